Background: an optimization exercise with open tools, aiming at small area. Do not read the settings as production practice.
Where RTL was checked, it was by simulation tests only, not by an equivalence proof against the original.
Runs are listed by start time; runs that overlapped did not see each other's results, and the first one shown may already differ from the original design.
Not every run is shown, and edits may drop behaviour that the tests do not exercise.
Only the layout flow was run in runs 2, 3, 6 to 9, 15 to 17, 19, 22 and 24; the RTL was not checked for function there.
Power figures rest on the tool's default switching activity, not on a simulated workload.

## flow/run.sh

```bash
#!/bin/bash
# synth_recipe.tcl (not shown) runs the flow's synth.tcl, then flattens the netlist and writes it again
# the make line also repeats each setting of config.mk as NAME=value (left out here)
make -C /OpenROAD-flow-scripts/flow DESIGN_CONFIG=/design/flow/config.mk WORK_HOME=/design/flow/orfs CLKGATE_MAP_FILE= SYNTH_SCRIPT=/design/flow/synth_recipe.tcl finish
```

## flow/config.mk

```make
export PLATFORM = sky130hd
export DESIGN_NAME = io_memory_bridge
export DESIGN_NICKNAME = io_memory_bridge
export VERILOG_FILES = /design/flow/design.v
export SDC_FILE = /design/flow/constraint.sdc
export NUM_CORES = 4
export LEC_CHECK = 0
export CAP_MARGIN = 20
export CORE_MARGIN = 2
export CORE_UTILIZATION = 40
export SLEW_MARGIN = 20
```

## flow/constraint.sdc

```tcl
create_clock -name core_clock -period 7.5 [get_ports {clock}]
set_input_delay 1.5000 -clock core_clock [delete_from_list [all_inputs] [get_ports {clock}]]
set_output_delay 1.5000 -clock core_clock [all_outputs]
set_load 0.01 [all_outputs]
```

## flow/design.v

```verilog
package iomem_pkg;
    localparam int ADDR_W = 32;
    localparam int DATA_W = 32;
    localparam int HALF_W = 16;
    localparam int NUM_BANKS = 5;
    localparam logic [ADDR_W-1:0] HDR_LEN_BYTES     = 32'd24;
    localparam logic [ADDR_W-1:0] HDR_LEN_MEMID_ADR = 32'd16;
    localparam logic [ADDR_W-1:0] HDR_N_TOTAL_ADR   = 32'd20;
    localparam logic [HALF_W-1:0] GLOBAL_MEM_ID = 16'h0400;
    localparam logic [ADDR_W-1:0] GLOBAL_BIAS = 32'd10;
    localparam logic [ADDR_W-1:0] LOCAL_BIAS  = 32'd26;
    localparam logic [ADDR_W-1:0] TX_PTR_WORD = 32'h0000_0011;
    localparam logic [ADDR_W-1:0] TX_LEN_WORD = 32'h0000_0010;
    localparam int CTRL_ACK_WAIT  = 2;
    localparam int TX_META_CYCLES = 5;
    typedef struct packed {
        logic [ADDR_W-1:0] adr;
        logic [DATA_W-1:0] dat;
        logic              we;
        logic              stb;
    } wb_req_t;
    typedef struct packed {
        logic [ADDR_W-1:0]    addr;
        logic [DATA_W-1:0]    data;
        logic [NUM_BANKS-1:0] we;
        logic                 gl_en;
    } mem_req_t;
    typedef struct packed {
        logic [HALF_W-1:0] length;
        logic [HALF_W-1:0] mem_id;
        logic [HALF_W-1:0] n;
        logic [HALF_W-1:0] total;
    } rx_header_t;
endpackage
`timescale 1ns/1ns
module rx_write_translator #(
    parameter int WRITE_WAIT = 3
) (
    input  logic                          clock,
    input  logic                          reset,
    input  iomem_pkg::wb_req_t            req_i,
    input  logic                          sel_i,
    output iomem_pkg::mem_req_t           mem_o,
    output logic                          ack_o,
    output logic [iomem_pkg::HALF_W-1:0]  total_packets_o
);
    localparam int CNT_W = (WRITE_WAIT > 0) ? $clog2(WRITE_WAIT + 1) : 1;
    localparam logic [CNT_W-1:0] WAIT_LAST = CNT_W'(WRITE_WAIT);
    iomem_pkg::rx_header_t           hdr;
    logic [iomem_pkg::ADDR_W-1:0]    addr_offset;
    logic [CNT_W-1:0]     wait_cnt;
    logic                 hdr_write;
    logic                 data_write;
    logic [iomem_pkg::ADDR_W-1:0]    word_idx;
    logic [iomem_pkg::ADDR_W-1:0]    bias;
    logic [iomem_pkg::NUM_BANKS-1:0] bank_we;
    assign hdr_write  = sel_i && (req_i.adr < iomem_pkg::HDR_LEN_BYTES);
    assign data_write = sel_i && (req_i.adr >= iomem_pkg::HDR_LEN_BYTES);
    always_ff @(posedge clock or posedge reset) begin
        if (reset) begin
            hdr         <= '0;
            addr_offset <= '0;
        end else if (hdr_write) begin
            if (req_i.adr == iomem_pkg::HDR_LEN_MEMID_ADR) begin
                hdr.length <= req_i.dat[31:16];
                hdr.mem_id <= req_i.dat[15:0];
            end else if (req_i.adr == iomem_pkg::HDR_N_TOTAL_ADR) begin
                hdr.n     <= req_i.dat[31:16];
                hdr.total <= req_i.dat[15:0];
                addr_offset <= iomem_pkg::ADDR_W'(req_i.dat[31:16]) * iomem_pkg::ADDR_W'(hdr.length >> 2);
            end
        end
    end
    always_ff @(posedge clock or posedge reset) begin
        if (reset) begin
            wait_cnt <= '0;
        end else if (!sel_i) begin
            wait_cnt <= '0;
        end else if (wait_cnt < WAIT_LAST) begin
            wait_cnt <= wait_cnt + 1'b1;
        end
    end
    always_comb begin
        case (hdr.mem_id)
            16'h0000, 16'h0001: bank_we = 5'b00001;
            16'h0100, 16'h0101: bank_we = 5'b00010;
            16'h0200, 16'h0201: bank_we = 5'b00100;
            16'h0300, 16'h0301: bank_we = 5'b01000;
            iomem_pkg::GLOBAL_MEM_ID:      bank_we = 5'b10000;
            default:            bank_we = 5'b00000;
        endcase
    end
    assign word_idx = {10'd0, req_i.adr[23:2]};
    assign bias     = (hdr.mem_id == iomem_pkg::GLOBAL_MEM_ID) ? iomem_pkg::GLOBAL_BIAS : iomem_pkg::LOCAL_BIAS;
    always_comb begin
        mem_o = '0;
        if (data_write) begin
            mem_o.addr = word_idx + addr_offset + bias;
            mem_o.data = req_i.dat;
            mem_o.we   = bank_we;
        end
    end
    assign ack_o = hdr_write || (data_write && (wait_cnt >= WAIT_LAST));
    assign total_packets_o = hdr.total;
endmodule
`timescale 1ns/1ns
module tx_global_reader #(
    parameter int TX_META_CYCLES = iomem_pkg::TX_META_CYCLES
) (
    input  logic                          clock,
    input  logic                          reset,
    input  iomem_pkg::wb_req_t            req_i,
    input  logic                          sel_i,
    output iomem_pkg::mem_req_t           mem_o,
    input  logic [iomem_pkg::DATA_W-1:0]  mem_rdata_i,
    output logic [iomem_pkg::DATA_W-1:0]  rdata_o,
    output logic                          ack_o,
    output logic [iomem_pkg::HALF_W-1:0]  tx_len_o
);
    localparam int CNT_W = $clog2(TX_META_CYCLES + 2);
    localparam logic [CNT_W-1:0] PTR_LAST = CNT_W'(TX_META_CYCLES - 2);
    localparam logic [CNT_W-1:0] LEN_CYC  = CNT_W'(TX_META_CYCLES - 1);
    localparam logic [CNT_W-1:0] DATA_CYC = CNT_W'(TX_META_CYCLES);
    localparam logic [CNT_W-1:0] CNT_MAX  = CNT_W'(TX_META_CYCLES + 1);
    logic [CNT_W-1:0]  cyc_cnt;
    logic [iomem_pkg::DATA_W-1:0] tx_ptr;
    logic [iomem_pkg::HALF_W-1:0] tx_len;
    logic              data_ready;
    logic [iomem_pkg::ADDR_W-1:0] word_idx;
    logic              in_range;
    assign word_idx = {5'd0, req_i.adr[28:2]};
    assign in_range = word_idx < {16'd0, tx_len};
    always_ff @(posedge clock or posedge reset) begin
        if (reset) begin
            cyc_cnt    <= '0;
            data_ready <= 1'b0;
        end else if (!sel_i) begin
            cyc_cnt    <= '0;
            data_ready <= 1'b0;
        end else begin
            if (cyc_cnt < CNT_MAX) begin
                cyc_cnt <= cyc_cnt + 1'b1;
            end
            if (cyc_cnt == DATA_CYC) begin
                data_ready <= 1'b1;
            end
        end
    end
    always_ff @(posedge clock) begin
        if (sel_i && (cyc_cnt == PTR_LAST)) begin
            tx_ptr <= mem_rdata_i;
        end
    end
    always_ff @(posedge clock or posedge reset) begin
        if (reset) begin
            tx_len <= '0;
        end else if (sel_i && (cyc_cnt == DATA_CYC)) begin
            tx_len <= mem_rdata_i[iomem_pkg::HALF_W-1:0];
        end
    end
    always_comb begin
        mem_o = '0;
        if (sel_i) begin
            mem_o.gl_en = 1'b1;
            if (cyc_cnt <= PTR_LAST) begin
                mem_o.addr = iomem_pkg::TX_PTR_WORD;
            end else if (cyc_cnt == LEN_CYC) begin
                mem_o.addr = iomem_pkg::TX_LEN_WORD;
            end else begin
                mem_o.addr = tx_ptr + word_idx;
            end
        end
    end
    assign rdata_o = (sel_i && data_ready && in_range) ? mem_rdata_i : '0;
    assign ack_o    = sel_i && data_ready;
    assign tx_len_o = tx_len;
endmodule
`timescale 1ns/1ns
module ctrl_packet_rom #(
    parameter int CTRL_ACK_WAIT = iomem_pkg::CTRL_ACK_WAIT
) (
    input  logic                          clock,
    input  logic                          reset,
    input  iomem_pkg::wb_req_t            req_i,
    input  logic                          sel_i,
    input  logic                          is_arq_i,
    input  logic [iomem_pkg::HALF_W-1:0]  arq_n_i,
    output logic [iomem_pkg::DATA_W-1:0]  rdata_o,
    output logic                          ack_o
);
    localparam int CNT_W = (CTRL_ACK_WAIT > 0) ? $clog2(CTRL_ACK_WAIT + 1) : 1;
    localparam logic [CNT_W-1:0] WAIT_LAST = CNT_W'(CTRL_ACK_WAIT);
    localparam logic [iomem_pkg::DATA_W-1:0] WORD_HOST = 32'h484f_5354;
    localparam logic [iomem_pkg::DATA_W-1:0] WORD_PCPU = 32'h5043_5055;
    localparam logic [iomem_pkg::DATA_W-1:0] WORD_RISC = 32'h5249_5343;
    localparam logic [iomem_pkg::DATA_W-1:0] WORD_FILL = 32'hfafa_fafa;
    logic [CNT_W-1:0]  wait_cnt;
    logic [21:0]       word_idx;
    assign word_idx = req_i.adr[23:2];
    always_ff @(posedge clock or posedge reset) begin
        if (reset) begin
            wait_cnt <= '0;
        end else if (!sel_i) begin
            wait_cnt <= '0;
        end else if (wait_cnt < WAIT_LAST) begin
            wait_cnt <= wait_cnt + 1'b1;
        end
    end
    always_comb begin
        case (word_idx)
            22'd0:   rdata_o = WORD_HOST;
            22'd1:   rdata_o = WORD_PCPU;
            22'd2:   rdata_o = WORD_RISC;
            22'd3:   rdata_o = '0;
            22'd4:   rdata_o = {16'd64, 16'd0};
            22'd5:   rdata_o = {16'd0, 16'd1};
            22'd6:   rdata_o = is_arq_i ? {arq_n_i, 16'hfafa} : 32'h00fa_fafa;
            default: rdata_o = WORD_FILL;
        endcase
    end
    assign ack_o = sel_i && (wait_cnt >= WAIT_LAST);
endmodule
`timescale 1ns/1ns
module io_memory_bridge #(
    parameter int WRITE_WAIT     = 3,
    parameter int TX_META_CYCLES = iomem_pkg::TX_META_CYCLES,
    parameter int CTRL_ACK_WAIT  = iomem_pkg::CTRL_ACK_WAIT
) (
    input  logic                             clock,
    input  logic                             reset,
    input  logic [iomem_pkg::ADDR_W-1:0]     wb_adr_i,
    input  logic [3:0]                       wb_sel_i,
    input  logic                             wb_we_i,
    input  logic                             wb_cyc_i,
    input  logic                             wb_stb_i,
    input  logic [iomem_pkg::DATA_W-1:0]     wb_dat_i,
    output logic                             wb_ack_o,
    output logic [iomem_pkg::DATA_W-1:0]     wb_dat_o,
    output logic [iomem_pkg::ADDR_W-1:0]     mem_addr_o,
    output logic [iomem_pkg::DATA_W-1:0]     mem_data_o,
    output logic [iomem_pkg::NUM_BANKS-1:0]  mem_we_o,
    output logic                             mem_gl_en_o,
    input  logic [iomem_pkg::DATA_W-1:0]     mem_rdata_i,
    input  logic [iomem_pkg::HALF_W-1:0]     arq_n_i,
    output logic [iomem_pkg::HALF_W-1:0]     tx_len_o,
    output logic [iomem_pkg::HALF_W-1:0]     total_packets_o
);
    iomem_pkg::wb_req_t           wb_req;
    iomem_pkg::mem_req_t          rx_mem;
    iomem_pkg::mem_req_t          gl_mem;
    iomem_pkg::mem_req_t          mem_req;
    logic [iomem_pkg::DATA_W-1:0] lane_mask;
    logic              rx_sel;
    logic              gl_sel;
    logic              ctrl_sel;
    logic              rx_ack;
    logic              gl_ack;
    logic              ctrl_ack;
    logic [iomem_pkg::DATA_W-1:0] gl_rdata;
    logic [iomem_pkg::DATA_W-1:0] ctrl_rdata;
    assign lane_mask = {{8{wb_sel_i[3]}}, {8{wb_sel_i[2]}},
                        {8{wb_sel_i[1]}}, {8{wb_sel_i[0]}}};
    assign wb_req.adr = wb_adr_i;
    assign wb_req.dat = wb_dat_i & lane_mask;
    assign wb_req.we  = wb_we_i;
    assign wb_req.stb = wb_cyc_i & wb_stb_i;
    assign rx_sel   = wb_req.stb && wb_req.we;
    assign gl_sel   = wb_req.stb && !wb_req.we && wb_req.adr[29];
    assign ctrl_sel = wb_req.stb && !wb_req.we && !wb_req.adr[29] &&
                      (wb_req.adr[31] || wb_req.adr[30]);
    rx_write_translator #(
        .WRITE_WAIT (WRITE_WAIT)
    ) u_rx_write_translator (
        .clock           (clock),
        .reset           (reset),
        .req_i           (wb_req),
        .sel_i           (rx_sel),
        .mem_o           (rx_mem),
        .ack_o           (rx_ack),
        .total_packets_o (total_packets_o)
    );
    tx_global_reader #(
        .TX_META_CYCLES (TX_META_CYCLES)
    ) u_tx_global_reader (
        .clock       (clock),
        .reset       (reset),
        .req_i       (wb_req),
        .sel_i       (gl_sel),
        .mem_o       (gl_mem),
        .mem_rdata_i (mem_rdata_i),
        .rdata_o     (gl_rdata),
        .ack_o       (gl_ack),
        .tx_len_o    (tx_len_o)
    );
    ctrl_packet_rom #(
        .CTRL_ACK_WAIT (CTRL_ACK_WAIT)
    ) u_ctrl_packet_rom (
        .clock    (clock),
        .reset    (reset),
        .req_i    (wb_req),
        .sel_i    (ctrl_sel),
        .is_arq_i (wb_req.adr[31]),
        .arq_n_i  (arq_n_i),
        .rdata_o  (ctrl_rdata),
        .ack_o    (ctrl_ack)
    );
    assign wb_ack_o = rx_ack | gl_ack | ctrl_ack;
    assign wb_dat_o = gl_sel ? gl_rdata : (ctrl_sel ? ctrl_rdata : '0);
    assign mem_req = rx_sel ? rx_mem : (gl_sel ? gl_mem : '0);
    assign mem_addr_o  = mem_req.addr;
    assign mem_data_o  = mem_req.data;
    assign mem_we_o    = mem_req.we;
    assign mem_gl_en_o = mem_req.gl_en;
endmodule
```

==> results of run 1 <==
[flip-flops by register name, summed over array words and instances (netlist names)]
| register | count |
|---|---|
| u_rx_write_translator.wait_cnt | 2 |
| u_ctrl_packet_rom.wait_cnt | 2 |
| u_tx_global_reader.data_ready | 1 |
| u_rx_write_translator.addr_offset | 30 |
| u_rx_write_translator.hdr | 46 |
| u_tx_global_reader.tx_len | 16 |
| u_tx_global_reader.cyc_cnt | 3 |
| u_tx_global_reader.tx_ptr | 32 |
[per-layer routing]
layer,up-vias,wire length [µm],global-route usage
met1,7456,25600,0.365
met4,0,918,0.0608
met5,-,0,0
li1,7146,-,-
met2,465,26400,0.422
met3,50,3100,0.0328
[critical path: cells and delay by family]
| family | cells | cell delay (ps) |
|---|---|---|
| adders and majority gates | 7 | 3420 |
| buffers and inverters | 4 | 770 |
| and+or+nand+nor | 4 | 540 |
| AOI/OAI and AO/OA | 4 | 1020 |
| xor gates and xnor gates | 1 | 150 |
| muxes | 1 | 260 |
[cell type report]
type                       instances  area (µm²)  area share
multi-input combinational       1484       12100       0.570
clock buffer                      23         500      0.0236
timing repair buffer             376        3550       0.167
clock inverter                     9        90.1     0.00424
tap                              539         674      0.0317
inverter                         229         862      0.0406
sequential                       132        3460       0.163
[cell usage after synthesis (9+ instances only)]
cell,count
nor4_1,9
o21ai_1,31
dfrtp_1,100
nand4_1,11
a21o_1,50
o21ai_0,112
and2_1,21
a211oi_1,13
ha_1,185
xor2_1,32
nand2_1,306
nand2b_1,18
nand3_1,22
buf_2,10
a22o_1,13
and3_1,110
o21bai_1,11
inv_1,229
buf_4,19
xnor2_1,49
clkbuf_1,71
edfxtp_1,32
o22ai_1,22
nor3_1,16
fa_1,168
a21oi_1,88
o21a_1,12
nor2b_1,9
nor2_1,80
[power by group]
group | total, W | internal (W) | switching, W
registers | 0.000737 | 0.000737 | 0.000000568
logic | 0.000345 | 0.000158 | 0.000188
clock network | 0.000861 | 0.000507 | 0.000353
[worst paths after layout]
path	slack, ps	endpoint	depth (start not counted)	start
worst max-delay path	190	u_rx_write_translator.addr_offset[28]	21	wb_dat_i[22]
worst min-delay path	470	u_rx_write_translator.addr_offset[17]	2	u_rx_write_translator.addr_offset[17]
worst max register to register	1100	u_rx_write_translator.addr_offset[28]	20	u_rx_write_translator.hdr[54]
worst min register to register	470	u_rx_write_translator.addr_offset[17]	2	u_rx_write_translator.addr_offset[17]
max in group asynchronous	4800	u_rx_write_translator.addr_offset[11]	3	reset
min in group asynchronous	1450	u_rx_write_translator.hdr[9]	2	reset
[timing repair]
| item | 4_1_cts | 5_1_grt |
|---|---|---|
| endpoints found under the setup margin | 0 | 20 |
| gates resized for setup | 0 | 29 |
| setup buffers | 0 | 1 |
[kinds of logic (layout without fill, tap and decap cells)]
kind of cell               Yosys count  after routing  share of synthesized area
AOI/OAI and AO/OA                  411            411                      0.153
muxes                                7              7                    0.00454
DFF                                132            132                      0.206
xor gates and xnor gates            81             81                     0.0422
and+or+nand+nor                    632            632                      0.178
adders and majority gates          353            353                      0.337
buffers and inverters              335            637                     0.0797
[stage by stage]
stage                     area (µm²)   util  cells  TNS, ps  setup slack [ps]
after CTS                      21100  0.505   2789        0              14.7
after global placement         20500  0.491   2757    -3120              -430
after detailed placement       20500  0.491   2757    -3850              -446
final                          21200  0.509   2792        0               187
after floorplan                16800      -   1951        0              66.8
after global routing           21200  0.509   2792    -21.5             -21.5
==> reports/qor.txt, run 1 <==
Routed vias/inst: 5.41
CTS tree: done
Seq/Total Area, Yosys: 0.206
Iteration count of the initial detailed-routing pass: 7
Cell taking the most area after synthesis: fa_1
Mean Syn Cell Area: 8.62 µm²
Final antenna-violating net count: 0
Final clock skew: 18.5 ps
H-tree Lvls: 4
Row count: 75
CTS root buffer: clkbuf_16
Synth warnings: 3
Number of synthesized flops with an enable pin: 32
Syn_nets: 2425
Top FF cell, synth: dfrtp_1
Clk Latency, worst-skew pair: 450 ps
Post-Syn Instances: 1951
Max stage delay on crit path: 610 ps
Final hold violations: 0
CTS buffer count: 17
Tot GR Track Use: 0.258
Total grt overflow: 0
Vias: 15117
Slew @ Worst Pin: 942 ps
Leak Pwr: 10.6 nW
Slew Limit Fails: 0
Area grow syn2layout: 26.3%
Total routed wirelength: 56000 µm
Maxcap violations: 0
Hold_buf cts: 0
Required @ worst endpoint: 7840 ps
Post-Syn Area: 16800 µm²
Leading cell type in the layout, fill and taps excluded: nand2_1
Initial Utilization: 0.403
Initial antenna violation count: 0
CP Launch Type: input port
Reg clk slew, reported paths: 70 ps
Share of post-route cells with drive strength above 1: 0.0857
Die height: 209 µm
CTS sink count: 132
Most frequent cells in the layout: nand2_1 (305), clkdlybuf4s50_1 (251), inv_1 (228)
Layout Nets: 2714
P per Cell Area: 91.4 nW/µm²
Antenna Diode Count: 0
Final count of negative-setup-slack endpoints: 0
Ranking of synthesized cells by area: fa_1 (20%), dfrtp_1 (15%), ha_1 (14%)
Pin count of the biggest net entering global routing: 61
Max IR drop VDD: 0.000140 V
Period utilization: 0.975
Die ar.: 43700 µm²
Synth async-reset ratio: 0.758
PortBufs: 255
Max Clock Freq: 137 MHz
Clock Path Buffers: 2
Status: timing/DRC/antenna clean
Drt initial violations: 931
FF+latch count, synth: 132
Wirelength per Cell: 20.0 µm
Worst-path fanout max: 5
Core Region: 41800 µm²
Final hold slack: 467 ps
Unique cell type count in the Yosys netlist: 71
Worst-path cell chain: clkdlybuf4s50_1 > and2_4 > nand2_1 > fa_1 > fa_1 > fa_1 > inv_1 > fa_1 > fa_1 > inv_1 > fa_1 > inv_1 > ha_1 > nand3_1 > o31ai_4 > nand2_1 > o311a_1 > o211ai_1 > a41oi_2 > xnor2_1 > mux2_2
Max_slew headroom: 0.372
Worst Hold Class: reg2reg
Vias in the first global route: 14938
DP HPWL: 46500 µm
Synth top area share: 0.200
Worst setup EP type: flip-flop
Tmin final: 7310 ps
Die Span X: 209 µm
# DRC: 0
Most common cell on crit path: fa_1
Arr. time, crit path: 7650 ps
First-pass GRT wire length: 86900 µm
Crit Path Category: in2reg
Slowest cell on the critical path: clkdlybuf4s50_1
Fill count: 4021
Power consumption: 0.00194 W
GPL Wtd Cong: 0.924
Number of I/O pins: 256
==> inputs of run 2 (changes only) <==
==> flow/design.v (replaced) <==
package iomem_pkg;
    localparam int ADDR_W = 32;
    localparam int DATA_W = 32;
    localparam int HALF_W = 16;
    localparam int NUM_BANKS = 5;
    localparam logic [ADDR_W-1:0] HDR_LEN_BYTES     = 32'd24;
    localparam logic [ADDR_W-1:0] HDR_LEN_MEMID_ADR = 32'd16;
    localparam logic [ADDR_W-1:0] HDR_N_TOTAL_ADR   = 32'd20;
    localparam logic [HALF_W-1:0] GLOBAL_MEM_ID = 16'h0400;
    localparam logic [ADDR_W-1:0] GLOBAL_BIAS = 32'd10;
    localparam logic [ADDR_W-1:0] LOCAL_BIAS  = 32'd26;
    localparam logic [ADDR_W-1:0] TX_PTR_WORD = 32'h0000_0011;
    localparam logic [ADDR_W-1:0] TX_LEN_WORD = 32'h0000_0010;
    localparam int CTRL_ACK_WAIT  = 2;
    localparam int TX_META_CYCLES = 5;
    typedef struct packed {
        logic [ADDR_W-1:0] adr;
        logic [DATA_W-1:0] dat;
        logic              we;
        logic              stb;
    } wb_req_t;
    typedef struct packed {
        logic [ADDR_W-1:0]    addr;
        logic [DATA_W-1:0]    data;
        logic [NUM_BANKS-1:0] we;
        logic                 gl_en;
    } mem_req_t;
    typedef struct packed {
        logic [HALF_W-1:0] length;
        logic [HALF_W-1:0] mem_id;
        logic [HALF_W-1:0] n;
        logic [HALF_W-1:0] total;
    } rx_header_t;
endpackage
`timescale 1ns/1ns
module io_memory_bridge (
    input  logic                             clock,
    input  logic                             reset,
    input  logic [iomem_pkg::ADDR_W-1:0]     wb_adr_i,
    input  logic [3:0]                       wb_sel_i,
    input  logic                             wb_we_i,
    input  logic                             wb_cyc_i,
    input  logic                             wb_stb_i,
    input  logic [iomem_pkg::DATA_W-1:0]     wb_dat_i,
    output logic                             wb_ack_o,
    output logic [iomem_pkg::DATA_W-1:0]     wb_dat_o,
    output logic [iomem_pkg::ADDR_W-1:0]     mem_addr_o,
    output logic [iomem_pkg::DATA_W-1:0]     mem_data_o,
    output logic [iomem_pkg::NUM_BANKS-1:0]  mem_we_o,
    output logic                             mem_gl_en_o,
    input  logic [iomem_pkg::DATA_W-1:0]     mem_rdata_i,
    input  logic [iomem_pkg::HALF_W-1:0]     arq_n_i,
    output logic [iomem_pkg::HALF_W-1:0]     tx_len_o,
    output logic [iomem_pkg::HALF_W-1:0]     total_packets_o
);
    logic        stb;
    logic [31:0] dat;
    logic        hdr_sel;
    logic        len_w;
    logic        n_w;
    logic        gl_sel;
    logic [2:0]  cnt;
    logic [13:0] len_words;
    logic [4:0]  bank;
    logic        local_bank;
    logic [15:0] total;
    logic [29:0] offset;
    logic        off_hi;
    logic [31:0] tx_addr;
    logic [15:0] tx_len;
    logic [7:0]  mul_a;
    logic [4:0]  bank_dec;
    logic        in_range;
    logic [31:0] rom;
    assign stb = wb_cyc_i & wb_stb_i;
    assign dat = wb_dat_i & {{8{wb_sel_i[3]}}, {8{wb_sel_i[2]}},
                             {8{wb_sel_i[1]}}, {8{wb_sel_i[0]}}};
    assign hdr_sel = stb & wb_we_i & (wb_adr_i < 32'd24);
    assign len_w   = stb & wb_we_i & (wb_adr_i == 32'd16);
    assign n_w     = stb & wb_we_i & (wb_adr_i == 32'd20);
    assign gl_sel  = stb & ~wb_we_i & wb_adr_i[29];
    always_ff @(posedge clock) begin
        cnt <= stb ? cnt + 3'd1 : 3'd0;
    end
    always_comb begin
        case (dat[15:0])
            16'h0000, 16'h0001: bank_dec = 5'b00001;
            16'h0100, 16'h0101: bank_dec = 5'b00010;
            16'h0200, 16'h0201: bank_dec = 5'b00100;
            16'h0300, 16'h0301: bank_dec = 5'b01000;
            16'h0400:           bank_dec = 5'b10000;
            default:            bank_dec = 5'b00000;
        endcase
    end
    always_ff @(posedge clock or posedge reset) begin
        if (reset) begin
            len_words <= '0;
            bank      <= 5'b00001;
        end else if (len_w) begin
            len_words <= dat[31:18];
            bank      <= bank_dec;
        end
    end
    assign local_bank = ~bank[4];
    always_ff @(posedge clock or posedge reset) begin
        if (reset) begin
            total <= '0;
        end else if (n_w) begin
            total <= dat[15:0];
        end
    end
    always_ff @(posedge clock) begin
        off_hi <= n_w;
    end
    assign mul_a = off_hi ? offset[29:22] : dat[31:24];
    logic [111:0] ppn;
    logic [21:0]  accn;
    logic [29:0]  mul_res;
    logic m0;
    logic m1;
    logic m2;
    logic m3;
    logic m4;
    logic m5;
    logic m6;
    logic m7;
    logic m8;
    logic m9;
    logic m10;
    logic m11;
    logic m12;
    logic m13;
    logic m14;
    logic m15;
    logic m16;
    logic m17;
    logic m18;
    logic m19;
    logic m20;
    logic m21;
    logic m22;
    logic m23;
    logic m24;
    logic m25;
    logic m26;
    logic m27;
    logic m28;
    logic m29;
    logic m30;
    logic m31;
    logic m32;
    logic m33;
    logic m34;
    logic m35;
    logic m36;
    logic m37;
    logic m38;
    logic m39;
    logic m40;
    logic m41;
    logic m42;
    logic m43;
    logic m44;
    logic m45;
    logic m46;
    logic m47;
    logic m48;
    logic m49;
    logic m50;
    logic m51;
    logic m52;
    logic m53;
    logic m54;
    logic m55;
    logic m56;
    logic m57;
    logic m58;
    logic m59;
    logic m60;
    logic m61;
    logic m62;
    logic m63;
    logic m64;
    logic m65;
    logic m66;
    logic m67;
    logic m68;
    logic m69;
    logic m70;
    logic m71;
    logic m72;
    logic m73;
    logic m74;
    logic m75;
    logic m76;
    logic m77;
    logic m78;
    logic m79;
    logic m80;
    logic m81;
    logic m82;
    logic m83;
    logic m84;
    logic m85;
    logic m86;
    logic m87;
    logic m88;
    logic m89;
    logic m90;
    logic m91;
    logic m92;
    logic m93;
    logic m94;
    logic m95;
    logic m96;
    logic m97;
    logic m98;
    logic m99;
    logic m100;
    logic m101;
    logic m102;
    logic m103;
    logic m104;
    logic m105;
    logic m106;
    logic m107;
    logic m108;
    logic m109;
    logic m110;
    logic m111;
    logic m112;
    logic m113;
    logic m114;
    logic m115;
    logic m116;
    logic m117;
    logic m118;
    logic m119;
    logic m120;
    logic m121;
    logic m122;
    logic m123;
    logic m124;
    logic m125;
    logic m126;
    logic m127;
    logic m128;
    logic m129;
    logic m130;
    logic m131;
    logic m132;
    logic m133;
    logic m134;
    logic m135;
    logic m136;
    logic m137;
    logic m138;
    logic m139;
    logic m140;
    logic m141;
    logic m142;
    logic m143;
    logic m144;
    logic m145;
    logic m146;
    logic m147;
    logic m148;
    logic m149;
    logic m150;
    logic m151;
    logic m152;
    logic m153;
    logic m154;
    logic m155;
    logic m156;
    logic m157;
    logic m158;
    logic m159;
    logic m160;
    logic m161;
    logic m162;
    logic m163;
    logic m164;
    logic m165;
    logic m166;
    logic m167;
    logic m168;
    logic m169;
    logic m170;
    logic m171;
    logic m172;
    logic m173;
    logic m174;
    logic m175;
    logic m176;
    logic m177;
    logic m178;
    logic m179;
    logic m180;
    logic m181;
    logic m182;
    logic m183;
    logic m184;
    logic m185;
    logic m186;
    logic m187;
    logic m188;
    logic m189;
    logic m190;
    logic m191;
    logic m192;
    logic m193;
    logic m194;
    logic m195;
    logic m196;
    logic m197;
    logic m198;
    logic m199;
    logic m200;
    logic m201;
    logic m202;
    logic m203;
    logic m204;
    logic m205;
    logic m206;
    logic m207;
    logic m208;
    logic m209;
    logic m210;
    logic m211;
    logic m212;
    logic m213;
    logic m214;
    logic m215;
    logic m216;
    logic m217;
    logic m218;
    logic m219;
    logic m220;
    logic m221;
    logic m222;
    logic m223;
    logic m224;
    logic m225;
    logic m226;
    logic m227;
    logic m228;
    logic m229;
    logic m230;
    logic m231;
    logic m232;
    logic m233;
    logic m234;
    logic m235;
    logic m236;
    logic m237;
    logic m238;
    logic m239;
    logic m240;
    logic m241;
    logic m242;
    logic m243;
    logic m244;
    logic m245;
    logic m246;
    logic m247;
    logic m248;
    logic m249;
    logic m250;
    logic m251;
    logic m252;
    logic m253;
    logic m254;
    logic m255;
    logic m256;
    logic m257;
    logic m258;
    logic m259;
    logic m260;
    logic m261;
    logic m262;
    logic m263;
    logic m264;
    logic m265;
    logic m266;
    logic m267;
    logic m268;
    logic m269;
    logic m270;
    logic m271;
    logic m272;
    logic m273;
    logic m274;
    logic m275;
    logic m276;
    logic m277;
    logic m278;
    logic m279;
    logic m280;
    always_comb begin
        for (int j = 0; j < 8; j++)
            for (int i = 0; i < 14; i++)
                ppn[j * 14 + i] = ~(mul_a[j] & len_words[i]);
    end
    assign accn = ~(offset[21:0] & {22{off_hi}});
    iomem_c0 u_m0 (ppn[6], ppn[19], m0);
    iomem_c1 u_m1 (ppn[6], ppn[19], m1);
    iomem_fa u_m2 (ppn[7], ppn[20], ppn[33], m2, m3);
    iomem_c0 u_m4 (ppn[46], ppn[59], m4);
    iomem_c1 u_m5 (ppn[46], ppn[59], m5);
    iomem_fa u_m6 (ppn[8], ppn[21], ppn[34], m6, m7);
    iomem_fa u_m8 (ppn[47], ppn[60], ppn[73], m8, m9);
    iomem_c0 u_m10 (ppn[86], ppn[99], m10);
    iomem_c1 u_m11 (ppn[86], ppn[99], m11);
    iomem_fa u_m12 (ppn[9], ppn[22], ppn[35], m12, m13);
    iomem_fa u_m14 (ppn[48], ppn[61], ppn[74], m14, m15);
    iomem_fa u_m16 (ppn[87], ppn[100], accn[1], m16, m17);
    iomem_fa u_m18 (ppn[10], ppn[23], ppn[36], m18, m19);
    iomem_fa u_m20 (ppn[49], ppn[62], ppn[75], m20, m21);
    iomem_fa u_m22 (ppn[88], ppn[101], accn[2], m22, m23);
    iomem_fa u_m24 (ppn[11], ppn[24], ppn[37], m24, m25);
    iomem_fa u_m26 (ppn[50], ppn[63], ppn[76], m26, m27);
    iomem_fa u_m28 (ppn[89], ppn[102], accn[3], m28, m29);
    iomem_fa u_m30 (ppn[12], ppn[25], ppn[38], m30, m31);
    iomem_fa u_m32 (ppn[51], ppn[64], ppn[77], m32, m33);
    iomem_fa u_m34 (ppn[90], ppn[103], accn[4], m34, m35);
    iomem_fa u_m36 (ppn[13], ppn[26], ppn[39], m36, m37);
    iomem_fa u_m38 (ppn[52], ppn[65], ppn[78], m38, m39);
    iomem_fa u_m40 (ppn[91], ppn[104], accn[5], m40, m41);
    iomem_fa u_m42 (ppn[27], ppn[40], ppn[53], m42, m43);
    iomem_fa u_m44 (ppn[66], ppn[79], ppn[92], m44, m45);
    iomem_c0 u_m46 (ppn[105], accn[6], m46);
    iomem_c1 u_m47 (ppn[105], accn[6], m47);
    iomem_fa u_m48 (ppn[41], ppn[54], ppn[67], m48, m49);
    iomem_fa u_m50 (ppn[80], ppn[93], ppn[106], m50, m51);
    iomem_fa u_m52 (ppn[55], ppn[68], ppn[81], m52, m53);
    iomem_c0 u_m54 (ppn[4], ppn[17], m54);
    iomem_c1 u_m55 (ppn[4], ppn[17], m55);
    iomem_fa u_m56 (ppn[5], ppn[18], ppn[31], m56, m57);
    iomem_c0 u_m58 (ppn[44], ppn[57], m58);
    iomem_c1 u_m59 (ppn[44], ppn[57], m59);
    iomem_fa u_m60 (m0, ppn[32], ppn[45], m60, m61);
    iomem_fa u_m62 (ppn[58], ppn[71], ppn[84], m62, m63);
    iomem_fa u_m64 (m2, m4, ppn[72], m64, m65);
    iomem_fa u_m66 (ppn[85], ppn[98], m1, m66, m67);
    iomem_fa u_m68 (m6, m8, m10, m68, m69);
    iomem_fa u_m70 (accn[0], m3, m5, m70, m71);
    iomem_fa u_m72 (m12, m14, m16, m72, m73);
    iomem_fa u_m74 (m7, m9, m11, m74, m75);
    iomem_fa u_m76 (m18, m20, m22, m76, m77);
    iomem_fa u_m78 (m13, m15, m17, m78, m79);
    iomem_fa u_m80 (m24, m26, m28, m80, m81);
    iomem_fa u_m82 (m19, m21, m23, m82, m83);
    iomem_fa u_m84 (m30, m32, m34, m84, m85);
    iomem_fa u_m86 (m25, m27, m29, m86, m87);
    iomem_fa u_m88 (m36, m38, m40, m88, m89);
    iomem_fa u_m90 (m31, m33, m35, m90, m91);
    iomem_fa u_m92 (m42, m44, m46, m92, m93);
    iomem_fa u_m94 (m37, m39, m41, m94, m95);
    iomem_fa u_m96 (m48, m50, accn[7], m96, m97);
    iomem_fa u_m98 (m43, m45, m47, m98, m99);
    iomem_fa u_m100 (m52, ppn[94], ppn[107], m100, m101);
    iomem_fa u_m102 (accn[8], m49, m51, m102, m103);
    iomem_fa u_m104 (ppn[69], ppn[82], ppn[95], m104, m105);
    iomem_fa u_m106 (ppn[108], accn[9], m53, m106, m107);
    iomem_fa u_m108 (ppn[83], ppn[96], ppn[109], m108, m109);
    iomem_c0 u_m110 (ppn[3], ppn[16], m110);
    iomem_c1 u_m111 (ppn[3], ppn[16], m111);
    iomem_fa u_m112 (m54, ppn[30], ppn[43], m112, m113);
    iomem_fa u_m114 (m56, m58, ppn[70], m114, m115);
    iomem_fa u_m116 (m60, m62, m57, m116, m117);
    iomem_fa u_m118 (m64, m66, m61, m118, m119);
    iomem_fa u_m120 (m68, m70, m65, m120, m121);
    iomem_fa u_m122 (m72, m74, m69, m122, m123);
    iomem_fa u_m124 (m76, m78, m73, m124, m125);
    iomem_fa u_m126 (m80, m82, m77, m126, m127);
    iomem_fa u_m128 (m84, m86, m81, m128, m129);
    iomem_fa u_m130 (m88, m90, m85, m130, m131);
    iomem_fa u_m132 (m92, m94, m89, m132, m133);
    iomem_fa u_m134 (m96, m98, m93, m134, m135);
    iomem_fa u_m136 (m100, m102, m97, m136, m137);
    iomem_fa u_m138 (m104, m106, m101, m138, m139);
    iomem_fa u_m140 (m108, accn[10], m105, m140, m141);
    iomem_fa u_m142 (ppn[97], ppn[110], accn[11], m142, m143);
    iomem_c0 u_m144 (ppn[2], ppn[15], m144);
    iomem_c1 u_m145 (ppn[2], ppn[15], m145);
    iomem_fa u_m146 (m110, ppn[29], ppn[42], m146, m147);
    iomem_fa u_m148 (m112, ppn[56], m111, m148, m149);
    iomem_fa u_m150 (m114, m55, m113, m150, m151);
    iomem_fa u_m152 (m116, m59, m115, m152, m153);
    iomem_fa u_m154 (m118, m63, m117, m154, m155);
    iomem_fa u_m156 (m120, m67, m119, m156, m157);
    iomem_fa u_m158 (m122, m71, m121, m158, m159);
    iomem_fa u_m160 (m124, m75, m123, m160, m161);
    iomem_fa u_m162 (m126, m79, m125, m162, m163);
    iomem_fa u_m164 (m128, m83, m127, m164, m165);
    iomem_fa u_m166 (m130, m87, m129, m166, m167);
    iomem_fa u_m168 (m132, m91, m131, m168, m169);
    iomem_fa u_m170 (m134, m95, m133, m170, m171);
    iomem_fa u_m172 (m136, m99, m135, m172, m173);
    iomem_fa u_m174 (m138, m103, m137, m174, m175);
    iomem_fa u_m176 (m140, m107, m139, m176, m177);
    iomem_fa u_m178 (m142, m109, m141, m178, m179);
    iomem_fa u_m180 (ppn[111], accn[12], m143, m180, m181);
    iomem_c2 u_m182 (ppn[0], m182);
    iomem_c3 u_m183 (ppn[1], ppn[14], m183);
    iomem_c4 u_m184 (ppn[1], ppn[14], m184);
    iomem_c3 u_m185 (m144, ppn[28], m185);
    iomem_c4 u_m186 (m144, ppn[28], m186);
    iomem_c5 u_m187 (m185, m184, m187);
    iomem_aoi21 u_m188 (m185, m184, m186, m188);
    iomem_c0 u_m189 (m146, m145, m189);
    iomem_c1 u_m190 (m146, m145, m190);
    iomem_c3 u_m191 (m189, m188, m191);
    iomem_oai21 u_m192 (m189, m188, m190, m192);
    iomem_c3 u_m193 (m148, m147, m193);
    iomem_c4 u_m194 (m148, m147, m194);
    iomem_c5 u_m195 (m193, m192, m195);
    iomem_aoi21 u_m196 (m193, m192, m194, m196);
    iomem_c0 u_m197 (m150, m149, m197);
    iomem_c1 u_m198 (m150, m149, m198);
    iomem_c3 u_m199 (m197, m196, m199);
    iomem_oai21 u_m200 (m197, m196, m198, m200);
    iomem_c3 u_m201 (m152, m151, m201);
    iomem_c4 u_m202 (m152, m151, m202);
    iomem_c5 u_m203 (m201, m200, m203);
    iomem_aoi21 u_m204 (m201, m200, m202, m204);
    iomem_c0 u_m205 (m154, m153, m205);
    iomem_c1 u_m206 (m154, m153, m206);
    iomem_c3 u_m207 (m205, m204, m207);
    iomem_oai21 u_m208 (m205, m204, m206, m208);
    iomem_c3 u_m209 (m156, m155, m209);
    iomem_c4 u_m210 (m156, m155, m210);
    iomem_c5 u_m211 (m209, m208, m211);
    iomem_aoi21 u_m212 (m209, m208, m210, m212);
    iomem_c0 u_m213 (m158, m157, m213);
    iomem_c1 u_m214 (m158, m157, m214);
    iomem_c3 u_m215 (m213, m212, m215);
    iomem_oai21 u_m216 (m213, m212, m214, m216);
    iomem_c3 u_m217 (m160, m159, m217);
    iomem_c4 u_m218 (m160, m159, m218);
    iomem_c5 u_m219 (m217, m216, m219);
    iomem_aoi21 u_m220 (m217, m216, m218, m220);
    iomem_c0 u_m221 (m162, m161, m221);
    iomem_c1 u_m222 (m162, m161, m222);
    iomem_c3 u_m223 (m221, m220, m223);
    iomem_oai21 u_m224 (m221, m220, m222, m224);
    iomem_c3 u_m225 (m164, m163, m225);
    iomem_c4 u_m226 (m164, m163, m226);
    iomem_c5 u_m227 (m225, m224, m227);
    iomem_aoi21 u_m228 (m225, m224, m226, m228);
    iomem_c0 u_m229 (m166, m165, m229);
    iomem_c1 u_m230 (m166, m165, m230);
    iomem_c3 u_m231 (m229, m228, m231);
    iomem_oai21 u_m232 (m229, m228, m230, m232);
    iomem_c3 u_m233 (m168, m167, m233);
    iomem_c4 u_m234 (m168, m167, m234);
    iomem_c5 u_m235 (m233, m232, m235);
    iomem_aoi21 u_m236 (m233, m232, m234, m236);
    iomem_c0 u_m237 (m170, m169, m237);
    iomem_c1 u_m238 (m170, m169, m238);
    iomem_c3 u_m239 (m237, m236, m239);
    iomem_oai21 u_m240 (m237, m236, m238, m240);
    iomem_c3 u_m241 (m172, m171, m241);
    iomem_c4 u_m242 (m172, m171, m242);
    iomem_c5 u_m243 (m241, m240, m243);
    iomem_aoi21 u_m244 (m241, m240, m242, m244);
    iomem_c0 u_m245 (m174, m173, m245);
    iomem_c1 u_m246 (m174, m173, m246);
    iomem_c3 u_m247 (m245, m244, m247);
    iomem_oai21 u_m248 (m245, m244, m246, m248);
    iomem_c3 u_m249 (m176, m175, m249);
    iomem_c4 u_m250 (m176, m175, m250);
    iomem_c5 u_m251 (m249, m248, m251);
    iomem_aoi21 u_m252 (m249, m248, m250, m252);
    iomem_c0 u_m253 (m178, m177, m253);
    iomem_c1 u_m254 (m178, m177, m254);
    iomem_c3 u_m255 (m253, m252, m255);
    iomem_oai21 u_m256 (m253, m252, m254, m256);
    iomem_c3 u_m257 (m180, m179, m257);
    iomem_c4 u_m258 (m180, m179, m258);
    iomem_c5 u_m259 (m257, m256, m259);
    iomem_aoi21 u_m260 (m257, m256, m258, m260);
    iomem_c0 u_m261 (accn[13], m181, m261);
    iomem_c1 u_m262 (accn[13], m181, m262);
    iomem_c3 u_m263 (m261, m260, m263);
    iomem_oai21 u_m264 (m261, m260, m262, m264);
    iomem_c6 u_m265 (accn[14], m264, m265);
    iomem_c7 u_m266 (accn[14], m264, m266);
    iomem_c3 u_m267 (accn[15], m266, m267);
    iomem_c4 u_m268 (accn[15], m266, m268);
    iomem_c6 u_m269 (accn[16], m268, m269);
    iomem_c7 u_m270 (accn[16], m268, m270);
    iomem_c3 u_m271 (accn[17], m270, m271);
    iomem_c4 u_m272 (accn[17], m270, m272);
    iomem_c6 u_m273 (accn[18], m272, m273);
    iomem_c7 u_m274 (accn[18], m272, m274);
    iomem_c3 u_m275 (accn[19], m274, m275);
    iomem_c4 u_m276 (accn[19], m274, m276);
    iomem_c6 u_m277 (accn[20], m276, m277);
    iomem_c7 u_m278 (accn[20], m276, m278);
    iomem_c3 u_m279 (accn[21], m278, m279);
    iomem_c4 u_m280 (accn[21], m278, m280);
    assign mul_res = {m279, m277, m275, m273, m271, m269, m267, m265, m263, m259, m255, m251, m247, m243, m239, m235, m231, m227, m223, m219, m215, m211, m207, m203, m199, m195, m191, m187, m183, m182};
    logic [29:0] off_bias;
    logic m281;
    logic m282;
    logic m283;
    logic m284;
    logic m285;
    logic m286;
    logic m287;
    logic m288;
    logic m289;
    logic m290;
    logic m291;
    logic m292;
    logic m293;
    logic m294;
    logic m295;
    logic m296;
    logic m297;
    logic m298;
    logic m299;
    logic m300;
    logic m301;
    logic m302;
    logic m303;
    logic m304;
    logic m305;
    logic m306;
    logic m307;
    logic m308;
    logic m309;
    logic m310;
    logic m311;
    logic m312;
    logic m313;
    logic m314;
    logic m315;
    logic m316;
    logic m317;
    logic m318;
    logic m319;
    logic m320;
    logic m321;
    logic m322;
    logic m323;
    logic m324;
    logic m325;
    logic m326;
    logic m327;
    logic m328;
    logic m329;
    logic m330;
    logic m331;
    logic m332;
    logic m333;
    logic m334;
    logic m335;
    logic m336;
    iomem_c5 u_m281 (offset[2], offset[1], m281);
    iomem_c8 u_m282 (offset[2], offset[1], m282);
    iomem_c9 u_m283 (offset[3], m282, m283);
    iomem_c10 u_m284 (offset[3], m282, m284);
    iomem_c11 u_m285 (offset[4], local_bank, m284, m285);
    iomem_c12 u_m286 (offset[4], local_bank, m284, m286);
    iomem_c5 u_m287 (offset[5], m286, m287);
    iomem_c8 u_m288 (offset[5], m286, m288);
    iomem_c13 u_m289 (offset[6], m288, m289);
    iomem_c14 u_m290 (offset[6], m288, m290);
    iomem_c13 u_m291 (offset[7], m290, m291);
    iomem_c14 u_m292 (offset[7], m290, m292);
    iomem_c13 u_m293 (offset[8], m292, m293);
    iomem_c14 u_m294 (offset[8], m292, m294);
    iomem_c13 u_m295 (offset[9], m294, m295);
    iomem_c14 u_m296 (offset[9], m294, m296);
    iomem_c13 u_m297 (offset[10], m296, m297);
    iomem_c14 u_m298 (offset[10], m296, m298);
    iomem_c13 u_m299 (offset[11], m298, m299);
    iomem_c14 u_m300 (offset[11], m298, m300);
    iomem_c13 u_m301 (offset[12], m300, m301);
    iomem_c14 u_m302 (offset[12], m300, m302);
    iomem_c13 u_m303 (offset[13], m302, m303);
    iomem_c14 u_m304 (offset[13], m302, m304);
    iomem_c13 u_m305 (offset[14], m304, m305);
    iomem_c14 u_m306 (offset[14], m304, m306);
    iomem_c13 u_m307 (offset[15], m306, m307);
    iomem_c14 u_m308 (offset[15], m306, m308);
    iomem_c13 u_m309 (offset[16], m308, m309);
    iomem_c14 u_m310 (offset[16], m308, m310);
    iomem_c13 u_m311 (offset[17], m310, m311);
    iomem_c14 u_m312 (offset[17], m310, m312);
    iomem_c13 u_m313 (offset[18], m312, m313);
    iomem_c14 u_m314 (offset[18], m312, m314);
    iomem_c13 u_m315 (offset[19], m314, m315);
    iomem_c14 u_m316 (offset[19], m314, m316);
    iomem_c13 u_m317 (offset[20], m316, m317);
    iomem_c14 u_m318 (offset[20], m316, m318);
    iomem_c13 u_m319 (offset[21], m318, m319);
    iomem_c14 u_m320 (offset[21], m318, m320);
    iomem_c13 u_m321 (offset[22], m320, m321);
    iomem_c14 u_m322 (offset[22], m320, m322);
    iomem_c13 u_m323 (offset[23], m322, m323);
    iomem_c14 u_m324 (offset[23], m322, m324);
    iomem_c13 u_m325 (offset[24], m324, m325);
    iomem_c14 u_m326 (offset[24], m324, m326);
    iomem_c13 u_m327 (offset[25], m326, m327);
    iomem_c14 u_m328 (offset[25], m326, m328);
    iomem_c13 u_m329 (offset[26], m328, m329);
    iomem_c14 u_m330 (offset[26], m328, m330);
    iomem_c13 u_m331 (offset[27], m330, m331);
    iomem_c14 u_m332 (offset[27], m330, m332);
    iomem_c13 u_m333 (offset[28], m332, m333);
    iomem_c14 u_m334 (offset[28], m332, m334);
    iomem_c13 u_m335 (offset[29], m334, m335);
    iomem_c14 u_m336 (offset[29], m334, m336);
    assign off_bias = {m335, m333, m331, m329, m327, m325, m323, m321, m319, m317, m315, m313, m311, m309, m307, m305, m303, m301, m299, m297, m295, m293, m291, m289, m287, m285, m283, m281, ~offset[1], offset[0]};
    logic [31:0] add_xn;
    logic [26:0] add_y;
    logic [31:0] add_s;
    logic m337;
    logic m338;
    logic m339;
    logic m340;
    logic m341;
    logic m342;
    logic m343;
    logic m344;
    logic m345;
    logic m346;
    logic m347;
    logic m348;
    logic m349;
    logic m350;
    logic m351;
    logic m352;
    logic m353;
    logic m354;
    logic m355;
    logic m356;
    logic m357;
    logic m358;
    logic m359;
    logic m360;
    logic m361;
    logic m362;
    logic m363;
    logic m364;
    logic m365;
    logic m366;
    logic m367;
    logic m368;
    logic m369;
    logic m370;
    logic m371;
    logic m372;
    logic m373;
    logic m374;
    logic m375;
    logic m376;
    logic m377;
    logic m378;
    logic m379;
    logic m380;
    logic m381;
    logic m382;
    logic m383;
    logic m384;
    logic m385;
    logic m386;
    logic m387;
    logic m388;
    logic m389;
    logic m390;
    logic m391;
    logic m392;
    logic m393;
    logic m394;
    logic m395;
    logic m396;
    logic m397;
    logic m398;
    logic m399;
    logic m400;
    logic m401;
    logic m402;
    logic m403;
    logic m404;
    logic m405;
    logic m406;
    logic m407;
    logic m408;
    logic m409;
    logic m410;
    logic m411;
    logic m412;
    logic m413;
    logic m414;
    logic m415;
    logic m416;
    logic m417;
    logic m418;
    logic m419;
    logic m420;
    logic m421;
    logic m422;
    logic m423;
    logic m424;
    logic m425;
    logic m426;
    logic m427;
    logic m428;
    logic m429;
    logic m430;
    logic m431;
    logic m432;
    logic m433;
    logic m434;
    logic m435;
    logic m436;
    logic m437;
    logic m438;
    logic m439;
    logic m440;
    logic m441;
    logic m442;
    logic m443;
    logic m444;
    logic m445;
    logic m446;
    logic m447;
    logic m448;
    logic m449;
    logic m450;
    logic m451;
    logic m452;
    iomem_c6 u_m337 (add_xn[0], add_y[0], m337);
    iomem_c7 u_m338 (add_xn[0], add_y[0], m338);
    iomem_c15 u_m339 (add_xn[1], add_y[1], m339);
    iomem_c7 u_m340 (add_xn[1], add_y[1], m340);
    iomem_c3 u_m341 (m339, m338, m341);
    iomem_oai21 u_m342 (m339, m338, m340, m342);
    iomem_c6 u_m343 (add_xn[2], add_y[2], m343);
    iomem_c16 u_m344 (add_xn[2], add_y[2], m344);
    iomem_c5 u_m345 (m343, m342, m345);
    iomem_aoi21 u_m346 (m343, m342, m344, m346);
    iomem_c15 u_m347 (add_xn[3], add_y[3], m347);
    iomem_c7 u_m348 (add_xn[3], add_y[3], m348);
    iomem_c3 u_m349 (m347, m346, m349);
    iomem_oai21 u_m350 (m347, m346, m348, m350);
    iomem_c6 u_m351 (add_xn[4], add_y[4], m351);
    iomem_c16 u_m352 (add_xn[4], add_y[4], m352);
    iomem_c5 u_m353 (m351, m350, m353);
    iomem_aoi21 u_m354 (m351, m350, m352, m354);
    iomem_c15 u_m355 (add_xn[5], add_y[5], m355);
    iomem_c7 u_m356 (add_xn[5], add_y[5], m356);
    iomem_c3 u_m357 (m355, m354, m357);
    iomem_oai21 u_m358 (m355, m354, m356, m358);
    iomem_c6 u_m359 (add_xn[6], add_y[6], m359);
    iomem_c16 u_m360 (add_xn[6], add_y[6], m360);
    iomem_c5 u_m361 (m359, m358, m361);
    iomem_aoi21 u_m362 (m359, m358, m360, m362);
    iomem_c15 u_m363 (add_xn[7], add_y[7], m363);
    iomem_c7 u_m364 (add_xn[7], add_y[7], m364);
    iomem_c3 u_m365 (m363, m362, m365);
    iomem_oai21 u_m366 (m363, m362, m364, m366);
    iomem_c6 u_m367 (add_xn[8], add_y[8], m367);
    iomem_c16 u_m368 (add_xn[8], add_y[8], m368);
    iomem_c5 u_m369 (m367, m366, m369);
    iomem_aoi21 u_m370 (m367, m366, m368, m370);
    iomem_c15 u_m371 (add_xn[9], add_y[9], m371);
    iomem_c7 u_m372 (add_xn[9], add_y[9], m372);
    iomem_c3 u_m373 (m371, m370, m373);
    iomem_oai21 u_m374 (m371, m370, m372, m374);
    iomem_c6 u_m375 (add_xn[10], add_y[10], m375);
    iomem_c16 u_m376 (add_xn[10], add_y[10], m376);
    iomem_c5 u_m377 (m375, m374, m377);
    iomem_aoi21 u_m378 (m375, m374, m376, m378);
    iomem_c15 u_m379 (add_xn[11], add_y[11], m379);
    iomem_c7 u_m380 (add_xn[11], add_y[11], m380);
    iomem_c3 u_m381 (m379, m378, m381);
    iomem_oai21 u_m382 (m379, m378, m380, m382);
    iomem_c6 u_m383 (add_xn[12], add_y[12], m383);
    iomem_c16 u_m384 (add_xn[12], add_y[12], m384);
    iomem_c5 u_m385 (m383, m382, m385);
    iomem_aoi21 u_m386 (m383, m382, m384, m386);
    iomem_c15 u_m387 (add_xn[13], add_y[13], m387);
    iomem_c7 u_m388 (add_xn[13], add_y[13], m388);
    iomem_c3 u_m389 (m387, m386, m389);
    iomem_oai21 u_m390 (m387, m386, m388, m390);
    iomem_c6 u_m391 (add_xn[14], add_y[14], m391);
    iomem_c16 u_m392 (add_xn[14], add_y[14], m392);
    iomem_c5 u_m393 (m391, m390, m393);
    iomem_aoi21 u_m394 (m391, m390, m392, m394);
    iomem_c15 u_m395 (add_xn[15], add_y[15], m395);
    iomem_c7 u_m396 (add_xn[15], add_y[15], m396);
    iomem_c3 u_m397 (m395, m394, m397);
    iomem_oai21 u_m398 (m395, m394, m396, m398);
    iomem_c6 u_m399 (add_xn[16], add_y[16], m399);
    iomem_c16 u_m400 (add_xn[16], add_y[16], m400);
    iomem_c5 u_m401 (m399, m398, m401);
    iomem_aoi21 u_m402 (m399, m398, m400, m402);
    iomem_c15 u_m403 (add_xn[17], add_y[17], m403);
    iomem_c7 u_m404 (add_xn[17], add_y[17], m404);
    iomem_c3 u_m405 (m403, m402, m405);
    iomem_oai21 u_m406 (m403, m402, m404, m406);
    iomem_c6 u_m407 (add_xn[18], add_y[18], m407);
    iomem_c16 u_m408 (add_xn[18], add_y[18], m408);
    iomem_c5 u_m409 (m407, m406, m409);
    iomem_aoi21 u_m410 (m407, m406, m408, m410);
    iomem_c15 u_m411 (add_xn[19], add_y[19], m411);
    iomem_c7 u_m412 (add_xn[19], add_y[19], m412);
    iomem_c3 u_m413 (m411, m410, m413);
    iomem_oai21 u_m414 (m411, m410, m412, m414);
    iomem_c6 u_m415 (add_xn[20], add_y[20], m415);
    iomem_c16 u_m416 (add_xn[20], add_y[20], m416);
    iomem_c5 u_m417 (m415, m414, m417);
    iomem_aoi21 u_m418 (m415, m414, m416, m418);
    iomem_c15 u_m419 (add_xn[21], add_y[21], m419);
    iomem_c7 u_m420 (add_xn[21], add_y[21], m420);
    iomem_c3 u_m421 (m419, m418, m421);
    iomem_oai21 u_m422 (m419, m418, m420, m422);
    iomem_c6 u_m423 (add_xn[22], add_y[22], m423);
    iomem_c16 u_m424 (add_xn[22], add_y[22], m424);
    iomem_c5 u_m425 (m423, m422, m425);
    iomem_aoi21 u_m426 (m423, m422, m424, m426);
    iomem_c15 u_m427 (add_xn[23], add_y[23], m427);
    iomem_c7 u_m428 (add_xn[23], add_y[23], m428);
    iomem_c3 u_m429 (m427, m426, m429);
    iomem_oai21 u_m430 (m427, m426, m428, m430);
    iomem_c6 u_m431 (add_xn[24], add_y[24], m431);
    iomem_c16 u_m432 (add_xn[24], add_y[24], m432);
    iomem_c5 u_m433 (m431, m430, m433);
    iomem_aoi21 u_m434 (m431, m430, m432, m434);
    iomem_c15 u_m435 (add_xn[25], add_y[25], m435);
    iomem_c7 u_m436 (add_xn[25], add_y[25], m436);
    iomem_c3 u_m437 (m435, m434, m437);
    iomem_oai21 u_m438 (m435, m434, m436, m438);
    iomem_c6 u_m439 (add_xn[26], add_y[26], m439);
    iomem_c16 u_m440 (add_xn[26], add_y[26], m440);
    iomem_c5 u_m441 (m439, m438, m441);
    iomem_aoi21 u_m442 (m439, m438, m440, m442);
    iomem_c3 u_m443 (add_xn[27], m442, m443);
    iomem_c4 u_m444 (add_xn[27], m442, m444);
    iomem_c6 u_m445 (add_xn[28], m444, m445);
    iomem_c7 u_m446 (add_xn[28], m444, m446);
    iomem_c3 u_m447 (add_xn[29], m446, m447);
    iomem_c4 u_m448 (add_xn[29], m446, m448);
    iomem_c6 u_m449 (add_xn[30], m448, m449);
    iomem_c7 u_m450 (add_xn[30], m448, m450);
    iomem_c3 u_m451 (add_xn[31], m450, m451);
    iomem_c4 u_m452 (add_xn[31], m450, m452);
    assign add_s = {m451, m449, m447, m445, m443, m441, m437, m433, m429, m425, m421, m417, m413, m409, m405, m401, m397, m393, m389, m385, m381, m377, m373, m369, m365, m361, m357, m353, m349, m345, m341, m337};
    always_ff @(posedge clock or posedge reset) begin
        if (reset) begin
            offset <= '0;
        end else if (off_hi) begin
            offset <= mul_res;
        end else if (n_w) begin
            offset <= {dat[23:16], mul_res[21:0]};
        end
    end
    assign add_xn = ~(wb_we_i ? {2'd0, off_bias} : mem_rdata_i);
    assign add_y = {wb_adr_i[28:24] & {5{~wb_we_i}}, wb_adr_i[23:2]};
    always_ff @(posedge clock) begin
        if (cnt == 3'd4) begin
            tx_addr <= add_s;
        end
    end
    always_ff @(posedge clock or posedge reset) begin
        if (reset) begin
            tx_len <= '0;
        end else if (gl_sel && cnt == 3'd5) begin
            tx_len <= mem_rdata_i[15:0];
        end
    end
    assign in_range = (wb_adr_i[28:18] == 11'd0) && (wb_adr_i[17:2] < tx_len);
    always_comb begin
        if (wb_adr_i[23:5] != 19'd0) begin
            rom = 32'hfafa_fafa;
        end else begin
            case (wb_adr_i[4:2])
                3'd0:    rom = 32'h484f_5354;
                3'd1:    rom = 32'h5043_5055;
                3'd2:    rom = 32'h5249_5343;
                3'd3:    rom = 32'h0000_0000;
                3'd4:    rom = 32'h0040_0000;
                3'd5:    rom = 32'h0000_0001;
                3'd6:    rom = wb_adr_i[31] ? {arq_n_i, 16'hfafa} : 32'h00fa_fafa;
                default: rom = 32'hfafa_fafa;
            endcase
        end
    end
    assign wb_ack_o = stb & (wb_we_i ? ((wb_adr_i < 32'd24) | (cnt == 3'd3)) :
                             wb_adr_i[29] ? (cnt == 3'd6) :
                             ((wb_adr_i[31] | wb_adr_i[30]) & (cnt == 3'd2)));
    assign wb_dat_o = wb_adr_i[29] ? (in_range ? mem_rdata_i : 32'd0) : rom;
    assign mem_addr_o  = wb_we_i ? add_s :
                         ~cnt[2] ? 32'h11 :
                         (cnt[1:0] == 2'd0) ? 32'h10 : tx_addr;
    assign mem_data_o  = dat;
    assign mem_we_o    = (stb & wb_we_i & ~hdr_sel) ? bank : 5'd0;
    assign mem_gl_en_o = gl_sel;
    assign tx_len_o        = tx_len;
    assign total_packets_o = total;
endmodule
module iomem_fa (
    input  logic a,
    input  logic b,
    input  logic c,
    output logic s,
    output logic co
);
    assign s  = a ^ b ^ c;
    assign co = (a & b) | (a & c) | (b & c);
endmodule
module iomem_ha (
    input  logic a,
    input  logic b,
    output logic s,
    output logic co
);
    assign s  = a ^ b;
    assign co = a & b;
endmodule
module iomem_aoi21 (
    input  logic a1,
    input  logic a2,
    input  logic b1,
    output logic y
);
    assign y = ~((a1 & a2) | b1);
endmodule
module iomem_oai21 (
    input  logic a1,
    input  logic a2,
    input  logic b1,
    output logic y
);
    assign y = ~((a1 | a2) & b1);
endmodule
module iomem_nand2 (
    input  logic a,
    input  logic b,
    output logic y
);
    assign y = ~(a & b);
endmodule
module iomem_nor2 (
    input  logic a,
    input  logic b,
    output logic y
);
    assign y = ~(a | b);
endmodule
module iomem_c0 (input logic a, input logic b, output logic y);
    assign y = ~(~a ^ ~b);
endmodule
module iomem_c1 (input logic a, input logic b, output logic y);
    assign y = ~(~a & ~b);
endmodule
module iomem_c2 (input logic a, output logic y);
    assign y = ~a;
endmodule
module iomem_c3 (input logic a, input logic b, output logic y);
    assign y = ~a ^ ~b;
endmodule
module iomem_c4 (input logic a, input logic b, output logic y);
    assign y = ~a & ~b;
endmodule
module iomem_c5 (input logic a, input logic b, output logic y);
    assign y = a ^ b;
endmodule
module iomem_c6 (input logic a, input logic b, output logic y);
    assign y = ~a ^ b;
endmodule
module iomem_c7 (input logic a, input logic b, output logic y);
    assign y = ~(~a & b);
endmodule
module iomem_c8 (input logic a, input logic b, output logic y);
    assign y = ~(a & b);
endmodule
module iomem_c9 (input logic a, input logic b, output logic y);
    assign y = ~(a ^ ~b);
endmodule
module iomem_c10 (input logic a, input logic b, output logic y);
    assign y = a | ~b;
endmodule
module iomem_c11 (input logic a, input logic b, input logic c, output logic y);
    assign y = a ^ b ^ c;
endmodule
module iomem_c12 (input logic a, input logic b, input logic c, output logic y);
    assign y = (a & b) | (a & c) | (b & c);
endmodule
module iomem_c13 (input logic a, input logic b, output logic y);
    assign y = a ^ ~b;
endmodule
module iomem_c14 (input logic a, input logic b, output logic y);
    assign y = ~(a & ~b);
endmodule
module iomem_c15 (input logic a, input logic b, output logic y);
    assign y = ~(~a ^ b);
endmodule
module iomem_c16 (input logic a, input logic b, output logic y);
    assign y = ~a & b;
endmodule
--- a/flow/config.mk
+++ b/flow/config.mk
@@ -9,3 +9,4 @@
 export CORE_MARGIN = 2
 export CORE_UTILIZATION = 40
 export SLEW_MARGIN = 20
+export SYNTH_HIERARCHICAL = 1
==> run 2 against run 1 <==
Compared with the run above: the layout now fails its checks (setup timing); area after synthesis fell by 34%; register-to-register slack worse by 380 ps; critical path depth grew 16; maximum frequency shrank 7.3%; count of clock-buffer cells in the layout is 6 lower; highest routed layer unchanged; sequential share of layout area is 2.3 points higher; non-clock buffer count grew 106; largest cell class unchanged.
==> reports/qor.txt, run 2 <==
Status: failed layout checks (was timing/DRC/antenna clean)
SO Viols: setup timing
Reg clk slew, reported paths: 70 ps (about the same)
CTS tree: done (unchanged)
Wirelength per Cell: 19.1 µm (was 20.0 µm)
Leading cell type in the layout, fill and taps excluded: clkdlybuf4s50_1 (was nand2_1)
Die Span X: 170 µm (was 209 µm)
Final hold slack: 471 ps (was 467 ps)
Crit Reg-Reg Endpoint: offset[29] (was u_rx_write_translator.addr_offset[28])
Max reg flops: 32 (was 46)
Reg2reg start: off_hi (was u_rx_write_translator.hdr[54])
Synth async-reset ratio: 0.692 (was 0.758)
Row count: 60 (was 75)
CP Launch Type: input port (unchanged)
Total grt overflow: 0 (unchanged)
Synth warnings: 7 (was 3)
Core Region: 27000 µm² (was 41800 µm²)
Post-Syn Area: 11100 µm² (was 16800 µm²)
Iteration count of the initial detailed-routing pass: 5 (was 7)
Ranking of synthesized cells by area: dfrtp_1 (18%), fa_1 (15%), edfxtp_1 (8.7%) (was fa_1 (20%), dfrtp_1 (15%), ha_1 (14%))
Worst-path fanout max: 6 (was 5)
Clock Path Buffers: 2 (unchanged)
Initial Utilization: 0.410 (was 0.403)
Slowest cell on the critical path: o21ai_4 (was clkdlybuf4s50_1)
Finished layout cell area: 16500 µm² (was 21200 µm²)
Mean Syn Cell Area: 9.30 µm² (was 8.62 µm²)
Vias: 10142 (was 15117)
Top reg by flops: tx_addr (was u_rx_write_translator.hdr)
Max Clock Freq: 127 MHz (was 137 MHz)
Antenna Diode Count: 0 (unchanged)
Slew @ Worst Pin: 1050 ps (was 942 ps)
Clk Latency, worst-skew pair: 430 ps (was 450 ps)
Final hold violations: 0 (unchanged)
Total routed wirelength: 37800 µm (was 56000 µm)
Vias in the first global route: 10340 (was 14938)
DP HPWL: 29400 µm (was 46500 µm)
Critical Path Source: wb_we_i (was wb_dat_i[22])
Slew Limit Fails: 0 (unchanged)
Final count of negative-setup-slack endpoints: 5 (was 0)
Max IR drop VDD: 0.000142 V (was 0.000140 V)
Setup ws final: -391 ps (was 187 ps)
Period utilization: 1.05 (was 0.975)
Worst Reg2Reg Path Length in Cells: 35 (was 20)
GPL Wtd Cong: 0.860 (was 0.924)
Top FF cell, synth: dfrtp_1 (unchanged)
Leading cell type by number of instances after synthesis: nand2_1 (unchanged)
Worst Hold Class: reg2reg (unchanged)
Required @ worst endpoint: 6000 ps (was 7840 ps)
Tot GR Track Use: 0.265 (was 0.258)
Biggest regs: tx_addr (32), offset (30) (was u_rx_write_translator.hdr (46), u_tx_global_reader.tx_ptr (32), u_rx_write_translator.addr_offset (30))
Die ar.: 29000 µm² (was 43700 µm²)
Syn_nets: 1417 (was 2425)
Routed vias/inst: 5.12 (was 5.41)
Maxcap violations: 0 (unchanged)
Final antenna-violating net count: 0 (unchanged)
Max_slew headroom: 0.303 (was 0.372)
First-pass GRT wire length: 58000 µm (was 86900 µm)
Unique cell type count in the Yosys netlist: 60 (was 71)
Tmin final: 7890 ps (was 7310 ps)
Leak Pwr: 6.61 nW (was 10.6 nW)
RSZ-0062 raised after global routing: yes
Initial antenna violation count: 0 (unchanged)
Number of I/O pins: 256 (unchanged)
Synth top area share: 0.181 (was 0.200)
P per Cell Area: 120 nW/µm² (was 91.4 nW/µm²)
Pin count of the biggest net entering global routing: 51 (was 61)
H-tree Lvls: 4 (unchanged)
Number of synthesized flops with an enable pin: 32 (unchanged)
Drt initial violations: 539 (was 931)
CP Capture Point: mem_addr_o[31] (was u_rx_write_translator.addr_offset[28])
Post-Syn Instances: 1190 (was 1951)
CTS buffer count: 17 (unchanged)
Most frequent cells in the layout: clkdlybuf4s50_1 (235), nand2_1 (232), buf_4 (221) (was nand2_1 (305), clkdlybuf4s50_1 (251), inv_1 (228))
Worst setup EP type: output port (was flip-flop)
Max stage delay on crit path: 200 ps (was 610 ps)
CTS sink count: 117 (was 132)
Placed cell areas: 15300 µm² (was 20500 µm²)
Share of post-route cells with drive strength above 1: 0.264 (was 0.0857)
Cell taking the most area after synthesis: dfrtp_1 (was fa_1)
Layout Nets: 1855 (was 2714)
Seq/Total Area, Yosys: 0.277 (was 0.206)
Crit Path Category: in2out (was in2reg)
Arr. time, crit path: 6390 ps (was 7650 ps)
Reg-to-reg slack, setup: 720 ps (was 1100 ps)
CTS root buffer: clkbuf_16 (unchanged)
# DRC: 0 (unchanged)
Top cells by count, synth: nand2_1 (241), fa_1 (83), dfrtp_1 (80), xor2_1 (80), xnor2_1 (62) (was nand2_1 (306), inv_1 (229), ha_1 (185), fa_1 (168), o21ai_0 (112))
Area grow syn2layout: 49.5% (was 26.3%)
Final clock skew: 15.3 ps (was 18.5 ps)
FF+latch count, synth: 117 (was 132)
Die height: 170 µm (was 209 µm)
PortBufs: 255 (unchanged)
run 2: cell types whose count changed in the layout (fill, tap and decap cells not counted), moves of 27 or more:
| cell | before | now |
|---|---|---|
| buf_4 | 114 | 221 |
| xor2_1 | 32 | 66 |
| a21o_1 | 50 | 22 |
| o21ai_0 | 111 | 43 |
| fa_1 | 165 | 82 |
| mux2i_1 | 2 | 30 |
| o21ai_1 | 32 | 4 |
| a21oi_1 | 85 | 32 |
| and3_1 | 109 | 6 |
| inv_1 | 228 | 39 |
| nor2_1 | 80 | 35 |
| nand2_1 | 305 | 232 |
| ha_1 | 185 | 23 |
| nand2b_1 | 18 | 45 |
run 2: metrics by stage:
stage / utilization / TNS (ps) / power (W) / setup WS (ps) / cells
2_1_floorplan: - / -247 / 0.000878 / -146 / 1190
3_3_place_gp: 0.566 / -6060 / 0.00114 / -819 / 1904
3_5_place_dp: 0.566 / -7460 / 0.00114 / -932 / 1904
4_1_cts: 0.595 / -898 / 0.00198 / -290 / 1958
5_1_grt: 0.612 / -3420 / 0.00207 / -754 / 1982
6_report: 0.612 / -1260 / 0.00199 / -391 / 1982
run 2: modules after synthesis, one instance, submodules excluded, a selection:
module	times used	cells inside
iomem_c14	23	1
iomem_c11	1	1
iomem_c15	13	1
iomem_c0	18	1
io_memory_bridge	1	823
iomem_c1	18	1
iomem_c8	2	1
run 2: area by class of cell:
class,instances,area [µm²]
fillers,2369,10500
multi-input cells,969,8080
repair buffers,482,4250
flip-flops and latches,117,3070
well taps,341,427
clock buffers,17,425
inverters,41,155
clock inverters,15,139
run 2: how the worst min path moves through the flow:
stage	to	startpoint	cells after the start	slack, ps
after floorplan	cnt[0]	cnt[0]	1	430
after CTS	total[14]	total[14]	2	470
after global routing	total[4]	total[4]	2	500
after global placement	total[12]	total[12]	2	450
final	total[14]	total[14]	2	470
after detailed placement	total[14]	total[14]	2	460
run 2: timing repair:
item,4_1_cts,5_1_grt
resized for setup,55,64
pin swaps,23,54
hold buffers,0,0
setup endpoints to repair,14,17
setup buffers,23,29
run 2: cell families (layout without fill, tap and decap cells):
group / count (synthesis) / in the layout / synth area share
and+or+nand+nor: 439 / 439 / 0.199
AOI/OAI and AO/OA: 213 / 213 / 0.130
xor gates and xnor gates: 143 / 143 / 0.115
DFF: 117 / 117 / 0.277
adders and majority gates: 107 / 107 / 0.177
buffers and inverters: 104 / 555 / 0.0369
muxes: 67 / 67 / 0.0653
run 2: report_power, final:
group          internal, W  total (W)  leakage (nW)  switching (W)
sequential        0.000665   0.000666          1.33     0.00000107
combinational     0.000275   0.000504          4.99       0.000230
clock             0.000464   0.000821         0.282       0.000357
run 2: critical path: cells and delay by family:
family	cells	cell delay, ps
xor gates and xnor gates	2	350
AOI/OAI and AO/OA	28	3700
buffers and inverters	2	270
and+or+nand+nor	5	560
run 2: per-layer routing:
layer  vias up  track usage  share of wire
met4         0       0.0699          0.023
met1      4872        0.350           0.44
met2       357        0.439           0.46
met5         -            0              0
met3        47       0.0607          0.073
li1       4866            -              -
==> inputs of run 3 (changes only) <==
--- a/flow/design.v
+++ b/flow/design.v
@@ -835,6 +835,31 @@
     logic m450;
     logic m451;
     logic m452;
+    logic m453;
+    logic m454;
+    logic m455;
+    logic m456;
+    logic m457;
+    logic m458;
+    logic m459;
+    logic m460;
+    logic m461;
+    logic m462;
+    logic m463;
+    logic m464;
+    logic m465;
+    logic m466;
+    logic m467;
+    logic m468;
+    logic m469;
+    logic m470;
+    logic m471;
+    logic m472;
+    logic m473;
+    logic m474;
+    logic m475;
+    logic m476;
+    logic m477;
     iomem_c6 u_m337 (add_xn[0], add_y[0], m337);
     iomem_c7 u_m338 (add_xn[0], add_y[0], m338);
     iomem_c15 u_m339 (add_xn[1], add_y[1], m339);
@@ -906,52 +931,77 @@
     iomem_c3 u_m405 (m403, m402, m405);
     iomem_oai21 u_m406 (m403, m402, m404, m406);
     iomem_c6 u_m407 (add_xn[18], add_y[18], m407);
-    iomem_c16 u_m408 (add_xn[18], add_y[18], m408);
-    iomem_c5 u_m409 (m407, m406, m409);
-    iomem_aoi21 u_m410 (m407, m406, m408, m410);
-    iomem_c15 u_m411 (add_xn[19], add_y[19], m411);
-    iomem_c7 u_m412 (add_xn[19], add_y[19], m412);
-    iomem_c3 u_m413 (m411, m410, m413);
-    iomem_oai21 u_m414 (m411, m410, m412, m414);
-    iomem_c6 u_m415 (add_xn[20], add_y[20], m415);
-    iomem_c16 u_m416 (add_xn[20], add_y[20], m416);
-    iomem_c5 u_m417 (m415, m414, m417);
-    iomem_aoi21 u_m418 (m415, m414, m416, m418);
-    iomem_c15 u_m419 (add_xn[21], add_y[21], m419);
-    iomem_c7 u_m420 (add_xn[21], add_y[21], m420);
-    iomem_c3 u_m421 (m419, m418, m421);
-    iomem_oai21 u_m422 (m419, m418, m420, m422);
-    iomem_c6 u_m423 (add_xn[22], add_y[22], m423);
-    iomem_c16 u_m424 (add_xn[22], add_y[22], m424);
-    iomem_c5 u_m425 (m423, m422, m425);
-    iomem_aoi21 u_m426 (m423, m422, m424, m426);
-    iomem_c15 u_m427 (add_xn[23], add_y[23], m427);
-    iomem_c7 u_m428 (add_xn[23], add_y[23], m428);
-    iomem_c3 u_m429 (m427, m426, m429);
-    iomem_oai21 u_m430 (m427, m426, m428, m430);
-    iomem_c6 u_m431 (add_xn[24], add_y[24], m431);
-    iomem_c16 u_m432 (add_xn[24], add_y[24], m432);
-    iomem_c5 u_m433 (m431, m430, m433);
-    iomem_aoi21 u_m434 (m431, m430, m432, m434);
-    iomem_c15 u_m435 (add_xn[25], add_y[25], m435);
-    iomem_c7 u_m436 (add_xn[25], add_y[25], m436);
-    iomem_c3 u_m437 (m435, m434, m437);
-    iomem_oai21 u_m438 (m435, m434, m436, m438);
-    iomem_c6 u_m439 (add_xn[26], add_y[26], m439);
-    iomem_c16 u_m440 (add_xn[26], add_y[26], m440);
-    iomem_c5 u_m441 (m439, m438, m441);
-    iomem_aoi21 u_m442 (m439, m438, m440, m442);
-    iomem_c3 u_m443 (add_xn[27], m442, m443);
-    iomem_c4 u_m444 (add_xn[27], m442, m444);
-    iomem_c6 u_m445 (add_xn[28], m444, m445);
-    iomem_c7 u_m446 (add_xn[28], m444, m446);
-    iomem_c3 u_m447 (add_xn[29], m446, m447);
-    iomem_c4 u_m448 (add_xn[29], m446, m448);
-    iomem_c6 u_m449 (add_xn[30], m448, m449);
-    iomem_c7 u_m450 (add_xn[30], m448, m450);
-    iomem_c3 u_m451 (add_xn[31], m450, m451);
-    iomem_c4 u_m452 (add_xn[31], m450, m452);
-    assign add_s = {m451, m449, m447, m445, m443, m441, m437, m433, m429, m425, m421, m417, m413, m409, m405, m401, m397, m393, m389, m385, m381, m377, m373, m369, m365, m361, m357, m353, m349, m345, m341, m337};
+    iomem_c5 u_m408 (m407, m406, m408);
+    iomem_c7 u_m409 (add_xn[18], add_y[18], m409);
+    iomem_c15 u_m410 (add_xn[19], add_y[19], m410);
+    iomem_c17 u_m411 (m409, m407, m406, m411);
+    iomem_c6 u_m412 (m410, m411, m412);
+    iomem_c7 u_m413 (add_xn[19], add_y[19], m413);
+    iomem_oai21 u_m414 (m410, m409, m413, m414);
+    iomem_c14 u_m415 (m407, m410, m415);
+    iomem_c6 u_m416 (add_xn[20], add_y[20], m416);
+    iomem_c18 u_m417 (m414, m415, m406, m417);
+    iomem_c13 u_m418 (m416, m417, m418);
+    iomem_c16 u_m419 (add_xn[20], add_y[20], m419);
+    iomem_aoi21 u_m420 (m416, m414, m419, m420);
+    iomem_c7 u_m421 (m415, m416, m421);
+    iomem_c15 u_m422 (add_xn[21], add_y[21], m422);
+    iomem_c19 u_m423 (m420, m421, m406, m423);
+    iomem_c6 u_m424 (m422, m423, m424);
+    iomem_c7 u_m425 (add_xn[21], add_y[21], m425);
+    iomem_oai21 u_m426 (m422, m420, m425, m426);
+    iomem_c4 u_m427 (m421, m422, m427);
+    iomem_c6 u_m428 (add_xn[22], add_y[22], m428);
+    iomem_c20 u_m429 (m426, m427, m406, m429);
+    iomem_c13 u_m430 (m428, m429, m430);
+    iomem_c16 u_m431 (add_xn[22], add_y[22], m431);
+    iomem_aoi21 u_m432 (m428, m426, m431, m432);
+    iomem_c8 u_m433 (m427, m428, m433);
+    iomem_c15 u_m434 (add_xn[23], add_y[23], m434);
+    iomem_c19 u_m435 (m432, m433, m406, m435);
+    iomem_c6 u_m436 (m434, m435, m436);
+    iomem_c7 u_m437 (add_xn[23], add_y[23], m437);
+    iomem_oai21 u_m438 (m434, m432, m437, m438);
+    iomem_c4 u_m439 (m433, m434, m439);
+    iomem_c6 u_m440 (add_xn[24], add_y[24], m440);
+    iomem_c20 u_m441 (m438, m439, m406, m441);
+    iomem_c13 u_m442 (m440, m441, m442);
+    iomem_c16 u_m443 (add_xn[24], add_y[24], m443);
+    iomem_aoi21 u_m444 (m440, m438, m443, m444);
+    iomem_c8 u_m445 (m439, m440, m445);
+    iomem_c15 u_m446 (add_xn[25], add_y[25], m446);
+    iomem_c19 u_m447 (m444, m445, m406, m447);
+    iomem_c6 u_m448 (m446, m447, m448);
+    iomem_c7 u_m449 (add_xn[25], add_y[25], m449);
+    iomem_oai21 u_m450 (m446, m444, m449, m450);
+    iomem_c4 u_m451 (m445, m446, m451);
+    iomem_c6 u_m452 (add_xn[26], add_y[26], m452);
+    iomem_c20 u_m453 (m450, m451, m406, m453);
+    iomem_c13 u_m454 (m452, m453, m454);
+    iomem_c16 u_m455 (add_xn[26], add_y[26], m455);
+    iomem_aoi21 u_m456 (m452, m450, m455, m456);
+    iomem_c8 u_m457 (m451, m452, m457);
+    iomem_c19 u_m458 (m456, m457, m406, m458);
+    iomem_c6 u_m459 (add_xn[27], m458, m459);
+    iomem_c4 u_m460 (add_xn[27], m456, m460);
+    iomem_c4 u_m461 (m457, add_xn[27], m461);
+    iomem_c20 u_m462 (m460, m461, m406, m462);
+    iomem_c3 u_m463 (add_xn[28], m462, m463);
+    iomem_c7 u_m464 (add_xn[28], m460, m464);
+    iomem_c14 u_m465 (m461, add_xn[28], m465);
+    iomem_c19 u_m466 (m464, m465, m406, m466);
+    iomem_c6 u_m467 (add_xn[29], m466, m467);
+    iomem_c4 u_m468 (add_xn[29], m464, m468);
+    iomem_c4 u_m469 (m465, add_xn[29], m469);
+    iomem_c20 u_m470 (m468, m469, m406, m470);
+    iomem_c3 u_m471 (add_xn[30], m470, m471);
+    iomem_c7 u_m472 (add_xn[30], m468, m472);
+    iomem_c14 u_m473 (m469, add_xn[30], m473);
+    iomem_c19 u_m474 (m472, m473, m406, m474);
+    iomem_c6 u_m475 (add_xn[31], m474, m475);
+    iomem_c4 u_m476 (add_xn[31], m472, m476);
+    iomem_c4 u_m477 (m473, add_xn[31], m477);
+    assign add_s = {m475, m471, m467, m463, m459, m454, m448, m442, m436, m430, m424, m418, m412, m408, m405, m401, m397, m393, m389, m385, m381, m377, m373, m369, m365, m361, m357, m353, m349, m345, m341, m337};
     always_ff @(posedge clock or posedge reset) begin
         if (reset) begin
             offset <= '0;
@@ -1105,3 +1155,15 @@
 module iomem_c16 (input logic a, input logic b, output logic y);
     assign y = ~a & b;
 endmodule
+module iomem_c17 (input logic a, input logic b, input logic c, output logic y);
+    assign y = ~a | (b & c);
+endmodule
+module iomem_c18 (input logic a, input logic b, input logic c, output logic y);
+    assign y = ~(a | (~b & c));
+endmodule
+module iomem_c19 (input logic a, input logic b, input logic c, output logic y);
+    assign y = ~a | (~b & c);
+endmodule
+module iomem_c20 (input logic a, input logic b, input logic c, output logic y);
+    assign y = ~(a | (b & c));
+endmodule
--- a/flow/config.mk
+++ b/flow/config.mk
@@ -8,5 +8,6 @@
 export CAP_MARGIN = 20
 export CORE_MARGIN = 2
 export CORE_UTILIZATION = 40
+export GPL_TIMING_DRIVEN = 0
 export SLEW_MARGIN = 20
 export SYNTH_HIERARCHICAL = 1
==> run 3 against run 2 <==
Compared with the run above: the layout still fails its checks (setup timing); routed wire length grew 12%; clock power shrank 4.8%; global-route usage grew 1.1 points; synthesized cell count grew 0.67%; critical endpoint is now mem_addr_o[30].
==> reports/qor.txt, run 3 <==
Max stage delay on crit path: 420 ps (was 200 ps)
Share of synthesized cell area in and, or, nand and nor gates: 0.188 (was 0.199)
Final count of negative-setup-slack endpoints: 4 (was 5)
Iteration count of the initial detailed-routing pass: 5 (unchanged)
Reg-to-reg slack, setup: 400 ps (was 720 ps)
WHS Endpoint: cnt[0] (was total[14])
Synth warnings: 7 (unchanged)
Crit Reg-Reg Endpoint: offset[23] (was offset[29])
Slew Limit Fails: 0 (unchanged)
Top reg by flops: tx_addr (unchanged)
Required @ worst endpoint: 6000 ps (about the same)
Initial Utilization: 0.408 (was 0.410)
PortBufs: 254 (was 255)
Final antenna-violating net count: 0 (unchanged)
Final clock skew: 14.9 ps (was 15.3 ps)
Post-Syn Area: 11400 µm² (was 11100 µm²)
Max reg flops: 32 (unchanged)
Period utilization: 1.00 (was 1.05)
Slew @ Worst Pin: 1090 ps (was 1050 ps)
Mean Syn Cell Area: 9.48 µm² (was 9.30 µm²)
Post-Route Utilization: 0.619 (was 0.612)
Leak Pwr: 6.89 nW (was 6.61 nW)
Die ar.: 29800 µm² (was 29000 µm²)
Ranking of synthesized cells by area: dfrtp_1 (18%), fa_1 (15%), edfxtp_1 (8.5%) (was dfrtp_1 (18%), fa_1 (15%), edfxtp_1 (8.7%))
Core Region: 27900 µm² (was 27000 µm²)
Row count: 61 (was 60)
Fill count: 2301 (was 2369)
Wirelength per Cell: 21.1 µm (was 19.1 µm)
Antenna Diode Count: 0 (unchanged)
Vias in the first global route: 10650 (was 10340)
Share of post-route cells with drive strength above 1: 0.279 (was 0.264)
Initial antenna violation count: 0 (unchanged)
First-pass GRT wire length: 63100 µm (was 58000 µm)
GR Layer Usage met1: 0.346 (was 0.350)
Max Clock Freq: 133 MHz (was 127 MHz)
Most common cell on crit path: nand2b_4
TNS Setup: -62.6 ps (was -1260 ps)
Status: failed layout checks (unchanged)
Leading cell type by number of instances after synthesis: nand2_1 (unchanged)
# DRC: 0 (unchanged)
Number of I/O pins: 256 (unchanged)
FF+latch count, synth: 117 (unchanged)
SO Viols: setup timing (unchanged)
Arr. time, crit path: 6030 ps (was 6390 ps)
Setup ws final: -32.6 ps (was -391 ps)
Drt initial violations: 661 (was 539)
Top cells by count, synth: nand2_1 (215), fa_1 (83), dfrtp_1 (80), xnor2_1 (71), xor2_1 (71) (was nand2_1 (241), fa_1 (83), dfrtp_1 (80), xor2_1 (80), xnor2_1 (62))
Multiplexer share of the synthesized area: 0.0810 (was 0.0653)
Worst-path fanout max: 3 (was 6)
P per Cell Area: 116 nW/µm² (was 120 nW/µm²)
Unique cell type count in the Yosys netlist: 61 (was 60)
Reg clk slew, reported paths: 50 ps (was 70 ps)
Worst setup EP type: output port (unchanged)
Leading cell type in the layout, fill and taps excluded: clkdlybuf4s50_1 (unchanged)
CTS buffer count: 17 (unchanged)
Post-place setup slack: -1940 ps (was -932 ps)
Seq/Total Area, Yosys: 0.270 (was 0.277)
Clk Latency, worst-skew pair: 430 ps (about the same)
CP top delay family: simple AND/OR/NAND/NOR gates (was compound AO/OA/AOI/OAI gates)
Worst Reg2Reg Path Length in Cells: 34 (was 35)
Post-Syn Instances: 1198 (was 1190)
Synth async-reset ratio: 0.692 (unchanged)
Layout Nets: 1852 (was 1855)
Routed vias/inst: 5.27 (was 5.12)
Die height: 173 µm (was 170 µm)
H-tree Lvls: 4 (unchanged)
CTS root buffer: clkbuf_16 (unchanged)
Worst Hold Class: reg2reg (unchanged)
Total routed wirelength: 42500 µm (was 37800 µm)
Pin count of the biggest net entering global routing: 46 (was 51)
Top FF cell, synth: dfrtp_1 (unchanged)
Post-synthesis xor/xnor area fraction: 0.112 (was 0.115)
Die Span X: 173 µm (was 170 µm)
Tmin final: 7530 ps (was 7890 ps)
Adder-Cell Fraction of Synth Area: 0.173 (was 0.177)
Post-synthesis compound-gate area fraction: 0.135 (was 0.130)
Final hold violations: 0 (unchanged)
Area grow syn2layout: 51.7% (was 49.5%)
Vias: 10628 (was 10142)
GPL Wtd Cong: 0.890 (was 0.860)
GR met3 Demand/Resource: 0.0519 (was 0.0607)
Clock Path Buffers: 2 (unchanged)
CTS sink count: 117 (unchanged)
Number of synthesized flops with an enable pin: 32 (unchanged)
CTS tree: done (unchanged)
Biggest regs: tx_addr (32), offset (30) (unchanged)
Hold Crit Start: cnt[0] (was total[14])
Synth top area share: 0.176 (was 0.181)
Layer with the highest usage: met2 (unchanged)
Reg2reg start: off_hi (unchanged)
Max_slew headroom: 0.277 (was 0.303)
DP HPWL: 32200 µm (was 29400 µm)
Total grt overflow: 0 (unchanged)
Slowest cell on the critical path: dfrtp_2 (was o21ai_4)
CP Launch Type: flip-flop (was input port)
Crit Path Category: reg2out (was in2out)
Met2 Resource Use GR: 0.477 (was 0.439)
Cell taking the most area after synthesis: dfrtp_1 (unchanged)
Syn_nets: 1425 (was 1417)
Largest family of logic cells by synthesized area: simple AND/OR/NAND/NOR gates (unchanged)
Buf/Inv on CP: 2 (unchanged)
Tot GR Track Use: 0.276 (was 0.265)
Hold path depth: 1 (was 2)
Max IR drop VDD: 0.0000840 V (was 0.000142 V)
RSZ-0062 raised after global routing: yes (unchanged)
Most frequent cells in the layout: clkdlybuf4s50_1 (231), nand2_1 (199), buf_4 (151) (was clkdlybuf4s50_1 (235), nand2_1 (232), buf_4 (221))
Maxcap violations: 0 (unchanged)
==> run 3: layer usage <==
metal,routed length [µm],vias to the layer above
li1,-,4879
met1,17400,5217
met2,21000,441
met3,2540,91
met4,1530,0
met5,0,-
==> run 3: layout make-up <==
type | count | area, µm² | area share
Buffer | 62 | 435 | 0.0253
Clock buffer | 19 | 443 | 0.0257
Clock inverter | 13 | 100 | 0.00581
Inverter | 48 | 183 | 0.0106
Multi-Input combinational cell | 971 | 8770 | 0.509
Sequential cell | 117 | 3070 | 0.178
Tap cell | 378 | 473 | 0.0274
Timing Repair Buffer | 408 | 3750 | 0.218
==> run 3: report_power, final <==
part / internal, W / total (W) / switching (W)
combinational: 0.000292 / 0.000554 / 0.000262
sequential: 0.000666 / 0.000667 / 0.00000106
clock: 0.000435 / 0.000782 / 0.000348
==> run 3: stage by stage <==
step | instance area (µm²) | total power [W] | cells | hold WS (ps)
6_report | 17200 | 0.00200 | 2016 | 470
5_1_grt | 17200 | 0.00207 | 2016 | 504
4_1_cts | 16600 | 0.00197 | 1961 | 476
3_5_place_dp | 14500 | 0.00111 | 1831 | 464
3_3_place_gp | 14500 | 0.00111 | 1830 | 454
2_1_floorplan | 11400 | 0.000893 | 1198 | 433
==> run 3: Yosys stat by module (local to each module, per instance), a selection <==
module | copies in the design | flip-flops and latches
iomem_c1 | 18 | 0
iomem_c17 | 1 | 0
iomem_c20 | 5 | 0
iomem_c5 | 21 | 0
iomem_c8 | 5 | 0
iomem_c3 | 36 | 0
iomem_c14 | 26 | 0
io_memory_bridge | 1 | 117
iomem_c16 | 12 | 0
iomem_oai21 | 23 | 0
iomem_c13 | 28 | 0
iomem_c15 | 13 | 0
iomem_c18 | 1 | 0
iomem_c19 | 6 | 0
iomem_c7 | 22 | 0
iomem_c12 | 1 | 0
==> run 3: worst max path at each step <==
stage | from | end | slack (ps) | cells after the start
detailed placement | wb_we_i | mem_addr_o[27] | -1940 | 27
CTS | offset[1] | mem_addr_o[31] | 6 | 36
finish | offset[2] | mem_addr_o[30] | -30 | 35
global route | offset[2] | mem_addr_o[30] | -250 | 35
global placement | wb_we_i | mem_addr_o[27] | -1930 | 27
floorplan | wb_sel_i[3] | offset[29] | -30 | 35
==> run 3: worst reg2reg max path: cells and delay by family, from the launching register on <==
kind            cells  cell delay, ps
flops               1             420
xor+xnor            2             320
buf+inv             8            1770
simple gates        3             290
compound gates     17            2170
fa+ha+maj           4            2000
==> run 3: repair_timing <==
| action | 4_1_cts | 5_1_grt |
|---|---|---|
| setup endpoints to repair | 29 | 22 |
| gates resized for setup | 173 | 64 |
| setup buffers | 98 | 54 |
| hold endpoints to repair | 0 | 0 |
| hold buffers | 0 | 0 |
| pin swaps | 70 | 71 |
| gates cloned | 0 | 1 |
==> run 3: cells by family (layout without fill, tap and decap cells) <==
kind of cell / after synthesis / count (layout)
AOI/OAI and AO/OA: 222 / 222
xor gates and xnor gates: 143 / 143
adders and majority gates: 107 / 107
buffers and inverters: 110 / 550
DFF: 117 / 117
muxes: 79 / 79
and+or+nand+nor: 420 / 420
==> inputs of run 4 (changes only) <==
--- a/flow/design.v
+++ b/flow/design.v
@@ -397,6 +397,31 @@
     logic m278;
     logic m279;
     logic m280;
+    logic m281;
+    logic m282;
+    logic m283;
+    logic m284;
+    logic m285;
+    logic m286;
+    logic m287;
+    logic m288;
+    logic m289;
+    logic m290;
+    logic m291;
+    logic m292;
+    logic m293;
+    logic m294;
+    logic m295;
+    logic m296;
+    logic m297;
+    logic m298;
+    logic m299;
+    logic m300;
+    logic m301;
+    logic m302;
+    logic m303;
+    logic m304;
+    logic m305;
     always_comb begin
         for (int j = 0; j < 8; j++)
             for (int i = 0; i < 14; i++)
@@ -562,72 +587,72 @@
     iomem_c3 u_m239 (m237, m236, m239);
     iomem_oai21 u_m240 (m237, m236, m238, m240);
     iomem_c3 u_m241 (m172, m171, m241);
-    iomem_c4 u_m242 (m172, m171, m242);
-    iomem_c5 u_m243 (m241, m240, m243);
-    iomem_aoi21 u_m244 (m241, m240, m242, m244);
-    iomem_c0 u_m245 (m174, m173, m245);
-    iomem_c1 u_m246 (m174, m173, m246);
-    iomem_c3 u_m247 (m245, m244, m247);
-    iomem_oai21 u_m248 (m245, m244, m246, m248);
-    iomem_c3 u_m249 (m176, m175, m249);
-    iomem_c4 u_m250 (m176, m175, m250);
-    iomem_c5 u_m251 (m249, m248, m251);
-    iomem_aoi21 u_m252 (m249, m248, m250, m252);
-    iomem_c0 u_m253 (m178, m177, m253);
-    iomem_c1 u_m254 (m178, m177, m254);
-    iomem_c3 u_m255 (m253, m252, m255);
-    iomem_oai21 u_m256 (m253, m252, m254, m256);
-    iomem_c3 u_m257 (m180, m179, m257);
-    iomem_c4 u_m258 (m180, m179, m258);
-    iomem_c5 u_m259 (m257, m256, m259);
-    iomem_aoi21 u_m260 (m257, m256, m258, m260);
-    iomem_c0 u_m261 (accn[13], m181, m261);
-    iomem_c1 u_m262 (accn[13], m181, m262);
-    iomem_c3 u_m263 (m261, m260, m263);
-    iomem_oai21 u_m264 (m261, m260, m262, m264);
-    iomem_c6 u_m265 (accn[14], m264, m265);
-    iomem_c7 u_m266 (accn[14], m264, m266);
-    iomem_c3 u_m267 (accn[15], m266, m267);
-    iomem_c4 u_m268 (accn[15], m266, m268);
-    iomem_c6 u_m269 (accn[16], m268, m269);
-    iomem_c7 u_m270 (accn[16], m268, m270);
-    iomem_c3 u_m271 (accn[17], m270, m271);
-    iomem_c4 u_m272 (accn[17], m270, m272);
-    iomem_c6 u_m273 (accn[18], m272, m273);
-    iomem_c7 u_m274 (accn[18], m272, m274);
-    iomem_c3 u_m275 (accn[19], m274, m275);
-    iomem_c4 u_m276 (accn[19], m274, m276);
-    iomem_c6 u_m277 (accn[20], m276, m277);
-    iomem_c7 u_m278 (accn[20], m276, m278);
-    iomem_c3 u_m279 (accn[21], m278, m279);
-    iomem_c4 u_m280 (accn[21], m278, m280);
-    assign mul_res = {m279, m277, m275, m273, m271, m269, m267, m265, m263, m259, m255, m251, m247, m243, m239, m235, m231, m227, m223, m219, m215, m211, m207, m203, m199, m195, m191, m187, m183, m182};
+    iomem_c5 u_m242 (m241, m240, m242);
+    iomem_c4 u_m243 (m172, m171, m243);
+    iomem_c3 u_m244 (m174, m173, m244);
+    iomem_c6 u_m245 (m243, m241, m240, m245);
+    iomem_c7 u_m246 (m244, m245, m246);
+    iomem_c4 u_m247 (m174, m173, m247);
+    iomem_aoi21 u_m248 (m244, m243, m247, m248);
+    iomem_c8 u_m249 (m241, m244, m249);
+    iomem_c0 u_m250 (m176, m175, m250);
+    iomem_c9 u_m251 (m248, m249, m240, m251);
+    iomem_c10 u_m252 (m250, m251, m252);
+    iomem_c1 u_m253 (m176, m175, m253);
+    iomem_oai21 u_m254 (m250, m248, m253, m254);
+    iomem_c4 u_m255 (m249, m250, m255);
+    iomem_c3 u_m256 (m178, m177, m256);
+    iomem_c6 u_m257 (m254, m255, m240, m257);
+    iomem_c7 u_m258 (m256, m257, m258);
+    iomem_c4 u_m259 (m178, m177, m259);
+    iomem_aoi21 u_m260 (m256, m254, m259, m260);
+    iomem_c8 u_m261 (m255, m256, m261);
+    iomem_c0 u_m262 (m180, m179, m262);
+    iomem_c9 u_m263 (m260, m261, m240, m263);
+    iomem_c10 u_m264 (m262, m263, m264);
+    iomem_c1 u_m265 (m180, m179, m265);
+    iomem_oai21 u_m266 (m262, m260, m265, m266);
+    iomem_c4 u_m267 (m261, m262, m267);
+    iomem_c3 u_m268 (accn[13], m181, m268);
+    iomem_c6 u_m269 (m266, m267, m240, m269);
+    iomem_c7 u_m270 (m268, m269, m270);
+    iomem_c4 u_m271 (accn[13], m181, m271);
+    iomem_aoi21 u_m272 (m268, m266, m271, m272);
+    iomem_c8 u_m273 (m267, m268, m273);
+    iomem_c9 u_m274 (m272, m273, m240, m274);
+    iomem_c10 u_m275 (accn[14], m274, m275);
+    iomem_c4 u_m276 (accn[14], m272, m276);
+    iomem_c4 u_m277 (m273, accn[14], m277);
+    iomem_c6 u_m278 (m276, m277, m240, m278);
+    iomem_c3 u_m279 (accn[15], m278, m279);
+    iomem_c11 u_m280 (accn[15], m276, m280);
+    iomem_c12 u_m281 (m277, accn[15], m281);
+    iomem_c9 u_m282 (m280, m281, m240, m282);
+    iomem_c10 u_m283 (accn[16], m282, m283);
+    iomem_c4 u_m284 (accn[16], m280, m284);
+    iomem_c4 u_m285 (m281, accn[16], m285);
+    iomem_c6 u_m286 (m284, m285, m240, m286);
+    iomem_c3 u_m287 (accn[17], m286, m287);
+    iomem_c11 u_m288 (accn[17], m284, m288);
+    iomem_c12 u_m289 (m285, accn[17], m289);
+    iomem_c9 u_m290 (m288, m289, m240, m290);
+    iomem_c10 u_m291 (accn[18], m290, m291);
+    iomem_c4 u_m292 (accn[18], m288, m292);
+    iomem_c4 u_m293 (m289, accn[18], m293);
+    iomem_c6 u_m294 (m292, m293, m240, m294);
+    iomem_c3 u_m295 (accn[19], m294, m295);
+    iomem_c11 u_m296 (accn[19], m292, m296);
+    iomem_c12 u_m297 (m293, accn[19], m297);
+    iomem_c9 u_m298 (m296, m297, m240, m298);
+    iomem_c10 u_m299 (accn[20], m298, m299);
+    iomem_c4 u_m300 (accn[20], m296, m300);
+    iomem_c4 u_m301 (m297, accn[20], m301);
+    iomem_c6 u_m302 (m300, m301, m240, m302);
+    iomem_c3 u_m303 (accn[21], m302, m303);
+    iomem_c11 u_m304 (accn[21], m300, m304);
+    iomem_c12 u_m305 (m301, accn[21], m305);
+    assign mul_res = {m303, m299, m295, m291, m287, m283, m279, m275, m270, m264, m258, m252, m246, m242, m239, m235, m231, m227, m223, m219, m215, m211, m207, m203, m199, m195, m191, m187, m183, m182};
     logic [29:0] off_bias;
-    logic m281;
-    logic m282;
-    logic m283;
-    logic m284;
-    logic m285;
-    logic m286;
-    logic m287;
-    logic m288;
-    logic m289;
-    logic m290;
-    logic m291;
-    logic m292;
-    logic m293;
-    logic m294;
-    logic m295;
-    logic m296;
-    logic m297;
-    logic m298;
-    logic m299;
-    logic m300;
-    logic m301;
-    logic m302;
-    logic m303;
-    logic m304;
-    logic m305;
     logic m306;
     logic m307;
     logic m308;
@@ -659,66 +684,6 @@
     logic m334;
     logic m335;
     logic m336;
-    iomem_c5 u_m281 (offset[2], offset[1], m281);
-    iomem_c8 u_m282 (offset[2], offset[1], m282);
-    iomem_c9 u_m283 (offset[3], m282, m283);
-    iomem_c10 u_m284 (offset[3], m282, m284);
-    iomem_c11 u_m285 (offset[4], local_bank, m284, m285);
-    iomem_c12 u_m286 (offset[4], local_bank, m284, m286);
-    iomem_c5 u_m287 (offset[5], m286, m287);
-    iomem_c8 u_m288 (offset[5], m286, m288);
-    iomem_c13 u_m289 (offset[6], m288, m289);
-    iomem_c14 u_m290 (offset[6], m288, m290);
-    iomem_c13 u_m291 (offset[7], m290, m291);
-    iomem_c14 u_m292 (offset[7], m290, m292);
-    iomem_c13 u_m293 (offset[8], m292, m293);
-    iomem_c14 u_m294 (offset[8], m292, m294);
-    iomem_c13 u_m295 (offset[9], m294, m295);
-    iomem_c14 u_m296 (offset[9], m294, m296);
-    iomem_c13 u_m297 (offset[10], m296, m297);
-    iomem_c14 u_m298 (offset[10], m296, m298);
-    iomem_c13 u_m299 (offset[11], m298, m299);
-    iomem_c14 u_m300 (offset[11], m298, m300);
-    iomem_c13 u_m301 (offset[12], m300, m301);
-    iomem_c14 u_m302 (offset[12], m300, m302);
-    iomem_c13 u_m303 (offset[13], m302, m303);
-    iomem_c14 u_m304 (offset[13], m302, m304);
-    iomem_c13 u_m305 (offset[14], m304, m305);
-    iomem_c14 u_m306 (offset[14], m304, m306);
-    iomem_c13 u_m307 (offset[15], m306, m307);
-    iomem_c14 u_m308 (offset[15], m306, m308);
-    iomem_c13 u_m309 (offset[16], m308, m309);
-    iomem_c14 u_m310 (offset[16], m308, m310);
-    iomem_c13 u_m311 (offset[17], m310, m311);
-    iomem_c14 u_m312 (offset[17], m310, m312);
-    iomem_c13 u_m313 (offset[18], m312, m313);
-    iomem_c14 u_m314 (offset[18], m312, m314);
-    iomem_c13 u_m315 (offset[19], m314, m315);
-    iomem_c14 u_m316 (offset[19], m314, m316);
-    iomem_c13 u_m317 (offset[20], m316, m317);
-    iomem_c14 u_m318 (offset[20], m316, m318);
-    iomem_c13 u_m319 (offset[21], m318, m319);
-    iomem_c14 u_m320 (offset[21], m318, m320);
-    iomem_c13 u_m321 (offset[22], m320, m321);
-    iomem_c14 u_m322 (offset[22], m320, m322);
-    iomem_c13 u_m323 (offset[23], m322, m323);
-    iomem_c14 u_m324 (offset[23], m322, m324);
-    iomem_c13 u_m325 (offset[24], m324, m325);
-    iomem_c14 u_m326 (offset[24], m324, m326);
-    iomem_c13 u_m327 (offset[25], m326, m327);
-    iomem_c14 u_m328 (offset[25], m326, m328);
-    iomem_c13 u_m329 (offset[26], m328, m329);
-    iomem_c14 u_m330 (offset[26], m328, m330);
-    iomem_c13 u_m331 (offset[27], m330, m331);
-    iomem_c14 u_m332 (offset[27], m330, m332);
-    iomem_c13 u_m333 (offset[28], m332, m333);
-    iomem_c14 u_m334 (offset[28], m332, m334);
-    iomem_c13 u_m335 (offset[29], m334, m335);
-    iomem_c14 u_m336 (offset[29], m334, m336);
-    assign off_bias = {m335, m333, m331, m329, m327, m325, m323, m321, m319, m317, m315, m313, m311, m309, m307, m305, m303, m301, m299, m297, m295, m293, m291, m289, m287, m285, m283, m281, ~offset[1], offset[0]};
-    logic [31:0] add_xn;
-    logic [26:0] add_y;
-    logic [31:0] add_s;
     logic m337;
     logic m338;
     logic m339;
@@ -764,6 +729,86 @@
     logic m379;
     logic m380;
     logic m381;
+    iomem_c5 u_m306 (offset[2], offset[1], m306);
+    iomem_c8 u_m307 (offset[2], offset[1], m307);
+    iomem_c13 u_m308 (offset[3], m307, m308);
+    iomem_c14 u_m309 (offset[3], m307, m309);
+    iomem_c15 u_m310 (offset[4], local_bank, m309, m310);
+    iomem_c16 u_m311 (offset[4], local_bank, m309, m311);
+    iomem_c5 u_m312 (offset[5], m311, m312);
+    iomem_c8 u_m313 (offset[5], m311, m313);
+    iomem_c7 u_m314 (offset[6], m313, m314);
+    iomem_c8 u_m315 (offset[5], offset[6], m315);
+    iomem_c11 u_m316 (m315, m311, m316);
+    iomem_c7 u_m317 (offset[7], m316, m317);
+    iomem_c11 u_m318 (m315, offset[7], m318);
+    iomem_c11 u_m319 (m318, m311, m319);
+    iomem_c7 u_m320 (offset[8], m319, m320);
+    iomem_c11 u_m321 (m318, offset[8], m321);
+    iomem_c11 u_m322 (m321, m311, m322);
+    iomem_c7 u_m323 (offset[9], m322, m323);
+    iomem_c11 u_m324 (m321, offset[9], m324);
+    iomem_c11 u_m325 (m324, m311, m325);
+    iomem_c7 u_m326 (offset[10], m325, m326);
+    iomem_c12 u_m327 (offset[10], m325, m327);
+    iomem_c7 u_m328 (offset[11], m327, m328);
+    iomem_c8 u_m329 (offset[10], offset[11], m329);
+    iomem_c4 u_m330 (m329, m325, m330);
+    iomem_c5 u_m331 (offset[12], m330, m331);
+    iomem_c11 u_m332 (m329, offset[12], m332);
+    iomem_c4 u_m333 (m332, m325, m333);
+    iomem_c5 u_m334 (offset[13], m333, m334);
+    iomem_c11 u_m335 (m332, offset[13], m335);
+    iomem_c4 u_m336 (m335, m325, m336);
+    iomem_c5 u_m337 (offset[14], m336, m337);
+    iomem_c11 u_m338 (m335, offset[14], m338);
+    iomem_c4 u_m339 (m338, m325, m339);
+    iomem_c5 u_m340 (offset[15], m339, m340);
+    iomem_c8 u_m341 (offset[15], m339, m341);
+    iomem_c7 u_m342 (offset[16], m341, m342);
+    iomem_c8 u_m343 (offset[15], offset[16], m343);
+    iomem_c11 u_m344 (m343, m339, m344);
+    iomem_c7 u_m345 (offset[17], m344, m345);
+    iomem_c11 u_m346 (m343, offset[17], m346);
+    iomem_c11 u_m347 (m346, m339, m347);
+    iomem_c7 u_m348 (offset[18], m347, m348);
+    iomem_c11 u_m349 (m346, offset[18], m349);
+    iomem_c11 u_m350 (m349, m339, m350);
+    iomem_c7 u_m351 (offset[19], m350, m351);
+    iomem_c11 u_m352 (m349, offset[19], m352);
+    iomem_c11 u_m353 (m352, m339, m353);
+    iomem_c7 u_m354 (offset[20], m353, m354);
+    iomem_c12 u_m355 (offset[20], m353, m355);
+    iomem_c7 u_m356 (offset[21], m355, m356);
+    iomem_c8 u_m357 (offset[20], offset[21], m357);
+    iomem_c4 u_m358 (m357, m353, m358);
+    iomem_c5 u_m359 (offset[22], m358, m359);
+    iomem_c11 u_m360 (m357, offset[22], m360);
+    iomem_c4 u_m361 (m360, m353, m361);
+    iomem_c5 u_m362 (offset[23], m361, m362);
+    iomem_c11 u_m363 (m360, offset[23], m363);
+    iomem_c4 u_m364 (m363, m353, m364);
+    iomem_c5 u_m365 (offset[24], m364, m365);
+    iomem_c11 u_m366 (m363, offset[24], m366);
+    iomem_c4 u_m367 (m366, m353, m367);
+    iomem_c5 u_m368 (offset[25], m367, m368);
+    iomem_c8 u_m369 (offset[25], m367, m369);
+    iomem_c7 u_m370 (offset[26], m369, m370);
+    iomem_c8 u_m371 (offset[25], offset[26], m371);
+    iomem_c11 u_m372 (m371, m367, m372);
+    iomem_c7 u_m373 (offset[27], m372, m373);
+    iomem_c11 u_m374 (m371, offset[27], m374);
+    iomem_c11 u_m375 (m374, m367, m375);
+    iomem_c7 u_m376 (offset[28], m375, m376);
+    iomem_c11 u_m377 (m374, offset[28], m377);
+    iomem_c11 u_m378 (m377, m367, m378);
+    iomem_c7 u_m379 (offset[29], m378, m379);
+    iomem_c11 u_m380 (m377, offset[29], m380);
+    iomem_c11 u_m381 (m380, m367, m381);
+    assign off_bias = {m379, m376, m373, m370, m368, m365, m362, m359, m356, m354, m351, m348, m345, m342, m340, m337, m334, m331, m328, m326, m323, m320, m317, m314, m312, m310, m308, m306, ~offset[1], offset[0]};
+    logic [31:0] add_xn;
+    logic [26:0] add_y;
+    logic [31:0] add_s;
     logic m382;
     logic m383;
     logic m384;
@@ -860,148 +905,209 @@
     logic m475;
     logic m476;
     logic m477;
-    iomem_c6 u_m337 (add_xn[0], add_y[0], m337);
-    iomem_c7 u_m338 (add_xn[0], add_y[0], m338);
-    iomem_c15 u_m339 (add_xn[1], add_y[1], m339);
-    iomem_c7 u_m340 (add_xn[1], add_y[1], m340);
-    iomem_c3 u_m341 (m339, m338, m341);
-    iomem_oai21 u_m342 (m339, m338, m340, m342);
-    iomem_c6 u_m343 (add_xn[2], add_y[2], m343);
-    iomem_c16 u_m344 (add_xn[2], add_y[2], m344);
-    iomem_c5 u_m345 (m343, m342, m345);
-    iomem_aoi21 u_m346 (m343, m342, m344, m346);
-    iomem_c15 u_m347 (add_xn[3], add_y[3], m347);
-    iomem_c7 u_m348 (add_xn[3], add_y[3], m348);
-    iomem_c3 u_m349 (m347, m346, m349);
-    iomem_oai21 u_m350 (m347, m346, m348, m350);
-    iomem_c6 u_m351 (add_xn[4], add_y[4], m351);
-    iomem_c16 u_m352 (add_xn[4], add_y[4], m352);
-    iomem_c5 u_m353 (m351, m350, m353);
-    iomem_aoi21 u_m354 (m351, m350, m352, m354);
-    iomem_c15 u_m355 (add_xn[5], add_y[5], m355);
-    iomem_c7 u_m356 (add_xn[5], add_y[5], m356);
-    iomem_c3 u_m357 (m355, m354, m357);
-    iomem_oai21 u_m358 (m355, m354, m356, m358);
-    iomem_c6 u_m359 (add_xn[6], add_y[6], m359);
-    iomem_c16 u_m360 (add_xn[6], add_y[6], m360);
-    iomem_c5 u_m361 (m359, m358, m361);
-    iomem_aoi21 u_m362 (m359, m358, m360, m362);
-    iomem_c15 u_m363 (add_xn[7], add_y[7], m363);
-    iomem_c7 u_m364 (add_xn[7], add_y[7], m364);
-    iomem_c3 u_m365 (m363, m362, m365);
-    iomem_oai21 u_m366 (m363, m362, m364, m366);
-    iomem_c6 u_m367 (add_xn[8], add_y[8], m367);
-    iomem_c16 u_m368 (add_xn[8], add_y[8], m368);
-    iomem_c5 u_m369 (m367, m366, m369);
-    iomem_aoi21 u_m370 (m367, m366, m368, m370);
-    iomem_c15 u_m371 (add_xn[9], add_y[9], m371);
-    iomem_c7 u_m372 (add_xn[9], add_y[9], m372);
-    iomem_c3 u_m373 (m371, m370, m373);
-    iomem_oai21 u_m374 (m371, m370, m372, m374);
-    iomem_c6 u_m375 (add_xn[10], add_y[10], m375);
-    iomem_c16 u_m376 (add_xn[10], add_y[10], m376);
-    iomem_c5 u_m377 (m375, m374, m377);
-    iomem_aoi21 u_m378 (m375, m374, m376, m378);
-    iomem_c15 u_m379 (add_xn[11], add_y[11], m379);
-    iomem_c7 u_m380 (add_xn[11], add_y[11], m380);
-    iomem_c3 u_m381 (m379, m378, m381);
-    iomem_oai21 u_m382 (m379, m378, m380, m382);
-    iomem_c6 u_m383 (add_xn[12], add_y[12], m383);
-    iomem_c16 u_m384 (add_xn[12], add_y[12], m384);
-    iomem_c5 u_m385 (m383, m382, m385);
-    iomem_aoi21 u_m386 (m383, m382, m384, m386);
-    iomem_c15 u_m387 (add_xn[13], add_y[13], m387);
-    iomem_c7 u_m388 (add_xn[13], add_y[13], m388);
-    iomem_c3 u_m389 (m387, m386, m389);
-    iomem_oai21 u_m390 (m387, m386, m388, m390);
-    iomem_c6 u_m391 (add_xn[14], add_y[14], m391);
-    iomem_c16 u_m392 (add_xn[14], add_y[14], m392);
-    iomem_c5 u_m393 (m391, m390, m393);
-    iomem_aoi21 u_m394 (m391, m390, m392, m394);
-    iomem_c15 u_m395 (add_xn[15], add_y[15], m395);
-    iomem_c7 u_m396 (add_xn[15], add_y[15], m396);
-    iomem_c3 u_m397 (m395, m394, m397);
-    iomem_oai21 u_m398 (m395, m394, m396, m398);
-    iomem_c6 u_m399 (add_xn[16], add_y[16], m399);
-    iomem_c16 u_m400 (add_xn[16], add_y[16], m400);
-    iomem_c5 u_m401 (m399, m398, m401);
-    iomem_aoi21 u_m402 (m399, m398, m400, m402);
-    iomem_c15 u_m403 (add_xn[17], add_y[17], m403);
-    iomem_c7 u_m404 (add_xn[17], add_y[17], m404);
-    iomem_c3 u_m405 (m403, m402, m405);
-    iomem_oai21 u_m406 (m403, m402, m404, m406);
-    iomem_c6 u_m407 (add_xn[18], add_y[18], m407);
-    iomem_c5 u_m408 (m407, m406, m408);
-    iomem_c7 u_m409 (add_xn[18], add_y[18], m409);
-    iomem_c15 u_m410 (add_xn[19], add_y[19], m410);
-    iomem_c17 u_m411 (m409, m407, m406, m411);
-    iomem_c6 u_m412 (m410, m411, m412);
-    iomem_c7 u_m413 (add_xn[19], add_y[19], m413);
-    iomem_oai21 u_m414 (m410, m409, m413, m414);
-    iomem_c14 u_m415 (m407, m410, m415);
-    iomem_c6 u_m416 (add_xn[20], add_y[20], m416);
-    iomem_c18 u_m417 (m414, m415, m406, m417);
-    iomem_c13 u_m418 (m416, m417, m418);
-    iomem_c16 u_m419 (add_xn[20], add_y[20], m419);
-    iomem_aoi21 u_m420 (m416, m414, m419, m420);
-    iomem_c7 u_m421 (m415, m416, m421);
-    iomem_c15 u_m422 (add_xn[21], add_y[21], m422);
-    iomem_c19 u_m423 (m420, m421, m406, m423);
-    iomem_c6 u_m424 (m422, m423, m424);
-    iomem_c7 u_m425 (add_xn[21], add_y[21], m425);
-    iomem_oai21 u_m426 (m422, m420, m425, m426);
-    iomem_c4 u_m427 (m421, m422, m427);
-    iomem_c6 u_m428 (add_xn[22], add_y[22], m428);
-    iomem_c20 u_m429 (m426, m427, m406, m429);
-    iomem_c13 u_m430 (m428, m429, m430);
-    iomem_c16 u_m431 (add_xn[22], add_y[22], m431);
-    iomem_aoi21 u_m432 (m428, m426, m431, m432);
-    iomem_c8 u_m433 (m427, m428, m433);
-    iomem_c15 u_m434 (add_xn[23], add_y[23], m434);
-    iomem_c19 u_m435 (m432, m433, m406, m435);
-    iomem_c6 u_m436 (m434, m435, m436);
-    iomem_c7 u_m437 (add_xn[23], add_y[23], m437);
-    iomem_oai21 u_m438 (m434, m432, m437, m438);
-    iomem_c4 u_m439 (m433, m434, m439);
-    iomem_c6 u_m440 (add_xn[24], add_y[24], m440);
-    iomem_c20 u_m441 (m438, m439, m406, m441);
-    iomem_c13 u_m442 (m440, m441, m442);
-    iomem_c16 u_m443 (add_xn[24], add_y[24], m443);
-    iomem_aoi21 u_m444 (m440, m438, m443, m444);
-    iomem_c8 u_m445 (m439, m440, m445);
-    iomem_c15 u_m446 (add_xn[25], add_y[25], m446);
-    iomem_c19 u_m447 (m444, m445, m406, m447);
-    iomem_c6 u_m448 (m446, m447, m448);
-    iomem_c7 u_m449 (add_xn[25], add_y[25], m449);
-    iomem_oai21 u_m450 (m446, m444, m449, m450);
-    iomem_c4 u_m451 (m445, m446, m451);
-    iomem_c6 u_m452 (add_xn[26], add_y[26], m452);
-    iomem_c20 u_m453 (m450, m451, m406, m453);
-    iomem_c13 u_m454 (m452, m453, m454);
-    iomem_c16 u_m455 (add_xn[26], add_y[26], m455);
-    iomem_aoi21 u_m456 (m452, m450, m455, m456);
-    iomem_c8 u_m457 (m451, m452, m457);
-    iomem_c19 u_m458 (m456, m457, m406, m458);
-    iomem_c6 u_m459 (add_xn[27], m458, m459);
-    iomem_c4 u_m460 (add_xn[27], m456, m460);
-    iomem_c4 u_m461 (m457, add_xn[27], m461);
-    iomem_c20 u_m462 (m460, m461, m406, m462);
-    iomem_c3 u_m463 (add_xn[28], m462, m463);
-    iomem_c7 u_m464 (add_xn[28], m460, m464);
-    iomem_c14 u_m465 (m461, add_xn[28], m465);
-    iomem_c19 u_m466 (m464, m465, m406, m466);
-    iomem_c6 u_m467 (add_xn[29], m466, m467);
-    iomem_c4 u_m468 (add_xn[29], m464, m468);
-    iomem_c4 u_m469 (m465, add_xn[29], m469);
-    iomem_c20 u_m470 (m468, m469, m406, m470);
-    iomem_c3 u_m471 (add_xn[30], m470, m471);
-    iomem_c7 u_m472 (add_xn[30], m468, m472);
-    iomem_c14 u_m473 (m469, add_xn[30], m473);
-    iomem_c19 u_m474 (m472, m473, m406, m474);
-    iomem_c6 u_m475 (add_xn[31], m474, m475);
-    iomem_c4 u_m476 (add_xn[31], m472, m476);
-    iomem_c4 u_m477 (m473, add_xn[31], m477);
-    assign add_s = {m475, m471, m467, m463, m459, m454, m448, m442, m436, m430, m424, m418, m412, m408, m405, m401, m397, m393, m389, m385, m381, m377, m373, m369, m365, m361, m357, m353, m349, m345, m341, m337};
+    logic m478;
+    logic m479;
+    logic m480;
+    logic m481;
+    logic m482;
+    logic m483;
+    logic m484;
+    logic m485;
+    logic m486;
+    logic m487;
+    logic m488;
+    logic m489;
+    logic m490;
+    logic m491;
+    logic m492;
+    logic m493;
+    logic m494;
+    logic m495;
+    logic m496;
+    logic m497;
+    logic m498;
+    logic m499;
+    logic m500;
+    logic m501;
+    logic m502;
+    logic m503;
+    logic m504;
+    logic m505;
+    logic m506;
+    logic m507;
+    logic m508;
+    logic m509;
+    logic m510;
+    logic m511;
+    logic m512;
+    logic m513;
+    logic m514;
+    logic m515;
+    logic m516;
+    logic m517;
+    logic m518;
+    logic m519;
+    logic m520;
+    logic m521;
+    logic m522;
+    logic m523;
+    logic m524;
+    logic m525;
+    logic m526;
+    logic m527;
+    logic m528;
+    logic m529;
+    logic m530;
+    iomem_c10 u_m382 (add_xn[0], add_y[0], m382);
+    iomem_c11 u_m383 (add_xn[0], add_y[0], m383);
+    iomem_c17 u_m384 (add_xn[1], add_y[1], m384);
+    iomem_c11 u_m385 (add_xn[1], add_y[1], m385);
+    iomem_c3 u_m386 (m384, m383, m386);
+    iomem_oai21 u_m387 (m384, m383, m385, m387);
+    iomem_c10 u_m388 (add_xn[2], add_y[2], m388);
+    iomem_c18 u_m389 (add_xn[2], add_y[2], m389);
+    iomem_c5 u_m390 (m388, m387, m390);
+    iomem_aoi21 u_m391 (m388, m387, m389, m391);
+    iomem_c17 u_m392 (add_xn[3], add_y[3], m392);
+    iomem_c11 u_m393 (add_xn[3], add_y[3], m393);
+    iomem_c3 u_m394 (m392, m391, m394);
+    iomem_oai21 u_m395 (m392, m391, m393, m395);
+    iomem_c10 u_m396 (add_xn[4], add_y[4], m396);
+    iomem_c18 u_m397 (add_xn[4], add_y[4], m397);
+    iomem_c5 u_m398 (m396, m395, m398);
+    iomem_aoi21 u_m399 (m396, m395, m397, m399);
+    iomem_c17 u_m400 (add_xn[5], add_y[5], m400);
+    iomem_c11 u_m401 (add_xn[5], add_y[5], m401);
+    iomem_c3 u_m402 (m400, m399, m402);
+    iomem_oai21 u_m403 (m400, m399, m401, m403);
+    iomem_c10 u_m404 (add_xn[6], add_y[6], m404);
+    iomem_c18 u_m405 (add_xn[6], add_y[6], m405);
+    iomem_c5 u_m406 (m404, m403, m406);
+    iomem_aoi21 u_m407 (m404, m403, m405, m407);
+    iomem_c17 u_m408 (add_xn[7], add_y[7], m408);
+    iomem_c11 u_m409 (add_xn[7], add_y[7], m409);
+    iomem_c3 u_m410 (m408, m407, m410);
+    iomem_oai21 u_m411 (m408, m407, m409, m411);
+    iomem_c10 u_m412 (add_xn[8], add_y[8], m412);
+    iomem_c18 u_m413 (add_xn[8], add_y[8], m413);
+    iomem_c5 u_m414 (m412, m411, m414);
+    iomem_aoi21 u_m415 (m412, m411, m413, m415);
+    iomem_c17 u_m416 (add_xn[9], add_y[9], m416);
+    iomem_c11 u_m417 (add_xn[9], add_y[9], m417);
+    iomem_c3 u_m418 (m416, m415, m418);
+    iomem_oai21 u_m419 (m416, m415, m417, m419);
+    iomem_c10 u_m420 (add_xn[10], add_y[10], m420);
+    iomem_c18 u_m421 (add_xn[10], add_y[10], m421);
+    iomem_c5 u_m422 (m420, m419, m422);
+    iomem_aoi21 u_m423 (m420, m419, m421, m423);
+    iomem_c17 u_m424 (add_xn[11], add_y[11], m424);
+    iomem_c11 u_m425 (add_xn[11], add_y[11], m425);
+    iomem_c3 u_m426 (m424, m423, m426);
+    iomem_oai21 u_m427 (m424, m423, m425, m427);
+    iomem_c10 u_m428 (add_xn[12], add_y[12], m428);
+    iomem_c18 u_m429 (add_xn[12], add_y[12], m429);
+    iomem_c5 u_m430 (m428, m427, m430);
+    iomem_aoi21 u_m431 (m428, m427, m429, m431);
+    iomem_c17 u_m432 (add_xn[13], add_y[13], m432);
+    iomem_c11 u_m433 (add_xn[13], add_y[13], m433);
+    iomem_c3 u_m434 (m432, m431, m434);
+    iomem_oai21 u_m435 (m432, m431, m433, m435);
+    iomem_c10 u_m436 (add_xn[14], add_y[14], m436);
+    iomem_c5 u_m437 (m436, m435, m437);
+    iomem_c11 u_m438 (add_xn[14], add_y[14], m438);
+    iomem_c17 u_m439 (add_xn[15], add_y[15], m439);
+    iomem_c19 u_m440 (m438, m436, m435, m440);
+    iomem_c10 u_m441 (m439, m440, m441);
+    iomem_c11 u_m442 (add_xn[15], add_y[15], m442);
+    iomem_oai21 u_m443 (m439, m438, m442, m443);
+    iomem_c12 u_m444 (m436, m439, m444);
+    iomem_c10 u_m445 (add_xn[16], add_y[16], m445);
+    iomem_c20 u_m446 (m443, m444, m435, m446);
+    iomem_c7 u_m447 (m445, m446, m447);
+    iomem_c18 u_m448 (add_xn[16], add_y[16], m448);
+    iomem_aoi21 u_m449 (m445, m443, m448, m449);
+    iomem_c11 u_m450 (m444, m445, m450);
+    iomem_c17 u_m451 (add_xn[17], add_y[17], m451);
+    iomem_c9 u_m452 (m449, m450, m435, m452);
+    iomem_c10 u_m453 (m451, m452, m453);
+    iomem_c11 u_m454 (add_xn[17], add_y[17], m454);
+    iomem_oai21 u_m455 (m451, m449, m454, m455);
+    iomem_c4 u_m456 (m450, m451, m456);
+    iomem_c10 u_m457 (add_xn[18], add_y[18], m457);
+    iomem_c6 u_m458 (m455, m456, m435, m458);
+    iomem_c7 u_m459 (m457, m458, m459);
+    iomem_c18 u_m460 (add_xn[18], add_y[18], m460);
+    iomem_aoi21 u_m461 (m457, m455, m460, m461);
+    iomem_c8 u_m462 (m456, m457, m462);
+    iomem_c17 u_m463 (add_xn[19], add_y[19], m463);
+    iomem_c9 u_m464 (m461, m462, m435, m464);
+    iomem_c10 u_m465 (m463, m464, m465);
+    iomem_c11 u_m466 (add_xn[19], add_y[19], m466);
+    iomem_oai21 u_m467 (m463, m461, m466, m467);
+    iomem_c4 u_m468 (m462, m463, m468);
+    iomem_c10 u_m469 (add_xn[20], add_y[20], m469);
+    iomem_c6 u_m470 (m467, m468, m435, m470);
+    iomem_c7 u_m471 (m469, m470, m471);
+    iomem_c18 u_m472 (add_xn[20], add_y[20], m472);
+    iomem_aoi21 u_m473 (m469, m467, m472, m473);
+    iomem_c8 u_m474 (m468, m469, m474);
+    iomem_c17 u_m475 (add_xn[21], add_y[21], m475);
+    iomem_c9 u_m476 (m473, m474, m435, m476);
+    iomem_c10 u_m477 (m475, m476, m477);
+    iomem_c11 u_m478 (add_xn[21], add_y[21], m478);
+    iomem_oai21 u_m479 (m475, m473, m478, m479);
+    iomem_c4 u_m480 (m474, m475, m480);
+    iomem_c10 u_m481 (add_xn[22], add_y[22], m481);
+    iomem_c6 u_m482 (m479, m480, m435, m482);
+    iomem_c7 u_m483 (m481, m482, m483);
+    iomem_c18 u_m484 (add_xn[22], add_y[22], m484);
+    iomem_aoi21 u_m485 (m481, m479, m484, m485);
+    iomem_c8 u_m486 (m480, m481, m486);
+    iomem_c17 u_m487 (add_xn[23], add_y[23], m487);
+    iomem_c9 u_m488 (m485, m486, m435, m488);
+    iomem_c10 u_m489 (m487, m488, m489);
+    iomem_c11 u_m490 (add_xn[23], add_y[23], m490);
+    iomem_oai21 u_m491 (m487, m485, m490, m491);
+    iomem_c4 u_m492 (m486, m487, m492);
+    iomem_c10 u_m493 (add_xn[24], add_y[24], m493);
+    iomem_c6 u_m494 (m491, m492, m435, m494);
+    iomem_c7 u_m495 (m493, m494, m495);
+    iomem_c18 u_m496 (add_xn[24], add_y[24], m496);
+    iomem_aoi21 u_m497 (m493, m491, m496, m497);
+    iomem_c8 u_m498 (m492, m493, m498);
+    iomem_c17 u_m499 (add_xn[25], add_y[25], m499);
+    iomem_c9 u_m500 (m497, m498, m435, m500);
+    iomem_c10 u_m501 (m499, m500, m501);
+    iomem_c11 u_m502 (add_xn[25], add_y[25], m502);
+    iomem_oai21 u_m503 (m499, m497, m502, m503);
+    iomem_c4 u_m504 (m498, m499, m504);
+    iomem_c10 u_m505 (add_xn[26], add_y[26], m505);
+    iomem_c6 u_m506 (m503, m504, m435, m506);
+    iomem_c7 u_m507 (m505, m506, m507);
+    iomem_c18 u_m508 (add_xn[26], add_y[26], m508);
+    iomem_aoi21 u_m509 (m505, m503, m508, m509);
+    iomem_c8 u_m510 (m504, m505, m510);
+    iomem_c9 u_m511 (m509, m510, m435, m511);
+    iomem_c10 u_m512 (add_xn[27], m511, m512);
+    iomem_c4 u_m513 (add_xn[27], m509, m513);
+    iomem_c4 u_m514 (m510, add_xn[27], m514);
+    iomem_c6 u_m515 (m513, m514, m435, m515);
+    iomem_c3 u_m516 (add_xn[28], m515, m516);
+    iomem_c11 u_m517 (add_xn[28], m513, m517);
+    iomem_c12 u_m518 (m514, add_xn[28], m518);
+    iomem_c9 u_m519 (m517, m518, m435, m519);
+    iomem_c10 u_m520 (add_xn[29], m519, m520);
+    iomem_c4 u_m521 (add_xn[29], m517, m521);
+    iomem_c4 u_m522 (m518, add_xn[29], m522);
+    iomem_c6 u_m523 (m521, m522, m435, m523);
+    iomem_c3 u_m524 (add_xn[30], m523, m524);
+    iomem_c11 u_m525 (add_xn[30], m521, m525);
+    iomem_c12 u_m526 (m522, add_xn[30], m526);
+    iomem_c9 u_m527 (m525, m526, m435, m527);
+    iomem_c10 u_m528 (add_xn[31], m527, m528);
+    iomem_c4 u_m529 (add_xn[31], m525, m529);
+    iomem_c4 u_m530 (m526, add_xn[31], m530);
+    assign add_s = {m528, m524, m520, m516, m512, m507, m501, m495, m489, m483, m477, m471, m465, m459, m453, m447, m441, m437, m434, m430, m426, m422, m418, m414, m410, m406, m402, m398, m394, m390, m386, m382};
     always_ff @(posedge clock or posedge reset) begin
         if (reset) begin
             offset <= '0;
@@ -1122,48 +1228,48 @@
 module iomem_c5 (input logic a, input logic b, output logic y);
     assign y = a ^ b;
 endmodule
-module iomem_c6 (input logic a, input logic b, output logic y);
-    assign y = ~a ^ b;
+module iomem_c6 (input logic a, input logic b, input logic c, output logic y);
+    assign y = ~(a | (b & c));
 endmodule
 module iomem_c7 (input logic a, input logic b, output logic y);
-    assign y = ~(~a & b);
+    assign y = a ^ ~b;
 endmodule
 module iomem_c8 (input logic a, input logic b, output logic y);
     assign y = ~(a & b);
 endmodule
-module iomem_c9 (input logic a, input logic b, output logic y);
-    assign y = ~(a ^ ~b);
+module iomem_c9 (input logic a, input logic b, input logic c, output logic y);
+    assign y = ~a | (~b & c);
 endmodule
 module iomem_c10 (input logic a, input logic b, output logic y);
-    assign y = a | ~b;
+    assign y = ~a ^ b;
 endmodule
-module iomem_c11 (input logic a, input logic b, input logic c, output logic y);
-    assign y = a ^ b ^ c;
+module iomem_c11 (input logic a, input logic b, output logic y);
+    assign y = ~(~a & b);
 endmodule
-module iomem_c12 (input logic a, input logic b, input logic c, output logic y);
-    assign y = (a & b) | (a & c) | (b & c);
+module iomem_c12 (input logic a, input logic b, output logic y);
+    assign y = ~(a & ~b);
 endmodule
 module iomem_c13 (input logic a, input logic b, output logic y);
-    assign y = a ^ ~b;
+    assign y = ~(a ^ ~b);
 endmodule
 module iomem_c14 (input logic a, input logic b, output logic y);
-    assign y = ~(a & ~b);
+    assign y = a | ~b;
 endmodule
-module iomem_c15 (input logic a, input logic b, output logic y);
-    assign y = ~(~a ^ b);
+module iomem_c15 (input logic a, input logic b, input logic c, output logic y);
+    assign y = a ^ b ^ c;
 endmodule
-module iomem_c16 (input logic a, input logic b, output logic y);
-    assign y = ~a & b;
+module iomem_c16 (input logic a, input logic b, input logic c, output logic y);
+    assign y = (a & b) | (a & c) | (b & c);
 endmodule
-module iomem_c17 (input logic a, input logic b, input logic c, output logic y);
-    assign y = ~a | (b & c);
+module iomem_c17 (input logic a, input logic b, output logic y);
+    assign y = ~(~a ^ b);
 endmodule
-module iomem_c18 (input logic a, input logic b, input logic c, output logic y);
-    assign y = ~(a | (~b & c));
+module iomem_c18 (input logic a, input logic b, output logic y);
+    assign y = ~a & b;
 endmodule
 module iomem_c19 (input logic a, input logic b, input logic c, output logic y);
-    assign y = ~a | (~b & c);
+    assign y = ~a | (b & c);
 endmodule
 module iomem_c20 (input logic a, input logic b, input logic c, output logic y);
-    assign y = ~(a | (b & c));
+    assign y = ~(a | (~b & c));
 endmodule
==> flow/flow/run.sh (new file) <==
#!/bin/bash
# The standard layout, with the port buffers made from the smallest buffer
# cell. ORFS writes each step's log under orfs/logs; make's own output goes
# to make.log.
set -euo pipefail
bash standard.sh "BUFFER_PORTS_ARGS=-buffer_cell sky130_fd_sc_hd__buf_1" finish > make.log 2>&1
==> flow/standard.sh (new file) <==
#!/bin/bash
# synth_recipe.tcl (not shown) runs the flow's synth.tcl, then flattens the netlist and writes it again
# the make line also repeats each setting of config.mk as NAME=value (left out here)
make -C /OpenROAD-flow-scripts/flow DESIGN_CONFIG=/design/flow/config.mk WORK_HOME=/design/flow/orfs CLKGATE_MAP_FILE= SYNTH_SCRIPT=/design/flow/synth_recipe.tcl "${@:-finish}"
removed: flow/run.sh
==> run 4 against run 3 <==
Compared with the run above: now clean on timing, DRC and antenna; maximum frequency increased by 4.5%; critical path type is now in2out; routed wire length decreased by 15%; final cell count decreased by 5.7%; total power decreased by 7.7%; die area increased by 1.8%; utilization decreased by 14 points; critical path depth decreased by 12; count of clock-buffer cells in the layout increased by 1; final area decreased by 20%.
==> reports/qor.txt, run 4 <==
Tot GR Track Use: 0.240 (was 0.276)
Initial Utilization: 0.404 (was 0.408)
Arr. time, crit path: 5710 ps (was 6030 ps)
Biggest regs: tx_addr (32), offset (30) (unchanged)
Top FF cell, synth: dfrtp_1 (unchanged)
Required @ worst endpoint: 6000 ps (about the same)
CTS sink count: 117 (unchanged)
Most frequent cells in the layout: buf_1 (272), nand2_1 (197), fa_1 (83) (was clkdlybuf4s50_1 (231), nand2_1 (199), buf_4 (151))
Internal cell power: 0.00131 W (was 0.00139 W)
Unique cell type count in the Yosys netlist: 61 (unchanged)
Max IR drop VDD: 0.000151 V (was 0.0000840 V)
Final hold violations: 0 (unchanged)
Initial antenna violation count: 0 (unchanged)
Seq pwr share: 0.360 (was 0.333)
Pin count of the biggest net entering global routing: 49 (was 46)
Drt initial violations: 663 (was 661)
Status: timing/DRC/antenna clean (was failed layout checks)
Wirelength per Cell: 19.0 µm (was 21.1 µm)
Total routed wirelength: 36200 µm (was 42500 µm)
Met2 Resource Use GR: 0.405 (was 0.477)
Leak Pwr: 4.80 nW (was 6.89 nW)
Hold Crit Start: total[10] (was cnt[0])
# DRC: 0 (unchanged)
Comb power frac: 0.170 (was 0.277)
Synth async-reset ratio: 0.692 (unchanged)
Ranking of synthesized cells by area: dfrtp_1 (17%), fa_1 (14%), edfxtp_1 (8.3%) (was dfrtp_1 (18%), fa_1 (15%), edfxtp_1 (8.5%))
CTS tree: done (unchanged)
Vias in the first global route: 10095 (was 10650)
Reg2reg start: off_hi (unchanged)
Hold path depth: 2 (was 1)
Leading cell type by number of instances after synthesis: nand2_1 (unchanged)
Period utilization: 0.961 (was 1.00)
Sw power: 0.000536 W (was 0.000611 W)
WHS Endpoint: total[10] (was cnt[0])
Post-Syn Area: 11600 µm² (was 11400 µm²)
Clock Path Buffers: 2 (unchanged)
Max reg flops: 32 (unchanged)
Vias: 9999 (was 10628)
PortBufs: 253 (was 254)
Seq/Total Area, Yosys: 0.265 (was 0.270)
RSZ-0062 raised after global routing: yes (unchanged)
Placed cells: 1878 (was 1831)
DP HPWL: 29600 µm (was 32200 µm)
Clk Latency, worst-skew pair: 430 ps (about the same)
Routed vias/inst: 5.26 (was 5.27)
Slew @ Worst Pin: 899 ps (was 1090 ps)
Post-CTS setup buffer count: 0 (was 98)
Die Span X: 174 µm (was 173 µm)
Layout Nets: 1732 (was 1852)
Top reg by flops: tx_addr (unchanged)
Reg-to-reg slack, setup: 640 ps (was 400 ps)
Leading cell type in the layout, fill and taps excluded: buf_1 (was clkdlybuf4s50_1)
Final antenna-violating net count: 0 (unchanged)
Share of post-route cells with drive strength above 1: 0.126 (was 0.279)
Top cells by count, synth: nand2_1 (197), fa_1 (83), dfrtp_1 (80), xnor2_1 (71), xor2_1 (71) (was nand2_1 (215), fa_1 (83), dfrtp_1 (80), xnor2_1 (71), xor2_1 (71))
Antenna Diode Count: 0 (unchanged)
CP Launch Type: input port (was flip-flop)
Max Clock Freq: 139 MHz (was 133 MHz)
Area grow syn2layout: 19.0% (was 51.7%)
Final clock skew: 15.1 ps (was 14.9 ps)
GPL Wtd Cong: 0.922 (was 0.890)
Worst-path fanout max: 15 (was 3)
H-tree Lvls: 4 (unchanged)
Die ar.: 30300 µm² (was 29800 µm²)
Number of I/O pins: 256 (unchanged)
Slew Limit Fails: 0 (unchanged)
Reg clk slew, reported paths: 60 ps (was 50 ps)
Clk pwr share: 0.471 (was 0.391)
Syn_nets: 1464 (was 1425)
Worst setup EP type: output port (unchanged)
FF+latch count, synth: 117 (unchanged)
CTS buffer count: 17 (unchanged)
Final count of negative-setup-slack endpoints: 0 (was 4)
Layer with the highest usage: met2 (unchanged)
CTS root buffer: clkbuf_16 (unchanged)
Total grt overflow: 0 (unchanged)
Number of synthesized flops with an enable pin: 32 (unchanged)
Worst Hold Class: reg2reg (unchanged)
Post-Syn Instances: 1237 (was 1198)
Synth warnings: 7 (unchanged)
GR met3 Demand/Resource: 0.0317 (was 0.0519)
Worst Reg2Reg Path Length in Cells: 22 (was 34)
P per Cell Area: 134 nW/µm² (was 116 nW/µm²)
Row count: 62 (was 61)
Crit Path Category: in2out (was reg2out)
Max_slew headroom: 0.396 (was 0.277)
First-pass GRT wire length: 56600 µm (was 63100 µm)
Net Sw Frac: 0.290 (was 0.305)
Post-Route Utilization: 0.481 (was 0.619)
Tmin final: 7210 ps (was 7530 ps)
Iteration count of the initial detailed-routing pass: 5 (unchanged)
Mean Syn Cell Area: 9.36 µm² (was 9.48 µm²)
Core Region: 28600 µm² (was 27900 µm²)
Crit Reg-Reg Endpoint: offset[26] (was offset[23])
Maxcap violations: 0 (unchanged)
Synth top area share: 0.173 (was 0.176)
GR Layer Usage met1: 0.323 (was 0.346)
Hold_buf cts: 0 (unchanged)
Die height: 174 µm (was 173 µm)
TNS Setup: 0 ps (was -62.6 ps)
Final Non-Filler Cells: 1902 (was 2016)
Cell taking the most area after synthesis: dfrtp_1 (unchanged)
## run 4: cell types whose count changed after synthesis, sizes merged, moves of 8 or more
cell,delta
a221o,+8
mux2,+15
nand2,-18
nor2,+14
nor3b,+8
o21ai,-8
## run 4: cell type report
type	instances	area, µm²
buffer	56	264
tap	384	480
sequential	117	3070
clock inverter	12	141
timing repair buffer	257	1020
fill	2784	14900
inverter	49	186
clock buffer	20	479
multi-input combinational	1007	8140
## run 4: routing by layer
layer  wire, µm  share of wire  up-vias
li1           -              -     4718
met3       1860          0.051       48
met5          0              0        -
met4        839          0.023        0
met1      16200           0.45     4897
met2      17300           0.48      336
## run 4: power by group through the flow
stage,clock network (W),registers [W],logic (W)
detailed placement,0,0.000677,0.000308
CTS,0.000883,0.000665,0.000310
finish,0.000870,0.000665,0.000314
floorplan,0,0.000677,0.000191
global placement,0,0.000677,0.000302
global route,0.000909,0.000665,0.000343
## run 4: worst max-delay path: stages
cell and delay [ps]:
buf_1 200, buf_6 200, clkbuf_4 270, mux2i_2 340, xnor2_1 230, a21oi_2 130, o21ai_2 200, a21oi_2 90
o21ai_1 250, a21oi_2 120, o21ai_2 190, a21oi_2 90, o21ai_2 190, a21oi_2 90, o21ai_1 250, a21oi_2 130
o21ai_4 240, buf_6 220, inv_1 70, o21ai_2 120, xnor2_1 180, a22o_1 210, buf_1 160
## run 4: per-stage QoR
stage / worst slack, ps / area, µm² / hold WS (ps) / total power [W]
floorplan: 97.3 / 11600 / 433 / 0.000868
global placement: -1350 / 13000 / 457 / 0.000979
detailed placement: -700 / 13100 / 466 / 0.000985
CTS: 1.40 / 13700 / 481 / 0.00186
global route: -45.8 / 13800 / 516 / 0.00192
finish: 292 / 13800 / 476 / 0.00185
## run 4: cell families (layout without fill, tap and decap cells)
kind of cell / after synthesis / after routing / synth area share
mux: 88 / 88 / 0.0825
buf+inv: 113 / 394 / 0.0390
compound gates: 223 / 223 / 0.139
simple gates: 446 / 446 / 0.196
flops: 117 / 117 / 0.265
fa+ha+maj: 107 / 107 / 0.169
xor+xnor: 143 / 143 / 0.110
## run 4: worst max path at each step
| stage | from | to | slack (ps) | cells past startpoint |
|---|---|---|---|---|
| 3_3_place_gp | wb_we_i | mem_addr_o[31] | -1350 | 23 |
| 6_report | wb_we_i | mem_addr_o[31] | 290 | 23 |
| 5_1_grt | wb_we_i | mem_addr_o[31] | -50 | 25 |
| 4_1_cts | offset[1] | mem_addr_o[31] | 1 | 28 |
| 3_5_place_dp | wb_sel_i[3] | offset[26] | -700 | 24 |
| 2_1_floorplan | wb_we_i | mem_addr_o[27] | 100 | 21 |
## run 4: what timing repair did
item	CTS	global route
hold endpoints to repair	0	0
resized for setup	12	21
endpoints found under the setup margin	27	27
## run 4: per-module statistics from Yosys, one instance, submodules excluded, excerpt
| module | area [µm²] | flip-flops and latches | cells inside |
|---|---|---|---|
| iomem_oai21 | 5.00 | 0 | 1 |
| iomem_c0 | 8.76 | 0 | 1 |
| io_memory_bridge | 7180 | 117 | 780 |
| iomem_fa | 20.0 | 0 | 1 |
| iomem_c18 | 13.8 | 0 | 1 |
| iomem_c17 | 8.76 | 0 | 1 |
| iomem_c5 | 8.76 | 0 | 1 |
| iomem_c1 | 6.26 | 0 | 1 |
| iomem_aoi21 | 8.76 | 0 | 1 |
| iomem_c2 | 3.75 | 0 | 1 |
| iomem_c13 | 8.76 | 0 | 1 |
==> inputs of run 5 (changes only) <==
==> flow/flow/run.sh (replaced) <==
#!/bin/bash
# The standard layout, with the port buffers made from the smallest buffer
# cell and a clock tree without dummy loads. ORFS writes each step's log
# under orfs/logs; make's own output goes to make.log.
set -euo pipefail
bash standard.sh "BUFFER_PORTS_ARGS=-buffer_cell sky130_fd_sc_hd__buf_1" \
    "CTS_ARGS=-sink_clustering_enable -repair_clock_nets -dont_use_dummy_load" \
    finish > make.log 2>&1
==> run 5 against run 4 <==
Compared with the run above: largest cell class unchanged; via count decreased by 0.47%; worst hold slack got worse by 1.5 ps; still clean on timing, DRC and antenna; non-clock buffer count unchanged; synthesized cell count unchanged; global-route usage decreased by 0.14 points; total power decreased by 11%; largest power group is now sequential cells; combinational power about the same; clock skew increased by 9.2 ps; utilization decreased by 0.68 points; flip-flop and latch count unchanged; clock power decreased by 24%; final area decreased by 1.4%.
==> reports/qor.txt, run 5 <==
Worst setup EP type: output port (unchanged)
Final antenna-violating net count: 0 (unchanged)
Number of I/O pins: 256 (unchanged)
Drt initial violations: 669 (was 663)
Maxcap violations: 0 (unchanged)
Crit Path Category: in2out (unchanged)
PortBufs: 253 (unchanged)
CTS buffer count: 17 (unchanged)
Hold_buf cts: 0 (unchanged)
TNS Setup: 0 ps (unchanged)
Vias in the first global route: 10056 (was 10095)
Final clock skew: 24.4 ps (was 15.1 ps)
DP HPWL: 29600 µm (unchanged)
Total routed wirelength: 36000 µm (was 36200 µm)
Top reg by flops: tx_addr (unchanged)
Layout Nets: 1732 (unchanged)
Number of synthesized flops with an enable pin: 32 (unchanged)
Post-Syn Instances: 1237 (unchanged)
Post-Syn Area: 11600 µm² (unchanged)
Status: timing/DRC/antenna clean (unchanged)
Cell taking the most area after synthesis: dfrtp_1 (unchanged)
Die Span X: 174 µm (unchanged)
Die ar.: 30300 µm² (unchanged)
Period utilization: 0.961 (about the same)
Share of post-route cells with drive strength above 1: 0.118 (was 0.126)
Leading cell type in the layout, fill and taps excluded: buf_1 (unchanged)
Cts repair resizes: 12 (unchanged)
Required @ worst endpoint: 6000 ps (about the same)
Worst-path fanout max: 15 (unchanged)
Initial antenna violation count: 0 (unchanged)
Vias: 9952 (was 9999)
Synth async-reset ratio: 0.692 (unchanged)
Die height: 174 µm (unchanged)
# DRC: 0 (unchanged)
Slew Limit Fails: 0 (unchanged)
Routed vias/inst: 5.27 (was 5.26)
First-pass GRT wire length: 56100 µm (was 56600 µm)
Placed cell areas: 13100 µm² (unchanged)
CP Launch Type: input port (unchanged)
Iteration count of the initial detailed-routing pass: 5 (unchanged)
Max Clock Freq: 139 MHz (about the same)
RSZ-0062 raised after global routing: no (was yes)
Max IR drop VDD: 0.000144 V (was 0.000151 V)
Core Region: 28600 µm² (unchanged)
Finished layout cell area: 13600 µm² (was 13800 µm²)
Area grow syn2layout: 17.3% (was 19.0%)
Unique cell type count in the Yosys netlist: 61 (unchanged)
Tot GR Track Use: 0.239 (was 0.240)
Total grt overflow: 0 (unchanged)
CTS sink count: 117 (unchanged)
Final Non-Filler Cells: 1887 (was 1902)
Final hold violations: 0 (unchanged)
Power consumption: 0.00164 W (was 0.00185 W)
Arr. time, crit path: 5710 ps (about the same)
Top FF cell, synth: dfrtp_1 (unchanged)
Synth warnings: 7 (unchanged)
Initial Utilization: 0.404 (unchanged)
Pin count of the biggest net entering global routing: 49 (unchanged)
CTS root buffer: clkbuf_16 (unchanged)
Syn_nets: 1464 (unchanged)
GPL Wtd Cong: 0.922 (unchanged)
Synth top area share: 0.173 (unchanged)
Most frequent cells in the layout: buf_1 (272), nand2_1 (197), fa_1 (83) (unchanged)
Post-Route Utilization: 0.474 (was 0.481)
FF+latch count, synth: 117 (unchanged)
Slew @ Worst Pin: 835 ps (was 899 ps)
Seq/Total Area, Yosys: 0.265 (unchanged)
Top cells by count, synth: nand2_1 (197), fa_1 (83), dfrtp_1 (80), xnor2_1 (71), xor2_1 (71) (unchanged)
Mean Syn Cell Area: 9.36 µm² (unchanged)
Tmin final: 7210 ps (about the same)
Max_slew headroom: 0.439 (was 0.396)
Row count: 62 (unchanged)
Reg clk slew, reported paths: 50 ps (was 60 ps)
Leak Pwr: 4.72 nW (was 4.80 nW)
H-tree Lvls: 4 (unchanged)
Post-CTS setup buffer count: 0 (unchanged)
Final count of negative-setup-slack endpoints: 0 (unchanged)
Max reg flops: 32 (unchanged)
Wirelength per Cell: 19.1 µm (was 19.0 µm)
Biggest regs: tx_addr (32), offset (30) (unchanged)
Placed cells: 1878 (unchanged)
Clock Path Buffers: 2 (unchanged)
CTS tree: done (unchanged)
Leading cell type by number of instances after synthesis: nand2_1 (unchanged)
Worst Hold Class: reg2reg (unchanged)
P per Cell Area: 121 nW/µm² (was 134 nW/µm²)
Antenna Diode Count: 0 (unchanged)
Clk Latency, worst-skew pair: 420 ps (was 430 ps)
Ranking of synthesized cells by area: dfrtp_1 (17%), fa_1 (14%), edfxtp_1 (8.3%) (unchanged)
## run 5: per-stage QoR
step / hold slack (ps) / setup WS, ps
2_1_floorplan: 433 / 97.3
3_3_place_gp: 457 / -1350
3_5_place_dp: 466 / -700
4_1_cts: 477 / 1.08
5_1_grt: 516 / 0.552
6_report: 475 / 292
## run 5: path summary, 6_finish.rpt
kind | startpoint | end | slack [ps] | cells after the start
hold / removal | total[10] | total[10] | 470 | 2
setup reg to reg | off_hi | offset[26] | 670 | 22
hold reg to reg | total[10] | total[10] | 470 | 2
min in group asynchronous | reset | total[2] | 1090 | 2
max in group asynchronous | reset | tx_len[0] | 5760 | 3
setup / recovery | wb_we_i | mem_addr_o[31] | 290 | 24
## run 5: power by group
group	switching, W	internal [W]
clock network	0.000267	0.000391
registers	0.00000111	0.000665
logic	0.000198	0.000116
## run 5: per-module statistics from Yosys, one instance, submodules excluded, a selection
| module | times used | area, µm² | flops+latches | cells inside |
|---|---|---|---|---|
| iomem_oai21 | 22 | 5.00 | 0 | 1 |
| iomem_c15 | 1 | 23.8 | 0 | 1 |
| iomem_c16 | 1 | 11.3 | 0 | 1 |
| iomem_c3 | 32 | 8.76 | 0 | 1 |
| iomem_c19 | 1 | 10.0 | 0 | 1 |
| iomem_c1 | 17 | 6.26 | 0 | 1 |
| iomem_c6 | 14 | 8.76 | 0 | 1 |
| iomem_c9 | 14 | 12.5 | 0 | 2 |
| iomem_c5 | 25 | 8.76 | 0 | 1 |
| iomem_c12 | 8 | 6.26 | 0 | 1 |
| iomem_c10 | 29 | 8.76 | 0 | 1 |
| iomem_fa | 83 | 20.0 | 0 | 1 |
| io_memory_bridge | 1 | 7180 | 117 | 780 |
| iomem_c2 | 1 | 3.75 | 0 | 1 |
## run 5: cell families (layout without fill, tap and decap cells)
kind of cell | after synthesis | in the layout | synth area share
flops | 117 | 117 | 0.265
simple gates | 446 | 446 | 0.196
mux | 88 | 88 | 0.0825
buf+inv | 113 | 379 | 0.0390
compound gates | 223 | 223 | 0.139
xor+xnor | 143 | 143 | 0.110
fa+ha+maj | 107 | 107 | 0.169
## run 5: routing by layer
layer  GRT usage  wire length, µm  vias up
li1            -                -     4705
met2       0.396            17000      345
met3      0.0354             1920       56
met5           0                0        -
met4      0.0823             1020        0
met1       0.320            16000     4846
## run 5: final cells by class
cell class                 count  area, µm²
inverter                      49        186
multi-input combinational   1007       8140
clock buffer                  17        425
buffer                        56        264
fill                        2809      15000
sequential                   117       3070
tap                          384        480
timing repair buffer         257       1020
## run 5: worst max-delay path, stage by stage
cell and delay, ps:
buf_1 200, buf_6 200, clkbuf_4 260, mux2i_1 130, nand2b_1 190, o21ai_1 260
a21oi_2 120, o21ai_2 210, a21oi_2 100, o21ai_1 250, a21oi_2 120, o21ai_2 190
a21oi_2 90, o21ai_2 190, a21oi_2 90, o21ai_1 250, a21oi_2 130, o21ai_4 240
buf_6 220, inv_1 70, o21ai_2 120, xnor2_1 180, a22o_1 210, buf_1 160
==> inputs of run 6 (changes only) <==
--- a/flow/design.v
+++ b/flow/design.v
@@ -66,9 +66,18 @@
     logic [15:0] total;
     logic [29:0] offset;
     logic        off_hi;
-    logic [31:0] tx_addr;
+    logic [31:0] tx_ptr;
+    logic        use_sum;
     logic [15:0] tx_len;
     logic [7:0]  mul_a;
+    logic        off_en;
+    logic [29:0] off_nv;
+    logic        tx_len_w;
+    logic [13:0] len_words_d;
+    logic [4:0]  bank_d;
+    logic [15:0] total_d;
+    logic [29:0] offset_d;
+    logic [15:0] tx_len_d;
     logic [4:0]  bank_dec;
     logic        in_range;
     logic [31:0] rom;
@@ -92,23 +101,14 @@
             default:            bank_dec = 5'b00000;
         endcase
     end
-    always_ff @(posedge clock or posedge reset) begin
-        if (reset) begin
-            len_words <= '0;
-            bank      <= 5'b00001;
-        end else if (len_w) begin
-            len_words <= dat[31:18];
-            bank      <= bank_dec;
-        end
+    always_ff @(posedge clock) begin
+        len_words <= len_words_d;
+        bank      <= bank_d;
+        total     <= total_d;
+        offset    <= offset_d;
+        tx_len    <= tx_len_d;
     end
     assign local_bank = ~bank[4];
-    always_ff @(posedge clock or posedge reset) begin
-        if (reset) begin
-            total <= '0;
-        end else if (n_w) begin
-            total <= dat[15:0];
-        end
-    end
     always_ff @(posedge clock) begin
         off_hi <= n_w;
     end
@@ -806,7 +806,7 @@
     iomem_c11 u_m380 (m377, offset[29], m380);
     iomem_c11 u_m381 (m380, m367, m381);
     assign off_bias = {m379, m376, m373, m370, m368, m365, m362, m359, m356, m354, m351, m348, m345, m342, m340, m337, m334, m331, m328, m326, m323, m320, m317, m314, m312, m310, m308, m306, ~offset[1], offset[0]};
-    logic [31:0] add_xn;
+    logic [31:0] add_x;
     logic [26:0] add_y;
     logic [31:0] add_s;
     logic m382;
@@ -958,180 +958,608 @@
     logic m528;
     logic m529;
     logic m530;
-    iomem_c10 u_m382 (add_xn[0], add_y[0], m382);
-    iomem_c11 u_m383 (add_xn[0], add_y[0], m383);
-    iomem_c17 u_m384 (add_xn[1], add_y[1], m384);
-    iomem_c11 u_m385 (add_xn[1], add_y[1], m385);
+    iomem_c5 u_m382 (add_x[0], add_y[0], m382);
+    iomem_c8 u_m383 (add_x[0], add_y[0], m383);
+    iomem_c17 u_m384 (add_x[1], add_y[1], m384);
+    iomem_c8 u_m385 (add_x[1], add_y[1], m385);
     iomem_c3 u_m386 (m384, m383, m386);
     iomem_oai21 u_m387 (m384, m383, m385, m387);
-    iomem_c10 u_m388 (add_xn[2], add_y[2], m388);
-    iomem_c18 u_m389 (add_xn[2], add_y[2], m389);
+    iomem_c5 u_m388 (add_x[2], add_y[2], m388);
+    iomem_c18 u_m389 (add_x[2], add_y[2], m389);
     iomem_c5 u_m390 (m388, m387, m390);
     iomem_aoi21 u_m391 (m388, m387, m389, m391);
-    iomem_c17 u_m392 (add_xn[3], add_y[3], m392);
-    iomem_c11 u_m393 (add_xn[3], add_y[3], m393);
+    iomem_c17 u_m392 (add_x[3], add_y[3], m392);
+    iomem_c8 u_m393 (add_x[3], add_y[3], m393);
     iomem_c3 u_m394 (m392, m391, m394);
     iomem_oai21 u_m395 (m392, m391, m393, m395);
-    iomem_c10 u_m396 (add_xn[4], add_y[4], m396);
-    iomem_c18 u_m397 (add_xn[4], add_y[4], m397);
+    iomem_c5 u_m396 (add_x[4], add_y[4], m396);
+    iomem_c18 u_m397 (add_x[4], add_y[4], m397);
     iomem_c5 u_m398 (m396, m395, m398);
     iomem_aoi21 u_m399 (m396, m395, m397, m399);
-    iomem_c17 u_m400 (add_xn[5], add_y[5], m400);
-    iomem_c11 u_m401 (add_xn[5], add_y[5], m401);
+    iomem_c17 u_m400 (add_x[5], add_y[5], m400);
+    iomem_c8 u_m401 (add_x[5], add_y[5], m401);
     iomem_c3 u_m402 (m400, m399, m402);
     iomem_oai21 u_m403 (m400, m399, m401, m403);
-    iomem_c10 u_m404 (add_xn[6], add_y[6], m404);
-    iomem_c18 u_m405 (add_xn[6], add_y[6], m405);
+    iomem_c5 u_m404 (add_x[6], add_y[6], m404);
+    iomem_c18 u_m405 (add_x[6], add_y[6], m405);
     iomem_c5 u_m406 (m404, m403, m406);
     iomem_aoi21 u_m407 (m404, m403, m405, m407);
-    iomem_c17 u_m408 (add_xn[7], add_y[7], m408);
-    iomem_c11 u_m409 (add_xn[7], add_y[7], m409);
+    iomem_c17 u_m408 (add_x[7], add_y[7], m408);
+    iomem_c8 u_m409 (add_x[7], add_y[7], m409);
     iomem_c3 u_m410 (m408, m407, m410);
     iomem_oai21 u_m411 (m408, m407, m409, m411);
-    iomem_c10 u_m412 (add_xn[8], add_y[8], m412);
-    iomem_c18 u_m413 (add_xn[8], add_y[8], m413);
+    iomem_c5 u_m412 (add_x[8], add_y[8], m412);
+    iomem_c18 u_m413 (add_x[8], add_y[8], m413);
     iomem_c5 u_m414 (m412, m411, m414);
     iomem_aoi21 u_m415 (m412, m411, m413, m415);
-    iomem_c17 u_m416 (add_xn[9], add_y[9], m416);
-    iomem_c11 u_m417 (add_xn[9], add_y[9], m417);
+    iomem_c17 u_m416 (add_x[9], add_y[9], m416);
+    iomem_c8 u_m417 (add_x[9], add_y[9], m417);
     iomem_c3 u_m418 (m416, m415, m418);
     iomem_oai21 u_m419 (m416, m415, m417, m419);
-    iomem_c10 u_m420 (add_xn[10], add_y[10], m420);
-    iomem_c18 u_m421 (add_xn[10], add_y[10], m421);
+    iomem_c5 u_m420 (add_x[10], add_y[10], m420);
+    iomem_c18 u_m421 (add_x[10], add_y[10], m421);
     iomem_c5 u_m422 (m420, m419, m422);
     iomem_aoi21 u_m423 (m420, m419, m421, m423);
-    iomem_c17 u_m424 (add_xn[11], add_y[11], m424);
-    iomem_c11 u_m425 (add_xn[11], add_y[11], m425);
+    iomem_c17 u_m424 (add_x[11], add_y[11], m424);
+    iomem_c8 u_m425 (add_x[11], add_y[11], m425);
     iomem_c3 u_m426 (m424, m423, m426);
     iomem_oai21 u_m427 (m424, m423, m425, m427);
-    iomem_c10 u_m428 (add_xn[12], add_y[12], m428);
-    iomem_c18 u_m429 (add_xn[12], add_y[12], m429);
+    iomem_c5 u_m428 (add_x[12], add_y[12], m428);
+    iomem_c18 u_m429 (add_x[12], add_y[12], m429);
     iomem_c5 u_m430 (m428, m427, m430);
     iomem_aoi21 u_m431 (m428, m427, m429, m431);
-    iomem_c17 u_m432 (add_xn[13], add_y[13], m432);
-    iomem_c11 u_m433 (add_xn[13], add_y[13], m433);
+    iomem_c17 u_m432 (add_x[13], add_y[13], m432);
+    iomem_c8 u_m433 (add_x[13], add_y[13], m433);
     iomem_c3 u_m434 (m432, m431, m434);
     iomem_oai21 u_m435 (m432, m431, m433, m435);
-    iomem_c10 u_m436 (add_xn[14], add_y[14], m436);
+    iomem_c5 u_m436 (add_x[14], add_y[14], m436);
     iomem_c5 u_m437 (m436, m435, m437);
-    iomem_c11 u_m438 (add_xn[14], add_y[14], m438);
-    iomem_c17 u_m439 (add_xn[15], add_y[15], m439);
+    iomem_c8 u_m438 (add_x[14], add_y[14], m438);
+    iomem_c17 u_m439 (add_x[15], add_y[15], m439);
     iomem_c19 u_m440 (m438, m436, m435, m440);
     iomem_c10 u_m441 (m439, m440, m441);
-    iomem_c11 u_m442 (add_xn[15], add_y[15], m442);
+    iomem_c8 u_m442 (add_x[15], add_y[15], m442);
     iomem_oai21 u_m443 (m439, m438, m442, m443);
     iomem_c12 u_m444 (m436, m439, m444);
-    iomem_c10 u_m445 (add_xn[16], add_y[16], m445);
+    iomem_c5 u_m445 (add_x[16], add_y[16], m445);
     iomem_c20 u_m446 (m443, m444, m435, m446);
     iomem_c7 u_m447 (m445, m446, m447);
-    iomem_c18 u_m448 (add_xn[16], add_y[16], m448);
+    iomem_c18 u_m448 (add_x[16], add_y[16], m448);
     iomem_aoi21 u_m449 (m445, m443, m448, m449);
     iomem_c11 u_m450 (m444, m445, m450);
-    iomem_c17 u_m451 (add_xn[17], add_y[17], m451);
+    iomem_c17 u_m451 (add_x[17], add_y[17], m451);
     iomem_c9 u_m452 (m449, m450, m435, m452);
     iomem_c10 u_m453 (m451, m452, m453);
-    iomem_c11 u_m454 (add_xn[17], add_y[17], m454);
+    iomem_c8 u_m454 (add_x[17], add_y[17], m454);
     iomem_oai21 u_m455 (m451, m449, m454, m455);
     iomem_c4 u_m456 (m450, m451, m456);
-    iomem_c10 u_m457 (add_xn[18], add_y[18], m457);
+    iomem_c5 u_m457 (add_x[18], add_y[18], m457);
     iomem_c6 u_m458 (m455, m456, m435, m458);
     iomem_c7 u_m459 (m457, m458, m459);
-    iomem_c18 u_m460 (add_xn[18], add_y[18], m460);
+    iomem_c18 u_m460 (add_x[18], add_y[18], m460);
     iomem_aoi21 u_m461 (m457, m455, m460, m461);
     iomem_c8 u_m462 (m456, m457, m462);
-    iomem_c17 u_m463 (add_xn[19], add_y[19], m463);
+    iomem_c17 u_m463 (add_x[19], add_y[19], m463);
     iomem_c9 u_m464 (m461, m462, m435, m464);
     iomem_c10 u_m465 (m463, m464, m465);
-    iomem_c11 u_m466 (add_xn[19], add_y[19], m466);
+    iomem_c8 u_m466 (add_x[19], add_y[19], m466);
     iomem_oai21 u_m467 (m463, m461, m466, m467);
     iomem_c4 u_m468 (m462, m463, m468);
-    iomem_c10 u_m469 (add_xn[20], add_y[20], m469);
+    iomem_c5 u_m469 (add_x[20], add_y[20], m469);
     iomem_c6 u_m470 (m467, m468, m435, m470);
     iomem_c7 u_m471 (m469, m470, m471);
-    iomem_c18 u_m472 (add_xn[20], add_y[20], m472);
+    iomem_c18 u_m472 (add_x[20], add_y[20], m472);
     iomem_aoi21 u_m473 (m469, m467, m472, m473);
     iomem_c8 u_m474 (m468, m469, m474);
-    iomem_c17 u_m475 (add_xn[21], add_y[21], m475);
+    iomem_c17 u_m475 (add_x[21], add_y[21], m475);
     iomem_c9 u_m476 (m473, m474, m435, m476);
     iomem_c10 u_m477 (m475, m476, m477);
-    iomem_c11 u_m478 (add_xn[21], add_y[21], m478);
+    iomem_c8 u_m478 (add_x[21], add_y[21], m478);
     iomem_oai21 u_m479 (m475, m473, m478, m479);
     iomem_c4 u_m480 (m474, m475, m480);
-    iomem_c10 u_m481 (add_xn[22], add_y[22], m481);
+    iomem_c5 u_m481 (add_x[22], add_y[22], m481);
     iomem_c6 u_m482 (m479, m480, m435, m482);
     iomem_c7 u_m483 (m481, m482, m483);
-    iomem_c18 u_m484 (add_xn[22], add_y[22], m484);
+    iomem_c18 u_m484 (add_x[22], add_y[22], m484);
     iomem_aoi21 u_m485 (m481, m479, m484, m485);
     iomem_c8 u_m486 (m480, m481, m486);
-    iomem_c17 u_m487 (add_xn[23], add_y[23], m487);
+    iomem_c17 u_m487 (add_x[23], add_y[23], m487);
     iomem_c9 u_m488 (m485, m486, m435, m488);
     iomem_c10 u_m489 (m487, m488, m489);
-    iomem_c11 u_m490 (add_xn[23], add_y[23], m490);
+    iomem_c8 u_m490 (add_x[23], add_y[23], m490);
     iomem_oai21 u_m491 (m487, m485, m490, m491);
     iomem_c4 u_m492 (m486, m487, m492);
-    iomem_c10 u_m493 (add_xn[24], add_y[24], m493);
+    iomem_c5 u_m493 (add_x[24], add_y[24], m493);
     iomem_c6 u_m494 (m491, m492, m435, m494);
     iomem_c7 u_m495 (m493, m494, m495);
-    iomem_c18 u_m496 (add_xn[24], add_y[24], m496);
+    iomem_c18 u_m496 (add_x[24], add_y[24], m496);
     iomem_aoi21 u_m497 (m493, m491, m496, m497);
     iomem_c8 u_m498 (m492, m493, m498);
-    iomem_c17 u_m499 (add_xn[25], add_y[25], m499);
+    iomem_c17 u_m499 (add_x[25], add_y[25], m499);
     iomem_c9 u_m500 (m497, m498, m435, m500);
     iomem_c10 u_m501 (m499, m500, m501);
-    iomem_c11 u_m502 (add_xn[25], add_y[25], m502);
+    iomem_c8 u_m502 (add_x[25], add_y[25], m502);
     iomem_oai21 u_m503 (m499, m497, m502, m503);
     iomem_c4 u_m504 (m498, m499, m504);
-    iomem_c10 u_m505 (add_xn[26], add_y[26], m505);
+    iomem_c5 u_m505 (add_x[26], add_y[26], m505);
     iomem_c6 u_m506 (m503, m504, m435, m506);
     iomem_c7 u_m507 (m505, m506, m507);
-    iomem_c18 u_m508 (add_xn[26], add_y[26], m508);
+    iomem_c18 u_m508 (add_x[26], add_y[26], m508);
     iomem_aoi21 u_m509 (m505, m503, m508, m509);
     iomem_c8 u_m510 (m504, m505, m510);
     iomem_c9 u_m511 (m509, m510, m435, m511);
-    iomem_c10 u_m512 (add_xn[27], m511, m512);
-    iomem_c4 u_m513 (add_xn[27], m509, m513);
-    iomem_c4 u_m514 (m510, add_xn[27], m514);
-    iomem_c6 u_m515 (m513, m514, m435, m515);
-    iomem_c3 u_m516 (add_xn[28], m515, m516);
-    iomem_c11 u_m517 (add_xn[28], m513, m517);
-    iomem_c12 u_m518 (m514, add_xn[28], m518);
+    iomem_c5 u_m512 (add_x[27], m511, m512);
+    iomem_c12 u_m513 (add_x[27], m509, m513);
+    iomem_c11 u_m514 (m510, add_x[27], m514);
+    iomem_c9 u_m515 (m513, m514, m435, m515);
+    iomem_c5 u_m516 (add_x[28], m515, m516);
+    iomem_c12 u_m517 (add_x[28], m513, m517);
+    iomem_c11 u_m518 (m514, add_x[28], m518);
     iomem_c9 u_m519 (m517, m518, m435, m519);
-    iomem_c10 u_m520 (add_xn[29], m519, m520);
-    iomem_c4 u_m521 (add_xn[29], m517, m521);
-    iomem_c4 u_m522 (m518, add_xn[29], m522);
-    iomem_c6 u_m523 (m521, m522, m435, m523);
-    iomem_c3 u_m524 (add_xn[30], m523, m524);
-    iomem_c11 u_m525 (add_xn[30], m521, m525);
-    iomem_c12 u_m526 (m522, add_xn[30], m526);
+    iomem_c5 u_m520 (add_x[29], m519, m520);
+    iomem_c12 u_m521 (add_x[29], m517, m521);
+    iomem_c11 u_m522 (m518, add_x[29], m522);
+    iomem_c9 u_m523 (m521, m522, m435, m523);
+    iomem_c5 u_m524 (add_x[30], m523, m524);
+    iomem_c12 u_m525 (add_x[30], m521, m525);
+    iomem_c11 u_m526 (m522, add_x[30], m526);
     iomem_c9 u_m527 (m525, m526, m435, m527);
-    iomem_c10 u_m528 (add_xn[31], m527, m528);
-    iomem_c4 u_m529 (add_xn[31], m525, m529);
-    iomem_c4 u_m530 (m526, add_xn[31], m530);
+    iomem_c5 u_m528 (add_x[31], m527, m528);
+    iomem_c12 u_m529 (add_x[31], m525, m529);
+    iomem_c11 u_m530 (m526, add_x[31], m530);
     assign add_s = {m528, m524, m520, m516, m512, m507, m501, m495, m489, m483, m477, m471, m465, m459, m453, m447, m441, m437, m434, m430, m426, m422, m418, m414, m410, m406, m402, m398, m394, m390, m386, m382};
-    always_ff @(posedge clock or posedge reset) begin
-        if (reset) begin
-            offset <= '0;
-        end else if (off_hi) begin
-            offset <= mul_res;
-        end else if (n_w) begin
-            offset <= {dat[23:16], mul_res[21:0]};
-        end
-    end
-    assign add_xn = ~(wb_we_i ? {2'd0, off_bias} : mem_rdata_i);
+    logic m531;
+    logic m532;
+    logic m533;
+    logic m534;
+    logic m535;
+    logic m536;
+    logic m537;
+    logic m538;
+    logic m539;
+    logic m540;
+    logic m541;
+    logic m542;
+    logic m543;
+    logic m544;
+    logic m545;
+    logic m546;
+    logic m547;
+    logic m548;
+    logic m549;
+    logic m550;
+    logic m551;
+    logic m552;
+    logic m553;
+    logic m554;
+    logic m555;
+    logic m556;
+    logic m557;
+    logic m558;
+    logic m559;
+    logic m560;
+    logic m561;
+    logic m562;
+    logic m563;
+    logic m564;
+    logic m565;
+    logic m566;
+    logic m567;
+    logic m568;
+    logic m569;
+    logic m570;
+    logic m571;
+    logic m572;
+    logic m573;
+    logic m574;
+    logic m575;
+    logic m576;
+    logic m577;
+    logic m578;
+    logic m579;
+    logic m580;
+    logic m581;
+    logic m582;
+    logic m583;
+    logic m584;
+    logic m585;
+    logic m586;
+    logic m587;
+    logic m588;
+    logic m589;
+    logic m590;
+    logic m591;
+    logic m592;
+    logic m593;
+    logic m594;
+    logic m595;
+    logic m596;
+    logic m597;
+    logic m598;
+    logic m599;
+    logic m600;
+    logic m601;
+    logic m602;
+    logic m603;
+    logic m604;
+    logic m605;
+    logic m606;
+    logic m607;
+    logic m608;
+    logic m609;
+    logic m610;
+    logic m611;
+    logic m612;
+    logic m613;
+    logic m614;
+    logic m615;
+    logic m616;
+    logic m617;
+    logic m618;
+    logic m619;
+    logic m620;
+    logic m621;
+    logic m622;
+    logic m623;
+    logic m624;
+    logic m625;
+    logic m626;
+    logic m627;
+    logic m628;
+    logic m629;
+    logic m630;
+    logic m631;
+    logic m632;
+    logic m633;
+    logic m634;
+    logic m635;
+    logic m636;
+    logic m637;
+    logic m638;
+    logic m639;
+    logic m640;
+    logic m641;
+    logic m642;
+    logic m643;
+    logic m644;
+    logic m645;
+    logic m646;
+    logic m647;
+    logic m648;
+    logic m649;
+    logic m650;
+    logic m651;
+    logic m652;
+    logic m653;
+    logic m654;
+    logic m655;
+    logic m656;
+    logic m657;
+    logic m658;
+    logic m659;
+    logic m660;
+    logic m661;
+    logic m662;
+    logic m663;
+    logic m664;
+    logic m665;
+    logic m666;
+    logic m667;
+    logic m668;
+    logic m669;
+    logic m670;
+    logic m671;
+    logic m672;
+    logic m673;
+    logic m674;
+    logic m675;
+    logic m676;
+    logic m677;
+    logic m678;
+    logic m679;
+    logic m680;
+    logic m681;
+    logic m682;
+    logic m683;
+    logic m684;
+    logic m685;
+    logic m686;
+    logic m687;
+    logic m688;
+    logic m689;
+    logic m690;
+    logic m691;
+    logic m692;
+    iomem_mux2i u_m531 (len_w, len_words[0], dat[18], m531);
+    iomem_nor2 u_m532 (reset, m531, m532);
+    assign len_words_d[0] = m532;
+    iomem_mux2i u_m533 (len_w, len_words[1], dat[19], m533);
+    iomem_nor2 u_m534 (reset, m533, m534);
+    assign len_words_d[1] = m534;
+    iomem_mux2i u_m535 (len_w, len_words[2], dat[20], m535);
+    iomem_nor2 u_m536 (reset, m535, m536);
+    assign len_words_d[2] = m536;
+    iomem_mux2i u_m537 (len_w, len_words[3], dat[21], m537);
+    iomem_nor2 u_m538 (reset, m537, m538);
+    assign len_words_d[3] = m538;
+    iomem_mux2i u_m539 (len_w, len_words[4], dat[22], m539);
+    iomem_nor2 u_m540 (reset, m539, m540);
+    assign len_words_d[4] = m540;
+    iomem_mux2i u_m541 (len_w, len_words[5], dat[23], m541);
+    iomem_nor2 u_m542 (reset, m541, m542);
+    assign len_words_d[5] = m542;
+    iomem_mux2i u_m543 (len_w, len_words[6], dat[24], m543);
+    iomem_nor2 u_m544 (reset, m543, m544);
+    assign len_words_d[6] = m544;
+    iomem_mux2i u_m545 (len_w, len_words[7], dat[25], m545);
+    iomem_nor2 u_m546 (reset, m545, m546);
+    assign len_words_d[7] = m546;
+    iomem_mux2i u_m547 (len_w, len_words[8], dat[26], m547);
+    iomem_nor2 u_m548 (reset, m547, m548);
+    assign len_words_d[8] = m548;
+    iomem_mux2i u_m549 (len_w, len_words[9], dat[27], m549);
+    iomem_nor2 u_m550 (reset, m549, m550);
+    assign len_words_d[9] = m550;
+    iomem_mux2i u_m551 (len_w, len_words[10], dat[28], m551);
+    iomem_nor2 u_m552 (reset, m551, m552);
+    assign len_words_d[10] = m552;
+    iomem_mux2i u_m553 (len_w, len_words[11], dat[29], m553);
+    iomem_nor2 u_m554 (reset, m553, m554);
+    assign len_words_d[11] = m554;
+    iomem_mux2i u_m555 (len_w, len_words[12], dat[30], m555);
+    iomem_nor2 u_m556 (reset, m555, m556);
+    assign len_words_d[12] = m556;
+    iomem_mux2i u_m557 (len_w, len_words[13], dat[31], m557);
+    iomem_nor2 u_m558 (reset, m557, m558);
+    assign len_words_d[13] = m558;
+    iomem_mux2i u_m559 (len_w, bank[0], bank_dec[0], m559);
+    iomem_nand2b u_m560 (reset, m559, m560);
+    assign bank_d[0] = m560;
+    iomem_mux2i u_m561 (len_w, bank[1], bank_dec[1], m561);
+    iomem_nor2 u_m562 (reset, m561, m562);
+    assign bank_d[1] = m562;
+    iomem_mux2i u_m563 (len_w, bank[2], bank_dec[2], m563);
+    iomem_nor2 u_m564 (reset, m563, m564);
+    assign bank_d[2] = m564;
+    iomem_mux2i u_m565 (len_w, bank[3], bank_dec[3], m565);
+    iomem_nor2 u_m566 (reset, m565, m566);
+    assign bank_d[3] = m566;
+    iomem_mux2i u_m567 (len_w, bank[4], bank_dec[4], m567);
+    iomem_nor2 u_m568 (reset, m567, m568);
+    assign bank_d[4] = m568;
+    iomem_mux2i u_m569 (n_w, total[0], dat[0], m569);
+    iomem_nor2 u_m570 (reset, m569, m570);
+    assign total_d[0] = m570;
+    iomem_mux2i u_m571 (n_w, total[1], dat[1], m571);
+    iomem_nor2 u_m572 (reset, m571, m572);
+    assign total_d[1] = m572;
+    iomem_mux2i u_m573 (n_w, total[2], dat[2], m573);
+    iomem_nor2 u_m574 (reset, m573, m574);
+    assign total_d[2] = m574;
+    iomem_mux2i u_m575 (n_w, total[3], dat[3], m575);
+    iomem_nor2 u_m576 (reset, m575, m576);
+    assign total_d[3] = m576;
+    iomem_mux2i u_m577 (n_w, total[4], dat[4], m577);
+    iomem_nor2 u_m578 (reset, m577, m578);
+    assign total_d[4] = m578;
+    iomem_mux2i u_m579 (n_w, total[5], dat[5], m579);
+    iomem_nor2 u_m580 (reset, m579, m580);
+    assign total_d[5] = m580;
+    iomem_mux2i u_m581 (n_w, total[6], dat[6], m581);
+    iomem_nor2 u_m582 (reset, m581, m582);
+    assign total_d[6] = m582;
+    iomem_mux2i u_m583 (n_w, total[7], dat[7], m583);
+    iomem_nor2 u_m584 (reset, m583, m584);
+    assign total_d[7] = m584;
+    iomem_mux2i u_m585 (n_w, total[8], dat[8], m585);
+    iomem_nor2 u_m586 (reset, m585, m586);
+    assign total_d[8] = m586;
+    iomem_mux2i u_m587 (n_w, total[9], dat[9], m587);
+    iomem_nor2 u_m588 (reset, m587, m588);
+    assign total_d[9] = m588;
+    iomem_mux2i u_m589 (n_w, total[10], dat[10], m589);
+    iomem_nor2 u_m590 (reset, m589, m590);
+    assign total_d[10] = m590;
+    iomem_mux2i u_m591 (n_w, total[11], dat[11], m591);
+    iomem_nor2 u_m592 (reset, m591, m592);
+    assign total_d[11] = m592;
+    iomem_mux2i u_m593 (n_w, total[12], dat[12], m593);
+    iomem_nor2 u_m594 (reset, m593, m594);
+    assign total_d[12] = m594;
+    iomem_mux2i u_m595 (n_w, total[13], dat[13], m595);
+    iomem_nor2 u_m596 (reset, m595, m596);
+    assign total_d[13] = m596;
+    iomem_mux2i u_m597 (n_w, total[14], dat[14], m597);
+    iomem_nor2 u_m598 (reset, m597, m598);
+    assign total_d[14] = m598;
+    iomem_mux2i u_m599 (n_w, total[15], dat[15], m599);
+    iomem_nor2 u_m600 (reset, m599, m600);
+    assign total_d[15] = m600;
+    iomem_mux2i u_m601 (off_en, offset[0], off_nv[0], m601);
+    iomem_nor2 u_m602 (reset, m601, m602);
+    assign offset_d[0] = m602;
+    iomem_mux2i u_m603 (off_en, offset[1], off_nv[1], m603);
+    iomem_nor2 u_m604 (reset, m603, m604);
+    assign offset_d[1] = m604;
+    iomem_mux2i u_m605 (off_en, offset[2], off_nv[2], m605);
+    iomem_nor2 u_m606 (reset, m605, m606);
+    assign offset_d[2] = m606;
+    iomem_mux2i u_m607 (off_en, offset[3], off_nv[3], m607);
+    iomem_nor2 u_m608 (reset, m607, m608);
+    assign offset_d[3] = m608;
+    iomem_mux2i u_m609 (off_en, offset[4], off_nv[4], m609);
+    iomem_nor2 u_m610 (reset, m609, m610);
+    assign offset_d[4] = m610;
+    iomem_mux2i u_m611 (off_en, offset[5], off_nv[5], m611);
+    iomem_nor2 u_m612 (reset, m611, m612);
+    assign offset_d[5] = m612;
+    iomem_mux2i u_m613 (off_en, offset[6], off_nv[6], m613);
+    iomem_nor2 u_m614 (reset, m613, m614);
+    assign offset_d[6] = m614;
+    iomem_mux2i u_m615 (off_en, offset[7], off_nv[7], m615);
+    iomem_nor2 u_m616 (reset, m615, m616);
+    assign offset_d[7] = m616;
+    iomem_mux2i u_m617 (off_en, offset[8], off_nv[8], m617);
+    iomem_nor2 u_m618 (reset, m617, m618);
+    assign offset_d[8] = m618;
+    iomem_mux2i u_m619 (off_en, offset[9], off_nv[9], m619);
+    iomem_nor2 u_m620 (reset, m619, m620);
+    assign offset_d[9] = m620;
+    iomem_mux2i u_m621 (off_en, offset[10], off_nv[10], m621);
+    iomem_nor2 u_m622 (reset, m621, m622);
+    assign offset_d[10] = m622;
+    iomem_mux2i u_m623 (off_en, offset[11], off_nv[11], m623);
+    iomem_nor2 u_m624 (reset, m623, m624);
+    assign offset_d[11] = m624;
+    iomem_mux2i u_m625 (off_en, offset[12], off_nv[12], m625);
+    iomem_nor2 u_m626 (reset, m625, m626);
+    assign offset_d[12] = m626;
+    iomem_mux2i u_m627 (off_en, offset[13], off_nv[13], m627);
+    iomem_nor2 u_m628 (reset, m627, m628);
+    assign offset_d[13] = m628;
+    iomem_mux2i u_m629 (off_en, offset[14], off_nv[14], m629);
+    iomem_nor2 u_m630 (reset, m629, m630);
+    assign offset_d[14] = m630;
+    iomem_mux2i u_m631 (off_en, offset[15], off_nv[15], m631);
+    iomem_nor2 u_m632 (reset, m631, m632);
+    assign offset_d[15] = m632;
+    iomem_mux2i u_m633 (off_en, offset[16], off_nv[16], m633);
+    iomem_nor2 u_m634 (reset, m633, m634);
+    assign offset_d[16] = m634;
+    iomem_mux2i u_m635 (off_en, offset[17], off_nv[17], m635);
+    iomem_nor2 u_m636 (reset, m635, m636);
+    assign offset_d[17] = m636;
+    iomem_mux2i u_m637 (off_en, offset[18], off_nv[18], m637);
+    iomem_nor2 u_m638 (reset, m637, m638);
+    assign offset_d[18] = m638;
+    iomem_mux2i u_m639 (off_en, offset[19], off_nv[19], m639);
+    iomem_nor2 u_m640 (reset, m639, m640);
+    assign offset_d[19] = m640;
+    iomem_mux2i u_m641 (off_en, offset[20], off_nv[20], m641);
+    iomem_nor2 u_m642 (reset, m641, m642);
+    assign offset_d[20] = m642;
+    iomem_mux2i u_m643 (off_en, offset[21], off_nv[21], m643);
+    iomem_nor2 u_m644 (reset, m643, m644);
+    assign offset_d[21] = m644;
+    iomem_mux2i u_m645 (off_en, offset[22], off_nv[22], m645);
+    iomem_nor2 u_m646 (reset, m645, m646);
+    assign offset_d[22] = m646;
+    iomem_mux2i u_m647 (off_en, offset[23], off_nv[23], m647);
+    iomem_nor2 u_m648 (reset, m647, m648);
+    assign offset_d[23] = m648;
+    iomem_mux2i u_m649 (off_en, offset[24], off_nv[24], m649);
+    iomem_nor2 u_m650 (reset, m649, m650);
+    assign offset_d[24] = m650;
+    iomem_mux2i u_m651 (off_en, offset[25], off_nv[25], m651);
+    iomem_nor2 u_m652 (reset, m651, m652);
+    assign offset_d[25] = m652;
+    iomem_mux2i u_m653 (off_en, offset[26], off_nv[26], m653);
+    iomem_nor2 u_m654 (reset, m653, m654);
+    assign offset_d[26] = m654;
+    iomem_mux2i u_m655 (off_en, offset[27], off_nv[27], m655);
+    iomem_nor2 u_m656 (reset, m655, m656);
+    assign offset_d[27] = m656;
+    iomem_mux2i u_m657 (off_en, offset[28], off_nv[28], m657);
+    iomem_nor2 u_m658 (reset, m657, m658);
+    assign offset_d[28] = m658;
+    iomem_mux2i u_m659 (off_en, offset[29], off_nv[29], m659);
+    iomem_nor2 u_m660 (reset, m659, m660);
+    assign offset_d[29] = m660;
+    iomem_mux2i u_m661 (tx_len_w, tx_len[0], mem_rdata_i[0], m661);
+    iomem_nor2 u_m662 (reset, m661, m662);
+    assign tx_len_d[0] = m662;
+    iomem_mux2i u_m663 (tx_len_w, tx_len[1], mem_rdata_i[1], m663);
+    iomem_nor2 u_m664 (reset, m663, m664);
+    assign tx_len_d[1] = m664;
+    iomem_mux2i u_m665 (tx_len_w, tx_len[2], mem_rdata_i[2], m665);
+    iomem_nor2 u_m666 (reset, m665, m666);
+    assign tx_len_d[2] = m666;
+    iomem_mux2i u_m667 (tx_len_w, tx_len[3], mem_rdata_i[3], m667);
+    iomem_nor2 u_m668 (reset, m667, m668);
+    assign tx_len_d[3] = m668;
+    iomem_mux2i u_m669 (tx_len_w, tx_len[4], mem_rdata_i[4], m669);
+    iomem_nor2 u_m670 (reset, m669, m670);
+    assign tx_len_d[4] = m670;
+    iomem_mux2i u_m671 (tx_len_w, tx_len[5], mem_rdata_i[5], m671);
+    iomem_nor2 u_m672 (reset, m671, m672);
+    assign tx_len_d[5] = m672;
+    iomem_mux2i u_m673 (tx_len_w, tx_len[6], mem_rdata_i[6], m673);
+    iomem_nor2 u_m674 (reset, m673, m674);
+    assign tx_len_d[6] = m674;
+    iomem_mux2i u_m675 (tx_len_w, tx_len[7], mem_rdata_i[7], m675);
+    iomem_nor2 u_m676 (reset, m675, m676);
+    assign tx_len_d[7] = m676;
+    iomem_mux2i u_m677 (tx_len_w, tx_len[8], mem_rdata_i[8], m677);
+    iomem_nor2 u_m678 (reset, m677, m678);
+    assign tx_len_d[8] = m678;
+    iomem_mux2i u_m679 (tx_len_w, tx_len[9], mem_rdata_i[9], m679);
+    iomem_nor2 u_m680 (reset, m679, m680);
+    assign tx_len_d[9] = m680;
+    iomem_mux2i u_m681 (tx_len_w, tx_len[10], mem_rdata_i[10], m681);
+    iomem_nor2 u_m682 (reset, m681, m682);
+    assign tx_len_d[10] = m682;
+    iomem_mux2i u_m683 (tx_len_w, tx_len[11], mem_rdata_i[11], m683);
+    iomem_nor2 u_m684 (reset, m683, m684);
+    assign tx_len_d[11] = m684;
+    iomem_mux2i u_m685 (tx_len_w, tx_len[12], mem_rdata_i[12], m685);
+    iomem_nor2 u_m686 (reset, m685, m686);
+    assign tx_len_d[12] = m686;
+    iomem_mux2i u_m687 (tx_len_w, tx_len[13], mem_rdata_i[13], m687);
+    iomem_nor2 u_m688 (reset, m687, m688);
+    assign tx_len_d[13] = m688;
+    iomem_mux2i u_m689 (tx_len_w, tx_len[14], mem_rdata_i[14], m689);
+    iomem_nor2 u_m690 (reset, m689, m690);
+    assign tx_len_d[14] = m690;
+    iomem_mux2i u_m691 (tx_len_w, tx_len[15], mem_rdata_i[15], m691);
+    iomem_nor2 u_m692 (reset, m691, m692);
+    assign tx_len_d[15] = m692;
+    logic len_lt;
+    logic m693;
+    logic m694;
+    logic m695;
+    logic m696;
+    logic m697;
+    logic m698;
+    logic m699;
+    logic m700;
+    logic m701;
+    logic m702;
+    logic m703;
+    logic m704;
+    logic m705;
+    logic m706;
+    logic m707;
+    logic m708;
+    iomem_c21 u_m693 (wb_adr_i[2], mem_rdata_i[0], m693);
+    iomem_c22 u_m694 (wb_adr_i[3], mem_rdata_i[1], m693, m694);
+    iomem_c22 u_m695 (wb_adr_i[4], mem_rdata_i[2], m694, m695);
+    iomem_c22 u_m696 (wb_adr_i[5], mem_rdata_i[3], m695, m696);
+    iomem_c22 u_m697 (wb_adr_i[6], mem_rdata_i[4], m696, m697);
+    iomem_c22 u_m698 (wb_adr_i[7], mem_rdata_i[5], m697, m698);
+    iomem_c22 u_m699 (wb_adr_i[8], mem_rdata_i[6], m698, m699);
+    iomem_c22 u_m700 (wb_adr_i[9], mem_rdata_i[7], m699, m700);
+    iomem_c22 u_m701 (wb_adr_i[10], mem_rdata_i[8], m700, m701);
+    iomem_c22 u_m702 (wb_adr_i[11], mem_rdata_i[9], m701, m702);
+    iomem_c22 u_m703 (wb_adr_i[12], mem_rdata_i[10], m702, m703);
+    iomem_c22 u_m704 (wb_adr_i[13], mem_rdata_i[11], m703, m704);
+    iomem_c22 u_m705 (wb_adr_i[14], mem_rdata_i[12], m704, m705);
+    iomem_c22 u_m706 (wb_adr_i[15], mem_rdata_i[13], m705, m706);
+    iomem_c22 u_m707 (wb_adr_i[16], mem_rdata_i[14], m706, m707);
+    iomem_c22 u_m708 (wb_adr_i[17], mem_rdata_i[15], m707, m708);
+    assign len_lt = m708;
+    assign off_en = off_hi | n_w;
+    assign off_nv = {off_hi ? mul_res[29:22] : dat[23:16], mul_res[21:0]};
+    assign add_x = wb_we_i ? {2'd0, off_bias} : tx_ptr;
     assign add_y = {wb_adr_i[28:24] & {5{~wb_we_i}}, wb_adr_i[23:2]};
     always_ff @(posedge clock) begin
         if (cnt == 3'd4) begin
-            tx_addr <= add_s;
+            tx_ptr <= mem_rdata_i;
         end
     end
-    always_ff @(posedge clock or posedge reset) begin
-        if (reset) begin
-            tx_len <= '0;
-        end else if (gl_sel && cnt == 3'd5) begin
-            tx_len <= mem_rdata_i[15:0];
-        end
+    assign tx_len_w = gl_sel & (cnt == 3'd5);
+    always_ff @(posedge clock) begin
+        in_range <= (wb_adr_i[28:18] == 11'd0) && len_lt;
     end
-    assign in_range = (wb_adr_i[28:18] == 11'd0) && (wb_adr_i[17:2] < tx_len);
     always_comb begin
         if (wb_adr_i[23:5] != 19'd0) begin
             rom = 32'hfafa_fafa;
@@ -1152,9 +1580,8 @@
                              wb_adr_i[29] ? (cnt == 3'd6) :
                              ((wb_adr_i[31] | wb_adr_i[30]) & (cnt == 3'd2)));
     assign wb_dat_o = wb_adr_i[29] ? (in_range ? mem_rdata_i : 32'd0) : rom;
-    assign mem_addr_o  = wb_we_i ? add_s :
-                         ~cnt[2] ? 32'h11 :
-                         (cnt[1:0] == 2'd0) ? 32'h10 : tx_addr;
+    assign use_sum     = wb_we_i | (cnt[2] & (cnt[1] | cnt[0]));
+    assign mem_addr_o  = use_sum ? add_s : {27'd0, 1'b1, 3'd0, ~cnt[2]};
     assign mem_data_o  = dat;
     assign mem_we_o    = (stb & wb_we_i & ~hdr_sel) ? bank : 5'd0;
     assign mem_gl_en_o = gl_sel;
@@ -1203,6 +1630,21 @@
 );
     assign y = ~(a & b);
 endmodule
+module iomem_mux2i (
+    input  logic s,
+    input  logic a0,
+    input  logic a1,
+    output logic y
+);
+    assign y = ~(s ? a1 : a0);
+endmodule
+module iomem_nand2b (
+    input  logic a,
+    input  logic b,
+    output logic y
+);
+    assign y = a | ~b;
+endmodule
 module iomem_nor2 (
     input  logic a,
     input  logic b,
@@ -1262,10 +1704,10 @@
     assign y = (a & b) | (a & c) | (b & c);
 endmodule
 module iomem_c17 (input logic a, input logic b, output logic y);
-    assign y = ~(~a ^ b);
+    assign y = ~(a ^ b);
 endmodule
 module iomem_c18 (input logic a, input logic b, output logic y);
-    assign y = ~a & b;
+    assign y = a & b;
 endmodule
 module iomem_c19 (input logic a, input logic b, input logic c, output logic y);
     assign y = ~a | (b & c);
@@ -1273,3 +1715,9 @@
 module iomem_c20 (input logic a, input logic b, input logic c, output logic y);
     assign y = ~(a | (~b & c));
 endmodule
+module iomem_c21 (input logic a, input logic b, output logic y);
+    assign y = ~a & b;
+endmodule
+module iomem_c22 (input logic a, input logic b, input logic c, output logic y);
+    assign y = (~a & b) | (~a & c) | (b & c);
+endmodule
--- a/flow/flow/run.sh
+++ b/flow/flow/run.sh
@@ -4,5 +4,5 @@
 # under orfs/logs; make's own output goes to make.log.
 set -euo pipefail
 bash standard.sh "BUFFER_PORTS_ARGS=-buffer_cell sky130_fd_sc_hd__buf_1" \
-    "CTS_ARGS=-sink_clustering_enable -repair_clock_nets -dont_use_dummy_load" \
+    "CTS_ARGS=-sink_clustering_enable -repair_clock_nets -dont_use_dummy_load -buf_list sky130_fd_sc_hd__clkbuf_8" \
     finish > make.log 2>&1
==> run 6 against run 5 <==
Compared with the run above: via count is 2.5% lower; sequential power is 2% lower; clock skew is 10 ps higher; total power is 16% lower.
==> reports/qor.txt, run 6 <==
Maxcap violations: 0 (unchanged)
Final clock skew: 34.9 ps (was 24.4 ps)
Wirelength per Cell: 18.3 µm (was 19.1 µm)
Worst-path fanout max: 10 (was 15)
Final count of negative-setup-slack endpoints: 0 (unchanged)
Max_slew headroom: 0.242 (was 0.439)
Max IR drop VDD: 0.0000998 V (was 0.000144 V)
Synth top area share: 0.156 (was 0.173)
Synth async-reset ratio: 0 (was 0.692)
Pin count of the biggest net entering global routing: 38 (was 49)
Share of post-route cells with drive strength above 1: 0.122 (was 0.118)
Vias: 9708 (was 9952)
Die height: 170 µm (was 174 µm)
Seq/Total Area, Yosys: 0.243 (was 0.265)
Reg clk slew, reported paths: 70 ps (was 50 ps)
Arr. time, crit path: 5660 ps (was 5710 ps)
Vias in the first global route: 9460 (was 10056)
Ranking of synthesized cells by area: dfxtp_1 (16%), fa_1 (15%), edfxtp_1 (8.7%) (was dfrtp_1 (17%), fa_1 (14%), edfxtp_1 (8.3%))
Drt initial violations: 545 (was 669)
Period utilization: 0.955 (was 0.961)
Final hold violations: 0 (unchanged)
Area grow syn2layout: 17.1% (was 17.3%)
Core Region: 27000 µm² (was 28600 µm²)
# DRC: 0 (unchanged)
Slew @ Worst Pin: 1140 ps (was 835 ps)
Slew Limit Fails: 0 (unchanged)
Iteration count of the initial detailed-routing pass: 5 (unchanged)
First-pass GRT wire length: 52900 µm (was 56100 µm)
CTS root buffer: clkbuf_8 (was clkbuf_16)
Top cells by count, synth: nand2_1 (211), nor2_1 (132), dfxtp_1 (86), fa_1 (83), mux2i_1 (82) (was nand2_1 (197), fa_1 (83), dfrtp_1 (80), xnor2_1 (71), xor2_1 (71))
Worst Hold Class: reg2reg (unchanged)
Number of I/O pins: 256 (unchanged)
Max reg flops: 32 (unchanged)
RSZ-0062 raised after global routing: no (unchanged)
Max Clock Freq: 140 MHz (was 139 MHz)
CTS tree: done (unchanged)
PortBufs: 253 (unchanged)
Placed cells: 1848 (was 1878)
CTS buffer count: 17 (unchanged)
Clk Latency, worst-skew pair: 470 ps (was 420 ps)
Syn_nets: 1460 (was 1464)
Number of synthesized flops with an enable pin: 32 (unchanged)
Leak Pwr: 3.76 nW (was 4.72 nW)
Row count: 60 (was 62)
Post-Syn Area: 11000 µm² (was 11600 µm²)
Worst Reg2Reg Path Length in Cells: 26 (was 22)
Reg2reg start: off_hi (unchanged)
Crit Path Category: in2out (unchanged)
CTS sink count: 118 (was 117)
Top FF cell, synth: dfxtp_1 (was dfrtp_1)
H-tree Lvls: 4 (unchanged)
Synth warnings: 7 (unchanged)
Initial Utilization: 0.409 (was 0.404)
Critical Path Source: wb_we_i (unchanged)
Status: timing/DRC/antenna clean (unchanged)
Routed vias/inst: 5.20 (was 5.27)
Top reg by flops: tx_ptr (was tx_addr)
Initial antenna violation count: 1 (was 0)
GPL Wtd Cong: 0.938 (was 0.922)
FF+latch count, synth: 118 (was 117)
Post-Route Utilization: 0.478 (was 0.474)
Tmin final: 7160 ps (was 7210 ps)
CP Launch Type: input port (unchanged)
Die Span X: 170 µm (was 174 µm)
Total grt overflow: 0 (unchanged)
Leading cell type by number of instances after synthesis: nand2_1 (unchanged)
Mean Syn Cell Area: 8.85 µm² (was 9.36 µm²)
Cell taking the most area after synthesis: dfxtp_1 (was dfrtp_1)
Total routed wirelength: 34100 µm (was 36000 µm)
DP HPWL: 27100 µm (was 29600 µm)
Unique cell type count in the Yosys netlist: 61 (unchanged)
Leading cell type in the layout, fill and taps excluded: buf_1 (unchanged)
Hold Crit Start: cnt[0] (was total[10])
Layout Nets: 1740 (was 1732)
Hold path depth: 1 (was 2)
Clock Path Buffers: 2 (unchanged)
Final antenna-violating net count: 0 (unchanged)
Tot GR Track Use: 0.239 (about the same)
Biggest regs: tx_ptr (32), offset (30) (was tx_addr (32), offset (30))
P per Cell Area: 106 nW/µm² (was 121 nW/µm²)
Final Non-Filler Cells: 1868 (was 1887)
Required @ worst endpoint: 6000 ps (about the same)
Post-Syn Instances: 1248 (was 1237)
Worst setup EP type: output port (unchanged)
Most frequent cells in the layout: buf_1 (267), nand2_1 (211), nor2_1 (129) (was buf_1 (272), nand2_1 (197), fa_1 (83))
Die ar.: 28900 µm² (was 30300 µm²)
==> run 6: cell types whose count changed in the layout (fill, tap and decap cells not counted), sizes merged, moves of 15 or more <==
cell | before | now
dfxtp | 4 | 86
dfrtp | 80 | 0
nor2 | 54 | 133
mux2i | 29 | 82
a22o | 38 | 1
o21ai | 74 | 49
a21oi | 64 | 44
a21o | 19 | 0
and2 | 34 | 49
ha | 23 | 8
maj3 | 1 | 16
==> run 6: area by class of cell <==
class,count,area (µm²)
diodes,1,2.50
plain buffers,41,179
clock buffers,17,234
fillers,2679,14100
inverters,45,169
multi-input cells,1040,8120
flip-flops and latches,118,2690
well taps,341,427
repair buffers,265,1120
==> run 6: worst paths after layout <==
check / slack [ps] / end
worst max-delay path: 340 / mem_addr_o[31]
worst min-delay path: 480 / cnt[0]
worst max register to register: 760 / offset[29]
worst min register to register: 480 / cnt[0]
==> run 6: worst max-delay path, cell delays in order <==
cell and delay (ps):
clkbuf_2 180, buf_4 220, mux2_2 370, xnor2_1 180, o21ai_2 190, a21oi_2 90, o21ai_1 260, a21oi_2 110
o21ai_1 250, a21oi_2 110, o21ai_1 250, a21oi_2 110, o21ai_2 190, a21oi_2 100, o21ai_2 200, a21oi_2 90
nand2b_1 180, nand2b_1 180, nand2b_1 180, nand2b_1 160, o21ai_2 70, xor2_1 130, nor2b_1 170, buf_1 190
==> run 6: per-stage QoR <==
step | cell area (µm²) | TNS, ps | setup WS [ps] | hold slack [ps] | total power [W]
finish | 12900 | 0 | 338 | 477 | 0.00137
global route | 12900 | 0 | 17.2 | 502 | 0.00143
CTS | 12800 | 0 | 7.55 | 486 | 0.00139
detailed placement | 12500 | -10130 | -721 | 463 | 0.000937
global placement | 12400 | -26890 | -1140 | 447 | 0.000931
floorplan | 11000 | 0 | 172 | 433 | 0.000821
==> run 6: cell families (layout without fill, tap and decap cells) <==
| family | Yosys count | count (layout) | share of synthesized area |
|---|---|---|---|
| multiplexers | 127 | 127 | 0.120 |
| AND/OR/NAND/NOR | 537 | 537 | 0.229 |
| adder cells (fa/ha/maj) | 107 | 107 | 0.176 |
| other | 0 | 1 | 0 |
| flip-flops | 118 | 118 | 0.243 |
| buffers and inverters | 90 | 368 | 0.0317 |
| AO/OA/AOI/OAI | 125 | 125 | 0.0841 |
| XOR/XNOR | 144 | 144 | 0.116 |
==> run 6: metal layers <==
metal,track usage,wire length [µm],vias to the layer above
met1,0.318,14900,4687
li1,-,-,4646
met2,0.393,16200,332
met5,0,0,-
met3,0.0565,2450,43
met4,0.0591,575,0
==> run 6: power by group <==
| group | total (W) | switching [W] | internal [W] |
|---|---|---|---|
| Combinational | 0.000272 | 0.000170 | 0.000102 |
| Sequential | 0.000655 | 0.000000591 | 0.000654 |
| Clock | 0.000446 | 0.000247 | 0.000199 |
==> run 6: Yosys stat by module (local to each module, per instance), excerpt <==
module,area (µm²),cells,copies in the design,flops+latches
iomem_c8,3.75,1,32,0
iomem_mux2i,10.0,1,81,0
iomem_c15,23.8,1,1,0
iomem_c17,8.76,1,13,0
iomem_c9,12.5,2,16,0
iomem_c1,6.26,1,17,0
iomem_c2,3.75,1,1,0
iomem_c3,8.76,1,30,0
iomem_c6,8.76,1,12,0
iomem_aoi21,8.76,1,22,0
iomem_c13,8.76,1,1,0
iomem_c19,10.0,1,1,0
iomem_c10,8.76,1,12,0
iomem_c16,11.3,1,1,0
iomem_c21,13.8,1,1,0
==> run 6: repair_timing <==
item,in CTS,in global routing
cloned,0,0
hold buffers,0,0
setup endpoints to repair,25,27
setup buffers,0,6
pin swaps,0,3
resized for setup,10,25
## Run 7: large edit since run 6, in outline
flow/design.v: 1723 -> 1739 lines; modules unchanged: 19
  io_memory_bridge: edited, 1555 -> 1571 lines, shown in part
  iomem_c9: edited, 3 -> 3 lines
  iomem_c10: edited, 3 -> 3 lines
  iomem_c11: edited, 3 -> 3 lines
  iomem_c12: edited, 3 -> 3 lines
  iomem_c13: edited, 3 -> 3 lines
  iomem_c14: edited, 3 -> 3 lines
  iomem_c15: edited, 3 -> 3 lines
  iomem_c16: edited, 3 -> 3 lines
  iomem_c17: edited, 3 -> 3 lines
  iomem_c18: edited, 3 -> 3 lines
  iomem_c19: edited, 3 -> 3 lines
  iomem_c20: edited, 3 -> 3 lines
==> module io_memory_bridge, changes in run 7, first 56 of 1272 lines <==
@@ -33,6 +33,7 @@
     logic        off_hi;
     logic [31:0] tx_ptr;
     logic        use_sum;
+    logic        txf;
     logic [15:0] tx_len;
     logic [7:0]  mul_a;
     logic        off_en;
@@ -54,7 +55,7 @@
     assign n_w     = stb & wb_we_i & (wb_adr_i == 32'd20);
     assign gl_sel  = stb & ~wb_we_i & wb_adr_i[29];
     always_ff @(posedge clock) begin
-        cnt <= stb ? cnt + 3'd1 : 3'd0;
+        cnt <= stb ? (wb_ack_o ? cnt : cnt + 3'd1) : 3'd0;
     end
     always_comb begin
         case (dat[15:0])
@@ -387,6 +388,17 @@
     logic m303;
     logic m304;
     logic m305;
+    logic m306;
+    logic m307;
+    logic m308;
+    logic m309;
+    logic m310;
+    logic m311;
+    logic m312;
+    logic m313;
+    logic m314;
+    logic m315;
+    logic m316;
     always_comb begin
         for (int j = 0; j < 8; j++)
             for (int i = 0; i < 14; i++)
@@ -496,139 +508,139 @@
     iomem_c3 u_m183 (ppn[1], ppn[14], m183);
     iomem_c4 u_m184 (ppn[1], ppn[14], m184);
     iomem_c3 u_m185 (m144, ppn[28], m185);
-    iomem_c4 u_m186 (m144, ppn[28], m186);
+    iomem_c1 u_m186 (m144, ppn[28], m186);
     iomem_c5 u_m187 (m185, m184, m187);
-    iomem_aoi21 u_m188 (m185, m184, m186, m188);
-    iomem_c0 u_m189 (m146, m145, m189);
-    iomem_c1 u_m190 (m146, m145, m190);
-    iomem_c3 u_m191 (m189, m188, m191);
-    iomem_oai21 u_m192 (m189, m188, m190, m192);
-    iomem_c3 u_m193 (m148, m147, m193);
-    iomem_c4 u_m194 (m148, m147, m194);
-    iomem_c5 u_m195 (m193, m192, m195);
-    iomem_aoi21 u_m196 (m193, m192, m194, m196);
-    iomem_c0 u_m197 (m150, m149, m197);
-    iomem_c1 u_m198 (m150, m149, m198);
-    iomem_c3 u_m199 (m197, m196, m199);
-    iomem_oai21 u_m200 (m197, m196, m198, m200);
-    iomem_c3 u_m201 (m152, m151, m201);
==> module iomem_c9 as of run 7 <==
module iomem_c9 (input logic a, input logic b, input logic c, output logic y);
    assign y = ~(a | (~b & c));
endmodule
==> module iomem_c10 as of run 7 <==
module iomem_c10 (input logic a, input logic b, output logic y);
    assign y = ~(~a & b);
endmodule
==> module iomem_c11 as of run 7 <==
module iomem_c11 (input logic a, input logic b, input logic c, output logic y);
    assign y = ~a | (b & c);
endmodule
==> module iomem_c12 as of run 7 <==
module iomem_c12 (input logic a, input logic b, output logic y);
    assign y = ~a ^ b;
endmodule
==> module iomem_c13 as of run 7 <==
module iomem_c13 (input logic a, input logic b, output logic y);
    assign y = ~(a & ~b);
endmodule
==> module iomem_c14 as of run 7 <==
module iomem_c14 (input logic a, input logic b, output logic y);
    assign y = ~(a ^ ~b);
endmodule
==> module iomem_c15 as of run 7 <==
module iomem_c15 (input logic a, input logic b, output logic y);
    assign y = a | ~b;
endmodule
==> module iomem_c16 as of run 7 <==
module iomem_c16 (input logic a, input logic b, input logic c, output logic y);
    assign y = a ^ b ^ c;
endmodule
==> module iomem_c17 as of run 7 <==
module iomem_c17 (input logic a, input logic b, input logic c, output logic y);
    assign y = (a & b) | (a & c) | (b & c);
endmodule
==> module iomem_c18 as of run 7 <==
module iomem_c18 (input logic a, output logic y);
    assign y = ~(a);
endmodule
==> module iomem_c19 as of run 7 <==
module iomem_c19 (input logic a, input logic b, output logic y);
    assign y = ~(a ^ b);
endmodule
==> module iomem_c20 as of run 7 <==
module iomem_c20 (input logic a, input logic b, input logic c, output logic y);
    assign y = ~a | (~b & c);
endmodule
==> flow/flow/run.sh (replaced) <==
#!/bin/bash
# The standard layout, with the port buffers made from the smallest buffer
# cell and a clock tree without dummy loads. ORFS writes each step's log
# under orfs/logs; make's own output goes to make.log.
set -euo pipefail
bash standard.sh "BUFFER_PORTS_ARGS=-buffer_cell sky130_fd_sc_hd__buf_1" \
    "CTS_ARGS=-sink_clustering_enable -repair_clock_nets -dont_use_dummy_load -buf_list sky130_fd_sc_hd__clkbuf_8 -sink_clustering_size 30 -sink_clustering_max_diameter 100" \
    finish > make.log 2>&1
==> run 7 against run 6 <==
Compared with the run above: first-iteration DRC count rose by 4.8%; highest routed layer unchanged; worst hold slack improved by 17 ps; maximum frequency fell by 0.21%; clock skew fell by 2.5 ps; area after synthesis fell by 1.9%; largest cell class unchanged; critical path depth rose by 17.
==> reports/qor.txt, run 7 <==
Mean Syn Cell Area: 8.64 µm² (was 8.85 µm²)
Core Region: 26800 µm² (was 27000 µm²)
Most frequent cells in the layout: nand2_1 (262), buf_1 (262), nor2_1 (109) (was buf_1 (267), nand2_1 (211), nor2_1 (129))
Reg-to-reg slack, setup: 450 ps (was 760 ps)
Final antenna-violating net count: 0 (unchanged)
Iteration count of the initial detailed-routing pass: 5 (unchanged)
Top reg by flops: tx_ptr (unchanged)
Antenna Diode Count: 0 (was 1)
Post-Syn Instances: 1254 (was 1248)
Number of synthesized flops with an enable pin: 32 (unchanged)
Clock Path Buffers: 2 (unchanged)
Initial antenna violation count: 0 (was 1)
WHS Endpoint: bank[0] (was cnt[0])
Max IR drop VDD: 0.0000592 V (was 0.0000998 V)
# DRC: 0 (unchanged)
Initial Utilization: 0.404 (was 0.409)
Die height: 169 µm (was 170 µm)
Post-place setup slack: -1030 ps (was -721 ps)
Die ar.: 28400 µm² (was 28900 µm²)
Most common cell on crit path: nand2_1 (was a21oi_2)
Fill count: 2632 (was 2679)
DP HPWL: 26100 µm (was 27100 µm)
Period utilization: 0.957 (was 0.955)
CP Launch Type: input port (unchanged)
Leading cell type by number of instances after synthesis: nand2_1 (unchanged)
Placed cell areas: 12400 µm² (was 12500 µm²)
Finished layout cell area: 13100 µm² (was 12900 µm²)
Required @ worst endpoint: 7800 ps (was 6000 ps)
P per Cell Area: 101 nW/µm² (was 106 nW/µm²)
Max_slew headroom: 0.330 (was 0.242)
Reg2reg start: off_hi (unchanged)
First-pass GRT wire length: 50700 µm (was 52900 µm)
Metal2 WL: 15700 µm (was 16200 µm)
Crit Path Category: in2reg (was in2out)
Tot GR Track Use: 0.229 (was 0.239)
Slew @ Worst Pin: 1000 ps (was 1140 ps)
CTS root buffer: clkbuf_8 (unchanged)
Register Area: 2710 µm² (was 2690 µm²)
Pin count of the biggest net entering global routing: 37 (was 38)
CTS tree: done (unchanged)
Seq/Total Area, Yosys: 0.249 (was 0.243)
Routed vias/inst: 5.03 (was 5.20)
Status: timing/DRC/antenna clean (unchanged)
Max reg flops: 32 (unchanged)
DR WL met3: 1920 µm (was 2450 µm)
Total routed wirelength: 32700 µm (was 34100 µm)
Final hold violations: 0 (unchanged)
Syn_nets: 1466 (was 1460)
Slew Limit Fails: 0 (unchanged)
CTS sink count: 119 (was 118)
Worst Reg2Reg Path Length in Cells: 34 (was 26)
Die Span X: 169 µm (was 170 µm)
Top sig layer: met4 (unchanged)
Vias in the first global route: 9566 (was 9460)
Hold path depth: 2 (was 1)
CTS buffer count: 17 (unchanged)
Synth warnings: 7 (unchanged)
Crit Reg-Reg Endpoint: offset[28] (was offset[29])
Final count of negative-setup-slack endpoints: 0 (unchanged)
Area grow syn2layout: 21.0% (was 17.1%)
Number of I/O pins: 256 (unchanged)
Cell taking the most area after synthesis: dfxtp_1 (unchanged)
Row count: 60 (unchanged)
Tmin final: 7180 ps (was 7160 ps)
PortBufs: 255 (was 253)
Share of post-route cells with drive strength above 1: 0.153 (was 0.122)
Clk Latency, worst-skew pair: 450 ps (was 470 ps)
Wirelength per Cell: 17.3 µm (was 18.3 µm)
Hold Crit Start: bank[0] (was cnt[0])
Ranking of synthesized cells by area: dfxtp_1 (16%), fa_1 (15%), nand2_1 (11%) (was dfxtp_1 (16%), fa_1 (15%), edfxtp_1 (8.7%))
Max stage delay on crit path: 580 ps (was 370 ps)
Synth async-reset ratio: 0 (unchanged)
Worst Hold Class: reg2reg (unchanged)
Reg clk slew, reported paths: 80 ps (was 70 ps)
Unique cell type count in the Yosys netlist: 57 (was 61)
Critical Path Source: wb_sel_i[3] (was wb_we_i)
Vias: 9541 (was 9708)
H-tree Lvls: 4 (unchanged)
Final clock skew: 32.4 ps (was 34.9 ps)
Multi-input logic area: 8070 µm² (was 8120 µm²)
Arr. time, crit path: 7480 ps (was 5660 ps)
Maxcap violations: 0 (unchanged)
GPL Wtd Cong: 0.915 (was 0.938)
Worst-path fanout max: 10 (unchanged)
Worst setup EP type: flip-flop (was output port)
FF+latch count, synth: 119 (was 118)
Top cells by count, synth: nand2_1 (307), nor2_1 (120), xor2_1 (112), dfxtp_1 (87) (was nand2_1 (211), nor2_1 (132), dfxtp_1 (86), fa_1 (83), mux2i_1 (82))
Synth top area share: 0.161 (was 0.156)
Total grt overflow: 0 (unchanged)
WL met1: 14200 µm (was 14900 µm)
Top FF cell, synth: dfxtp_1 (unchanged)
Slowest cell on the critical path: fa_2 (was mux2_2)
Setup ws final: 323 ps (was 338 ps)
Drt initial violations: 571 (was 545)
Post-Syn Area: 10800 µm² (was 11000 µm²)
Layout Nets: 1768 (was 1740)
Biggest regs: tx_ptr (32), offset (30) (unchanged)
Leak Pwr: 4.48 nW (was 3.76 nW)
Max Clock Freq: 139 MHz (was 140 MHz)
run 7: changes by cell type after synthesis, moves of 8 or more:
cell      delta
nand2_1     +96
nand2b_1    -26
o21ai_1     -14
nor2_1      -12
xnor2_1     -37
nand3_1      -8
a21oi_2     -28
o21ai_2     -12
a21o_1       +9
clkbuf_1     -9
or2_1       +12
xor2_1      +37
nor2b_1      -9
run 7: worst max-delay path by stage:
stage	to	slack, ps
after floorplan	offset[24]	210
after global placement	offset[24]	-1110
after detailed placement	offset[24]	-1030
after CTS	mem_addr_o[31]	7
after global routing	mem_addr_o[29]	-80
final	offset[28]	320
run 7: final cells by class:
type,instances,share of cell area
well taps,341,0.0325
multi-input cells,1042,0.616
repair buffers,288,0.0999
inverters,50,0.0143
flip-flops and latches,119,0.207
plain buffers,38,0.0129
clock buffers,17,0.0178
run 7: kinds of logic (layout without fill, tap and decap cells):
family / count (synthesis) / count (layout) / share of synthesized area
xor+xnor: 144 / 144 / 0.118
flops: 119 / 119 / 0.249
fa+ha+maj: 107 / 107 / 0.179
simple gates: 588 / 589 / 0.245
buf+inv: 94 / 393 / 0.0345
compound gates: 73 / 73 / 0.0498
mux: 129 / 129 / 0.125
run 7: per-stage QoR:
stage | setup TNS (ps) | hold slack (ps) | utilization | total power [W] | cells
after global placement | -13210 | 453 | 0.456 | 0.000882 | 1850
after CTS | 0 | 500 | 0.475 | 0.00133 | 1874
final | 0 | 494 | 0.489 | 0.00132 | 1895
after global routing | -306 | 521 | 0.489 | 0.00138 | 1895
after floorplan | 0 | 436 | - | 0.000787 | 1254
after detailed placement | -12320 | 479 | 0.462 | 0.000886 | 1858
run 7: timing repair:
item                                   CTS  global route
gates resized for setup                 45            63
setup endpoints to repair               18            20
endpoints found under the hold margin    0             0
hold buffers                             0             0
gates cloned                             0             1
setup buffers                            1            24
pin swaps                                7            44
run 7: critical path: cells and delay by family:
kind,cells,cell delay [ps]
AND/OR/NAND/NOR,29,2520
multiplexers,3,700
buffers and inverters,2,320
XOR/XNOR,2,330
AO/OA/AOI/OAI,1,80
adder cells (fa/ha/maj),4,1990
run 7: where the power goes:
part           switching [W]  total, W  internal, W  leakage (nW)
Combinational       0.000139  0.000223    0.0000837          3.37
Sequential       0.000000794  0.000661     0.000660         0.991
Clock               0.000242  0.000441     0.000199         0.122
run 7: metal layers:
metal | track usage | vias to the layer above
met3 | 0.0484 | 48
li1 | - | 4622
met4 | 0.0750 | 0
met1 | 0.294 | 4554
met5 | 0 | -
met2 | 0.387 | 317
run 7: modules after synthesis, one instance, submodules excluded, excerpt:
module | cell area, µm² | cells
iomem_c21 | 13.8 | 1
iomem_c15 | 6.26 | 1
iomem_c7 | 8.76 | 1
iomem_c12 | 8.76 | 1
iomem_c4 | 3.75 | 1
iomem_c3 | 8.76 | 1
iomem_c18 | 3.75 | 1
==> inputs of run 8 (changes only) <==
==> flow/flow/run.sh (replaced) <==
#!/bin/bash
# The standard layout, with the port buffers made from the smallest buffer
# cell and a clock tree without dummy loads. ORFS writes each step's log
# under orfs/logs; make's own output goes to make.log.
set -euo pipefail
bash standard.sh "BUFFER_PORTS_ARGS=-buffer_cell sky130_fd_sc_hd__buf_1" \
    "CTS_ARGS=-sink_clustering_enable -repair_clock_nets -dont_use_dummy_load -buf_list sky130_fd_sc_hd__clkbuf_8" \
    finish > make.log 2>&1
==> run 8 against run 7 <==
Compared with the run above: clock skew unchanged; worst setup slack unchanged; die area is the same; critical endpoint unchanged; largest power group unchanged; critical path depth stayed put; global-route usage stayed put; total power unchanged.
==> reports/qor.txt, run 8 <==
Biggest regs: tx_ptr (32), offset (30) (unchanged)
Worst-path fanout max: 10 (unchanged)
Drt initial violations: 571 (unchanged)
CTS sink count: 119 (unchanged)
Initial antenna violation count: 0 (unchanged)
Finished layout cell area: 13100 µm² (unchanged)
Reg clk slew, reported paths: 80 ps (about the same)
WL met1: 14200 µm (unchanged)
H-tree Lvls: 4 (unchanged)
Die height: 169 µm (unchanged)
Seq pwr share: 0.499 (about the same)
Period utilization: 0.957 (unchanged)
TNS Setup: 0 ps (unchanged)
Max IR drop VDD: 0.0000592 V (unchanged)
Core Region: 26800 µm² (unchanged)
Setup ws final: 323 ps (unchanged)
Slowest cell on the critical path: fa_2 (unchanged)
P per Cell Area: 101 nW/µm² (unchanged)
Max_slew headroom: 0.330 (unchanged)
DR WL met3: 1920 µm (unchanged)
First-pass GRT wire length: 50700 µm (unchanged)
Post-Syn Instances: 1254 (unchanged)
Clock Path Buffers: 2 (unchanged)
Total routed wirelength: 32700 µm (unchanged)
Area grow syn2layout: 21.0% (unchanged)
Die Span X: 169 µm (unchanged)
Total grt overflow: 0 (unchanged)
Final hold violations: 0 (unchanged)
Comb power frac: 0.168 (about the same)
CTS tree: done (unchanged)
Clk pwr share: 0.333 (about the same)
Leak Pwr: 4.48 nW (unchanged)
Top sig layer: met4 (unchanged)
Final clock skew: 32.4 ps (unchanged)
GPL Wtd Cong: 0.915 (unchanged)
FF+latch count, synth: 119 (unchanged)
Metal2 WL: 15700 µm (unchanged)
Wirelength per Cell: 17.3 µm (unchanged)
Share of post-route cells with drive strength above 1: 0.153 (unchanged)
Synth async-reset ratio: 0 (unchanged)
Required @ worst endpoint: 7800 ps (about the same)
Clk Latency, worst-skew pair: 450 ps (about the same)
Net Sw Frac: 0.288 (unchanged)
Leading cell type by number of instances after synthesis: nand2_1 (unchanged)
Top reg by flops: tx_ptr (unchanged)
Tot GR Track Use: 0.229 (unchanged)
Routed vias/inst: 5.03 (unchanged)
CP Launch Type: input port (unchanged)
DP HPWL: 26100 µm (unchanged)
CTS root buffer: clkbuf_8 (unchanged)
Post-place setup slack: -1030 ps (unchanged)
Most frequent cells in the layout: nand2_1 (262), buf_1 (262), nor2_1 (109) (unchanged)
Initial Utilization: 0.404 (unchanged)
Most common cell on crit path: nand2_1 (unchanged)
Layout Nets: 1768 (unchanged)
Synth warnings: 7 (unchanged)
Final count of negative-setup-slack endpoints: 0 (unchanged)
Max stage delay on crit path: 580 ps (about the same)
Vias in the first global route: 9566 (unchanged)
Tmin final: 7180 ps (unchanged)
Syn_nets: 1466 (unchanged)
Top cells by count, synth: nand2_1 (307), nor2_1 (120), xor2_1 (112), dfxtp_1 (87) (unchanged)
Pin count of the biggest net entering global routing: 37 (unchanged)
Iteration count of the initial detailed-routing pass: 5 (unchanged)
Maxcap violations: 0 (unchanged)
Die ar.: 28400 µm² (unchanged)
Cell taking the most area after synthesis: dfxtp_1 (unchanged)
Mean Syn Cell Area: 8.64 µm² (unchanged)
Seq/Total Area, Yosys: 0.249 (unchanged)
PortBufs: 255 (unchanged)
Antenna Diode Count: 0 (unchanged)
Worst setup EP type: flip-flop (unchanged)
Sw power: 0.000382 W (unchanged)
Slew @ Worst Pin: 1000 ps (unchanged)
Worst Hold Class: reg2reg (unchanged)
Status: timing/DRC/antenna clean (unchanged)
# DRC: 0 (unchanged)
Max Clock Freq: 139 MHz (unchanged)
Arr. time, crit path: 7480 ps (about the same)
Number of I/O pins: 256 (unchanged)
Unique cell type count in the Yosys netlist: 57 (unchanged)
Internal cell power: 0.000943 W (unchanged)
Placed cell areas: 12400 µm² (unchanged)
Crit Path Category: in2reg (unchanged)
Post-Syn Area: 10800 µm² (unchanged)
Synth top area share: 0.161 (unchanged)
Max reg flops: 32 (unchanged)
Row count: 60 (unchanged)
Hold_buf cts: 0 (unchanged)
CTS buffer count: 17 (unchanged)
Top FF cell, synth: dfxtp_1 (unchanged)
Slew Limit Fails: 0 (unchanged)
Vias: 9541 (unchanged)
Final antenna-violating net count: 0 (unchanged)
Number of synthesized flops with an enable pin: 32 (unchanged)
Ranking of synthesized cells by area: dfxtp_1 (16%), fa_1 (15%), nand2_1 (11%) (unchanged)
## run 8: cell counts after synthesis
Identical to the previous run, type by type.
## run 8: through the flow
stage,util,instances,power [W],hold WS [ps]
final,0.489,1895,0.00132,494
after global placement,0.456,1850,0.000882,453
after CTS,0.475,1874,0.00133,500
after detailed placement,0.462,1858,0.000886,479
after global routing,0.489,1895,0.00138,521
after floorplan,-,1254,0.000787,436
## run 8: timing repair
action / CTS / global route
cloned: 0 / 1
gates resized for setup: 45 / 63
setup endpoints to repair: 18 / 20
setup buffers: 1 / 24
pin swaps: 7 / 44
## run 8: power by group through the flow
| stage | combinational (W) | sequential [W] | clock (W) |
|---|---|---|---|
| final | 0.000223 | 0.000661 | 0.000441 |
| after floorplan | 0.000112 | 0.000676 | 0 |
| after global routing | 0.000243 | 0.000661 | 0.000478 |
| after detailed placement | 0.000210 | 0.000676 | 0 |
| after global placement | 0.000207 | 0.000676 | 0 |
| after CTS | 0.000214 | 0.000661 | 0.000458 |
## run 8: layout make-up
| type | count | area [µm²] |
|---|---|---|
| inverter | 50 | 188 |
| clock buffer | 17 | 234 |
| buffer | 38 | 169 |
| sequential | 119 | 2710 |
| multi-input combinational | 1042 | 8070 |
| fill | 2632 | 13700 |
| timing repair buffer | 288 | 1310 |
| tap | 341 | 427 |
## run 8: modules after synthesis, one instance, submodules excluded, excerpt
module	times used	cells	flops+latches
iomem_c13	7	1	0
iomem_c6	1	1	0
iomem_c15	1	1	0
iomem_c7	15	1	0
iomem_c12	5	1	0
iomem_c9	6	2	0
iomem_nand2b	1	1	0
iomem_nor2	80	1	0
iomem_c1	27	1	0
iomem_c16	1	1	0
iomem_c19	2	1	0
## run 8: layer usage
layer,up-vias,GRT usage
met5,-,0
met4,0,0.0750
met3,48,0.0484
met2,317,0.387
met1,4554,0.294
li1,4622,-
## run 8: worst max-delay path, delay by kind of cell
kind | cells | cell delay, ps
compound gates | 1 | 80
xor+xnor | 2 | 330
fa+ha+maj | 4 | 1990
buf+inv | 2 | 320
mux | 3 | 700
simple gates | 29 | 2520
## run 8: cells by family after synthesis
kind of cell,count (synthesis),share of synthesized area
buffers and inverters,94,0.0345
AND/OR/NAND/NOR,588,0.245
XOR/XNOR,144,0.118
multiplexers,129,0.125
adder cells (fa/ha/maj),107,0.179
flip-flops,119,0.249
AO/OA/AOI/OAI,73,0.0498
## run 8: worst paths after layout
path,to,startpoint,slack (ps),cells past startpoint
worst max-delay path,offset[28],wb_sel_i[3],320,41
worst min-delay path,bank[0],bank[0],490,2
worst max register to register,offset[28],off_hi,450,34
worst min register to register,bank[0],bank[0],490,2
## Run 9: large edit since run 8, in outline
flow/design.v: 1739 -> 1658 lines; modules unchanged: 17
  io_memory_bridge: edited, 1571 -> 1487 lines, shown in part
  iomem_c9: edited, 3 -> 3 lines
  iomem_c10: edited, 3 -> 3 lines
  iomem_c11: edited, 3 -> 3 lines
  iomem_c12: edited, 3 -> 3 lines
  iomem_c13: edited, 3 -> 3 lines
  iomem_c14: edited, 3 -> 3 lines
  iomem_c15: edited, 3 -> 3 lines
  iomem_c16: edited, 3 -> 3 lines
  iomem_c17: edited, 3 -> 3 lines
  iomem_c18: edited, 3 -> 3 lines
  iomem_c19: edited, 3 -> 3 lines
  iomem_c20: edited, 3 -> 3 lines
  iomem_c21: edited, 3 -> 3 lines
  iomem_c22: edited, 3 -> 3 lines
  iomem_c23: new, 3 lines
==> module io_memory_bridge as of run 9, first 50 of 1487 lines <==
module io_memory_bridge (
    input  logic                             clock,
    input  logic                             reset,
    input  logic [iomem_pkg::ADDR_W-1:0]     wb_adr_i,
    input  logic [3:0]                       wb_sel_i,
    input  logic                             wb_we_i,
    input  logic                             wb_cyc_i,
    input  logic                             wb_stb_i,
    input  logic [iomem_pkg::DATA_W-1:0]     wb_dat_i,
    output logic                             wb_ack_o,
    output logic [iomem_pkg::DATA_W-1:0]     wb_dat_o,
    output logic [iomem_pkg::ADDR_W-1:0]     mem_addr_o,
    output logic [iomem_pkg::DATA_W-1:0]     mem_data_o,
    output logic [iomem_pkg::NUM_BANKS-1:0]  mem_we_o,
    output logic                             mem_gl_en_o,
    input  logic [iomem_pkg::DATA_W-1:0]     mem_rdata_i,
    input  logic [iomem_pkg::HALF_W-1:0]     arq_n_i,
    output logic [iomem_pkg::HALF_W-1:0]     tx_len_o,
    output logic [iomem_pkg::HALF_W-1:0]     total_packets_o
);
    logic        stb;
    logic [31:0] dat;
    logic        hdr_sel;
    logic        len_w;
    logic        n_w;
    logic        gl_sel;
    logic [2:0]  cnt;
    logic [13:0] len_words;
    logic [4:0]  bank;
    logic        local_bank;
    logic [15:0] total;
    logic [29:0] offset;
    logic        off_hi;
    logic [31:0] tx_ptr;
    logic        use_sum;
    logic        txf;
    logic [15:0] tx_len;
    logic [7:0]  mul_a;
    logic        off_en;
    logic [29:0] off_nv;
    logic        tx_len_w;
    logic [13:0] len_words_d;
    logic [4:0]  bank_d;
    logic [15:0] total_d;
    logic [29:0] offset_d;
    logic [15:0] tx_len_d;
    logic [4:0]  bank_dec;
    logic        in_range;
    logic [31:0] rom;
    assign stb = wb_cyc_i & wb_stb_i;
==> module iomem_c9 as of run 9 <==
module iomem_c9 (input logic a, input logic b, input logic c, output logic y);
    assign y = ~a | (~b & c);
endmodule
==> module iomem_c10 as of run 9 <==
module iomem_c10 (input logic a, input logic b, output logic y);
    assign y = ~a ^ b;
endmodule
==> module iomem_c11 as of run 9 <==
module iomem_c11 (input logic a, input logic b, output logic y);
    assign y = ~(~a & b);
endmodule
==> module iomem_c12 as of run 9 <==
module iomem_c12 (input logic a, input logic b, output logic y);
    assign y = ~(a & ~b);
endmodule
==> module iomem_c13 as of run 9 <==
module iomem_c13 (input logic a, input logic b, output logic y);
    assign y = ~(a ^ ~b);
endmodule
==> module iomem_c14 as of run 9 <==
module iomem_c14 (input logic a, input logic b, output logic y);
    assign y = a | ~b;
endmodule
==> module iomem_c15 as of run 9 <==
module iomem_c15 (input logic a, input logic b, input logic c, output logic y);
    assign y = a ^ b ^ c;
endmodule
==> module iomem_c16 as of run 9 <==
module iomem_c16 (input logic a, input logic b, input logic c, output logic y);
    assign y = (a & b) | (a & c) | (b & c);
endmodule
==> module iomem_c17 as of run 9 <==
module iomem_c17 (input logic a, output logic y);
    assign y = ~(a);
endmodule
==> module iomem_c18 as of run 9 <==
module iomem_c18 (input logic a, input logic b, output logic y);
    assign y = ~(a ^ b);
endmodule
==> module iomem_c19 as of run 9 <==
module iomem_c19 (input logic a, input logic b, output logic y);
    assign y = a & b;
endmodule
==> module iomem_c20 as of run 9 <==
module iomem_c20 (input logic a, input logic b, input logic c, output logic y);
    assign y = ~a | (b & c);
endmodule
==> module iomem_c21 as of run 9 <==
module iomem_c21 (input logic a, input logic b, input logic c, output logic y);
    assign y = ~(a | (~b & c));
endmodule
==> module iomem_c22 as of run 9 <==
module iomem_c22 (input logic a, input logic b, output logic y);
    assign y = ~a & b;
endmodule
==> module iomem_c23 as of run 9 <==
module iomem_c23 (input logic a, input logic b, input logic c, output logic y);
    assign y = (~a & b) | (~a & c) | (b & c);
endmodule
==> run 9 against run 8 <==
Compared with the run above: worst hold slack gained 5.9 ps; combinational power rose by 3%; flip-flop and latch count is the same; critical path type is now in2out; non-clock buffer count up 12; die area decreased by 0.20%; largest power group unchanged; highest routed layer is now met5; maximum frequency decreased by 0.66%; sequential share of layout area about the same; global-route usage increased by 0.34 points; critical endpoint is now mem_addr_o[28].
==> reports/qor.txt, run 9 <==
GPL Wtd Cong: 0.956 (was 0.915)
Max Clock Freq: 138 MHz (was 139 MHz)
Cell taking the most area after synthesis: dfxtp_1 (unchanged)
Post-Syn Instances: 1212 (was 1254)
Hold_buf cts: 0 (unchanged)
Critical Path Source: wb_adr_i[3] (was wb_sel_i[3])
Worst setup EP type: output port (was flip-flop)
P per Cell Area: 102 nW/µm² (was 101 nW/µm²)
Row count: 60 (unchanged)
Clock Path Buffers: 2 (unchanged)
Synth warnings: 7 (unchanged)
Core Region: 26700 µm² (was 26800 µm²)
Status: timing/DRC/antenna clean (unchanged)
Syn_nets: 1424 (was 1466)
Required @ worst endpoint: 6000 ps (was 7800 ps)
Most frequent cells in the layout: buf_1 (264), nand2_1 (205), nor2_1 (120) (was nand2_1 (262), buf_1 (262), nor2_1 (109))
Slew Limit Fails: 0 (unchanged)
Drt initial violations: 477 (was 571)
Period utilization: 0.963 (was 0.957)
Worst Reg2Reg Path Length in Cells: 26 (was 34)
H-tree Lvls: 4 (unchanged)
Post-place setup slack: -1330 ps (was -1030 ps)
CTS root buffer: clkbuf_8 (unchanged)
Placed cells: 1815 (was 1858)
Vias in the first global route: 9666 (was 9566)
CTS sink count: 119 (unchanged)
FF+latch count, synth: 119 (unchanged)
Share of post-route cells with drive strength above 1: 0.163 (was 0.153)
Final clock skew: 43.5 ps (was 32.4 ps)
Top cells by count, synth: nand2_1 (210), nor2_1 (131), xor2_1 (93), dfxtp_1 (87) (was nand2_1 (307), nor2_1 (120), xor2_1 (112), dfxtp_1 (87))
Clk Latency, worst-skew pair: 460 ps (was 450 ps)
Top reg by flops: tx_ptr (unchanged)
Slew @ Worst Pin: 1060 ps (was 1000 ps)
Tot GR Track Use: 0.233 (was 0.229)
Top FF cell, synth: dfxtp_1 (unchanged)
Arr. time, crit path: 5720 ps (was 7480 ps)
Unique cell type count in the Yosys netlist: 57 (unchanged)
Final count of negative-setup-slack endpoints: 0 (unchanged)
Area grow syn2layout: 21.5% (was 21.0%)
Tmin final: 7220 ps (was 7180 ps)
Max IR drop VDD: 0.0000654 V (was 0.0000592 V)
Leak Pwr: 4.09 nW (was 4.48 nW)
Biggest regs: tx_ptr (32), offset (30) (unchanged)
PortBufs: 255 (unchanged)
Slowest cell on the critical path: o21ai_4 (was fa_2)
Seq/Total Area, Yosys: 0.250 (was 0.249)
Worst-path fanout max: 7 (was 10)
Initial antenna violation count: 1 (was 0)
Final Non-Filler Cells: 1864 (was 1895)
Total routed wirelength: 32800 µm (was 32700 µm)
Pin count of the biggest net entering global routing: 34 (was 37)
Reg2reg start: off_hi (unchanged)
CP Launch Type: input port (unchanged)
Die ar.: 28400 µm² (about the same)
Final antenna-violating net count: 0 (unchanged)
Die height: 168 µm (was 169 µm)
Layout Nets: 1737 (was 1768)
Max reg flops: 32 (unchanged)
Vias: 9503 (was 9541)
Crit Reg-Reg Endpoint: offset[22] (was offset[28])
DP HPWL: 26400 µm (was 26100 µm)
Worst Hold Class: reg2reg (unchanged)
Initial Utilization: 0.404 (about the same)
Total grt overflow: 0 (unchanged)
Post-Route Utilization: 0.491 (was 0.489)
Iteration count of the initial detailed-routing pass: 5 (unchanged)
Max stage delay on crit path: 250 ps (was 580 ps)
Post-Syn Area: 10800 µm² (about the same)
CTS tree: done (unchanged)
Most common cell on crit path: o21ai_2 (was nand2_1)
Final hold violations: 0 (unchanged)
Number of I/O pins: 256 (unchanged)
Leading cell type by number of instances after synthesis: nand2_1 (unchanged)
Crit Path Category: in2out (was in2reg)
Antenna Diode Count: 0 (unchanged)
Die Span X: 168 µm (was 169 µm)
Synth top area share: 0.161 (about the same)
Mean Syn Cell Area: 8.92 µm² (was 8.64 µm²)
Reg clk slew, reported paths: 70 ps (was 80 ps)
CTS buffer count: 17 (unchanged)
Ranking of synthesized cells by area: dfxtp_1 (16%), fa_1 (15%), edfxtp_1 (8.9%) (was dfxtp_1 (16%), fa_1 (15%), nand2_1 (11%))
Leading cell type in the layout, fill and taps excluded: buf_1
Wirelength per Cell: 17.6 µm (was 17.3 µm)
Reg-to-reg slack, setup: 490 ps (was 450 ps)
Number of synthesized flops with an enable pin: 32 (unchanged)
# DRC: 0 (unchanged)
Setup ws final: 275 ps (was 323 ps)
CP Capture Point: mem_addr_o[28] (was offset[28])
Routed vias/inst: 5.10 (was 5.03)
Maxcap violations: 0 (unchanged)
Max_slew headroom: 0.292 (was 0.330)
First-pass GRT wire length: 51000 µm (was 50700 µm)
Synth async-reset ratio: 0 (unchanged)
## run 9: cell type report
cell class | count | area (µm²)
Buffer | 36 | 150
Clock buffer | 17 | 234
Fill cell | 2672 | 13600
Inverter | 50 | 188
Multi-Input combinational cell | 999 | 8040
Sequential cell | 119 | 2710
Tap cell | 341 | 427
Timing Repair Buffer | 302 | 1390
## run 9: through the flow
stage	cell area, µm²	setup TNS [ps]	total power, W	hold WS (ps)
finish	13100	0	0.00134	500
global placement	12200	-22970	0.000886	460
floorplan	10800	0	0.000789	436
CTS	12800	0	0.00135	492
global route	13100	-14.0	0.00140	534
detailed placement	12300	-23240	0.000891	472
## run 9: what timing repair did
| action | in CTS | in global routing |
|---|---|---|
| setup buffers | 14 | 26 |
| gates resized for setup | 44 | 33 |
| pin swaps | 17 | 31 |
| setup endpoints to repair | 21 | 20 |
| endpoints found under the hold margin | 0 | 0 |
## run 9: cells by family after synthesis
| family | count (synthesis) | synth area share |
|---|---|---|
| adders and majority gates | 107 | 0.180 |
| DFF | 119 | 0.250 |
| and+or+nand+nor | 504 | 0.216 |
| AOI/OAI and AO/OA | 115 | 0.0765 |
| xor gates and xnor gates | 144 | 0.118 |
| muxes | 129 | 0.125 |
| buffers and inverters | 94 | 0.0346 |
## run 9: worst min-delay path by stage
| stage | start | endpoint | depth (start not counted) |
|---|---|---|---|
| floorplan | bank[0] | bank[0] | 2 |
| global route | bank[0] | bank[0] | 2 |
| finish | bank[0] | bank[0] | 2 |
| global placement | bank[0] | bank[0] | 2 |
| detailed placement | bank[0] | bank[0] | 2 |
| CTS | bank[0] | bank[0] | 2 |
## run 9: report_power, final
group          internal (W)  switching (W)  total (W)  leakage, nW
Sequential         0.000660    0.000000829   0.000661        0.991
Clock              0.000199       0.000247   0.000446        0.122
Combinational     0.0000874       0.000142   0.000229         2.98
Total              0.000946       0.000390    0.00134         4.09
## run 9: worst max-delay path: cells and delay by family
kind / cells / cell delay, ps
buf+inv: 3 / 390
simple gates: 1 / 140
compound gates: 24 / 3390
xor+xnor: 2 / 300
## run 9: Yosys stat by module, one instance, submodules excluded, excerpt
module / flops+latches / copies in the design
iomem_c1: 0 / 17
iomem_c11: 0 / 8
iomem_c19: 0 / 12
iomem_c20: 0 / 1
iomem_c8: 0 / 29
iomem_c9: 0 / 9
iomem_mux2i: 0 / 81
iomem_nor2: 0 / 80
## run 9: metal layers
metal | vias up | track usage | share of wire
met5 | - | 0 | 0.00033
met4 | 2 | 0.0851 | 0.024
met3 | 46 | 0.0482 | 0.066
met2 | 326 | 0.400 | 0.49
met1 | 4577 | 0.288 | 0.42
li1 | 4552 | - | -
--- run 10: outline of the changes from run 9 ---
flow/design.v: 1658 -> 1727 lines; modules unchanged: 25
  io_memory_bridge: edited, 1487 -> 1559 lines, shown in part
  iomem_c17: edited, 3 -> 3 lines
  iomem_c18: edited, 3 -> 3 lines
  iomem_c19: edited, 3 -> 3 lines
  iomem_c20: edited, 3 -> 3 lines
  iomem_c21: edited, 3 -> 3 lines
  iomem_c22: edited, 3 -> 3 lines
  removed: iomem_c23
==> module io_memory_bridge, changes in run 10, first 49 of 1147 lines <==
@@ -380,6 +380,14 @@
     logic m295;
     logic m296;
     logic m297;
+    logic m298;
+    logic m299;
+    logic m300;
+    logic m301;
+    logic m302;
+    logic m303;
+    logic m304;
+    logic m305;
     always_comb begin
         for (int j = 0; j < 8; j++)
             for (int i = 0; i < 14; i++)
@@ -545,72 +553,72 @@
     iomem_c3 u_m239 (m237, m236, m239);
     iomem_oai21 u_m240 (m237, m236, m238, m240);
     iomem_c3 u_m241 (m172, m171, m241);
-    iomem_c4 u_m242 (m172, m171, m242);
-    iomem_c5 u_m243 (m241, m240, m243);
-    iomem_aoi21 u_m244 (m241, m240, m242, m244);
-    iomem_c0 u_m245 (m174, m173, m245);
-    iomem_c1 u_m246 (m174, m173, m246);
-    iomem_c3 u_m247 (m245, m244, m247);
-    iomem_oai21 u_m248 (m245, m244, m246, m248);
-    iomem_c3 u_m249 (m176, m175, m249);
-    iomem_c4 u_m250 (m176, m175, m250);
-    iomem_c5 u_m251 (m249, m248, m251);
-    iomem_aoi21 u_m252 (m249, m248, m250, m252);
-    iomem_c0 u_m253 (m178, m177, m253);
-    iomem_c1 u_m254 (m178, m177, m254);
-    iomem_c3 u_m255 (m253, m252, m255);
-    iomem_oai21 u_m256 (m253, m252, m254, m256);
-    iomem_c3 u_m257 (m180, m179, m257);
-    iomem_c5 u_m258 (m257, m256, m258);
-    iomem_c4 u_m259 (m180, m179, m259);
-    iomem_c3 u_m260 (accn[13], m181, m260);
-    iomem_c6 u_m261 (m259, m257, m256, m261);
-    iomem_c7 u_m262 (m260, m261, m262);
-    iomem_c4 u_m263 (accn[13], m181, m263);
-    iomem_aoi21 u_m264 (m260, m259, m263, m264);
-    iomem_c8 u_m265 (m257, m260, m265);
-    iomem_c9 u_m266 (m264, m265, m256, m266);
-    iomem_c10 u_m267 (accn[14], m266, m267);
-    iomem_c4 u_m268 (accn[14], m264, m268);
-    iomem_c4 u_m269 (m265, accn[14], m269);
-    iomem_c6 u_m270 (m268, m269, m256, m270);
-    iomem_c3 u_m271 (accn[15], m270, m271);
==> module iomem_c17 as of run 10 <==
module iomem_c17 (input logic a, input logic b, output logic y);
    assign y = ~(a ^ b);
endmodule
==> module iomem_c18 as of run 10 <==
module iomem_c18 (input logic a, input logic b, output logic y);
    assign y = a & b;
endmodule
==> module iomem_c19 as of run 10 <==
module iomem_c19 (input logic a, input logic b, input logic c, output logic y);
    assign y = ~a | (b & c);
endmodule
==> module iomem_c20 as of run 10 <==
module iomem_c20 (input logic a, input logic b, input logic c, output logic y);
    assign y = ~(a | (~b & c));
endmodule
==> module iomem_c21 as of run 10 <==
module iomem_c21 (input logic a, input logic b, output logic y);
    assign y = ~a & b;
endmodule
==> module iomem_c22 as of run 10 <==
module iomem_c22 (input logic a, input logic b, input logic c, output logic y);
    assign y = (~a & b) | (~a & c) | (b & c);
endmodule
==> run 10 against run 9 <==
Compared with the run above: count of clock-buffer cells in the layout did not move; clock power is 1% lower; utilization down 1.1 points; total power shrank 1.0%; critical path type is now reg2out; critical endpoint is now mem_addr_o[31].
==> reports/qor.txt, run 10 <==
CTS sink count: 119 (unchanged)
CP Launch Type: flip-flop (was input port)
Vias in the first global route: 9364 (was 9666)
Biggest regs: tx_ptr (32), offset (30) (unchanged)
Initial antenna violation count: 0 (was 1)
P per Cell Area: 102 nW/µm² (about the same)
Clk pwr share: 0.334 (about the same)
Maxcap violations: 0 (unchanged)
Crit Path Category: reg2out (was in2out)
Drt initial violations: 546 (was 477)
Clock Path Buffers: 2 (unchanged)
Pin count of the biggest net entering global routing: 31 (was 34)
CTS tree: done (unchanged)
Synth top area share: 0.157 (was 0.161)
Worst Hold Class: reg2reg (unchanged)
Top FF cell, synth: dfxtp_1 (unchanged)
Most common cell on crit path: nand2b_1 (was o21ai_2)
Seq pwr share: 0.500 (was 0.495)
Most frequent cells in the layout: buf_1 (270), nand2_1 (213), nor2_1 (131) (was buf_1 (264), nand2_1 (205), nor2_1 (120))
TNS Setup: 0 ps (unchanged)
Mean Syn Cell Area: 8.86 µm² (was 8.92 µm²)
Tot GR Track Use: 0.231 (was 0.233)
Register Area: 2710 µm² (about the same)
Final hold violations: 0 (unchanged)
Wirelength per Cell: 17.4 µm (was 17.6 µm)
Max reg flops: 32 (unchanged)
Status: timing/DRC/antenna clean (unchanged)
# DRC: 0 (unchanged)
Final Non-Filler Cells: 1907 (was 1864)
Period utilization: 0.937 (was 0.963)
CTS root buffer: clkbuf_8 (unchanged)
Die Span X: 171 µm (was 168 µm)
DP HPWL: 26900 µm (was 26400 µm)
Vias: 9516 (was 9503)
Initial Utilization: 0.410 (was 0.404)
Leak Pwr: 3.82 nW (was 4.09 nW)
Hold_buf cts: 0 (unchanged)
Comb power frac: 0.166 (was 0.171)
Max Clock Freq: 142 MHz (was 138 MHz)
First-pass GRT wire length: 51700 µm (was 51000 µm)
Antenna Diode Count: 0 (unchanged)
Ranking of synthesized cells by area: dfxtp_1 (16%), fa_1 (15%), edfxtp_1 (8.7%) (was dfxtp_1 (16%), fa_1 (15%), edfxtp_1 (8.9%))
Number of synthesized flops with an enable pin: 32 (unchanged)
Routed vias/inst: 4.99 (was 5.10)
Syn_nets: 1466 (was 1424)
Placed cell areas: 12700 µm² (was 12300 µm²)
Slew @ Worst Pin: 962 ps (was 1060 ps)
Total routed wirelength: 33200 µm (was 32800 µm)
Row count: 60 (unchanged)
Clk Latency, worst-skew pair: 440 ps (was 460 ps)
Post-Syn Instances: 1254 (was 1212)
Die ar.: 29100 µm² (was 28400 µm²)
Tmin final: 7030 ps (was 7220 ps)
RSZ-0062 raised after global routing: no
Unique cell type count in the Yosys netlist: 57 (unchanged)
Sw power: 0.000382 W (was 0.000390 W)
Multi-input logic area: 8130 µm² (was 8040 µm²)
Number of I/O pins: 256 (unchanged)
Slew Limit Fails: 0 (unchanged)
Net Sw Frac: 0.289 (was 0.292)
Max_slew headroom: 0.359 (was 0.292)
Finished layout cell area: 13000 µm² (was 13100 µm²)
FF+latch count, synth: 119 (unchanged)
Layout Nets: 1749 (was 1737)
Placed cells: 1888 (was 1815)
Worst-path fanout max: 6 (was 7)
H-tree Lvls: 4 (unchanged)
GPL Wtd Cong: 0.858 (was 0.956)
Arr. time, crit path: 5530 ps (was 5720 ps)
Final count of negative-setup-slack endpoints: 0 (unchanged)
Post-Syn Area: 11100 µm² (was 10800 µm²)
Reg clk slew, reported paths: 60 ps (was 70 ps)
Area grow syn2layout: 17.2% (was 21.5%)
Die height: 171 µm (was 168 µm)
Leading cell type in the layout, fill and taps excluded: buf_1 (unchanged)
Top cells by count, synth: nand2_1 (213), nor2_1 (134), dfxtp_1 (87), fa_1 (83), mux2i_1 (83) (was nand2_1 (210), nor2_1 (131), xor2_1 (93), dfxtp_1 (87))
Synth warnings: 7 (unchanged)
Final clock skew: 27.0 ps (was 43.5 ps)
Required @ worst endpoint: 6000 ps (about the same)
Iteration count of the initial detailed-routing pass: 5 (unchanged)
Synth async-reset ratio: 0 (unchanged)
Seq/Total Area, Yosys: 0.243 (was 0.250)
Worst setup EP type: output port (unchanged)
Total grt overflow: 0 (unchanged)
Internal cell power: 0.000940 W (was 0.000946 W)
Top reg by flops: tx_ptr (unchanged)
Max IR drop VDD: 0.0000708 V (was 0.0000654 V)
PortBufs: 255 (unchanged)
Core Region: 27100 µm² (was 26700 µm²)
Leading cell type by number of instances after synthesis: nand2_1 (unchanged)
Cell taking the most area after synthesis: dfxtp_1 (unchanged)
Slowest cell on the critical path: dfxtp_2 (was o21ai_4)
Final antenna-violating net count: 0 (unchanged)
Fill count: 2672 (unchanged)
Share of post-route cells with drive strength above 1: 0.123 (was 0.163)
Max stage delay on crit path: 420 ps (was 250 ps)
CTS buffer count: 17 (unchanged)
[run 10: cells by family after synthesis]
logic type      after synthesis  synth area share
flops                       119             0.243
buf+inv                      89            0.0320
fa+ha+maj                   107             0.175
simple gates                537             0.228
xor+xnor                    144             0.115
compound gates              129            0.0855
mux                         129             0.121
[run 10: final cells by class]
class,count,share of cell area
multi-input cells,1046,0.625
flip-flops and latches,119,0.208
repair buffers,266,0.0868
well taps,372,0.0358
clock buffers,17,0.0180
plain buffers,42,0.0138
inverters,45,0.0130
[run 10: modules after synthesis, one instance, submodules excluded, excerpt]
module	times used	flip-flops and latches	cells	area, µm²
iomem_c7	25	0	1	8.76
iomem_c18	12	0	1	6.26
iomem_c8	32	0	1	3.75
iomem_c17	13	0	1	8.76
iomem_c22	15	0	2	15.0
iomem_c13	1	0	1	8.76
iomem_c14	1	0	1	6.26
iomem_oai21	22	0	1	5.00
iomem_c15	1	0	1	23.8
iomem_c21	1	0	1	13.8
iomem_c4	35	0	1	3.75
iomem_c2	1	0	1	3.75
iomem_c6	12	0	1	8.76
iomem_c20	1	0	2	12.5
[run 10: path summary, 6_finish.rpt]
kind                                start  cells after the start  slack (ps)        endpoint
worst min-delay path              bank[0]                      2         480         bank[0]
worst min register to register    bank[0]                      2         480         bank[0]
worst max-delay path            offset[5]                     29         470  mem_addr_o[31]
worst max register to register     off_hi                     26         870      offset[29]
[run 10: metal layers]
metal	routed length (µm)	GRT usage
met4	597	0.0647
met1	15200	0.323
met2	15300	0.366
met3	2080	0.0409
met5	0	0
[run 10: timing repair]
| item | 4_1_cts | 5_1_grt |
|---|---|---|
| gates resized for setup | 3 | 13 |
| setup endpoints to repair | 2 | 12 |
| setup buffers | 0 | 4 |
| pin swaps | 0 | 2 |
[run 10: metrics by stage]
step | util | hold WS [ps] | total power, W | worst slack, ps
after floorplan | - | 436 | 0.000793 | 258
after global placement | 0.462 | 454 | 0.000889 | -848
after detailed placement | 0.468 | 462 | 0.000894 | -375
after CTS | 0.477 | 476 | 0.00133 | 67.0
after global routing | 0.480 | 496 | 0.00137 | 3.16
final | 0.480 | 475 | 0.00132 | 473
[run 10: critical path, delay by kind of cell, from the launching register on]
family / cells / cell delay [ps]
and+or+nand+nor: 23 / 3710
muxes: 1 / 290
DFF: 1 / 420
buffers and inverters: 1 / 170
AOI/OAI and AO/OA: 1 / 140
xor gates and xnor gates: 3 / 380
[run 10: power by group through the flow]
stage / Sequential (W) / Combinational (W) / Clock [W]
after global placement: 0.000676 / 0.000213 / 0
after detailed placement: 0.000676 / 0.000219 / 0
after floorplan: 0.000676 / 0.000118 / 0
final: 0.000661 / 0.000220 / 0.000441
after global routing: 0.000661 / 0.000240 / 0.000474
after CTS: 0.000661 / 0.000220 / 0.000451
==> inputs of run 11 (changes only) <==
==> flow/flow/run.sh (replaced) <==
#!/bin/bash
# The standard layout, with the port buffers made from the smallest buffer
# cell and a clock tree without dummy loads. ORFS writes each step's log
# under orfs/logs; make's own output goes to make.log.
set -euo pipefail
bash standard.sh "BUFFER_PORTS_ARGS=-buffer_cell sky130_fd_sc_hd__buf_1" \
    "CTS_ARGS=-sink_clustering_enable -repair_clock_nets -dont_use_dummy_load -buf_list sky130_fd_sc_hd__clkbuf_16 -sink_clustering_size 60 -sink_clustering_max_diameter 300 -sink_clustering_levels 1" \
    finish > make.log 2>&1
==> run 11 against run 10 <==
Compared with the run above: register-to-register slack is essentially flat; synthesized cell count unchanged; count of clock-buffer cells in the layout is the same; worst setup slack got worse by 80 ps; maximum frequency shrank 1.1%; utilization increased by 0.68 points; sequential share of layout area fell by 0.30 points; final area is 1.4% higher; via count grew 0.14%.
==> reports/qor.txt, run 11 <==
Status: timing/DRC/antenna clean (unchanged)
Slew Limit Fails: 0 (unchanged)
Number of I/O pins: 256 (unchanged)
Final count of negative-setup-slack endpoints: 0 (unchanged)
Seq/Total Area, Yosys: 0.243 (unchanged)
H-tree Lvls: 4 (unchanged)
Routed vias/inst: 5.00 (was 4.99)
Total routed wirelength: 33300 µm (was 33200 µm)
Max_slew headroom: 0.357 (was 0.359)
Worst-path fanout max: 10 (was 6)
Initial Utilization: 0.410 (unchanged)
Clk Latency, worst-skew pair: 410 ps (was 440 ps)
Post-place setup slack: -375 ps (unchanged)
Max IR drop VDD: 0.000109 V (was 0.0000708 V)
Wirelength per Cell: 17.4 µm (about the same)
Layout Nets: 1748 (was 1749)
Final hold slack: 476 ps (was 475 ps)
Multi-input logic area: 8130 µm² (about the same)
Fill count: 2663 (was 2672)
Cell taking the most area after synthesis: dfxtp_1 (unchanged)
Total grt overflow: 0 (unchanged)
Slowest cell on the critical path: clkbuf_1 (was dfxtp_2)
Setup ws final: 394 ps (was 473 ps)
Area grow syn2layout: 18.9% (was 17.2%)
Biggest regs: tx_ptr (32), offset (30) (unchanged)
Pin count of the biggest net entering global routing: 31 (unchanged)
Worst setup EP type: output port (unchanged)
GPL Wtd Cong: 0.858 (unchanged)
Core Region: 27100 µm² (unchanged)
Vias in the first global route: 9442 (was 9364)
Final clock skew: 15.9 ps (was 27.0 ps)
CTS buffer count: 17 (unchanged)
Syn_nets: 1466 (unchanged)
Tot GR Track Use: 0.232 (was 0.231)
TNS Setup: 0 ps (unchanged)
Leading cell type in the layout, fill and taps excluded: buf_1 (unchanged)
CTS root buffer: clkbuf_16 (was clkbuf_8)
Initial antenna violation count: 0 (unchanged)
Iteration count of the initial detailed-routing pass: 5 (unchanged)
Worst-path cell chain: clkbuf_1 > clkbuf_1 > mux2_2 > xnor2_1 > nand2b_1 > nand2b_1 > nor2_1 > nand2_1 > nor2_1 > nand2_1 > nor2_1 > nand2_1 > nor2_1 > nand2_1 > nor2_1 > nand2_1 > nand2b_1 > nand2b_1 > nand2b_1 > nand2b_1 > o21ai_2 > xor2_1 > nor2b_1 > buf_1
Synth async-reset ratio: 0 (unchanged)
First-pass GRT wire length: 51900 µm (was 51700 µm)
Leak Pwr: 3.90 nW (was 3.82 nW)
P per Cell Area: 117 nW/µm² (was 102 nW/µm²)
Slew @ Worst Pin: 965 ps (was 962 ps)
PortBufs: 255 (unchanged)
Share of post-route cells with drive strength above 1: 0.121 (was 0.123)
Die height: 171 µm (unchanged)
Synth warnings: 7 (unchanged)
Tmin final: 7110 ps (was 7030 ps)
Number of synthesized flops with an enable pin: 32 (unchanged)
CTS tree: done (unchanged)
DP HPWL: 26900 µm (unchanged)
Final antenna-violating net count: 0 (unchanged)
Leading cell type by number of instances after synthesis: nand2_1 (unchanged)
Arr. time, crit path: 5610 ps (was 5530 ps)
Synth top area share: 0.157 (unchanged)
CP Launch Type: flip-flop (unchanged)
Register Area: 2710 µm² (about the same)
Top FF cell, synth: dfxtp_1 (unchanged)
Crit Path Category: reg2out (unchanged)
Most frequent cells in the layout: buf_1 (270), nand2_1 (213), nor2_1 (132) (was buf_1 (270), nand2_1 (213), nor2_1 (131))
CTS sink count: 119 (unchanged)
FF+latch count, synth: 119 (unchanged)
Post-Syn Area: 11100 µm² (unchanged)
Final Non-Filler Cells: 1907 (unchanged)
Die Span X: 171 µm (unchanged)
Finished layout cell area: 13200 µm² (was 13000 µm²)
Clock Path Buffers: 2 (unchanged)
Vias: 9529 (was 9516)
Required @ worst endpoint: 6000 ps (about the same)
Max Clock Freq: 141 MHz (was 142 MHz)
Die ar.: 29100 µm² (unchanged)
Top reg by flops: tx_ptr (unchanged)
Reg clk slew, reported paths: 60 ps (about the same)
Row count: 60 (unchanged)
Ranking of synthesized cells by area: dfxtp_1 (16%), fa_1 (15%), edfxtp_1 (8.7%) (unchanged)
Max reg flops: 32 (unchanged)
Max stage delay on crit path: 520 ps (was 420 ps)
Final hold violations: 0 (unchanged)
Post-Syn Instances: 1254 (unchanged)
Mean Syn Cell Area: 8.86 µm² (unchanged)
Placed cells: 1888 (unchanged)
Period utilization: 0.947 (was 0.937)
Worst Hold Class: reg2reg (unchanged)
RSZ-0062 raised after global routing: yes (was no)
# DRC: 0 (unchanged)
Maxcap violations: 0 (unchanged)
Unique cell type count in the Yosys netlist: 57 (unchanged)
Most common cell on crit path: nand2b_1 (unchanged)
Drt initial violations: 546 (unchanged)
Placed cell areas: 12700 µm² (unchanged)
Top cells by count, synth: nand2_1 (213), nor2_1 (134), dfxtp_1 (87), fa_1 (83), mux2i_1 (83) (unchanged)
==> run 11: cell counts after synthesis <==
No cell type changed its count.
==> run 11: final timing paths <==
path	slack (ps)	end	start	cells past startpoint
max	390	mem_addr_o[31]	txf	24
min	480	bank[0]	bank[0]	2
max reg2reg	870	offset[29]	off_hi	25
min reg2reg	480	bank[0]	bank[0]	2
==> run 11: kinds of logic (layout without fill, tap and decap cells) <==
| logic type | after synthesis | count (layout) | share of synthesized area |
|---|---|---|---|
| adders and majority gates | 107 | 107 | 0.175 |
| xor gates and xnor gates | 144 | 144 | 0.115 |
| AOI/OAI and AO/OA | 129 | 129 | 0.0855 |
| other | 0 | 1 | 0 |
| and+or+nand+nor | 537 | 537 | 0.228 |
| muxes | 129 | 129 | 0.121 |
| DFF | 119 | 119 | 0.243 |
| buffers and inverters | 89 | 369 | 0.0320 |
==> run 11: layout make-up <==
class                      count  area share
buffer                        42      0.0136
sequential                   119       0.205
tap                          372      0.0353
multi-input combinational   1046       0.616
inverter                      45      0.0128
clock buffer                  17      0.0322
antenna                        1    0.000190
timing repair buffer         265      0.0850
==> run 11: routing by layer <==
metal  share of wire  up-vias  GRT usage
met5               0        -          0
met4           0.019        0     0.0639
met3           0.063       36     0.0481
met2            0.46      307      0.366
met1            0.46     4535      0.321
li1                -     4651          -
==> run 11: what timing repair did <==
item / in CTS / in global routing
setup buffers: 0 / 3
hold buffers: 0 / 0
pin swaps: 0 / 2
gates resized for setup: 2 / 10
endpoints found under the setup margin: 2 / 13
==> run 11: modules after synthesis (local to each module, per instance), a selection <==
| module | cells | area (µm²) | copies in the design | flops+latches |
|---|---|---|---|---|
| iomem_c6 | 1 | 8.76 | 12 | 0 |
| iomem_c5 | 1 | 8.76 | 44 | 0 |
| iomem_c20 | 2 | 12.5 | 1 | 0 |
| iomem_c22 | 2 | 15.0 | 15 | 0 |
| iomem_c16 | 1 | 11.3 | 1 | 0 |
| iomem_c2 | 1 | 3.75 | 1 | 0 |
| iomem_c17 | 1 | 8.76 | 13 | 0 |
| iomem_c7 | 1 | 8.76 | 25 | 0 |
| iomem_c18 | 1 | 6.26 | 12 | 0 |
| io_memory_bridge | 602 | 5470 | 1 | 119 |
| iomem_nand2b | 1 | 6.26 | 1 | 0 |
| iomem_c12 | 1 | 6.26 | 10 | 0 |
| iomem_c10 | 1 | 8.76 | 12 | 0 |
==> run 11: worst max-delay path, delay by kind of cell, from the launching register on <==
| kind | cells | cell delay, ps |
|---|---|---|
| simple gates | 17 | 2780 |
| buf+inv | 3 | 1200 |
| mux | 1 | 420 |
| flops | 1 | 330 |
| xor+xnor | 2 | 300 |
| compound gates | 1 | 140 |
==> run 11: power by group <==
group	leakage [nW]	internal (W)	switching (W)
registers	0.990	0.000662	0.000000859
logic	2.70	0.0000803	0.000139
clock network	0.209	0.000391	0.000267
==> run 11: through the flow <==
stage / util / total power, W
after floorplan: - / 0.000793
after global placement: 0.462 / 0.000889
after detailed placement: 0.468 / 0.000894
after CTS: 0.484 / 0.00155
after global routing: 0.487 / 0.00160
final: 0.487 / 0.00154
==> inputs of run 12 (changes only) <==
==> flow/flow/run.sh (replaced) <==
#!/bin/bash
# The standard layout, with the port buffers made from the smallest buffer
# cell and a clock tree without dummy loads. ORFS writes each step's log
# under orfs/logs; make's own output goes to make.log.
set -euo pipefail
bash standard.sh "BUFFER_PORTS_ARGS=-buffer_cell sky130_fd_sc_hd__buf_1" \
    "CTS_ARGS=-sink_clustering_enable -repair_clock_nets -dont_use_dummy_load -buf_list {sky130_fd_sc_hd__clkbuf_4 sky130_fd_sc_hd__clkbuf_8}" \
    finish > make.log 2>&1
==> run 12 against run 11 <==
Compared with the run above: still clean; worst setup slack improved by 80 ps; utilization down 0.68 points; synthesized cell count unchanged; register-to-register slack is essentially flat; combinational power is essentially flat; final cell count is the same; global-route usage down 0.061 points; sequential power about the same; count of clock-buffer cells in the layout did not move; via count down 0.14%; highest routed layer unchanged.
==> reports/qor.txt, run 12 <==
Status: timing/DRC/antenna clean (unchanged)
Layout Nets: 1749 (was 1748)
H-tree Lvls: 4 (unchanged)
Drt initial violations: 546 (unchanged)
Max Clock Freq: 142 MHz (was 141 MHz)
Max stage delay on crit path: 420 ps (was 520 ps)
RSZ-0062 raised after global routing: no (was yes)
Leading cell type by number of instances after synthesis: nand2_1 (unchanged)
Die Span X: 171 µm (unchanged)
Max reg flops: 32 (unchanged)
Worst setup EP type: output port (unchanged)
Reg clk slew, reported paths: 60 ps (about the same)
Clock Path Buffers: 2 (unchanged)
Synth warnings: 7 (unchanged)
Total grt overflow: 0 (unchanged)
Most frequent cells in the layout: buf_1 (270), nand2_1 (213), nor2_1 (131) (was buf_1 (270), nand2_1 (213), nor2_1 (132))
Ranking of synthesized cells by area: dfxtp_1 (16%), fa_1 (15%), edfxtp_1 (8.7%) (unchanged)
Arr. time, crit path: 5530 ps (was 5610 ps)
First-pass GRT wire length: 51700 µm (was 51900 µm)
DP HPWL: 26900 µm (unchanged)
Post-place setup slack: -375 ps (unchanged)
Core Region: 27100 µm² (unchanged)
Initial Utilization: 0.410 (unchanged)
# DRC: 0 (unchanged)
FF+latch count, synth: 119 (unchanged)
Die height: 171 µm (unchanged)
CTS tree: done (unchanged)
Wirelength per Cell: 17.4 µm (about the same)
Mean Syn Cell Area: 8.86 µm² (unchanged)
Final clock skew: 27.0 ps (was 15.9 ps)
Row count: 60 (unchanged)
Required @ worst endpoint: 6000 ps (about the same)
Synth top area share: 0.157 (unchanged)
GR Layer Usage met1: 0.323 (was 0.321)
Hold_buf cts: 0 (unchanged)
Layer with the highest usage: met2 (unchanged)
Slew Limit Fails: 0 (unchanged)
Iteration count of the initial detailed-routing pass: 5 (unchanged)
Number of synthesized flops with an enable pin: 32 (unchanged)
Slew @ Worst Pin: 962 ps (was 965 ps)
Seq/Total Area, Yosys: 0.243 (unchanged)
Most common cell on crit path: nand2b_1 (unchanged)
Clk Latency, worst-skew pair: 440 ps (was 410 ps)
Die ar.: 29100 µm² (unchanged)
Tmin final: 7030 ps (was 7110 ps)
Period utilization: 0.937 (was 0.947)
Final antenna-violating net count: 0 (unchanged)
Area grow syn2layout: 17.2% (was 18.9%)
P per Cell Area: 102 nW/µm² (was 117 nW/µm²)
Crit Path Category: reg2out (unchanged)
Vias: 9516 (was 9529)
Met2 Resource Use GR: 0.366 (about the same)
Vias in the first global route: 9364 (was 9442)
CTS root buffer: clkbuf_8 (was clkbuf_16)
Maxcap violations: 0 (unchanged)
Post-Syn Instances: 1254 (unchanged)
CTS buffer count: 17 (unchanged)
Initial antenna violation count: 0 (unchanged)
GPL Wtd Cong: 0.858 (unchanged)
CP Launch Type: flip-flop (unchanged)
Leading cell type in the layout, fill and taps excluded: buf_1 (unchanged)
Buf/Inv on CP: 1 (was 3)
Cell taking the most area after synthesis: dfxtp_1 (unchanged)
Total routed wirelength: 33200 µm (was 33300 µm)
Leak Pwr: 3.82 nW (was 3.90 nW)
Share of post-route cells with drive strength above 1: 0.123 (was 0.121)
Unique cell type count in the Yosys netlist: 57 (unchanged)
Max IR drop VDD: 0.0000708 V (was 0.000109 V)
Worst Hold Class: reg2reg (unchanged)
CP top delay family: simple AND/OR/NAND/NOR gates (unchanged)
Top reg by flops: tx_ptr (unchanged)
GR met3 Demand/Resource: 0.0409 (was 0.0481)
Top FF cell, synth: dfxtp_1 (unchanged)
Tot GR Track Use: 0.231 (was 0.232)
Final hold violations: 0 (unchanged)
Final count of negative-setup-slack endpoints: 0 (unchanged)
Biggest regs: tx_ptr (32), offset (30) (unchanged)
Antenna Diode Count: 0 (was 1)
Slowest cell on the critical path: dfxtp_2 (was clkbuf_1)
Top cells by count, synth: nand2_1 (213), nor2_1 (134), dfxtp_1 (87), fa_1 (83), mux2i_1 (83) (unchanged)
Max_slew headroom: 0.359 (was 0.357)
CTS sink count: 119 (unchanged)
Synth async-reset ratio: 0 (unchanged)
Pin count of the biggest net entering global routing: 31 (unchanged)
Number of I/O pins: 256 (unchanged)
Routed vias/inst: 4.99 (was 5.00)
TNS Setup: 0 ps (unchanged)
Syn_nets: 1466 (unchanged)
Worst-path fanout max: 6 (was 10)
Post-Syn Area: 11100 µm² (unchanged)
Setup ws final: 473 ps (was 394 ps)
PortBufs: 255 (unchanged)
-- run 12: layout make-up --
class | instances | area (µm²)
fillers | 2672 | 14100
multi-input cells | 1046 | 8130
clock buffers | 17 | 234
flip-flops and latches | 119 | 2710
repair buffers | 266 | 1130
well taps | 372 | 465
plain buffers | 42 | 180
inverters | 45 | 169
-- run 12: layer usage --
layer | routed length, µm | vias to the layer above
met1 | 15200 | 4518
met3 | 2080 | 37
li1 | - | 4653
met2 | 15300 | 308
met5 | 0 | -
met4 | 597 | 0
-- run 12: timing repair --
action                                 4_1_cts  5_1_grt
gates cloned                                 0        0
setup buffers                                0        4
pin swaps                                    0        2
endpoints found under the hold margin        0        0
gates resized for setup                      3       13
setup endpoints to repair                    2       12
-- run 12: per-module statistics from Yosys, one instance, submodules excluded, excerpt --
module        cells  copies in the design  flip-flops and latches
iomem_c14         1                     1                       0
iomem_c18         1                    12                       0
iomem_nor2        1                    80                       0
iomem_mux2i       1                    81                       0
iomem_c8          1                    32                       0
iomem_c16         1                     1                       0
iomem_oai21       1                    22                       0
iomem_c5          1                    44                       0
iomem_nand2b      1                     1                       0
iomem_c9          2                    16                       0
-- run 12: cells by family (layout without fill, tap and decap cells) --
logic type | after synthesis | in the layout | share of synthesized area
AND/OR/NAND/NOR | 537 | 537 | 0.228
AO/OA/AOI/OAI | 129 | 129 | 0.0855
XOR/XNOR | 144 | 144 | 0.115
adder cells (fa/ha/maj) | 107 | 107 | 0.175
buffers and inverters | 89 | 370 | 0.0320
multiplexers | 129 | 129 | 0.121
flip-flops | 119 | 119 | 0.243
-- run 12: power breakdown --
part	total, W	leakage [nW]	switching, W	internal [W]
logic	0.000220	2.71	0.000140	0.0000803
registers	0.000661	0.990	0.000000851	0.000661
clock network	0.000441	0.122	0.000242	0.000199
total	0.00132	3.82	0.000382	0.000940
-- run 12: per-stage QoR --
step / area [µm²] / std cells / power (W) / util / hold WS (ps)
final: 13000 / 1907 / 0.00132 / 0.480 / 475
after global routing: 13000 / 1907 / 0.00137 / 0.480 / 496
after CTS: 12900 / 1905 / 0.00133 / 0.477 / 476
after detailed placement: 12700 / 1888 / 0.000894 / 0.468 / 462
after global placement: 12500 / 1881 / 0.000889 / 0.462 / 454
after floorplan: 11100 / 1254 / 0.000793 / - / 436
-- run 12: final timing paths --
| check | from | end | slack, ps | cells after the start |
|---|---|---|---|---|
| worst max-delay path | offset[5] | mem_addr_o[31] | 470 | 29 |
| worst min-delay path | bank[0] | bank[0] | 480 | 2 |
| worst max register to register | off_hi | offset[29] | 870 | 26 |
| worst min register to register | bank[0] | bank[0] | 480 | 2 |
-- run 12: worst reg2reg max path: cells and delay by family, from the launching register on --
| family | cells | cell delay [ps] |
|---|---|---|
| flip-flops | 1 | 360 |
| adder cells (fa/ha/maj) | 3 | 1460 |
| multiplexers | 2 | 390 |
| AND/OR/NAND/NOR | 15 | 2240 |
| buffers and inverters | 3 | 1510 |
| XOR/XNOR | 2 | 500 |
| AO/OA/AOI/OAI | 1 | 70 |
==> inputs of run 13 (changes only) <==
==> flow/flow/run.sh (replaced) <==
#!/bin/bash
# The standard layout, with the port buffers made from the smallest buffer
# cell and a clock tree without dummy loads. ORFS writes each step's log
# under orfs/logs; make's own output goes to make.log.
set -euo pipefail
bash standard.sh "BUFFER_PORTS_ARGS=-buffer_cell sky130_fd_sc_hd__buf_1" \
    "CTS_ARGS=-sink_clustering_enable -repair_clock_nets -dont_use_dummy_load -buf_list sky130_fd_sc_hd__clkbuf_8" \
    finish > make.log 2>&1
--- a/flow/config.mk
+++ b/flow/config.mk
@@ -5,9 +5,9 @@
 export SDC_FILE = /design/flow/constraint.sdc
 export NUM_CORES = 4
 export LEC_CHECK = 0
-export CAP_MARGIN = 20
+export CAP_MARGIN = 0
 export CORE_MARGIN = 2
 export CORE_UTILIZATION = 40
 export GPL_TIMING_DRIVEN = 0
-export SLEW_MARGIN = 20
+export SLEW_MARGIN = 0
 export SYNTH_HIERARCHICAL = 1
==> run 13 against run 12 <==
Compared with the run above: count of clock-buffer cells in the layout stayed put; critical path depth decreased by 3; synthesized cell count unchanged; total power grew 0.12%; still clean on timing, DRC and antenna; utilization about the same.
==> reports/qor.txt, run 13 <==
Period utilization: 0.936 (was 0.937)
Crit Path Category: in2reg (was reg2out)
Share of post-route cells with drive strength above 1: 0.123 (about the same)
Most frequent cells in the layout: buf_1 (270), nand2_1 (213), nor2_1 (130) (was buf_1 (270), nand2_1 (213), nor2_1 (131))
Pin count of the biggest net entering global routing: 34 (was 31)
PortBufs: 255 (unchanged)
Post-place setup slack: -793 ps (was -375 ps)
Post-Syn Area: 11100 µm² (unchanged)
Status: timing/DRC/antenna clean (unchanged)
H-tree Lvls: 4 (unchanged)
Ranking of synthesized cells by area: dfxtp_1 (16%), fa_1 (15%), edfxtp_1 (8.7%) (unchanged)
Hold_buf cts: 0 (unchanged)
Top FF cell, synth: dfxtp_1 (unchanged)
Cell taking the most area after synthesis: dfxtp_1 (unchanged)
Post-Syn Instances: 1254 (unchanged)
Row count: 60 (unchanged)
Die Span X: 171 µm (unchanged)
Drt initial violations: 680 (was 546)
Initial antenna violation count: 2 (was 0)
TNS Setup: 0 ps (unchanged)
Leading cell type in the layout, fill and taps excluded: buf_1 (unchanged)
CTS sink count: 119 (unchanged)
First-pass GRT wire length: 51500 µm (was 51700 µm)
Final antenna-violating net count: 0 (unchanged)
Unique cell type count in the Yosys netlist: 57 (unchanged)
Max_slew headroom: 0.352 (was 0.359)
Number of I/O pins: 256 (unchanged)
Clock Path Buffers: 2 (unchanged)
Leak Pwr: 3.82 nW (about the same)
Synth async-reset ratio: 0 (unchanged)
CTS tree: done (unchanged)
Core Region: 27100 µm² (unchanged)
Required @ worst endpoint: 7830 ps (was 6000 ps)
Routed vias/inst: 4.99 (about the same)
Wirelength per Cell: 17.4 µm (about the same)
Max Clock Freq: 142 MHz (about the same)
Power consumption: 0.00132 W (about the same)
Final count of negative-setup-slack endpoints: 0 (unchanged)
CP Launch Type: input port (was flip-flop)
Die height: 171 µm (unchanged)
Biggest regs: tx_ptr (32), offset (30) (unchanged)
Max IR drop VDD: 0.0000670 V (was 0.0000708 V)
Tot GR Track Use: 0.230 (was 0.231)
Area grow syn2layout: 17.2% (about the same)
Arr. time, crit path: 7350 ps (was 5530 ps)
GPL Wtd Cong: 0.858 (unchanged)
RSZ-0062 raised after global routing: no (unchanged)
Tmin final: 7020 ps (was 7030 ps)
Mean Syn Cell Area: 8.86 µm² (unchanged)
Top reg by flops: tx_ptr (unchanged)
Setup ws final: 478 ps (was 473 ps)
Number of synthesized flops with an enable pin: 32 (unchanged)
Slew Limit Fails: 0 (unchanged)
Total routed wirelength: 33200 µm (about the same)
Final clock skew: 23.6 ps (was 27.0 ps)
# DRC: 0 (unchanged)
Vias in the first global route: 9393 (was 9364)
Worst-path fanout max: 11 (was 6)
CTS buffer count: 17 (unchanged)
Die ar.: 29100 µm² (unchanged)
Worst setup EP type: flip-flop (was output port)
Reg clk slew, reported paths: 70 ps (was 60 ps)
Vias: 9513 (was 9516)
Total grt overflow: 0 (unchanged)
CTS root buffer: clkbuf_8 (unchanged)
FF+latch count, synth: 119 (unchanged)
Synth warnings: 7 (unchanged)
Layout Nets: 1748 (was 1749)
Final hold violations: 0 (unchanged)
Worst Hold Class: reg2reg (unchanged)
Leading cell type by number of instances after synthesis: nand2_1 (unchanged)
Iteration count of the initial detailed-routing pass: 5 (unchanged)
Seq/Total Area, Yosys: 0.243 (unchanged)
P per Cell Area: 102 nW/µm² (about the same)
Syn_nets: 1466 (unchanged)
Synth top area share: 0.157 (unchanged)
Initial Utilization: 0.410 (unchanged)
Top cells by count, synth: nand2_1 (213), nor2_1 (134), dfxtp_1 (87), fa_1 (83), mux2i_1 (83) (unchanged)
Maxcap violations: 0 (unchanged)
Slowest cell on the critical path: fa_1 (was dfxtp_2)
Max stage delay on crit path: 530 ps (was 420 ps)
Slew @ Worst Pin: 972 ps (was 962 ps)
Final hold slack: 477 ps (was 475 ps)
DP HPWL: 26800 µm (was 26900 µm)
Max reg flops: 32 (unchanged)
Clk Latency, worst-skew pair: 440 ps (about the same)
-- run 13: cell types whose count changed in the layout (fill, tap and decap cells not counted), moves of 2 or more --
| cell | change |
|---|---|
| buf_4 | -3 |
| buf_8 | +3 |
| diode_2 | +2 |
| nor2_2 | +2 |
-- run 13: path summary, 6_finish.rpt --
kind / start / end / slack [ps] / cells after the start
setup / recovery: wb_sel_i[3] / offset[22] / 480 / 26
hold / removal: bank[0] / bank[0] / 480 / 2
setup reg to reg: off_hi / offset[29] / 860 / 25
hold reg to reg: bank[0] / bank[0] / 480 / 2
-- run 13: logic make-up (layout without fill, tap and decap cells) --
family / after synthesis / in the layout / share of synthesized area
adders and majority gates: 107 / 107 / 0.175
xor gates and xnor gates: 144 / 144 / 0.115
AOI/OAI and AO/OA: 129 / 129 / 0.0855
muxes: 129 / 129 / 0.121
other: 0 / 2 / 0
buffers and inverters: 89 / 369 / 0.0320
DFF: 119 / 119 / 0.243
and+or+nand+nor: 537 / 537 / 0.228
-- run 13: what timing repair did --
action | CTS | global route
endpoints found under the setup margin | 12 | 14
setup buffers | 0 | 3
pin swaps | 0 | 2
endpoints found under the hold margin | 0 | 0
resized for setup | 3 | 15
-- run 13: routing by layer --
layer,track usage,part of all wire
met5,0,0
met4,0.0725,0.022
met2,0.358,0.46
met3,0.0527,0.068
met1,0.317,0.46
-- run 13: critical path: cells and delay by family --
| kind | cells | cell delay, ps |
|---|---|---|
| compound gates | 10 | 1730 |
| mux | 3 | 650 |
| xor+xnor | 2 | 300 |
| buf+inv | 4 | 640 |
| fa+ha+maj | 4 | 2100 |
| simple gates | 3 | 400 |
-- run 13: power by group --
part	total, W	internal, W	switching (W)
Combinational	0.000219	0.0000800	0.000139
Sequential	0.000661	0.000661	0.000000862
Clock	0.000444	0.000199	0.000244
Total	0.00132	0.000940	0.000384
-- run 13: Yosys stat by module, one instance, submodules excluded, a selection --
module | flip-flops and latches | cells inside | cell area [µm²]
io_memory_bridge | 119 | 602 | 5470
iomem_aoi21 | 0 | 1 | 8.76
iomem_c1 | 0 | 1 | 6.26
iomem_c11 | 0 | 1 | 6.26
iomem_c12 | 0 | 1 | 6.26
iomem_c13 | 0 | 1 | 8.76
iomem_c14 | 0 | 1 | 6.26
iomem_c15 | 0 | 1 | 23.8
iomem_c16 | 0 | 1 | 11.3
iomem_c17 | 0 | 1 | 8.76
iomem_c18 | 0 | 1 | 6.26
iomem_c2 | 0 | 1 | 3.75
iomem_c22 | 0 | 2 | 15.0
iomem_c3 | 0 | 1 | 8.76
iomem_c5 | 0 | 1 | 8.76
iomem_c6 | 0 | 1 | 8.76
-- run 13: through the flow --
stage | std cells | utilization | area [µm²]
detailed placement | 1888 | 0.468 | 12700
CTS | 1905 | 0.477 | 12900
global placement | 1881 | 0.462 | 12500
finish | 1908 | 0.480 | 13000
global route | 1908 | 0.480 | 13000
floorplan | 1254 | - | 11100
-- run 13: layout make-up --
type                    instances  area (µm²)
fillers                      2630       14100
multi-input cells            1046        8130
flip-flops and latches        119        2710
repair buffers                265        1120
well taps                     372         465
clock buffers                  17         234
plain buffers                  42         180
inverters                      45         169
diodes                          2        5.00
==> inputs of run 14 (changes only) <==
==> flow/flow/run.sh (replaced) <==
#!/bin/bash
# The standard layout, with the port buffers made from the smallest buffer
# cell and a clock tree without dummy loads. ORFS writes each step's log
# under orfs/logs; make's own output goes to make.log.
set -euo pipefail
bash standard.sh "BUFFER_PORTS_ARGS=-buffer_cell sky130_fd_sc_hd__buf_1" \
    "CTS_ARGS=-sink_clustering_enable -repair_clock_nets -dont_use_dummy_load -root_buf sky130_fd_sc_hd__clkbuf_8 -buf_list sky130_fd_sc_hd__clkbuf_4" \
    finish > make.log 2>&1
--- a/flow/config.mk
+++ b/flow/config.mk
@@ -5,9 +5,10 @@
 export SDC_FILE = /design/flow/constraint.sdc
 export NUM_CORES = 4
 export LEC_CHECK = 0
-export CAP_MARGIN = 0
+export CAP_MARGIN = 20
 export CORE_MARGIN = 2
 export CORE_UTILIZATION = 40
 export GPL_TIMING_DRIVEN = 0
-export SLEW_MARGIN = 0
+export PLACE_DENSITY = 0.8
+export SLEW_MARGIN = 20
 export SYNTH_HIERARCHICAL = 1
==> run 14 against run 13 <==
Compared with the run above: final cell count stayed put; clock skew is 13 ps higher; non-clock buffer count is 2 higher; combinational power is 2% higher; count of clock-buffer cells in the layout stayed put; worst setup slack worse by 92 ps; utilization is 0.35 points lower; flip-flop and latch count stayed put; maximum frequency is 1.3% lower; via count is 3.7% higher; final area is 0.73% lower; largest power group unchanged; critical path type is now in2out; sequential power hardly changed.
==> reports/qor.txt, run 14 <==
Status: timing/DRC/antenna clean (unchanged)
# DRC: 0 (unchanged)
Slew Limit Fails: 0 (unchanged)
Worst Reg2Reg Path Length in Cells: 26 (was 25)
Core Region: 27100 µm² (unchanged)
Tmin final: 7110 ps (was 7020 ps)
Initial Utilization: 0.410 (unchanged)
CTS buffer count: 17 (unchanged)
P per Cell Area: 93.6 nW/µm² (was 102 nW/µm²)
Share of post-route cells with drive strength above 1: 0.126 (was 0.123)
Number of I/O pins: 256 (unchanged)
Routed vias/inst: 5.17 (was 4.99)
Post-Syn Area: 11100 µm² (unchanged)
Final antenna-violating net count: 0 (unchanged)
Syn_nets: 1466 (unchanged)
CTS root buffer: clkbuf_8 (unchanged)
Unique cell type count in the Yosys netlist: 57 (unchanged)
Mean Syn Cell Area: 8.86 µm² (unchanged)
Post-place setup slack: -476 ps (was -793 ps)
Worst Hold Class: reg2reg (unchanged)
Fill count: 2572 (was 2630)
Die Span X: 171 µm (unchanged)
First-pass GRT wire length: 51100 µm (was 51500 µm)
Cell taking the most area after synthesis: dfxtp_1 (unchanged)
PortBufs: 255 (unchanged)
H-tree Lvls: 4 (unchanged)
GPL Wtd Cong: 0.931 (was 0.858)
Finished layout cell area: 12900 µm² (was 13000 µm²)
Top cells by count, synth: nand2_1 (213), nor2_1 (134), dfxtp_1 (87), fa_1 (83), mux2i_1 (83) (unchanged)
Vias: 9868 (was 9513)
RSZ-0062 raised after global routing: yes (was no)
Top FF cell, synth: dfxtp_1 (unchanged)
Total grt overflow: 0 (unchanged)
Max IR drop VDD: 0.0000870 V (was 0.0000670 V)
Die height: 171 µm (unchanged)
Area grow syn2layout: 16.3% (was 17.2%)
Slew @ Worst Pin: 929 ps (was 972 ps)
Synth warnings: 7 (unchanged)
Arr. time, crit path: 5610 ps (was 7350 ps)
Leak Pwr: 3.79 nW (was 3.82 nW)
Setup ws final: 386 ps (was 478 ps)
Hold path depth: 2 (unchanged)
Final clock skew: 36.3 ps (was 23.6 ps)
Initial antenna violation count: 0 (was 2)
Required @ worst endpoint: 6000 ps (was 7830 ps)
Tot GR Track Use: 0.225 (was 0.230)
Period utilization: 0.949 (was 0.936)
Die ar.: 29100 µm² (unchanged)
Placed cell areas: 12700 µm² (about the same)
CTS sink count: 119 (unchanged)
Row count: 60 (unchanged)
Total routed wirelength: 32500 µm (was 33200 µm)
Antenna Diode Count: 0 (was 2)
Vias in the first global route: 9673 (was 9393)
Leading cell type in the layout, fill and taps excluded: buf_1 (unchanged)
Biggest regs: tx_ptr (32), offset (30) (unchanged)
Crit Path Category: in2out (was in2reg)
Seq/Total Area, Yosys: 0.243 (unchanged)
FF+latch count, synth: 119 (unchanged)
Top reg by flops: tx_ptr (unchanged)
Layout Nets: 1750 (was 1748)
Post-Syn Instances: 1254 (unchanged)
Final hold violations: 0 (unchanged)
Ranking of synthesized cells by area: dfxtp_1 (16%), fa_1 (15%), edfxtp_1 (8.7%) (unchanged)
CP Launch Type: input port (unchanged)
Iteration count of the initial detailed-routing pass: 4 (was 5)
Drt initial violations: 564 (was 680)
CTS tree: done (unchanged)
Clk Latency, worst-skew pair: 430 ps (was 440 ps)
Reg clk slew, reported paths: 90 ps (was 70 ps)
Synth top area share: 0.157 (unchanged)
Post-Route Utilization: 0.477 (was 0.480)
Wirelength per Cell: 17.0 µm (was 17.4 µm)
Most frequent cells in the layout: buf_1 (270), nand2_1 (213), nor2_1 (129) (was buf_1 (270), nand2_1 (213), nor2_1 (130))
Pin count of the biggest net entering global routing: 40 (was 34)
Hold Crit Start: bank[2] (was bank[0])
Clock Path Buffers: 2 (unchanged)
Final count of negative-setup-slack endpoints: 0 (unchanged)
Worst setup EP type: output port (was flip-flop)
Maxcap violations: 0 (unchanged)
Critical Path Source: wb_adr_i[2] (was wb_sel_i[3])
Max reg flops: 32 (unchanged)
Max Clock Freq: 141 MHz (was 142 MHz)
Max_slew headroom: 0.381 (was 0.352)
Leading cell type by number of instances after synthesis: nand2_1 (unchanged)
Final hold slack: 508 ps (was 477 ps)
DP HPWL: 26400 µm (was 26800 µm)
Number of synthesized flops with an enable pin: 32 (unchanged)
Reg2reg start: off_hi (unchanged)
Worst-path fanout max: 10 (was 11)
Synth async-reset ratio: 0 (unchanged)
run 14: kinds of logic (layout without fill, tap and decap cells):
kind of cell	count (synthesis)	after routing	share of synthesized area
xor gates and xnor gates	144	144	0.115
buffers and inverters	89	371	0.0320
AOI/OAI and AO/OA	129	129	0.0855
DFF	119	119	0.243
and+or+nand+nor	537	537	0.228
muxes	129	129	0.121
adders and majority gates	107	107	0.175
run 14: final cells by class:
type                       instances  area [µm²]  area share
multi-input combinational       1046        8140       0.630
sequential                       119        2710       0.209
timing repair buffer             267        1120      0.0868
tap                              372         465      0.0360
buffer                            42         180      0.0139
inverter                          45         169      0.0131
clock buffer                      17         134      0.0104
run 14: metal layers:
layer	routed length (µm)	vias up	share of wire	track usage
met1	13500	4713	0.42	0.291
met3	2540	78	0.078	0.0437
met4	1260	0	0.039	0.0988
met2	15200	423	0.47	0.366
li1	-	4654	-	-
met5	0	-	0	0.00870
run 14: stage by stage:
step	TNS, ps	std cells	power [W]
global route	-55.4	1908	0.00126
finish	0	1908	0.00121
floorplan	0	1254	0.000793
global placement	-9770	1881	0.000889
CTS	0	1904	0.00122
detailed placement	-3830	1887	0.000896
run 14: modules after synthesis (local to each module, per instance), a selection:
module       copies in the design  flip-flops and latches  cells  cell area, µm²
iomem_c2                        1                       0      1            3.75
iomem_c0                       17                       0      1            8.76
iomem_c12                      10                       0      1            6.26
iomem_mux2i                    81                       0      1            10.0
iomem_c22                      15                       0      2            15.0
iomem_c4                       35                       0      1            3.75
iomem_c19                       1                       0      1            10.0
iomem_c6                       12                       0      1            8.76
iomem_c14                       1                       0      1            6.26
iomem_c3                       30                       0      1            8.76
iomem_c15                       1                       0      1            23.8
iomem_c20                       1                       0      2            12.5
iomem_nor2                     80                       0      1            3.75
run 14: where the power goes:
| part | leakage, nW | internal (W) | switching (W) | total, W |
|---|---|---|---|---|
| combinational | 2.72 | 0.0000802 | 0.000143 | 0.000224 |
| clock | 0.0808 | 0.000111 | 0.000214 | 0.000325 |
| sequential | 0.990 | 0.000660 | 0.000000870 | 0.000661 |
| total | 3.79 | 0.000851 | 0.000358 | 0.00121 |
run 14: path summary, 6_finish.rpt:
path	to	slack, ps
hold reg to reg	bank[2]	510
setup reg to reg	offset[29]	800
setup / recovery	mem_addr_o[31]	390
hold / removal	bank[2]	510
run 14: what timing repair did:
item / CTS / global route
pin swaps: 0 / 2
resized for setup: 6 / 13
endpoints found under the setup margin: 4 / 10
hold buffers: 0 / 0
setup buffers: 0 / 6
run 14: critical path, cell delays in order:
cell	delay, ps
buf_1	310
nand2_1	140
o21ai_1	270
a21oi_2	100
o21ai_1	240
a21oi_2	110
o21ai_1	240
a21oi_2	100
o21ai_1	240
a21oi_2	100
o21ai_1	270
a21oi_2	110
o21ai_1	280
a21oi_2	120
o21ai_2	530
buf_6	240
inv_1	60
o21ai_2	120
xor2_1	140
nor2b_1	180
buf_1	170
--- run 15: outline of the changes from run 14 ---
flow/design.v: 1727 -> 1808 lines; modules unchanged: 17
  io_memory_bridge: edited, 1559 -> 1643 lines, shown in part
  iomem_c9: edited, 3 -> 3 lines
  iomem_c10: edited, 3 -> 3 lines
  iomem_c11: edited, 3 -> 3 lines
  iomem_c12: edited, 3 -> 3 lines
  iomem_c13: edited, 3 -> 3 lines
  iomem_c14: edited, 3 -> 3 lines
  iomem_c15: edited, 3 -> 3 lines
  iomem_c16: edited, 3 -> 3 lines
  iomem_c17: edited, 3 -> 3 lines
  iomem_c18: edited, 3 -> 3 lines
  iomem_c19: edited, 3 -> 3 lines
  iomem_c20: edited, 3 -> 3 lines
  iomem_c21: edited, 3 -> 3 lines
  removed: iomem_c22
==> module io_memory_bridge, changes in run 15, first 56 of 1366 lines <==
@@ -388,6 +388,25 @@
     logic m303;
     logic m304;
     logic m305;
+    logic m306;
+    logic m307;
+    logic m308;
+    logic m309;
+    logic m310;
+    logic m311;
+    logic m312;
+    logic m313;
+    logic m314;
+    logic m315;
+    logic m316;
+    logic m317;
+    logic m318;
+    logic m319;
+    logic m320;
+    logic m321;
+    logic m322;
+    logic m323;
+    logic m324;
     always_comb begin
         for (int j = 0; j < 8; j++)
             for (int i = 0; i < 14; i++)
@@ -497,147 +516,147 @@
     iomem_c3 u_m183 (ppn[1], ppn[14], m183);
     iomem_c4 u_m184 (ppn[1], ppn[14], m184);
     iomem_c3 u_m185 (m144, ppn[28], m185);
-    iomem_c4 u_m186 (m144, ppn[28], m186);
+    iomem_c1 u_m186 (m144, ppn[28], m186);
     iomem_c5 u_m187 (m185, m184, m187);
-    iomem_aoi21 u_m188 (m185, m184, m186, m188);
-    iomem_c0 u_m189 (m146, m145, m189);
-    iomem_c1 u_m190 (m146, m145, m190);
-    iomem_c3 u_m191 (m189, m188, m191);
-    iomem_oai21 u_m192 (m189, m188, m190, m192);
-    iomem_c3 u_m193 (m148, m147, m193);
-    iomem_c4 u_m194 (m148, m147, m194);
-    iomem_c5 u_m195 (m193, m192, m195);
-    iomem_aoi21 u_m196 (m193, m192, m194, m196);
-    iomem_c0 u_m197 (m150, m149, m197);
-    iomem_c1 u_m198 (m150, m149, m198);
-    iomem_c3 u_m199 (m197, m196, m199);
-    iomem_oai21 u_m200 (m197, m196, m198, m200);
-    iomem_c3 u_m201 (m152, m151, m201);
-    iomem_c4 u_m202 (m152, m151, m202);
-    iomem_c5 u_m203 (m201, m200, m203);
-    iomem_aoi21 u_m204 (m201, m200, m202, m204);
-    iomem_c0 u_m205 (m154, m153, m205);
-    iomem_c1 u_m206 (m154, m153, m206);
-    iomem_c3 u_m207 (m205, m204, m207);
-    iomem_oai21 u_m208 (m205, m204, m206, m208);
-    iomem_c3 u_m209 (m156, m155, m209);
-    iomem_c4 u_m210 (m156, m155, m210);
==> module iomem_c9 as of run 15 <==
module iomem_c9 (input logic a, input logic b, input logic c, output logic y);
    assign y = ~(a | (~b & c));
endmodule
==> module iomem_c10 as of run 15 <==
module iomem_c10 (input logic a, input logic b, output logic y);
    assign y = ~(~a & b);
endmodule
==> module iomem_c11 as of run 15 <==
module iomem_c11 (input logic a, input logic b, input logic c, output logic y);
    assign y = ~a | (b & c);
endmodule
==> module iomem_c12 as of run 15 <==
module iomem_c12 (input logic a, input logic b, output logic y);
    assign y = ~a ^ b;
endmodule
==> module iomem_c13 as of run 15 <==
module iomem_c13 (input logic a, input logic b, output logic y);
    assign y = ~(a & ~b);
endmodule
==> module iomem_c14 as of run 15 <==
module iomem_c14 (input logic a, input logic b, output logic y);
    assign y = ~(a ^ ~b);
endmodule
==> module iomem_c15 as of run 15 <==
module iomem_c15 (input logic a, input logic b, output logic y);
    assign y = a | ~b;
endmodule
==> module iomem_c16 as of run 15 <==
module iomem_c16 (input logic a, input logic b, input logic c, output logic y);
    assign y = a ^ b ^ c;
endmodule
==> module iomem_c17 as of run 15 <==
module iomem_c17 (input logic a, input logic b, input logic c, output logic y);
    assign y = (a & b) | (a & c) | (b & c);
endmodule
==> module iomem_c18 as of run 15 <==
module iomem_c18 (input logic a, input logic b, output logic y);
    assign y = ~(a ^ b);
endmodule
==> module iomem_c19 as of run 15 <==
module iomem_c19 (input logic a, input logic b, input logic c, output logic y);
    assign y = ~a | (~b & c);
endmodule
==> module iomem_c20 as of run 15 <==
module iomem_c20 (input logic a, input logic b, output logic y);
    assign y = ~a & b;
endmodule
==> module iomem_c21 as of run 15 <==
module iomem_c21 (input logic a, input logic b, input logic c, output logic y);
    assign y = (~a & b) | (~a & c) | (b & c);
endmodule
==> run 15 against run 14 <==
Compared with the run above: critical path type is now reg2out; flip-flop and latch count unchanged; highest routed layer unchanged; critical endpoint unchanged; worst setup slack got worse by 69 ps; synthesized cell count grew 3.9%; critical path depth up 7.
==> reports/qor.txt, run 15 <==
Status: timing/DRC/antenna clean (unchanged)
GPL Wtd Cong: 0.947 (was 0.931)
Initial antenna violation count: 1 (was 0)
Top FF cell, synth: dfxtp_1 (unchanged)
Layout Nets: 1804 (was 1750)
Buf/Inv on CP: 1 (was 4)
Max IR drop VDD: 0.0000885 V (was 0.0000870 V)
Synth top area share: 0.156 (was 0.157)
Synth warnings: 7 (unchanged)
Worst-path fanout max: 6 (was 10)
Comb power frac: 0.183 (was 0.185)
Synth async-reset ratio: 0 (unchanged)
Reg clk slew, reported paths: 90 ps (about the same)
Routed vias/inst: 5.15 (was 5.17)
Unique cell type count in the Yosys netlist: 57 (unchanged)
Pin count of the biggest net entering global routing: 35 (was 40)
Vias in the first global route: 9905 (was 9673)
Core Region: 27600 µm² (was 27100 µm²)
Slew Limit Fails: 0 (unchanged)
Reg-to-reg slack, setup: 760 ps (was 800 ps)
H-tree Lvls: 4 (unchanged)
Area grow syn2layout: 16.4% (was 16.3%)
Clk Latency, worst-skew pair: 420 ps (was 430 ps)
FF+latch count, synth: 119 (unchanged)
Maxcap violations: 0 (unchanged)
Clk pwr share: 0.272 (was 0.269)
Critical Path Source: offset[2] (was wb_adr_i[2])
Tot GR Track Use: 0.234 (was 0.225)
Worst setup EP type: output port (unchanged)
CTS root buffer: clkbuf_8 (unchanged)
Top reg by flops: tx_ptr (unchanged)
First-pass GRT wire length: 52500 µm (was 51100 µm)
Placed cells: 1943 (was 1887)
Final hold violations: 0 (unchanged)
Final clock skew: 40.8 ps (was 36.3 ps)
Die Span X: 171 µm (about the same)
Cell taking the most area after synthesis: dfxtp_1 (unchanged)
Leading cell type in the layout, fill and taps excluded: nand2_1 (was buf_1)
Crit Path Category: reg2out (was in2out)
Internal cell power: 0.000850 W (was 0.000851 W)
Vias: 10153 (was 9868)
Slew @ Worst Pin: 1060 ps (was 929 ps)
Slowest cell on the critical path: dfxtp_1 (was o21ai_2)
Net Sw Frac: 0.299 (was 0.296)
DP HPWL: 27700 µm (was 26400 µm)
Max reg flops: 32 (unchanged)
Most frequent cells in the layout: nand2_1 (302), buf_1 (270), nor2_1 (114) (was buf_1 (270), nand2_1 (213), nor2_1 (129))
Post-Route Utilization: 0.472 (was 0.477)
Row count: 61 (was 60)
Die ar.: 29300 µm² (was 29100 µm²)
Die height: 171 µm (about the same)
Iteration count of the initial detailed-routing pass: 5 (was 4)
Initial Utilization: 0.405 (was 0.410)
CP Launch Type: flip-flop (was input port)
Share of post-route cells with drive strength above 1: 0.103 (was 0.126)
Total routed wirelength: 34400 µm (was 32500 µm)
Max stage delay on crit path: 470 ps (was 530 ps)
Hold Crit Start: bank[2] (unchanged)
CTS sink count: 119 (unchanged)
CTS tree: done (unchanged)
Seq/Total Area, Yosys: 0.242 (was 0.243)
Biggest regs: tx_ptr (32), offset (30) (unchanged)
Total grt overflow: 0 (unchanged)
Number of I/O pins: 256 (unchanged)
Seq pwr share: 0.544 (was 0.546)
PortBufs: 255 (unchanged)
Final antenna-violating net count: 0 (unchanged)
Reg2reg start: off_hi (unchanged)
Setup ws final: 317 ps (was 386 ps)
P per Cell Area: 93.1 nW/µm² (was 93.6 nW/µm²)
Syn_nets: 1515 (was 1466)
Post-place setup slack: -311 ps (was -476 ps)
Max Clock Freq: 139 MHz (was 141 MHz)
Number of synthesized flops with an enable pin: 32 (unchanged)
Top cells by count, synth: nand2_1 (303), nor2_1 (116), xor2_1 (94), dfxtp_1 (87) (was nand2_1 (213), nor2_1 (134), dfxtp_1 (87), fa_1 (83), mux2i_1 (83))
Worst Hold Class: reg2reg (unchanged)
Post-Syn Area: 11200 µm² (was 11100 µm²)
Clock Path Buffers: 2 (unchanged)
Required @ worst endpoint: 6000 ps (about the same)
CTS buffer count: 17 (unchanged)
# DRC: 0 (unchanged)
Leak Pwr: 4.38 nW (was 3.79 nW)
Leading cell type by number of instances after synthesis: nand2_1 (unchanged)
Wirelength per Cell: 17.4 µm (was 17.0 µm)
Most common cell on crit path: nand2b_1
Fill count: 2685 (was 2572)
Post-Syn Instances: 1303 (was 1254)
Max_slew headroom: 0.290 (was 0.381)
Tmin final: 7180 ps (was 7110 ps)
Mean Syn Cell Area: 8.59 µm² (was 8.86 µm²)
Sw power: 0.000363 W (was 0.000358 W)
Final Non-Filler Cells: 1970 (was 1908)
Period utilization: 0.958 (was 0.949)
Arr. time, crit path: 5680 ps (was 5610 ps)
Drt initial violations: 685 (was 564)
Final count of negative-setup-slack endpoints: 0 (unchanged)
CP top delay family: simple AND/OR/NAND/NOR gates (was compound AO/OA/AOI/OAI gates)
Ranking of synthesized cells by area: dfxtp_1 (16%), fa_1 (15%), nand2_1 (10%) (was dfxtp_1 (16%), fa_1 (15%), edfxtp_1 (8.7%))
-- run 15: worst paths after layout --
check                                      end  cells after the start
worst max register to register      offset[29]                     30
worst max-delay path            mem_addr_o[31]                     28
worst min register to register         bank[2]                      2
worst min-delay path                   bank[2]                      2
-- run 15: power groups by stage --
stage,sequential [W],combinational [W],clock [W]
final,0.000660,0.000222,0.000330
after floorplan,0.000676,0.000116,0
after CTS,0.000661,0.000222,0.000337
after global routing,0.000661,0.000241,0.000363
after global placement,0.000676,0.000214,0
after detailed placement,0.000676,0.000220,0
-- run 15: per-stage QoR --
stage	instance area [µm²]	hold slack, ps	setup TNS, ps	total power, W
5_1_grt	13000	538	-36.5	0.00126
6_report	13000	509	0	0.00121
3_3_place_gp	12600	453	-2270	0.000889
4_1_cts	12900	514	0	0.00122
3_5_place_dp	12800	492	-2130	0.000896
2_1_floorplan	11200	436	0	0.000792
-- run 15: what timing repair did --
| item | CTS | global route |
|---|---|---|
| setup endpoints to repair | 1 | 16 |
| setup buffers | 0 | 11 |
| pin swaps | 0 | 2 |
| resized for setup | 1 | 15 |
| hold endpoints to repair | 0 | 0 |
| hold buffers | 0 | 0 |
-- run 15: area by class of cell --
type                            count  area, µm²  share of cell area
Timing Repair Buffer              273       1170              0.0898
Inverter                           52        195              0.0150
Buffer                             41        178              0.0136
Sequential cell                   119       2710               0.208
Multi-Input combinational cell   1088       8160               0.627
Antenna cell                        2       5.00            0.000384
Tap cell                          378        473              0.0363
Clock buffer                       17        134              0.0103
-- run 15: worst register-to-register path, delay by kind of cell (launching register included) --
family	cells	cell delay (ps)
buf+inv	3	1510
compound gates	1	180
flops	1	450
fa+ha+maj	3	1650
mux	2	400
simple gates	19	2040
xor+xnor	2	360
-- run 15: modules after synthesis (local to each module, per instance), excerpt --
module / flip-flops and latches / cells inside
iomem_c13: 0 / 1
iomem_nor2: 0 / 1
iomem_c17: 0 / 1
iomem_c11: 0 / 1
iomem_oai21: 0 / 1
iomem_c15: 0 / 1
iomem_mux2i: 0 / 1
iomem_c16: 0 / 1
iomem_c9: 0 / 2
iomem_c21: 0 / 2
iomem_c6: 0 / 1
iomem_c12: 0 / 1
iomem_c7: 0 / 1
iomem_c1: 0 / 1
-- run 15: cell families after synthesis --
kind of cell / Yosys count / share of synthesized area
and+or+nand+nor: 621 / 0.257
xor gates and xnor gates: 144 / 0.114
muxes: 129 / 0.121
DFF: 119 / 0.242
adders and majority gates: 107 / 0.174
buffers and inverters: 96 / 0.0341
AOI/OAI and AO/OA: 87 / 0.0592
-- run 15: metal layers --
layer / vias to the layer above / global-route usage / wire length (µm)
met4: 0 / 0.0940 / 1180
met1: 4886 / 0.292 / 13900
met2: 430 / 0.397 / 16800
li1: 4766 / - / -
met3: 71 / 0.0446 / 2470
met5: - / 0 / 0
==> run 16: too many edits to list; what changed since run 15 <==
flow/design.v: 1808 -> 1718 lines; modules unchanged: 23
  io_memory_bridge: edited, 1643 -> 1547 lines, shown in part
  iomem_c9: edited, 3 -> 3 lines
  iomem_c10: edited, 3 -> 3 lines
  iomem_c11: edited, 3 -> 3 lines
  iomem_c12: edited, 3 -> 3 lines
  iomem_c19: edited, 3 -> 3 lines
  iomem_c20: edited, 3 -> 3 lines
  iomem_c21: edited, 3 -> 3 lines
  iomem_c22: new, 3 lines
  iomem_c23: new, 3 lines
==> module io_memory_bridge as of run 16, first 50 of 1547 lines <==
module io_memory_bridge (
    input  logic                             clock,
    input  logic                             reset,
    input  logic [iomem_pkg::ADDR_W-1:0]     wb_adr_i,
    input  logic [3:0]                       wb_sel_i,
    input  logic                             wb_we_i,
    input  logic                             wb_cyc_i,
    input  logic                             wb_stb_i,
    input  logic [iomem_pkg::DATA_W-1:0]     wb_dat_i,
    output logic                             wb_ack_o,
    output logic [iomem_pkg::DATA_W-1:0]     wb_dat_o,
    output logic [iomem_pkg::ADDR_W-1:0]     mem_addr_o,
    output logic [iomem_pkg::DATA_W-1:0]     mem_data_o,
    output logic [iomem_pkg::NUM_BANKS-1:0]  mem_we_o,
    output logic                             mem_gl_en_o,
    input  logic [iomem_pkg::DATA_W-1:0]     mem_rdata_i,
    input  logic [iomem_pkg::HALF_W-1:0]     arq_n_i,
    output logic [iomem_pkg::HALF_W-1:0]     tx_len_o,
    output logic [iomem_pkg::HALF_W-1:0]     total_packets_o
);
    logic        stb;
    logic [31:0] dat;
    logic        hdr_sel;
    logic        len_w;
    logic        n_w;
    logic        gl_sel;
    logic [2:0]  cnt;
    logic [13:0] len_words;
    logic [4:0]  bank;
    logic        local_bank;
    logic [15:0] total;
    logic [29:0] offset;
    logic        off_hi;
    logic [31:0] tx_ptr;
    logic        use_sum;
    logic        txf;
    logic [15:0] tx_len;
    logic [7:0]  mul_a;
    logic        off_en;
    logic [29:0] off_nv;
    logic        tx_len_w;
    logic [13:0] len_words_d;
    logic [4:0]  bank_d;
    logic [15:0] total_d;
    logic [29:0] offset_d;
    logic [15:0] tx_len_d;
    logic [4:0]  bank_dec;
    logic        in_range;
    logic [31:0] rom;
    assign stb = wb_cyc_i & wb_stb_i;
==> module iomem_c9 as of run 16 <==
module iomem_c9 (input logic a, output logic y);
    assign y = ~(a);
endmodule
==> module iomem_c10 as of run 16 <==
module iomem_c10 (input logic a, input logic b, input logic c, output logic y);
    assign y = ~a | (~b & ~c);
endmodule
==> module iomem_c11 as of run 16 <==
module iomem_c11 (input logic a, input logic b, output logic y);
    assign y = ~a ^ b;
endmodule
==> module iomem_c12 as of run 16 <==
module iomem_c12 (input logic a, input logic b, output logic y);
    assign y = ~(~a & b);
endmodule
==> module iomem_c19 as of run 16 <==
module iomem_c19 (input logic a, input logic b, output logic y);
    assign y = a & b;
endmodule
==> module iomem_c20 as of run 16 <==
module iomem_c20 (input logic a, input logic b, input logic c, output logic y);
    assign y = ~a | (b & c);
endmodule
==> module iomem_c21 as of run 16 <==
module iomem_c21 (input logic a, input logic b, input logic c, output logic y);
    assign y = ~(a | (~b & c));
endmodule
==> module iomem_c22 as of run 16 <==
module iomem_c22 (input logic a, input logic b, output logic y);
    assign y = ~a & b;
endmodule
==> module iomem_c23 as of run 16 <==
module iomem_c23 (input logic a, input logic b, input logic c, output logic y);
    assign y = (~a & b) | (~a & c) | (b & c);
endmodule
==> run 16 against run 15 <==
Compared with the run above: sequential power is essentially flat; non-clock buffer count increased by 8; via count is 2.6% lower; flip-flop and latch count did not move; worst setup slack worse by 55 ps; count of clock-buffer cells in the layout did not move; maximum frequency down 0.75%; sequential share of layout area rose by 0.083 points; clock skew down 4.2 ps; combinational power up 4%; area after synthesis fell by 2.6%.
==> reports/qor.txt, run 16 <==
Initial Utilization: 0.406 (was 0.405)
Clk pwr share: 0.262 (was 0.272)
Synth top area share: 0.160 (was 0.156)
Setup ws final: 262 ps (was 317 ps)
First-pass GRT wire length: 51300 µm (was 52500 µm)
Reg clk slew, reported paths: 90 ps (about the same)
Initial antenna violation count: 0 (was 1)
Max Clock Freq: 138 MHz (was 139 MHz)
Ranking of synthesized cells by area: dfxtp_1 (16%), fa_1 (15%), edfxtp_1 (8.8%) (was dfxtp_1 (16%), fa_1 (15%), nand2_1 (10%))
GR Layer Usage met1: 0.277 (was 0.292)
Power consumption: 0.00121 W (about the same)
Mean Syn Cell Area: 8.84 µm² (was 8.59 µm²)
Final hold violations: 0 (unchanged)
Max reg flops: 32 (unchanged)
Required @ worst endpoint: 6000 ps (about the same)
CTS tree: done (unchanged)
Top reg by flops: tx_ptr (unchanged)
Post-synthesis compound-gate area fraction: 0.0816 (was 0.0592)
CTS root buffer: clkbuf_8 (unchanged)
Multiplexer share of the synthesized area: 0.124 (was 0.121)
Post-Syn Area: 10900 µm² (was 11200 µm²)
CTS buffer count: 17 (unchanged)
Unique cell type count in the Yosys netlist: 56 (was 57)
Cell taking the most area after synthesis: dfxtp_1 (unchanged)
Worst-path fanout max: 4 (was 6)
Max IR drop VDD: 0.0000912 V (was 0.0000885 V)
Worst Hold Class: reg2reg (unchanged)
Number of synthesized flops with an enable pin: 32 (unchanged)
Placed cell areas: 12400 µm² (was 12800 µm²)
Reg-to-reg slack, setup: 810 ps (was 760 ps)
Top FF cell, synth: dfxtp_1 (unchanged)
Share of post-route cells with drive strength above 1: 0.144 (was 0.103)
Clock Path Buffers: 2 (unchanged)
Vias in the first global route: 9693 (was 9905)
Post-place setup slack: -942 ps (was -311 ps)
Sw power: 0.000355 W (was 0.000363 W)
Biggest regs: tx_ptr (32), offset (30) (unchanged)
Area grow syn2layout: 19.0% (was 16.4%)
Layout Nets: 1742 (was 1804)
RSZ-0062 raised after global routing: yes
Post-Route Utilization: 0.482 (was 0.472)
Net Sw Frac: 0.293 (was 0.299)
Post-synthesis xor/xnor area fraction: 0.117 (was 0.114)
P per Cell Area: 93.3 nW/µm² (was 93.1 nW/µm²)
Most frequent cells in the layout: buf_1 (266), nand2_1 (213), nor2_1 (122) (was nand2_1 (302), buf_1 (270), nor2_1 (114))
Leading cell type in the layout, fill and taps excluded: buf_1 (was nand2_1)
Total routed wirelength: 33700 µm (was 34400 µm)
Clk Latency, worst-skew pair: 420 ps (about the same)
Buf/Inv on CP: 1 (unchanged)
Final count of negative-setup-slack endpoints: 0 (unchanged)
Slew Limit Fails: 0 (unchanged)
Met2 Resource Use GR: 0.403 (was 0.397)
Final hold slack: 492 ps (was 509 ps)
Tmin final: 7240 ps (was 7180 ps)
Pin count of the biggest net entering global routing: 42 (was 35)
Leak Pwr: 3.88 nW (was 4.38 nW)
Synth async-reset ratio: 0 (unchanged)
PortBufs: 255 (unchanged)
Drt initial violations: 719 (was 685)
Total grt overflow: 0 (unchanged)
CP top delay family: simple AND/OR/NAND/NOR gates (unchanged)
Final antenna-violating net count: 0 (unchanged)
Finished layout cell area: 13000 µm² (about the same)
Routed vias/inst: 5.29 (was 5.15)
CP Launch Type: flip-flop (unchanged)
Tot GR Track Use: 0.229 (was 0.234)
Vias: 9888 (was 10153)
Antenna Diode Count: 0 (was 2)
Number of I/O pins: 256 (unchanged)
Maxcap violations: 0 (unchanged)
Top cells by count, synth: nand2_1 (217), nor2_1 (138), dfxtp_1 (87), fa_1 (83), mux2i_1 (83) (was nand2_1 (303), nor2_1 (116), xor2_1 (94), dfxtp_1 (87))
Period utilization: 0.965 (was 0.958)
Crit Path Category: reg2out (unchanged)
Max stage delay on crit path: 390 ps (was 470 ps)
Die height: 169 µm (was 171 µm)
GPL Wtd Cong: 0.938 (was 0.947)
Slowest cell on the critical path: dfxtp_4 (was dfxtp_1)
Internal cell power: 0.000854 W (was 0.000850 W)
Die ar.: 28600 µm² (was 29300 µm²)
CTS sink count: 119 (unchanged)
Layer with the highest usage: met2 (unchanged)
Synth warnings: 7 (unchanged)
Seq pwr share: 0.546 (was 0.544)
Worst setup EP type: output port (unchanged)
DP HPWL: 27100 µm (was 27700 µm)
H-tree Lvls: 4 (unchanged)
# DRC: 0 (unchanged)
Adder-Cell Fraction of Synth Area: 0.178 (was 0.174)
Seq/Total Area, Yosys: 0.248 (was 0.242)
Leading cell type by number of instances after synthesis: nand2_1 (unchanged)
Post-Syn Instances: 1233 (was 1303)
Comb power frac: 0.191 (was 0.183)
Share of synthesized cell area in and, or, nand and nor gates: 0.219 (was 0.257)
Syn_nets: 1445 (was 1515)
Core Region: 26900 µm² (was 27600 µm²)
Row count: 60 (was 61)
Status: timing/DRC/antenna clean (unchanged)
Die Span X: 169 µm (was 171 µm)
Final clock skew: 36.6 ps (was 40.8 ps)
Slew @ Worst Pin: 1050 ps (was 1060 ps)
Iteration count of the initial detailed-routing pass: 5 (unchanged)
Largest family of logic cells by synthesized area: simple AND/OR/NAND/NOR gates (unchanged)
GR met3 Demand/Resource: 0.0430 (was 0.0446)
FF+latch count, synth: 119 (unchanged)
Arr. time, crit path: 5740 ps (was 5680 ps)
Max_slew headroom: 0.299 (was 0.290)
Wirelength per Cell: 18.0 µm (was 17.4 µm)
run 16: final timing paths:
kind                                       end  depth (start not counted)       from
worst max-delay path            mem_addr_o[31]                         36  offset[1]
worst min-delay path                   bank[0]                          2    bank[0]
worst max register to register      offset[22]                         21     off_hi
worst min register to register         bank[0]                          2    bank[0]
run 16: cell families after synthesis:
| family | count (synthesis) |
|---|---|
| AND/OR/NAND/NOR | 518 |
| XOR/XNOR | 144 |
| AO/OA/AOI/OAI | 129 |
| multiplexers | 129 |
| flip-flops | 119 |
| adder cells (fa/ha/maj) | 107 |
| buffers and inverters | 87 |
run 16: layout make-up:
cell class,count,area [µm²]
tap,341,427
fill,2501,13900
sequential,119,2710
multi-input combinational,1027,8120
buffer,42,186
timing repair buffer,280,1230
clock buffer,17,134
inverter,43,161
run 16: worst register-to-register path: cells and delay by family (launching register included):
family	cells	cell delay, ps
adder cells (fa/ha/maj)	4	2180
buffers and inverters	4	1590
AO/OA/AOI/OAI	7	1340
multiplexers	2	410
XOR/XNOR	2	400
flip-flops	1	370
AND/OR/NAND/NOR	2	300
run 16: modules after synthesis, one instance, submodules excluded, excerpt:
module / flip-flops and latches / copies in the design / cell area (µm²)
iomem_fa: 0 / 83 / 20.0
iomem_c11: 0 / 12 / 8.76
iomem_aoi21: 0 / 22 / 8.76
iomem_c5: 0 / 48 / 8.76
iomem_c10: 0 / 16 / 5.00
iomem_nor2: 0 / 80 / 3.75
run 16: metal layers:
layer  vias up  wire length (µm)
met3        78              2350
met1      4744             13100
li1       4618                 -
met4         0              1200
met2       448             17000
met5         -                 0
run 16: through the flow:
step | setup TNS, ps | std cells
floorplan | 0 | 1233
global placement | -11500 | 1829
detailed placement | -8930 | 1837
CTS | 0 | 1857
global route | -163 | 1869
finish | 0 | 1869
run 16: power groups by stage:
| stage | logic [W] | registers (W) | clock network (W) |
|---|---|---|---|
| 6_report | 0.000231 | 0.000661 | 0.000317 |
| 2_1_floorplan | 0.000117 | 0.000676 | 0 |
| 3_3_place_gp | 0.000214 | 0.000676 | 0 |
| 5_1_grt | 0.000248 | 0.000661 | 0.000350 |
| 4_1_cts | 0.000225 | 0.000661 | 0.000325 |
| 3_5_place_dp | 0.000221 | 0.000676 | 0 |
run 16: repair_timing:
item / 4_1_cts / 5_1_grt
endpoints found under the setup margin: 16 / 20
pin swaps: 4 / 19
resized for setup: 32 / 29
hold buffers: 0 / 0
setup buffers: 3 / 14
==> inputs of run 17 (changes only) <==
--- a/flow/design.v
+++ b/flow/design.v
@@ -938,14 +938,6 @@
     logic m514;
     logic m515;
     logic m516;
-    logic m517;
-    logic m518;
-    logic m519;
-    logic m520;
-    logic m521;
-    logic m522;
-    logic m523;
-    logic m524;
     iomem_c5 u_m375 (add_x[0], add_y[0], m375);
     iomem_c8 u_m376 (add_x[0], add_y[0], m376);
     iomem_c18 u_m377 (add_x[1], add_y[1], m377);
@@ -1001,102 +993,102 @@
     iomem_c3 u_m427 (m425, m424, m427);
     iomem_oai21 u_m428 (m425, m424, m426, m428);
     iomem_c5 u_m429 (add_x[14], add_y[14], m429);
-    iomem_c5 u_m430 (m429, m428, m430);
-    iomem_c8 u_m431 (add_x[14], add_y[14], m431);
-    iomem_c18 u_m432 (add_x[15], add_y[15], m432);
-    iomem_c20 u_m433 (m431, m429, m428, m433);
-    iomem_c11 u_m434 (m432, m433, m434);
-    iomem_c8 u_m435 (add_x[15], add_y[15], m435);
-    iomem_oai21 u_m436 (m432, m431, m435, m436);
-    iomem_c13 u_m437 (m429, m432, m437);
-    iomem_c5 u_m438 (add_x[16], add_y[16], m438);
-    iomem_c21 u_m439 (m436, m437, m428, m439);
-    iomem_c7 u_m440 (m438, m439, m440);
-    iomem_c19 u_m441 (add_x[16], add_y[16], m441);
-    iomem_aoi21 u_m442 (m438, m436, m441, m442);
-    iomem_c12 u_m443 (m437, m438, m443);
-    iomem_c18 u_m444 (add_x[17], add_y[17], m444);
-    iomem_c9 u_m445 (m428, m445);
-    iomem_c10 u_m446 (m442, m443, m445, m446);
-    iomem_c11 u_m447 (m444, m446, m447);
-    iomem_c8 u_m448 (add_x[17], add_y[17], m448);
-    iomem_oai21 u_m449 (m444, m442, m448, m449);
-    iomem_c4 u_m450 (m443, m444, m450);
-    iomem_c5 u_m451 (add_x[18], add_y[18], m451);
-    iomem_c6 u_m452 (m449, m450, m428, m452);
-    iomem_c7 u_m453 (m451, m452, m453);
-    iomem_c19 u_m454 (add_x[18], add_y[18], m454);
-    iomem_aoi21 u_m455 (m451, m449, m454, m455);
-    iomem_c8 u_m456 (m450, m451, m456);
-    iomem_c18 u_m457 (add_x[19], add_y[19], m457);
-    iomem_c10 u_m458 (m455, m456, m445, m458);
-    iomem_c11 u_m459 (m457, m458, m459);
-    iomem_c8 u_m460 (add_x[19], add_y[19], m460);
-    iomem_oai21 u_m461 (m457, m455, m460, m461);
-    iomem_c4 u_m462 (m456, m457, m462);
-    iomem_c5 u_m463 (add_x[20], add_y[20], m463);
-    iomem_c6 u_m464 (m461, m462, m428, m464);
-    iomem_c7 u_m465 (m463, m464, m465);
-    iomem_c19 u_m466 (add_x[20], add_y[20], m466);
-    iomem_aoi21 u_m467 (m463, m461, m466, m467);
-    iomem_c8 u_m468 (m462, m463, m468);
-    iomem_c18 u_m469 (add_x[21], add_y[21], m469);
-    iomem_c10 u_m470 (m467, m468, m445, m470);
-    iomem_c11 u_m471 (m469, m470, m471);
-    iomem_c8 u_m472 (add_x[21], add_y[21], m472);
-    iomem_oai21 u_m473 (m469, m467, m472, m473);
-    iomem_c4 u_m474 (m468, m469, m474);
-    iomem_c5 u_m475 (add_x[22], add_y[22], m475);
-    iomem_c6 u_m476 (m473, m474, m428, m476);
-    iomem_c7 u_m477 (m475, m476, m477);
-    iomem_c19 u_m478 (add_x[22], add_y[22], m478);
-    iomem_aoi21 u_m479 (m475, m473, m478, m479);
-    iomem_c8 u_m480 (m474, m475, m480);
-    iomem_c18 u_m481 (add_x[23], add_y[23], m481);
-    iomem_c10 u_m482 (m479, m480, m445, m482);
-    iomem_c11 u_m483 (m481, m482, m483);
-    iomem_c8 u_m484 (add_x[23], add_y[23], m484);
-    iomem_oai21 u_m485 (m481, m479, m484, m485);
-    iomem_c4 u_m486 (m480, m481, m486);
-    iomem_c5 u_m487 (add_x[24], add_y[24], m487);
-    iomem_c6 u_m488 (m485, m486, m428, m488);
-    iomem_c7 u_m489 (m487, m488, m489);
-    iomem_c19 u_m490 (add_x[24], add_y[24], m490);
-    iomem_aoi21 u_m491 (m487, m485, m490, m491);
-    iomem_c8 u_m492 (m486, m487, m492);
-    iomem_c18 u_m493 (add_x[25], add_y[25], m493);
-    iomem_c10 u_m494 (m491, m492, m445, m494);
-    iomem_c11 u_m495 (m493, m494, m495);
-    iomem_c8 u_m496 (add_x[25], add_y[25], m496);
-    iomem_oai21 u_m497 (m493, m491, m496, m497);
-    iomem_c4 u_m498 (m492, m493, m498);
-    iomem_c5 u_m499 (add_x[26], add_y[26], m499);
-    iomem_c6 u_m500 (m497, m498, m428, m500);
-    iomem_c7 u_m501 (m499, m500, m501);
-    iomem_c19 u_m502 (add_x[26], add_y[26], m502);
-    iomem_aoi21 u_m503 (m499, m497, m502, m503);
-    iomem_c8 u_m504 (m498, m499, m504);
-    iomem_c10 u_m505 (m503, m504, m445, m505);
-    iomem_c5 u_m506 (add_x[27], m505, m506);
-    iomem_c13 u_m507 (add_x[27], m503, m507);
-    iomem_c12 u_m508 (m504, add_x[27], m508);
-    iomem_c10 u_m509 (m507, m508, m445, m509);
-    iomem_c5 u_m510 (add_x[28], m509, m510);
-    iomem_c13 u_m511 (add_x[28], m507, m511);
-    iomem_c12 u_m512 (m508, add_x[28], m512);
-    iomem_c10 u_m513 (m511, m512, m445, m513);
-    iomem_c5 u_m514 (add_x[29], m513, m514);
-    iomem_c13 u_m515 (add_x[29], m511, m515);
-    iomem_c12 u_m516 (m512, add_x[29], m516);
-    iomem_c10 u_m517 (m515, m516, m445, m517);
-    iomem_c5 u_m518 (add_x[30], m517, m518);
-    iomem_c13 u_m519 (add_x[30], m515, m519);
-    iomem_c12 u_m520 (m516, add_x[30], m520);
-    iomem_c10 u_m521 (m519, m520, m445, m521);
-    iomem_c5 u_m522 (add_x[31], m521, m522);
-    iomem_c13 u_m523 (add_x[31], m519, m523);
-    iomem_c12 u_m524 (m520, add_x[31], m524);
-    assign add_s = {m522, m518, m514, m510, m506, m501, m495, m489, m483, m477, m471, m465, m459, m453, m447, m440, m434, m430, m427, m423, m419, m415, m411, m407, m403, m399, m395, m391, m387, m383, m379, m375};
+    iomem_c19 u_m430 (add_x[14], add_y[14], m430);
+    iomem_c5 u_m431 (m429, m428, m431);
+    iomem_aoi21 u_m432 (m429, m428, m430, m432);
+    iomem_c18 u_m433 (add_x[15], add_y[15], m433);
+    iomem_c8 u_m434 (add_x[15], add_y[15], m434);
+    iomem_c3 u_m435 (m433, m432, m435);
+    iomem_oai21 u_m436 (m433, m432, m434, m436);
+    iomem_c5 u_m437 (add_x[16], add_y[16], m437);
+    iomem_c19 u_m438 (add_x[16], add_y[16], m438);
+    iomem_c5 u_m439 (m437, m436, m439);
+    iomem_aoi21 u_m440 (m437, m436, m438, m440);
+    iomem_c18 u_m441 (add_x[17], add_y[17], m441);
+    iomem_c8 u_m442 (add_x[17], add_y[17], m442);
+    iomem_c3 u_m443 (m441, m440, m443);
+    iomem_oai21 u_m444 (m441, m440, m442, m444);
+    iomem_c5 u_m445 (add_x[18], add_y[18], m445);
+    iomem_c5 u_m446 (m445, m444, m446);
+    iomem_c8 u_m447 (add_x[18], add_y[18], m447);
+    iomem_c18 u_m448 (add_x[19], add_y[19], m448);
+    iomem_c20 u_m449 (m447, m445, m444, m449);
+    iomem_c11 u_m450 (m448, m449, m450);
+    iomem_c8 u_m451 (add_x[19], add_y[19], m451);
+    iomem_oai21 u_m452 (m448, m447, m451, m452);
+    iomem_c13 u_m453 (m445, m448, m453);
+    iomem_c5 u_m454 (add_x[20], add_y[20], m454);
+    iomem_c21 u_m455 (m452, m453, m444, m455);
+    iomem_c7 u_m456 (m454, m455, m456);
+    iomem_c19 u_m457 (add_x[20], add_y[20], m457);
+    iomem_aoi21 u_m458 (m454, m452, m457, m458);
+    iomem_c12 u_m459 (m453, m454, m459);
+    iomem_c18 u_m460 (add_x[21], add_y[21], m460);
+    iomem_c9 u_m461 (m444, m461);
+    iomem_c10 u_m462 (m458, m459, m461, m462);
+    iomem_c11 u_m463 (m460, m462, m463);
+    iomem_c8 u_m464 (add_x[21], add_y[21], m464);
+    iomem_oai21 u_m465 (m460, m458, m464, m465);
+    iomem_c4 u_m466 (m459, m460, m466);
+    iomem_c5 u_m467 (add_x[22], add_y[22], m467);
+    iomem_c6 u_m468 (m465, m466, m444, m468);
+    iomem_c7 u_m469 (m467, m468, m469);
+    iomem_c19 u_m470 (add_x[22], add_y[22], m470);
+    iomem_aoi21 u_m471 (m467, m465, m470, m471);
+    iomem_c8 u_m472 (m466, m467, m472);
+    iomem_c18 u_m473 (add_x[23], add_y[23], m473);
+    iomem_c10 u_m474 (m471, m472, m461, m474);
+    iomem_c11 u_m475 (m473, m474, m475);
+    iomem_c8 u_m476 (add_x[23], add_y[23], m476);
+    iomem_oai21 u_m477 (m473, m471, m476, m477);
+    iomem_c4 u_m478 (m472, m473, m478);
+    iomem_c5 u_m479 (add_x[24], add_y[24], m479);
+    iomem_c6 u_m480 (m477, m478, m444, m480);
+    iomem_c7 u_m481 (m479, m480, m481);
+    iomem_c19 u_m482 (add_x[24], add_y[24], m482);
+    iomem_aoi21 u_m483 (m479, m477, m482, m483);
+    iomem_c8 u_m484 (m478, m479, m484);
+    iomem_c18 u_m485 (add_x[25], add_y[25], m485);
+    iomem_c10 u_m486 (m483, m484, m461, m486);
+    iomem_c11 u_m487 (m485, m486, m487);
+    iomem_c8 u_m488 (add_x[25], add_y[25], m488);
+    iomem_oai21 u_m489 (m485, m483, m488, m489);
+    iomem_c4 u_m490 (m484, m485, m490);
+    iomem_c5 u_m491 (add_x[26], add_y[26], m491);
+    iomem_c6 u_m492 (m489, m490, m444, m492);
+    iomem_c7 u_m493 (m491, m492, m493);
+    iomem_c19 u_m494 (add_x[26], add_y[26], m494);
+    iomem_aoi21 u_m495 (m491, m489, m494, m495);
+    iomem_c8 u_m496 (m490, m491, m496);
+    iomem_c10 u_m497 (m495, m496, m461, m497);
+    iomem_c5 u_m498 (add_x[27], m497, m498);
+    iomem_c13 u_m499 (add_x[27], m495, m499);
+    iomem_c12 u_m500 (m496, add_x[27], m500);
+    iomem_c10 u_m501 (m499, m500, m461, m501);
+    iomem_c5 u_m502 (add_x[28], m501, m502);
+    iomem_c13 u_m503 (add_x[28], m499, m503);
+    iomem_c12 u_m504 (m500, add_x[28], m504);
+    iomem_c10 u_m505 (m503, m504, m461, m505);
+    iomem_c5 u_m506 (add_x[29], m505, m506);
+    iomem_c13 u_m507 (add_x[29], m503, m507);
+    iomem_c12 u_m508 (m504, add_x[29], m508);
+    iomem_c10 u_m509 (m507, m508, m461, m509);
+    iomem_c5 u_m510 (add_x[30], m509, m510);
+    iomem_c13 u_m511 (add_x[30], m507, m511);
+    iomem_c12 u_m512 (m508, add_x[30], m512);
+    iomem_c10 u_m513 (m511, m512, m461, m513);
+    iomem_c5 u_m514 (add_x[31], m513, m514);
+    iomem_c13 u_m515 (add_x[31], m511, m515);
+    iomem_c12 u_m516 (m512, add_x[31], m516);
+    assign add_s = {m514, m510, m506, m502, m498, m493, m487, m481, m475, m469, m463, m456, m450, m446, m443, m439, m435, m431, m427, m423, m419, m415, m411, m407, m403, m399, m395, m391, m387, m383, m379, m375};
+    logic m517;
+    logic m518;
+    logic m519;
+    logic m520;
+    logic m521;
+    logic m522;
+    logic m523;
+    logic m524;
     logic m525;
     logic m526;
     logic m527;
@@ -1251,258 +1243,258 @@
     logic m676;
     logic m677;
     logic m678;
-    logic m679;
-    logic m680;
-    logic m681;
-    logic m682;
-    logic m683;
-    logic m684;
-    logic m685;
-    logic m686;
-    iomem_mux2i u_m525 (len_w, len_words[0], dat[18], m525);
+    iomem_mux2i u_m517 (len_w, len_words[0], dat[18], m517);
+    iomem_nor2 u_m518 (reset, m517, m518);
+    assign len_words_d[0] = m518;
+    iomem_mux2i u_m519 (len_w, len_words[1], dat[19], m519);
+    iomem_nor2 u_m520 (reset, m519, m520);
+    assign len_words_d[1] = m520;
+    iomem_mux2i u_m521 (len_w, len_words[2], dat[20], m521);
+    iomem_nor2 u_m522 (reset, m521, m522);
+    assign len_words_d[2] = m522;
+    iomem_mux2i u_m523 (len_w, len_words[3], dat[21], m523);
+    iomem_nor2 u_m524 (reset, m523, m524);
+    assign len_words_d[3] = m524;
+    iomem_mux2i u_m525 (len_w, len_words[4], dat[22], m525);
     iomem_nor2 u_m526 (reset, m525, m526);
-    assign len_words_d[0] = m526;
-    iomem_mux2i u_m527 (len_w, len_words[1], dat[19], m527);
+    assign len_words_d[4] = m526;
+    iomem_mux2i u_m527 (len_w, len_words[5], dat[23], m527);
     iomem_nor2 u_m528 (reset, m527, m528);
-    assign len_words_d[1] = m528;
-    iomem_mux2i u_m529 (len_w, len_words[2], dat[20], m529);
+    assign len_words_d[5] = m528;
+    iomem_mux2i u_m529 (len_w, len_words[6], dat[24], m529);
     iomem_nor2 u_m530 (reset, m529, m530);
-    assign len_words_d[2] = m530;
-    iomem_mux2i u_m531 (len_w, len_words[3], dat[21], m531);
+    assign len_words_d[6] = m530;
+    iomem_mux2i u_m531 (len_w, len_words[7], dat[25], m531);
     iomem_nor2 u_m532 (reset, m531, m532);
-    assign len_words_d[3] = m532;
-    iomem_mux2i u_m533 (len_w, len_words[4], dat[22], m533);
+    assign len_words_d[7] = m532;
+    iomem_mux2i u_m533 (len_w, len_words[8], dat[26], m533);
     iomem_nor2 u_m534 (reset, m533, m534);
-    assign len_words_d[4] = m534;
-    iomem_mux2i u_m535 (len_w, len_words[5], dat[23], m535);
+    assign len_words_d[8] = m534;
+    iomem_mux2i u_m535 (len_w, len_words[9], dat[27], m535);
     iomem_nor2 u_m536 (reset, m535, m536);
-    assign len_words_d[5] = m536;
-    iomem_mux2i u_m537 (len_w, len_words[6], dat[24], m537);
+    assign len_words_d[9] = m536;
+    iomem_mux2i u_m537 (len_w, len_words[10], dat[28], m537);
     iomem_nor2 u_m538 (reset, m537, m538);
-    assign len_words_d[6] = m538;
-    iomem_mux2i u_m539 (len_w, len_words[7], dat[25], m539);
+    assign len_words_d[10] = m538;
+    iomem_mux2i u_m539 (len_w, len_words[11], dat[29], m539);
     iomem_nor2 u_m540 (reset, m539, m540);
-    assign len_words_d[7] = m540;
-    iomem_mux2i u_m541 (len_w, len_words[8], dat[26], m541);
+    assign len_words_d[11] = m540;
+    iomem_mux2i u_m541 (len_w, len_words[12], dat[30], m541);
     iomem_nor2 u_m542 (reset, m541, m542);
-    assign len_words_d[8] = m542;
-    iomem_mux2i u_m543 (len_w, len_words[9], dat[27], m543);
+    assign len_words_d[12] = m542;
+    iomem_mux2i u_m543 (len_w, len_words[13], dat[31], m543);
     iomem_nor2 u_m544 (reset, m543, m544);
-    assign len_words_d[9] = m544;
-    iomem_mux2i u_m545 (len_w, len_words[10], dat[28], m545);
-    iomem_nor2 u_m546 (reset, m545, m546);
-    assign len_words_d[10] = m546;
-    iomem_mux2i u_m547 (len_w, len_words[11], dat[29], m547);
+    assign len_words_d[13] = m544;
+    iomem_mux2i u_m545 (len_w, bank[0], bank_dec[0], m545);
+    iomem_nand2b u_m546 (reset, m545, m546);
+    assign bank_d[0] = m546;
+    iomem_mux2i u_m547 (len_w, bank[1], bank_dec[1], m547);
     iomem_nor2 u_m548 (reset, m547, m548);
-    assign len_words_d[11] = m548;
-    iomem_mux2i u_m549 (len_w, len_words[12], dat[30], m549);
+    assign bank_d[1] = m548;
+    iomem_mux2i u_m549 (len_w, bank[2], bank_dec[2], m549);
     iomem_nor2 u_m550 (reset, m549, m550);
-    assign len_words_d[12] = m550;
-    iomem_mux2i u_m551 (len_w, len_words[13], dat[31], m551);
+    assign bank_d[2] = m550;
+    iomem_mux2i u_m551 (len_w, bank[3], bank_dec[3], m551);
     iomem_nor2 u_m552 (reset, m551, m552);
-    assign len_words_d[13] = m552;
-    iomem_mux2i u_m553 (len_w, bank[0], bank_dec[0], m553);
-    iomem_nand2b u_m554 (reset, m553, m554);
-    assign bank_d[0] = m554;
-    iomem_mux2i u_m555 (len_w, bank[1], bank_dec[1], m555);
+    assign bank_d[3] = m552;
+    iomem_mux2i u_m553 (len_w, bank[4], bank_dec[4], m553);
+    iomem_nor2 u_m554 (reset, m553, m554);
+    assign bank_d[4] = m554;
+    iomem_mux2i u_m555 (n_w, total[0], dat[0], m555);
     iomem_nor2 u_m556 (reset, m555, m556);
-    assign bank_d[1] = m556;
-    iomem_mux2i u_m557 (len_w, bank[2], bank_dec[2], m557);
+    assign total_d[0] = m556;
+    iomem_mux2i u_m557 (n_w, total[1], dat[1], m557);
     iomem_nor2 u_m558 (reset, m557, m558);
-    assign bank_d[2] = m558;
-    iomem_mux2i u_m559 (len_w, bank[3], bank_dec[3], m559);
+    assign total_d[1] = m558;
+    iomem_mux2i u_m559 (n_w, total[2], dat[2], m559);
     iomem_nor2 u_m560 (reset, m559, m560);
-    assign bank_d[3] = m560;
-    iomem_mux2i u_m561 (len_w, bank[4], bank_dec[4], m561);
+    assign total_d[2] = m560;
+    iomem_mux2i u_m561 (n_w, total[3], dat[3], m561);
     iomem_nor2 u_m562 (reset, m561, m562);
-    assign bank_d[4] = m562;
-    iomem_mux2i u_m563 (n_w, total[0], dat[0], m563);
+    assign total_d[3] = m562;
+    iomem_mux2i u_m563 (n_w, total[4], dat[4], m563);
     iomem_nor2 u_m564 (reset, m563, m564);
-    assign total_d[0] = m564;
-    iomem_mux2i u_m565 (n_w, total[1], dat[1], m565);
+    assign total_d[4] = m564;
+    iomem_mux2i u_m565 (n_w, total[5], dat[5], m565);
     iomem_nor2 u_m566 (reset, m565, m566);
-    assign total_d[1] = m566;
-    iomem_mux2i u_m567 (n_w, total[2], dat[2], m567);
+    assign total_d[5] = m566;
+    iomem_mux2i u_m567 (n_w, total[6], dat[6], m567);
     iomem_nor2 u_m568 (reset, m567, m568);
-    assign total_d[2] = m568;
-    iomem_mux2i u_m569 (n_w, total[3], dat[3], m569);
+    assign total_d[6] = m568;
+    iomem_mux2i u_m569 (n_w, total[7], dat[7], m569);
     iomem_nor2 u_m570 (reset, m569, m570);
-    assign total_d[3] = m570;
-    iomem_mux2i u_m571 (n_w, total[4], dat[4], m571);
+    assign total_d[7] = m570;
+    iomem_mux2i u_m571 (n_w, total[8], dat[8], m571);
     iomem_nor2 u_m572 (reset, m571, m572);
-    assign total_d[4] = m572;
-    iomem_mux2i u_m573 (n_w, total[5], dat[5], m573);
+    assign total_d[8] = m572;
+    iomem_mux2i u_m573 (n_w, total[9], dat[9], m573);
     iomem_nor2 u_m574 (reset, m573, m574);
-    assign total_d[5] = m574;
-    iomem_mux2i u_m575 (n_w, total[6], dat[6], m575);
+    assign total_d[9] = m574;
+    iomem_mux2i u_m575 (n_w, total[10], dat[10], m575);
     iomem_nor2 u_m576 (reset, m575, m576);
-    assign total_d[6] = m576;
-    iomem_mux2i u_m577 (n_w, total[7], dat[7], m577);
+    assign total_d[10] = m576;
+    iomem_mux2i u_m577 (n_w, total[11], dat[11], m577);
     iomem_nor2 u_m578 (reset, m577, m578);
-    assign total_d[7] = m578;
-    iomem_mux2i u_m579 (n_w, total[8], dat[8], m579);
+    assign total_d[11] = m578;
+    iomem_mux2i u_m579 (n_w, total[12], dat[12], m579);
     iomem_nor2 u_m580 (reset, m579, m580);
-    assign total_d[8] = m580;
-    iomem_mux2i u_m581 (n_w, total[9], dat[9], m581);
+    assign total_d[12] = m580;
+    iomem_mux2i u_m581 (n_w, total[13], dat[13], m581);
     iomem_nor2 u_m582 (reset, m581, m582);
-    assign total_d[9] = m582;
-    iomem_mux2i u_m583 (n_w, total[10], dat[10], m583);
+    assign total_d[13] = m582;
+    iomem_mux2i u_m583 (n_w, total[14], dat[14], m583);
     iomem_nor2 u_m584 (reset, m583, m584);
-    assign total_d[10] = m584;
-    iomem_mux2i u_m585 (n_w, total[11], dat[11], m585);
+    assign total_d[14] = m584;
+    iomem_mux2i u_m585 (n_w, total[15], dat[15], m585);
     iomem_nor2 u_m586 (reset, m585, m586);
-    assign total_d[11] = m586;
-    iomem_mux2i u_m587 (n_w, total[12], dat[12], m587);
+    assign total_d[15] = m586;
+    iomem_mux2i u_m587 (off_en, offset[0], off_nv[0], m587);
     iomem_nor2 u_m588 (reset, m587, m588);
-    assign total_d[12] = m588;
-    iomem_mux2i u_m589 (n_w, total[13], dat[13], m589);
+    assign offset_d[0] = m588;
+    iomem_mux2i u_m589 (off_en, offset[1], off_nv[1], m589);
     iomem_nor2 u_m590 (reset, m589, m590);
-    assign total_d[13] = m590;
-    iomem_mux2i u_m591 (n_w, total[14], dat[14], m591);
+    assign offset_d[1] = m590;
+    iomem_mux2i u_m591 (off_en, offset[2], off_nv[2], m591);
     iomem_nor2 u_m592 (reset, m591, m592);
-    assign total_d[14] = m592;
-    iomem_mux2i u_m593 (n_w, total[15], dat[15], m593);
+    assign offset_d[2] = m592;
+    iomem_mux2i u_m593 (off_en, offset[3], off_nv[3], m593);
     iomem_nor2 u_m594 (reset, m593, m594);
-    assign total_d[15] = m594;
-    iomem_mux2i u_m595 (off_en, offset[0], off_nv[0], m595);
+    assign offset_d[3] = m594;
+    iomem_mux2i u_m595 (off_en, offset[4], off_nv[4], m595);
     iomem_nor2 u_m596 (reset, m595, m596);
-    assign offset_d[0] = m596;
-    iomem_mux2i u_m597 (off_en, offset[1], off_nv[1], m597);
+    assign offset_d[4] = m596;
+    iomem_mux2i u_m597 (off_en, offset[5], off_nv[5], m597);
     iomem_nor2 u_m598 (reset, m597, m598);
-    assign offset_d[1] = m598;
-    iomem_mux2i u_m599 (off_en, offset[2], off_nv[2], m599);
+    assign offset_d[5] = m598;
+    iomem_mux2i u_m599 (off_en, offset[6], off_nv[6], m599);
     iomem_nor2 u_m600 (reset, m599, m600);
-    assign offset_d[2] = m600;
-    iomem_mux2i u_m601 (off_en, offset[3], off_nv[3], m601);
+    assign offset_d[6] = m600;
+    iomem_mux2i u_m601 (off_en, offset[7], off_nv[7], m601);
     iomem_nor2 u_m602 (reset, m601, m602);
-    assign offset_d[3] = m602;
-    iomem_mux2i u_m603 (off_en, offset[4], off_nv[4], m603);
+    assign offset_d[7] = m602;
+    iomem_mux2i u_m603 (off_en, offset[8], off_nv[8], m603);
     iomem_nor2 u_m604 (reset, m603, m604);
-    assign offset_d[4] = m604;
-    iomem_mux2i u_m605 (off_en, offset[5], off_nv[5], m605);
+    assign offset_d[8] = m604;
+    iomem_mux2i u_m605 (off_en, offset[9], off_nv[9], m605);
     iomem_nor2 u_m606 (reset, m605, m606);
-    assign offset_d[5] = m606;
-    iomem_mux2i u_m607 (off_en, offset[6], off_nv[6], m607);
+    assign offset_d[9] = m606;
+    iomem_mux2i u_m607 (off_en, offset[10], off_nv[10], m607);
     iomem_nor2 u_m608 (reset, m607, m608);
-    assign offset_d[6] = m608;
-    iomem_mux2i u_m609 (off_en, offset[7], off_nv[7], m609);
+    assign offset_d[10] = m608;
+    iomem_mux2i u_m609 (off_en, offset[11], off_nv[11], m609);
     iomem_nor2 u_m610 (reset, m609, m610);
-    assign offset_d[7] = m610;
-    iomem_mux2i u_m611 (off_en, offset[8], off_nv[8], m611);
+    assign offset_d[11] = m610;
+    iomem_mux2i u_m611 (off_en, offset[12], off_nv[12], m611);
     iomem_nor2 u_m612 (reset, m611, m612);
-    assign offset_d[8] = m612;
-    iomem_mux2i u_m613 (off_en, offset[9], off_nv[9], m613);
+    assign offset_d[12] = m612;
+    iomem_mux2i u_m613 (off_en, offset[13], off_nv[13], m613);
     iomem_nor2 u_m614 (reset, m613, m614);
-    assign offset_d[9] = m614;
-    iomem_mux2i u_m615 (off_en, offset[10], off_nv[10], m615);
+    assign offset_d[13] = m614;
+    iomem_mux2i u_m615 (off_en, offset[14], off_nv[14], m615);
     iomem_nor2 u_m616 (reset, m615, m616);
-    assign offset_d[10] = m616;
-    iomem_mux2i u_m617 (off_en, offset[11], off_nv[11], m617);
+    assign offset_d[14] = m616;
+    iomem_mux2i u_m617 (off_en, offset[15], off_nv[15], m617);
     iomem_nor2 u_m618 (reset, m617, m618);
-    assign offset_d[11] = m618;
-    iomem_mux2i u_m619 (off_en, offset[12], off_nv[12], m619);
+    assign offset_d[15] = m618;
+    iomem_mux2i u_m619 (off_en, offset[16], off_nv[16], m619);
     iomem_nor2 u_m620 (reset, m619, m620);
-    assign offset_d[12] = m620;
-    iomem_mux2i u_m621 (off_en, offset[13], off_nv[13], m621);
+    assign offset_d[16] = m620;
+    iomem_mux2i u_m621 (off_en, offset[17], off_nv[17], m621);
     iomem_nor2 u_m622 (reset, m621, m622);
-    assign offset_d[13] = m622;
-    iomem_mux2i u_m623 (off_en, offset[14], off_nv[14], m623);
+    assign offset_d[17] = m622;
+    iomem_mux2i u_m623 (off_en, offset[18], off_nv[18], m623);
     iomem_nor2 u_m624 (reset, m623, m624);
-    assign offset_d[14] = m624;
-    iomem_mux2i u_m625 (off_en, offset[15], off_nv[15], m625);
+    assign offset_d[18] = m624;
+    iomem_mux2i u_m625 (off_en, offset[19], off_nv[19], m625);
     iomem_nor2 u_m626 (reset, m625, m626);
-    assign offset_d[15] = m626;
-    iomem_mux2i u_m627 (off_en, offset[16], off_nv[16], m627);
+    assign offset_d[19] = m626;
+    iomem_mux2i u_m627 (off_en, offset[20], off_nv[20], m627);
     iomem_nor2 u_m628 (reset, m627, m628);
-    assign offset_d[16] = m628;
-    iomem_mux2i u_m629 (off_en, offset[17], off_nv[17], m629);
+    assign offset_d[20] = m628;
+    iomem_mux2i u_m629 (off_en, offset[21], off_nv[21], m629);
     iomem_nor2 u_m630 (reset, m629, m630);
-    assign offset_d[17] = m630;
-    iomem_mux2i u_m631 (off_en, offset[18], off_nv[18], m631);
+    assign offset_d[21] = m630;
+    iomem_mux2i u_m631 (off_en, offset[22], off_nv[22], m631);
     iomem_nor2 u_m632 (reset, m631, m632);
-    assign offset_d[18] = m632;
-    iomem_mux2i u_m633 (off_en, offset[19], off_nv[19], m633);
+    assign offset_d[22] = m632;
+    iomem_mux2i u_m633 (off_en, offset[23], off_nv[23], m633);
     iomem_nor2 u_m634 (reset, m633, m634);
-    assign offset_d[19] = m634;
-    iomem_mux2i u_m635 (off_en, offset[20], off_nv[20], m635);
+    assign offset_d[23] = m634;
+    iomem_mux2i u_m635 (off_en, offset[24], off_nv[24], m635);
     iomem_nor2 u_m636 (reset, m635, m636);
-    assign offset_d[20] = m636;
-    iomem_mux2i u_m637 (off_en, offset[21], off_nv[21], m637);
+    assign offset_d[24] = m636;
+    iomem_mux2i u_m637 (off_en, offset[25], off_nv[25], m637);
     iomem_nor2 u_m638 (reset, m637, m638);
-    assign offset_d[21] = m638;
-    iomem_mux2i u_m639 (off_en, offset[22], off_nv[22], m639);
+    assign offset_d[25] = m638;
+    iomem_mux2i u_m639 (off_en, offset[26], off_nv[26], m639);
     iomem_nor2 u_m640 (reset, m639, m640);
-    assign offset_d[22] = m640;
-    iomem_mux2i u_m641 (off_en, offset[23], off_nv[23], m641);
+    assign offset_d[26] = m640;
+    iomem_mux2i u_m641 (off_en, offset[27], off_nv[27], m641);
     iomem_nor2 u_m642 (reset, m641, m642);
-    assign offset_d[23] = m642;
-    iomem_mux2i u_m643 (off_en, offset[24], off_nv[24], m643);
+    assign offset_d[27] = m642;
+    iomem_mux2i u_m643 (off_en, offset[28], off_nv[28], m643);
     iomem_nor2 u_m644 (reset, m643, m644);
-    assign offset_d[24] = m644;
-    iomem_mux2i u_m645 (off_en, offset[25], off_nv[25], m645);
+    assign offset_d[28] = m644;
+    iomem_mux2i u_m645 (off_en, offset[29], off_nv[29], m645);
     iomem_nor2 u_m646 (reset, m645, m646);
-    assign offset_d[25] = m646;
-    iomem_mux2i u_m647 (off_en, offset[26], off_nv[26], m647);
+    assign offset_d[29] = m646;
+    iomem_mux2i u_m647 (tx_len_w, tx_len[0], mem_rdata_i[0], m647);
     iomem_nor2 u_m648 (reset, m647, m648);
-    assign offset_d[26] = m648;
-    iomem_mux2i u_m649 (off_en, offset[27], off_nv[27], m649);
+    assign tx_len_d[0] = m648;
+    iomem_mux2i u_m649 (tx_len_w, tx_len[1], mem_rdata_i[1], m649);
     iomem_nor2 u_m650 (reset, m649, m650);
-    assign offset_d[27] = m650;
-    iomem_mux2i u_m651 (off_en, offset[28], off_nv[28], m651);
+    assign tx_len_d[1] = m650;
+    iomem_mux2i u_m651 (tx_len_w, tx_len[2], mem_rdata_i[2], m651);
     iomem_nor2 u_m652 (reset, m651, m652);
-    assign offset_d[28] = m652;
-    iomem_mux2i u_m653 (off_en, offset[29], off_nv[29], m653);
+    assign tx_len_d[2] = m652;
+    iomem_mux2i u_m653 (tx_len_w, tx_len[3], mem_rdata_i[3], m653);
     iomem_nor2 u_m654 (reset, m653, m654);
-    assign offset_d[29] = m654;
-    iomem_mux2i u_m655 (tx_len_w, tx_len[0], mem_rdata_i[0], m655);
+    assign tx_len_d[3] = m654;
+    iomem_mux2i u_m655 (tx_len_w, tx_len[4], mem_rdata_i[4], m655);
     iomem_nor2 u_m656 (reset, m655, m656);
-    assign tx_len_d[0] = m656;
-    iomem_mux2i u_m657 (tx_len_w, tx_len[1], mem_rdata_i[1], m657);
+    assign tx_len_d[4] = m656;
+    iomem_mux2i u_m657 (tx_len_w, tx_len[5], mem_rdata_i[5], m657);
     iomem_nor2 u_m658 (reset, m657, m658);
-    assign tx_len_d[1] = m658;
-    iomem_mux2i u_m659 (tx_len_w, tx_len[2], mem_rdata_i[2], m659);
+    assign tx_len_d[5] = m658;
+    iomem_mux2i u_m659 (tx_len_w, tx_len[6], mem_rdata_i[6], m659);
     iomem_nor2 u_m660 (reset, m659, m660);
-    assign tx_len_d[2] = m660;
-    iomem_mux2i u_m661 (tx_len_w, tx_len[3], mem_rdata_i[3], m661);
+    assign tx_len_d[6] = m660;
+    iomem_mux2i u_m661 (tx_len_w, tx_len[7], mem_rdata_i[7], m661);
     iomem_nor2 u_m662 (reset, m661, m662);
-    assign tx_len_d[3] = m662;
-    iomem_mux2i u_m663 (tx_len_w, tx_len[4], mem_rdata_i[4], m663);
+    assign tx_len_d[7] = m662;
+    iomem_mux2i u_m663 (tx_len_w, tx_len[8], mem_rdata_i[8], m663);
     iomem_nor2 u_m664 (reset, m663, m664);
-    assign tx_len_d[4] = m664;
-    iomem_mux2i u_m665 (tx_len_w, tx_len[5], mem_rdata_i[5], m665);
+    assign tx_len_d[8] = m664;
+    iomem_mux2i u_m665 (tx_len_w, tx_len[9], mem_rdata_i[9], m665);
     iomem_nor2 u_m666 (reset, m665, m666);
-    assign tx_len_d[5] = m666;
-    iomem_mux2i u_m667 (tx_len_w, tx_len[6], mem_rdata_i[6], m667);
+    assign tx_len_d[9] = m666;
+    iomem_mux2i u_m667 (tx_len_w, tx_len[10], mem_rdata_i[10], m667);
     iomem_nor2 u_m668 (reset, m667, m668);
-    assign tx_len_d[6] = m668;
-    iomem_mux2i u_m669 (tx_len_w, tx_len[7], mem_rdata_i[7], m669);
+    assign tx_len_d[10] = m668;
+    iomem_mux2i u_m669 (tx_len_w, tx_len[11], mem_rdata_i[11], m669);
     iomem_nor2 u_m670 (reset, m669, m670);
-    assign tx_len_d[7] = m670;
-    iomem_mux2i u_m671 (tx_len_w, tx_len[8], mem_rdata_i[8], m671);
+    assign tx_len_d[11] = m670;
+    iomem_mux2i u_m671 (tx_len_w, tx_len[12], mem_rdata_i[12], m671);
     iomem_nor2 u_m672 (reset, m671, m672);
-    assign tx_len_d[8] = m672;
-    iomem_mux2i u_m673 (tx_len_w, tx_len[9], mem_rdata_i[9], m673);
+    assign tx_len_d[12] = m672;
+    iomem_mux2i u_m673 (tx_len_w, tx_len[13], mem_rdata_i[13], m673);
     iomem_nor2 u_m674 (reset, m673, m674);
-    assign tx_len_d[9] = m674;
-    iomem_mux2i u_m675 (tx_len_w, tx_len[10], mem_rdata_i[10], m675);
+    assign tx_len_d[13] = m674;
+    iomem_mux2i u_m675 (tx_len_w, tx_len[14], mem_rdata_i[14], m675);
     iomem_nor2 u_m676 (reset, m675, m676);
-    assign tx_len_d[10] = m676;
-    iomem_mux2i u_m677 (tx_len_w, tx_len[11], mem_rdata_i[11], m677);
+    assign tx_len_d[14] = m676;
+    iomem_mux2i u_m677 (tx_len_w, tx_len[15], mem_rdata_i[15], m677);
     iomem_nor2 u_m678 (reset, m677, m678);
-    assign tx_len_d[11] = m678;
-    iomem_mux2i u_m679 (tx_len_w, tx_len[12], mem_rdata_i[12], m679);
-    iomem_nor2 u_m680 (reset, m679, m680);
-    assign tx_len_d[12] = m680;
-    iomem_mux2i u_m681 (tx_len_w, tx_len[13], mem_rdata_i[13], m681);
-    iomem_nor2 u_m682 (reset, m681, m682);
-    assign tx_len_d[13] = m682;
-    iomem_mux2i u_m683 (tx_len_w, tx_len[14], mem_rdata_i[14], m683);
-    iomem_nor2 u_m684 (reset, m683, m684);
-    assign tx_len_d[14] = m684;
-    iomem_mux2i u_m685 (tx_len_w, tx_len[15], mem_rdata_i[15], m685);
-    iomem_nor2 u_m686 (reset, m685, m686);
-    assign tx_len_d[15] = m686;
+    assign tx_len_d[15] = m678;
     logic len_lt;
+    logic m679;
+    logic m680;
+    logic m681;
+    logic m682;
+    logic m683;
+    logic m684;
+    logic m685;
+    logic m686;
     logic m687;
     logic m688;
     logic m689;
@@ -1511,31 +1503,23 @@
     logic m692;
     logic m693;
     logic m694;
-    logic m695;
-    logic m696;
-    logic m697;
-    logic m698;
-    logic m699;
-    logic m700;
-    logic m701;
-    logic m702;
-    iomem_c22 u_m687 (wb_adr_i[2], mem_rdata_i[0], m687);
-    iomem_c23 u_m688 (wb_adr_i[3], mem_rdata_i[1], m687, m688);
-    iomem_c23 u_m689 (wb_adr_i[4], mem_rdata_i[2], m688, m689);
-    iomem_c23 u_m690 (wb_adr_i[5], mem_rdata_i[3], m689, m690);
-    iomem_c23 u_m691 (wb_adr_i[6], mem_rdata_i[4], m690, m691);
-    iomem_c23 u_m692 (wb_adr_i[7], mem_rdata_i[5], m691, m692);
-    iomem_c23 u_m693 (wb_adr_i[8], mem_rdata_i[6], m692, m693);
-    iomem_c23 u_m694 (wb_adr_i[9], mem_rdata_i[7], m693, m694);
-    iomem_c23 u_m695 (wb_adr_i[10], mem_rdata_i[8], m694, m695);
-    iomem_c23 u_m696 (wb_adr_i[11], mem_rdata_i[9], m695, m696);
-    iomem_c23 u_m697 (wb_adr_i[12], mem_rdata_i[10], m696, m697);
-    iomem_c23 u_m698 (wb_adr_i[13], mem_rdata_i[11], m697, m698);
-    iomem_c23 u_m699 (wb_adr_i[14], mem_rdata_i[12], m698, m699);
-    iomem_c23 u_m700 (wb_adr_i[15], mem_rdata_i[13], m699, m700);
-    iomem_c23 u_m701 (wb_adr_i[16], mem_rdata_i[14], m700, m701);
-    iomem_c23 u_m702 (wb_adr_i[17], mem_rdata_i[15], m701, m702);
-    assign len_lt = m702;
+    iomem_c22 u_m679 (wb_adr_i[2], mem_rdata_i[0], m679);
+    iomem_c23 u_m680 (wb_adr_i[3], mem_rdata_i[1], m679, m680);
+    iomem_c23 u_m681 (wb_adr_i[4], mem_rdata_i[2], m680, m681);
+    iomem_c23 u_m682 (wb_adr_i[5], mem_rdata_i[3], m681, m682);
+    iomem_c23 u_m683 (wb_adr_i[6], mem_rdata_i[4], m682, m683);
+    iomem_c23 u_m684 (wb_adr_i[7], mem_rdata_i[5], m683, m684);
+    iomem_c23 u_m685 (wb_adr_i[8], mem_rdata_i[6], m684, m685);
+    iomem_c23 u_m686 (wb_adr_i[9], mem_rdata_i[7], m685, m686);
+    iomem_c23 u_m687 (wb_adr_i[10], mem_rdata_i[8], m686, m687);
+    iomem_c23 u_m688 (wb_adr_i[11], mem_rdata_i[9], m687, m688);
+    iomem_c23 u_m689 (wb_adr_i[12], mem_rdata_i[10], m688, m689);
+    iomem_c23 u_m690 (wb_adr_i[13], mem_rdata_i[11], m689, m690);
+    iomem_c23 u_m691 (wb_adr_i[14], mem_rdata_i[12], m690, m691);
+    iomem_c23 u_m692 (wb_adr_i[15], mem_rdata_i[13], m691, m692);
+    iomem_c23 u_m693 (wb_adr_i[16], mem_rdata_i[14], m692, m693);
+    iomem_c23 u_m694 (wb_adr_i[17], mem_rdata_i[15], m693, m694);
+    assign len_lt = m694;
     assign off_en = off_hi | n_w;
     assign off_nv = {off_hi ? mul_res[29:22] : dat[23:16], mul_res[21:0]};
     always_ff @(posedge clock) begin
==> run 17 against run 16 <==
Compared with the run above: synthesized cell count shrank 0.65%; routed wire length shrank 1.7%; clock skew rose by 3.2 ps; first-iteration DRC count increased by 3.2%; total power is 0.22% lower; sequential power barely moved; maximum frequency shrank 0.19%; utilization fell by 0.37 points; sequential share of layout area up 0.24 points; combinational power down 2%; area after synthesis is 0.39% lower; non-clock buffer count fell by 8; largest cell class unchanged.
==> reports/qor.txt, run 17 <==
Status: timing/DRC/antenna clean (unchanged)
CTS root buffer: clkbuf_8 (unchanged)
Worst Hold Class: reg2reg (unchanged)
Clk Latency, worst-skew pair: 420 ps (about the same)
Syn_nets: 1437 (was 1445)
Synth async-reset ratio: 0 (unchanged)
Slew @ Worst Pin: 1020 ps (was 1050 ps)
Unique cell type count in the Yosys netlist: 56 (unchanged)
Leading cell type by number of instances after synthesis: nand2_1 (unchanged)
Seq pwr share: 0.547 (was 0.546)
Hold Crit Start: bank[0] (unchanged)
Reg2reg start: off_hi (unchanged)
Multi-input logic area: 8060 µm² (was 8120 µm²)
Final hold violations: 0 (unchanged)
Total grt overflow: 0 (unchanged)
Row count: 60 (unchanged)
Cell taking the most area after synthesis: dfxtp_1 (unchanged)
# DRC: 0 (unchanged)
Number of synthesized flops with an enable pin: 32 (unchanged)
CP Launch Type: flip-flop (unchanged)
Iteration count of the initial detailed-routing pass: 5 (unchanged)
Crit Path Category: reg2out (unchanged)
Total routed wirelength: 33100 µm (was 33700 µm)
Internal cell power: 0.000852 W (was 0.000854 W)
Share of synthesized cell area in and, or, nand and nor gates: 0.219 (about the same)
Setup ws final: 248 ps (was 262 ps)
Fill count: 2467 (was 2501)
Die height: 169 µm (about the same)
Initial Utilization: 0.405 (was 0.406)
Top cells by count, synth: nand2_1 (215), nor2_1 (136), dfxtp_1 (87) (was nand2_1 (217), nor2_1 (138), dfxtp_1 (87), fa_1 (83), mux2i_1 (83))
Required @ worst endpoint: 6000 ps (about the same)
CTS buffer count: 17 (unchanged)
Hold path depth: 2 (unchanged)
Top reg by flops: tx_ptr (unchanged)
Initial antenna violation count: 0 (unchanged)
Clock Path Buffers: 2 (unchanged)
Pin count of the biggest net entering global routing: 42 (unchanged)
Area grow syn2layout: 18.2% (was 19.0%)
Comb power frac: 0.187 (was 0.191)
RSZ-0062 raised after global routing: yes (unchanged)
Ranking of synthesized cells by area: dfxtp_1 (16%), fa_1 (15%), edfxtp_1 (8.9%) (was dfxtp_1 (16%), fa_1 (15%), edfxtp_1 (8.8%))
Max Clock Freq: 138 MHz (about the same)
Period utilization: 0.967 (was 0.965)
WHS Endpoint: bank[0] (unchanged)
Post-synthesis xor/xnor area fraction: 0.118 (was 0.117)
Die ar.: 28500 µm² (was 28600 µm²)
Max stage delay on crit path: 390 ps (about the same)
Leading cell type in the layout, fill and taps excluded: buf_1 (unchanged)
Seq/Total Area, Yosys: 0.249 (was 0.248)
Max IR drop VDD: 0.000111 V (was 0.0000912 V)
Final hold slack: 512 ps (was 492 ps)
FF+latch count, synth: 119 (unchanged)
Final clock skew: 39.8 ps (was 36.6 ps)
Slowest cell on the critical path: dfxtp_4 (unchanged)
Mean Syn Cell Area: 8.86 µm² (was 8.84 µm²)
Largest family of logic cells by synthesized area: simple AND/OR/NAND/NOR gates (unchanged)
Leak Pwr: 3.83 nW (was 3.88 nW)
Slew Limit Fails: 0 (unchanged)
Reg clk slew, reported paths: 80 ps (was 90 ps)
Final count of negative-setup-slack endpoints: 0 (unchanged)
Layout Nets: 1726 (was 1742)
GPL Wtd Cong: 0.955 (was 0.938)
Register Area: 2710 µm² (about the same)
Synth top area share: 0.160 (about the same)
Arr. time, crit path: 5750 ps (was 5740 ps)
Number of I/O pins: 256 (unchanged)
Post-Syn Instances: 1225 (was 1233)
Crit Reg-Reg Endpoint: offset[29] (was offset[22])
Post-Route Utilization: 0.479 (was 0.482)
Share of post-route cells with drive strength above 1: 0.137 (was 0.144)
Routed vias/inst: 5.24 (was 5.29)
Worst Reg2Reg Path Length in Cells: 21 (unchanged)
Core Region: 26800 µm² (was 26900 µm²)
CTS sink count: 119 (unchanged)
Vias in the first global route: 9870 (was 9693)
Biggest regs: tx_ptr (32), offset (30) (unchanged)
P per Cell Area: 94.0 nW/µm² (was 93.3 nW/µm²)
TNS Setup: 0 ps (unchanged)
First-pass GRT wire length: 51300 µm (about the same)
Reg-to-reg slack, setup: 900 ps (was 810 ps)
Worst-path fanout max: 4 (unchanged)
Post-synthesis compound-gate area fraction: 0.0794 (was 0.0816)
H-tree Lvls: 4 (unchanged)
Synth warnings: 7 (unchanged)
Wirelength per Cell: 17.9 µm (was 18.0 µm)
Max reg flops: 32 (unchanged)
Clk pwr share: 0.266 (was 0.262)
CTS tree: done (unchanged)
PortBufs: 255 (unchanged)
Post-Syn Area: 10900 µm² (about the same)
DP HPWL: 26700 µm (was 27100 µm)
Die Span X: 169 µm (about the same)
Tmin final: 7250 ps (was 7240 ps)
Sw power: 0.000354 W (was 0.000355 W)
Max_slew headroom: 0.320 (was 0.299)
Multiplexer share of the synthesized area: 0.124 (about the same)
Tot GR Track Use: 0.230 (was 0.229)
Maxcap violations: 0 (unchanged)
Post-place setup slack: -1010 ps (was -942 ps)
Final antenna-violating net count: 0 (unchanged)
Top FF cell, synth: dfxtp_1 (unchanged)
Power consumption: 0.00121 W (about the same)
Drt initial violations: 742 (was 719)
Worst setup EP type: output port (unchanged)
Net Sw Frac: 0.293 (about the same)
Vias: 9707 (was 9888)
Most frequent cells in the layout: buf_1 (267), nand2_1 (209), nor2_1 (122) (was buf_1 (266), nand2_1 (213), nor2_1 (122))
Antenna Diode Count: 0 (unchanged)
Adder-Cell Fraction of Synth Area: 0.179 (was 0.178)
[run 17: logic make-up after synthesis]
kind of cell | count (synthesis)
fa+ha+maj | 107
mux | 129
compound gates | 125
xor+xnor | 144
buf+inv | 87
flops | 119
simple gates | 514
[run 17: what timing repair did]
| item | CTS | global route |
|---|---|---|
| hold buffers | 0 | 0 |
| endpoints found under the setup margin | 24 | 22 |
| pin swaps | 6 | 12 |
| hold endpoints to repair | 0 | 0 |
| resized for setup | 29 | 28 |
| setup buffers | 4 | 6 |
[run 17: how the worst max path moves through the flow]
stage                     slack [ps]          from              to
final                            250     offset[2]  mem_addr_o[31]
after global routing            -100     offset[2]  mem_addr_o[31]
after CTS                         10     offset[2]  mem_addr_o[31]
after detailed placement       -1010   wb_sel_i[3]      offset[22]
after global placement         -1070   wb_sel_i[3]      offset[22]
after floorplan                  260  wb_dat_i[25]      offset[24]
[run 17: stage by stage]
stage,std cells,area [µm²]
6_report,1853,12800
4_1_cts,1849,12700
3_5_place_dp,1828,12400
5_1_grt,1853,12800
2_1_floorplan,1225,10900
3_3_place_gp,1821,12200
[run 17: Yosys stat by module (local to each module, per instance), excerpt]
module | times used | cells | flops+latches | cell area, µm²
iomem_c13 | 8 | 1 | 0 | 6.26
iomem_c17 | 1 | 1 | 0 | 11.3
iomem_c21 | 1 | 2 | 0 | 12.5
iomem_c2 | 1 | 1 | 0 | 3.75
iomem_c9 | 14 | 1 | 0 | 3.75
iomem_c4 | 37 | 1 | 0 | 3.75
iomem_c1 | 17 | 1 | 0 | 6.26
iomem_c8 | 34 | 1 | 0 | 3.75
iomem_mux2i | 81 | 1 | 0 | 10.0
iomem_c23 | 15 | 2 | 0 | 15.0
[run 17: cell type report]
cell class                 instances  area share
buffer                            42      0.0139
clock buffer                      17      0.0104
inverter                          43      0.0126
multi-input combinational       1019       0.628
sequential                       119       0.211
tap                              341      0.0333
timing repair buffer             272      0.0905
[run 17: metal layers]
metal / up-vias / part of all wire / global-route usage / routed length (µm)
li1: 4565 / - / - / -
met1: 4664 / 0.40 / 0.277 / 13200
met2: 413 / 0.51 / 0.413 / 16800
met3: 65 / 0.066 / 0.0388 / 2190
met4: 0 / 0.027 / 0.0813 / 889
met5: - / 0 / 0 / 0
[run 17: worst max-delay path, delay by kind of cell (launching register included)]
kind	cells	cell delay, ps
buf+inv	1	150
fa+ha+maj	1	220
simple gates	21	2630
xor+xnor	3	400
compound gates	9	1240
flops	1	390
mux	1	300
[run 17: power by group through the flow]
stage	clock [W]	sequential, W	combinational, W
detailed placement	0	0.000676	0.000217
global placement	0	0.000676	0.000211
floorplan	0	0.000676	0.000116
CTS	0.000329	0.000661	0.000220
global route	0.000351	0.000661	0.000244
finish	0.000320	0.000660	0.000226
--- run 18: outline of the changes from run 17 ---
flow/design.v: 1702 -> 1734 lines; modules unchanged: 32
  io_memory_bridge: edited, 1531 -> 1563 lines, shown in part
==> module io_memory_bridge, changes in run 18, first 47 of 973 lines <==
@@ -689,6 +689,14 @@
     logic m372;
     logic m373;
     logic m374;
+    logic m375;
+    logic m376;
+    logic m377;
+    logic m378;
+    logic m379;
+    logic m380;
+    logic m381;
+    logic m382;
     iomem_c5 u_m307 (offset[2], offset[1], m307);
     iomem_c8 u_m308 (offset[2], offset[1], m308);
     iomem_c14 u_m309 (offset[3], m308, m309);
@@ -698,77 +706,77 @@
     iomem_c5 u_m313 (offset[5], m312, m313);
     iomem_c8 u_m314 (offset[5], m312, m314);
     iomem_c7 u_m315 (offset[6], m314, m315);
-    iomem_c9 u_m316 (offset[6], m316);
-    iomem_c4 u_m317 (m316, m314, m317);
-    iomem_c5 u_m318 (offset[7], m317, m318);
-    iomem_c8 u_m319 (offset[7], m317, m319);
-    iomem_c7 u_m320 (offset[8], m319, m320);
-    iomem_c9 u_m321 (offset[8], m321);
-    iomem_c4 u_m322 (m321, m319, m322);
-    iomem_c5 u_m323 (offset[9], m322, m323);
-    iomem_c8 u_m324 (offset[9], m322, m324);
-    iomem_c7 u_m325 (offset[10], m324, m325);
-    iomem_c9 u_m326 (offset[10], m326);
-    iomem_c4 u_m327 (m326, m324, m327);
-    iomem_c5 u_m328 (offset[11], m327, m328);
-    iomem_c8 u_m329 (offset[11], m327, m329);
-    iomem_c7 u_m330 (offset[12], m329, m330);
-    iomem_c9 u_m331 (offset[12], m331);
-    iomem_c4 u_m332 (m331, m329, m332);
-    iomem_c5 u_m333 (offset[13], m332, m333);
-    iomem_c8 u_m334 (offset[13], m332, m334);
-    iomem_c7 u_m335 (offset[14], m334, m335);
-    iomem_c9 u_m336 (offset[14], m336);
-    iomem_c4 u_m337 (m336, m334, m337);
-    iomem_c5 u_m338 (offset[15], m337, m338);
-    iomem_c8 u_m339 (offset[15], m337, m339);
-    iomem_c7 u_m340 (offset[16], m339, m340);
-    iomem_c9 u_m341 (offset[16], m341);
-    iomem_c4 u_m342 (m341, m339, m342);
-    iomem_c5 u_m343 (offset[17], m342, m343);
==> run 18 against run 17 <==
Compared with the run above: via count is 1.2% higher; sequential share of layout area up 0.065 points; final cell count is 0.65% higher; die area up 1.2%; worst setup slack improved by 79 ps; synthesized cell count grew 1.2%; critical path type is now in2reg; critical endpoint is now offset[29]; largest cell class unchanged.
==> reports/qor.txt, run 18 <==
Status: timing/DRC/antenna clean (unchanged)
# DRC: 0 (unchanged)
Synth warnings: 7 (unchanged)
DP HPWL: 27300 µm (was 26700 µm)
Final antenna-violating net count: 0 (unchanged)
Drt initial violations: 552 (was 742)
Comb power frac: 0.184 (was 0.187)
Top FF cell, synth: dfxtp_1 (unchanged)
GPL Wtd Cong: 0.919 (was 0.955)
Share of post-route cells with drive strength above 1: 0.116 (was 0.137)
PortBufs: 255 (unchanged)
CTS tree: done (unchanged)
CTS buffer count: 17 (unchanged)
Ranking of synthesized cells by area: dfxtp_1 (16%), fa_1 (15%), edfxtp_1 (8.7%) (was dfxtp_1 (16%), fa_1 (15%), edfxtp_1 (8.9%))
Hold_buf cts: 0 (unchanged)
Max reg flops: 32 (unchanged)
Slew Limit Fails: 0 (unchanged)
P per Cell Area: 94.6 nW/µm² (was 94.0 nW/µm²)
Layout Nets: 1738 (was 1726)
Period utilization: 0.956 (was 0.967)
Synth async-reset ratio: 0 (unchanged)
CTS sink count: 119 (unchanged)
Cell taking the most area after synthesis: dfxtp_1 (unchanged)
Synth top area share: 0.158 (was 0.160)
Final hold violations: 0 (unchanged)
Die Span X: 170 µm (was 169 µm)
Slew @ Worst Pin: 1070 ps (was 1020 ps)
Tmin final: 7170 ps (was 7250 ps)
Die ar.: 28800 µm² (was 28500 µm²)
Arr. time, crit path: 7480 ps (was 5750 ps)
Vias: 9823 (was 9707)
Number of I/O pins: 256 (unchanged)
FF+latch count, synth: 119 (unchanged)
Setup ws final: 327 ps (was 248 ps)
Pin count of the biggest net entering global routing: 42 (unchanged)
Post-Route Utilization: 0.473 (was 0.479)
Antenna Diode Count: 0 (unchanged)
Required @ worst endpoint: 7810 ps (was 6000 ps)
Post-Syn Instances: 1240 (was 1225)
Placed cells: 1843 (was 1828)
Internal cell power: 0.000851 W (was 0.000852 W)
Tot GR Track Use: 0.231 (was 0.230)
Net Sw Frac: 0.295 (was 0.293)
Clk Latency, worst-skew pair: 440 ps (was 420 ps)
Mean Syn Cell Area: 8.87 µm² (was 8.86 µm²)
Clk pwr share: 0.269 (was 0.266)
Crit Path Category: in2reg (was reg2out)
Vias in the first global route: 9833 (was 9870)
Iteration count of the initial detailed-routing pass: 5 (unchanged)
Worst Hold Class: reg2reg (unchanged)
Final Non-Filler Cells: 1865 (was 1853)
Top reg by flops: tx_ptr (unchanged)
Initial antenna violation count: 0 (unchanged)
Reg clk slew, reported paths: 100 ps (was 80 ps)
Leading cell type in the layout, fill and taps excluded: buf_1 (unchanged)
Unique cell type count in the Yosys netlist: 56 (unchanged)
Final count of negative-setup-slack endpoints: 0 (unchanged)
First-pass GRT wire length: 51700 µm (was 51300 µm)
Most frequent cells in the layout: buf_1 (269), nand2_1 (213), nor2_1 (130) (was buf_1 (267), nand2_1 (209), nor2_1 (122))
Leading cell type by number of instances after synthesis: nand2_1 (unchanged)
Syn_nets: 1452 (was 1437)
Leak Pwr: 3.75 nW (was 3.83 nW)
Reg-to-reg slack, setup: 970 ps (was 900 ps)
Row count: 60 (unchanged)
Seq pwr share: 0.547 (about the same)
Max IR drop VDD: 0.0000831 V (was 0.000111 V)
Post-Syn Area: 11000 µm² (was 10900 µm²)
Max Clock Freq: 139 MHz (was 138 MHz)
Post-place setup slack: -1020 ps (was -1010 ps)
Worst setup EP type: flip-flop (was output port)
Die height: 170 µm (was 169 µm)
Final clock skew: 38.5 ps (was 39.8 ps)
CTS root buffer: clkbuf_8 (unchanged)
Core Region: 27000 µm² (was 26800 µm²)
RSZ-0062 raised after global routing: no (was yes)
Total grt overflow: 0 (unchanged)
Max_slew headroom: 0.286 (was 0.320)
Total routed wirelength: 33500 µm (was 33100 µm)
Maxcap violations: 0 (unchanged)
Seq/Total Area, Yosys: 0.246 (was 0.249)
H-tree Lvls: 4 (unchanged)
Worst-path fanout max: 10 (was 4)
Area grow syn2layout: 16.1% (was 18.2%)
Wirelength per Cell: 18.0 µm (was 17.9 µm)
Initial Utilization: 0.408 (was 0.405)
Top cells by count, synth: nand2_1 (213), nor2_1 (134), dfxtp_1 (87), fa_1 (83), mux2i_1 (83) (was nand2_1 (215), nor2_1 (136), dfxtp_1 (87))
Sw power: 0.000356 W (was 0.000354 W)
Routed vias/inst: 5.27 (was 5.24)
Number of synthesized flops with an enable pin: 32 (unchanged)
Biggest regs: tx_ptr (32), offset (30) (unchanged)
Clock Path Buffers: 2 (unchanged)
CP Launch Type: input port (was flip-flop)
## run 18: Yosys stat by module (local to each module, per instance), a selection
module,times used,flip-flops and latches
iomem_nor2,80,0
iomem_c15,1,0
iomem_c8,32,0
iomem_c10,16,0
iomem_c12,33,0
iomem_c7,25,0
## run 18: power groups by stage
| stage | combinational [W] | sequential [W] | clock, W |
|---|---|---|---|
| after CTS | 0.000220 | 0.000661 | 0.000330 |
| after detailed placement | 0.000219 | 0.000676 | 0 |
| after floorplan | 0.000117 | 0.000676 | 0 |
| after global routing | 0.000242 | 0.000661 | 0.000353 |
| after global placement | 0.000213 | 0.000676 | 0 |
| final | 0.000222 | 0.000661 | 0.000324 |
## run 18: path summary, 6_finish.rpt
check / startpoint / endpoint / cells past startpoint
worst min-delay path: bank[0] / bank[0] / 2
worst max-delay path: wb_sel_i[3] / offset[29] / 24
worst max register to register: off_hi / offset[29] / 26
worst min register to register: bank[0] / bank[0] / 2
## run 18: final cells by class
type,count,area (µm²)
Sequential cell,119,2710
Buffer,42,179
Inverter,31,120
Fill cell,2501,14200
Clock buffer,17,134
Timing Repair Buffer,269,1120
Tap cell,341,427
Multi-Input combinational cell,1046,8080
## run 18: layer usage
metal  part of all wire  global-route usage
met3              0.063              0.0427
met2               0.50               0.401
met4              0.032              0.0925
met5                  0                   0
met1               0.41               0.284
## run 18: worst max-delay path, cell delays in order
cell	delay [ps]
clkbuf_2	150
and2_1	270
mux2_2	270
buf_2	280
nand2_1	140
fa_1	600
fa_1	460
fa_1	530
fa_1	600
xor2_1	260
a21oi_2	120
o21ai_2	200
a21oi_2	90
o21ai_1	270
a21oi_2	120
o21ai_1	280
a21oi_2	150
o21ai_4	230
buf_4	200
a21oi_2	60
xor2_1	170
mux2_2	270
mux2i_1	170
nor2_1	80
## run 18: through the flow
| step | total power [W] | TNS, ps | hold slack, ps | cell area [µm²] |
|---|---|---|---|---|
| finish | 0.00121 | 0 | 488 | 12800 |
| global route | 0.00126 | 0 | 527 | 12800 |
| CTS | 0.00121 | 0 | 485 | 12700 |
| detailed placement | 0.000895 | -9490 | 459 | 12500 |
| global placement | 0.000889 | -11600 | 450 | 12400 |
| floorplan | 0.000793 | 0 | 436 | 11000 |
## run 18: repair_timing
action                                  4_1_cts  5_1_grt
endpoints found under the setup margin       12       14
pin swaps                                     1        2
setup buffers                                 2        5
gates resized for setup                       4       14
## run 18: cell families (layout without fill, tap and decap cells)
group                    after synthesis  in the layout  share of synthesized area
AND/OR/NAND/NOR                      537            537                      0.230
XOR/XNOR                             144            144                      0.116
multiplexers                         129            129                      0.123
buffers and inverters                 75            359                     0.0275
adder cells (fa/ha/maj)              107            107                      0.177
flip-flops                           119            119                      0.246
AO/OA/AOI/OAI                        129            129                     0.0809
==> inputs of run 19 (changes only) <==
--- a/flow/design.v
+++ b/flow/design.v
@@ -961,7 +961,6 @@
     logic m529;
     logic m530;
     logic m531;
-    logic m532;
     iomem_c5 u_m383 (add_x[0], add_y[0], m383);
     iomem_c8 u_m384 (add_x[0], add_y[0], m384);
     iomem_c18 u_m385 (add_x[1], add_y[1], m385);
@@ -1068,51 +1067,51 @@
     iomem_c19 u_m486 (add_x[22], add_y[22], m486);
     iomem_aoi21 u_m487 (m483, m481, m486, m487);
     iomem_c8 u_m488 (m482, m483, m488);
-    iomem_c18 u_m489 (add_x[23], add_y[23], m489);
-    iomem_c10 u_m490 (m487, m488, m453, m490);
-    iomem_c11 u_m491 (m489, m490, m491);
+    iomem_c10 u_m489 (m487, m488, m453, m489);
+    iomem_c5 u_m490 (add_x[23], add_y[23], m490);
+    iomem_c5 u_m491 (m490, m489, m491);
     iomem_c8 u_m492 (add_x[23], add_y[23], m492);
-    iomem_oai21 u_m493 (m489, m487, m492, m493);
-    iomem_c4 u_m494 (m488, m489, m494);
-    iomem_c5 u_m495 (add_x[24], add_y[24], m495);
-    iomem_c6 u_m496 (m493, m494, m436, m496);
-    iomem_c7 u_m497 (m495, m496, m497);
-    iomem_c19 u_m498 (add_x[24], add_y[24], m498);
-    iomem_aoi21 u_m499 (m495, m493, m498, m499);
-    iomem_c8 u_m500 (m494, m495, m500);
-    iomem_c18 u_m501 (add_x[25], add_y[25], m501);
-    iomem_c10 u_m502 (m499, m500, m453, m502);
-    iomem_c11 u_m503 (m501, m502, m503);
-    iomem_c8 u_m504 (add_x[25], add_y[25], m504);
-    iomem_oai21 u_m505 (m501, m499, m504, m505);
-    iomem_c4 u_m506 (m500, m501, m506);
-    iomem_c5 u_m507 (add_x[26], add_y[26], m507);
-    iomem_c6 u_m508 (m505, m506, m436, m508);
-    iomem_c7 u_m509 (m507, m508, m509);
-    iomem_c19 u_m510 (add_x[26], add_y[26], m510);
-    iomem_aoi21 u_m511 (m507, m505, m510, m511);
-    iomem_c8 u_m512 (m506, m507, m512);
-    iomem_c10 u_m513 (m511, m512, m453, m513);
-    iomem_c5 u_m514 (add_x[27], m513, m514);
-    iomem_c13 u_m515 (add_x[27], m511, m515);
-    iomem_c12 u_m516 (m512, add_x[27], m516);
-    iomem_c10 u_m517 (m515, m516, m453, m517);
-    iomem_c5 u_m518 (add_x[28], m517, m518);
-    iomem_c13 u_m519 (add_x[28], m515, m519);
-    iomem_c12 u_m520 (m516, add_x[28], m520);
-    iomem_c10 u_m521 (m519, m520, m453, m521);
-    iomem_c5 u_m522 (add_x[29], m521, m522);
-    iomem_c13 u_m523 (add_x[29], m519, m523);
-    iomem_c12 u_m524 (m520, add_x[29], m524);
-    iomem_c10 u_m525 (m523, m524, m453, m525);
-    iomem_c5 u_m526 (add_x[30], m525, m526);
-    iomem_c13 u_m527 (add_x[30], m523, m527);
-    iomem_c12 u_m528 (m524, add_x[30], m528);
-    iomem_c10 u_m529 (m527, m528, m453, m529);
-    iomem_c5 u_m530 (add_x[31], m529, m530);
-    iomem_c13 u_m531 (add_x[31], m527, m531);
-    iomem_c12 u_m532 (m528, add_x[31], m532);
-    assign add_s = {m530, m526, m522, m518, m514, m509, m503, m497, m491, m485, m479, m473, m467, m461, m455, m448, m442, m438, m435, m431, m427, m423, m419, m415, m411, m407, m403, m399, m395, m391, m387, m383};
+    iomem_c18 u_m493 (add_x[24], add_y[24], m493);
+    iomem_c20 u_m494 (m492, m490, m489, m494);
+    iomem_c11 u_m495 (m493, m494, m495);
+    iomem_c8 u_m496 (add_x[24], add_y[24], m496);
+    iomem_oai21 u_m497 (m493, m492, m496, m497);
+    iomem_c13 u_m498 (m490, m493, m498);
+    iomem_c5 u_m499 (add_x[25], add_y[25], m499);
+    iomem_c21 u_m500 (m497, m498, m489, m500);
+    iomem_c7 u_m501 (m499, m500, m501);
+    iomem_c19 u_m502 (add_x[25], add_y[25], m502);
+    iomem_aoi21 u_m503 (m499, m497, m502, m503);
+    iomem_c12 u_m504 (m498, m499, m504);
+    iomem_c18 u_m505 (add_x[26], add_y[26], m505);
+    iomem_c9 u_m506 (m489, m506);
+    iomem_c10 u_m507 (m503, m504, m506, m507);
+    iomem_c11 u_m508 (m505, m507, m508);
+    iomem_c8 u_m509 (add_x[26], add_y[26], m509);
+    iomem_oai21 u_m510 (m505, m503, m509, m510);
+    iomem_c4 u_m511 (m504, m505, m511);
+    iomem_c6 u_m512 (m510, m511, m489, m512);
+    iomem_c7 u_m513 (add_x[27], m512, m513);
+    iomem_c8 u_m514 (add_x[27], m510, m514);
+    iomem_c8 u_m515 (m511, add_x[27], m515);
+    iomem_c10 u_m516 (m514, m515, m506, m516);
+    iomem_c5 u_m517 (add_x[28], m516, m517);
+    iomem_c13 u_m518 (add_x[28], m514, m518);
+    iomem_c12 u_m519 (m515, add_x[28], m519);
+    iomem_c10 u_m520 (m518, m519, m506, m520);
+    iomem_c5 u_m521 (add_x[29], m520, m521);
+    iomem_c13 u_m522 (add_x[29], m518, m522);
+    iomem_c12 u_m523 (m519, add_x[29], m523);
+    iomem_c10 u_m524 (m522, m523, m506, m524);
+    iomem_c5 u_m525 (add_x[30], m524, m525);
+    iomem_c13 u_m526 (add_x[30], m522, m526);
+    iomem_c12 u_m527 (m523, add_x[30], m527);
+    iomem_c10 u_m528 (m526, m527, m506, m528);
+    iomem_c5 u_m529 (add_x[31], m528, m529);
+    iomem_c13 u_m530 (add_x[31], m526, m530);
+    iomem_c12 u_m531 (m527, add_x[31], m531);
+    assign add_s = {m529, m525, m521, m517, m513, m508, m501, m495, m491, m485, m479, m473, m467, m461, m455, m448, m442, m438, m435, m431, m427, m423, m419, m415, m411, m407, m403, m399, m395, m391, m387, m383};
+    logic m532;
     logic m533;
     logic m534;
     logic m535;
@@ -1274,251 +1273,251 @@
     logic m691;
     logic m692;
     logic m693;
-    logic m694;
-    iomem_mux2i u_m533 (len_w, len_words[0], dat[18], m533);
-    iomem_nor2 u_m534 (reset, m533, m534);
-    assign len_words_d[0] = m534;
-    iomem_mux2i u_m535 (len_w, len_words[1], dat[19], m535);
-    iomem_nor2 u_m536 (reset, m535, m536);
-    assign len_words_d[1] = m536;
-    iomem_mux2i u_m537 (len_w, len_words[2], dat[20], m537);
-    iomem_nor2 u_m538 (reset, m537, m538);
-    assign len_words_d[2] = m538;
-    iomem_mux2i u_m539 (len_w, len_words[3], dat[21], m539);
-    iomem_nor2 u_m540 (reset, m539, m540);
-    assign len_words_d[3] = m540;
-    iomem_mux2i u_m541 (len_w, len_words[4], dat[22], m541);
-    iomem_nor2 u_m542 (reset, m541, m542);
-    assign len_words_d[4] = m542;
-    iomem_mux2i u_m543 (len_w, len_words[5], dat[23], m543);
-    iomem_nor2 u_m544 (reset, m543, m544);
-    assign len_words_d[5] = m544;
-    iomem_mux2i u_m545 (len_w, len_words[6], dat[24], m545);
-    iomem_nor2 u_m546 (reset, m545, m546);
-    assign len_words_d[6] = m546;
-    iomem_mux2i u_m547 (len_w, len_words[7], dat[25], m547);
-    iomem_nor2 u_m548 (reset, m547, m548);
-    assign len_words_d[7] = m548;
-    iomem_mux2i u_m549 (len_w, len_words[8], dat[26], m549);
-    iomem_nor2 u_m550 (reset, m549, m550);
-    assign len_words_d[8] = m550;
-    iomem_mux2i u_m551 (len_w, len_words[9], dat[27], m551);
-    iomem_nor2 u_m552 (reset, m551, m552);
-    assign len_words_d[9] = m552;
-    iomem_mux2i u_m553 (len_w, len_words[10], dat[28], m553);
-    iomem_nor2 u_m554 (reset, m553, m554);
-    assign len_words_d[10] = m554;
-    iomem_mux2i u_m555 (len_w, len_words[11], dat[29], m555);
-    iomem_nor2 u_m556 (reset, m555, m556);
-    assign len_words_d[11] = m556;
-    iomem_mux2i u_m557 (len_w, len_words[12], dat[30], m557);
-    iomem_nor2 u_m558 (reset, m557, m558);
-    assign len_words_d[12] = m558;
-    iomem_mux2i u_m559 (len_w, len_words[13], dat[31], m559);
-    iomem_nor2 u_m560 (reset, m559, m560);
-    assign len_words_d[13] = m560;
-    iomem_mux2i u_m561 (len_w, bank[0], bank_dec[0], m561);
-    iomem_nand2b u_m562 (reset, m561, m562);
-    assign bank_d[0] = m562;
-    iomem_mux2i u_m563 (len_w, bank[1], bank_dec[1], m563);
-    iomem_nor2 u_m564 (reset, m563, m564);
-    assign bank_d[1] = m564;
-    iomem_mux2i u_m565 (len_w, bank[2], bank_dec[2], m565);
-    iomem_nor2 u_m566 (reset, m565, m566);
-    assign bank_d[2] = m566;
-    iomem_mux2i u_m567 (len_w, bank[3], bank_dec[3], m567);
-    iomem_nor2 u_m568 (reset, m567, m568);
-    assign bank_d[3] = m568;
-    iomem_mux2i u_m569 (len_w, bank[4], bank_dec[4], m569);
-    iomem_nor2 u_m570 (reset, m569, m570);
-    assign bank_d[4] = m570;
-    iomem_mux2i u_m571 (n_w, total[0], dat[0], m571);
-    iomem_nor2 u_m572 (reset, m571, m572);
-    assign total_d[0] = m572;
-    iomem_mux2i u_m573 (n_w, total[1], dat[1], m573);
-    iomem_nor2 u_m574 (reset, m573, m574);
-    assign total_d[1] = m574;
-    iomem_mux2i u_m575 (n_w, total[2], dat[2], m575);
-    iomem_nor2 u_m576 (reset, m575, m576);
-    assign total_d[2] = m576;
-    iomem_mux2i u_m577 (n_w, total[3], dat[3], m577);
-    iomem_nor2 u_m578 (reset, m577, m578);
-    assign total_d[3] = m578;
-    iomem_mux2i u_m579 (n_w, total[4], dat[4], m579);
-    iomem_nor2 u_m580 (reset, m579, m580);
-    assign total_d[4] = m580;
-    iomem_mux2i u_m581 (n_w, total[5], dat[5], m581);
-    iomem_nor2 u_m582 (reset, m581, m582);
-    assign total_d[5] = m582;
-    iomem_mux2i u_m583 (n_w, total[6], dat[6], m583);
-    iomem_nor2 u_m584 (reset, m583, m584);
-    assign total_d[6] = m584;
-    iomem_mux2i u_m585 (n_w, total[7], dat[7], m585);
-    iomem_nor2 u_m586 (reset, m585, m586);
-    assign total_d[7] = m586;
-    iomem_mux2i u_m587 (n_w, total[8], dat[8], m587);
-    iomem_nor2 u_m588 (reset, m587, m588);
-    assign total_d[8] = m588;
-    iomem_mux2i u_m589 (n_w, total[9], dat[9], m589);
-    iomem_nor2 u_m590 (reset, m589, m590);
-    assign total_d[9] = m590;
-    iomem_mux2i u_m591 (n_w, total[10], dat[10], m591);
-    iomem_nor2 u_m592 (reset, m591, m592);
-    assign total_d[10] = m592;
-    iomem_mux2i u_m593 (n_w, total[11], dat[11], m593);
-    iomem_nor2 u_m594 (reset, m593, m594);
-    assign total_d[11] = m594;
-    iomem_mux2i u_m595 (n_w, total[12], dat[12], m595);
-    iomem_nor2 u_m596 (reset, m595, m596);
-    assign total_d[12] = m596;
-    iomem_mux2i u_m597 (n_w, total[13], dat[13], m597);
-    iomem_nor2 u_m598 (reset, m597, m598);
-    assign total_d[13] = m598;
-    iomem_mux2i u_m599 (n_w, total[14], dat[14], m599);
-    iomem_nor2 u_m600 (reset, m599, m600);
-    assign total_d[14] = m600;
-    iomem_mux2i u_m601 (n_w, total[15], dat[15], m601);
-    iomem_nor2 u_m602 (reset, m601, m602);
-    assign total_d[15] = m602;
-    iomem_mux2i u_m603 (off_en, offset[0], off_nv[0], m603);
-    iomem_nor2 u_m604 (reset, m603, m604);
-    assign offset_d[0] = m604;
-    iomem_mux2i u_m605 (off_en, offset[1], off_nv[1], m605);
-    iomem_nor2 u_m606 (reset, m605, m606);
-    assign offset_d[1] = m606;
-    iomem_mux2i u_m607 (off_en, offset[2], off_nv[2], m607);
-    iomem_nor2 u_m608 (reset, m607, m608);
-    assign offset_d[2] = m608;
-    iomem_mux2i u_m609 (off_en, offset[3], off_nv[3], m609);
-    iomem_nor2 u_m610 (reset, m609, m610);
-    assign offset_d[3] = m610;
-    iomem_mux2i u_m611 (off_en, offset[4], off_nv[4], m611);
-    iomem_nor2 u_m612 (reset, m611, m612);
-    assign offset_d[4] = m612;
-    iomem_mux2i u_m613 (off_en, offset[5], off_nv[5], m613);
-    iomem_nor2 u_m614 (reset, m613, m614);
-    assign offset_d[5] = m614;
-    iomem_mux2i u_m615 (off_en, offset[6], off_nv[6], m615);
-    iomem_nor2 u_m616 (reset, m615, m616);
-    assign offset_d[6] = m616;
-    iomem_mux2i u_m617 (off_en, offset[7], off_nv[7], m617);
-    iomem_nor2 u_m618 (reset, m617, m618);
-    assign offset_d[7] = m618;
-    iomem_mux2i u_m619 (off_en, offset[8], off_nv[8], m619);
-    iomem_nor2 u_m620 (reset, m619, m620);
-    assign offset_d[8] = m620;
-    iomem_mux2i u_m621 (off_en, offset[9], off_nv[9], m621);
-    iomem_nor2 u_m622 (reset, m621, m622);
-    assign offset_d[9] = m622;
-    iomem_mux2i u_m623 (off_en, offset[10], off_nv[10], m623);
-    iomem_nor2 u_m624 (reset, m623, m624);
-    assign offset_d[10] = m624;
-    iomem_mux2i u_m625 (off_en, offset[11], off_nv[11], m625);
-    iomem_nor2 u_m626 (reset, m625, m626);
-    assign offset_d[11] = m626;
-    iomem_mux2i u_m627 (off_en, offset[12], off_nv[12], m627);
-    iomem_nor2 u_m628 (reset, m627, m628);
-    assign offset_d[12] = m628;
-    iomem_mux2i u_m629 (off_en, offset[13], off_nv[13], m629);
-    iomem_nor2 u_m630 (reset, m629, m630);
-    assign offset_d[13] = m630;
-    iomem_mux2i u_m631 (off_en, offset[14], off_nv[14], m631);
-    iomem_nor2 u_m632 (reset, m631, m632);
-    assign offset_d[14] = m632;
-    iomem_mux2i u_m633 (off_en, offset[15], off_nv[15], m633);
-    iomem_nor2 u_m634 (reset, m633, m634);
-    assign offset_d[15] = m634;
-    iomem_mux2i u_m635 (off_en, offset[16], off_nv[16], m635);
-    iomem_nor2 u_m636 (reset, m635, m636);
-    assign offset_d[16] = m636;
-    iomem_mux2i u_m637 (off_en, offset[17], off_nv[17], m637);
-    iomem_nor2 u_m638 (reset, m637, m638);
-    assign offset_d[17] = m638;
-    iomem_mux2i u_m639 (off_en, offset[18], off_nv[18], m639);
-    iomem_nor2 u_m640 (reset, m639, m640);
-    assign offset_d[18] = m640;
-    iomem_mux2i u_m641 (off_en, offset[19], off_nv[19], m641);
-    iomem_nor2 u_m642 (reset, m641, m642);
-    assign offset_d[19] = m642;
-    iomem_mux2i u_m643 (off_en, offset[20], off_nv[20], m643);
-    iomem_nor2 u_m644 (reset, m643, m644);
-    assign offset_d[20] = m644;
-    iomem_mux2i u_m645 (off_en, offset[21], off_nv[21], m645);
-    iomem_nor2 u_m646 (reset, m645, m646);
-    assign offset_d[21] = m646;
-    iomem_mux2i u_m647 (off_en, offset[22], off_nv[22], m647);
-    iomem_nor2 u_m648 (reset, m647, m648);
-    assign offset_d[22] = m648;
-    iomem_mux2i u_m649 (off_en, offset[23], off_nv[23], m649);
-    iomem_nor2 u_m650 (reset, m649, m650);
-    assign offset_d[23] = m650;
-    iomem_mux2i u_m651 (off_en, offset[24], off_nv[24], m651);
-    iomem_nor2 u_m652 (reset, m651, m652);
-    assign offset_d[24] = m652;
-    iomem_mux2i u_m653 (off_en, offset[25], off_nv[25], m653);
-    iomem_nor2 u_m654 (reset, m653, m654);
-    assign offset_d[25] = m654;
-    iomem_mux2i u_m655 (off_en, offset[26], off_nv[26], m655);
-    iomem_nor2 u_m656 (reset, m655, m656);
-    assign offset_d[26] = m656;
-    iomem_mux2i u_m657 (off_en, offset[27], off_nv[27], m657);
-    iomem_nor2 u_m658 (reset, m657, m658);
-    assign offset_d[27] = m658;
-    iomem_mux2i u_m659 (off_en, offset[28], off_nv[28], m659);
-    iomem_nor2 u_m660 (reset, m659, m660);
-    assign offset_d[28] = m660;
-    iomem_mux2i u_m661 (off_en, offset[29], off_nv[29], m661);
-    iomem_nor2 u_m662 (reset, m661, m662);
-    assign offset_d[29] = m662;
-    iomem_mux2i u_m663 (tx_len_w, tx_len[0], mem_rdata_i[0], m663);
-    iomem_nor2 u_m664 (reset, m663, m664);
-    assign tx_len_d[0] = m664;
-    iomem_mux2i u_m665 (tx_len_w, tx_len[1], mem_rdata_i[1], m665);
-    iomem_nor2 u_m666 (reset, m665, m666);
-    assign tx_len_d[1] = m666;
-    iomem_mux2i u_m667 (tx_len_w, tx_len[2], mem_rdata_i[2], m667);
-    iomem_nor2 u_m668 (reset, m667, m668);
-    assign tx_len_d[2] = m668;
-    iomem_mux2i u_m669 (tx_len_w, tx_len[3], mem_rdata_i[3], m669);
-    iomem_nor2 u_m670 (reset, m669, m670);
-    assign tx_len_d[3] = m670;
-    iomem_mux2i u_m671 (tx_len_w, tx_len[4], mem_rdata_i[4], m671);
-    iomem_nor2 u_m672 (reset, m671, m672);
-    assign tx_len_d[4] = m672;
-    iomem_mux2i u_m673 (tx_len_w, tx_len[5], mem_rdata_i[5], m673);
-    iomem_nor2 u_m674 (reset, m673, m674);
-    assign tx_len_d[5] = m674;
-    iomem_mux2i u_m675 (tx_len_w, tx_len[6], mem_rdata_i[6], m675);
-    iomem_nor2 u_m676 (reset, m675, m676);
-    assign tx_len_d[6] = m676;
-    iomem_mux2i u_m677 (tx_len_w, tx_len[7], mem_rdata_i[7], m677);
-    iomem_nor2 u_m678 (reset, m677, m678);
-    assign tx_len_d[7] = m678;
-    iomem_mux2i u_m679 (tx_len_w, tx_len[8], mem_rdata_i[8], m679);
-    iomem_nor2 u_m680 (reset, m679, m680);
-    assign tx_len_d[8] = m680;
-    iomem_mux2i u_m681 (tx_len_w, tx_len[9], mem_rdata_i[9], m681);
-    iomem_nor2 u_m682 (reset, m681, m682);
-    assign tx_len_d[9] = m682;
-    iomem_mux2i u_m683 (tx_len_w, tx_len[10], mem_rdata_i[10], m683);
-    iomem_nor2 u_m684 (reset, m683, m684);
-    assign tx_len_d[10] = m684;
-    iomem_mux2i u_m685 (tx_len_w, tx_len[11], mem_rdata_i[11], m685);
-    iomem_nor2 u_m686 (reset, m685, m686);
-    assign tx_len_d[11] = m686;
-    iomem_mux2i u_m687 (tx_len_w, tx_len[12], mem_rdata_i[12], m687);
-    iomem_nor2 u_m688 (reset, m687, m688);
-    assign tx_len_d[12] = m688;
-    iomem_mux2i u_m689 (tx_len_w, tx_len[13], mem_rdata_i[13], m689);
-    iomem_nor2 u_m690 (reset, m689, m690);
-    assign tx_len_d[13] = m690;
-    iomem_mux2i u_m691 (tx_len_w, tx_len[14], mem_rdata_i[14], m691);
-    iomem_nor2 u_m692 (reset, m691, m692);
-    assign tx_len_d[14] = m692;
-    iomem_mux2i u_m693 (tx_len_w, tx_len[15], mem_rdata_i[15], m693);
-    iomem_nor2 u_m694 (reset, m693, m694);
-    assign tx_len_d[15] = m694;
+    iomem_mux2i u_m532 (len_w, len_words[0], dat[18], m532);
+    iomem_nor2 u_m533 (reset, m532, m533);
+    assign len_words_d[0] = m533;
+    iomem_mux2i u_m534 (len_w, len_words[1], dat[19], m534);
+    iomem_nor2 u_m535 (reset, m534, m535);
+    assign len_words_d[1] = m535;
+    iomem_mux2i u_m536 (len_w, len_words[2], dat[20], m536);
+    iomem_nor2 u_m537 (reset, m536, m537);
+    assign len_words_d[2] = m537;
+    iomem_mux2i u_m538 (len_w, len_words[3], dat[21], m538);
+    iomem_nor2 u_m539 (reset, m538, m539);
+    assign len_words_d[3] = m539;
+    iomem_mux2i u_m540 (len_w, len_words[4], dat[22], m540);
+    iomem_nor2 u_m541 (reset, m540, m541);
+    assign len_words_d[4] = m541;
+    iomem_mux2i u_m542 (len_w, len_words[5], dat[23], m542);
+    iomem_nor2 u_m543 (reset, m542, m543);
+    assign len_words_d[5] = m543;
+    iomem_mux2i u_m544 (len_w, len_words[6], dat[24], m544);
+    iomem_nor2 u_m545 (reset, m544, m545);
+    assign len_words_d[6] = m545;
+    iomem_mux2i u_m546 (len_w, len_words[7], dat[25], m546);
+    iomem_nor2 u_m547 (reset, m546, m547);
+    assign len_words_d[7] = m547;
+    iomem_mux2i u_m548 (len_w, len_words[8], dat[26], m548);
+    iomem_nor2 u_m549 (reset, m548, m549);
+    assign len_words_d[8] = m549;
+    iomem_mux2i u_m550 (len_w, len_words[9], dat[27], m550);
+    iomem_nor2 u_m551 (reset, m550, m551);
+    assign len_words_d[9] = m551;
+    iomem_mux2i u_m552 (len_w, len_words[10], dat[28], m552);
+    iomem_nor2 u_m553 (reset, m552, m553);
+    assign len_words_d[10] = m553;
+    iomem_mux2i u_m554 (len_w, len_words[11], dat[29], m554);
+    iomem_nor2 u_m555 (reset, m554, m555);
+    assign len_words_d[11] = m555;
+    iomem_mux2i u_m556 (len_w, len_words[12], dat[30], m556);
+    iomem_nor2 u_m557 (reset, m556, m557);
+    assign len_words_d[12] = m557;
+    iomem_mux2i u_m558 (len_w, len_words[13], dat[31], m558);
+    iomem_nor2 u_m559 (reset, m558, m559);
+    assign len_words_d[13] = m559;
+    iomem_mux2i u_m560 (len_w, bank[0], bank_dec[0], m560);
+    iomem_nand2b u_m561 (reset, m560, m561);
+    assign bank_d[0] = m561;
+    iomem_mux2i u_m562 (len_w, bank[1], bank_dec[1], m562);
+    iomem_nor2 u_m563 (reset, m562, m563);
+    assign bank_d[1] = m563;
+    iomem_mux2i u_m564 (len_w, bank[2], bank_dec[2], m564);
+    iomem_nor2 u_m565 (reset, m564, m565);
+    assign bank_d[2] = m565;
+    iomem_mux2i u_m566 (len_w, bank[3], bank_dec[3], m566);
+    iomem_nor2 u_m567 (reset, m566, m567);
+    assign bank_d[3] = m567;
+    iomem_mux2i u_m568 (len_w, bank[4], bank_dec[4], m568);
+    iomem_nor2 u_m569 (reset, m568, m569);
+    assign bank_d[4] = m569;
+    iomem_mux2i u_m570 (n_w, total[0], dat[0], m570);
+    iomem_nor2 u_m571 (reset, m570, m571);
+    assign total_d[0] = m571;
+    iomem_mux2i u_m572 (n_w, total[1], dat[1], m572);
+    iomem_nor2 u_m573 (reset, m572, m573);
+    assign total_d[1] = m573;
+    iomem_mux2i u_m574 (n_w, total[2], dat[2], m574);
+    iomem_nor2 u_m575 (reset, m574, m575);
+    assign total_d[2] = m575;
+    iomem_mux2i u_m576 (n_w, total[3], dat[3], m576);
+    iomem_nor2 u_m577 (reset, m576, m577);
+    assign total_d[3] = m577;
+    iomem_mux2i u_m578 (n_w, total[4], dat[4], m578);
+    iomem_nor2 u_m579 (reset, m578, m579);
+    assign total_d[4] = m579;
+    iomem_mux2i u_m580 (n_w, total[5], dat[5], m580);
+    iomem_nor2 u_m581 (reset, m580, m581);
+    assign total_d[5] = m581;
+    iomem_mux2i u_m582 (n_w, total[6], dat[6], m582);
+    iomem_nor2 u_m583 (reset, m582, m583);
+    assign total_d[6] = m583;
+    iomem_mux2i u_m584 (n_w, total[7], dat[7], m584);
+    iomem_nor2 u_m585 (reset, m584, m585);
+    assign total_d[7] = m585;
+    iomem_mux2i u_m586 (n_w, total[8], dat[8], m586);
+    iomem_nor2 u_m587 (reset, m586, m587);
+    assign total_d[8] = m587;
+    iomem_mux2i u_m588 (n_w, total[9], dat[9], m588);
+    iomem_nor2 u_m589 (reset, m588, m589);
+    assign total_d[9] = m589;
+    iomem_mux2i u_m590 (n_w, total[10], dat[10], m590);
+    iomem_nor2 u_m591 (reset, m590, m591);
+    assign total_d[10] = m591;
+    iomem_mux2i u_m592 (n_w, total[11], dat[11], m592);
+    iomem_nor2 u_m593 (reset, m592, m593);
+    assign total_d[11] = m593;
+    iomem_mux2i u_m594 (n_w, total[12], dat[12], m594);
+    iomem_nor2 u_m595 (reset, m594, m595);
+    assign total_d[12] = m595;
+    iomem_mux2i u_m596 (n_w, total[13], dat[13], m596);
+    iomem_nor2 u_m597 (reset, m596, m597);
+    assign total_d[13] = m597;
+    iomem_mux2i u_m598 (n_w, total[14], dat[14], m598);
+    iomem_nor2 u_m599 (reset, m598, m599);
+    assign total_d[14] = m599;
+    iomem_mux2i u_m600 (n_w, total[15], dat[15], m600);
+    iomem_nor2 u_m601 (reset, m600, m601);
+    assign total_d[15] = m601;
+    iomem_mux2i u_m602 (off_en, offset[0], off_nv[0], m602);
+    iomem_nor2 u_m603 (reset, m602, m603);
+    assign offset_d[0] = m603;
+    iomem_mux2i u_m604 (off_en, offset[1], off_nv[1], m604);
+    iomem_nor2 u_m605 (reset, m604, m605);
+    assign offset_d[1] = m605;
+    iomem_mux2i u_m606 (off_en, offset[2], off_nv[2], m606);
+    iomem_nor2 u_m607 (reset, m606, m607);
+    assign offset_d[2] = m607;
+    iomem_mux2i u_m608 (off_en, offset[3], off_nv[3], m608);
+    iomem_nor2 u_m609 (reset, m608, m609);
+    assign offset_d[3] = m609;
+    iomem_mux2i u_m610 (off_en, offset[4], off_nv[4], m610);
+    iomem_nor2 u_m611 (reset, m610, m611);
+    assign offset_d[4] = m611;
+    iomem_mux2i u_m612 (off_en, offset[5], off_nv[5], m612);
+    iomem_nor2 u_m613 (reset, m612, m613);
+    assign offset_d[5] = m613;
+    iomem_mux2i u_m614 (off_en, offset[6], off_nv[6], m614);
+    iomem_nor2 u_m615 (reset, m614, m615);
+    assign offset_d[6] = m615;
+    iomem_mux2i u_m616 (off_en, offset[7], off_nv[7], m616);
+    iomem_nor2 u_m617 (reset, m616, m617);
+    assign offset_d[7] = m617;
+    iomem_mux2i u_m618 (off_en, offset[8], off_nv[8], m618);
+    iomem_nor2 u_m619 (reset, m618, m619);
+    assign offset_d[8] = m619;
+    iomem_mux2i u_m620 (off_en, offset[9], off_nv[9], m620);
+    iomem_nor2 u_m621 (reset, m620, m621);
+    assign offset_d[9] = m621;
+    iomem_mux2i u_m622 (off_en, offset[10], off_nv[10], m622);
+    iomem_nor2 u_m623 (reset, m622, m623);
+    assign offset_d[10] = m623;
+    iomem_mux2i u_m624 (off_en, offset[11], off_nv[11], m624);
+    iomem_nor2 u_m625 (reset, m624, m625);
+    assign offset_d[11] = m625;
+    iomem_mux2i u_m626 (off_en, offset[12], off_nv[12], m626);
+    iomem_nor2 u_m627 (reset, m626, m627);
+    assign offset_d[12] = m627;
+    iomem_mux2i u_m628 (off_en, offset[13], off_nv[13], m628);
+    iomem_nor2 u_m629 (reset, m628, m629);
+    assign offset_d[13] = m629;
+    iomem_mux2i u_m630 (off_en, offset[14], off_nv[14], m630);
+    iomem_nor2 u_m631 (reset, m630, m631);
+    assign offset_d[14] = m631;
+    iomem_mux2i u_m632 (off_en, offset[15], off_nv[15], m632);
+    iomem_nor2 u_m633 (reset, m632, m633);
+    assign offset_d[15] = m633;
+    iomem_mux2i u_m634 (off_en, offset[16], off_nv[16], m634);
+    iomem_nor2 u_m635 (reset, m634, m635);
+    assign offset_d[16] = m635;
+    iomem_mux2i u_m636 (off_en, offset[17], off_nv[17], m636);
+    iomem_nor2 u_m637 (reset, m636, m637);
+    assign offset_d[17] = m637;
+    iomem_mux2i u_m638 (off_en, offset[18], off_nv[18], m638);
+    iomem_nor2 u_m639 (reset, m638, m639);
+    assign offset_d[18] = m639;
+    iomem_mux2i u_m640 (off_en, offset[19], off_nv[19], m640);
+    iomem_nor2 u_m641 (reset, m640, m641);
+    assign offset_d[19] = m641;
+    iomem_mux2i u_m642 (off_en, offset[20], off_nv[20], m642);
+    iomem_nor2 u_m643 (reset, m642, m643);
+    assign offset_d[20] = m643;
+    iomem_mux2i u_m644 (off_en, offset[21], off_nv[21], m644);
+    iomem_nor2 u_m645 (reset, m644, m645);
+    assign offset_d[21] = m645;
+    iomem_mux2i u_m646 (off_en, offset[22], off_nv[22], m646);
+    iomem_nor2 u_m647 (reset, m646, m647);
+    assign offset_d[22] = m647;
+    iomem_mux2i u_m648 (off_en, offset[23], off_nv[23], m648);
+    iomem_nor2 u_m649 (reset, m648, m649);
+    assign offset_d[23] = m649;
+    iomem_mux2i u_m650 (off_en, offset[24], off_nv[24], m650);
+    iomem_nor2 u_m651 (reset, m650, m651);
+    assign offset_d[24] = m651;
+    iomem_mux2i u_m652 (off_en, offset[25], off_nv[25], m652);
+    iomem_nor2 u_m653 (reset, m652, m653);
+    assign offset_d[25] = m653;
+    iomem_mux2i u_m654 (off_en, offset[26], off_nv[26], m654);
+    iomem_nor2 u_m655 (reset, m654, m655);
+    assign offset_d[26] = m655;
+    iomem_mux2i u_m656 (off_en, offset[27], off_nv[27], m656);
+    iomem_nor2 u_m657 (reset, m656, m657);
+    assign offset_d[27] = m657;
+    iomem_mux2i u_m658 (off_en, offset[28], off_nv[28], m658);
+    iomem_nor2 u_m659 (reset, m658, m659);
+    assign offset_d[28] = m659;
+    iomem_mux2i u_m660 (off_en, offset[29], off_nv[29], m660);
+    iomem_nor2 u_m661 (reset, m660, m661);
+    assign offset_d[29] = m661;
+    iomem_mux2i u_m662 (tx_len_w, tx_len[0], mem_rdata_i[0], m662);
+    iomem_nor2 u_m663 (reset, m662, m663);
+    assign tx_len_d[0] = m663;
+    iomem_mux2i u_m664 (tx_len_w, tx_len[1], mem_rdata_i[1], m664);
+    iomem_nor2 u_m665 (reset, m664, m665);
+    assign tx_len_d[1] = m665;
+    iomem_mux2i u_m666 (tx_len_w, tx_len[2], mem_rdata_i[2], m666);
+    iomem_nor2 u_m667 (reset, m666, m667);
+    assign tx_len_d[2] = m667;
+    iomem_mux2i u_m668 (tx_len_w, tx_len[3], mem_rdata_i[3], m668);
+    iomem_nor2 u_m669 (reset, m668, m669);
+    assign tx_len_d[3] = m669;
+    iomem_mux2i u_m670 (tx_len_w, tx_len[4], mem_rdata_i[4], m670);
+    iomem_nor2 u_m671 (reset, m670, m671);
+    assign tx_len_d[4] = m671;
+    iomem_mux2i u_m672 (tx_len_w, tx_len[5], mem_rdata_i[5], m672);
+    iomem_nor2 u_m673 (reset, m672, m673);
+    assign tx_len_d[5] = m673;
+    iomem_mux2i u_m674 (tx_len_w, tx_len[6], mem_rdata_i[6], m674);
+    iomem_nor2 u_m675 (reset, m674, m675);
+    assign tx_len_d[6] = m675;
+    iomem_mux2i u_m676 (tx_len_w, tx_len[7], mem_rdata_i[7], m676);
+    iomem_nor2 u_m677 (reset, m676, m677);
+    assign tx_len_d[7] = m677;
+    iomem_mux2i u_m678 (tx_len_w, tx_len[8], mem_rdata_i[8], m678);
+    iomem_nor2 u_m679 (reset, m678, m679);
+    assign tx_len_d[8] = m679;
+    iomem_mux2i u_m680 (tx_len_w, tx_len[9], mem_rdata_i[9], m680);
+    iomem_nor2 u_m681 (reset, m680, m681);
+    assign tx_len_d[9] = m681;
+    iomem_mux2i u_m682 (tx_len_w, tx_len[10], mem_rdata_i[10], m682);
+    iomem_nor2 u_m683 (reset, m682, m683);
+    assign tx_len_d[10] = m683;
+    iomem_mux2i u_m684 (tx_len_w, tx_len[11], mem_rdata_i[11], m684);
+    iomem_nor2 u_m685 (reset, m684, m685);
+    assign tx_len_d[11] = m685;
+    iomem_mux2i u_m686 (tx_len_w, tx_len[12], mem_rdata_i[12], m686);
+    iomem_nor2 u_m687 (reset, m686, m687);
+    assign tx_len_d[12] = m687;
+    iomem_mux2i u_m688 (tx_len_w, tx_len[13], mem_rdata_i[13], m688);
+    iomem_nor2 u_m689 (reset, m688, m689);
+    assign tx_len_d[13] = m689;
+    iomem_mux2i u_m690 (tx_len_w, tx_len[14], mem_rdata_i[14], m690);
+    iomem_nor2 u_m691 (reset, m690, m691);
+    assign tx_len_d[14] = m691;
+    iomem_mux2i u_m692 (tx_len_w, tx_len[15], mem_rdata_i[15], m692);
+    iomem_nor2 u_m693 (reset, m692, m693);
+    assign tx_len_d[15] = m693;
     logic len_lt;
+    logic m694;
     logic m695;
     logic m696;
     logic m697;
@@ -1534,24 +1533,23 @@
     logic m707;
     logic m708;
     logic m709;
-    logic m710;
-    iomem_c22 u_m695 (wb_adr_i[2], mem_rdata_i[0], m695);
-    iomem_c23 u_m696 (wb_adr_i[3], mem_rdata_i[1], m695, m696);
-    iomem_c23 u_m697 (wb_adr_i[4], mem_rdata_i[2], m696, m697);
-    iomem_c23 u_m698 (wb_adr_i[5], mem_rdata_i[3], m697, m698);
-    iomem_c23 u_m699 (wb_adr_i[6], mem_rdata_i[4], m698, m699);
-    iomem_c23 u_m700 (wb_adr_i[7], mem_rdata_i[5], m699, m700);
-    iomem_c23 u_m701 (wb_adr_i[8], mem_rdata_i[6], m700, m701);
-    iomem_c23 u_m702 (wb_adr_i[9], mem_rdata_i[7], m701, m702);
-    iomem_c23 u_m703 (wb_adr_i[10], mem_rdata_i[8], m702, m703);
-    iomem_c23 u_m704 (wb_adr_i[11], mem_rdata_i[9], m703, m704);
-    iomem_c23 u_m705 (wb_adr_i[12], mem_rdata_i[10], m704, m705);
-    iomem_c23 u_m706 (wb_adr_i[13], mem_rdata_i[11], m705, m706);
-    iomem_c23 u_m707 (wb_adr_i[14], mem_rdata_i[12], m706, m707);
-    iomem_c23 u_m708 (wb_adr_i[15], mem_rdata_i[13], m707, m708);
-    iomem_c23 u_m709 (wb_adr_i[16], mem_rdata_i[14], m708, m709);
-    iomem_c23 u_m710 (wb_adr_i[17], mem_rdata_i[15], m709, m710);
-    assign len_lt = m710;
+    iomem_c22 u_m694 (wb_adr_i[2], mem_rdata_i[0], m694);
+    iomem_c23 u_m695 (wb_adr_i[3], mem_rdata_i[1], m694, m695);
+    iomem_c23 u_m696 (wb_adr_i[4], mem_rdata_i[2], m695, m696);
+    iomem_c23 u_m697 (wb_adr_i[5], mem_rdata_i[3], m696, m697);
+    iomem_c23 u_m698 (wb_adr_i[6], mem_rdata_i[4], m697, m698);
+    iomem_c23 u_m699 (wb_adr_i[7], mem_rdata_i[5], m698, m699);
+    iomem_c23 u_m700 (wb_adr_i[8], mem_rdata_i[6], m699, m700);
+    iomem_c23 u_m701 (wb_adr_i[9], mem_rdata_i[7], m700, m701);
+    iomem_c23 u_m702 (wb_adr_i[10], mem_rdata_i[8], m701, m702);
+    iomem_c23 u_m703 (wb_adr_i[11], mem_rdata_i[9], m702, m703);
+    iomem_c23 u_m704 (wb_adr_i[12], mem_rdata_i[10], m703, m704);
+    iomem_c23 u_m705 (wb_adr_i[13], mem_rdata_i[11], m704, m705);
+    iomem_c23 u_m706 (wb_adr_i[14], mem_rdata_i[12], m705, m706);
+    iomem_c23 u_m707 (wb_adr_i[15], mem_rdata_i[13], m706, m707);
+    iomem_c23 u_m708 (wb_adr_i[16], mem_rdata_i[14], m707, m708);
+    iomem_c23 u_m709 (wb_adr_i[17], mem_rdata_i[15], m708, m709);
+    assign len_lt = m709;
     assign off_en = off_hi | n_w;
     assign off_nv = {off_hi ? mul_res[29:22] : dat[23:16], mul_res[21:0]};
     always_ff @(posedge clock) begin
==> run 19 against run 18 <==
Compared with the run above: sequential share of layout area barely moved; final cell count barely moved; synthesized cell count did not move; clock power about the same; register-to-register slack got worse by 120 ps; flip-flop and latch count did not move; largest power group unchanged.
==> reports/qor.txt, run 19 <==
Status: timing/DRC/antenna clean (unchanged)
Cell taking the most area after synthesis: dfxtp_1 (unchanged)
Max reg flops: 32 (unchanged)
CP Launch Type: input port (unchanged)
Worst Hold Class: reg2reg (unchanged)
Routed vias/inst: 5.31 (was 5.27)
Tot GR Track Use: 0.228 (was 0.231)
Biggest regs: tx_ptr (32), offset (30) (unchanged)
CTS sink count: 119 (unchanged)
GPL Wtd Cong: 0.952 (was 0.919)
Slew @ Worst Pin: 1010 ps (was 1070 ps)
Unique cell type count in the Yosys netlist: 56 (unchanged)
PortBufs: 255 (unchanged)
Row count: 60 (unchanged)
Max IR drop VDD: 0.0000803 V (was 0.0000831 V)
# DRC: 0 (unchanged)
Total routed wirelength: 33300 µm (was 33500 µm)
Final hold violations: 0 (unchanged)
Maxcap violations: 0 (unchanged)
Total grt overflow: 0 (unchanged)
Wirelength per Cell: 17.8 µm (was 18.0 µm)
Mean Syn Cell Area: 8.86 µm² (was 8.87 µm²)
Worst-path fanout max: 6 (was 10)
Arr. time, crit path: 5690 ps (was 7480 ps)
Leak Pwr: 3.76 nW (was 3.75 nW)
Required @ worst endpoint: 6000 ps (was 7810 ps)
Initial antenna violation count: 0 (unchanged)
Top FF cell, synth: dfxtp_1 (unchanged)
Period utilization: 0.958 (was 0.956)
Synth async-reset ratio: 0 (unchanged)
CTS root buffer: clkbuf_8 (unchanged)
FF+latch count, synth: 119 (unchanged)
Final count of negative-setup-slack endpoints: 0 (unchanged)
Area grow syn2layout: 15.7% (was 16.1%)
Leading cell type by number of instances after synthesis: nand2_1 (unchanged)
CTS buffer count: 17 (unchanged)
Seq/Total Area, Yosys: 0.246 (about the same)
Post-Route Utilization: 0.472 (was 0.473)
Post-Syn Instances: 1240 (unchanged)
Finished layout cell area: 12700 µm² (was 12800 µm²)
Die height: 170 µm (about the same)
Core Region: 27000 µm² (unchanged)
Power consumption: 0.00121 W (about the same)
Ranking of synthesized cells by area: dfxtp_1 (16%), fa_1 (15%), edfxtp_1 (8.7%) (unchanged)
Vias in the first global route: 9876 (was 9833)
DP HPWL: 26700 µm (was 27300 µm)
Reg clk slew, reported paths: 70 ps (was 100 ps)
Post-Syn Area: 11000 µm² (about the same)
First-pass GRT wire length: 51000 µm (was 51700 µm)
H-tree Lvls: 4 (unchanged)
P per Cell Area: 95.2 nW/µm² (was 94.6 nW/µm²)
Antenna Diode Count: 0 (unchanged)
Leading cell type in the layout, fill and taps excluded: buf_1 (unchanged)
Top cells by count, synth: nand2_1 (214), nor2_1 (133), dfxtp_1 (87), fa_1 (83), mux2i_1 (83) (was nand2_1 (213), nor2_1 (134), dfxtp_1 (87), fa_1 (83), mux2i_1 (83))
Initial Utilization: 0.408 (about the same)
Final antenna-violating net count: 0 (unchanged)
Worst setup EP type: output port (was flip-flop)
Pin count of the biggest net entering global routing: 43 (was 42)
Max Clock Freq: 139 MHz (about the same)
Placed cell areas: 12500 µm² (about the same)
Hold_buf cts: 0 (unchanged)
Crit Path Category: in2out (was in2reg)
Vias: 9911 (was 9823)
Share of post-route cells with drive strength above 1: 0.110 (was 0.116)
Die Span X: 170 µm (about the same)
Setup ws final: 314 ps (was 327 ps)
Max_slew headroom: 0.325 (was 0.286)
Die ar.: 28800 µm² (about the same)
Syn_nets: 1452 (unchanged)
Final clock skew: 50.0 ps (was 38.5 ps)
Tmin final: 7190 ps (was 7170 ps)
Iteration count of the initial detailed-routing pass: 5 (unchanged)
Clock Path Buffers: 2 (unchanged)
Post-place setup slack: -946 ps (was -1020 ps)
Most frequent cells in the layout: buf_1 (269), nand2_1 (214), nor2_1 (132) (was buf_1 (269), nand2_1 (213), nor2_1 (130))
Clk Latency, worst-skew pair: 420 ps (was 440 ps)
Number of I/O pins: 256 (unchanged)
CTS tree: done (unchanged)
Top reg by flops: tx_ptr (unchanged)
Slew Limit Fails: 0 (unchanged)
Synth warnings: 7 (unchanged)
Layout Nets: 1739 (was 1738)
TNS Setup: 0 ps (unchanged)
Synth top area share: 0.158 (about the same)
Number of synthesized flops with an enable pin: 32 (unchanged)
Drt initial violations: 617 (was 552)
-- run 19: power by group --
| group | switching (W) | internal [W] |
|---|---|---|
| clock network | 0.000216 | 0.000111 |
| registers | 0.000000835 | 0.000660 |
| logic | 0.000143 | 0.0000800 |
| total | 0.000360 | 0.000851 |
-- run 19: modules after synthesis, one instance, submodules excluded, excerpt --
module	copies in the design	area, µm²	cells inside
iomem_c5	44	8.76	1
iomem_mux2i	81	10.0	1
iomem_c10	15	5.00	1
iomem_c22	1	13.8	1
iomem_c0	17	8.76	1
iomem_c6	11	8.76	1
iomem_c20	2	10.0	1
iomem_fa	83	20.0	1
iomem_c11	12	8.76	1
iomem_nor2	80	3.75	1
iomem_c18	13	8.76	1
-- run 19: path summary, 6_finish.rpt --
path,endpoint,slack [ps],cells past startpoint,startpoint
min,bank[0],470,2,bank[0]
max reg2reg,offset[24],850,21,off_hi
min reg2reg,bank[0],470,2,bank[0]
max,mem_addr_o[31],310,22,wb_adr_i[3]
-- run 19: layout make-up --
class / instances / area (µm²)
Fill cell: 2475 / 14200
Timing Repair Buffer: 270 / 1120
Multi-Input combinational cell: 1044 / 8030
Tap cell: 341 / 427
Buffer: 42 / 184
Clock buffer: 17 / 134
Inverter: 33 / 124
Sequential cell: 119 / 2700
-- run 19: timing repair --
item	CTS	global route
setup endpoints to repair	21	15
gates resized for setup	5	6
pin swaps	0	2
setup buffers	0	8
-- run 19: through the flow --
step | hold WS [ps] | std cells
after floorplan | 436 | 1240
after global placement | 452 | 1836
after detailed placement | 458 | 1843
after CTS | 478 | 1860
after global routing | 512 | 1866
final | 474 | 1866
-- run 19: kinds of logic (layout without fill, tap and decap cells) --
group / Yosys count / in the layout / share of synthesized area
flops: 119 / 119 / 0.246
buf+inv: 77 / 362 / 0.0282
fa+ha+maj: 107 / 107 / 0.177
compound gates: 128 / 128 / 0.0806
mux: 129 / 129 / 0.123
xor+xnor: 144 / 144 / 0.116
simple gates: 536 / 536 / 0.230
-- run 19: layer usage --
| metal | track usage | wire, µm | part of all wire | vias to the layer above |
|---|---|---|---|---|
| met1 | 0.277 | 13500 | 0.41 | 4774 |
| met3 | 0.0401 | 2110 | 0.063 | 78 |
| met5 | 0 | 0 | 0 | - |
| met4 | 0.0918 | 1000 | 0.030 | 0 |
| met2 | 0.399 | 16700 | 0.50 | 432 |
| li1 | - | - | - | 4627 |
-- run 19: critical path: stages --
cell and delay [ps]:
buf_1 230, xnor2_1 160, o21ai_1 250, a21oi_2 100
o21ai_1 240, a21oi_2 110, o21ai_1 240, a21oi_2 110
o21ai_1 240, a21oi_2 100, o21ai_1 230, a21oi_2 100
o21ai_1 240, a21oi_2 120, o21ai_4 270, inv_1 200
o21ai_2 330, inv_1 160, o21ai_1 230, xor2_1 150
nor2b_1 150, buf_1 190
==> inputs of run 20 (changes only) <==
==> flow/design.v: back to that of run 18 <==
--- a/flow/config.mk
+++ b/flow/config.mk
@@ -9,6 +9,6 @@
 export CORE_MARGIN = 2
 export CORE_UTILIZATION = 40
 export GPL_TIMING_DRIVEN = 0
-export PLACE_DENSITY = 0.8
+export PLACE_DENSITY = 0.9
 export SLEW_MARGIN = 20
 export SYNTH_HIERARCHICAL = 1
==> run 20 against run 19 <==
Compared with the run above: critical path type unchanged; still clean on timing, DRC and antenna; final area up 0.29%; highest routed layer unchanged; via count rose by 1.4%; combinational power grew 2%; critical path depth down 2.
==> reports/qor.txt, run 20 <==
Status: timing/DRC/antenna clean (unchanged)
Fill count: 2417 (was 2475)
Leading cell type in the layout, fill and taps excluded: buf_1 (unchanged)
Buf/Inv on CP: 3 (was 4)
Reg2reg start: off_hi (unchanged)
# DRC: 0 (unchanged)
Die Span X: 170 µm (about the same)
Worst setup EP type: output port (unchanged)
Setup ws final: 209 ps (was 314 ps)
Antenna Diode Count: 0 (unchanged)
Total grt overflow: 0 (unchanged)
Area grow syn2layout: 16.0% (was 15.7%)
Most common cell on crit path: o21ai_1 (unchanged)
Tot GR Track Use: 0.237 (was 0.228)
Post-Syn Instances: 1240 (unchanged)
Synth top area share: 0.158 (about the same)
Leading cell type by number of instances after synthesis: nand2_1 (unchanged)
CTS root buffer: clkbuf_8 (unchanged)
Seq pwr share: 0.546 (about the same)
Hold Crit Start: tx_len[5] (was bank[0])
Slowest cell on the critical path: o21ai_4 (was o21ai_2)
Synth warnings: 7 (unchanged)
Leak Pwr: 3.74 nW (was 3.76 nW)
Total routed wirelength: 34500 µm (was 33300 µm)
Max IR drop VDD: 0.0000783 V (was 0.0000803 V)
Internal cell power: 0.000851 W (about the same)
Crit Path Category: in2out (unchanged)
Worst Hold Class: reg2reg (unchanged)
Final antenna-violating net count: 0 (unchanged)
Clk pwr share: 0.267 (was 0.270)
Most frequent cells in the layout: buf_1 (269), nand2_1 (213), nor2_1 (131) (was buf_1 (269), nand2_1 (214), nor2_1 (132))
Ranking of synthesized cells by area: dfxtp_1 (16%), fa_1 (15%), edfxtp_1 (8.7%) (unchanged)
Top reg by flops: tx_ptr (unchanged)
Biggest regs: tx_ptr (32), offset (30) (unchanged)
Vias in the first global route: 9966 (was 9876)
Clock Path Buffers: 2 (unchanged)
Final count of negative-setup-slack endpoints: 0 (unchanged)
Comb power frac: 0.187 (was 0.184)
Worst-path cell chain: buf_1 > nand2_1 > o21ai_1 > a21oi_2 > o21ai_1 > a21oi_2 > o21ai_1 > a21oi_2 > o21ai_1 > a21oi_2 > o21ai_1 > a21oi_2 > o21ai_1 > a21oi_2 > o21ai_4 > inv_1 > o21ai_1 > xnor2_1 > nor2b_1 > buf_1 (was buf_1 > xnor2_1 > o21ai_1 > a21oi_2 > o21ai_1 > a21oi_2 > o21ai_1 > a21oi_2 > o21ai_1 > a21oi_2 > o21ai_1 > a21oi_2 > o21ai_1 > a21oi_2 > o21ai_4 > inv_1 > o21ai_2 > inv_1 > o21ai_1 > xor2_1 > nor2b_1 > buf_1)
Drt initial violations: 763 (was 617)
Cell taking the most area after synthesis: dfxtp_1 (unchanged)
P per Cell Area: 95.0 nW/µm² (was 95.2 nW/µm²)
Slew Limit Fails: 0 (unchanged)
Crit Reg-Reg Endpoint: offset[23] (was offset[24])
Mean Syn Cell Area: 8.87 µm² (was 8.86 µm²)
Slew @ Worst Pin: 1100 ps (was 1010 ps)
Arr. time, crit path: 5790 ps (was 5690 ps)
Max stage delay on crit path: 440 ps (was 330 ps)
Hold path depth: 2 (unchanged)
Tmin final: 7290 ps (was 7190 ps)
Post-Syn Area: 11000 µm² (about the same)
Final Non-Filler Cells: 1861 (was 1866)
Top FF cell, synth: dfxtp_1 (unchanged)
Final clock skew: 24.1 ps (was 50.0 ps)
Top cells by count, synth: nand2_1 (213), nor2_1 (134), dfxtp_1 (87), fa_1 (83), mux2i_1 (83) (was nand2_1 (214), nor2_1 (133), dfxtp_1 (87), fa_1 (83), mux2i_1 (83))
Reg-to-reg slack, setup: 870 ps (was 850 ps)
Seq/Total Area, Yosys: 0.246 (about the same)
Row count: 60 (unchanged)
Post-place setup slack: -1090 ps (was -946 ps)
PortBufs: 255 (unchanged)
WHS Endpoint: tx_len[5] (was bank[0])
Worst Reg2Reg Path Length in Cells: 24 (was 21)
Reg clk slew, reported paths: 90 ps (was 70 ps)
CTS sink count: 119 (unchanged)
Sw power: 0.000360 W (about the same)
Initial Utilization: 0.408 (about the same)
Period utilization: 0.972 (was 0.958)
TNS Setup: 0 ps (unchanged)
Layout Nets: 1734 (was 1739)
Number of I/O pins: 256 (unchanged)
Die ar.: 28800 µm² (about the same)
Wirelength per Cell: 18.5 µm (was 17.8 µm)
Number of synthesized flops with an enable pin: 32 (unchanged)
H-tree Lvls: 4 (unchanged)
Syn_nets: 1452 (unchanged)
Initial antenna violation count: 0 (unchanged)
Required @ worst endpoint: 6000 ps (about the same)
Maxcap violations: 0 (unchanged)
CP Launch Type: input port (unchanged)
GPL Wtd Cong: 0.937 (was 0.952)
CP top delay family: compound AO/OA/AOI/OAI gates (unchanged)
Share of post-route cells with drive strength above 1: 0.113 (was 0.110)
CTS tree: done (unchanged)
Core Region: 27000 µm² (unchanged)
Vias: 10050 (was 9911)
Final hold violations: 0 (unchanged)
Pin count of the biggest net entering global routing: 39 (was 43)
Max_slew headroom: 0.265 (was 0.325)
Max reg flops: 32 (unchanged)
Iteration count of the initial detailed-routing pass: 7 (was 5)
CTS buffer count: 17 (unchanged)
DP HPWL: 27900 µm (was 26700 µm)
First-pass GRT wire length: 53100 µm (was 51000 µm)
Unique cell type count in the Yosys netlist: 56 (unchanged)
Worst-path fanout max: 10 (was 6)
Power consumption: 0.00121 W (about the same)
Hold_buf cts: 0 (unchanged)
Max Clock Freq: 137 MHz (was 139 MHz)
Die height: 170 µm (about the same)
Routed vias/inst: 5.40 (was 5.31)
Clk Latency, worst-skew pair: 430 ps (was 420 ps)
Synth async-reset ratio: 0 (unchanged)
Net Sw Frac: 0.297 (about the same)
Final hold slack: 514 ps (was 474 ps)
FF+latch count, synth: 119 (unchanged)
Placed cells: 1844 (was 1843)
run 20: logic make-up after synthesis:
logic type,Yosys count,synth area share
AO/OA/AOI/OAI,129,0.0809
XOR/XNOR,144,0.116
adder cells (fa/ha/maj),107,0.177
buffers and inverters,75,0.0275
flip-flops,119,0.246
multiplexers,129,0.123
AND/OR/NAND/NOR,537,0.230
run 20: modules after synthesis, one instance, submodules excluded, excerpt:
module | cells inside | flops+latches | cell area (µm²) | times used
iomem_fa | 1 | 0 | 20.0 | 83
iomem_c18 | 1 | 0 | 8.76 | 13
iomem_c12 | 1 | 0 | 6.26 | 33
iomem_c14 | 1 | 0 | 8.76 | 1
iomem_c3 | 1 | 0 | 8.76 | 30
iomem_c2 | 1 | 0 | 3.75 | 1
iomem_mux2i | 1 | 0 | 10.0 | 81
iomem_nand2b | 1 | 0 | 6.26 | 1
iomem_c0 | 1 | 0 | 8.76 | 17
run 20: metal layers:
layer,vias up,track usage,share of wire
met2,479,0.418,0.50
met1,4878,0.289,0.39
li1,4617,-,-
met3,76,0.0431,0.074
met5,-,0,0
met4,0,0.0855,0.028
run 20: repair_timing:
| item | in CTS | in global routing |
|---|---|---|
| gates resized for setup | 4 | 13 |
| setup buffers | 1 | 1 |
| pin swaps | 1 | 2 |
| setup endpoints to repair | 12 | 12 |
run 20: layout make-up:
type / instances / area [µm²] / share of cell area
inverter: 31 / 116 / 0.00912
buffer: 42 / 181 / 0.0142
tap: 341 / 427 / 0.0334
timing repair buffer: 265 / 1110 / 0.0874
sequential: 119 / 2710 / 0.212
clock buffer: 17 / 134 / 0.0105
multi-input combinational: 1046 / 8080 / 0.633
run 20: worst max path at each step:
stage	startpoint	to	slack [ps]	depth (start not counted)
6_report	wb_adr_i[2]	mem_addr_o[17]	210	20
5_1_grt	offset[6]	mem_addr_o[31]	-20	29
4_1_cts	offset[5]	mem_addr_o[31]	90	29
3_5_place_dp	wb_sel_i[3]	offset[24]	-1090	25
3_3_place_gp	wb_sel_i[3]	offset[24]	-1090	25
2_1_floorplan	wb_dat_i[25]	offset[24]	260	24
run 20: metrics by stage:
| step | instance area (µm²) | util |
|---|---|---|
| final | 12800 | 0.473 |
| after global routing | 12800 | 0.473 |
| after CTS | 12700 | 0.471 |
| after detailed placement | 12500 | 0.465 |
| after global placement | 12400 | 0.459 |
| after floorplan | 11000 | - |
run 20: worst reg2reg max path, cell delays in order (launching register included):
cell and delay (ps):
dfxtp_1 370, buf_1 420, mux2_2 450, buf_2 220, nand2_1 120, fa_1 450, fa_1 530, fa_1 520
fa_1 550, xnor2_1 180, o21ai_1 230, a21oi_2 110, o21ai_1 280, a21oi_2 120, o21ai_1 240, a21oi_2 100
o21ai_1 290, a21oi_2 150, o21ai_4 190, buf_4 230, a21oi_2 80, xor2_1 210, mux2_2 290, mux2i_1 140
nor2_1 60
run 20: power groups by stage:
stage	logic (W)	registers, W	clock network (W)
after CTS	0.000224	0.000661	0.000330
after global routing	0.000243	0.000661	0.000358
final	0.000227	0.000661	0.000324
after global placement	0.000213	0.000676	0
after detailed placement	0.000222	0.000676	0
after floorplan	0.000117	0.000676	0
==> inputs of run 21 (changes only) <==
--- a/flow/design.v
+++ b/flow/design.v
@@ -59,6 +59,9 @@
     logic        len_w;
     logic        n_w;
     logic        gl_sel;
+    logic        adr_hi0;
+    logic        adr_hdr;
+    logic [2:0]  cnt_inc;
     logic [2:0]  cnt;
     logic [13:0] len_words;
     logic [4:0]  bank;
@@ -85,12 +88,14 @@
     assign stb = wb_cyc_i & wb_stb_i;
     assign dat = wb_dat_i & {{8{wb_sel_i[3]}}, {8{wb_sel_i[2]}},
                              {8{wb_sel_i[1]}}, {8{wb_sel_i[0]}}};
-    assign hdr_sel = stb & wb_we_i & (wb_adr_i < 32'd24);
-    assign len_w   = stb & wb_we_i & (wb_adr_i == 32'd16);
-    assign n_w     = stb & wb_we_i & (wb_adr_i == 32'd20);
+    assign adr_hi0 = (wb_adr_i[31:5] == 27'd0);
+    assign adr_hdr = adr_hi0 & ~(wb_adr_i[4] & wb_adr_i[3]);
+    assign hdr_sel = stb & wb_we_i & adr_hdr;
+    assign len_w   = stb & wb_we_i & adr_hi0 & (wb_adr_i[4:0] == 5'd16);
+    assign n_w     = stb & wb_we_i & adr_hi0 & (wb_adr_i[4:0] == 5'd20);
     assign gl_sel  = stb & ~wb_we_i & wb_adr_i[29];
     always_ff @(posedge clock) begin
-        cnt <= stb ? (wb_ack_o ? cnt : cnt + 3'd1) : 3'd0;
+        cnt <= stb ? (wb_ack_o ? cnt : cnt_inc) : 3'd0;
     end
     always_comb begin
         case (dat[15:0])
@@ -1275,252 +1280,257 @@
     logic m692;
     logic m693;
     logic m694;
-    iomem_mux2i u_m533 (len_w, len_words[0], dat[18], m533);
-    iomem_nor2 u_m534 (reset, m533, m534);
-    assign len_words_d[0] = m534;
-    iomem_mux2i u_m535 (len_w, len_words[1], dat[19], m535);
+    logic m695;
+    logic m696;
+    iomem_c5 u_m533 (cnt[1], cnt[0], m533);
+    iomem_c22 u_m534 (cnt[2], cnt[1], cnt[0], m534);
+    assign cnt_inc[0] = ~cnt[0];
+    assign cnt_inc[1] = m533;
+    assign cnt_inc[2] = m534;
+    iomem_mux2i u_m535 (len_w, len_words[0], dat[18], m535);
     iomem_nor2 u_m536 (reset, m535, m536);
-    assign len_words_d[1] = m536;
-    iomem_mux2i u_m537 (len_w, len_words[2], dat[20], m537);
+    assign len_words_d[0] = m536;
+    iomem_mux2i u_m537 (len_w, len_words[1], dat[19], m537);
     iomem_nor2 u_m538 (reset, m537, m538);
-    assign len_words_d[2] = m538;
-    iomem_mux2i u_m539 (len_w, len_words[3], dat[21], m539);
+    assign len_words_d[1] = m538;
+    iomem_mux2i u_m539 (len_w, len_words[2], dat[20], m539);
     iomem_nor2 u_m540 (reset, m539, m540);
-    assign len_words_d[3] = m540;
-    iomem_mux2i u_m541 (len_w, len_words[4], dat[22], m541);
+    assign len_words_d[2] = m540;
+    iomem_mux2i u_m541 (len_w, len_words[3], dat[21], m541);
     iomem_nor2 u_m542 (reset, m541, m542);
-    assign len_words_d[4] = m542;
-    iomem_mux2i u_m543 (len_w, len_words[5], dat[23], m543);
+    assign len_words_d[3] = m542;
+    iomem_mux2i u_m543 (len_w, len_words[4], dat[22], m543);
     iomem_nor2 u_m544 (reset, m543, m544);
-    assign len_words_d[5] = m544;
-    iomem_mux2i u_m545 (len_w, len_words[6], dat[24], m545);
+    assign len_words_d[4] = m544;
+    iomem_mux2i u_m545 (len_w, len_words[5], dat[23], m545);
     iomem_nor2 u_m546 (reset, m545, m546);
-    assign len_words_d[6] = m546;
-    iomem_mux2i u_m547 (len_w, len_words[7], dat[25], m547);
+    assign len_words_d[5] = m546;
+    iomem_mux2i u_m547 (len_w, len_words[6], dat[24], m547);
     iomem_nor2 u_m548 (reset, m547, m548);
-    assign len_words_d[7] = m548;
-    iomem_mux2i u_m549 (len_w, len_words[8], dat[26], m549);
+    assign len_words_d[6] = m548;
+    iomem_mux2i u_m549 (len_w, len_words[7], dat[25], m549);
     iomem_nor2 u_m550 (reset, m549, m550);
-    assign len_words_d[8] = m550;
-    iomem_mux2i u_m551 (len_w, len_words[9], dat[27], m551);
+    assign len_words_d[7] = m550;
+    iomem_mux2i u_m551 (len_w, len_words[8], dat[26], m551);
     iomem_nor2 u_m552 (reset, m551, m552);
-    assign len_words_d[9] = m552;
-    iomem_mux2i u_m553 (len_w, len_words[10], dat[28], m553);
+    assign len_words_d[8] = m552;
+    iomem_mux2i u_m553 (len_w, len_words[9], dat[27], m553);
     iomem_nor2 u_m554 (reset, m553, m554);
-    assign len_words_d[10] = m554;
-    iomem_mux2i u_m555 (len_w, len_words[11], dat[29], m555);
+    assign len_words_d[9] = m554;
+    iomem_mux2i u_m555 (len_w, len_words[10], dat[28], m555);
     iomem_nor2 u_m556 (reset, m555, m556);
-    assign len_words_d[11] = m556;
-    iomem_mux2i u_m557 (len_w, len_words[12], dat[30], m557);
+    assign len_words_d[10] = m556;
+    iomem_mux2i u_m557 (len_w, len_words[11], dat[29], m557);
     iomem_nor2 u_m558 (reset, m557, m558);
-    assign len_words_d[12] = m558;
-    iomem_mux2i u_m559 (len_w, len_words[13], dat[31], m559);
+    assign len_words_d[11] = m558;
+    iomem_mux2i u_m559 (len_w, len_words[12], dat[30], m559);
     iomem_nor2 u_m560 (reset, m559, m560);
-    assign len_words_d[13] = m560;
-    iomem_mux2i u_m561 (len_w, bank[0], bank_dec[0], m561);
-    iomem_nand2b u_m562 (reset, m561, m562);
-    assign bank_d[0] = m562;
-    iomem_mux2i u_m563 (len_w, bank[1], bank_dec[1], m563);
-    iomem_nor2 u_m564 (reset, m563, m564);
-    assign bank_d[1] = m564;
-    iomem_mux2i u_m565 (len_w, bank[2], bank_dec[2], m565);
+    assign len_words_d[12] = m560;
+    iomem_mux2i u_m561 (len_w, len_words[13], dat[31], m561);
+    iomem_nor2 u_m562 (reset, m561, m562);
+    assign len_words_d[13] = m562;
+    iomem_mux2i u_m563 (len_w, bank[0], bank_dec[0], m563);
+    iomem_nand2b u_m564 (reset, m563, m564);
+    assign bank_d[0] = m564;
+    iomem_mux2i u_m565 (len_w, bank[1], bank_dec[1], m565);
     iomem_nor2 u_m566 (reset, m565, m566);
-    assign bank_d[2] = m566;
-    iomem_mux2i u_m567 (len_w, bank[3], bank_dec[3], m567);
+    assign bank_d[1] = m566;
+    iomem_mux2i u_m567 (len_w, bank[2], bank_dec[2], m567);
     iomem_nor2 u_m568 (reset, m567, m568);
-    assign bank_d[3] = m568;
-    iomem_mux2i u_m569 (len_w, bank[4], bank_dec[4], m569);
+    assign bank_d[2] = m568;
+    iomem_mux2i u_m569 (len_w, bank[3], bank_dec[3], m569);
     iomem_nor2 u_m570 (reset, m569, m570);
-    assign bank_d[4] = m570;
-    iomem_mux2i u_m571 (n_w, total[0], dat[0], m571);
+    assign bank_d[3] = m570;
+    iomem_mux2i u_m571 (len_w, bank[4], bank_dec[4], m571);
     iomem_nor2 u_m572 (reset, m571, m572);
-    assign total_d[0] = m572;
-    iomem_mux2i u_m573 (n_w, total[1], dat[1], m573);
+    assign bank_d[4] = m572;
+    iomem_mux2i u_m573 (n_w, total[0], dat[0], m573);
     iomem_nor2 u_m574 (reset, m573, m574);
-    assign total_d[1] = m574;
-    iomem_mux2i u_m575 (n_w, total[2], dat[2], m575);
+    assign total_d[0] = m574;
+    iomem_mux2i u_m575 (n_w, total[1], dat[1], m575);
     iomem_nor2 u_m576 (reset, m575, m576);
-    assign total_d[2] = m576;
-    iomem_mux2i u_m577 (n_w, total[3], dat[3], m577);
+    assign total_d[1] = m576;
+    iomem_mux2i u_m577 (n_w, total[2], dat[2], m577);
     iomem_nor2 u_m578 (reset, m577, m578);
-    assign total_d[3] = m578;
-    iomem_mux2i u_m579 (n_w, total[4], dat[4], m579);
+    assign total_d[2] = m578;
+    iomem_mux2i u_m579 (n_w, total[3], dat[3], m579);
     iomem_nor2 u_m580 (reset, m579, m580);
-    assign total_d[4] = m580;
-    iomem_mux2i u_m581 (n_w, total[5], dat[5], m581);
+    assign total_d[3] = m580;
+    iomem_mux2i u_m581 (n_w, total[4], dat[4], m581);
     iomem_nor2 u_m582 (reset, m581, m582);
-    assign total_d[5] = m582;
-    iomem_mux2i u_m583 (n_w, total[6], dat[6], m583);
+    assign total_d[4] = m582;
+    iomem_mux2i u_m583 (n_w, total[5], dat[5], m583);
     iomem_nor2 u_m584 (reset, m583, m584);
-    assign total_d[6] = m584;
-    iomem_mux2i u_m585 (n_w, total[7], dat[7], m585);
+    assign total_d[5] = m584;
+    iomem_mux2i u_m585 (n_w, total[6], dat[6], m585);
     iomem_nor2 u_m586 (reset, m585, m586);
-    assign total_d[7] = m586;
-    iomem_mux2i u_m587 (n_w, total[8], dat[8], m587);
+    assign total_d[6] = m586;
+    iomem_mux2i u_m587 (n_w, total[7], dat[7], m587);
     iomem_nor2 u_m588 (reset, m587, m588);
-    assign total_d[8] = m588;
-    iomem_mux2i u_m589 (n_w, total[9], dat[9], m589);
+    assign total_d[7] = m588;
+    iomem_mux2i u_m589 (n_w, total[8], dat[8], m589);
     iomem_nor2 u_m590 (reset, m589, m590);
-    assign total_d[9] = m590;
-    iomem_mux2i u_m591 (n_w, total[10], dat[10], m591);
+    assign total_d[8] = m590;
+    iomem_mux2i u_m591 (n_w, total[9], dat[9], m591);
     iomem_nor2 u_m592 (reset, m591, m592);
-    assign total_d[10] = m592;
-    iomem_mux2i u_m593 (n_w, total[11], dat[11], m593);
+    assign total_d[9] = m592;
+    iomem_mux2i u_m593 (n_w, total[10], dat[10], m593);
     iomem_nor2 u_m594 (reset, m593, m594);
-    assign total_d[11] = m594;
-    iomem_mux2i u_m595 (n_w, total[12], dat[12], m595);
+    assign total_d[10] = m594;
+    iomem_mux2i u_m595 (n_w, total[11], dat[11], m595);
     iomem_nor2 u_m596 (reset, m595, m596);
-    assign total_d[12] = m596;
-    iomem_mux2i u_m597 (n_w, total[13], dat[13], m597);
+    assign total_d[11] = m596;
+    iomem_mux2i u_m597 (n_w, total[12], dat[12], m597);
     iomem_nor2 u_m598 (reset, m597, m598);
-    assign total_d[13] = m598;
-    iomem_mux2i u_m599 (n_w, total[14], dat[14], m599);
+    assign total_d[12] = m598;
+    iomem_mux2i u_m599 (n_w, total[13], dat[13], m599);
     iomem_nor2 u_m600 (reset, m599, m600);
-    assign total_d[14] = m600;
-    iomem_mux2i u_m601 (n_w, total[15], dat[15], m601);
+    assign total_d[13] = m600;
+    iomem_mux2i u_m601 (n_w, total[14], dat[14], m601);
     iomem_nor2 u_m602 (reset, m601, m602);
-    assign total_d[15] = m602;
-    iomem_mux2i u_m603 (off_en, offset[0], off_nv[0], m603);
+    assign total_d[14] = m602;
+    iomem_mux2i u_m603 (n_w, total[15], dat[15], m603);
     iomem_nor2 u_m604 (reset, m603, m604);
-    assign offset_d[0] = m604;
-    iomem_mux2i u_m605 (off_en, offset[1], off_nv[1], m605);
+    assign total_d[15] = m604;
+    iomem_mux2i u_m605 (off_en, offset[0], off_nv[0], m605);
     iomem_nor2 u_m606 (reset, m605, m606);
-    assign offset_d[1] = m606;
-    iomem_mux2i u_m607 (off_en, offset[2], off_nv[2], m607);
+    assign offset_d[0] = m606;
+    iomem_mux2i u_m607 (off_en, offset[1], off_nv[1], m607);
     iomem_nor2 u_m608 (reset, m607, m608);
-    assign offset_d[2] = m608;
-    iomem_mux2i u_m609 (off_en, offset[3], off_nv[3], m609);
+    assign offset_d[1] = m608;
+    iomem_mux2i u_m609 (off_en, offset[2], off_nv[2], m609);
     iomem_nor2 u_m610 (reset, m609, m610);
-    assign offset_d[3] = m610;
-    iomem_mux2i u_m611 (off_en, offset[4], off_nv[4], m611);
+    assign offset_d[2] = m610;
+    iomem_mux2i u_m611 (off_en, offset[3], off_nv[3], m611);
     iomem_nor2 u_m612 (reset, m611, m612);
-    assign offset_d[4] = m612;
-    iomem_mux2i u_m613 (off_en, offset[5], off_nv[5], m613);
+    assign offset_d[3] = m612;
+    iomem_mux2i u_m613 (off_en, offset[4], off_nv[4], m613);
     iomem_nor2 u_m614 (reset, m613, m614);
-    assign offset_d[5] = m614;
-    iomem_mux2i u_m615 (off_en, offset[6], off_nv[6], m615);
+    assign offset_d[4] = m614;
+    iomem_mux2i u_m615 (off_en, offset[5], off_nv[5], m615);
     iomem_nor2 u_m616 (reset, m615, m616);
-    assign offset_d[6] = m616;
-    iomem_mux2i u_m617 (off_en, offset[7], off_nv[7], m617);
+    assign offset_d[5] = m616;
+    iomem_mux2i u_m617 (off_en, offset[6], off_nv[6], m617);
     iomem_nor2 u_m618 (reset, m617, m618);
-    assign offset_d[7] = m618;
-    iomem_mux2i u_m619 (off_en, offset[8], off_nv[8], m619);
+    assign offset_d[6] = m618;
+    iomem_mux2i u_m619 (off_en, offset[7], off_nv[7], m619);
     iomem_nor2 u_m620 (reset, m619, m620);
-    assign offset_d[8] = m620;
-    iomem_mux2i u_m621 (off_en, offset[9], off_nv[9], m621);
+    assign offset_d[7] = m620;
+    iomem_mux2i u_m621 (off_en, offset[8], off_nv[8], m621);
     iomem_nor2 u_m622 (reset, m621, m622);
-    assign offset_d[9] = m622;
-    iomem_mux2i u_m623 (off_en, offset[10], off_nv[10], m623);
+    assign offset_d[8] = m622;
+    iomem_mux2i u_m623 (off_en, offset[9], off_nv[9], m623);
     iomem_nor2 u_m624 (reset, m623, m624);
-    assign offset_d[10] = m624;
-    iomem_mux2i u_m625 (off_en, offset[11], off_nv[11], m625);
+    assign offset_d[9] = m624;
+    iomem_mux2i u_m625 (off_en, offset[10], off_nv[10], m625);
     iomem_nor2 u_m626 (reset, m625, m626);
-    assign offset_d[11] = m626;
-    iomem_mux2i u_m627 (off_en, offset[12], off_nv[12], m627);
+    assign offset_d[10] = m626;
+    iomem_mux2i u_m627 (off_en, offset[11], off_nv[11], m627);
     iomem_nor2 u_m628 (reset, m627, m628);
-    assign offset_d[12] = m628;
-    iomem_mux2i u_m629 (off_en, offset[13], off_nv[13], m629);
+    assign offset_d[11] = m628;
+    iomem_mux2i u_m629 (off_en, offset[12], off_nv[12], m629);
     iomem_nor2 u_m630 (reset, m629, m630);
-    assign offset_d[13] = m630;
-    iomem_mux2i u_m631 (off_en, offset[14], off_nv[14], m631);
+    assign offset_d[12] = m630;
+    iomem_mux2i u_m631 (off_en, offset[13], off_nv[13], m631);
     iomem_nor2 u_m632 (reset, m631, m632);
-    assign offset_d[14] = m632;
-    iomem_mux2i u_m633 (off_en, offset[15], off_nv[15], m633);
+    assign offset_d[13] = m632;
+    iomem_mux2i u_m633 (off_en, offset[14], off_nv[14], m633);
     iomem_nor2 u_m634 (reset, m633, m634);
-    assign offset_d[15] = m634;
-    iomem_mux2i u_m635 (off_en, offset[16], off_nv[16], m635);
+    assign offset_d[14] = m634;
+    iomem_mux2i u_m635 (off_en, offset[15], off_nv[15], m635);
     iomem_nor2 u_m636 (reset, m635, m636);
-    assign offset_d[16] = m636;
-    iomem_mux2i u_m637 (off_en, offset[17], off_nv[17], m637);
+    assign offset_d[15] = m636;
+    iomem_mux2i u_m637 (off_en, offset[16], off_nv[16], m637);
     iomem_nor2 u_m638 (reset, m637, m638);
-    assign offset_d[17] = m638;
-    iomem_mux2i u_m639 (off_en, offset[18], off_nv[18], m639);
+    assign offset_d[16] = m638;
+    iomem_mux2i u_m639 (off_en, offset[17], off_nv[17], m639);
     iomem_nor2 u_m640 (reset, m639, m640);
-    assign offset_d[18] = m640;
-    iomem_mux2i u_m641 (off_en, offset[19], off_nv[19], m641);
+    assign offset_d[17] = m640;
+    iomem_mux2i u_m641 (off_en, offset[18], off_nv[18], m641);
     iomem_nor2 u_m642 (reset, m641, m642);
-    assign offset_d[19] = m642;
-    iomem_mux2i u_m643 (off_en, offset[20], off_nv[20], m643);
+    assign offset_d[18] = m642;
+    iomem_mux2i u_m643 (off_en, offset[19], off_nv[19], m643);
     iomem_nor2 u_m644 (reset, m643, m644);
-    assign offset_d[20] = m644;
-    iomem_mux2i u_m645 (off_en, offset[21], off_nv[21], m645);
+    assign offset_d[19] = m644;
+    iomem_mux2i u_m645 (off_en, offset[20], off_nv[20], m645);
     iomem_nor2 u_m646 (reset, m645, m646);
-    assign offset_d[21] = m646;
-    iomem_mux2i u_m647 (off_en, offset[22], off_nv[22], m647);
+    assign offset_d[20] = m646;
+    iomem_mux2i u_m647 (off_en, offset[21], off_nv[21], m647);
     iomem_nor2 u_m648 (reset, m647, m648);
-    assign offset_d[22] = m648;
-    iomem_mux2i u_m649 (off_en, offset[23], off_nv[23], m649);
+    assign offset_d[21] = m648;
+    iomem_mux2i u_m649 (off_en, offset[22], off_nv[22], m649);
     iomem_nor2 u_m650 (reset, m649, m650);
-    assign offset_d[23] = m650;
-    iomem_mux2i u_m651 (off_en, offset[24], off_nv[24], m651);
+    assign offset_d[22] = m650;
+    iomem_mux2i u_m651 (off_en, offset[23], off_nv[23], m651);
     iomem_nor2 u_m652 (reset, m651, m652);
-    assign offset_d[24] = m652;
-    iomem_mux2i u_m653 (off_en, offset[25], off_nv[25], m653);
+    assign offset_d[23] = m652;
+    iomem_mux2i u_m653 (off_en, offset[24], off_nv[24], m653);
     iomem_nor2 u_m654 (reset, m653, m654);
-    assign offset_d[25] = m654;
-    iomem_mux2i u_m655 (off_en, offset[26], off_nv[26], m655);
+    assign offset_d[24] = m654;
+    iomem_mux2i u_m655 (off_en, offset[25], off_nv[25], m655);
     iomem_nor2 u_m656 (reset, m655, m656);
-    assign offset_d[26] = m656;
-    iomem_mux2i u_m657 (off_en, offset[27], off_nv[27], m657);
+    assign offset_d[25] = m656;
+    iomem_mux2i u_m657 (off_en, offset[26], off_nv[26], m657);
     iomem_nor2 u_m658 (reset, m657, m658);
-    assign offset_d[27] = m658;
-    iomem_mux2i u_m659 (off_en, offset[28], off_nv[28], m659);
+    assign offset_d[26] = m658;
+    iomem_mux2i u_m659 (off_en, offset[27], off_nv[27], m659);
     iomem_nor2 u_m660 (reset, m659, m660);
-    assign offset_d[28] = m660;
-    iomem_mux2i u_m661 (off_en, offset[29], off_nv[29], m661);
+    assign offset_d[27] = m660;
+    iomem_mux2i u_m661 (off_en, offset[28], off_nv[28], m661);
     iomem_nor2 u_m662 (reset, m661, m662);
-    assign offset_d[29] = m662;
-    iomem_mux2i u_m663 (tx_len_w, tx_len[0], mem_rdata_i[0], m663);
+    assign offset_d[28] = m662;
+    iomem_mux2i u_m663 (off_en, offset[29], off_nv[29], m663);
     iomem_nor2 u_m664 (reset, m663, m664);
-    assign tx_len_d[0] = m664;
-    iomem_mux2i u_m665 (tx_len_w, tx_len[1], mem_rdata_i[1], m665);
+    assign offset_d[29] = m664;
+    iomem_mux2i u_m665 (tx_len_w, tx_len[0], mem_rdata_i[0], m665);
     iomem_nor2 u_m666 (reset, m665, m666);
-    assign tx_len_d[1] = m666;
-    iomem_mux2i u_m667 (tx_len_w, tx_len[2], mem_rdata_i[2], m667);
+    assign tx_len_d[0] = m666;
+    iomem_mux2i u_m667 (tx_len_w, tx_len[1], mem_rdata_i[1], m667);
     iomem_nor2 u_m668 (reset, m667, m668);
-    assign tx_len_d[2] = m668;
-    iomem_mux2i u_m669 (tx_len_w, tx_len[3], mem_rdata_i[3], m669);
+    assign tx_len_d[1] = m668;
+    iomem_mux2i u_m669 (tx_len_w, tx_len[2], mem_rdata_i[2], m669);
     iomem_nor2 u_m670 (reset, m669, m670);
-    assign tx_len_d[3] = m670;
-    iomem_mux2i u_m671 (tx_len_w, tx_len[4], mem_rdata_i[4], m671);
+    assign tx_len_d[2] = m670;
+    iomem_mux2i u_m671 (tx_len_w, tx_len[3], mem_rdata_i[3], m671);
     iomem_nor2 u_m672 (reset, m671, m672);
-    assign tx_len_d[4] = m672;
-    iomem_mux2i u_m673 (tx_len_w, tx_len[5], mem_rdata_i[5], m673);
+    assign tx_len_d[3] = m672;
+    iomem_mux2i u_m673 (tx_len_w, tx_len[4], mem_rdata_i[4], m673);
     iomem_nor2 u_m674 (reset, m673, m674);
-    assign tx_len_d[5] = m674;
-    iomem_mux2i u_m675 (tx_len_w, tx_len[6], mem_rdata_i[6], m675);
+    assign tx_len_d[4] = m674;
+    iomem_mux2i u_m675 (tx_len_w, tx_len[5], mem_rdata_i[5], m675);
     iomem_nor2 u_m676 (reset, m675, m676);
-    assign tx_len_d[6] = m676;
-    iomem_mux2i u_m677 (tx_len_w, tx_len[7], mem_rdata_i[7], m677);
+    assign tx_len_d[5] = m676;
+    iomem_mux2i u_m677 (tx_len_w, tx_len[6], mem_rdata_i[6], m677);
     iomem_nor2 u_m678 (reset, m677, m678);
-    assign tx_len_d[7] = m678;
-    iomem_mux2i u_m679 (tx_len_w, tx_len[8], mem_rdata_i[8], m679);
+    assign tx_len_d[6] = m678;
+    iomem_mux2i u_m679 (tx_len_w, tx_len[7], mem_rdata_i[7], m679);
     iomem_nor2 u_m680 (reset, m679, m680);
-    assign tx_len_d[8] = m680;
-    iomem_mux2i u_m681 (tx_len_w, tx_len[9], mem_rdata_i[9], m681);
+    assign tx_len_d[7] = m680;
+    iomem_mux2i u_m681 (tx_len_w, tx_len[8], mem_rdata_i[8], m681);
     iomem_nor2 u_m682 (reset, m681, m682);
-    assign tx_len_d[9] = m682;
-    iomem_mux2i u_m683 (tx_len_w, tx_len[10], mem_rdata_i[10], m683);
+    assign tx_len_d[8] = m682;
+    iomem_mux2i u_m683 (tx_len_w, tx_len[9], mem_rdata_i[9], m683);
     iomem_nor2 u_m684 (reset, m683, m684);
-    assign tx_len_d[10] = m684;
-    iomem_mux2i u_m685 (tx_len_w, tx_len[11], mem_rdata_i[11], m685);
+    assign tx_len_d[9] = m684;
+    iomem_mux2i u_m685 (tx_len_w, tx_len[10], mem_rdata_i[10], m685);
     iomem_nor2 u_m686 (reset, m685, m686);
-    assign tx_len_d[11] = m686;
-    iomem_mux2i u_m687 (tx_len_w, tx_len[12], mem_rdata_i[12], m687);
+    assign tx_len_d[10] = m686;
+    iomem_mux2i u_m687 (tx_len_w, tx_len[11], mem_rdata_i[11], m687);
     iomem_nor2 u_m688 (reset, m687, m688);
-    assign tx_len_d[12] = m688;
-    iomem_mux2i u_m689 (tx_len_w, tx_len[13], mem_rdata_i[13], m689);
+    assign tx_len_d[11] = m688;
+    iomem_mux2i u_m689 (tx_len_w, tx_len[12], mem_rdata_i[12], m689);
     iomem_nor2 u_m690 (reset, m689, m690);
-    assign tx_len_d[13] = m690;
-    iomem_mux2i u_m691 (tx_len_w, tx_len[14], mem_rdata_i[14], m691);
+    assign tx_len_d[12] = m690;
+    iomem_mux2i u_m691 (tx_len_w, tx_len[13], mem_rdata_i[13], m691);
     iomem_nor2 u_m692 (reset, m691, m692);
-    assign tx_len_d[14] = m692;
-    iomem_mux2i u_m693 (tx_len_w, tx_len[15], mem_rdata_i[15], m693);
+    assign tx_len_d[13] = m692;
+    iomem_mux2i u_m693 (tx_len_w, tx_len[14], mem_rdata_i[14], m693);
     iomem_nor2 u_m694 (reset, m693, m694);
-    assign tx_len_d[15] = m694;
+    assign tx_len_d[14] = m694;
+    iomem_mux2i u_m695 (tx_len_w, tx_len[15], mem_rdata_i[15], m695);
+    iomem_nor2 u_m696 (reset, m695, m696);
+    assign tx_len_d[15] = m696;
     logic len_lt;
-    logic m695;
-    logic m696;
     logic m697;
     logic m698;
     logic m699;
@@ -1535,23 +1545,25 @@
     logic m708;
     logic m709;
     logic m710;
-    iomem_c22 u_m695 (wb_adr_i[2], mem_rdata_i[0], m695);
-    iomem_c23 u_m696 (wb_adr_i[3], mem_rdata_i[1], m695, m696);
-    iomem_c23 u_m697 (wb_adr_i[4], mem_rdata_i[2], m696, m697);
-    iomem_c23 u_m698 (wb_adr_i[5], mem_rdata_i[3], m697, m698);
-    iomem_c23 u_m699 (wb_adr_i[6], mem_rdata_i[4], m698, m699);
-    iomem_c23 u_m700 (wb_adr_i[7], mem_rdata_i[5], m699, m700);
-    iomem_c23 u_m701 (wb_adr_i[8], mem_rdata_i[6], m700, m701);
-    iomem_c23 u_m702 (wb_adr_i[9], mem_rdata_i[7], m701, m702);
-    iomem_c23 u_m703 (wb_adr_i[10], mem_rdata_i[8], m702, m703);
-    iomem_c23 u_m704 (wb_adr_i[11], mem_rdata_i[9], m703, m704);
-    iomem_c23 u_m705 (wb_adr_i[12], mem_rdata_i[10], m704, m705);
-    iomem_c23 u_m706 (wb_adr_i[13], mem_rdata_i[11], m705, m706);
-    iomem_c23 u_m707 (wb_adr_i[14], mem_rdata_i[12], m706, m707);
-    iomem_c23 u_m708 (wb_adr_i[15], mem_rdata_i[13], m707, m708);
-    iomem_c23 u_m709 (wb_adr_i[16], mem_rdata_i[14], m708, m709);
-    iomem_c23 u_m710 (wb_adr_i[17], mem_rdata_i[15], m709, m710);
-    assign len_lt = m710;
+    logic m711;
+    logic m712;
+    iomem_c23 u_m697 (wb_adr_i[2], mem_rdata_i[0], m697);
+    iomem_c24 u_m698 (wb_adr_i[3], mem_rdata_i[1], m697, m698);
+    iomem_c24 u_m699 (wb_adr_i[4], mem_rdata_i[2], m698, m699);
+    iomem_c24 u_m700 (wb_adr_i[5], mem_rdata_i[3], m699, m700);
+    iomem_c24 u_m701 (wb_adr_i[6], mem_rdata_i[4], m700, m701);
+    iomem_c24 u_m702 (wb_adr_i[7], mem_rdata_i[5], m701, m702);
+    iomem_c24 u_m703 (wb_adr_i[8], mem_rdata_i[6], m702, m703);
+    iomem_c24 u_m704 (wb_adr_i[9], mem_rdata_i[7], m703, m704);
+    iomem_c24 u_m705 (wb_adr_i[10], mem_rdata_i[8], m704, m705);
+    iomem_c24 u_m706 (wb_adr_i[11], mem_rdata_i[9], m705, m706);
+    iomem_c24 u_m707 (wb_adr_i[12], mem_rdata_i[10], m706, m707);
+    iomem_c24 u_m708 (wb_adr_i[13], mem_rdata_i[11], m707, m708);
+    iomem_c24 u_m709 (wb_adr_i[14], mem_rdata_i[12], m708, m709);
+    iomem_c24 u_m710 (wb_adr_i[15], mem_rdata_i[13], m709, m710);
+    iomem_c24 u_m711 (wb_adr_i[16], mem_rdata_i[14], m710, m711);
+    iomem_c24 u_m712 (wb_adr_i[17], mem_rdata_i[15], m711, m712);
+    assign len_lt = m712;
     assign off_en = off_hi | n_w;
     assign off_nv = {off_hi ? mul_res[29:22] : dat[23:16], mul_res[21:0]};
     always_ff @(posedge clock) begin
@@ -1584,7 +1596,7 @@
             endcase
         end
     end
-    assign wb_ack_o = stb & (wb_we_i ? ((wb_adr_i < 32'd24) | (cnt == 3'd3)) :
+    assign wb_ack_o = stb & (wb_we_i ? (adr_hdr | (cnt == 3'd3)) :
                              wb_adr_i[29] ? (cnt == 3'd6) :
                              ((wb_adr_i[31] | wb_adr_i[30]) & (cnt == 3'd2)));
     assign wb_dat_o = wb_adr_i[29] ? (in_range ? mem_rdata_i : 32'd0) : rom;
@@ -1726,9 +1738,12 @@
 module iomem_c21 (input logic a, input logic b, input logic c, output logic y);
     assign y = ~(a | (~b & c));
 endmodule
-module iomem_c22 (input logic a, input logic b, output logic y);
+module iomem_c22 (input logic a, input logic b, input logic c, output logic y);
+    assign y = a ^ (b & c);
+endmodule
+module iomem_c23 (input logic a, input logic b, output logic y);
     assign y = ~a & b;
 endmodule
-module iomem_c23 (input logic a, input logic b, input logic c, output logic y);
+module iomem_c24 (input logic a, input logic b, input logic c, output logic y);
     assign y = (~a & b) | (~a & c) | (b & c);
 endmodule
--- a/flow/config.mk
+++ b/flow/config.mk
@@ -9,6 +9,6 @@
 export CORE_MARGIN = 2
 export CORE_UTILIZATION = 40
 export GPL_TIMING_DRIVEN = 0
-export PLACE_DENSITY = 0.9
+export PLACE_DENSITY = 0.8
 export SLEW_MARGIN = 20
 export SYNTH_HIERARCHICAL = 1
==> run 21 against run 20 <==
Compared with the run above: flip-flop and latch count unchanged; critical endpoint is now mem_addr_o[30]; clock power down 1%; worst hold slack worse by 23 ps; total power down 0.78%; count of clock-buffer cells in the layout unchanged; non-clock buffer count up 3; synthesized cell count down 0.81%; maximum frequency up 1.2%; via count down 1.3%; clock skew up 1.8 ps; global-route usage down 0.85 points; worst setup slack better by 88 ps.
==> reports/qor.txt, run 21 <==
Share of post-route cells with drive strength above 1: 0.107 (was 0.113)
Initial Utilization: 0.405 (was 0.408)
Row count: 60 (unchanged)
Routed vias/inst: 5.36 (was 5.40)
TNS Setup: 0 ps (unchanged)
Buf/Inv on CP: 3 (unchanged)
Number of I/O pins: 256 (unchanged)
Crit Reg-Reg Endpoint: offset[26] (was offset[23])
Final count of negative-setup-slack endpoints: 0 (unchanged)
Post-Syn Instances: 1230 (was 1240)
CTS tree: done (unchanged)
Hold_buf cts: 0 (unchanged)
Synth async-reset ratio: 0 (unchanged)
Placed cell areas: 12400 µm² (was 12500 µm²)
Adder-Cell Fraction of Synth Area: 0.169 (was 0.177)
CTS sink count: 119 (unchanged)
Drt initial violations: 581 (was 763)
Reg-to-reg slack, setup: 1170 ps (was 870 ps)
Ranking of synthesized cells by area: dfxtp_1 (16%), fa_1 (15%), edfxtp_1 (8.8%) (was dfxtp_1 (16%), fa_1 (15%), edfxtp_1 (8.7%))
DP HPWL: 26200 µm (was 27900 µm)
WP depth: 20 (unchanged)
Core Region: 26900 µm² (was 27000 µm²)
Crit Path Category: in2out (unchanged)
Synth top area share: 0.160 (was 0.158)
Iteration count of the initial detailed-routing pass: 6 (was 7)
Top FF cell, synth: dfxtp_1 (unchanged)
Leading cell type in the layout, fill and taps excluded: buf_1 (unchanged)
Top cells by count, synth: nand2_1 (217), nor2_1 (132), dfxtp_1 (87), mux2i_1 (86), fa_1 (83) (was nand2_1 (213), nor2_1 (134), dfxtp_1 (87), fa_1 (83), mux2i_1 (83))
Initial antenna violation count: 1 (was 0)
Total grt overflow: 0 (unchanged)
Leak Pwr: 3.65 nW (was 3.74 nW)
Leading cell type by number of instances after synthesis: nand2_1 (unchanged)
Comb power frac: 0.183 (was 0.187)
Largest family of logic cells by synthesized area: simple AND/OR/NAND/NOR gates (unchanged)
Worst-path fanout max: 10 (unchanged)
Cell taking the most area after synthesis: dfxtp_1 (unchanged)
Biggest regs: tx_ptr (32), offset (30) (unchanged)
Sw power: 0.000353 W (was 0.000360 W)
Area grow syn2layout: 16.0% (about the same)
Top reg by flops: tx_ptr (unchanged)
Post-synthesis xor/xnor area fraction: 0.119 (was 0.116)
Syn_nets: 1434 (was 1452)
Die ar.: 28600 µm² (was 28800 µm²)
Final clock skew: 25.9 ps (was 24.1 ps)
WHS Endpoint: bank[0] (was tx_len[5])
Max reg flops: 32 (unchanged)
Multiplexer share of the synthesized area: 0.126 (was 0.123)
Maxcap violations: 0 (unchanged)
Most frequent cells in the layout: buf_1 (272), nand2_1 (217), nor2_1 (129) (was buf_1 (269), nand2_1 (213), nor2_1 (131))
Slew @ Worst Pin: 1100 ps (about the same)
CTS buffer count: 17 (unchanged)
Tot GR Track Use: 0.228 (was 0.237)
Arr. time, crit path: 5700 ps (was 5790 ps)
Seq/Total Area, Yosys: 0.248 (was 0.246)
Setup ws final: 297 ps (was 209 ps)
GPL Wtd Cong: 0.960 (was 0.937)
Reg clk slew, reported paths: 100 ps (was 90 ps)
Most common cell on crit path: o21ai_1 (unchanged)
PortBufs: 254 (was 255)
Max Clock Freq: 139 MHz (was 137 MHz)
Clk Latency, worst-skew pair: 420 ps (was 430 ps)
P per Cell Area: 95.1 nW/µm² (was 95.0 nW/µm²)
Mean Syn Cell Area: 8.86 µm² (was 8.87 µm²)
Placed cells: 1833 (was 1844)
Final Non-Filler Cells: 1851 (was 1861)
# DRC: 0 (unchanged)
Slew Limit Fails: 0 (unchanged)
Seq pwr share: 0.550 (was 0.546)
Vias: 9918 (was 10050)
Final antenna-violating net count: 0 (unchanged)
Post-Syn Area: 10900 µm² (was 11000 µm²)
Wirelength per Cell: 17.7 µm (was 18.5 µm)
CTS root buffer: clkbuf_8 (unchanged)
Post-synthesis compound-gate area fraction: 0.0775 (was 0.0809)
Reg2reg start: off_hi (unchanged)
Status: timing/DRC/antenna clean (unchanged)
Max stage delay on crit path: 410 ps (was 440 ps)
CP top delay family: compound AO/OA/AOI/OAI gates (unchanged)
Total routed wirelength: 32700 µm (was 34500 µm)
Clk pwr share: 0.267 (about the same)
Pin count of the biggest net entering global routing: 41 (was 39)
Synth warnings: 7 (unchanged)
Hold path depth: 2 (unchanged)
Final hold violations: 0 (unchanged)
Post-Route Utilization: 0.470 (was 0.473)
FF+latch count, synth: 119 (unchanged)
Net Sw Frac: 0.294 (was 0.297)
Max_slew headroom: 0.263 (was 0.265)
Worst-path cell chain: buf_1 > xnor2_1 > o21ai_1 > a21oi_2 > o21ai_1 > a21oi_2 > o21ai_1 > a21oi_2 > o21ai_1 > a21oi_2 > o21ai_1 > a21oi_2 > o21ai_1 > a21oi_2 > o21ai_4 > inv_1 > o21ai_1 > xor2_1 > nor2b_1 > buf_1 (was buf_1 > nand2_1 > o21ai_1 > a21oi_2 > o21ai_1 > a21oi_2 > o21ai_1 > a21oi_2 > o21ai_1 > a21oi_2 > o21ai_1 > a21oi_2 > o21ai_1 > a21oi_2 > o21ai_4 > inv_1 > o21ai_1 > xnor2_1 > nor2b_1 > buf_1)
Post-place setup slack: -997 ps (was -1090 ps)
H-tree Lvls: 4 (unchanged)
Share of synthesized cell area in and, or, nand and nor gates: 0.234 (was 0.230)
Required @ worst endpoint: 6000 ps (about the same)
Number of synthesized flops with an enable pin: 32 (unchanged)
Worst Hold Class: reg2reg (unchanged)
Clock Path Buffers: 2 (unchanged)
RSZ-0062 raised after global routing: no
Period utilization: 0.960 (was 0.972)
Layout Nets: 1715 (was 1734)
CP Launch Type: input port (unchanged)
Die height: 169 µm (was 170 µm)
Unique cell type count in the Yosys netlist: 57 (was 56)
Finished layout cell area: 12600 µm² (was 12800 µm²)
Max IR drop VDD: 0.000126 V (was 0.0000783 V)
Vias in the first global route: 9971 (was 9966)
Worst Reg2Reg Path Length in Cells: 21 (was 24)
Internal cell power: 0.000849 W (was 0.000851 W)
First-pass GRT wire length: 51200 µm (was 53100 µm)
Slowest cell on the critical path: o21ai_4 (unchanged)
Die Span X: 169 µm (was 170 µm)
Tmin final: 7200 ps (was 7290 ps)
Hold Crit Start: bank[0] (was tx_len[5])
Worst setup EP type: output port (unchanged)
run 21: kinds of logic (layout without fill, tap and decap cells):
kind of cell	after synthesis	in the layout
fa+ha+maj	99	99
mux	131	131
other cells	0	1
buf+inv	75	354
flops	119	119
simple gates	538	538
compound gates	122	122
xor+xnor	146	146
run 21: worst min-delay path: cells and delay by family, from the launching register on:
kind / cells / cell delay, ps
flops: 1 / 340
simple gates: 1 / 60
mux: 1 / 70
run 21: layer usage:
layer  track usage  vias to the layer above  wire, µm
li1              -                     4605         -
met5             0                        -         0
met2         0.388                      462     16000
met4         0.114                        0      1590
met1         0.273                     4753     12800
met3        0.0496                       98      2390
run 21: timing repair:
action,4_1_cts,5_1_grt
setup endpoints to repair,20,20
setup buffers,0,7
cloned,0,0
gates resized for setup,5,14
pin swaps,0,1
run 21: worst max-delay path by stage:
| stage | end | from |
|---|---|---|
| 3_3_place_gp | offset[26] | wb_sel_i[3] |
| 6_report | mem_addr_o[30] | wb_adr_i[3] |
| 2_1_floorplan | offset[22] | wb_dat_i[24] |
| 5_1_grt | mem_addr_o[30] | wb_adr_i[3] |
| 3_5_place_dp | offset[26] | wb_sel_i[3] |
| 4_1_cts | offset[26] | wb_sel_i[3] |
run 21: area by class of cell:
cell class                      instances  area [µm²]
Sequential cell                       119        2710
Buffer                                 41         171
Antenna cell                            1        2.50
Clock buffer                           17         134
Inverter                               27         101
Fill cell                            2533       14200
Multi-Input combinational cell       1036        7970
Timing Repair Buffer                  269        1120
Tap cell                              341         427
run 21: per-module statistics from Yosys, one instance, submodules excluded, excerpt:
module | area, µm² | flip-flops and latches
iomem_c22 | 12.5 | 0
iomem_c2 | 3.75 | 0
iomem_c11 | 8.76 | 0
iomem_c8 | 3.75 | 0
iomem_c10 | 5.00 | 0
iomem_c7 | 8.76 | 0
iomem_c15 | 6.26 | 0
iomem_aoi21 | 8.76 | 0
iomem_c18 | 8.76 | 0
iomem_c21 | 12.5 | 0
iomem_c4 | 3.75 | 0
iomem_c23 | 13.8 | 0
run 21: power by group through the flow:
stage               Clock (W)  Combinational, W  Sequential (W)
global route         0.000353          0.000235        0.000662
global placement            0          0.000209        0.000676
CTS                  0.000327          0.000216        0.000661
detailed placement          0          0.000215        0.000676
floorplan                   0          0.000113        0.000676
finish               0.000320          0.000220        0.000661
run 21: through the flow:
step / hold WS, ps / total power, W
4_1_cts: 495 / 0.00120
3_5_place_dp: 469 / 0.000891
6_report: 491 / 0.00120
2_1_floorplan: 445 / 0.000789
3_3_place_gp: 462 / 0.000885
5_1_grt: 516 / 0.00125
==> inputs of run 22 (changes only) <==
--- a/flow/design.v
+++ b/flow/design.v
@@ -758,62 +758,62 @@
     iomem_c12 u_m325 (m322, offset[9], m325);
     iomem_c12 u_m326 (m325, m312, m326);
     iomem_c7 u_m327 (offset[10], m326, m327);
-    iomem_c13 u_m328 (offset[10], m326, m328);
-    iomem_c7 u_m329 (offset[11], m328, m329);
-    iomem_c8 u_m330 (offset[10], offset[11], m330);
-    iomem_c4 u_m331 (m330, m326, m331);
-    iomem_c5 u_m332 (offset[12], m331, m332);
-    iomem_c12 u_m333 (m330, offset[12], m333);
-    iomem_c4 u_m334 (m333, m326, m334);
+    iomem_c12 u_m328 (m325, offset[10], m328);
+    iomem_c12 u_m329 (m328, m312, m329);
+    iomem_c7 u_m330 (offset[11], m329, m330);
+    iomem_c13 u_m331 (offset[11], m329, m331);
+    iomem_c7 u_m332 (offset[12], m331, m332);
+    iomem_c8 u_m333 (offset[11], offset[12], m333);
+    iomem_c4 u_m334 (m333, m329, m334);
     iomem_c5 u_m335 (offset[13], m334, m335);
     iomem_c12 u_m336 (m333, offset[13], m336);
-    iomem_c4 u_m337 (m336, m326, m337);
+    iomem_c4 u_m337 (m336, m329, m337);
     iomem_c5 u_m338 (offset[14], m337, m338);
     iomem_c12 u_m339 (m336, offset[14], m339);
-    iomem_c4 u_m340 (m339, m326, m340);
+    iomem_c4 u_m340 (m339, m329, m340);
     iomem_c5 u_m341 (offset[15], m340, m341);
-    iomem_c8 u_m342 (offset[15], m340, m342);
-    iomem_c7 u_m343 (offset[16], m342, m343);
-    iomem_c8 u_m344 (offset[15], offset[16], m344);
-    iomem_c12 u_m345 (m344, m340, m345);
-    iomem_c7 u_m346 (offset[17], m345, m346);
-    iomem_c12 u_m347 (m344, offset[17], m347);
-    iomem_c12 u_m348 (m347, m340, m348);
+    iomem_c12 u_m342 (m339, offset[15], m342);
+    iomem_c4 u_m343 (m342, m329, m343);
+    iomem_c5 u_m344 (offset[16], m343, m344);
+    iomem_c12 u_m345 (m342, offset[16], m345);
+    iomem_c4 u_m346 (m345, m329, m346);
+    iomem_c5 u_m347 (offset[17], m346, m347);
+    iomem_c8 u_m348 (offset[17], m346, m348);
     iomem_c7 u_m349 (offset[18], m348, m349);
-    iomem_c12 u_m350 (m347, offset[18], m350);
-    iomem_c12 u_m351 (m350, m340, m351);
+    iomem_c8 u_m350 (offset[17], offset[18], m350);
+    iomem_c12 u_m351 (m350, m346, m351);
     iomem_c7 u_m352 (offset[19], m351, m352);
     iomem_c12 u_m353 (m350, offset[19], m353);
-    iomem_c12 u_m354 (m353, m340, m354);
+    iomem_c12 u_m354 (m353, m346, m354);
     iomem_c7 u_m355 (offset[20], m354, m355);
-    iomem_c13 u_m356 (offset[20], m354, m356);
-    iomem_c7 u_m357 (offset[21], m356, m357);
-    iomem_c8 u_m358 (offset[20], offset[21], m358);
-    iomem_c4 u_m359 (m358, m354, m359);
-    iomem_c5 u_m360 (offset[22], m359, m360);
-    iomem_c12 u_m361 (m358, offset[22], m361);
-    iomem_c4 u_m362 (m361, m354, m362);
-    iomem_c5 u_m363 (offset[23], m362, m363);
-    iomem_c12 u_m364 (m361, offset[23], m364);
-    iomem_c4 u_m365 (m364, m354, m365);
-    iomem_c5 u_m366 (offset[24], m365, m366);
-    iomem_c12 u_m367 (m364, offset[24], m367);
-    iomem_c4 u_m368 (m367, m354, m368);
+    iomem_c12 u_m356 (m353, offset[20], m356);
+    iomem_c12 u_m357 (m356, m346, m357);
+    iomem_c7 u_m358 (offset[21], m357, m358);
+    iomem_c12 u_m359 (m356, offset[21], m359);
+    iomem_c12 u_m360 (m359, m346, m360);
+    iomem_c7 u_m361 (offset[22], m360, m361);
+    iomem_c12 u_m362 (m359, offset[22], m362);
+    iomem_c12 u_m363 (m362, m346, m363);
+    iomem_c7 u_m364 (offset[23], m363, m364);
+    iomem_c13 u_m365 (offset[23], m363, m365);
+    iomem_c7 u_m366 (offset[24], m365, m366);
+    iomem_c8 u_m367 (offset[23], offset[24], m367);
+    iomem_c4 u_m368 (m367, m363, m368);
     iomem_c5 u_m369 (offset[25], m368, m369);
-    iomem_c8 u_m370 (offset[25], m368, m370);
-    iomem_c7 u_m371 (offset[26], m370, m371);
-    iomem_c8 u_m372 (offset[25], offset[26], m372);
-    iomem_c12 u_m373 (m372, m368, m373);
-    iomem_c7 u_m374 (offset[27], m373, m374);
-    iomem_c12 u_m375 (m372, offset[27], m375);
-    iomem_c12 u_m376 (m375, m368, m376);
-    iomem_c7 u_m377 (offset[28], m376, m377);
-    iomem_c12 u_m378 (m375, offset[28], m378);
-    iomem_c12 u_m379 (m378, m368, m379);
-    iomem_c7 u_m380 (offset[29], m379, m380);
-    iomem_c12 u_m381 (m378, offset[29], m381);
-    iomem_c12 u_m382 (m381, m368, m382);
-    assign off_bias = {m380, m377, m374, m371, m369, m366, m363, m360, m357, m355, m352, m349, m346, m343, m341, m338, m335, m332, m329, m327, m324, m321, m318, m315, m313, m311, m309, m307, ~offset[1], offset[0]};
+    iomem_c12 u_m370 (m367, offset[25], m370);
+    iomem_c4 u_m371 (m370, m363, m371);
+    iomem_c5 u_m372 (offset[26], m371, m372);
+    iomem_c12 u_m373 (m370, offset[26], m373);
+    iomem_c4 u_m374 (m373, m363, m374);
+    iomem_c5 u_m375 (offset[27], m374, m375);
+    iomem_c12 u_m376 (m373, offset[27], m376);
+    iomem_c4 u_m377 (m376, m363, m377);
+    iomem_c5 u_m378 (offset[28], m377, m378);
+    iomem_c12 u_m379 (m376, offset[28], m379);
+    iomem_c4 u_m380 (m379, m363, m380);
+    iomem_c5 u_m381 (offset[29], m380, m381);
+    iomem_c8 u_m382 (offset[29], m380, m382);
+    assign off_bias = {m381, m378, m375, m372, m369, m366, m364, m361, m358, m355, m352, m349, m347, m344, m341, m338, m335, m332, m330, m327, m324, m321, m318, m315, m313, m311, m309, m307, ~offset[1], offset[0]};
     logic [31:0] add_x;
     logic [26:0] add_y;
     logic [31:0] add_s;
==> run 22 against run 21 <==
Compared with the run above: largest cell class unchanged; critical path depth stayed put; combinational power is essentially flat; area after synthesis is essentially flat; sequential power about the same; register-to-register slack got worse by 160 ps; still clean.
==> reports/qor.txt, run 22 <==
Seq pwr share: 0.552 (was 0.550)
# DRC: 0 (unchanged)
Leak Pwr: 3.65 nW (about the same)
Net Sw Frac: 0.290 (was 0.294)
Slowest cell on the critical path: o21ai_4 (unchanged)
Worst setup EP type: output port (unchanged)
Final count of negative-setup-slack endpoints: 0 (unchanged)
Worst-path cell chain: buf_1 > nand2_1 > o21ai_1 > a21oi_2 > o21ai_1 > a21oi_2 > o21ai_1 > a21oi_2 > o21ai_1 > a21oi_2 > o21ai_1 > a21oi_2 > o21ai_1 > a21oi_2 > o21ai_4 > inv_1 > o21ai_1 > xor2_1 > nor2b_1 > buf_1 (was buf_1 > xnor2_1 > o21ai_1 > a21oi_2 > o21ai_1 > a21oi_2 > o21ai_1 > a21oi_2 > o21ai_1 > a21oi_2 > o21ai_1 > a21oi_2 > o21ai_1 > a21oi_2 > o21ai_4 > inv_1 > o21ai_1 > xor2_1 > nor2b_1 > buf_1)
PortBufs: 254 (unchanged)
Fill count: 2549 (was 2533)
Internal cell power: 0.000850 W (was 0.000849 W)
Layout Nets: 1711 (was 1715)
Period utilization: 0.950 (was 0.960)
Biggest regs: tx_ptr (32), offset (30) (unchanged)
Unique cell type count in the Yosys netlist: 57 (unchanged)
Antenna Diode Count: 0 (was 1)
Max Clock Freq: 140 MHz (was 139 MHz)
Crit Path Category: in2out (unchanged)
Status: timing/DRC/antenna clean (unchanged)
First-pass GRT wire length: 50700 µm (was 51200 µm)
Routed vias/inst: 5.31 (was 5.36)
Core Region: 26900 µm² (unchanged)
Ranking of synthesized cells by area: dfxtp_1 (16%), fa_1 (15%), edfxtp_1 (8.8%) (unchanged)
Initial antenna violation count: 0 (was 1)
Worst-path fanout max: 10 (unchanged)
Max reg flops: 32 (unchanged)
Max IR drop VDD: 0.000110 V (was 0.000126 V)
GPL Wtd Cong: 0.973 (was 0.960)
Worst Hold Class: reg2reg (unchanged)
Final antenna-violating net count: 0 (unchanged)
P per Cell Area: 94.7 nW/µm² (was 95.1 nW/µm²)
Top cells by count, synth: nand2_1 (215), nor2_1 (134), dfxtp_1 (87), mux2i_1 (86), fa_1 (83) (was nand2_1 (217), nor2_1 (132), dfxtp_1 (87), mux2i_1 (86), fa_1 (83))
Cell taking the most area after synthesis: dfxtp_1 (unchanged)
CTS sink count: 119 (unchanged)
Drt initial violations: 572 (was 581)
Wirelength per Cell: 17.5 µm (was 17.7 µm)
Leading cell type in the layout, fill and taps excluded: buf_1 (unchanged)
Comb power frac: 0.184 (was 0.183)
Number of synthesized flops with an enable pin: 32 (unchanged)
Mean Syn Cell Area: 8.85 µm² (was 8.86 µm²)
CTS buffer count: 17 (unchanged)
Clk Latency, worst-skew pair: 420 ps (about the same)
Seq/Total Area, Yosys: 0.248 (about the same)
Synth async-reset ratio: 0 (unchanged)
Number of I/O pins: 256 (unchanged)
Vias: 9810 (was 9918)
Vias in the first global route: 9874 (was 9971)
Placed cell areas: 12400 µm² (about the same)
Top reg by flops: tx_ptr (unchanged)
Share of post-route cells with drive strength above 1: 0.105 (was 0.107)
Clock Path Buffers: 2 (unchanged)
Max stage delay on crit path: 400 ps (was 410 ps)
Leading cell type by number of instances after synthesis: nand2_1 (unchanged)
Slew Limit Fails: 0 (unchanged)
CP Launch Type: input port (unchanged)
H-tree Lvls: 4 (unchanged)
Arr. time, crit path: 5630 ps (was 5700 ps)
Die height: 169 µm (about the same)
Area grow syn2layout: 16.0% (about the same)
Final clock skew: 50.6 ps (was 25.9 ps)
Sw power: 0.000348 W (was 0.000353 W)
Slew @ Worst Pin: 1030 ps (was 1100 ps)
Post-Syn Instances: 1231 (was 1230)
Iteration count of the initial detailed-routing pass: 7 (was 6)
Maxcap violations: 0 (unchanged)
Max_slew headroom: 0.314 (was 0.263)
Synth warnings: 7 (unchanged)
Final hold slack: 493 ps (was 491 ps)
Most frequent cells in the layout: buf_1 (273), nand2_1 (215), nor2_1 (131) (was buf_1 (272), nand2_1 (217), nor2_1 (129))
CTS tree: done (unchanged)
Post-Syn Area: 10900 µm² (about the same)
Die ar.: 28600 µm² (about the same)
Die Span X: 169 µm (about the same)
Finished layout cell area: 12600 µm² (about the same)
Clk pwr share: 0.264 (was 0.267)
Total routed wirelength: 32300 µm (was 32700 µm)
Most common cell on crit path: o21ai_1 (unchanged)
Tot GR Track Use: 0.227 (was 0.228)
FF+latch count, synth: 119 (unchanged)
Initial Utilization: 0.406 (was 0.405)
CTS root buffer: clkbuf_8 (unchanged)
Reg clk slew, reported paths: 90 ps (was 100 ps)
Pin count of the biggest net entering global routing: 36 (was 41)
Synth top area share: 0.160 (about the same)
Top FF cell, synth: dfxtp_1 (unchanged)
TNS Setup: 0 ps (unchanged)
Row count: 60 (unchanged)
Total grt overflow: 0 (unchanged)
DP HPWL: 26100 µm (was 26200 µm)
Tmin final: 7130 ps (was 7200 ps)
Final hold violations: 0 (unchanged)
Syn_nets: 1435 (was 1434)
Required @ worst endpoint: 6000 ps (about the same)
-- run 22: final timing paths --
kind	slack (ps)	startpoint	cells after the start	end
setup / recovery	370	wb_adr_i[2]	20	mem_addr_o[31]
hold / removal	490	bank[0]	2	bank[0]
setup reg to reg	1010	off_hi	26	offset[29]
hold reg to reg	490	bank[0]	2	bank[0]
-- run 22: power groups by stage --
stage          registers [W]  clock network (W)  logic, W
2_1_floorplan       0.000676                  0  0.000113
3_3_place_gp        0.000676                  0  0.000208
3_5_place_dp        0.000676                  0  0.000215
4_1_cts             0.000661           0.000326  0.000215
5_1_grt             0.000662           0.000348  0.000236
6_report            0.000661           0.000316  0.000220
-- run 22: cells by family after synthesis --
group,after synthesis,share of synthesized area
AND/OR/NAND/NOR,539,0.234
XOR/XNOR,146,0.119
multiplexers,131,0.125
AO/OA/AOI/OAI,122,0.0775
flip-flops,119,0.248
adder cells (fa/ha/maj),99,0.169
buffers and inverters,75,0.0273
-- run 22: through the flow --
step | util | setup WS [ps] | cells | total power (W)
3_5_place_dp | 0.462 | -1130 | 1834 | 0.000891
2_1_floorplan | - | 170 | 1231 | 0.000789
6_report | 0.470 | 372 | 1846 | 0.00120
3_3_place_gp | 0.457 | -1200 | 1826 | 0.000884
5_1_grt | 0.470 | -3.58 | 1846 | 0.00125
4_1_cts | 0.467 | 39.5 | 1845 | 0.00120
-- run 22: layout make-up --
cell class	count	area [µm²]	share of cell area
multi-input cells	1037	8010	0.633
plain buffers	40	166	0.0132
repair buffers	265	1100	0.0872
inverters	27	101	0.00802
flip-flops and latches	119	2710	0.214
clock buffers	17	134	0.0106
well taps	341	427	0.0338
-- run 22: critical path, delay by kind of cell --
family                 cells  cell delay (ps)
AO/OA/AOI/OAI             14             2840
AND/OR/NAND/NOR            2              320
XOR/XNOR                   1              150
buffers and inverters      3              820
-- run 22: repair_timing --
action                     in CTS  in global routing
setup buffers                   0                  3
setup endpoints to repair      24                 20
hold buffers                    0                  0
gates resized for setup         3                 20
pin swaps                       0                  1
-- run 22: layer usage --
| metal | vias to the layer above | track usage | wire, µm |
|---|---|---|---|
| met5 | - | 0 | 0 |
| met4 | 0 | 0.119 | 1690 |
| met3 | 98 | 0.0409 | 2510 |
| met2 | 469 | 0.389 | 15700 |
| met1 | 4663 | 0.272 | 12400 |
| li1 | 4580 | - | - |
-- run 22: per-module statistics from Yosys (local to each module, per instance), excerpt --
module,cells,flip-flops and latches
iomem_c21,2,0
iomem_c16,1,0
iomem_c20,1,0
iomem_c11,1,0
iomem_c13,1,0
iomem_c8,1,0
iomem_c0,1,0
iomem_c17,1,0
iomem_nand2b,1,0
iomem_c15,1,0
iomem_aoi21,1,0
iomem_c18,1,0
==> inputs of run 23 (changes only) <==
==> flow/design.v: back to that of run 21 <==
--- a/flow/config.mk
+++ b/flow/config.mk
@@ -8,7 +8,7 @@
 export CAP_MARGIN = 20
 export CORE_MARGIN = 2
 export CORE_UTILIZATION = 40
-export GPL_TIMING_DRIVEN = 0
+export GPL_TIMING_DRIVEN = 1
 export PLACE_DENSITY = 0.8
 export SLEW_MARGIN = 20
 export SYNTH_HIERARCHICAL = 1
==> run 23 against run 22 <==
Compared with the run above: highest routed layer unchanged; critical path type is now reg2out; worst setup slack improved by 45 ps; die area hardly changed; flip-flop and latch count unchanged; largest cell class unchanged; critical path depth rose by 9; utilization shrank 0.91 points; sequential share of layout area up 0.41 points; first-iteration DRC count is 13% higher; register-to-register slack better by 380 ps.
==> reports/qor.txt, run 23 <==
Seq/Total Area, Yosys: 0.248 (about the same)
Unique cell type count in the Yosys netlist: 57 (unchanged)
Slew Limit Fails: 0 (unchanged)
Post-Syn Instances: 1230 (was 1231)
Crit Path Category: reg2out (was in2out)
Share of post-route cells with drive strength above 1: 0.103 (was 0.105)
Pin count of the biggest net entering global routing: 82 (was 36)
Worst-path fanout max: 6 (was 10)
Status: timing/DRC/antenna clean (unchanged)
Area grow syn2layout: 13.8% (was 16.0%)
CTS root buffer: clkbuf_8 (unchanged)
TNS Setup: 0 ps (unchanged)
Cell taking the most area after synthesis: dfxtp_1 (unchanged)
Worst Reg2Reg Path Length in Cells: 24 (was 26)
Leading cell type in the layout, fill and taps excluded: buf_1 (unchanged)
Wirelength per Cell: 17.9 µm (was 17.5 µm)
CP Launch Type: flip-flop (was input port)
Hold Crit Start: bank[0] (unchanged)
Max stage delay on crit path: 420 ps (was 400 ps)
DP HPWL: 25500 µm (was 26100 µm)
Slowest cell on the critical path: dfxtp_1 (was o21ai_4)
Reg-to-reg slack, setup: 1390 ps (was 1010 ps)
Top cells by count, synth: nand2_1 (217), nor2_1 (132), dfxtp_1 (87), mux2i_1 (86), fa_1 (83) (was nand2_1 (215), nor2_1 (134), dfxtp_1 (87), mux2i_1 (86), fa_1 (83))
Initial Utilization: 0.405 (was 0.406)
Reg clk slew, reported paths: 70 ps (was 90 ps)
Maxcap violations: 0 (unchanged)
Ranking of synthesized cells by area: dfxtp_1 (16%), fa_1 (15%), edfxtp_1 (8.8%) (unchanged)
Period utilization: 0.944 (was 0.950)
Final antenna-violating net count: 0 (unchanged)
CTS buffer count: 17 (unchanged)
Layout Nets: 1679 (was 1711)
PortBufs: 255 (was 254)
Initial antenna violation count: 0 (unchanged)
Iteration count of the initial detailed-routing pass: 6 (was 7)
Hold path depth: 2 (unchanged)
Die ar.: 28600 µm² (about the same)
Top FF cell, synth: dfxtp_1 (unchanged)
Required @ worst endpoint: 6000 ps (about the same)
CTS sink count: 119 (unchanged)
Vias: 9616 (was 9810)
Max_slew headroom: 0.262 (was 0.314)
Fill count: 2542 (was 2549)
Mean Syn Cell Area: 8.86 µm² (was 8.85 µm²)
Die Span X: 169 µm (about the same)
Max Clock Freq: 141 MHz (was 140 MHz)
Synth async-reset ratio: 0 (unchanged)
Final clock skew: 32.5 ps (was 50.6 ps)
Routed vias/inst: 5.30 (was 5.31)
Final Non-Filler Cells: 1814 (was 1846)
Core Region: 26900 µm² (unchanged)
Drt initial violations: 644 (was 572)
Biggest regs: tx_ptr (32), offset (30) (unchanged)
Max IR drop VDD: 0.000102 V (was 0.000110 V)
P per Cell Area: 97.7 nW/µm² (was 94.7 nW/µm²)
Final hold violations: 0 (unchanged)
Clk Latency, worst-skew pair: 430 ps (was 420 ps)
Arr. time, crit path: 5580 ps (was 5630 ps)
Leading cell type by number of instances after synthesis: nand2_1 (unchanged)
# DRC: 0 (unchanged)
Crit Reg-Reg Endpoint: offset[29] (unchanged)
First-pass GRT wire length: 50900 µm (was 50700 µm)
Number of synthesized flops with an enable pin: 32 (unchanged)
Synth warnings: 7 (unchanged)
Max reg flops: 32 (unchanged)
GPL Wtd Cong: 0.977 (was 0.973)
Final count of negative-setup-slack endpoints: 0 (unchanged)
Leak Pwr: 3.56 nW (was 3.65 nW)
RSZ-0062 raised after global routing: no
FF+latch count, synth: 119 (unchanged)
Die height: 169 µm (about the same)
Post-Syn Area: 10900 µm² (about the same)
Number of I/O pins: 256 (unchanged)
Total routed wirelength: 32400 µm (was 32300 µm)
Clock Path Buffers: 2 (unchanged)
Worst Hold Class: reg2reg (unchanged)
Tmin final: 7080 ps (was 7130 ps)
Worst setup EP type: output port (unchanged)
Syn_nets: 1434 (was 1435)
Row count: 60 (unchanged)
Hold_buf cts: 0 (unchanged)
H-tree Lvls: 4 (unchanged)
Vias in the first global route: 9596 (was 9874)
Antenna Diode Count: 0 (unchanged)
Reg2reg start: off_hi (unchanged)
Total grt overflow: 0 (unchanged)
Placed cells: 1795 (was 1834)
Top reg by flops: tx_ptr (unchanged)
Critical Path Source: offset[5] (was wb_adr_i[2])
Tot GR Track Use: 0.226 (was 0.227)
WHS Endpoint: bank[0] (unchanged)
Most common cell on crit path: nand2b_1 (was o21ai_1)
Most frequent cells in the layout: buf_1 (254), nand2_1 (217), nor2_1 (129) (was buf_1 (273), nand2_1 (215), nor2_1 (131))
Slew @ Worst Pin: 1110 ps (was 1030 ps)
CTS tree: done (unchanged)
Synth top area share: 0.160 (about the same)
-- run 23: cell types whose count changed after synthesis, sizes merged --
cell	delta
nand2	+2
nor2	-2
xnor2	+2
nand2b	-1
xor2	-2
-- run 23: cell families after synthesis --
family                     count (synthesis)  synth area share
buffers and inverters                     75            0.0273
and+or+nand+nor                          538             0.234
muxes                                    131             0.126
xor gates and xnor gates                 146             0.119
adders and majority gates                 99             0.169
AOI/OAI and AO/OA                        122            0.0775
DFF                                      119             0.248
-- run 23: per-stage QoR --
step            util  setup slack (ps)  hold slack (ps)  instance area, µm²  total power (W)
3_5_place_dp   0.455               173              473               12200         0.000885
3_3_place_gp   0.455               344              464               12200         0.000883
6_report       0.461               418              489               12400          0.00121
4_1_cts        0.460              17.2              498               12400          0.00122
5_1_grt        0.461              8.11              533               12400          0.00126
2_1_floorplan      -               170              445               10900         0.000789
-- run 23: area by class of cell --
class | instances | area [µm²] | area share
multi-input cells | 1036 | 7930 | 0.640
flip-flops and latches | 119 | 2700 | 0.218
repair buffers | 274 | 1100 | 0.0888
well taps | 341 | 427 | 0.0344
clock buffers | 17 | 134 | 0.0108
inverters | 27 | 101 | 0.00818
-- run 23: worst max path at each step --
stage                endpoint  depth (start not counted)  slack (ps)
6_report       mem_addr_o[31]                         29         420
3_3_place_gp       offset[29]                         26         340
5_1_grt        mem_addr_o[31]                         29           8
2_1_floorplan      offset[22]                         24         170
3_5_place_dp       offset[29]                         26         170
4_1_cts        mem_addr_o[31]                         28          20
-- run 23: critical path: cells and delay by family, from the launching register on --
kind | cells | cell delay (ps)
and+or+nand+nor | 11 | 1800
DFF | 1 | 420
xor gates and xnor gates | 3 | 430
muxes | 1 | 290
buffers and inverters | 1 | 170
AOI/OAI and AO/OA | 13 | 2070
-- run 23: routing by layer --
metal,up-vias,wire length (µm),global-route usage,part of all wire
met5,-,0,0,0
li1,4522,-,-,-
met4,0,1350,0.106,0.042
met1,4619,13400,0.283,0.41
met3,75,1930,0.0393,0.059
met2,400,15800,0.382,0.49
-- run 23: modules after synthesis (local to each module, per instance), a selection --
module / cells / times used
iomem_c11: 1 / 12
iomem_c7: 1 / 25
iomem_c18: 1 / 13
io_memory_bridge: 589 / 1
iomem_c4: 1 / 35
iomem_c21: 2 / 1
iomem_c22: 2 / 1
iomem_c15: 1 / 1
iomem_oai21: 1 / 22
iomem_c8: 1 / 32
-- run 23: what timing repair did --
action                                  CTS  global route
gates resized for setup                   1             6
pin swaps                                 0             1
endpoints found under the setup margin    1             3
setup buffers                             0             2
-- run 23: power by group --
part / total, W / switching, W / leakage (nW) / internal (W)
clock network: 0.000337 / 0.000226 / 0.0808 / 0.000111
registers: 0.000662 / 0.00000189 / 0.989 / 0.000660
logic: 0.000212 / 0.000136 / 2.49 / 0.0000764
total: 0.00121 / 0.000363 / 3.56 / 0.000848
==> inputs of run 24 (changes only) <==
==> flow/design.v: back to that of run 22 <==
==> run 24 against run 23 <==
Compared with the run above: worst setup slack improved by 70 ps; die area barely moved; worst hold slack improved by 5.5 ps; routed wire length rose by 0.64%; synthesized cell count barely moved; largest power group unchanged; maximum frequency rose by 1.0%; register-to-register slack got worse by 360 ps; flip-flop and latch count did not move; final cell count barely moved.
==> reports/qor.txt, run 24 <==
RSZ-0062 raised after global routing: no (unchanged)
Arr. time, crit path: 5510 ps (was 5580 ps)
Final Non-Filler Cells: 1815 (was 1814)
Clk pwr share: 0.276 (was 0.278)
Layout Nets: 1680 (was 1679)
Tmin final: 7010 ps (was 7080 ps)
Hold path depth: 2 (unchanged)
Worst-path fanout max: 7 (was 6)
Max_slew headroom: 0.240 (was 0.262)
Most common cell on crit path: nand2b_1 (unchanged)
Internal cell power: 0.000849 W (was 0.000848 W)
Clock Path Buffers: 2 (unchanged)
Crit Path Category: reg2out (unchanged)
Routed vias/inst: 5.33 (was 5.30)
PortBufs: 255 (unchanged)
Seq/Total Area, Yosys: 0.248 (about the same)
Unique cell type count in the Yosys netlist: 57 (unchanged)
Post-CTS setup buffer count: 0 (unchanged)
Core Region: 26900 µm² (unchanged)
CTS root buffer: clkbuf_8 (unchanged)
Area grow syn2layout: 13.8% (about the same)
Setup ws final: 488 ps (was 418 ps)
Most frequent cells in the layout: buf_1 (254), nand2_1 (215), nor2_1 (131) (was buf_1 (254), nand2_1 (217), nor2_1 (129))
Row count: 60 (unchanged)
Total routed wirelength: 32600 µm (was 32400 µm)
CTS sink count: 119 (unchanged)
Biggest regs: tx_ptr (32), offset (30) (unchanged)
Max IR drop VDD: 0.000100 V (was 0.000102 V)
CTS tree: done (unchanged)
Reg-to-reg slack, setup: 1030 ps (was 1390 ps)
Slew Limit Fails: 0 (unchanged)
Clk Latency, worst-skew pair: 430 ps (about the same)
TNS Setup: 0 ps (unchanged)
Drt initial violations: 681 (was 644)
Die ar.: 28600 µm² (about the same)
Initial antenna violation count: 0 (unchanged)
WP depth: 30 (was 29)
Comb power frac: 0.178 (was 0.175)
# DRC: 0 (unchanged)
Max Clock Freq: 143 MHz (was 141 MHz)
Period utilization: 0.935 (was 0.944)
Maxcap violations: 0 (unchanged)
Top reg by flops: tx_ptr (unchanged)
Synth async-reset ratio: 0 (unchanged)
Syn_nets: 1435 (was 1434)
Top FF cell, synth: dfxtp_1 (unchanged)
Post-place setup slack: 164 ps (was 173 ps)
FF+latch count, synth: 119 (unchanged)
Vias: 9681 (was 9616)
Final hold violations: 0 (unchanged)
P per Cell Area: 97.6 nW/µm² (was 97.7 nW/µm²)
GPL Wtd Cong: 0.970 (was 0.977)
Reg clk slew, reported paths: 110 ps (was 70 ps)
Max reg flops: 32 (unchanged)
Placed cells: 1798 (was 1795)
Cts repair resizes: 0 (was 1)
Cell taking the most area after synthesis: dfxtp_1 (unchanged)
Worst Hold Class: reg2reg (unchanged)
DP HPWL: 25900 µm (was 25500 µm)
Buf/Inv on CP: 1 (unchanged)
Slew @ Worst Pin: 1140 ps (was 1110 ps)
Total grt overflow: 0 (unchanged)
Hold Crit Start: bank[0] (unchanged)
CP Launch Type: flip-flop (unchanged)
Ranking of synthesized cells by area: dfxtp_1 (16%), fa_1 (15%), edfxtp_1 (8.8%) (unchanged)
Reg2reg start: off_hi (unchanged)
Pin count of the biggest net entering global routing: 82 (unchanged)
Post-Syn Area: 10900 µm² (about the same)
Number of I/O pins: 256 (unchanged)
Tot GR Track Use: 0.229 (was 0.226)
Wirelength per Cell: 18.0 µm (was 17.9 µm)
CTS buffer count: 17 (unchanged)
Leak Pwr: 3.58 nW (was 3.56 nW)
Number of synthesized flops with an enable pin: 32 (unchanged)
Crit Reg-Reg Endpoint: offset[25] (was offset[29])
Iteration count of the initial detailed-routing pass: 5 (was 6)
H-tree Lvls: 4 (unchanged)
Final clock skew: 43.9 ps (was 32.5 ps)
Vias in the first global route: 9665 (was 9596)
Die Span X: 169 µm (about the same)
Seq pwr share: 0.547 (about the same)
Sw power: 0.000362 W (was 0.000363 W)
Status: timing/DRC/antenna clean (unchanged)
Slowest cell on the critical path: dfxtp_1 (unchanged)
Mean Syn Cell Area: 8.85 µm² (was 8.86 µm²)
Required @ worst endpoint: 6000 ps (about the same)
Net Sw Frac: 0.299 (was 0.300)
Fill count: 2579 (was 2542)
CP top delay family: simple AND/OR/NAND/NOR gates (was compound AO/OA/AOI/OAI gates)
Synth top area share: 0.160 (about the same)
Share of post-route cells with drive strength above 1: 0.103 (about the same)
Max stage delay on crit path: 430 ps (was 420 ps)
Worst Reg2Reg Path Length in Cells: 22 (was 24)
Die height: 169 µm (about the same)
WHS Endpoint: bank[0] (unchanged)
Hold_buf cts: 0 (unchanged)
Worst setup EP type: output port (unchanged)
Top cells by count, synth: nand2_1 (215), nor2_1 (134), dfxtp_1 (87), mux2i_1 (86), fa_1 (83) (was nand2_1 (217), nor2_1 (132), dfxtp_1 (87), mux2i_1 (86), fa_1 (83))
Leading cell type in the layout, fill and taps excluded: buf_1 (unchanged)
First-pass GRT wire length: 50800 µm (was 50900 µm)
Leading cell type by number of instances after synthesis: nand2_1 (unchanged)
Final antenna-violating net count: 0 (unchanged)
Post-Syn Instances: 1231 (was 1230)
Synth warnings: 7 (unchanged)
Antenna Diode Count: 0 (unchanged)
Initial Utilization: 0.406 (was 0.405)
Final count of negative-setup-slack endpoints: 0 (unchanged)
-- run 24: routing by layer --
metal  up-vias  wire (µm)  global-route usage
li1       4536          -                   -
met1      4666      12900               0.276
met2       399      16000               0.386
met3        80       2450              0.0493
met4         0       1360               0.114
met5         -          0                   0
-- run 24: through the flow --
step / hold slack (ps) / total power (W) / instance area (µm²) / utilization
3_3_place_gp: 463 / 0.000885 / 12200 / 0.455
6_report: 494 / 0.00121 / 12400 / 0.461
5_1_grt: 534 / 0.00126 / 12400 / 0.461
3_5_place_dp: 474 / 0.000889 / 12200 / 0.455
2_1_floorplan: 445 / 0.000789 / 10900 / -
4_1_cts: 500 / 0.00122 / 12400 / 0.460
-- run 24: per-module statistics from Yosys, one instance, submodules excluded, excerpt --
module / times used / flops+latches / cells inside
iomem_c8: 30 / 0 / 1
iomem_aoi21: 22 / 0 / 1
iomem_fa: 83 / 0 / 1
iomem_nor2: 80 / 0 / 1
iomem_c4: 37 / 0 / 1
iomem_c13: 10 / 0 / 1
iomem_c9: 2 / 0 / 1
iomem_c10: 16 / 0 / 1
iomem_c22: 1 / 0 / 2
-- run 24: cell type report --
class	instances	area [µm²]	share of cell area
flip-flops and latches	119	2700	0.218
inverters	27	101	0.00817
repair buffers	274	1100	0.0888
well taps	341	427	0.0344
clock buffers	17	134	0.0108
multi-input cells	1037	7930	0.640
-- run 24: worst reg2reg max path, cell delays in order, from the launching register on --
cell and delay [ps]:
dfxtp_1 870, mux2_2 520, nand2_1 140, fa_1 530
fa_1 530, fa_1 520, fa_1 520, xnor2_1 170
o21ai_1 260, a21oi_2 110, o21ai_1 270, a21oi_2 110
o21ai_1 250, a21oi_2 100, o21ai_1 240, a21oi_2 100
o21ai_1 180, buf_4 220, a21oi_2 80, xor2_1 150
mux2_2 260, mux2i_1 130, nor2_1 60
-- run 24: worst max path at each step --
stage | end | start
floorplan | offset[22] | wb_dat_i[24]
global placement | offset[23] | wb_sel_i[3]
detailed placement | offset[29] | wb_sel_i[3]
CTS | mem_addr_o[31] | offset[5]
global route | mem_addr_o[31] | offset[5]
finish | mem_addr_o[31] | offset[5]
-- run 24: power groups by stage --
stage	Sequential, W	Clock, W	Combinational [W]
6_report	0.000662	0.000334	0.000215
5_1_grt	0.000662	0.000368	0.000232
4_1_cts	0.000662	0.000344	0.000213
3_5_place_dp	0.000677	0	0.000212
3_3_place_gp	0.000677	0	0.000208
2_1_floorplan	0.000676	0	0.000113
-- run 24: logic make-up after synthesis --
logic type	count (synthesis)	share of synthesized area
XOR/XNOR	146	0.119
buffers and inverters	75	0.0273
multiplexers	131	0.125
AO/OA/AOI/OAI	122	0.0775
AND/OR/NAND/NOR	539	0.234
adder cells (fa/ha/maj)	99	0.169
flip-flops	119	0.248

## port drivers added, routing unchanged
No port has a modelled driver above. Below, the same layouts with a new extraction and two added sets of constraints.
Step 1 (the two cells are an assumption about what drives the block):
set clk [get_ports {clock}]
set_driving_cell -lib_cell sky130_fd_sc_hd__clkbuf_16 $clk
set_driving_cell -lib_cell sky130_fd_sc_hd__buf_2 [delete_from_list [all_inputs] $clk]
Step 2 adds t to the input delays and takes it off the output delays; t is the mean of the earliest and latest rising clock arrival at the registers after step 1. Input paths then give back, and output paths get back, about the clock's delay inside the block.
Three values: ideal ports, drivers, drivers and shift; two values: the first two.
run | shift t [ns] | setup slack, ns | hold WS [ns] | pins driven straight from the clock port
run 1 | 0.490 | 0.187 / 0.186 / -0.275 | 0.467 / 0.467 / 0.467 | 1
run 2 | 0.473 | -0.391 / -0.474 / -0.474 | 0.471 / 0.471 / 0.471 | 1
run 3 | 0.480 | -0.033 / -0.086 / -0.240 | 0.470 / 0.470 / 0.470 | 1
run 4 | 0.476 | 0.292 / 0.266 / -0.030 | 0.476 / 0.476 / 0.476 | 1
run 5 | 0.457 | 0.292 / 0.267 / -0.048 | 0.475 / 0.475 / 0.475 | 1
run 6 | 0.491 | 0.338 / 0.286 / 0.025 | 0.477 / 0.477 / 0.477 | 1
run 7 | 0.478 | 0.323 / 0.344 / -0.133 | 0.494 / 0.494 / 0.494 | 1
run 8 | 0.478 | 0.323 / 0.344 / -0.133 | 0.494 / 0.494 / 0.494 | 1
run 9 | 0.481 | 0.275 / 0.255 / -0.144 | 0.500 / 0.500 / 0.500 | 1
run 10 | 0.468 | 0.473 / 0.434 / 0.043 | 0.475 / 0.475 / 0.475 | 1
run 11 | 0.455 | 0.394 / 0.346 / 0.054 | 0.476 / 0.476 / 0.476 | 1
run 12 | 0.468 | 0.473 / 0.434 / 0.043 | 0.475 / 0.475 / 0.475 | 1
run 13 | 0.474 | 0.478 / 0.488 / 0.021 | 0.477 / 0.477 / 0.477 | 1
run 14 | 0.454 | 0.386 / 0.363 / -0.043 | 0.508 / 0.508 / 0.508 | 1
run 15 | 0.446 | 0.317 / 0.269 / -0.031 | 0.509 / 0.509 / 0.509 | 1
run 16 | 0.457 | 0.262 / 0.215 / -0.136 | 0.492 / 0.492 / 0.492 | 1
run 17 | 0.454 | 0.248 / 0.204 / -0.073 | 0.512 / 0.512 / 0.512 | 1
run 18 | 0.466 | 0.327 / 0.350 / -0.115 | 0.488 / 0.488 / 0.488 | 1
run 19 | 0.446 | 0.314 / 0.289 / -0.083 | 0.474 / 0.474 / 0.474 | 1
run 20 | 0.454 | 0.209 / 0.157 / -0.199 | 0.514 / 0.514 / 0.514 | 1
run 21 | 0.451 | 0.297 / 0.272 / -0.055 | 0.491 / 0.491 / 0.491 | 1
run 22 | 0.444 | 0.372 / 0.342 / 0.084 | 0.493 / 0.493 / 0.493 | 1
run 23 | 0.457 | 0.418 / 0.378 / 0.087 | 0.489 / 0.489 / 0.489 | 1
run 24 | 0.453 | 0.488 / 0.446 / 0.088 | 0.494 / 0.494 / 0.494 | 1
Met with ideal ports but missed after step 2: setup timing in 14 of these runs. The setup slack of run 1, which loses most, moves by -0.001 ns with the drivers and by -0.462 ns with both steps.
